This design comes from an exercise in tuning for small area on the open sky130 flow, not from production work.
RTL that was checked went through simulation tests only; none was proved equivalent to the original.
Runs are listed by start time; runs that overlapped did not see each other's results, and the first one shown may already differ from the original design.
The series may have gaps, and a smaller design here may also do less where the tests do not look.
For runs 12 to 16, 20 and 21, only the layout was checked, not whether the RTL still works.

==> flow/design.v <==
`timescale 1ns/10ps
module udp_echo_top (
    input  logic        clk,
    input  logic        reset,
    input  logic        miso,
    output logic        sck,
    output logic        mosi,
    output logic        ssel_n,
    input  logic [63:0] tx_data,
    output logic [63:0] rx_data,
    output logic        pkg_timeout
);
    localparam logic [31:0] msg_id = 32'h7469_7277;
    localparam logic [47:0] default_peer = {8'd192, 8'd168, 8'd10, 8'd2, 16'd2390};
    localparam logic [1:0] k_cmd = 2'd0, k_push = 2'd1, k_pull = 2'd2;
    localparam logic [3:0] s_init = 4'd0, s_status = 4'd1, s_idle = 4'd2, s_rsr = 4'd3,
        s_pull = 4'd4, s_rd_lo = 4'd5, s_rd_hi = 4'd6, s_recv = 4'd7, s_dest = 4'd8,
        s_push = 4'd9, s_wr_lo = 4'd10, s_wr_hi = 4'd11, s_send = 4'd12;
    logic [7:0] bit_cnt;
    logic [1:0] kind;
    logic sample_bit;
    logic done;
    logic start;
    logic match;
    logic [63:0] chain;
    logic hdr_bit;
    logic active;
    logic last;
    logic shift_en;
    assign active = !ssel_n;
    assign last = (kind == k_cmd) ? (bit_cnt == 8'd32) :
                  (kind == k_push) ? (bit_cnt == 8'd88) : (bit_cnt == 8'd152);
    assign mosi = active && !last &&
                  ((kind == k_push && bit_cnt < 8'd24) ? hdr_bit :
                   !(kind == k_pull && bit_cnt >= 8'd24) && chain[63]);
    assign shift_en = active && !last && sck &&
                      (kind == k_cmd || (kind == k_push && bit_cnt >= 8'd24) ||
                       (kind == k_pull && (bit_cnt < 8'd88 || bit_cnt >= 8'd120)));
    logic [3:0] state;
    logic waiting;
    logic [4:0] step;
    logic [3:0] poll_cnt;
    logic [2:0] dest_idx;
    logic good_len;
    logic commit;
    logic rx_accepted;
    logic tx_request;
    logic [15:0] rd_ptr;
    logic [15:3] wr_ptr;
    logic [47:0] peer;
    logic peer_def;
    logic [31:0] rx_low;
    logic rx_valid;
    logic [7:0] read_byte;
    logic size_ok;
    logic issue;
    logic [31:0] cmdv;
    logic [7:0] peer_byte;
    logic [47:0] peer_cur;
    assign read_byte = chain[7:0];
    assign size_ok = (read_byte == 8'd16);
    assign issue = !reset && !waiting && state != s_idle;
    assign peer_cur = peer_def ? default_peer : peer;
    always_comb begin
        case (dest_idx)
            3'd0: peer_byte = peer_cur[47:40];
            3'd1: peer_byte = peer_cur[39:32];
            3'd2: peer_byte = peer_cur[31:24];
            3'd3: peer_byte = peer_cur[23:16];
            3'd4: peer_byte = peer_cur[15:8];
            default: peer_byte = peer_cur[7:0];
        endcase
    end
    always_comb begin
        case (bit_cnt[4:0])
            5'd0: hdr_bit = wr_ptr[15];
            5'd1: hdr_bit = wr_ptr[14];
            5'd2: hdr_bit = wr_ptr[13];
            5'd3: hdr_bit = wr_ptr[12];
            5'd4: hdr_bit = wr_ptr[11];
            5'd5: hdr_bit = wr_ptr[10];
            5'd6: hdr_bit = wr_ptr[9];
            5'd7: hdr_bit = wr_ptr[8];
            5'd8: hdr_bit = wr_ptr[7];
            5'd9: hdr_bit = wr_ptr[6];
            5'd10: hdr_bit = wr_ptr[5];
            5'd11: hdr_bit = wr_ptr[4];
            5'd12: hdr_bit = wr_ptr[3];
            5'd19, 5'd21: hdr_bit = 1'b1;
            default: hdr_bit = 1'b0;
        endcase
    end
    always_comb begin
        case (state)
            s_init: begin
                case (step)
                    5'd0: cmdv = 32'h002E_04D8;
                    5'd1: cmdv = 32'h0009_04AA;
                    5'd2: cmdv = 32'h000A_04AF;
                    5'd3: cmdv = 32'h000B_04FA;
                    5'd4: cmdv = 32'h000C_04CC;
                    5'd5: cmdv = 32'h000D_04E3;
                    5'd6: cmdv = 32'h000E_041C;
                    5'd7: cmdv = 32'h000F_04C0;
                    5'd8: cmdv = 32'h0010_04A8;
                    5'd9: cmdv = 32'h0011_040A;
                    5'd10: cmdv = 32'h0012_04C1;
                    5'd11: cmdv = 32'h0001_04C0;
                    5'd12: cmdv = 32'h0002_04A8;
                    5'd13: cmdv = 32'h0003_040A;
                    5'd14: cmdv = 32'h0004_0401;
                    5'd15: cmdv = 32'h0005_04FF;
                    5'd16: cmdv = 32'h0006_04FF;
                    5'd17: cmdv = 32'h0007_04FF;
                    5'd18: cmdv = 32'h0008_0400;
                    5'd19: cmdv = 32'h0000_0C02;
                    5'd20: cmdv = 32'h001E_0C10;
                    5'd21: cmdv = 32'h001F_0C10;
                    5'd22: cmdv = 32'h0004_0C09;
                    5'd23: cmdv = 32'h0005_0C56;
                    5'd24: cmdv = 32'h0001_0C01;
                    5'd25: cmdv = 32'h000C_0CC0;
                    5'd26: cmdv = 32'h000D_0CA8;
                    5'd27: cmdv = 32'h000E_0C0A;
                    5'd28: cmdv = 32'h000F_0C02;
                    5'd29: cmdv = 32'h0010_0C09;
                    5'd30: cmdv = 32'h0011_0C56;
                    default: cmdv = 32'h0003_0800;
                endcase
            end
            s_status: cmdv = 32'h0003_0800;
            s_rsr: cmdv = 32'h0027_0800;
            s_pull: cmdv = {rd_ptr, 8'h18, 8'h00};
            s_rd_lo: cmdv = {16'h0029, 8'h0C, rd_ptr[7:0]};
            s_rd_hi: cmdv = {16'h0028, 8'h0C, rd_ptr[15:8]};
            s_recv: cmdv = 32'h0001_0C40;
            s_dest: cmdv = {16'h000C + {13'd0, dest_idx}, 8'h0C, peer_byte};
            s_push: cmdv = tx_data[63:32];
            s_wr_lo: cmdv = {16'h0025, 8'h0C, wr_ptr[7:3], 3'd0};
            s_wr_hi: cmdv = {16'h0024, 8'h0C, wr_ptr[15:8]};
            default: cmdv = 32'h0001_0C20;
        endcase
    end
    always_ff @(posedge clk) begin
        done <= 1'b0;
        if (reset) begin
            ssel_n <= 1'b1;
            sck <= 1'b0;
            bit_cnt <= '0;
        end else if (start && !active) begin
            ssel_n <= 1'b0;
            sck <= 1'b0;
            bit_cnt <= '0;
        end else if (active) begin
            if (last) begin
                ssel_n <= 1'b1;
                done <= 1'b1;
            end else if (!sck) begin
                sck <= 1'b1;
                sample_bit <= miso;
            end else begin
                sck <= 1'b0;
                bit_cnt <= bit_cnt + 8'd1;
            end
        end
    end
    always_ff @(posedge clk) begin
        if (issue) begin
            chain <= {cmdv, tx_data[31:0]};
        end else if (shift_en) begin
            chain <= {chain[62:0], sample_bit};
        end
    end
    always_ff @(posedge clk) begin
        if (issue) begin
            match <= 1'b1;
        end else if (active && !last && sck && kind == k_pull && bit_cnt >= 8'd88 && bit_cnt < 8'd120) begin
            match <= match && (sample_bit == msg_id[5'd23 - bit_cnt[4:0]]);
        end
    end
    always_ff @(posedge clk) begin
        start <= 1'b0;
        commit <= 1'b0;
        rx_accepted <= 1'b0;
        if (reset) begin
            state <= s_init;
            waiting <= 1'b0;
            step <= '0;
            poll_cnt <= '0;
            dest_idx <= '0;
            good_len <= 1'b0;
            rd_ptr <= '0;
            wr_ptr <= '0;
            tx_request <= 1'b0;
        end else begin
            if (rx_accepted) tx_request <= 1'b1;
            if (waiting) begin
                if (done) begin
                    waiting <= 1'b0;
                    case (state)
                        s_init: begin
                            step <= step + 5'd1;
                            if (step == 5'd31) begin
                                state <= (read_byte == 8'h22) ? s_idle : s_status;
                            end
                        end
                        s_status: begin
                            if (read_byte == 8'h22) state <= s_idle;
                        end
                        s_rsr: begin
                            good_len <= size_ok;
                            if (read_byte == 8'd0) begin
                                state <= s_idle;
                            end else if (size_ok) begin
                                state <= s_pull;
                            end else begin
                                rd_ptr <= rd_ptr + {8'd0, read_byte};
                                state <= s_rd_lo;
                            end
                        end
                        s_pull: begin
                            commit <= 1'b1;
                            state <= s_rd_lo;
                        end
                        s_rd_lo: state <= s_rd_hi;
                        s_rd_hi: state <= s_recv;
                        s_recv: begin
                            dest_idx <= '0;
                            state <= good_len ? s_dest : s_idle;
                        end
                        s_dest: begin
                            if (dest_idx == 3'd5) begin
                                rx_accepted <= 1'b1;
                                state <= s_idle;
                            end else begin
                                dest_idx <= dest_idx + 3'd1;
                            end
                        end
                        s_push: begin
                            wr_ptr <= wr_ptr + 13'd1;
                            state <= s_wr_lo;
                        end
                        s_wr_lo: state <= s_wr_hi;
                        s_wr_hi: state <= s_send;
                        default: begin
                            tx_request <= 1'b0;
                            state <= s_idle;
                        end
                    endcase
                end
            end else if (state == s_idle) begin
                if (tx_request) begin
                    state <= s_push;
                end else if (poll_cnt == 4'd10) begin
                    poll_cnt <= '0;
                    state <= s_rsr;
                end else begin
                    poll_cnt <= poll_cnt + 4'd1;
                end
            end else begin
                start <= 1'b1;
                waiting <= 1'b1;
                kind <= (state == s_pull) ? k_pull : (state == s_push) ? k_push : k_cmd;
                if (state == s_pull) rd_ptr <= rd_ptr + {8'd0, read_byte};
            end
        end
    end
    always_ff @(posedge clk) begin
        if (reset) begin
            rx_valid <= 1'b0;
            rx_low <= '0;
        end else if (commit && match) begin
            rx_valid <= 1'b1;
            rx_low <= chain[31:0];
        end
    end
    logic peer_load;
    assign peer_load = active && kind == k_pull && bit_cnt == 8'd120 && !sck && match;
    always_ff @(posedge clk) begin
        if (reset) begin
            peer_def <= 1'b1;
        end else if (peer_load) begin
            peer_def <= 1'b0;
        end
        if (peer_load) peer <= chain[63:16];
    end
    assign rx_data = {rx_valid ? msg_id : 32'd0, rx_low};
    localparam logic [22:0] lfsr_at_timeout = 23'h30F84F;
    logic [22:0] lfsr;
    always_ff @(posedge clk) begin
        if (reset || rx_accepted) begin
            lfsr <= '0;
            pkg_timeout <= 1'b0;
        end else begin
            lfsr <= {lfsr[21:0], ~(lfsr[22] ^ lfsr[17])};
            if (lfsr == lfsr_at_timeout) pkg_timeout <= 1'b1;
        end
    end
endmodule
==> flow/run.sh <==
#!/bin/bash
# synth_recipe.tcl (not shown) runs the flow's synth.tcl, then flattens the netlist and writes it again
# the make line also repeats each setting of config.mk as NAME=value (left out here)
make -C /OpenROAD-flow-scripts/flow DESIGN_CONFIG=/design/flow/config.mk WORK_HOME=/design/flow/orfs CLKGATE_MAP_FILE= SYNTH_SCRIPT=/design/flow/synth_recipe.tcl finish
==> flow/config.mk <==
export PLATFORM = sky130hd
export DESIGN_NAME = udp_echo_top
export DESIGN_NICKNAME = udp_echo_top
export VERILOG_FILES = /design/flow/design.v
export SDC_FILE = /design/flow/constraint.sdc
export NUM_CORES = 4
export LEC_CHECK = 0
export CAP_MARGIN = 20
export CORE_MARGIN = 2
export CORE_UTILIZATION = 40
export SLEW_MARGIN = 20
==> flow/constraint.sdc <==
create_clock -name core_clock -period 5.0 [get_ports {clk}]
set_input_delay 1.0000 -clock core_clock [delete_from_list [all_inputs] [get_ports {clk}]]
set_output_delay 1.0000 -clock core_clock [all_outputs]
set_load 0.01 [all_outputs]
==> metrics.csv, run 1 <==
stage,metric,value,unit
run_status,status,no timing/DRC/antenna violations,
placed_design,globalplace.congestion,0.9129,
layout,nets,1469,
route,drtIter0Drc,1038,
clocking,clk_pin_slew_worst_paths,60,ps
sta,finalHoldViolCount,0,
logic_synthesis,ys_ff_latch,252,
logic_synthesis,synth.top_cell.area_share,28.08,%
logic_synthesis,syn_area,0.01230,mm²
route,postRouteWirelength,33.77,mm
die,placementRows,64,
logic_synthesis,synth_top_area_cell,edfxtp_1,
route,ant_nets,0,
worst_hold_path,hold_path_class,flop to flop,
clocking,cts_max_level,1,
route,via_per_inst,5.582,
logic_synthesis,synth_most_common_cell,nand2_1,
logic_synthesis,netlist_top_cells_count,"nand2_1 (222), dfxtp_1 (137), edfxtp_1 (115)",
clocking,cts.path.max_buffers,3,
die,die_y,179.4,µm
logic_synthesis,ys_seq_area_share,50.38,%
critical_path,path_max_fanout,16,
route,dr.pass1.iters,8,
sta,finalCritPeriodShare,79.36,%
critical_path,worst-setup-path-type,flop to output port,
route,wl_per_cell,18.93,µm
die,boundaryPins,135,
layout,antenna_cells,0,
grt,grtUsageTotal,20.56,%
clocking,cts_setup_buffers,0,
route,drc,0,
sta,worstMarginPinSlew,943.3,ps
critical_path,crit_path_max_incr_delay,830,ps
critical_path,worstPathCellList,"a2111oi_0, nand4b_1, nor2_1, o221ai_1, and3_1, clkdlybuf4s50_1",
logic_synthesis,syn_inst,1299,
critical_path,cp.required,4000,ps
critical_path,r2r_setup_slack,1500,ps
clocking,post_cts_resized,0,
critical_path,arrival,2970,ps
grt,grt_pass1_vias,9190,
sta,whs,451.8,ps
layout,layoutNonFillerInstCount,1784,
layout,synthToLayoutAreaGrowth,18.16,%
logic_synthesis,synth-async-reset-ratio,0,%
placed_design,placed_cells,1734,
critical_path,critPathLaunchType,flop,
sta,tns,0,ps
clocking,cts_tree,built,
sta,setup_viol,0,
clocking,ctsHoldBuffers,0,
route,wl_met1,15.36,mm
route,wl_met2,15.17,mm
route,vias,9959,
die,die_width,179.4,µm
grt,grt_max_degree,64,
clocking,root_buffer,clkbuf_16,
clocking,clk_latency,540,ps
grt,grt-ovfl-total,0,
placed_design,port_buffers,120,
layout,final_layout_size_suffix_gt1_share,6.484,%
die,start_util,40.42,%
sta,rsz0062_at_grt,false,
logic_synthesis,synth_edf_count,115,
placed_design,place_hpwl,23.56,mm
sta,clock_skew,8.037,ps
critical_path,end_kind,output port,
critical_path,critPathSlowestCell,a2111oi_0,
die,coreArea,0.03043,mm²
logic_synthesis,synth_warnings,1,
logic_synthesis,synth_cell_type_count,84,
logic_synthesis,ys_top_cells_by_area,"edfxtp_1 (28%), dfxtp_1 (22%), nand2_1 (6.8%)",
logic_synthesis,synthFlopType,dfxtp_1,
route,route.met3.wl,2.536,mm
route,route.top_layer_used,met4,
logic_synthesis,avgSynthCellArea,9.468,µm²
sta,fmax,252.0,MHz
clocking,cts_made_buffers,27,
grt,antenna_found_initial,0,
flow_run,maxCapViolations,0,
sta,max_slew_margin,36.88,%
sta,slew_viol_final,0,
clocking,cts_sinks,252,
die,dieArea,0.03217,mm²
grt,grt_pass1_wl,52.01,mm
sta,finalCriticalPeriod,3968,ps
## cells in the final DEF, fill, tap and decap left out, types with 10 or more instances in the layout
| master | netlist | routed |
|---|---|---|
| dfxtp_1 | 137 | 137 |
| and3_1 | 11 | 11 |
| a21oi_1 | 87 | 87 |
| clkbuf_16 | 0 | 28 |
| a221oi_1 | 12 | 12 |
| edfxtp_1 | 115 | 115 |
| o21ai_0 | 62 | 61 |
| inv_1 | 36 | 36 |
| mux2i_1 | 18 | 18 |
| ha_1 | 34 | 34 |
| nand3_1 | 29 | 29 |
| nor3_1 | 17 | 17 |
| xnor2_1 | 11 | 11 |
| nand4_1 | 13 | 13 |
| a22oi_1 | 16 | 16 |
| nor2b_1 | 17 | 17 |
| a222oi_1 | 18 | 18 |
| xor2_1 | 22 | 22 |
| clkdlybuf4s50_1 | 0 | 119 |
| a22o_1 | 19 | 19 |
| conb_1 | 1 | 14 |
| buf_4 | 32 | 20 |
| a31oi_1 | 10 | 10 |
| and2_1 | 36 | 36 |
| nor2_1 | 100 | 100 |
| nand2_1 | 222 | 220 |
## flip-flops by register name, indices dropped and copies added, names as in the netlist, 4 cells and up, named ones only
signal,flops
step,5
chain,64
bit_cnt,8
lfsr,23
rx_low,32
state,4
rd_ptr,16
peer,48
wr_ptr,13
poll_cnt,4
## cells by family after synthesis
kind of cell / synth area share [%]
DFF: 50.38
other: 0.03049
buffers and inverters: 5.900
AOI/OAI and AO/OA: 17.16
adders and majority gates: 3.622
muxes: 1.831
and+or+nand+nor: 18.73
xor gates and xnor gates: 2.350
## path summary, 6_finish.rpt
kind,start,to,cells past startpoint
hold reg to reg,rx_low[4]$_SDFFE_PP0P_,rx_low[4]$_SDFFE_PP0P_,2
setup / recovery,bit_cnt[3]$_SDFFE_PP0P_,mosi,6
hold / removal,rx_low[4]$_SDFFE_PP0P_,rx_low[4]$_SDFFE_PP0P_,2
setup reg to reg,waiting$_SDFF_PP0_,flop,9
## area by class of cell
| type | instances | area [µm²] |
|---|---|---|
| fill | 2888 | 15900 |
| sequential | 252 | 6196 |
| multi-input combinational | 909 | 5464 |
| timing repair buffer | 139 | 1341 |
| clock buffer | 38 | 769.5 |
| tap | 396 | 495.5 |
| inverter | 38 | 155.1 |
| clock inverter | 12 | 111.4 |
## metal layers
layer | track usage (%) | vias up
li1 | - | 4764
met1 | 30.16 | 4777
met2 | 31.75 | 370
met3 | 3.228 | 48
met4 | 5.040 | 0
met5 | 0 | -
## metrics by stage
stage / setup WS [ps] / cell area [µm²] / utilization (%)
after floorplan: 1051 / 12360 / -
after global placement: 1667 / 13650 / 44.86
after detailed placement: 1584 / 13650 / 44.86
after CTS: 1039 / 14530 / 47.76
after global routing: 749.6 / 14530 / 47.76
final: 1032 / 14530 / 47.76
## critical path, delay by kind of cell (launching register included)
kind	cells	cell delay, ps
flip-flops	1	480
AO/OA/AOI/OAI	2	940
buffers and inverters	1	480
AND/OR/NAND/NOR	3	530
Power of run 1 is not shown: the default activity estimate is doubtful for this run.
==> run 2: changes to the inputs <==
--- a/flow/config.mk
+++ b/flow/config.mk
@@ -5,6 +5,7 @@
 export SDC_FILE = /design/flow/constraint.sdc
 export NUM_CORES = 4
 export LEC_CHECK = 0
+export ABC_AREA = 1
 export CAP_MARGIN = 20
 export CORE_MARGIN = 2
 export CORE_UTILIZATION = 40
==> metrics.csv, run 2 <==
stage,metric,value,unit,change
run_status,status,no timing/DRC/antenna violations,,
layout,top_register,chain,,
logic_synthesis,synth-async-reset-ratio,0,%,unchanged
route,drc,0,,unchanged
sta,finalHoldViolCount,0,,unchanged
logic_synthesis,synth_most_common_cell,nand2_1,,
layout,final_common_cell,nand2_1,,
route,postRouteWirelength,35.35,mm,+4.7%
die,dieArea,0.03344,mm²,+3.9%
clocking,cts_sinks,252,,unchanged
worst_hold_path,hold_path_class,flop to flop,,
placed_design,placed_cells,2082,,+20%
sta,max_slew_margin,43.85,%,+7.0 points
route,dr.pass1.iters,5,,-3
layout,layoutNonFillerInstCount,2132,,+20%
sta,clock_skew,27.51,ps,+19.47 ps
die,die_y,182.9,µm,+2.0%
route,wl_per_cell,16.58,µm,-12%
worst_hold_path,hold_depth,2,,unchanged
layout,multi_input_area,0.005520,mm²,+1.0%
layout,antenna_cells,0,,unchanged
sta,fmax,260.4,MHz,+3.3%
die,start_util,40.55,%,+0.13 points
logic_synthesis,ys_top_cells_by_area,"edfxtp_1 (27%), dfxtp_1 (21%), nand2_1 (13%)",,
grt,grt_max_degree,61,,-4.7%
layout,fillers,3153,,+9.2%
layout,final_layout_size_suffix_gt1_share,5.145,%,-1.3 points
layout,nets,1811,,+23%
layout,regArea,0.006196,mm²,unchanged
logic_synthesis,netlist_top_cells_count,"nand2_1 (437), nor2_1 (194), inv_1 (155)",,
logic_synthesis,synth_cell_type_count,52,,-38%
clocking,cts_setup_buffers,0,,unchanged
flow_run,maxCapViolations,0,,unchanged
clocking,cts_max_level,1,,unchanged
clocking,clk_latency,550,ps,about the same
clocking,ctsHoldBuffers,0,,unchanged
die,boundaryPins,135,,unchanged
sta,finalCritPeriodShare,76.80,%,-2.6 points
critical_path,worst-setup-path-type,flop to output port,,
logic_synthesis,synth_top_area_cell,edfxtp_1,,
route,via_per_inst,5.150,,-7.7%
grt,grtUsageTotal,21.09,%,+0.53 points
route,drtIter0Drc,953,,-8.2%
logic_synthesis,synth_warnings,1,,unchanged
sta,setup_viol,0,,unchanged
layout,layout_common_cells,"nand2_1 (436), nor2_1 (194), inv_1 (154)",,
logic_synthesis,syn_area,0.01280,mm²,+4.0%
placed_design,port_buffers,120,,unchanged
grt,grt_pass1_wl,56.06,mm,+7.8%
critical_path,end_kind,output port,,
clocking,clk_pin_slew_worst_paths,60,ps,about the same
route,ant_nets,0,,unchanged
sta,worstMarginPinSlew,839.2,ps,-104.1 ps
layout,reg_top3,"chain x64, peer x48, rx_low x32",,
route,vias,10980,,+10%
clocking,cts_tree,built,,
critical_path,critPathLaunchType,flop,,
critical_path,r2r_cells,12,,+3
critical_path,arrival,2840,ps,-130 ps
critical_path,cp.required,4000,ps,about the same
grt,grt-ovfl-total,0,,unchanged
sta,slew_viol_final,0,,unchanged
logic_synthesis,avgSynthCellArea,7.874,µm²,-17%
logic_synthesis,ys_seq_area_share,48.42,%,-2.0 points
critical_path,path_max_fanout,8,,-8
clocking,cts.path.max_buffers,3,,unchanged
placed_design,globalplace.congestion,0.9405,,+3.0%
die,coreArea,0.03156,mm²,+3.7%
logic_synthesis,synth.top_cell.area_share,26.99,%,-1.1 points
layout,largest_reg_flops,64,,unchanged
logic_synthesis,synthFlopType,dfxtp_1,,
die,die_width,182.9,µm,+2.0%
clocking,root_buffer,clkbuf_16,,
sta,tns,0,ps,unchanged
sta,rsz0062_at_grt,false,,
grt,grt_pass1_vias,10360,,+13%
die,placementRows,65,,+1.6%
logic_synthesis,syn_inst,1625,,+25%
grt,antenna_found_initial,1,,+1
placed_design,place_hpwl,25.99,mm,+10%
logic_synthesis,ys_ff_latch,252,,unchanged
clocking,post_cts_resized,0,,unchanged
layout,synthToLayoutAreaGrowth,16.97,%,
logic_synthesis,synth_edf_count,115,,unchanged
clocking,cts_made_buffers,27,,unchanged
sta,finalCriticalPeriod,3840,ps,-127.7 ps
## run 2: through the flow
step | worst slack (ps) | instance area, µm² | hold WS, ps | util (%)
final | 1160 | 14970 | 425.2 | 47.43
after global routing | 922.1 | 14970 | 448.5 | 47.43
after detailed placement | 1744 | 14120 | 416.9 | 44.73
after global placement | 1830 | 14120 | 416.5 | 44.73
after CTS | 1163 | 14970 | 429.4 | 47.43
after floorplan | 153.6 | 12840 | 408.0 | -
## run 2: routing by layer
| layer | GRT usage (%) | part of all wire [%] | vias up |
|---|---|---|---|
| met2 | 33.69 | 45 | 389 |
| li1 | - | - | 5460 |
| met3 | 2.919 | 6.6 | 53 |
| met4 | 5.056 | 2.2 | 0 |
| met5 | 0 | 0 | - |
| met1 | 30.32 | 46 | 5078 |
## run 2: cells by family (layout without fill, tap and decap cells)
group,count (synthesis),after routing,share of synthesized area [%]
AOI/OAI and AO/OA,251,251,10.92
DFF,252,252,48.42
other,1,14,0.02931
adders and majority gates,35,35,3.481
and+or+nand+nor,819,819,27.24
buffers and inverters,252,344,8.879
xor gates and xnor gates,15,15,1.027
## run 2: critical path: stages (launching register included)
cell	delay (ps)
dfxtp_1	470
inv_1	140
ha_1	250
nand2_1	120
nor2_1	80
nand3b_1	90
nand3_1	100
nor2_2	260
nand2_1	90
a21oi_1	140
clkdlybuf4s50_1	560
## run 2: worst paths after layout
check	slack, ps	from	to
min reg2reg	430	lfsr[10]$_SDFF_PP0_	lfsr[11]$_SDFF_PP0_
max	1160	bit_cnt[0]$_SDFFE_PP0P_	mosi
max reg2reg	1800	bit_cnt[0]$_SDFFE_PP0P_	chain[31]$_DFFE_PP_
min	430	lfsr[10]$_SDFF_PP0_	lfsr[11]$_SDFF_PP0_
## run 2: cell type report
| type | instances | share of cell area [%] |
|---|---|---|
| clock buffers | 44 | 5.208 |
| clock inverters | 6 | 0.4848 |
| inverters | 166 | 4.163 |
| multi-input cells | 1134 | 36.88 |
| flip-flops and latches | 252 | 41.39 |
| well taps | 402 | 3.360 |
| repair buffers | 128 | 8.510 |
Power of run 2 is not shown: the default activity estimate is doubtful for this run.
==> run 3: changes to the inputs <==
==> flow/design.v (replaced) <==
`timescale 1ns/10ps
module udp_echo_top (
    input  logic        clk,
    input  logic        reset,
    input  logic        miso,
    output logic        sck,
    output logic        mosi,
    output logic        ssel_n,
    input  logic [63:0] tx_data,
    output logic [63:0] rx_data,
    output logic        pkg_timeout
);
    localparam logic [31:0] msg_id = 32'h7469_7277;
    localparam logic [47:0] default_peer = {8'd192, 8'd168, 8'd10, 8'd2, 16'd2390};
    localparam logic [3:0] s_init = 4'd0, s_status = 4'd1, s_idle = 4'd2, s_rsr = 4'd3,
        s_pull = 4'd4, s_rd_lo = 4'd5, s_rd_hi = 4'd6, s_recv = 4'd7, s_dest = 4'd8,
        s_push = 4'd9, s_wr_lo = 4'd10, s_wr_hi = 4'd11, s_send = 4'd12,
        s_rd_lo_g = 4'd13, s_rd_hi_g = 4'd14, s_recv_g = 4'd15;
    localparam logic [32*32-1:0] init_rom = {32'h00030800, 32'h00110C56, 32'h00100C09, 32'h000F0C02, 32'h000E0C0A, 32'h000D0CA8, 32'h000C0CC0, 32'h00010C01, 32'h00050C56, 32'h00040C09, 32'h001F0C10, 32'h001E0C10, 32'h00000C02, 32'h00080400, 32'h000704FF, 32'h000604FF, 32'h000504FF, 32'h00040401, 32'h0003040A, 32'h000204A8, 32'h000104C0, 32'h001204C1, 32'h0011040A, 32'h001004A8, 32'h000F04C0, 32'h000E041C, 32'h000D04E3, 32'h000C04CC, 32'h000B04FA, 32'h000A04AF, 32'h000904AA, 32'h002E04D8};
    logic [3:0] state;
    logic waiting;
    logic done;
    logic [4:0] sub;         
    logic [3:0] poll_cnt;
    logic tx_request;
    logic [15:0] rd_ptr;
    logic [15:3] wr_ptr;
    logic [7:0] bit_cnt;
    logic sample_bit;
    logic match;
    logic [63:0] chain;
    logic [47:0] peer;
    logic peer_def;
    logic [31:0] rx_low;
    logic rx_valid;
    logic active;
    logic is_pull;
    logic is_push;
    logic is_cmd;
    logic last;
    logic issue;
    logic begin_frame;
    logic shift_en;
    logic rx_acc;
    logic commit;
    logic peer_load;
    logic [7:0] read_byte;
    logic size_ok;
    logic [31:0] cmdv;
    logic cmd_bit;
    logic [7:0] peer_byte;
    logic [47:0] peer_cur;
    assign active = !ssel_n;
    assign is_pull = (state == s_pull);
    assign is_push = (state == s_push);
    assign is_cmd = !is_pull && !is_push;
    assign last = is_pull ? (bit_cnt == 8'd152) : is_push ? (bit_cnt == 8'd88) : (bit_cnt == 8'd32);
    assign issue = !waiting && state != s_idle;
    assign begin_frame = waiting && !active && !done;
    assign rx_acc = (state == s_idle) && sub[1];
    assign commit = issue && state == s_rd_lo_g;
    assign read_byte = chain[7:0];
    assign size_ok = (read_byte == 8'd16);
    assign cmd_bit = cmdv[~bit_cnt[4:0]];
    assign mosi = active && !last &&
                  ((is_cmd || bit_cnt < 8'd24) ? cmd_bit : (is_push && chain[63]));
    assign shift_en = active && !last && sck &&
                      !(is_push && bit_cnt < 8'd24) &&
                      !(is_pull && bit_cnt >= 8'd88 && bit_cnt < 8'd120);
    assign peer_load = active && is_pull && bit_cnt == 8'd120 && !sck && match;
    assign peer_cur = peer_def ? default_peer : peer;
    always_comb begin
        case (sub[2:0])
            3'd0: peer_byte = peer_cur[47:40];
            3'd1: peer_byte = peer_cur[39:32];
            3'd2: peer_byte = peer_cur[31:24];
            3'd3: peer_byte = peer_cur[23:16];
            3'd4: peer_byte = peer_cur[15:8];
            default: peer_byte = peer_cur[7:0];
        endcase
    end
    always_comb begin
        case (state)
            s_init: cmdv = init_rom[32 * sub +: 32];
            s_status: cmdv = 32'h0003_0800;
            s_rsr: cmdv = 32'h0027_0800;
            s_pull: cmdv = {rd_ptr, 8'h18, 8'h00};
            s_rd_lo, s_rd_lo_g: cmdv = {16'h0029, 8'h0C, rd_ptr[7:0]};
            s_rd_hi, s_rd_hi_g: cmdv = {16'h0028, 8'h0C, rd_ptr[15:8]};
            s_recv, s_recv_g: cmdv = 32'h0001_0C40;
            s_dest: cmdv = {16'h000C + {13'd0, sub[2:0]}, 8'h0C, peer_byte};
            s_push: cmdv = {wr_ptr, 3'd0, 8'h14, 8'h00};
            s_wr_lo: cmdv = {16'h0025, 8'h0C, wr_ptr[7:3], 3'd0};
            s_wr_hi: cmdv = {16'h0024, 8'h0C, wr_ptr[15:8]};
            default: cmdv = 32'h0001_0C20;
        endcase
    end
    always_ff @(posedge clk) begin
        done <= 1'b0;
        if (reset) begin
            ssel_n <= 1'b1;
            sck <= 1'b0;
            bit_cnt <= '0;
        end else if (begin_frame) begin
            ssel_n <= 1'b0;
            sck <= 1'b0;
            bit_cnt <= '0;
        end else if (active) begin
            if (last) begin
                ssel_n <= 1'b1;
                done <= 1'b1;
            end else if (!sck) begin
                sck <= 1'b1;
                sample_bit <= miso;
            end else begin
                sck <= 1'b0;
                bit_cnt <= bit_cnt + 8'd1;
            end
        end
    end
    always_ff @(posedge clk) begin
        if (issue) begin
            chain <= tx_data;
        end else if (shift_en) begin
            chain <= {chain[62:0], sample_bit};
        end
    end
    always_ff @(posedge clk) begin
        if (issue) begin
            match <= 1'b1;
        end else if (active && sck && is_pull && bit_cnt >= 8'd88 && bit_cnt < 8'd120) begin
            match <= match && (sample_bit == msg_id[5'd23 - bit_cnt[4:0]]);
        end
    end
    always_ff @(posedge clk) begin
        if (reset) begin
            state <= s_init;
            waiting <= 1'b0;
            sub <= '0;
            poll_cnt <= '0;
            rd_ptr <= '0;
            wr_ptr <= '0;
            tx_request <= 1'b0;
        end else if (waiting) begin
            if (done) begin
                waiting <= 1'b0;
                case (state)
                    s_init: begin
                        sub <= sub + 5'd1;
                        if (sub == 5'd31) begin
                            state <= (read_byte == 8'h22) ? s_idle : s_status;
                        end
                    end
                    s_status: begin
                        if (read_byte == 8'h22) state <= s_idle;
                    end
                    s_rsr: begin
                        if (read_byte == 8'd0) begin
                            state <= s_idle;
                        end else if (size_ok) begin
                            state <= s_pull;
                        end else begin
                            rd_ptr <= rd_ptr + {8'd0, read_byte};
                            state <= s_rd_lo;
                        end
                    end
                    s_pull: begin
                        rd_ptr <= rd_ptr + 16'd16;
                        state <= s_rd_lo_g;
                    end
                    s_rd_lo: state <= s_rd_hi;
                    s_rd_hi: state <= s_recv;
                    s_rd_lo_g: state <= s_rd_hi_g;
                    s_rd_hi_g: state <= s_recv_g;
                    s_recv: state <= s_idle;
                    s_recv_g: state <= s_dest;
                    s_dest: begin
                        sub <= sub + 5'd1;
                        if (sub == 5'd5) state <= s_idle;
                    end
                    s_push: begin
                        wr_ptr <= wr_ptr + 13'd1;
                        state <= s_wr_lo;
                    end
                    s_wr_lo: state <= s_wr_hi;
                    s_wr_hi: state <= s_send;
                    default: begin
                        tx_request <= 1'b0;
                        state <= s_idle;
                    end
                endcase
            end
        end else if (state == s_idle) begin
            if (rx_acc) begin
                sub <= '0;
                tx_request <= 1'b1;
            end
            if (tx_request) begin
                state <= s_push;
            end else if (poll_cnt == 4'd10) begin
                poll_cnt <= '0;
                state <= s_rsr;
            end else begin
                poll_cnt <= poll_cnt + 4'd1;
            end
        end else begin
            waiting <= 1'b1;
        end
    end
    always_ff @(posedge clk) begin
        if (reset) begin
            peer_def <= 1'b1;
        end else if (peer_load) begin
            peer_def <= 1'b0;
        end
        if (peer_load) peer <= chain[63:16];
    end
    always_ff @(posedge clk) begin
        if (reset) begin
            rx_valid <= 1'b0;
            rx_low <= '0;
        end else if (commit && match) begin
            rx_valid <= 1'b1;
            rx_low <= chain[31:0];
        end
    end
    assign rx_data = {rx_valid ? msg_id : 32'd0, rx_low};
    localparam logic [22:0] lfsr_at_timeout = 23'h30F84F;
    logic [22:0] lfsr;
    always_ff @(posedge clk) begin
        if (reset || rx_acc) begin
            lfsr <= '0;
            pkg_timeout <= 1'b0;
        end else begin
            lfsr <= {lfsr[21:0], ~(lfsr[22] ^ lfsr[17])};
            if (lfsr == lfsr_at_timeout) pkg_timeout <= 1'b1;
        end
    end
endmodule
--- a/flow/config.mk
+++ b/flow/config.mk
@@ -5,8 +5,8 @@
 export SDC_FILE = /design/flow/constraint.sdc
 export NUM_CORES = 4
 export LEC_CHECK = 0
-export ABC_AREA = 1
 export CAP_MARGIN = 20
 export CORE_MARGIN = 2
 export CORE_UTILIZATION = 40
+export CTS_BUF_LIST = sky130_fd_sc_hd__clkbuf_2
 export SLEW_MARGIN = 20
==> metrics.csv, run 3 <==
stage,metric,value,unit,change
logic_synthesis,synth_top_area_cell,edfxtp_1,,
logic_synthesis,ys_seq_area_share,49.35,%,+0.93 points
layout,synthToLayoutAreaGrowth,19.03,%,
logic_synthesis,syn_area,0.01150,mm²,-10%
logic_synthesis,synth-async-reset-ratio,0,%,unchanged
route,dr.pass1.iters,5,,unchanged
layout,top_register,chain,,
critical_path,arrival,3480,ps,+640 ps
critical_path,critPathLaunchType,flop,,
worst_hold_path,hold_path_class,flop to flop,,
clocking,ctsHoldBuffers,0,,unchanged
logic_synthesis,synth_most_common_cell,nand2_1,,
die,dieArea,0.03012,mm²,-9.9%
grt,grtUsageTotal,20.70,%,-0.39 points
clocking,clk_latency,890,ps,+340 ps
sta,slew_viol_final,0,,unchanged
route,postRouteWirelength,31.79,mm,-10%
sta,clock_skew,62.35,ps,+34.84 ps
clocking,root_buffer,clkbuf_2,,
clocking,cts.path.max_buffers,3,,unchanged
critical_path,end_kind,output port,,
grt,grt_max_degree,65,,+6.6%
clocking,cts_made_buffers,60,,+120%
die,coreArea,0.02847,mm²,-9.8%
layout,reg_top3,"chain x64, peer x48, rx_low x32",,
logic_synthesis,synth_compound_area_share,15.49,%,+4.6 points
placed_design,globalplace.congestion,0.9414,,about the same
sta,setup_viol,0,,unchanged
flow_run,maxCapViolations,0,,unchanged
grt,antenna_found_initial,1,,unchanged
logic_synthesis,yosys.area_share.simple,16.13,%,-11 points
run_status,status,no timing/DRC/antenna violations,,
route,drc,0,,unchanged
sta,finalHoldViolCount,0,,unchanged
clocking,cts_max_level,2,,+1
route,ant_nets,0,,unchanged
critical_path,cp.required,4000,ps,about the same
grt,grt_pass1_vias,8906,,-14%
placed_design,port_buffers,120,,unchanged
die,die_width,173.6,µm,-5.1%
logic_synthesis,ys_ff_latch,227,,-9.9%
sta,tns,0,ps,unchanged
die,boundaryPins,135,,unchanged
logic_synthesis,synth_fa_ha_area_share,3.003,%,-0.48 points
sta,finalCritPeriodShare,89.61,%,+13 points
logic_synthesis,syn_inst,1142,,-30%
logic_synthesis,netlist_top_cells_count,"nand2_1 (122), dfxtp_1 (114), edfxtp_1 (113)",,
die,placementRows,62,,-4.6%
grt,grt-ovfl-total,0,,unchanged
logic_synthesis,synth_edf_count,113,,-1.7%
die,die_y,173.6,µm,-5.1%
logic_synthesis,synth_xor_area_share,2.742,%,+1.7 points
critical_path,worst-setup-path-type,flop to output port,,
logic_synthesis,synth_cell_type_count,78,,+50%
logic_synthesis,synth.top_cell.area_share,29.50,%,+2.5 points
grt,grt_pass1_wl,49.96,mm,-11%
route,wl_per_cell,18.70,µm,+13%
layout,layout_common_cells,"nand2_1 (121), clkdlybuf4s50_1 (118), edfxtp_1 (113)",,
logic_synthesis,synth_warnings,1,,unchanged
sta,rsz0062_at_grt,false,,
layout,final_common_cell,nand2_1,,
layout,largest_reg_flops,64,,unchanged
sta,finalCriticalPeriod,4480,ps,+640.4 ps
clocking,cts_sinks,227,,-9.9%
die,start_util,40.40,%,-0.15 points
sta,max_slew_margin,36.81,%,-7.0 points
logic_synthesis,muxShareOfSynthArea,7.789,%,+7.8 points
sta,worstMarginPinSlew,936.0,ps,+96.81 ps
logic_synthesis,avgSynthCellArea,10.07,µm²,+28%
clocking,clk_pin_slew_worst_paths,100,ps,+40 ps
sta,fmax,223.2,MHz,-14%
layout,nets,1363,,-25%
logic_synthesis,synth_comb_area_leader,simple AND/OR/NAND/NOR gates,,
route,via_per_inst,5.414,,+5.1%
logic_synthesis,synthFlopType,dfxtp_1,,
route,drtIter0Drc,788,,-17%
layout,final_layout_size_suffix_gt1_share,19.01,%,+14 points
placed_design,place_hpwl,21.98,mm,-15%
logic_synthesis,ys_top_cells_by_area,"edfxtp_1 (30%), dfxtp_1 (20%), mux2_2 (6.7%)",,
critical_path,path_max_fanout,22,,+14
route,vias,9203,,-16%
clocking,cts_tree,built,,
-- run 3: logic make-up after synthesis --
family / after synthesis
fa+ha+maj: 27
flops: 227
other cells: 1
simple gates: 371
compound gates: 271
buf+inv: 128
mux: 81
xor+xnor: 36
-- run 3: what timing repair did --
action,4_1_cts,5_1_grt
gates resized for setup,24,14
pin swaps,3,3
setup buffers,8,5
hold endpoints to repair,0,0
setup endpoints to repair,1,1
-- run 3: stage by stage --
stage | util (%) | cell area (µm²) | std cells | setup slack [ps] | hold WS [ps]
CTS | 47.80 | 13610 | 1694 | 8.562 | 451.1
floorplan | - | 11560 | 1155 | 326.0 | 420.8
global placement | 45.38 | 12920 | 1578 | 567.2 | 430.7
global route | 48.08 | 13690 | 1700 | 293.1 | 466.1
finish | 48.08 | 13690 | 1700 | 519.5 | 447.2
detailed placement | 45.38 | 12920 | 1578 | 515.4 | 430.0
-- run 3: worst max-delay path, cell delays in order, from the launching register on --
cell and delay (ps):
dfxtp_2 530, buf_4 320, nor2_1 140, nand2_2 220, a21oi_1 110, a21boi_0 160, a221o_1 360, o211ai_1 170
nand3_1 140, a32o_2 290, dlymetal6s2s_1 170
-- run 3: final timing paths --
check                   startpoint             endpoint  slack, ps  cells past startpoint
max reg2reg  state[0]$_SDFFE_PP0P_  chain[63]$_DFFE_PP_       1700                      7
min            chain[39]$_DFFE_PP_   peer[23]$_DFFE_PP_        450                      0
max          state[0]$_SDFFE_PP0P_                 mosi        520                     10
min reg2reg    chain[39]$_DFFE_PP_   peer[23]$_DFFE_PP_        450                      0
-- run 3: layout make-up --
class	count	area [µm²]
tap	384	480.5
clock buffer	96	480.5
multi-input combinational	800	5383
inverter	22	90.09
fill	2691	14780
clock inverter	12	63.81
sequential	227	5692
antenna	1	2.502
timing repair buffer	158	1498
-- run 3: layer usage --
| metal | up-vias | GRT usage [%] | routed length [µm] |
|---|---|---|---|
| met4 | 0 | 6.956 | 949 |
| met1 | 4380 | 27.66 | 14070 |
| met5 | - | 0 | 0 |
| met2 | 292 | 33.50 | 14780 |
| met3 | 81 | 4.320 | 1986 |
| li1 | 4450 | - | - |
Power of run 3 is not shown: the default activity estimate is doubtful for this run.
==> run 4: changes to the inputs <==
--- a/flow/config.mk
+++ b/flow/config.mk
@@ -8,5 +8,6 @@
 export CAP_MARGIN = 20
 export CORE_MARGIN = 2
 export CORE_UTILIZATION = 40
-export CTS_BUF_LIST = sky130_fd_sc_hd__clkbuf_2
+export CTS_BUF_LIST = sky130_fd_sc_hd__clkbuf_4
+export CTS_CLUSTER_SIZE = 40
 export SLEW_MARGIN = 20
==> metrics.csv, run 4 <==
stage,metric,value,unit,change
grt,grtUsageTotal,20.81,%,+0.12 points
die,die_y,173.6,µm,unchanged
clocking,root_buffer,clkbuf_4,,
logic_synthesis,ys_seq_area_share,49.35,%,unchanged
layout,multi_input_area,0.005359,mm²,-0.44%
route,vias,9200,,-0.033%
critical_path,arrival,3790,ps,+310 ps
layout,final_layout_size_suffix_gt1_share,18.28,%,-0.73 points
run_status,status,no timing/DRC/antenna violations,,
flow_run,maxCapViolations,0,,unchanged
sta,rsz0062_at_grt,false,,
critical_path,critPathLaunchType,flop,,
critical_path,worst-setup-path-type,flop to output port,,
worst_hold_path,hold_depth,0,,unchanged
critical_path,worstPathCellList,"inv_1, ha_4, nor2b_2, o21ai_0, and2_1, o31ai_1, o221ai_1, o31ai_2, a32o_2, clkdlybuf4s50_1",,
sta,fmax,208.6,MHz,-6.6%
route,dr.pass1.iters,5,,unchanged
grt,grt_max_degree,65,,unchanged
logic_synthesis,netlist_top_cells_count,"nand2_1 (122), dfxtp_1 (114), edfxtp_1 (113)",,
die,dieArea,0.03012,mm²,unchanged
worst_hold_path,hold_path_class,flop to flop,,
grt,grt-ovfl-total,0,,unchanged
critical_path,crit_path_max_incr_delay,540,ps,about the same
critical_path,path_max_fanout,9,,-59%
layout,regArea,0.005682,mm²,-0.18%
route,drc,0,,unchanged
sta,max_slew_margin,30.90,%,-5.9 points
route,wl_per_cell,18.65,µm,-0.27%
logic_synthesis,synth-async-reset-ratio,0,%,unchanged
sta,finalWorstSetupSlack,205.1,ps,-314.4 ps
layout,top_register,chain,,
die,die_width,173.6,µm,unchanged
clocking,cts_made_buffers,66,,+10%
route,ant_nets,0,,unchanged
logic_synthesis,syn_area,0.01150,mm²,unchanged
sta,finalHoldViolCount,0,,unchanged
sta,finalCriticalPeriod,4795,ps,+314.4 ps
sta,setup_viol,0,,unchanged
layout,nets,1359,,-0.29%
clocking,cts_sinks,227,,unchanged
grt,grt_pass1_vias,8927,,+0.24%
critical_path,r2r_cells,7,,unchanged
route,drtIter0Drc,736,,-6.6%
critical_path,critPathSlowestCell,clkdlybuf4s50_1,,
die,coreArea,0.02847,mm²,unchanged
die,placementRows,62,,unchanged
sta,clock_skew,69.47,ps,+7.114 ps
logic_synthesis,syn_inst,1142,,unchanged
logic_synthesis,synthFlopType,dfxtp_1,,
sta,whs,420.0,ps,-27.20 ps
route,via_per_inst,5.418,,about the same
grt,antenna_found_initial,1,,unchanged
logic_synthesis,synth_warnings,1,,unchanged
placed_design,place_hpwl,21.98,mm,unchanged
clocking,clk_latency,690,ps,-200 ps
layout,final_common_cell,nand2_1,,
logic_synthesis,synth_edf_count,113,,unchanged
critical_path,cp.required,4000,ps,about the same
logic_synthesis,ys_top_cells_by_area,"edfxtp_1 (30%), dfxtp_1 (20%), mux2_2 (6.7%)",,
critical_path,cp.depth,10,,unchanged
die,start_util,40.40,%,unchanged
clocking,cts_max_level,3,,+1
clocking,cts.path.max_buffers,3,,unchanged
layout,synthToLayoutAreaGrowth,21.05,%,
clocking,ctsHoldBuffers,0,,unchanged
logic_synthesis,synth_most_common_cell,nand2_1,,
logic_synthesis,synth_cell_type_count,78,,unchanged
logic_synthesis,ys_ff_latch,227,,unchanged
layout,fillers,2663,,-1.0%
sta,finalCritPeriodShare,95.90,%,+6.3 points
logic_synthesis,synth_top_area_cell,edfxtp_1,,
layout,largest_reg_flops,64,,unchanged
grt,grt_pass1_wl,49.84,mm,-0.24%
layout,reg_top3,"chain x64, peer x48, rx_low x32",,
sta,slew_viol_final,0,,unchanged
critical_path,cpLargestDelayFamily,compound AO/OA/AOI/OAI gates,,
placed_design,port_buffers,120,,unchanged
sta,tns,0,ps,unchanged
sta,worstMarginPinSlew,1035,ps,+99.09 ps
placed_design,dp_slack,515.4,ps,unchanged
logic_synthesis,synth.top_cell.area_share,29.50,%,unchanged
placed_design,globalplace.congestion,0.9414,,unchanged
critical_path,end_kind,output port,,
critical_path,cp_num_buf_inv,2,,unchanged
die,boundaryPins,135,,unchanged
clocking,clk_pin_slew_worst_paths,60,ps,-40 ps
logic_synthesis,avgSynthCellArea,10.07,µm²,unchanged
clocking,cts_tree,built,,
layout,layout_common_cells,"nand2_1 (121), clkdlybuf4s50_1 (119), edfxtp_1 (113)",,
route,postRouteWirelength,31.66,mm,-0.39%
-- run 4: timing repair --
item                       CTS  global route
gates resized for setup      5            19
setup endpoints to repair    1             1
pin swaps                    0             1
setup buffers                0             3
-- run 4: path summary, 6_finish.rpt --
check,start,end,slack (ps)
max,sub[1]$_SDFFE_PP0P_,mosi,210
min,chain[39]$_DFFE_PP_,peer[23]$_DFFE_PP_,420
max reg2reg,state[0]$_SDFFE_PP0P_,chain[42]$_DFFE_PP_,1700
min reg2reg,chain[39]$_DFFE_PP_,peer[23]$_DFFE_PP_,420
-- run 4: worst reg2reg max path: stages (launching register included) --
cell and delay, ps:
dfxtp_2 520, buf_4 320, nand2b_1 210, nor3_1 130
buf_4 190, nor2_4 660, buf_4 600, mux2_2 450
-- run 4: area by class of cell --
| class | instances | share of cell area, % |
|---|---|---|
| timing repair buffer | 148 | 10.28 |
| sequential | 227 | 40.81 |
| tap | 384 | 3.451 |
| inverter | 22 | 0.6471 |
| antenna | 1 | 0.01797 |
| multi-input combinational | 800 | 38.49 |
| clock buffer | 102 | 5.500 |
| clock inverter | 14 | 0.7999 |
-- run 4: kinds of logic (layout without fill, tap and decap cells) --
group | count (synthesis) | after routing | synth area share (%)
compound gates | 271 | 271 | 15.49
fa+ha+maj | 27 | 27 | 3.003
mux | 81 | 81 | 7.789
xor+xnor | 36 | 36 | 2.742
buf+inv | 128 | 286 | 5.461
simple gates | 371 | 371 | 16.13
flops | 227 | 227 | 49.35
other cells | 1 | 15 | 0.03261
-- run 4: routing by layer --
metal / GRT usage (%) / part of all wire [%] / up-vias
met2: 33.23 / 47 / 309
met3: 4.846 / 5.6 / 69
met1: 27.35 / 45 / 4380
met4: 8.333 / 3.0 / 0
li1: - / - / 4442
met5: 0 / 0 / -
-- run 4: per-stage QoR --
step	cells	cell area, µm²	utilization, %
2_1_floorplan	1155	11560	-
3_3_place_gp	1578	12920	45.38
3_5_place_dp	1578	12920	45.38
4_1_cts	1694	13810	48.50
5_1_grt	1698	13920	48.90
6_report	1698	13920	48.90
Power of run 4 is not shown: the default activity estimate is doubtful for this run.
==> run 5: changes to the inputs <==
--- a/flow/config.mk
+++ b/flow/config.mk
@@ -8,6 +8,4 @@
 export CAP_MARGIN = 20
 export CORE_MARGIN = 2
 export CORE_UTILIZATION = 40
-export CTS_BUF_LIST = sky130_fd_sc_hd__clkbuf_4
-export CTS_CLUSTER_SIZE = 40
 export SLEW_MARGIN = 20
==> metrics.csv, run 5 <==
stage,metric,value,unit,change
logic_synthesis,syn_area,0.01150,mm²,unchanged
logic_synthesis,synth_xor_area_share,2.742,%,unchanged
grt,grt_max_degree,65,,unchanged
route,vias,8925,,-3.0%
sta,finalCriticalPeriod,4800,ps,+4.947 ps
clocking,clk_latency,560,ps,-130 ps
logic_synthesis,yosys.area_share.simple,16.13,%,unchanged
route,ant_nets,0,,unchanged
logic_synthesis,ys_ff_latch,227,,unchanged
grt,antenna_found_initial,0,,-1
logic_synthesis,netlist_top_cells_count,"nand2_1 (122), dfxtp_1 (114), edfxtp_1 (113)",,
sta,setup_viol,0,,unchanged
grt,grt_pass1_vias,8562,,-4.1%
sta,finalHoldViolCount,0,,unchanged
route,dr.pass1.iters,6,,+1
logic_synthesis,ys_seq_area_share,49.35,%,unchanged
logic_synthesis,synth_fa_ha_area_share,3.003,%,unchanged
sta,max_slew_margin,33.65,%,+2.8 points
clocking,cts_sinks,227,,unchanged
sta,slew_viol_final,0,,unchanged
critical_path,cp.required,4000,ps,about the same
route,wl_per_cell,19.12,µm,+2.5%
clocking,cts_tree,built,,
layout,utilization,48.87,%,about the same
grt,grtUsageTotal,20.39,%,-0.43 points
clocking,cts.path.max_buffers,3,,unchanged
die,start_util,40.40,%,unchanged
layout,fillers,2634,,-1.1%
logic_synthesis,synth_compound_area_share,15.49,%,unchanged
clocking,root_buffer,clkbuf_16,,
logic_synthesis,synth_comb_area_leader,simple AND/OR/NAND/NOR gates,,
layout,reg_top3,"chain x64, peer x48, rx_low x32",,
layout,final_common_cell,nand2_1,,
logic_synthesis,synth.top_cell.area_share,29.50,%,unchanged
route,via_per_inst,5.475,,+1.1%
placed_design,port_buffers,120,,unchanged
sta,worstMarginPinSlew,993.9,ps,-41.21 ps
route,drtIter0Drc,810,,+10%
critical_path,critPathLaunchType,flop,,
die,coreArea,0.02847,mm²,unchanged
die,placementRows,62,,unchanged
critical_path,end_kind,output port,,
route,drc,0,,unchanged
logic_synthesis,synth_cell_type_count,78,,unchanged
sta,clock_skew,21.40,ps,-48.06 ps
clocking,clk_pin_slew_worst_paths,70,ps,about the same
placed_design,globalplace.congestion,0.9414,,unchanged
logic_synthesis,synth_most_common_cell,nand2_1,,
layout,layout_common_cells,"nand2_1 (121), clkdlybuf4s50_1 (119), edfxtp_1 (113)",,
logic_synthesis,ys_top_cells_by_area,"edfxtp_1 (30%), dfxtp_1 (20%), mux2_2 (6.7%)",,
flow_run,maxCapViolations,0,,unchanged
critical_path,worst-setup-path-type,flop to output port,,
layout,antenna_cells,0,,-1
layout,final_layout_size_suffix_gt1_share,13.56,%,-4.7 points
die,boundaryPins,135,,unchanged
route,postRouteWirelength,31.16,mm,-1.6%
die,die_y,173.6,µm,unchanged
grt,grt-ovfl-total,0,,unchanged
critical_path,arrival,3800,ps,about the same
layout,regArea,0.005678,mm²,about the same
logic_synthesis,synthFlopType,dfxtp_1,,
run_status,status,no timing/DRC/antenna violations,,
logic_synthesis,syn_inst,1142,,unchanged
layout,synthToLayoutAreaGrowth,20.97,%,about the same
die,die_width,173.6,µm,unchanged
layout,nets,1319,,-2.9%
logic_synthesis,synth_edf_count,113,,unchanged
sta,fmax,208.3,MHz,-0.10%
worst_hold_path,hold_path_class,flop to flop,,
logic_synthesis,synth_warnings,1,,unchanged
logic_synthesis,avgSynthCellArea,10.07,µm²,unchanged
clocking,cts_max_level,1,,-2
logic_synthesis,muxShareOfSynthArea,7.789,%,unchanged
logic_synthesis,synth_top_area_cell,edfxtp_1,,
placed_design,place_hpwl,21.98,mm,unchanged
clocking,cts_made_buffers,27,,-59%
logic_synthesis,synth-async-reset-ratio,0,%,unchanged
grt,grt_pass1_wl,49.21,mm,-1.3%
sta,finalCritPeriodShare,96.00,%,+0.099 points
critical_path,path_max_fanout,12,,+3
layout,top_register,chain,,
layout,largest_reg_flops,64,,unchanged
layout,multi_input_area,0.005321,mm²,-0.70%
die,dieArea,0.03012,mm²,unchanged
[run 5: cell counts after synthesis]
Identical to the previous run, type by type.
[run 5: logic make-up after synthesis]
family	count (synthesis)
xor gates and xnor gates	36
adders and majority gates	27
muxes	81
buffers and inverters	128
DFF	227
other	1
and+or+nand+nor	371
AOI/OAI and AO/OA	271
[run 5: through the flow]
step / area (µm²) / setup slack [ps] / setup TNS (ps) / cells / hold slack [ps]
6_report: 13910 / 200.2 / 0 / 1630 / 437.7
5_1_grt: 13910 / -3.697 / -3.697 / 1630 / 442.3
4_1_cts: 13860 / 40.26 / 0 / 1628 / 441.3
3_5_place_dp: 12920 / 515.4 / 0 / 1578 / 430.0
3_3_place_gp: 12920 / 567.2 / 0 / 1578 / 430.7
2_1_floorplan: 11560 / 326.0 / 0 / 1155 / 420.8
[run 5: what timing repair did]
action,4_1_cts,5_1_grt
endpoints found under the setup margin,1,1
gates resized for setup,3,11
pin swaps,0,1
hold buffers,0,0
setup buffers,0,2
[run 5: final timing paths]
check / startpoint / endpoint / slack [ps] / cells after the start
max: sub[0]$_SDFFE_PP0P_ / mosi / 200 / 10
max reg2reg: state[0]$_SDFFE_PP0P_ / chain[56]$_DFFE_PP_ / 1480 / 7
min: chain[38]$_DFFE_PP_ / peer[22]$_DFFE_PP_ / 440 / 0
min reg2reg: chain[38]$_DFFE_PP_ / peer[22]$_DFFE_PP_ / 440 / 0
[run 5: worst max-delay path: stages (launching register included)]
cell and delay, ps:
dfxtp_2 470, ha_1 370, ha_1 390, nor2b_1 210
a22oi_1 80, and3_1 190, o22ai_1 220, a21oi_1 110
o31ai_1 350, a32o_1 280, clkdlybuf4s50_1 560
[run 5: per-layer routing]
metal  vias up  GRT usage [%]  wire (µm)
met4         0          6.427        901
met3        57          3.684       1924
met5         -              0          0
li1       4313              -          -
met2       275          33.03      14550
met1      4280          27.76      13790
[run 5: area by class of cell]
| class | instances | share of cell area, % |
|---|---|---|
| clock inverter | 21 | 1.817 |
| timing repair buffer | 147 | 10.14 |
| sequential | 227 | 40.81 |
| clock buffer | 29 | 4.910 |
| tap | 384 | 3.453 |
| inverter | 22 | 0.6205 |
| multi-input combinational | 800 | 38.25 |
Power of run 5 is not shown: the default activity estimate is doubtful for this run.
==> run 6: changes to the inputs <==
--- a/flow/config.mk
+++ b/flow/config.mk
@@ -8,4 +8,5 @@
 export CAP_MARGIN = 20
 export CORE_MARGIN = 2
 export CORE_UTILIZATION = 40
+export CTS_BUF_LIST = sky130_fd_sc_hd__clkbuf_4
 export SLEW_MARGIN = 20
==> metrics.csv, run 6 <==
stage,metric,value,unit,change
run_status,status,no timing/DRC/antenna violations,,
clocking,cts_tree,built,,
layout,final_layout_size_suffix_gt1_share,18.28,%,+4.7 points
placed_design,place_hpwl,21.98,mm,unchanged
grt,grt_pass1_wl,49.84,mm,+1.3%
flow_run,maxCapViolations,0,,unchanged
logic_synthesis,synth_warnings,1,,unchanged
critical_path,path_max_fanout,9,,-3
logic_synthesis,synth_compound_area_share,15.49,%,unchanged
die,placementRows,62,,unchanged
critical_path,worst-setup-path-type,flop to output port,,
logic_synthesis,syn_area,0.01150,mm²,unchanged
grt,antenna_found_initial,1,,+1
logic_synthesis,synth_cell_type_count,78,,unchanged
critical_path,cp.required,4000,ps,about the same
route,vias,9200,,+3.1%
clocking,clk_latency,690,ps,+130 ps
sta,setup_viol,0,,unchanged
clocking,cts_max_level,3,,+2
layout,synthToLayoutAreaGrowth,21.05,%,about the same
die,die_y,173.6,µm,unchanged
critical_path,arrival,3790,ps,about the same
sta,fmax,208.6,MHz,+0.10%
grt,grtUsageTotal,20.81,%,+0.43 points
logic_synthesis,ys_top_cells_by_area,"edfxtp_1 (30%), dfxtp_1 (20%), mux2_2 (6.7%)",,
clocking,cts.path.max_buffers,3,,unchanged
layout,final_common_cell,nand2_1,,
layout,largest_reg_flops,64,,unchanged
grt,grt_max_degree,65,,unchanged
logic_synthesis,synth_fa_ha_area_share,3.003,%,unchanged
logic_synthesis,synth-async-reset-ratio,0,%,unchanged
grt,grt_pass1_vias,8927,,+4.3%
logic_synthesis,synth_edf_count,113,,unchanged
logic_synthesis,synth_xor_area_share,2.742,%,unchanged
die,boundaryPins,135,,unchanged
logic_synthesis,yosys.area_share.simple,16.13,%,unchanged
placed_design,port_buffers,120,,unchanged
route,drtIter0Drc,736,,-9.1%
logic_synthesis,synthFlopType,dfxtp_1,,
critical_path,end_kind,output port,,
sta,finalCritPeriodShare,95.90,%,-0.099 points
logic_synthesis,synth_most_common_cell,nand2_1,,
clocking,cts_made_buffers,66,,+140%
logic_synthesis,muxShareOfSynthArea,7.789,%,unchanged
sta,slew_viol_final,0,,unchanged
layout,nets,1359,,+3.0%
route,postRouteWirelength,31.66,mm,+1.6%
route,wl_per_cell,18.65,µm,-2.5%
layout,fillers,2663,,+1.1%
critical_path,critPathLaunchType,flop,,
logic_synthesis,syn_inst,1142,,unchanged
logic_synthesis,ys_ff_latch,227,,unchanged
route,drc,0,,unchanged
sta,max_slew_margin,30.90,%,-2.8 points
die,coreArea,0.02847,mm²,unchanged
worst_hold_path,hold_path_class,flop to flop,,
clocking,cts_sinks,227,,unchanged
clocking,clk_pin_slew_worst_paths,60,ps,about the same
route,dr.pass1.iters,5,,-1
route,via_per_inst,5.418,,-1.0%
grt,grt-ovfl-total,0,,unchanged
sta,finalCriticalPeriod,4795,ps,-4.947 ps
sta,tns,0,ps,unchanged
logic_synthesis,synth_comb_area_leader,simple AND/OR/NAND/NOR gates,,
sta,clock_skew,69.47,ps,+48.06 ps
die,dieArea,0.03012,mm²,unchanged
layout,top_register,chain,,
logic_synthesis,avgSynthCellArea,10.07,µm²,unchanged
placed_design,globalplace.congestion,0.9414,,unchanged
logic_synthesis,netlist_top_cells_count,"nand2_1 (122), dfxtp_1 (114), edfxtp_1 (113)",,
sta,finalHoldViolCount,0,,unchanged
logic_synthesis,synth_top_area_cell,edfxtp_1,,
logic_synthesis,synth.top_cell.area_share,29.50,%,unchanged
clocking,root_buffer,clkbuf_4,,
layout,layout_common_cells,"nand2_1 (121), clkdlybuf4s50_1 (119), edfxtp_1 (113)",,
layout,reg_top3,"chain x64, peer x48, rx_low x32",,
die,start_util,40.40,%,unchanged
sta,rsz0062_at_grt,false,,
die,die_width,173.6,µm,unchanged
logic_synthesis,ys_seq_area_share,49.35,%,unchanged
sta,worstMarginPinSlew,1035,ps,+41.21 ps
route,ant_nets,0,,unchanged
-- run 6: area by class of cell --
cell class,instances,area (µm²),area share (%)
Antenna cell,1,2.502,0.01797
Clock inverter,14,111.4,0.7999
Sequential cell,227,5682,40.81
Clock buffer,102,765.7,5.500
Timing Repair Buffer,148,1431,10.28
Multi-Input combinational cell,800,5359,38.49
Inverter,22,90.09,0.6471
Tap cell,384,480.5,3.451
-- run 6: routing by layer --
metal  GRT usage (%)  share of wire [%]  vias to the layer above
met1           27.35                 45                     4380
met3           4.846                5.6                       69
li1                -                  -                     4442
met2           33.23                 47                      309
met4           8.333                3.0                        0
met5               0                  0                        -
-- run 6: what timing repair did --
item | CTS | global route
endpoints found under the setup margin | 1 | 1
pin swaps | 0 | 1
setup buffers | 0 | 3
hold buffers | 0 | 0
hold endpoints to repair | 0 | 0
gates resized for setup | 5 | 19
-- run 6: path summary, 6_finish.rpt --
path | startpoint | endpoint | slack (ps) | cells past startpoint
setup reg to reg | state[0]$_SDFFE_PP0P_ | chain[42]$_DFFE_PP_ | 1700 | 7
setup / recovery | sub[1]$_SDFFE_PP0P_ | mosi | 210 | 10
hold reg to reg | chain[39]$_DFFE_PP_ | peer[23]$_DFFE_PP_ | 420 | 0
hold / removal | chain[39]$_DFFE_PP_ | peer[23]$_DFFE_PP_ | 420 | 0
-- run 6: kinds of logic (layout without fill, tap and decap cells) --
kind of cell    Yosys count  count (layout)
mux                      81              81
buf+inv                 128             286
xor+xnor                 36              36
other cells               1              15
compound gates          271             271
simple gates            371             371
flops                   227             227
fa+ha+maj                27              27
-- run 6: through the flow --
step | cell area [µm²] | hold slack [ps] | instances | utilization [%] | setup WS, ps
after floorplan | 11560 | 420.8 | 1155 | - | 326.0
after global placement | 12920 | 430.7 | 1578 | 45.38 | 567.2
after detailed placement | 12920 | 430.0 | 1578 | 45.38 | 515.4
after CTS | 13810 | 408.4 | 1694 | 48.50 | 27.70
after global routing | 13920 | 432.0 | 1698 | 48.90 | 5.862
final | 13920 | 420.0 | 1698 | 48.90 | 205.1
-- run 6: worst max-delay path, cell delays in order, from the launching register on --
cell and delay [ps]:
dfxtp_1 360, inv_1 230, ha_4 250, nor2b_2 390, o21ai_0 140, and2_1 180
o31ai_1 250, o221ai_1 160, o31ai_2 330, a32o_2 260, clkdlybuf4s50_1 540
Power of run 6 is not shown: the default activity estimate is doubtful for this run.
==> run 7: changes to the inputs <==
==> flow/flow/run.sh (new file) <==
#!/bin/bash
# Own layout flow: the standard flow (standard.sh) with an area-oriented ABC
# script, a clock tree without dummy loads, and small port buffers.
set -euo pipefail
WORK=$(pwd)
# A copy of ORFS's scripts whose only change is the ABC mapping script
rm -rf "$WORK/scripts_mod"
cp -r "$FLOW_HOME/scripts" "$WORK/scripts_mod"
cp "$WORK/flow/abc.script" "$WORK/scripts_mod/abc_speed.script"
export SCRIPTS_DIR="$WORK/scripts_mod"


bash standard.sh > "$WORK/standard_flow.log" 2>&1
==> flow/flow/abc.script (new file) <==
strash
&get -n
&fraig -x
&put
scorr
dc2
strash
&get -n
&dch -f
&nf -R 1000
&put
==> flow/standard.sh (new file) <==
#!/bin/bash
# synth_recipe.tcl (not shown) runs the flow's synth.tcl, then flattens the netlist and writes it again
# the make line also repeats each setting of config.mk as NAME=value (left out here)
make -C /OpenROAD-flow-scripts/flow DESIGN_CONFIG=/design/flow/config.mk WORK_HOME=/design/flow/orfs CLKGATE_MAP_FILE= SYNTH_SCRIPT=/design/flow/synth_recipe.tcl "${@:-finish}"
--- a/flow/config.mk
+++ b/flow/config.mk
@@ -8,5 +8,4 @@
 export CAP_MARGIN = 20
 export CORE_MARGIN = 2
 export CORE_UTILIZATION = 40
-export CTS_BUF_LIST = sky130_fd_sc_hd__clkbuf_4
 export SLEW_MARGIN = 20
removed: flow/run.sh
==> metrics.csv, run 7 <==
stage,metric,value,unit,change
placed_design,place_area,0.01242,mm²,-3.9%
placed_design,place_hpwl,21.67,mm,-1.4%
critical_path,crit_path_max_incr_delay,440,ps,-100 ps
critical_path,r2r_setup_slack,940,ps,-760 ps
layout,nets,1420,,+4.5%
logic_synthesis,ys_seq_area_share,52.90,%,+3.6 points
logic_synthesis,synth_fa_ha_area_share,3.219,%,+0.22 points
logic_synthesis,synth_comb_area_leader,simple AND/OR/NAND/NOR gates,,
critical_path,worstPathCellList,"clkinv_2, ha_1, nor2b_1, buf_4, nor4_1, buf_4, a221oi_1, o21ai_0, o21ai_0, nand2_1, nand2_1, nand4_1, a31oi_1, o31ai_1, nand4b_1, a21oi_2, dlymetal6s2s_1",,
critical_path,r2r_start,bit_cnt[1]$_SDFFE_PP0P_,,
grt,grt_max_degree,68,,+4.6%
layout,utilization,50.68,%,+1.8 points
grt,grtUsageTotal,21.96,%,+1.1 points
die,die_y,167.8,µm,-3.3%
layout,layout_common_cells,"nand2_1 (329), clkdlybuf4s50_1 (118), dfxtp_1 (113), edfxtp_1 (113), a21oi_1 (103)",,
sta,slew_viol_final,0,,unchanged
critical_path,path_max_fanout,10,,+1
clocking,clk_pin_slew_worst_paths,70,ps,about the same
layout,final_common_cell,nand2_1,,
logic_synthesis,synth_most_common_cell,nand2_1,,
logic_synthesis,synth_xor_area_share,1.225,%,-1.5 points
layout,top_register,chain,,
logic_synthesis,netlist_top_cells_count,"nand2_1 (330), dfxtp_1 (114), edfxtp_1 (113)",,
clocking,cts_max_level,1,,-2
critical_path,r2r_cells,11,,+4
clocking,cts_sinks,227,,unchanged
critical_path,end_kind,output port,,
critical_path,r2r_end,chain[49]$_DFFE_PP_,,
placed_design,globalplace.congestion,0.9803,,+4.1%
critical_path,cp_num_buf_inv,4,,+2
critical_path,cp.required,4000,ps,about the same
placed_design,port_buffers,120,,unchanged
critical_path,crit_start,sub[1]$_SDFFE_PP0P_,,
logic_synthesis,syn_area,0.01073,mm²,-6.7%
die,placementRows,59,,-4.8%
layout,reg_top3,"chain x64, peer x48, rx_low x32",,
route,vias,9280,,+0.87%
worst_hold_path,holdPathEnd,peer[46]$_DFFE_PP_,,
critical_path,arrival,3470,ps,-320 ps
clocking,cts_made_buffers,25,,-62%
route,drtIter0Drc,866,,+18%
logic_synthesis,synthFlopType,dfxtp_1,,
critical_path,critPathLaunchType,flop,,
grt,grt_pass1_wl,49.94,mm,+0.21%
die,dieArea,0.02815,mm²,-6.6%
logic_synthesis,synth_top_area_cell,edfxtp_1,,
critical_path,worst-setup-path-type,flop to output port,,
die,boundaryPins,135,,unchanged
layout,final_layout_size_suffix_gt1_share,6.543,%,-12 points
sta,rsz0062_at_grt,false,,
layout,antenna_cells,0,,-1
logic_synthesis,syn_inst,1168,,+2.3%
sta,finalCriticalPeriod,4467,ps,-328.2 ps
logic_synthesis,synth-async-reset-ratio,0,%,unchanged
run_status,status,no timing/DRC/antenna violations,,
route,drc,0,,unchanged
clocking,root_buffer,clkbuf_16,,
sta,fmax,223.9,MHz,+7.3%
route,via_per_inst,5.524,,+2.0%
sta,clock_skew,17.24,ps,-52.23 ps
sta,setup_viol,0,,unchanged
route,ant_nets,0,,unchanged
die,start_util,40.94,%,+0.54 points
sta,finalHoldViolCount,0,,unchanged
logic_synthesis,ys_top_cells_by_area,"edfxtp_1 (32%), dfxtp_1 (21%), nand2_1 (12%)",,
logic_synthesis,synth_warnings,1,,unchanged
clocking,cts.path.max_buffers,3,,unchanged
worst_hold_path,hold_path_class,flop to flop,,
critical_path,critPathSlowestCell,dfxtp_2,,
layout,fin_area,0.01328,mm²,-4.6%
route,postRouteWirelength,30.86,mm,-2.5%
flow_run,maxCapViolations,0,,unchanged
sta,tns,0,ps,unchanged
critical_path,cpLargestDelayFamily,simple AND/OR/NAND/NOR gates,,
clocking,clk_latency,540,ps,-150 ps
logic_synthesis,synth_cell_type_count,54,,-31%
die,coreArea,0.02621,mm²,-8.0%
logic_synthesis,synth_compound_area_share,15.43,%,-0.061 points
layout,synthToLayoutAreaGrowth,23.80,%,
clocking,ctsHoldBuffers,0,,unchanged
sta,worstMarginPinSlew,820.2,ps,-214.9 ps
logic_synthesis,ys_ff_latch,227,,unchanged
layout,largest_reg_flops,64,,unchanged
logic_synthesis,avgSynthCellArea,9.185,µm²,-8.8%
logic_synthesis,muxShareOfSynthArea,0.3732,%,-7.4 points
route,dr.pass1.iters,5,,unchanged
logic_synthesis,synth.top_cell.area_share,31.63,%,+2.1 points
clocking,cts_tree,built,,
grt,grt-ovfl-total,0,,unchanged
logic_synthesis,yosys.area_share.simple,24.12,%,+8.0 points
grt,antenna_found_initial,0,,-1
logic_synthesis,synth_edf_count,113,,unchanged
route,wl_per_cell,18.37,µm,-1.5%
grt,grt_pass1_vias,8914,,-0.15%
worst_hold_path,hold_depth,0,,unchanged
sta,finalCritPeriodShare,89.33,%,-6.6 points
die,die_width,167.8,µm,-3.3%
worst_hold_path,min_from,chain[62]$_DFFE_PP_,,
sta,max_slew_margin,44.90,%,+14 points
[run 7: cell count changes after synthesis, sizes merged, moves of 12 or more]
cell / before / now
clkbuf: 59 / 0
buf: 47 / 32
xor2: 21 / 5
nor3: 23 / 41
clkinv: 1 / 13
mux2: 68 / 0
inv: 21 / 0
nand2: 122 / 330
a21oi: 80 / 104
[run 7: per-stage QoR]
| step | setup WS (ps) | cells | hold slack, ps |
|---|---|---|---|
| after detailed placement | 508.0 | 1634 | 434.5 |
| final | 533.3 | 1680 | 440.6 |
| after CTS | 23.19 | 1680 | 442.1 |
| after global placement | 547.1 | 1634 | 429.0 |
| after floorplan | 386.4 | 1181 | 421.8 |
| after global routing | 255.6 | 1680 | 457.2 |
[run 7: cell families (layout without fill, tap and decap cells)]
| kind of cell | after synthesis | after routing |
|---|---|---|
| AOI/OAI and AO/OA | 265 | 265 |
| xor gates and xnor gates | 15 | 15 |
| adders and majority gates | 27 | 27 |
| buffers and inverters | 45 | 209 |
| DFF | 227 | 227 |
| muxes | 4 | 4 |
| other | 1 | 14 |
| and+or+nand+nor | 584 | 584 |
[run 7: worst register-to-register path: cells and delay by family, from the launching register on]
family | cells | cell delay [ps]
adder cells (fa/ha/maj) | 1 | 290
AO/OA/AOI/OAI | 3 | 480
AND/OR/NAND/NOR | 5 | 1590
buffers and inverters | 2 | 690
flip-flops | 1 | 700
[run 7: final cells by class]
class	instances	area, µm²
fill	2484	12920
sequential	227	5677
multi-input combinational	909	4841
timing repair buffer	150	1449
clock buffer	32	723.2
tap	335	419.2
clock inverter	14	122.6
inverter	13	50.05
[run 7: routing by layer]
metal | global-route usage (%) | vias up | wire length (µm)
li1 | - | 4522 | -
met1 | 33.02 | 4360 | 14500
met2 | 32.73 | 353 | 13300
met3 | 3.947 | 45 | 2423
met4 | 5.217 | 0 | 640
met5 | 0 | - | 0
[run 7: timing repair]
| item | 4_1_cts | 5_1_grt |
|---|---|---|
| setup buffers | 0 | 0 |
| pin swaps | 0 | 1 |
| hold endpoints to repair | 0 | 0 |
| setup endpoints to repair | 1 | 1 |
| gates resized for setup | 2 | 8 |
[run 7: how the worst max path moves through the flow]
stage	cells past startpoint	to
2_1_floorplan	3	chain[0]$_DFFE_PP_
3_3_place_gp	17	mosi
6_report	17	mosi
5_1_grt	15	mosi
3_5_place_dp	13	mosi
4_1_cts	17	mosi
Power of run 7 is not shown: the default activity estimate is doubtful for this run.
==> run 8: changes to the inputs <==
--- a/flow/flow/run.sh
+++ b/flow/flow/run.sh
@@ -8,6 +8,6 @@
 cp -r "$FLOW_HOME/scripts" "$WORK/scripts_mod"
 cp "$WORK/flow/abc.script" "$WORK/scripts_mod/abc_speed.script"
 export SCRIPTS_DIR="$WORK/scripts_mod"
-
-
+export CTS_ARGS="-sink_clustering_enable -repair_clock_nets -dont_use_dummy_load"
+export BUFFER_PORTS_ARGS="-buffer_cell sky130_fd_sc_hd__buf_1"
 bash standard.sh > "$WORK/standard_flow.log" 2>&1
==> metrics.csv, run 8 <==
stage,metric,value,unit,change
run_status,status,no timing/DRC/antenna violations,,
layout,multi_input_area,0.004835,mm²,-0.13%
clocking,ctsHoldBuffers,0,,unchanged
layout,antenna_cells,0,,unchanged
sta,setup_viol,0,,unchanged
die,boundaryPins,135,,unchanged
critical_path,critPathSlowestCell,nor2b_1,,
grt,grt_max_degree,66,,-2.9%
grt,grt_pass1_wl,48.03,mm,-3.8%
critical_path,cp.required,4000,ps,about the same
flow_run,maxCapViolations,0,,unchanged
critical_path,crit_path_max_incr_delay,710,ps,+270 ps
clocking,root_buffer,clkbuf_16,,
placed_design,port_buffers,120,,unchanged
grt,grtUsageTotal,21.32,%,-0.64 points
clocking,cts_max_level,1,,unchanged
sta,finalHoldViolCount,0,,unchanged
critical_path,r2r_start,state[0]$_SDFFE_PP0P_,,
die,die_width,167.8,µm,unchanged
logic_synthesis,synth_warnings,1,,unchanged
logic_synthesis,synth_comb_area_leader,simple AND/OR/NAND/NOR gates,,
logic_synthesis,synth_compound_area_share,15.43,%,unchanged
logic_synthesis,synth-async-reset-ratio,0,%,unchanged
placed_design,globalplace.congestion,0.9727,,-0.78%
placed_design,placed_cells,1625,,-0.55%
logic_synthesis,synth_edf_count,113,,unchanged
critical_path,worstPathCellList,"clkinv_1, ha_1, nor2b_1, a22oi_1, a21oi_1, a21oi_1, o21ai_0, a211o_1, a31oi_1, o31ai_1, nand4b_1, a21oi_1, buf_1",,
sta,tns,0,ps,unchanged
critical_path,cp_num_buf_inv,2,,-2
logic_synthesis,synth_top_area_cell,edfxtp_1,,
critical_path,endpoint,mosi,,
worst_hold_path,hold_path_class,flop to flop,,
grt,grt-ovfl-total,0,,unchanged
route,wl_per_cell,18.22,µm,-0.82%
die,die_y,167.8,µm,unchanged
logic_synthesis,syn_inst,1168,,unchanged
clocking,clk_pin_slew_worst_paths,50,ps,-20 ps
logic_synthesis,netlist_top_cells_count,"nand2_1 (330), dfxtp_1 (114), edfxtp_1 (113)",,
critical_path,crit_start,sub[1]$_SDFFE_PP0P_,,
die,placementRows,59,,unchanged
grt,grt_pass1_vias,8820,,-1.1%
logic_synthesis,ys_ff_latch,227,,unchanged
route,vias,9222,,-0.63%
sta,rsz0062_at_grt,false,,
logic_synthesis,synth_xor_area_share,1.225,%,unchanged
route,drc,0,,unchanged
sta,worstMarginPinSlew,939.3,ps,+119.1 ps
critical_path,r2r_setup_slack,1410,ps,+470 ps
layout,fillers,2567,,+3.3%
logic_synthesis,ys_top_cells_by_area,"edfxtp_1 (32%), dfxtp_1 (21%), nand2_1 (12%)",,
clocking,cts_tree,built,,
logic_synthesis,synth.top_cell.area_share,31.63,%,unchanged
clocking,post_cts_resized,0,,-2
logic_synthesis,synth_cell_type_count,54,,unchanged
critical_path,arrival,3740,ps,+270 ps
layout,largest_reg_flops,64,,unchanged
logic_synthesis,yosys.area_share.simple,24.12,%,unchanged
layout,utilization,46.70,%,-4.0 points
layout,reg_top3,"chain x64, peer x48, rx_low x32",,
clocking,cts.path.max_buffers,3,,unchanged
route,postRouteWirelength,30.06,mm,-2.6%
die,coreArea,0.02621,mm²,unchanged
clocking,cts_sinks,227,,unchanged
placed_design,place_hpwl,21.02,mm,-3.0%
layout,final_common_cell,nand2_1,,
layout,top_register,chain,,
logic_synthesis,avgSynthCellArea,9.185,µm²,unchanged
clocking,cts_made_buffers,25,,unchanged
critical_path,critPathMostFrequentCell,a21oi_1,,
sta,finalCriticalPeriod,4740,ps,+272.9 ps
logic_synthesis,syn_area,0.01073,mm²,unchanged
sta,slew_viol_final,0,,unchanged
die,start_util,40.94,%,unchanged
clocking,cts_setup_buffers,0,,unchanged
layout,synthToLayoutAreaGrowth,14.08,%,
layout,layout_common_cells,"nand2_1 (329), buf_1 (119), dfxtp_1 (114)",,
critical_path,worst-setup-path-type,flop to output port,,
sta,clock_skew,38.12,ps,+20.88 ps
layout,regArea,0.005675,mm²,about the same
critical_path,r2r_cells,11,,unchanged
clocking,clk_latency,540,ps,about the same
grt,antenna_found_initial,0,,unchanged
sta,max_slew_margin,37.29,%,-7.6 points
logic_synthesis,ys_seq_area_share,52.90,%,unchanged
critical_path,cpLargestDelayFamily,compound AO/OA/AOI/OAI gates,,
layout,nets,1411,,-0.63%
logic_synthesis,synth_fa_ha_area_share,3.219,%,unchanged
logic_synthesis,muxShareOfSynthArea,0.3732,%,unchanged
route,dr.pass1.iters,6,,+1
layout,final_layout_size_suffix_gt1_share,4.183,%,-2.4 points
sta,finalCritPeriodShare,94.79,%,+5.5 points
route,via_per_inst,5.589,,+1.2%
route,ant_nets,0,,unchanged
critical_path,path_max_fanout,9,,-1
route,drtIter0Drc,860,,-0.69%
critical_path,cp.depth,13,,-4
critical_path,end_kind,output port,,
critical_path,critPathLaunchType,flop,,
sta,fmax,211.0,MHz,-5.8%
die,dieArea,0.02815,mm²,unchanged
logic_synthesis,synth_most_common_cell,nand2_1,,
critical_path,r2r_end,chain[56]$_DFFE_PP_,,
logic_synthesis,synthFlopType,dfxtp_1,,
layout,layoutNonFillerInstCount,1650,,-1.8%
-- run 8: cell counts after synthesis --
No cell type changed its count.
-- run 8: cell type report --
cell class / instances / area share [%]
Tap cell: 335 / 3.425
Multi-Input combinational cell: 909 / 39.51
Sequential cell: 227 / 46.38
Inverter: 13 / 0.3987
Timing Repair Buffer: 141 / 5.184
Clock buffer: 25 / 5.112
-- run 8: worst register-to-register path: cells and delay by family, from the launching register on --
kind / cells / cell delay (ps)
AOI/OAI and AO/OA: 2 / 250
DFF: 1 / 480
and+or+nand+nor: 7 / 1810
buffers and inverters: 2 / 540
-- run 8: routing by layer --
metal / GRT usage [%] / up-vias / wire [µm]
li1: - / 4470 / -
met1: 30.54 / 4326 / 13930
met2: 32.72 / 350 / 13010
met3: 3.073 / 76 / 2005
met4: 8.091 / 0 / 1114
met5: 0 / - / 0
-- run 8: how the worst min path moves through the flow --
stage / startpoint / endpoint / cells after the start
6_report: lfsr[6]$_SDFF_PP0_ / lfsr[7]$_SDFF_PP0_ / 1
5_1_grt: chain[44]$_DFFE_PP_ / peer[28]$_DFFE_PP_ / 0
4_1_cts: chain[34]$_DFFE_PP_ / peer[18]$_DFFE_PP_ / 0
3_5_place_dp: chain[42]$_DFFE_PP_ / peer[26]$_DFFE_PP_ / 0
3_3_place_gp: chain[32]$_DFFE_PP_ / peer[16]$_DFFE_PP_ / 0
2_1_floorplan: lfsr[9]$_SDFF_PP0_ / lfsr[10]$_SDFF_PP0_ / 1
-- run 8: cells by family after synthesis --
family / after synthesis
adder cells (fa/ha/maj): 27
flip-flops: 227
AND/OR/NAND/NOR: 584
AO/OA/AOI/OAI: 265
other: 1
XOR/XNOR: 15
buffers and inverters: 45
multiplexers: 4
-- run 8: metrics by stage --
stage / hold slack [ps] / instance area (µm²) / setup slack, ps
finish: 446.1 / 12240 / 260.4
global route: 462.1 / 12240 / 5.469
CTS: 452.1 / 12230 / 235.2
detailed placement: 437.2 / 11610 / 801.9
global placement: 433.4 / 11610 / 875.2
floorplan: 421.8 / 10780 / 386.4
Power of run 8 is not shown: the default activity estimate is doubtful for this run.
==> run 9: changes to the inputs <==
--- a/flow/flow/run.sh
+++ b/flow/flow/run.sh
@@ -8,6 +8,6 @@
 cp -r "$FLOW_HOME/scripts" "$WORK/scripts_mod"
 cp "$WORK/flow/abc.script" "$WORK/scripts_mod/abc_speed.script"
 export SCRIPTS_DIR="$WORK/scripts_mod"
-export CTS_ARGS="-sink_clustering_enable -repair_clock_nets -dont_use_dummy_load"
+export CTS_ARGS="-sink_clustering_enable -repair_clock_nets -dont_use_dummy_load -buf_list sky130_fd_sc_hd__clkbuf_4"
 export BUFFER_PORTS_ARGS="-buffer_cell sky130_fd_sc_hd__buf_1"
 bash standard.sh > "$WORK/standard_flow.log" 2>&1
==> metrics.csv, run 9 <==
stage,metric,value,unit,change
layout,synthToLayoutAreaGrowth,12.50,%,
grt,antenna_found_initial,2,,+2
clocking,cts.path.max_buffers,3,,unchanged
flow_run,maxCapViolations,0,,unchanged
logic_synthesis,synth_most_common_cell,nand2_1,,
clocking,cts_setup_buffers,0,,unchanged
clocking,cts_made_buffers,59,,+140%
layout,largest_reg_flops,64,,unchanged
critical_path,worst-setup-path-type,flop to output port,,
placed_design,globalplace.congestion,0.9727,,unchanged
logic_synthesis,ys_ff_latch,227,,unchanged
clocking,root_buffer,clkbuf_4,,
die,die_y,167.8,µm,unchanged
layout,reg_top3,"chain x64, peer x48, rx_low x32",,
critical_path,crit_start,sub[0]$_SDFFE_PP0P_,,
clocking,cts_tree,built,,
clocking,clk_pin_slew_worst_paths,60,ps,about the same
sta,finalCriticalPeriod,4781,ps,+41.01 ps
logic_synthesis,syn_inst,1168,,unchanged
route,dr.pass1.iters,6,,unchanged
sta,finalCritPeriodShare,95.61,%,+0.82 points
layout,top_register,chain,,
grt,grt_pass1_vias,9064,,+2.8%
logic_synthesis,synth_edf_count,113,,unchanged
route,drtIter0Drc,824,,-4.2%
logic_synthesis,avgSynthCellArea,9.185,µm²,unchanged
route,via_per_inst,5.557,,-0.58%
critical_path,r2r_start,state[1]$_SDFFE_PP0P_,,
grt,grt-ovfl-total,0,,unchanged
route,ant_nets,0,,unchanged
route,postRouteWirelength,30.36,mm,+0.99%
route,drc,0,,unchanged
sta,slew_viol_final,0,,unchanged
worst_hold_path,min_from,chain[42]$_DFFE_PP_,,
layout,final_common_cell,nand2_1,,
route,wl_per_cell,18.02,µm,-1.1%
sta,clock_skew,71.85,ps,+33.73 ps
sta,finalHoldViolCount,0,,unchanged
critical_path,cp.required,4000,ps,about the same
critical_path,path_max_fanout,9,,unchanged
clocking,clk_latency,690,ps,+150 ps
logic_synthesis,synth-async-reset-ratio,0,%,unchanged
die,start_util,40.94,%,unchanged
layout,layout_common_cells,"nand2_1 (329), buf_1 (119), dfxtp_1 (113), edfxtp_1 (113), a21oi_1 (102)",,
sta,setup_viol,0,,unchanged
die,dieArea,0.02815,mm²,unchanged
critical_path,critPathLaunchType,flop,,
sta,max_slew_margin,36.53,%,-0.76 points
die,die_width,167.8,µm,unchanged
logic_synthesis,synth.top_cell.area_share,31.63,%,unchanged
die,boundaryPins,135,,unchanged
placed_design,placed_cells,1625,,unchanged
die,placementRows,59,,unchanged
logic_synthesis,ys_seq_area_share,52.90,%,unchanged
route,vias,9363,,+1.5%
sta,rsz0062_at_grt,false,,
clocking,cts_max_level,2,,+1
run_status,status,no timing/DRC/antenna violations,,
sta,tns,0,ps,unchanged
grt,grt_pass1_wl,48.62,mm,+1.2%
logic_synthesis,syn_area,0.01073,mm²,unchanged
logic_synthesis,netlist_top_cells_count,"nand2_1 (330), dfxtp_1 (114), edfxtp_1 (113)",,
clocking,cts_sinks,227,,unchanged
layout,nets,1445,,+2.4%
sta,worstMarginPinSlew,952.0,ps,+12.69 ps
die,coreArea,0.02621,mm²,unchanged
logic_synthesis,synthFlopType,dfxtp_1,,
critical_path,arrival,3780,ps,+40 ps
critical_path,end_kind,output port,,
worst_hold_path,hold_path_class,flop to flop,,
grt,grt_max_degree,66,,unchanged
sta,fmax,209.2,MHz,-0.86%
grt,grtUsageTotal,21.64,%,+0.32 points
layout,layoutNonFillerInstCount,1685,,+2.1%
placed_design,port_buffers,120,,unchanged
layout,final_layout_size_suffix_gt1_share,6.894,%,+2.7 points
critical_path,r2r_setup_slack,1420,ps,about the same
logic_synthesis,synth_top_area_cell,edfxtp_1,,
logic_synthesis,synth_warnings,1,,unchanged
logic_synthesis,synth_cell_type_count,54,,unchanged
logic_synthesis,ys_top_cells_by_area,"edfxtp_1 (32%), dfxtp_1 (21%), nand2_1 (12%)",,
clocking,ctsHoldBuffers,0,,unchanged
placed_design,place_hpwl,21.02,mm,unchanged
## run 9: cell count changes in the layout (fill, tap and decap cells not counted), sizes merged
cell,delta
clkinv,-1
clkinvlp,+1
clkbuf,+34
diode,+1
## run 9: per-stage QoR
step	setup slack (ps)	utilization, %	area, µm²	hold WS (ps)
global route	6.209	46.05	12070	443.0
global placement	875.2	44.29	11610	433.4
detailed placement	801.9	44.29	11610	437.2
CTS	138.0	45.99	12050	433.6
finish	219.4	46.05	12070	429.3
floorplan	386.4	-	10780	421.8
## run 9: logic make-up after synthesis
kind of cell,share of synthesized area [%]
AND/OR/NAND/NOR,24.12
AO/OA/AOI/OAI,15.43
flip-flops,52.90
buffers and inverters,2.694
adder cells (fa/ha/maj),3.219
XOR/XNOR,1.225
multiplexers,0.3732
other,0.03496
## run 9: path summary, 6_finish.rpt
kind / end / cells past startpoint
worst max register to register: chain[63]$_DFFE_PP_ / 11
worst max-delay path: mosi / 12
worst min-delay path: peer[26]$_DFFE_PP_ / 0
worst min register to register: peer[26]$_DFFE_PP_ / 0
## run 9: metal layers
metal | track usage, % | routed length [µm] | vias to the layer above
met2 | 32.09 | 13100 | 358
met3 | 4.467 | 2187 | 84
li1 | - | - | 4552
met5 | 0 | 13 | -
met1 | 30.74 | 14040 | 4367
met4 | 9.036 | 1017 | 2
## run 9: what timing repair did
action	in CTS	in global routing
hold endpoints to repair	0	0
gates resized for setup	1	7
endpoints found under the setup margin	1	1
## run 9: cell type report
cell class,count,area (µm²)
well taps,335,419.2
diodes,1,2.502
multi-input cells,909,4841
clock buffers,59,442.9
flip-flops and latches,227,5677
inverters,13,52.55
fillers,2613,14140
repair buffers,141,634.4
## run 9: critical path, stage by stage (launching register included)
cell and delay [ps]:
dfxtp_1 350, buf_4 190, ha_1 310, ha_1 260, or4_1 630, nor2_1 170, nand2_1 70, a21oi_1 160
nor2_1 70, o31ai_1 290, nand4b_1 200, a21oi_2 220, buf_1 170
Power of run 9 is not shown: the default activity estimate is doubtful for this run.
==> run 10: changes to the inputs <==
--- a/flow/flow/run.sh
+++ b/flow/flow/run.sh
@@ -8,6 +8,6 @@
 cp -r "$FLOW_HOME/scripts" "$WORK/scripts_mod"
 cp "$WORK/flow/abc.script" "$WORK/scripts_mod/abc_speed.script"
 export SCRIPTS_DIR="$WORK/scripts_mod"
-export CTS_ARGS="-sink_clustering_enable -repair_clock_nets -dont_use_dummy_load -buf_list sky130_fd_sc_hd__clkbuf_4"
+export CTS_ARGS="-sink_clustering_enable -repair_clock_nets -dont_use_dummy_load -buf_list sky130_fd_sc_hd__clkbuf_2 -sink_clustering_size 10"
 export BUFFER_PORTS_ARGS="-buffer_cell sky130_fd_sc_hd__buf_1"
 bash standard.sh > "$WORK/standard_flow.log" 2>&1
==> metrics.csv, run 10 <==
stage,metric,value,unit,change
sta,clock_skew,101.0,ps,+29.10 ps
logic_synthesis,synth_warnings,1,,unchanged
logic_synthesis,syn_inst,1168,,unchanged
grt,grtUsageTotal,21.71,%,+0.076 points
clocking,cts_tree,built,,
sta,tns,0,ps,unchanged
logic_synthesis,avgSynthCellArea,9.185,µm²,unchanged
logic_synthesis,synthFlopType,dfxtp_1,,
clocking,ctsHoldBuffers,0,,unchanged
run_status,status,no timing/DRC/antenna violations,,
critical_path,r2r_setup_slack,1450,ps,+30 ps
route,wl_per_cell,18.00,µm,about the same
die,die_width,167.8,µm,unchanged
grt,grt_pass1_vias,9071,,+0.077%
sta,finalCriticalPeriod,4675,ps,-106.1 ps
route,drc,0,,unchanged
grt,grt_pass1_wl,48.82,mm,+0.41%
sta,finalHoldViolCount,0,,unchanged
logic_synthesis,muxShareOfSynthArea,0.3732,%,unchanged
route,dr.pass1.iters,5,,-1
critical_path,crit_path_max_incr_delay,570,ps,-60 ps
critical_path,critPathLaunchType,flop,,
logic_synthesis,synth_comb_area_leader,simple AND/OR/NAND/NOR gates,,
grt,use_met1,30.50,%,-0.24 points
die,boundaryPins,135,,unchanged
grt,grt-ovfl-total,0,,unchanged
die,die_y,167.8,µm,unchanged
sta,fmax,213.9,MHz,+2.3%
grt,antenna_found_initial,2,,unchanged
logic_synthesis,netlist_top_cells_count,"nand2_1 (330), dfxtp_1 (114), edfxtp_1 (113)",,
critical_path,worstPathCellList,"buf_4, ha_2, ha_1, or4_4, nor2_1, nand2_1, a21oi_1, nor2_1, o31ai_2, nand4b_1, a21oi_2, buf_1",,
grt,grt_util_met2,32.68,%,+0.59 points
layout,reg_top3,"chain x64, peer x48, rx_low x32",,
grt,met3_usage,4.443,%,-0.024 points
logic_synthesis,synth.top_cell.area_share,31.63,%,unchanged
clocking,cts_made_buffers,59,,unchanged
critical_path,cp_num_buf_inv,2,,unchanged
critical_path,arrival,3670,ps,-110 ps
logic_synthesis,ys_seq_area_share,52.90,%,unchanged
worst_hold_path,hold_path_class,input pin to flop,,
logic_synthesis,ys_ff_latch,227,,unchanged
logic_synthesis,syn_area,0.01073,mm²,unchanged
layout,final_common_cell,nand2_1,,
die,coreArea,0.02621,mm²,unchanged
clocking,root_buffer,clkbuf_2,,
route,via_per_inst,5.578,,+0.38%
clocking,cts_sinks,227,,unchanged
sta,rsz0062_at_grt,false,,
critical_path,r2r_start,state[2]$_SDFFE_PP0P_,,
grt,grt_max_degree,66,,unchanged
logic_synthesis,yosys.area_share.simple,24.12,%,unchanged
logic_synthesis,synth_top_area_cell,edfxtp_1,,
logic_synthesis,synth_most_common_cell,nand2_1,,
logic_synthesis,synth_cell_type_count,54,,unchanged
sta,max_slew_margin,39.16,%,+2.6 points
logic_synthesis,synth-async-reset-ratio,0,%,unchanged
logic_synthesis,ys_top_cells_by_area,"edfxtp_1 (32%), dfxtp_1 (21%), nand2_1 (12%)",,
critical_path,worst-setup-path-type,flop to output port,,
layout,largest_reg_flops,64,,unchanged
logic_synthesis,synth_compound_area_share,15.43,%,unchanged
die,dieArea,0.02815,mm²,unchanged
placed_design,place_hpwl,21.02,mm,unchanged
critical_path,critPathSlowestCell,or4_4,,
clocking,clk_latency,850,ps,+160 ps
grt,grt.busiest_layer,met2,,
critical_path,critPathMostFrequentCell,nor2_1,,
layout,top_register,chain,,
critical_path,r2r_end,chain[63]$_DFFE_PP_,,
route,postRouteWirelength,30.34,mm,about the same
layout,layout_common_cells,"nand2_1 (329), buf_1 (119), edfxtp_1 (113)",,
route,ant_nets,0,,unchanged
placed_design,port_buffers,120,,unchanged
route,drtIter0Drc,789,,-4.2%
critical_path,end_kind,output port,,
clocking,cts.path.max_buffers,3,,unchanged
critical_path,r2r_cells,11,,unchanged
sta,whs,323.9,ps,-105.4 ps
worst_hold_path,holdPathEnd,sample_bit$_DFFE_PP_,,
critical_path,path_max_fanout,9,,unchanged
worst_hold_path,hold_depth,1,,+1
layout,nets,1445,,unchanged
sta,setup_viol,0,,unchanged
layout,fillers,2624,,+0.42%
worst_hold_path,min_from,miso,,
layout,synthToLayoutAreaGrowth,11.37,%,
layout,final_layout_size_suffix_gt1_share,7.635,%,+0.74 points
sta,finalCritPeriodShare,93.49,%,-2.1 points
sta,worstMarginPinSlew,912.6,ps,-39.42 ps
logic_synthesis,synth_edf_count,113,,unchanged
logic_synthesis,synth_xor_area_share,1.225,%,unchanged
route,vias,9399,,+0.38%
logic_synthesis,synth_fa_ha_area_share,3.219,%,unchanged
die,start_util,40.94,%,unchanged
placed_design,globalplace.congestion,0.9727,,unchanged
die,placementRows,59,,unchanged
clocking,clk_pin_slew_worst_paths,80,ps,+20 ps
critical_path,cp.required,4000,ps,about the same
flow_run,maxCapViolations,0,,unchanged
clocking,cts_max_level,2,,unchanged
critical_path,cpLargestDelayFamily,simple AND/OR/NAND/NOR gates,,
sta,slew_viol_final,0,,unchanged
[run 10: timing repair]
item	CTS	global route
setup buffers	0	0
setup endpoints to repair	1	1
resized for setup	5	14
pin swaps	0	1
[run 10: per-stage QoR]
stage / cells / utilization (%) / area (µm²) / worst slack (ps)
floorplan: 1181 / - / 10780 / 386.4
global placement: 1625 / 44.29 / 11610 / 875.2
detailed placement: 1625 / 44.29 / 11610 / 801.9
CTS: 1684 / 45.47 / 11920 / 39.74
global route: 1685 / 45.59 / 11950 / 5.643
finish: 1685 / 45.59 / 11950 / 325.5
[run 10: metal layers]
layer  vias up  wire [µm]
li1       4551          -
met5         -         13
met1      4380      13860
met2       383      13060
met4         2       1057
met3        83       2354
[run 10: worst max-delay path by stage]
stage / startpoint / to / slack, ps / cells past startpoint
after floorplan: state[1]$_SDFFE_PP0P_ / chain[0]$_DFFE_PP_ / 390 / 3
after global placement: sub[0]$_SDFFE_PP0P_ / mosi / 880 / 13
after detailed placement: sub[0]$_SDFFE_PP0P_ / mosi / 800 / 12
after CTS: sub[0]$_SDFFE_PP0P_ / mosi / 40 / 13
after global routing: sub[0]$_SDFFE_PP0P_ / mosi / 6 / 13
final: sub[0]$_SDFFE_PP0P_ / mosi / 330 / 12
[run 10: kinds of logic after synthesis]
family / after synthesis
muxes: 4
other: 1
adders and majority gates: 27
buffers and inverters: 45
AOI/OAI and AO/OA: 265
xor gates and xnor gates: 15
DFF: 227
and+or+nand+nor: 584
[run 10: cell type report]
type                            instances  area (µm²)  share of cell area (%)
Sequential cell                       227        5678                   47.52
Multi-Input combinational cell        909        4868                   40.75
Timing Repair Buffer                  141       634.4                   5.309
Tap cell                              335       419.2                   3.508
Clock buffer                           59       295.3                   2.471
Inverter                               13       50.05                  0.4189
Antenna cell                            1       2.502                 0.02094
[run 10: worst register-to-register path: cells and delay by family, from the launching register on]
kind | cells | cell delay, ps
AOI/OAI and AO/OA | 3 | 430
and+or+nand+nor | 6 | 1490
DFF | 1 | 630
buffers and inverters | 2 | 460
Power of run 10 is not shown: the default activity estimate is doubtful for this run.
==> run 11: changes to the inputs <==
--- a/flow/flow/run.sh
+++ b/flow/flow/run.sh
@@ -8,6 +8,6 @@
 cp -r "$FLOW_HOME/scripts" "$WORK/scripts_mod"
 cp "$WORK/flow/abc.script" "$WORK/scripts_mod/abc_speed.script"
 export SCRIPTS_DIR="$WORK/scripts_mod"
-export CTS_ARGS="-sink_clustering_enable -repair_clock_nets -dont_use_dummy_load -buf_list sky130_fd_sc_hd__clkbuf_2 -sink_clustering_size 10"
+export CTS_ARGS="-sink_clustering_enable -repair_clock_nets -dont_use_dummy_load -buf_list sky130_fd_sc_hd__clkbuf_8 -sink_clustering_size 12 -sink_clustering_max_diameter 60"
 export BUFFER_PORTS_ARGS="-buffer_cell sky130_fd_sc_hd__buf_1"
 bash standard.sh > "$WORK/standard_flow.log" 2>&1
==> metrics.csv, run 11 <==
stage,metric,value,unit,change
run_status,status,no timing/DRC/antenna violations,,
grt,grtUsageTotal,21.28,%,-0.44 points
logic_synthesis,synth_top_area_cell,edfxtp_1,,
die,die_y,167.8,µm,unchanged
grt,grt_max_degree,66,,unchanged
die,start_util,40.94,%,unchanged
placed_design,port_buffers,120,,unchanged
critical_path,worst-setup-path-type,flop to output port,,
clocking,cts_tree,built,,
layout,top_register,chain,,
layout,final_common_cell,nand2_1,,
logic_synthesis,netlist_top_cells_count,"nand2_1 (330), dfxtp_1 (114), edfxtp_1 (113)",,
clocking,cts_made_buffers,25,,-58%
critical_path,cp.required,4000,ps,about the same
critical_path,path_max_fanout,9,,unchanged
sta,slew_viol_final,0,,unchanged
route,dr.pass1.iters,5,,unchanged
sta,tns,0,ps,unchanged
route,ant_nets,0,,unchanged
clocking,cts.path.max_buffers,3,,unchanged
route,vias,9146,,-2.7%
route,drc,0,,unchanged
clocking,root_buffer,clkbuf_8,,
route,drtIter0Drc,887,,+12%
logic_synthesis,ys_seq_area_share,52.90,%,unchanged
route,wl_per_cell,18.17,µm,+0.94%
logic_synthesis,avgSynthCellArea,9.185,µm²,unchanged
critical_path,critPathLaunchType,flop,,
sta,finalCriticalPeriod,4723,ps,+48.57 ps
sta,worstMarginPinSlew,944.1,ps,+31.48 ps
layout,layout_common_cells,"nand2_1 (329), buf_1 (119), dfxtp_1 (114)",,
worst_hold_path,hold_path_class,flop to flop,,
flow_run,maxCapViolations,0,,unchanged
clocking,cts_max_level,1,,-1
layout,nets,1411,,-2.4%
sta,fmax,211.7,MHz,-1.0%
logic_synthesis,ys_ff_latch,227,,unchanged
route,via_per_inst,5.543,,-0.63%
sta,finalCritPeriodShare,94.46,%,+0.97 points
logic_synthesis,syn_inst,1168,,unchanged
layout,layoutNonFillerInstCount,1650,,-2.1%
logic_synthesis,synth-async-reset-ratio,0,%,unchanged
logic_synthesis,synth_edf_count,113,,unchanged
grt,grt-ovfl-total,0,,unchanged
die,die_width,167.8,µm,unchanged
logic_synthesis,synth_most_common_cell,nand2_1,,
layout,utilization,45.65,%,+0.057 points
die,dieArea,0.02815,mm²,unchanged
sta,max_slew_margin,36.97,%,-2.2 points
clocking,post_cts_resized,0,,-5
sta,finalHoldViolCount,0,,unchanged
route,postRouteWirelength,29.99,mm,-1.2%
clocking,clk_latency,560,ps,-290 ps
logic_synthesis,synthFlopType,dfxtp_1,,
die,placementRows,59,,unchanged
grt,grt_pass1_wl,47.90,mm,-1.9%
logic_synthesis,synth_warnings,1,,unchanged
layout,largest_reg_flops,64,,unchanged
placed_design,globalplace.congestion,0.9727,,unchanged
sta,rsz0062_at_grt,false,,
clocking,ctsHoldBuffers,0,,unchanged
logic_synthesis,ys_top_cells_by_area,"edfxtp_1 (32%), dfxtp_1 (21%), nand2_1 (12%)",,
layout,final_layout_size_suffix_gt1_share,4.335,%,-3.3 points
grt,grt_pass1_vias,8787,,-3.1%
die,boundaryPins,135,,unchanged
layout,synthToLayoutAreaGrowth,11.51,%,
placed_design,place_hpwl,21.02,mm,unchanged
sta,clock_skew,51.01,ps,-49.94 ps
critical_path,end_kind,output port,,
clocking,cts_sinks,227,,unchanged
logic_synthesis,synth.top_cell.area_share,31.63,%,unchanged
critical_path,arrival,3720,ps,+50 ps
layout,antenna_cells,0,,-1
die,coreArea,0.02621,mm²,unchanged
grt,antenna_found_initial,0,,-2
placed_design,placed_cells,1625,,unchanged
clocking,clk_pin_slew_worst_paths,80,ps,about the same
layout,reg_top3,"chain x64, peer x48, rx_low x32",,
clocking,cts_setup_buffers,0,,unchanged
sta,setup_viol,0,,unchanged
logic_synthesis,synth_cell_type_count,54,,unchanged
logic_synthesis,syn_area,0.01073,mm²,unchanged
-- run 11: layer usage --
| layer | global-route usage, % | wire length, µm |
|---|---|---|
| met3 | 3.049 | 2128 |
| met4 | 8.015 | 1002 |
| met2 | 32.43 | 12930 |
| met1 | 30.69 | 13920 |
| met5 | 0 | 0 |
-- run 11: cell families (layout without fill, tap and decap cells) --
| kind of cell | count (synthesis) | in the layout | synth area share [%] |
|---|---|---|---|
| multiplexers | 4 | 4 | 0.3732 |
| adder cells (fa/ha/maj) | 27 | 27 | 3.219 |
| AND/OR/NAND/NOR | 584 | 584 | 24.12 |
| other | 1 | 14 | 0.03496 |
| XOR/XNOR | 15 | 15 | 1.225 |
| buffers and inverters | 45 | 179 | 2.694 |
| AO/OA/AOI/OAI | 265 | 265 | 15.43 |
| flip-flops | 227 | 227 | 52.90 |
-- run 11: layout make-up --
cell class,count,area (µm²)
repair buffers,141,634.4
well taps,335,419.2
flip-flops and latches,227,5675
inverters,13,52.55
fillers,2590,14240
clock buffers,25,344.1
multi-input cells,909,4837
-- run 11: worst max-delay path, stage by stage, from the launching register on --
cell        delay [ps]
dfxtp_1            570
clkinvlp_4         300
ha_1               300
or4_1              640
nor2_1             170
nand2_1             70
a21oi_1            160
nor2_1              70
o31ai_1            280
nand4b_1           170
a21oi_1            250
buf_1              180
-- run 11: metrics by stage --
stage	hold WS (ps)	setup slack, ps	instance area [µm²]
final	446.7	276.9	11960
after global placement	433.4	875.2	11610
after global routing	464.9	15.45	11960
after detailed placement	437.2	801.9	11610
after floorplan	421.8	386.4	10780
after CTS	450.1	166.5	11950
-- run 11: path summary, 6_finish.rpt --
check,from,endpoint,slack [ps],cells after the start
worst max-delay path,sub[2]$_SDFFE_PP0P_,mosi,280,11
worst min register to register,chain[42]$_DFFE_PP_,peer[26]$_DFFE_PP_,450,0
worst max register to register,state[1]$_SDFFE_PP0P_,chain[63]$_DFFE_PP_,1430,11
worst min-delay path,chain[42]$_DFFE_PP_,peer[26]$_DFFE_PP_,450,0
Power of run 11 is not shown: the default activity estimate is doubtful for this run.
==> run 12: changes to the inputs <==
--- a/flow/design.v
+++ b/flow/design.v
@@ -12,7 +12,7 @@
 );
     localparam logic [31:0] msg_id = 32'h7469_7277;
     localparam logic [47:0] default_peer = {8'd192, 8'd168, 8'd10, 8'd2, 16'd2390};
-    localparam logic [3:0] s_init = 4'd0, s_status = 4'd1, s_idle = 4'd2, s_rsr = 4'd3,
+    localparam logic [3:0] s_init = 4'd0, s_idle = 4'd2, s_rsr = 4'd3,
         s_pull = 4'd4, s_rd_lo = 4'd5, s_rd_hi = 4'd6, s_recv = 4'd7, s_dest = 4'd8,
         s_push = 4'd9, s_wr_lo = 4'd10, s_wr_hi = 4'd11, s_send = 4'd12,
         s_rd_lo_g = 4'd13, s_rd_hi_g = 4'd14, s_recv_g = 4'd15;
@@ -26,7 +26,6 @@
     logic [15:0] rd_ptr;
     logic [15:3] wr_ptr;
     logic [7:0] bit_cnt;
-    logic sample_bit;
     logic match;
     logic [63:0] chain;
     logic [47:0] peer;
@@ -61,37 +60,55 @@
     assign commit = issue && state == s_rd_lo_g;
     assign read_byte = chain[7:0];
     assign size_ok = (read_byte == 8'd16);
-    assign cmd_bit = cmdv[~bit_cnt[4:0]];
+    assign cmd_bit = use_var ? var_byte[~bit_cnt[2:0]] : cmdv[~bit_cnt[4:0]];
     assign mosi = active && !last &&
                   ((is_cmd || bit_cnt < 8'd24) ? cmd_bit : (is_push && chain[63]));
-    assign shift_en = active && !last && sck &&
-                      !(is_push && bit_cnt < 8'd24) &&
-                      !(is_pull && bit_cnt >= 8'd88 && bit_cnt < 8'd120);
+    assign shift_en = active && !last &&
+                      (is_push ? (sck && bit_cnt >= 8'd24) :
+                       (!sck && !(is_pull && bit_cnt >= 8'd88 && bit_cnt < 8'd120)));
     assign peer_load = active && is_pull && bit_cnt == 8'd120 && !sck && match;
-    assign peer_cur = peer_def ? default_peer : peer;
     always_comb begin
         case (sub[2:0])
-            3'd0: peer_byte = peer_cur[47:40];
-            3'd1: peer_byte = peer_cur[39:32];
-            3'd2: peer_byte = peer_cur[31:24];
-            3'd3: peer_byte = peer_cur[23:16];
-            3'd4: peer_byte = peer_cur[15:8];
-            default: peer_byte = peer_cur[7:0];
+            3'd0: peer_byte = peer_def ? default_peer[47:40] : peer[47:40];
+            3'd1: peer_byte = peer_def ? default_peer[39:32] : peer[39:32];
+            3'd2: peer_byte = peer_def ? default_peer[31:24] : peer[31:24];
+            3'd3: peer_byte = peer_def ? default_peer[23:16] : peer[23:16];
+            3'd4: peer_byte = peer_def ? default_peer[15:8] : peer[15:8];
+            default: peer_byte = peer_def ? default_peer[7:0] : peer[7:0];
+        endcase
+    end
+    logic use_var;
+    logic var_hi;
+    logic [7:0] var_byte;
+    logic [7:0] wr_lo_byte;
+    assign wr_lo_byte = {wr_ptr[7:3], 3'd0};
+    assign var_hi = (is_pull || is_push) ? !bit_cnt[3] : (state == s_rd_hi || state == s_rd_hi_g || state == s_wr_hi);
+    always_comb begin
+        case (state)
+            s_pull, s_rd_lo, s_rd_hi, s_rd_lo_g, s_rd_hi_g: var_byte = var_hi ? rd_ptr[15:8] : rd_ptr[7:0];
+            s_push, s_wr_lo, s_wr_hi: var_byte = var_hi ? wr_ptr[15:8] : wr_lo_byte;
+            default: var_byte = peer_byte;
+        endcase
+    end
+    always_comb begin
+        case (state)
+            s_pull, s_push: use_var = !bit_cnt[4];
+            s_rd_lo, s_rd_hi, s_rd_lo_g, s_rd_hi_g, s_wr_lo, s_wr_hi, s_dest: use_var = bit_cnt[4] && bit_cnt[3];
+            default: use_var = 1'b0;
         endcase
     end
     always_comb begin
         case (state)
             s_init: cmdv = init_rom[32 * sub +: 32];
-            s_status: cmdv = 32'h0003_0800;
             s_rsr: cmdv = 32'h0027_0800;
-            s_pull: cmdv = {rd_ptr, 8'h18, 8'h00};
-            s_rd_lo, s_rd_lo_g: cmdv = {16'h0029, 8'h0C, rd_ptr[7:0]};
-            s_rd_hi, s_rd_hi_g: cmdv = {16'h0028, 8'h0C, rd_ptr[15:8]};
+            s_pull: cmdv = 32'h0000_1800;
+            s_rd_lo, s_rd_lo_g: cmdv = 32'h0029_0C00;
+            s_rd_hi, s_rd_hi_g: cmdv = 32'h0028_0C00;
             s_recv, s_recv_g: cmdv = 32'h0001_0C40;
-            s_dest: cmdv = {16'h000C + {13'd0, sub[2:0]}, 8'h0C, peer_byte};
-            s_push: cmdv = {wr_ptr, 3'd0, 8'h14, 8'h00};
-            s_wr_lo: cmdv = {16'h0025, 8'h0C, wr_ptr[7:3], 3'd0};
-            s_wr_hi: cmdv = {16'h0024, 8'h0C, wr_ptr[15:8]};
+            s_dest: cmdv = {16'h000C + {13'd0, sub[2:0]}, 8'h0C, 8'h00};
+            s_push: cmdv = 32'h0000_1400;
+            s_wr_lo: cmdv = 32'h0025_0C00;
+            s_wr_hi: cmdv = 32'h0024_0C00;
             default: cmdv = 32'h0001_0C20;
         endcase
     end
@@ -111,7 +128,6 @@
                 done <= 1'b1;
             end else if (!sck) begin
                 sck <= 1'b1;
-                sample_bit <= miso;
             end else begin
                 sck <= 1'b0;
                 bit_cnt <= bit_cnt + 8'd1;
@@ -122,14 +138,14 @@
         if (issue) begin
             chain <= tx_data;
         end else if (shift_en) begin
-            chain <= {chain[62:0], sample_bit};
+            chain <= {chain[62:0], miso};
         end
     end
     always_ff @(posedge clk) begin
         if (issue) begin
             match <= 1'b1;
-        end else if (active && sck && is_pull && bit_cnt >= 8'd88 && bit_cnt < 8'd120) begin
-            match <= match && (sample_bit == msg_id[5'd23 - bit_cnt[4:0]]);
+        end else if (active && !sck && is_pull && bit_cnt >= 8'd88 && bit_cnt < 8'd120) begin
+            match <= match && (miso == msg_id[5'd23 - bit_cnt[4:0]]);
         end
     end
     always_ff @(posedge clk) begin
@@ -146,13 +162,8 @@
                 waiting <= 1'b0;
                 case (state)
                     s_init: begin
-                        sub <= sub + 5'd1;
-                        if (sub == 5'd31) begin
-                            state <= (read_byte == 8'h22) ? s_idle : s_status;
-                        end
-                    end
-                    s_status: begin
-                        if (read_byte == 8'h22) state <= s_idle;
+                        if (sub != 5'd31 || read_byte == 8'h22) sub <= sub + 5'd1;
+                        if (sub == 5'd31 && read_byte == 8'h22) state <= s_idle;
                     end
                     s_rsr: begin
                         if (read_byte == 8'd0) begin
==> metrics.csv, run 12 <==
stage,metric,value,unit,change
run_status,status,no timing/DRC/antenna violations,,
logic_synthesis,synth_fa_ha_area_share,3.022,%,-0.20 points
route,postRouteWirelength,28.29,mm,-5.6%
sta,slew_viol_final,0,,unchanged
logic_synthesis,synth_edf_count,112,,-0.88%
die,die_y,166.8,µm,-0.59%
logic_synthesis,synth_top_area_cell,edfxtp_1,,
grt,antenna_found_initial,0,,unchanged
layout,reg_top3,"chain x64, peer x48, rx_low x32",,
grt,grt-ovfl-total,0,,unchanged
layout,final_layout_size_suffix_gt1_share,5.046,%,+0.71 points
sta,worstMarginPinSlew,949.0,ps,+4.893 ps
logic_synthesis,avgSynthCellArea,9.128,µm²,-0.62%
sta,finalCriticalPeriod,4791,ps,+68.35 ps
logic_synthesis,ys_seq_area_share,53.27,%,+0.37 points
layout,nets,1402,,-0.64%
logic_synthesis,synth-async-reset-ratio,0,%,unchanged
clocking,cts.path.max_buffers,3,,unchanged
sta,finalHoldViolCount,0,,unchanged
logic_synthesis,synth_most_common_cell,nand2_1,,
route,via_per_inst,5.425,,-2.1%
layout,final_common_cell,nand2_1,,
logic_synthesis,synth_compound_area_share,15.15,%,-0.28 points
worst_hold_path,hold_path_class,flop to flop,,
layout,synthToLayoutAreaGrowth,11.90,%,
layout,antenna_cells,0,,unchanged
critical_path,critPathLaunchType,flop,,
logic_synthesis,synth_warnings,1,,unchanged
logic_synthesis,synthFlopType,dfxtp_1,,
die,dieArea,0.02781,mm²,-1.2%
sta,finalCritPeriodShare,95.83,%,+1.4 points
sta,fmax,208.7,MHz,-1.4%
clocking,cts_made_buffers,24,,-4.0%
clocking,cts_tree,built,,
sta,max_slew_margin,36.15,%,-0.82 points
die,coreArea,0.02606,mm²,-0.56%
die,die_width,166.8,µm,-0.59%
critical_path,crit_start,state[1]$_SDFFE_PP0P_,,
clocking,root_buffer,clkbuf_8,,
critical_path,arrival,3790,ps,+70 ps
critical_path,path_max_fanout,14,,+5
sta,finalWorstSetupSlack,208.6,ps,-68.35 ps
route,wl_per_cell,17.22,µm,-5.2%
sta,whs,441.7,ps,-4.928 ps
clocking,clk_latency,570,ps,about the same
placed_design,place_hpwl,19.81,mm,-5.8%
layout,regArea,0.005652,mm²,-0.42%
worst_hold_path,min_from,chain[34]$_DFFE_PP_,,
route,ant_nets,0,,unchanged
logic_synthesis,netlist_top_cells_count,"nand2_1 (305), dfxtp_1 (114), edfxtp_1 (112)",,
logic_synthesis,synth_cell_type_count,58,,+7.4%
layout,fillers,2641,,+2.0%
layout,top_register,chain,,
layout,multi_input_area,0.004750,mm²,-1.8%
sta,setup_viol,0,,unchanged
layout,layout_common_cells,"nand2_1 (303), buf_1 (119), edfxtp_1 (112)",,
grt,grt_max_degree,82,,+24%
sta,rsz0062_at_grt,false,,
grt,grt_pass1_wl,45.13,mm,-5.8%
logic_synthesis,yosys.area_share.simple,24.14,%,+0.025 points
clocking,cts_sinks,226,,-0.44%
grt,grtUsageTotal,19.80,%,-1.5 points
logic_synthesis,synth_comb_area_leader,simple AND/OR/NAND/NOR gates,,
placed_design,port_buffers,120,,unchanged
die,boundaryPins,135,,unchanged
sta,tns,0,ps,unchanged
route,dr.pass1.iters,6,,+1
route,vias,8914,,-2.5%
clocking,clk_pin_slew_worst_paths,80,ps,about the same
route,drc,0,,unchanged
placed_design,globalplace.congestion,0.8987,,-7.6%
logic_synthesis,synth.top_cell.area_share,31.74,%,+0.11 points
critical_path,worst-setup-path-type,flop to output port,,
placed_design,dp_slack,365.5,ps,-436.5 ps
layout,largest_reg_flops,64,,unchanged
logic_synthesis,syn_area,0.01060,mm²,-1.2%
placed_design,placed_cells,1619,,-0.37%
grt,grt_pass1_vias,8282,,-5.7%
logic_synthesis,muxShareOfSynthArea,0.2834,%,-0.090 points
die,placementRows,59,,unchanged
layout,layoutNonFillerInstCount,1643,,-0.42%
logic_synthesis,syn_inst,1161,,-0.60%
flow_run,maxCapViolations,0,,unchanged
route,drtIter0Drc,721,,-19%
critical_path,cp.required,4000,ps,about the same
critical_path,end_kind,output port,,
sta,clock_skew,76.40,ps,+25.39 ps
clocking,cts_setup_buffers,0,,unchanged
logic_synthesis,ys_top_cells_by_area,"edfxtp_1 (32%), dfxtp_1 (22%), nand2_1 (11%)",,
critical_path,r2r_start,waiting$_SDFF_PP0_,,
logic_synthesis,synth_xor_area_share,1.157,%,-0.068 points
die,start_util,40.67,%,-0.27 points
logic_synthesis,ys_ff_latch,226,,-0.44%
clocking,cts_max_level,1,,unchanged
## run 12: cell count changes after synthesis, moves of 4 or more
cell      delta
a221oi_1     -9
o21ai_0     +24
o211ai_1     -5
o22ai_1      +4
clkinv_1     +6
a22o_1       +5
nor2_1      +15
a21oi_1     -14
nand2_1     -25
a22oi_1     -14
nand2b_1     +5
## run 12: cell type report
type / count / share of cell area, %
clock buffers: 24 / 2.785
inverters: 19 / 0.6647
multi-input cells: 897 / 40.05
flip-flops and latches: 226 / 47.66
well taps: 335 / 3.534
repair buffers: 142 / 5.307
## run 12: repair_timing
action                                  in CTS  in global routing
endpoints found under the setup margin       1                  1
hold buffers                                 0                  0
resized for setup                            3                 12
## run 12: kinds of logic after synthesis
kind of cell	after synthesis
simple gates	578
compound gates	263
flops	226
buf+inv	51
fa+ha+maj	25
xor+xnor	14
mux	3
other cells	1
## run 12: worst paths after layout
check | end | slack [ps] | depth (start not counted)
max | mosi | 210 | 15
min | peer[18]$_DFFE_PP_ | 440 | 0
max reg2reg | rd_ptr[15]$_SDFFE_PP0P_ | 1720 | 10
min reg2reg | peer[18]$_DFFE_PP_ | 440 | 0
## run 12: stage by stage
stage	utilization [%]	cell area [µm²]
floorplan	-	10650
global placement	44.08	11490
detailed placement	44.08	11490
CTS	45.39	11830
global route	45.51	11860
finish	45.51	11860
## run 12: critical path, cell delays in order (launching register included)
cell,delay (ps)
dfxtp_1,510
nor2_1,190
and2_0,190
nor2_1,330
o21ai_0,150
buf_4,210
o21ai_0,320
o22ai_1,120
o21ai_0,140
o21ai_0,110
a211oi_1,260
o21ai_0,110
a31o_1,220
o21ai_0,100
a211oi_1,150
buf_1,160
## run 12: per-layer routing
metal | track usage [%] | part of all wire (%) | vias to the layer above
li1 | - | - | 4407
met1 | 28.20 | 46 | 4172
met2 | 31.57 | 46 | 290
met3 | 2.947 | 5.3 | 45
met4 | 5.472 | 2.6 | 0
met5 | 0 | 0 | -
Power of run 12 is not shown: the default activity estimate is doubtful for this run.
==> run 13: changes to the inputs <==
==> flow/flow/abc.script (replaced) <==
strash
&get -n
&fraig -x
&put
scorr
dc2
strash
&get -n
&deepsyn -T 60
&dch -f
&nf -R 1000
&put
==> metrics.csv, run 13 <==
stage,metric,value,unit,change
run_status,status,no timing/DRC/antenna violations,,
critical_path,crit_path_max_incr_delay,400,ps,-110 ps
clocking,root_buffer,clkbuf_8,,
logic_synthesis,synth_cell_type_count,57,,-1.7%
critical_path,r2r_cells,11,,+1
clocking,cts_max_level,1,,unchanged
clocking,cts.path.max_buffers,3,,unchanged
clocking,clk_pin_slew_worst_paths,80,ps,about the same
placed_design,place_area,0.01111,mm²,-3.3%
layout,fin_area,0.01146,mm²,-3.3%
sta,fmax,216.5,MHz,+3.7%
critical_path,cp.required,4000,ps,about the same
sta,tns,0,ps,unchanged
clocking,cts_made_buffers,25,,+4.2%
sta,clock_skew,72.39,ps,-4.011 ps
critical_path,r2r_end,chain[57]$_DFFE_PP_,,
critical_path,end_kind,output port,,
layout,antenna_cells,0,,unchanged
sta,max_slew_margin,34.47,%,-1.7 points
sta,finalHoldViolCount,0,,unchanged
logic_synthesis,synthFlopType,dfxtp_1,,
die,coreArea,0.02511,mm²,-3.6%
sta,setup_viol,0,,unchanged
die,boundaryPins,135,,unchanged
layout,utilization,45.65,%,+0.15 points
grt,grtUsageTotal,19.93,%,+0.13 points
route,vias,7803,,-12%
clocking,cts_setup_buffers,0,,unchanged
worst_hold_path,hold_depth,0,,unchanged
critical_path,path_max_fanout,11,,-3
placed_design,port_buffers,120,,unchanged
die,die_width,163.8,µm,-1.8%
layout,final_common_cell,buf_1,,
route,via_per_inst,5.630,,+3.8%
flow_run,maxCapViolations,0,,unchanged
layout,layout_common_cells,"buf_1 (120), dfxtp_1 (113), edfxtp_1 (112)",,
die,start_util,40.68,%,about the same
placed_design,globalplace.congestion,0.9648,,+7.4%
layout,nets,1150,,-18%
clocking,cts_tree,built,,
route,drtIter0Drc,685,,-5.0%
die,dieArea,0.02683,mm²,-3.5%
clocking,cts_sinks,226,,unchanged
sta,whs,430.1,ps,-11.67 ps
logic_synthesis,synth-async-reset-ratio,0,%,unchanged
clocking,clk_latency,570,ps,about the same
sta,finalCritPeriodShare,92.39,%,-3.4 points
layout,top_register,chain,,
route,ant_nets,0,,unchanged
critical_path,r2r_start,state[3]$_SDFFE_PP0P_,,
critical_path,worstPathCellList,"ha_1, ha_1, nor4_1, buf_4, a222oi_1, a211oi_1, a211oi_1, a31oi_1, nand4_1, o311ai_1, o221ai_1, a21boi_1, buf_1",,
logic_synthesis,syn_inst,910,,-22%
grt,antenna_found_initial,0,,unchanged
grt,grt_pass1_wl,42.28,mm,-6.3%
route,dr.pass1.iters,6,,unchanged
clocking,ctsHoldBuffers,0,,unchanged
layout,final_layout_size_suffix_gt1_share,5.208,%,+0.16 points
logic_synthesis,synth_edf_count,112,,unchanged
critical_path,arrival,3620,ps,-170 ps
logic_synthesis,syn_area,0.01021,mm²,-3.6%
sta,worstMarginPinSlew,972.7,ps,+23.71 ps
worst_hold_path,min_from,chain[55]$_DFFE_PP_,,
critical_path,critPathSlowestCell,dfxtp_2,,
layout,reg_top3,"chain x64, peer x48, rx_low x32",,
worst_hold_path,hold_path_class,flop to flop,,
route,drc,0,,unchanged
critical_path,r2r_setup_slack,1100,ps,-620 ps
logic_synthesis,synth.top_cell.area_share,32.93,%,+1.2 points
logic_synthesis,synth_most_common_cell,dfxtp_1,,
logic_synthesis,ys_top_cells_by_area,"edfxtp_1 (33%), dfxtp_1 (22%), mux2_1 (6.9%)",,
logic_synthesis,synth_warnings,1,,unchanged
layout,largest_reg_flops,64,,unchanged
logic_synthesis,avgSynthCellArea,11.22,µm²,+23%
placed_design,place_hpwl,19.27,mm,-2.7%
layout,synthToLayoutAreaGrowth,12.24,%,
sta,finalCriticalPeriod,4619,ps,-171.9 ps
logic_synthesis,synth_top_area_cell,edfxtp_1,,
critical_path,critPathLaunchType,flop,,
logic_synthesis,ys_seq_area_share,55.27,%,+2.0 points
route,wl_per_cell,19.39,µm,+13%
logic_synthesis,netlist_top_cells_count,"dfxtp_1 (114), edfxtp_1 (112), nand2_1 (69)",,
grt,grt_pass1_vias,7484,,-9.6%
sta,slew_viol_final,0,,unchanged
grt,grt_max_degree,65,,-21%
critical_path,worst-setup-path-type,flop to output port,,
die,placementRows,58,,-1.7%
grt,grt-ovfl-total,0,,unchanged
sta,rsz0062_at_grt,false,,
route,postRouteWirelength,26.88,mm,-5.0%
worst_hold_path,holdPathEnd,peer[39]$_DFFE_PP_,,
logic_synthesis,ys_ff_latch,226,,unchanged
die,die_y,163.8,µm,-1.8%
run 13: final cells by class:
type | instances | area (µm²)
inverters | 17 | 63.81
repair buffers | 140 | 625.6
well taps | 330 | 412.9
fillers | 2463 | 13650
flip-flops and latches | 226 | 5647
clock buffers | 25 | 344.1
multi-input cells | 648 | 4370
run 13: worst max path at each step:
stage,from,slack [ps],cells past startpoint,to
floorplan,state[2]$_SDFFE_PP0P_,220,6,chain[0]$_DFFE_PP_
global placement,sub[0]$_SDFFE_PP0P_,590,14,mosi
detailed placement,sub[0]$_SDFFE_PP0P_,510,14,mosi
CTS,sub[0]$_SDFFE_PP0P_,60,14,mosi
global route,sub[0]$_SDFFE_PP0P_,40,14,mosi
finish,sub[0]$_SDFFE_PP0P_,380,13,mosi
run 13: kinds of logic (layout without fill, tap and decap cells):
family | after synthesis | count (layout) | share of synthesized area (%)
compound gates | 252 | 252 | 16.80
xor+xnor | 9 | 9 | 0.7717
fa+ha+maj | 25 | 25 | 3.136
buf+inv | 49 | 182 | 2.977
flops | 226 | 226 | 55.27
mux | 64 | 64 | 7.044
other cells | 1 | 14 | 0.03672
simple gates | 284 | 284 | 13.97
run 13: critical path: cells and delay by family, from the launching register on:
family | cells | cell delay (ps)
AOI/OAI and AO/OA | 7 | 1220
adders and majority gates | 2 | 640
and+or+nand+nor | 2 | 430
DFF | 1 | 400
buffers and inverters | 2 | 370
run 13: what timing repair did:
action	CTS	global route
setup endpoints to repair	1	1
endpoints found under the hold margin	0	0
gates resized for setup	1	5
pin swaps	0	0
run 13: metrics by stage:
step | cells | setup slack (ps)
after floorplan | 923 | 222.1
after global placement | 1361 | 589.2
after detailed placement | 1361 | 505.8
after CTS | 1386 | 59.36
after global routing | 1386 | 41.18
final | 1386 | 380.5
run 13: layer usage:
metal	up-vias	wire, µm	track usage (%)
li1	3748	-	-
met1	3735	12190	28.02
met2	268	12380	31.63
met3	52	1541	3.131
met4	0	773	6.300
met5	-	0	0
Power of run 13 is not shown: the default activity estimate is doubtful for this run.
==> run 14: changes to the inputs <==
--- a/flow/config.mk
+++ b/flow/config.mk
@@ -5,7 +5,7 @@
 export SDC_FILE = /design/flow/constraint.sdc
 export NUM_CORES = 4
 export LEC_CHECK = 0
-export CAP_MARGIN = 20
+export CAP_MARGIN = 0
 export CORE_MARGIN = 2
 export CORE_UTILIZATION = 40
-export SLEW_MARGIN = 20
+export SLEW_MARGIN = 0
==> metrics.csv, run 14 <==
stage,metric,value,unit,change
logic_synthesis,ys_seq_area_share,55.27,%,unchanged
sta,slew_viol_final,0,,unchanged
grt,grt_pass1_wl,42.28,mm,unchanged
run_status,status,no timing/DRC/antenna violations,,
route,dr.pass1.iters,6,,unchanged
clocking,cts_max_level,1,,unchanged
logic_synthesis,yosys.area_share.simple,13.97,%,unchanged
critical_path,cpLargestDelayFamily,compound AO/OA/AOI/OAI gates,,
logic_synthesis,synth_xor_area_share,0.7718,%,unchanged
grt,grt_util_met2,31.63,%,unchanged
critical_path,end_kind,output port,,
clocking,cts_setup_buffers,0,,unchanged
critical_path,cp_num_buf_inv,2,,unchanged
logic_synthesis,synth.top_cell.area_share,32.93,%,unchanged
route,ant_nets,0,,unchanged
logic_synthesis,synth_compound_area_share,16.80,%,unchanged
route,via_per_inst,5.630,,unchanged
layout,reg_top3,"chain x64, peer x48, rx_low x32",,
route,drc,0,,unchanged
logic_synthesis,syn_area,0.01021,mm²,unchanged
grt,grt_max_degree,65,,unchanged
logic_synthesis,synth_most_common_cell,dfxtp_1,,
clocking,ctsHoldBuffers,0,,unchanged
clocking,cts_tree,built,,
critical_path,critPathSlowestCell,dfxtp_2,,
layout,nets,1150,,unchanged
placed_design,globalplace.congestion,0.9648,,unchanged
critical_path,critPathLaunchType,flop,,
critical_path,worstPathCellList,"ha_1, ha_1, nor4_1, buf_4, a222oi_1, a211oi_1, a211oi_1, a31oi_1, nand4_1, o311ai_1, o221ai_1, a21boi_1, buf_1",,
grt,antenna_found_initial,0,,unchanged
layout,layoutNonFillerInstCount,1386,,unchanged
logic_synthesis,netlist_top_cells_count,"dfxtp_1 (114), edfxtp_1 (112), nand2_1 (69)",,
clocking,root_buffer,clkbuf_8,,
layout,largest_reg_flops,64,,unchanged
logic_synthesis,synth_comb_area_leader,compound AO/OA/AOI/OAI gates,,
logic_synthesis,synth_edf_count,112,,unchanged
layout,top_register,chain,,
flow_run,maxCapViolations,0,,unchanged
clocking,clk_pin_slew_worst_paths,80,ps,about the same
worst_hold_path,hold_path_class,flop to flop,,
sta,finalCritPeriodShare,92.39,%,unchanged
sta,setup_viol,0,,unchanged
logic_synthesis,muxShareOfSynthArea,7.044,%,unchanged
critical_path,crit_start,sub[0]$_SDFFE_PP0P_,,
critical_path,r2r_setup_slack,1100,ps,about the same
logic_synthesis,ys_top_cells_by_area,"edfxtp_1 (33%), dfxtp_1 (22%), mux2_1 (6.9%)",,
sta,finalWorstSetupSlack,380.5,ps,unchanged
critical_path,path_max_fanout,11,,unchanged
sta,finalHoldViolCount,0,,unchanged
placed_design,placed_cells,1361,,unchanged
logic_synthesis,synthFlopType,dfxtp_1,,
logic_synthesis,synth_fa_ha_area_share,3.136,%,unchanged
sta,rsz0062_at_grt,false,,
sta,finalCriticalPeriod,4619,ps,unchanged
route,wl_per_cell,19.39,µm,unchanged
critical_path,arrival,3620,ps,about the same
logic_synthesis,synth_warnings,1,,unchanged
critical_path,crit_path_max_incr_delay,400,ps,about the same
critical_path,endpoint,mosi,,
sta,tns,0,ps,unchanged
sta,fmax,216.5,MHz,unchanged
layout,regArea,0.005647,mm²,unchanged
sta,worstMarginPinSlew,972.7,ps,unchanged
critical_path,r2r_end,chain[57]$_DFFE_PP_,,
critical_path,r2r_start,state[3]$_SDFFE_PP0P_,,
layout,final_layout_size_suffix_gt1_share,5.208,%,unchanged
clocking,clk_latency,570,ps,about the same
sta,whs,430.1,ps,unchanged
sta,clock_skew,72.39,ps,unchanged
grt,grtUsageTotal,19.93,%,unchanged
critical_path,cp.depth,13,,unchanged
critical_path,r2r_cells,11,,unchanged
grt,grt-ovfl-total,0,,unchanged
grt,use_met1,28.02,%,unchanged
die,placementRows,58,,unchanged
grt,met3_usage,3.131,%,unchanged
layout,layout_common_cells,"buf_1 (120), dfxtp_1 (113), edfxtp_1 (112)",,
logic_synthesis,avgSynthCellArea,11.22,µm²,unchanged
layout,final_common_cell,buf_1,,
die,die_y,163.8,µm,unchanged
critical_path,cp.required,4000,ps,about the same
die,coreArea,0.02511,mm²,unchanged
placed_design,dp_slack,505.8,ps,unchanged
grt,grt_pass1_vias,7484,,unchanged
logic_synthesis,synth_cell_type_count,57,,unchanged
logic_synthesis,ys_ff_latch,226,,unchanged
layout,fillers,2463,,unchanged
logic_synthesis,synth-async-reset-ratio,0,%,unchanged
logic_synthesis,syn_inst,910,,unchanged
die,die_width,163.8,µm,unchanged
die,boundaryPins,135,,unchanged
sta,max_slew_margin,34.47,%,unchanged
placed_design,port_buffers,120,,unchanged
clocking,cts.path.max_buffers,3,,unchanged
layout,synthToLayoutAreaGrowth,12.24,%,unchanged
die,dieArea,0.02683,mm²,unchanged
clocking,cts_sinks,226,,unchanged
route,drtIter0Drc,685,,unchanged
die,start_util,40.68,%,unchanged
layout,multi_input_area,0.004370,mm²,unchanged
logic_synthesis,synth_top_area_cell,edfxtp_1,,
layout,antenna_cells,0,,unchanged
critical_path,worst-setup-path-type,flop to output port,,
route,postRouteWirelength,26.88,mm,unchanged
clocking,cts_made_buffers,25,,unchanged
placed_design,place_hpwl,19.27,mm,unchanged
grt,grt.busiest_layer,met2,,
route,vias,7803,,unchanged
run 14: cell counts after synthesis:
No cell type changed its count.
run 14: layout make-up:
class                   count  share of cell area, %
repair buffers            140                  5.457
multi-input cells         648                  38.12
clock buffers              25                  3.002
inverters                  17                 0.5566
well taps                 330                  3.602
flip-flops and latches    226                  49.26
run 14: logic make-up (layout without fill, tap and decap cells):
logic type | Yosys count | after routing
AOI/OAI and AO/OA | 252 | 252
xor gates and xnor gates | 9 | 9
adders and majority gates | 25 | 25
buffers and inverters | 49 | 182
DFF | 226 | 226
muxes | 64 | 64
other | 1 | 14
and+or+nand+nor | 284 | 284
run 14: per-stage QoR:
step / util (%) / instance area (µm²)
floorplan: - / 10280
global placement: 44.25 / 11110
detailed placement: 44.25 / 11110
CTS: 45.62 / 11460
global route: 45.65 / 11460
finish: 45.65 / 11460
run 14: how the worst min path moves through the flow:
stage,startpoint,endpoint,slack [ps],cells past startpoint
2_1_floorplan,chain[32]$_DFFE_PP_,peer[16]$_DFFE_PP_,420,0
5_1_grt,chain[55]$_DFFE_PP_,peer[39]$_DFFE_PP_,450,0
4_1_cts,chain[49]$_DFFE_PP_,peer[33]$_DFFE_PP_,430,0
3_3_place_gp,chain[53]$_DFFE_PP_,peer[37]$_DFFE_PP_,430,0
6_report,chain[55]$_DFFE_PP_,peer[39]$_DFFE_PP_,430,0
3_5_place_dp,chain[61]$_DFFE_PP_,peer[45]$_DFFE_PP_,430,0
run 14: timing repair:
item | 4_1_cts | 5_1_grt
gates resized for setup | 1 | 5
pin swaps | 0 | 0
setup endpoints to repair | 1 | 1
run 14: routing by layer:
metal,vias up,wire (µm),part of all wire [%]
li1,3748,-,-
met5,-,0,0
met3,52,1541,5.7
met2,268,12380,46
met1,3735,12190,45
met4,0,773,2.9
Power of run 14 is not shown: the default activity estimate is doubtful for this run.
==> run 15: changes to the inputs <==
--- a/flow/flow/run.sh
+++ b/flow/flow/run.sh
@@ -8,6 +8,6 @@
 cp -r "$FLOW_HOME/scripts" "$WORK/scripts_mod"
 cp "$WORK/flow/abc.script" "$WORK/scripts_mod/abc_speed.script"
 export SCRIPTS_DIR="$WORK/scripts_mod"
-export CTS_ARGS="-sink_clustering_enable -repair_clock_nets -dont_use_dummy_load -buf_list sky130_fd_sc_hd__clkbuf_8 -sink_clustering_size 12 -sink_clustering_max_diameter 60"
+export CTS_ARGS="-sink_clustering_enable -repair_clock_nets -dont_use_dummy_load -buf_list sky130_fd_sc_hd__clkbuf_2 -sink_clustering_size 10"
 export BUFFER_PORTS_ARGS="-buffer_cell sky130_fd_sc_hd__buf_1"
 bash standard.sh > "$WORK/standard_flow.log" 2>&1
--- a/flow/config.mk
+++ b/flow/config.mk
@@ -5,7 +5,7 @@
 export SDC_FILE = /design/flow/constraint.sdc
 export NUM_CORES = 4
 export LEC_CHECK = 0
-export CAP_MARGIN = 0
+export CAP_MARGIN = 20
 export CORE_MARGIN = 2
 export CORE_UTILIZATION = 40
-export SLEW_MARGIN = 0
+export SLEW_MARGIN = 20
==> metrics.csv, run 15 <==
stage,metric,value,unit,change
sta,fmax,211.6,MHz,-2.3%
sta,slew_viol_final,0,,unchanged
logic_synthesis,synth-async-reset-ratio,0,%,unchanged
sta,clock_skew,106.6,ps,+34.17 ps
run_status,status,no timing/DRC/antenna violations,,
grt,grt_max_degree,65,,unchanged
layout,fillers,2478,,+0.61%
logic_synthesis,netlist_top_cells_count,"dfxtp_1 (114), edfxtp_1 (112), nand2_1 (69)",,
worst_hold_path,hold_depth,2,,+2
placed_design,globalplace.congestion,0.9648,,unchanged
grt,grt-ovfl-total,0,,unchanged
logic_synthesis,avgSynthCellArea,11.22,µm²,unchanged
clocking,cts_made_buffers,59,,+140%
critical_path,arrival,3730,ps,+110 ps
logic_synthesis,ys_seq_area_share,55.27,%,unchanged
worst_hold_path,min_from,tx_data[29],,
clocking,root_buffer,clkbuf_2,,
sta,finalCriticalPeriod,4727,ps,+107.5 ps
grt,grtUsageTotal,20.23,%,+0.30 points
sta,max_slew_margin,34.64,%,+0.18 points
die,placementRows,58,,unchanged
layout,synthToLayoutAreaGrowth,11.91,%,
layout,top_register,chain,,
critical_path,r2r_end,chain[58]$_DFFE_PP_,,
critical_path,cp.required,4000,ps,about the same
logic_synthesis,synth.top_cell.area_share,32.93,%,unchanged
logic_synthesis,synth_top_area_cell,edfxtp_1,,
grt,grt_pass1_wl,42.75,mm,+1.1%
clocking,cts.path.max_buffers,3,,unchanged
logic_synthesis,ys_top_cells_by_area,"edfxtp_1 (33%), dfxtp_1 (22%), mux2_1 (6.9%)",,
logic_synthesis,synthFlopType,dfxtp_1,,
clocking,cts_max_level,2,,+1
logic_synthesis,syn_area,0.01021,mm²,unchanged
sta,setup_viol,0,,unchanged
logic_synthesis,synth_warnings,1,,unchanged
logic_synthesis,synth_edf_count,112,,unchanged
route,drc,0,,unchanged
die,coreArea,0.02511,mm²,unchanged
logic_synthesis,ys_ff_latch,226,,unchanged
worst_hold_path,holdPathEnd,chain[29]$_DFFE_PP_,,
clocking,cts_setup_buffers,0,,unchanged
grt,antenna_found_initial,1,,+1
clocking,cts_sinks,226,,unchanged
route,wl_per_cell,19.19,µm,-1.1%
sta,rsz0062_at_grt,false,,
clocking,cts_tree,built,,
clocking,clk_latency,850,ps,+280 ps
critical_path,end_kind,output port,,
die,start_util,40.68,%,unchanged
route,ant_nets,0,,unchanged
sta,worstMarginPinSlew,970.1,ps,-2.599 ps
layout,final_common_cell,buf_1,,
placed_design,port_buffers,120,,unchanged
critical_path,r2r_setup_slack,1100,ps,about the same
critical_path,r2r_start,state[3]$_SDFFE_PP0P_,,
route,dr.pass1.iters,8,,+2
die,die_width,163.8,µm,unchanged
logic_synthesis,syn_inst,910,,unchanged
sta,finalCritPeriodShare,94.54,%,+2.1 points
worst_hold_path,hold_path_class,input pin to flop,,
critical_path,path_max_fanout,9,,-2
die,die_y,163.8,µm,unchanged
layout,final_layout_size_suffix_gt1_share,8.624,%,+3.4 points
flow_run,maxCapViolations,0,,unchanged
layout,reg_top3,"chain x64, peer x48, rx_low x32",,
critical_path,r2r_cells,11,,unchanged
layout,largest_reg_flops,64,,unchanged
critical_path,worst-setup-path-type,flop to output port,,
clocking,clk_pin_slew_worst_paths,100,ps,+20 ps
placed_design,place_hpwl,19.27,mm,unchanged
sta,finalHoldViolCount,0,,unchanged
logic_synthesis,synth_cell_type_count,57,,unchanged
route,drtIter0Drc,685,,unchanged
critical_path,critPathLaunchType,flop,,
logic_synthesis,synth_most_common_cell,dfxtp_1,,
route,via_per_inst,5.632,,about the same
die,dieArea,0.02683,mm²,unchanged
layout,nets,1184,,+3.0%
grt,grt_pass1_vias,7736,,+3.4%
layout,layout_common_cells,"buf_1 (120), dfxtp_1 (113), edfxtp_1 (112)",,
die,boundaryPins,135,,unchanged
sta,tns,0,ps,unchanged
route,vias,8003,,+2.6%
route,postRouteWirelength,27.26,mm,+1.4%
[run 15: cells by family after synthesis]
group	after synthesis	share of synthesized area (%)
other	1	0.03672
and+or+nand+nor	284	13.97
muxes	64	7.044
adders and majority gates	25	3.136
xor gates and xnor gates	9	0.7717
DFF	226	55.27
AOI/OAI and AO/OA	252	16.80
buffers and inverters	49	2.977
[run 15: worst max path at each step]
stage	start	to	slack [ps]	depth (start not counted)
after global routing	state[2]$_SDFFE_PP0P_	mosi	5	13
after floorplan	state[2]$_SDFFE_PP0P_	chain[0]$_DFFE_PP_	220	6
after CTS	sub[1]$_SDFFE_PP0P_	mosi	20	15
final	state[2]$_SDFFE_PP0P_	mosi	270	13
after detailed placement	sub[0]$_SDFFE_PP0P_	mosi	510	14
after global placement	sub[0]$_SDFFE_PP0P_	mosi	590	14
[run 15: critical path, stage by stage, from the launching register on]
cell and delay [ps]:
dfxtp_1 410, buf_4 210, nor2b_1 140, and2_2 250, nor2b_1 470, a221oi_1 190
o21ai_0 140, a211oi_1 70, a31oi_1 180, nand4_1 120, o311ai_1 220, o221ai_1 190
a21boi_1 210, buf_1 170
[run 15: cell type report]
class,instances,area [µm²],share of cell area (%)
diodes,1,2.502,0.02189
clock buffers,59,295.3,2.583
inverters,17,67.56,0.5911
multi-input cells,648,4377,38.29
flip-flops and latches,226,5649,49.43
well taps,330,412.9,3.612
repair buffers,140,625.6,5.473
[run 15: routing by layer]
metal  vias up  GRT usage [%]  share of wire [%]
met4         0          7.097                2.6
met2       295          31.72                 46
met5         -              0                  0
met3        58          4.040                6.0
met1      3822          27.92                 45
li1       3828              -                  -
[run 15: stage by stage]
stage / worst slack [ps] / cell area [µm²] / utilization [%] / instances / hold WS (ps)
6_report: 273.0 / 11430 / 45.52 / 1421 / 429.5
5_1_grt: 5.309 / 11430 / 45.52 / 1421 / 356.6
4_1_cts: 16.07 / 11410 / 45.45 / 1420 / 338.5
3_5_place_dp: 505.8 / 11110 / 44.25 / 1361 / 429.2
3_3_place_gp: 589.2 / 11110 / 44.25 / 1361 / 426.5
2_1_floorplan: 222.1 / 10280 / - / 923 / 418.7
[run 15: repair_timing]
action	in CTS	in global routing
pin swaps	1	1
gates resized for setup	5	9
hold buffers	0	0
endpoints found under the setup margin	1	1
Power of run 15 is not shown: the default activity estimate is doubtful for this run.
==> run 16: changes to the inputs <==
--- a/flow/flow/run.sh
+++ b/flow/flow/run.sh
@@ -8,6 +8,6 @@
 cp -r "$FLOW_HOME/scripts" "$WORK/scripts_mod"
 cp "$WORK/flow/abc.script" "$WORK/scripts_mod/abc_speed.script"
 export SCRIPTS_DIR="$WORK/scripts_mod"
-export CTS_ARGS="-sink_clustering_enable -repair_clock_nets -dont_use_dummy_load -buf_list sky130_fd_sc_hd__clkbuf_2 -sink_clustering_size 10"
+export CTS_ARGS="-sink_clustering_enable -repair_clock_nets -dont_use_dummy_load -buf_list sky130_fd_sc_hd__clkbuf_8 -sink_clustering_size 16 -sink_clustering_max_diameter 80"
 export BUFFER_PORTS_ARGS="-buffer_cell sky130_fd_sc_hd__buf_1"
 bash standard.sh > "$WORK/standard_flow.log" 2>&1
==> metrics.csv, run 16 <==
stage,metric,value,unit,change
die,start_util,40.68,%,unchanged
grt,grt-ovfl-total,0,,unchanged
clocking,cts_max_level,1,,-1
grt,grt_pass1_wl,41.90,mm,-2.0%
critical_path,critPathSlowestCell,nor2b_1,,
critical_path,cpLargestDelayFamily,compound AO/OA/AOI/OAI gates,,
layout,final_layout_size_suffix_gt1_share,4.571,%,-4.1 points
logic_synthesis,syn_area,0.01021,mm²,unchanged
route,vias,7802,,-2.5%
die,dieArea,0.02683,mm²,unchanged
grt,grtUsageTotal,19.82,%,-0.41 points
die,die_width,163.8,µm,unchanged
clocking,clk_latency,540,ps,-310 ps
placed_design,globalplace.congestion,0.9648,,unchanged
grt,grt_pass1_vias,7365,,-4.8%
logic_synthesis,ys_ff_latch,226,,unchanged
clocking,cts_sinks,226,,unchanged
route,wl_per_cell,19.50,µm,+1.6%
critical_path,critPathMostFrequentCell,nand4_1,,
layout,final_common_cell,buf_1,,
sta,finalCritPeriodShare,94.19,%,-0.35 points
critical_path,end_kind,output port,,
sta,clock_skew,47.44,ps,-59.11 ps
sta,fmax,212.3,MHz,+0.37%
placed_design,placed_cells,1361,,unchanged
route,dr.pass1.iters,7,,-1
critical_path,crit_start,sub[0]$_SDFFE_PP0P_,,
worst_hold_path,hold_path_class,flop to flop,,
logic_synthesis,ys_top_cells_by_area,"edfxtp_1 (33%), dfxtp_1 (22%), mux2_1 (6.9%)",,
sta,finalHoldViolCount,0,,unchanged
logic_synthesis,synth_warnings,1,,unchanged
clocking,cts.path.max_buffers,3,,unchanged
die,placementRows,58,,unchanged
sta,whs,391.7,ps,-37.76 ps
layout,reg_top3,"chain x64, peer x48, rx_low x32",,
grt,antenna_found_initial,0,,-1
critical_path,worst-setup-path-type,flop to output port,,
clocking,cts_tree,built,,
critical_path,r2r_start,state[3]$_SDFFE_PP0P_,,
logic_synthesis,synth_top_area_cell,edfxtp_1,,
logic_synthesis,synthFlopType,dfxtp_1,,
die,boundaryPins,135,,unchanged
die,die_y,163.8,µm,unchanged
layout,fillers,2474,,-0.16%
layout,largest_reg_flops,64,,unchanged
flow_run,maxCapViolations,0,,unchanged
sta,finalCriticalPeriod,4710,ps,-17.46 ps
placed_design,port_buffers,120,,unchanged
sta,max_slew_margin,33.95,%,-0.70 points
critical_path,cp.required,4000,ps,about the same
layout,top_register,chain,,
placed_design,place_area,0.01111,mm²,unchanged
logic_synthesis,synth.top_cell.area_share,32.93,%,unchanged
logic_synthesis,synth-async-reset-ratio,0,%,unchanged
layout,nets,1144,,-3.4%
logic_synthesis,synth_most_common_cell,dfxtp_1,,
clocking,root_buffer,clkbuf_8,,
route,postRouteWirelength,26.91,mm,-1.3%
layout,layout_common_cells,"buf_1 (120), dfxtp_1 (113), edfxtp_1 (112)",,
die,coreArea,0.02511,mm²,unchanged
route,via_per_inst,5.654,,+0.38%
layout,antenna_cells,0,,-1
route,drc,0,,unchanged
critical_path,crit_path_max_incr_delay,580,ps,+110 ps
logic_synthesis,synth_edf_count,112,,unchanged
clocking,cts_made_buffers,19,,-68%
logic_synthesis,netlist_top_cells_count,"dfxtp_1 (114), edfxtp_1 (112), nand2_1 (69)",,
critical_path,arrival,3710,ps,-20 ps
clocking,clk_pin_slew_worst_paths,100,ps,about the same
critical_path,worstPathCellList,"clkinv_1, ha_1, nor2b_1, a222oi_1, a211oi_1, a221oi_1, nand4_1, nand4_1, o311ai_1, o221ai_1, a21boi_1, buf_1",,
layout,fin_area,0.01138,mm²,-0.45%
logic_synthesis,ys_seq_area_share,55.27,%,unchanged
sta,worstMarginPinSlew,980.4,ps,+10.32 ps
critical_path,path_max_fanout,11,,+2
layout,synthToLayoutAreaGrowth,11.40,%,
critical_path,cp_num_buf_inv,2,,unchanged
logic_synthesis,avgSynthCellArea,11.22,µm²,unchanged
worst_hold_path,min_from,chain[57]$_DFFE_PP_,,
run_status,status,no timing/DRC/antenna violations,,
sta,slew_viol_final,0,,unchanged
route,drtIter0Drc,681,,-0.58%
sta,setup_viol,0,,unchanged
layout,layoutNonFillerInstCount,1380,,-2.9%
logic_synthesis,synth_cell_type_count,57,,unchanged
logic_synthesis,syn_inst,910,,unchanged
placed_design,place_hpwl,19.27,mm,unchanged
route,ant_nets,0,,unchanged
critical_path,critPathLaunchType,flop,,
sta,tns,0,ps,unchanged
grt,grt_max_degree,65,,unchanged
run 16: through the flow:
stage | utilization, % | setup WS (ps)
after floorplan | - | 222.1
after global placement | 44.25 | 589.2
after detailed placement | 44.25 | 505.8
after CTS | 45.30 | 92.10
after global routing | 45.32 | -0.1008
final | 45.32 | 290.5
run 16: layout make-up:
type / instances / area, µm² / share of cell area, %
repair buffers: 140 / 625.6 / 5.498
inverters: 17 / 63.81 / 0.5608
multi-input cells: 648 / 4368 / 38.39
flip-flops and latches: 226 / 5647 / 49.63
well taps: 330 / 412.9 / 3.629
clock buffers: 19 / 261.5 / 2.298
run 16: what timing repair did:
| action | in CTS | in global routing |
|---|---|---|
| setup buffers | 0 | 0 |
| pin swaps | 0 | 0 |
| hold buffers | 0 | 0 |
| gates resized for setup | 1 | 4 |
| endpoints found under the hold margin | 0 | 0 |
| setup endpoints to repair | 1 | 1 |
run 16: path summary, 6_finish.rpt:
path	endpoint	slack (ps)	cells after the start
worst min-delay path	peer[41]$_DFFE_PP_	390	0
worst min register to register	peer[41]$_DFFE_PP_	390	0
worst max-delay path	mosi	290	12
worst max register to register	chain[57]$_DFFE_PP_	1000	11
run 16: routing by layer:
metal | vias up | routed length, µm | track usage, %
li1 | 3728 | - | -
met1 | 3760 | 12250 | 27.77
met2 | 263 | 12500 | 31.86
met3 | 51 | 1515 | 3.207
met4 | 0 | 642 | 5.463
met5 | - | 0 | 0
run 16: logic make-up after synthesis:
| group | Yosys count | synth area share [%] |
|---|---|---|
| and+or+nand+nor | 284 | 13.97 |
| AOI/OAI and AO/OA | 252 | 16.80 |
| DFF | 226 | 55.27 |
| muxes | 64 | 7.044 |
| buffers and inverters | 49 | 2.977 |
| adders and majority gates | 25 | 3.136 |
| xor gates and xnor gates | 9 | 0.7717 |
| other | 1 | 0.03672 |
Power of run 16 is not shown: the default activity estimate is doubtful for this run.
==> run 17: changes to the inputs <==
--- a/flow/design.v
+++ b/flow/design.v
@@ -11,7 +11,6 @@
     output logic        pkg_timeout
 );
     localparam logic [31:0] msg_id = 32'h7469_7277;
-    localparam logic [47:0] default_peer = {8'd192, 8'd168, 8'd10, 8'd2, 16'd2390};
     localparam logic [3:0] s_init = 4'd0, s_idle = 4'd2, s_rsr = 4'd3,
         s_pull = 4'd4, s_rd_lo = 4'd5, s_rd_hi = 4'd6, s_recv = 4'd7, s_dest = 4'd8,
         s_push = 4'd9, s_wr_lo = 4'd10, s_wr_hi = 4'd11, s_send = 4'd12,
@@ -48,7 +47,6 @@
     logic [31:0] cmdv;
     logic cmd_bit;
     logic [7:0] peer_byte;
-    logic [47:0] peer_cur;
     assign active = !ssel_n;
     assign is_pull = (state == s_pull);
     assign is_push = (state == s_push);
@@ -56,7 +54,7 @@
     assign last = is_pull ? (bit_cnt == 8'd152) : is_push ? (bit_cnt == 8'd88) : (bit_cnt == 8'd32);
     assign issue = !waiting && state != s_idle;
     assign begin_frame = waiting && !active && !done;
-    assign rx_acc = (state == s_idle) && sub[1];
+    assign rx_acc = (state == s_idle) && sub[4];
     assign commit = issue && state == s_rd_lo_g;
     assign read_byte = chain[7:0];
     assign size_ok = (read_byte == 8'd16);
@@ -69,12 +67,12 @@
     assign peer_load = active && is_pull && bit_cnt == 8'd120 && !sck && match;
     always_comb begin
         case (sub[2:0])
-            3'd0: peer_byte = peer_def ? default_peer[47:40] : peer[47:40];
-            3'd1: peer_byte = peer_def ? default_peer[39:32] : peer[39:32];
-            3'd2: peer_byte = peer_def ? default_peer[31:24] : peer[31:24];
-            3'd3: peer_byte = peer_def ? default_peer[23:16] : peer[23:16];
-            3'd4: peer_byte = peer_def ? default_peer[15:8] : peer[15:8];
-            default: peer_byte = peer_def ? default_peer[7:0] : peer[7:0];
+            3'd1: peer_byte = peer[47:40];
+            3'd2: peer_byte = peer[39:32];
+            3'd3: peer_byte = peer[31:24];
+            3'd4: peer_byte = peer[23:16];
+            3'd5: peer_byte = peer[15:8];
+            default: peer_byte = peer[7:0];
         endcase
     end
     logic use_var;
@@ -93,19 +91,19 @@
     always_comb begin
         case (state)
             s_pull, s_push: use_var = !bit_cnt[4];
-            s_rd_lo, s_rd_hi, s_rd_lo_g, s_rd_hi_g, s_wr_lo, s_wr_hi, s_dest: use_var = bit_cnt[4] && bit_cnt[3];
+            s_rd_lo, s_rd_hi, s_rd_lo_g, s_rd_hi_g, s_wr_lo, s_wr_hi: use_var = bit_cnt[4] && bit_cnt[3];
+            s_dest: use_var = !peer_def && bit_cnt[4] && bit_cnt[3];
             default: use_var = 1'b0;
         endcase
     end
     always_comb begin
         case (state)
-            s_init: cmdv = init_rom[32 * sub +: 32];
+            s_init, s_dest: cmdv = init_rom[32 * sub +: 32];
             s_rsr: cmdv = 32'h0027_0800;
             s_pull: cmdv = 32'h0000_1800;
             s_rd_lo, s_rd_lo_g: cmdv = 32'h0029_0C00;
             s_rd_hi, s_rd_hi_g: cmdv = 32'h0028_0C00;
             s_recv, s_recv_g: cmdv = 32'h0001_0C40;
-            s_dest: cmdv = {16'h000C + {13'd0, sub[2:0]}, 8'h0C, 8'h00};
             s_push: cmdv = 32'h0000_1400;
             s_wr_lo: cmdv = 32'h0025_0C00;
             s_wr_hi: cmdv = 32'h0024_0C00;
@@ -184,10 +182,13 @@
                     s_rd_lo_g: state <= s_rd_hi_g;
                     s_rd_hi_g: state <= s_recv_g;
                     s_recv: state <= s_idle;
-                    s_recv_g: state <= s_dest;
+                    s_recv_g: begin
+                        sub <= 5'd25;
+                        state <= s_dest;
+                    end
                     s_dest: begin
                         sub <= sub + 5'd1;
-                        if (sub == 5'd5) state <= s_idle;
+                        if (sub == 5'd30) state <= s_idle;
                     end
                     s_push: begin
                         wr_ptr <= wr_ptr + 13'd1;
@@ -203,7 +204,7 @@
             end
         end else if (state == s_idle) begin
             if (rx_acc) begin
-                sub <= '0;
+                sub <= sub + 5'd1;
                 tx_request <= 1'b1;
             end
             if (tx_request) begin
==> metrics.csv, run 17 <==
stage,metric,value,unit,change
run_status,status,no timing/DRC/antenna violations,,
logic_synthesis,synth_warnings,1,,unchanged
flow_run,maxCapViolations,0,,unchanged
logic_synthesis,ys_top_cells_by_area,"edfxtp_1 (33%), dfxtp_1 (22%), mux2_1 (7.0%)",,
clocking,cts_made_buffers,18,,-1
route,wl_per_cell,18.65,µm,-4.4%
critical_path,critPathLaunchType,flop,,
route,ant_nets,0,,unchanged
logic_synthesis,synth_edf_count,112,,unchanged
route,drtIter0Drc,673,,-1.2%
sta,max_slew_margin,38.19,%,+4.2 points
critical_path,worst-setup-path-type,flop to output port,,
placed_design,place_hpwl,18.36,mm,-4.7%
sta,clock_skew,94.68,ps,+47.24 ps
logic_synthesis,ys_seq_area_share,55.37,%,+0.095 points
grt,grt_pass1_vias,7370,,+0.068%
route,wl_met2,11.45,mm,-8.4%
placed_design,port_buffers,120,,unchanged
route,wl_met1,12.00,mm,-2.1%
critical_path,cp.required,4000,ps,about the same
sta,slew_viol_final,0,,unchanged
route,route.top_layer_used,met4,,
worst_hold_path,hold_depth,0,,unchanged
clocking,cts_max_level,1,,unchanged
clocking,cts.path.max_buffers,3,,unchanged
die,start_util,40.61,%,-0.070 points
grt,antenna_found_initial,0,,unchanged
grt,grt-ovfl-total,0,,unchanged
layout,top_register,chain,,
die,placementRows,58,,unchanged
placed_design,placed_cells,1360,,-0.073%
grt,grtUsageTotal,19.12,%,-0.70 points
layout,synthToLayoutAreaGrowth,11.36,%,about the same
worst_hold_path,min_from,chain[32]$_DFFE_PP_,,
clocking,clk_latency,540,ps,about the same
worst_hold_path,hold_path_class,flop to flop,,
critical_path,r2r_start,state[0]$_SDFFE_PP0P_,,
placed_design,place_area,0.01110,mm²,-0.11%
logic_synthesis,netlist_top_cells_count,"dfxtp_1 (114), edfxtp_1 (112), a21oi_1 (66)",,
layout,reg_top3,"chain x64, peer x48, rx_low x32",,
logic_synthesis,synth-async-reset-ratio,0,%,unchanged
layout,layout_common_cells,"buf_1 (119), dfxtp_1 (112), edfxtp_1 (112)",,
layout,final_layout_size_suffix_gt1_share,4.866,%,+0.29 points
sta,finalCritPeriodShare,94.69,%,+0.50 points
sta,finalCriticalPeriod,4735,ps,+25.15 ps
clocking,cts_setup_buffers,0,,unchanged
logic_synthesis,syn_inst,906,,-0.44%
critical_path,r2r_end,bit_cnt[7]$_SDFFE_PP0P_,,
sta,finalHoldViolCount,0,,unchanged
route,postRouteWirelength,25.69,mm,-4.5%
layout,largest_reg_flops,64,,unchanged
critical_path,r2r_cells,15,,+4
critical_path,arrival,3730,ps,+20 ps
sta,whs,448.2,ps,+56.47 ps
layout,final_common_cell,buf_1,,
sta,fmax,211.2,MHz,-0.53%
worst_hold_path,holdPathEnd,peer[16]$_DFFE_PP_,,
sta,tns,0,ps,unchanged
sta,rsz0062_at_grt,false,,
logic_synthesis,avgSynthCellArea,11.25,µm²,+0.27%
grt,grt_max_degree,65,,unchanged
critical_path,r2r_setup_slack,1360,ps,+360 ps
layout,antenna_cells,0,,unchanged
clocking,clk_pin_slew_worst_paths,100,ps,about the same
die,boundaryPins,135,,unchanged
route,vias,7668,,-1.7%
critical_path,path_max_fanout,10,,-1
clocking,cts_tree,built,,
route,drc,0,,unchanged
die,die_y,163.7,µm,about the same
die,coreArea,0.02511,mm²,unchanged
route,route.met3.wl,1.447,mm,-4.5%
logic_synthesis,syn_area,0.01020,mm²,-0.17%
grt,grt_pass1_wl,40.52,mm,-3.3%
logic_synthesis,synth_top_area_cell,edfxtp_1,,
layout,nets,1146,,+0.17%
sta,worstMarginPinSlew,925.1,ps,-55.36 ps
clocking,ctsHoldBuffers,0,,unchanged
die,die_width,163.7,µm,about the same
critical_path,end_kind,output port,,
logic_synthesis,ys_ff_latch,226,,unchanged
logic_synthesis,synth_most_common_cell,dfxtp_1,,
clocking,cts_sinks,226,,unchanged
sta,setup_viol,0,,unchanged
logic_synthesis,synth_cell_type_count,56,,-1.8%
logic_synthesis,synth.top_cell.area_share,32.99,%,+0.057 points
logic_synthesis,synthFlopType,dfxtp_1,,
route,via_per_inst,5.565,,-1.6%
die,dieArea,0.02678,mm²,-0.17%
route,dr.pass1.iters,6,,-1
clocking,root_buffer,clkbuf_8,,
layout,layoutNonFillerInstCount,1378,,-0.14%
placed_design,globalplace.congestion,0.9253,,-4.1%
layout,fin_area,0.01135,mm²,-0.21%
-- run 17: through the flow --
| step | util, % | setup slack [ps] |
|---|---|---|
| after floorplan | - | 51.80 |
| after global placement | 44.20 | 670.7 |
| after detailed placement | 44.20 | 523.4 |
| after CTS | 45.20 | 115.2 |
| after global routing | 45.22 | 8.794 |
| final | 45.22 | 265.3 |
-- run 17: worst max-delay path by stage --
stage	end	slack, ps	cells past startpoint	start
CTS	mosi	120	11	sub[1]$_SDFFE_PP0P_
global placement	mosi	670	11	sub[1]$_SDFFE_PP0P_
detailed placement	mosi	520	11	sub[1]$_SDFFE_PP0P_
finish	mosi	270	14	sub[0]$_SDFFE_PP0P_
global route	mosi	9	13	state[0]$_SDFFE_PP0P_
floorplan	chain[0]$_DFFE_PP_	50	5	state[1]$_SDFFE_PP0P_
-- run 17: layout make-up --
cell class              instances  area, µm²
flip-flops and latches        226       5648
clock buffers                  18      247.7
multi-input cells             640       4327
fillers                      2446      13750
inverters                      21      82.58
repair buffers                143      636.9
well taps                     330      412.9
-- run 17: cells by family after synthesis --
| family | after synthesis | synth area share (%) |
|---|---|---|
| xor gates and xnor gates | 11 | 0.9449 |
| buffers and inverters | 53 | 3.129 |
| DFF | 226 | 55.37 |
| muxes | 65 | 7.154 |
| AOI/OAI and AO/OA | 235 | 15.57 |
| and+or+nand+nor | 286 | 14.16 |
| other | 1 | 0.03678 |
| adders and majority gates | 29 | 3.632 |
-- run 17: critical path, cell delays in order (launching register included) --
cell and delay [ps]:
dfxtp_1 490, clkinv_1 290, ha_1 410, nor2b_1 200, buf_4 190, a222oi_1 370
o211ai_1 140, a21oi_1 170, a21oi_1 60, o22ai_1 180, o211ai_1 100, o311a_1 160
mux2i_1 180, a221oi_1 140, buf_1 160
-- run 17: metal layers --
metal / global-route usage, % / vias up
met5: 0 / -
met4: 6.978 / 0
met3: 2.920 / 58
met2: 29.20 / 264
met1: 27.47 / 3644
li1: - / 3702
-- run 17: repair_timing --
| item | in CTS | in global routing |
|---|---|---|
| resized for setup | 1 | 4 |
| hold endpoints to repair | 0 | 0 |
| endpoints found under the setup margin | 1 | 1 |
Power of run 17 is not shown: the default activity estimate is doubtful for this run.
==> run 18: changes to the inputs <==
--- a/flow/flow/run.sh
+++ b/flow/flow/run.sh
@@ -8,6 +8,6 @@
 cp -r "$FLOW_HOME/scripts" "$WORK/scripts_mod"
 cp "$WORK/flow/abc.script" "$WORK/scripts_mod/abc_speed.script"
 export SCRIPTS_DIR="$WORK/scripts_mod"
-export CTS_ARGS="-sink_clustering_enable -repair_clock_nets -dont_use_dummy_load -buf_list sky130_fd_sc_hd__clkbuf_8 -sink_clustering_size 16 -sink_clustering_max_diameter 80"
+export CTS_ARGS="-sink_clustering_enable -repair_clock_nets -dont_use_dummy_load -buf_list sky130_fd_sc_hd__clkbuf_16 -sink_clustering_size 25 -sink_clustering_max_diameter 100"
 export BUFFER_PORTS_ARGS="-buffer_cell sky130_fd_sc_hd__buf_1"
 bash standard.sh > "$WORK/standard_flow.log" 2>&1
==> metrics.csv, run 18 <==
stage,metric,value,unit,change
clocking,cts_setup_buffers,0,,unchanged
grt,grt_max_degree,65,,unchanged
sta,worstMarginPinSlew,931.5,ps,+6.400 ps
critical_path,r2r_cells,15,,unchanged
logic_synthesis,synth_most_common_cell,dfxtp_1,,
die,start_util,40.61,%,unchanged
sta,clock_skew,51.02,ps,-43.66 ps
sta,fmax,212.9,MHz,+0.82%
clocking,root_buffer,clkbuf_16,,
layout,reg_top3,"chain x64, peer x48, rx_low x32",,
route,via_per_inst,5.560,,about the same
sta,setup_viol,0,,unchanged
die,placementRows,58,,unchanged
route,drtIter0Drc,735,,+9.2%
critical_path,r2r_setup_slack,1370,ps,about the same
critical_path,r2r_end,bit_cnt[7]$_SDFFE_PP0P_,,
sta,max_slew_margin,37.76,%,-0.43 points
clocking,cts.path.max_buffers,3,,unchanged
logic_synthesis,netlist_top_cells_count,"dfxtp_1 (114), edfxtp_1 (112), a21oi_1 (66)",,
layout,layout_common_cells,"buf_1 (119), dfxtp_1 (113), edfxtp_1 (112)",,
logic_synthesis,synth_compound_area_share,15.57,%,unchanged
clocking,ctsHoldBuffers,0,,unchanged
grt,grt-ovfl-total,0,,unchanged
critical_path,crit_start,sub[0]$_SDFFE_PP0P_,,
worst_hold_path,min_from,chain[57]$_DFFE_PP_,,
logic_synthesis,avgSynthCellArea,11.25,µm²,unchanged
logic_synthesis,ys_seq_area_share,55.37,%,unchanged
layout,top_register,chain,,
clocking,clk_latency,480,ps,-60 ps
logic_synthesis,synth_fa_ha_area_share,3.632,%,unchanged
route,dr.pass1.iters,7,,+1
sta,rsz0062_at_grt,false,,
route,postRouteWirelength,25.59,mm,-0.39%
die,die_width,163.7,µm,unchanged
logic_synthesis,muxShareOfSynthArea,7.154,%,unchanged
sta,finalHoldViolCount,0,,unchanged
logic_synthesis,synth_warnings,1,,unchanged
logic_synthesis,yosys.area_share.simple,14.16,%,unchanged
logic_synthesis,ys_ff_latch,226,,unchanged
logic_synthesis,synthFlopType,dfxtp_1,,
clocking,cts_tree,built,,
clocking,cts_made_buffers,13,,-5
placed_design,place_hpwl,18.36,mm,unchanged
placed_design,globalplace.congestion,0.9253,,unchanged
worst_hold_path,holdPathEnd,peer[41]$_DFFE_PP_,,
logic_synthesis,synth_xor_area_share,0.9449,%,unchanged
critical_path,critPathLaunchType,flop,,
worst_hold_path,hold_depth,0,,unchanged
die,boundaryPins,135,,unchanged
sta,slew_viol_final,0,,unchanged
layout,final_common_cell,buf_1,,
grt,grt_pass1_vias,7316,,-0.73%
sta,finalCritPeriodShare,93.92,%,-0.77 points
logic_synthesis,synth_cell_type_count,56,,unchanged
critical_path,cp.required,4000,ps,about the same
critical_path,arrival,3700,ps,-30 ps
clocking,cts_max_level,1,,unchanged
layout,synthToLayoutAreaGrowth,12.11,%,
die,die_y,163.7,µm,unchanged
grt,grtUsageTotal,19.05,%,-0.066 points
grt,antenna_found_initial,0,,unchanged
die,dieArea,0.02678,mm²,unchanged
critical_path,path_max_fanout,10,,unchanged
logic_synthesis,synth_top_area_cell,edfxtp_1,,
clocking,post_cts_resized,1,,unchanged
route,vias,7634,,-0.44%
clocking,clk_pin_slew_worst_paths,100,ps,about the same
critical_path,worst-setup-path-type,flop to output port,,
layout,antenna_cells,0,,unchanged
logic_synthesis,synth-async-reset-ratio,0,%,unchanged
logic_synthesis,synth_comb_area_leader,compound AO/OA/AOI/OAI gates,,
logic_synthesis,syn_area,0.01020,mm²,unchanged
route,ant_nets,0,,unchanged
logic_synthesis,ys_top_cells_by_area,"edfxtp_1 (33%), dfxtp_1 (22%), mux2_1 (7.0%)",,
layout,final_layout_size_suffix_gt1_share,4.314,%,-0.55 points
run_status,status,no timing/DRC/antenna violations,,
logic_synthesis,syn_inst,906,,unchanged
placed_design,port_buffers,120,,unchanged
route,drc,0,,unchanged
layout,nets,1141,,-0.44%
die,coreArea,0.02511,mm²,unchanged
grt,grt_pass1_wl,40.40,mm,-0.31%
flow_run,maxCapViolations,0,,unchanged
sta,finalCriticalPeriod,4696,ps,-38.55 ps
critical_path,r2r_start,state[0]$_SDFFE_PP0P_,,
layout,largest_reg_flops,64,,unchanged
worst_hold_path,hold_path_class,flop to flop,,
logic_synthesis,synth.top_cell.area_share,32.99,%,unchanged
critical_path,end_kind,output port,,
sta,tns,0,ps,unchanged
clocking,cts_sinks,226,,unchanged
route,wl_per_cell,18.64,µm,about the same
logic_synthesis,synth_edf_count,112,,unchanged
-- run 18: worst max-delay path: stages, from the launching register on --
cell      delay [ps]
dfxtp_1          490
clkinv_1         280
ha_1             410
nor2b_1          200
buf_4            190
a222oi_1         370
o211ai_1         140
a21oi_1          170
a21oi_1           60
o22ai_1          180
o211ai_1         100
o311a_1          150
mux2i_1          180
a221oi_1         140
buf_1            160
-- run 18: worst max path at each step --
stage                                     to  slack (ps)  cells after the start
after floorplan           chain[0]$_DFFE_PP_          50                      5
after global placement                  mosi         670                     11
after detailed placement                mosi         520                     11
after CTS                               mosi         150                     11
after global routing                    mosi          20                     14
final                                   mosi         300                     14
-- run 18: logic make-up (layout without fill, tap and decap cells) --
family                     after synthesis  count (layout)
muxes                                   65              65
xor gates and xnor gates                11              11
other                                    1              14
buffers and inverters                   53             177
AOI/OAI and AO/OA                      235             235
DFF                                    226             226
and+or+nand+nor                        286             286
adders and majority gates               29              29
-- run 18: final cells by class --
cell class | count | area [µm²]
fill | 2439 | 13680
sequential | 226 | 5647
multi-input combinational | 640 | 4327
timing repair buffer | 143 | 636.9
tap | 330 | 412.9
clock buffer | 13 | 325.3
inverter | 21 | 82.58
-- run 18: layer usage --
layer,up-vias,GRT usage (%),share of wire (%)
met4,0,6.898,3.4
met3,56,2.590,5.2
li1,3689,-,-
met1,3615,27.58,47
met5,-,0,0
met2,274,29.13,44
-- run 18: through the flow --
stage                     area [µm²]  cells  hold slack (ps)  worst slack, ps  util [%]
after global routing           11430   1373            451.3            19.33     45.53
final                          11430   1373            417.7            303.9     45.53
after detailed placement       11100   1360            428.0            523.4     44.20
after floorplan                10260    919            418.7            51.80         -
after CTS                      11430   1373            427.1            148.5     45.51
after global placement         11100   1360            427.5            670.7     44.20
Power of run 18 is not shown: the default activity estimate is doubtful for this run.
==> run 19: changes to the inputs <==
--- a/flow/design.v
+++ b/flow/design.v
@@ -17,15 +17,10 @@
         s_rd_lo_g = 4'd13, s_rd_hi_g = 4'd14, s_recv_g = 4'd15;
     localparam logic [32*32-1:0] init_rom = {32'h00030800, 32'h00110C56, 32'h00100C09, 32'h000F0C02, 32'h000E0C0A, 32'h000D0CA8, 32'h000C0CC0, 32'h00010C01, 32'h00050C56, 32'h00040C09, 32'h001F0C10, 32'h001E0C10, 32'h00000C02, 32'h00080400, 32'h000704FF, 32'h000604FF, 32'h000504FF, 32'h00040401, 32'h0003040A, 32'h000204A8, 32'h000104C0, 32'h001204C1, 32'h0011040A, 32'h001004A8, 32'h000F04C0, 32'h000E041C, 32'h000D04E3, 32'h000C04CC, 32'h000B04FA, 32'h000A04AF, 32'h000904AA, 32'h002E04D8};
     logic [3:0] state;
-    logic waiting;
-    logic done;
-    logic [4:0] sub;         
-    logic [3:0] poll_cnt;
-    logic tx_request;
+    logic [4:0] sub;
     logic [15:0] rd_ptr;
     logic [15:3] wr_ptr;
     logic [7:0] bit_cnt;
-    logic match;
     logic [63:0] chain;
     logic [47:0] peer;
     logic peer_def;
@@ -38,6 +33,8 @@
     logic last;
     logic issue;
     logic begin_frame;
+    logic done;
+    logic ready;
     logic shift_en;
     logic rx_acc;
     logic commit;
@@ -52,9 +49,11 @@
     assign is_push = (state == s_push);
     assign is_cmd = !is_pull && !is_push;
     assign last = is_pull ? (bit_cnt == 8'd152) : is_push ? (bit_cnt == 8'd88) : (bit_cnt == 8'd32);
-    assign issue = !waiting && state != s_idle;
-    assign begin_frame = waiting && !active && !done;
-    assign rx_acc = (state == s_idle) && sub[4];
+    assign ready = !active && bit_cnt[1:0] == 2'd0;
+    assign issue = ready && state != s_idle;
+    assign begin_frame = !active && bit_cnt[1];
+    assign done = !active && bit_cnt[0];
+    assign rx_acc = (state == s_idle) && sub == 5'd31;
     assign commit = issue && state == s_rd_lo_g;
     assign read_byte = chain[7:0];
     assign size_ok = (read_byte == 8'd16);
@@ -64,7 +63,7 @@
     assign shift_en = active && !last &&
                       (is_push ? (sck && bit_cnt >= 8'd24) :
                        (!sck && !(is_pull && bit_cnt >= 8'd88 && bit_cnt < 8'd120)));
-    assign peer_load = active && is_pull && bit_cnt == 8'd120 && !sck && match;
+    assign peer_load = active && is_pull && bit_cnt == 8'd120 && !sck && sub[0];
     always_comb begin
         case (sub[2:0])
             3'd1: peer_byte = peer[47:40];
@@ -111,7 +110,6 @@
         endcase
     end
     always_ff @(posedge clk) begin
-        done <= 1'b0;
         if (reset) begin
             ssel_n <= 1'b1;
             sck <= 1'b0;
@@ -123,13 +121,17 @@
         end else if (active) begin
             if (last) begin
                 ssel_n <= 1'b1;
-                done <= 1'b1;
+                bit_cnt <= bit_cnt + 8'd1;
             end else if (!sck) begin
                 sck <= 1'b1;
             end else begin
                 sck <= 1'b0;
                 bit_cnt <= bit_cnt + 8'd1;
             end
+        end else if (done) begin
+            bit_cnt <= '0;
+        end else if (issue) begin
+            bit_cnt <= 8'd2;
         end
     end
     always_ff @(posedge clk) begin
@@ -140,24 +142,16 @@
         end
     end
     always_ff @(posedge clk) begin
-        if (issue) begin
-            match <= 1'b1;
-        end else if (active && !sck && is_pull && bit_cnt >= 8'd88 && bit_cnt < 8'd120) begin
-            match <= match && (miso == msg_id[5'd23 - bit_cnt[4:0]]);
-        end
-    end
-    always_ff @(posedge clk) begin
         if (reset) begin
             state <= s_init;
-            waiting <= 1'b0;
             sub <= '0;
-            poll_cnt <= '0;
             rd_ptr <= '0;
             wr_ptr <= '0;
-            tx_request <= 1'b0;
-        end else if (waiting) begin
-            if (done) begin
-                waiting <= 1'b0;
+        end else if (active) begin
+            if (!sck && is_pull && bit_cnt >= 8'd88 && bit_cnt < 8'd120) begin
+                sub[0] <= sub[0] && (miso == msg_id[5'd23 - bit_cnt[4:0]]);
+            end
+        end else if (done) begin
                 case (state)
                     s_init: begin
                         if (sub != 5'd31 || read_byte == 8'h22) sub <= sub + 5'd1;
@@ -196,27 +190,22 @@
                     end
                     s_wr_lo: state <= s_wr_hi;
                     s_wr_hi: state <= s_send;
-                    default: begin
-                        tx_request <= 1'b0;
-                        state <= s_idle;
-                    end
+                    default: state <= s_idle;
                 endcase
-            end
         end else if (state == s_idle) begin
             if (rx_acc) begin
-                sub <= sub + 5'd1;
-                tx_request <= 1'b1;
-            end
-            if (tx_request) begin
+                sub <= 5'd30;
+            end else if (sub == 5'd30) begin
+                sub <= 5'd1;
                 state <= s_push;
-            end else if (poll_cnt == 4'd10) begin
-                poll_cnt <= '0;
+            end else if (sub == 5'd10) begin
+                sub <= '0;
                 state <= s_rsr;
             end else begin
-                poll_cnt <= poll_cnt + 4'd1;
+                sub <= sub + 5'd1;
             end
-        end else begin
-            waiting <= 1'b1;
+        end else if (issue && is_pull) begin
+            sub <= 5'd1;
         end
     end
     always_ff @(posedge clk) begin
@@ -231,7 +220,7 @@
         if (reset) begin
             rx_valid <= 1'b0;
             rx_low <= '0;
-        end else if (commit && match) begin
+        end else if (commit && sub[0]) begin
             rx_valid <= 1'b1;
             rx_low <= chain[31:0];
         end
--- a/flow/flow/run.sh
+++ b/flow/flow/run.sh
@@ -8,6 +8,6 @@
 cp -r "$FLOW_HOME/scripts" "$WORK/scripts_mod"
 cp "$WORK/flow/abc.script" "$WORK/scripts_mod/abc_speed.script"
 export SCRIPTS_DIR="$WORK/scripts_mod"
-export CTS_ARGS="-sink_clustering_enable -repair_clock_nets -dont_use_dummy_load -buf_list sky130_fd_sc_hd__clkbuf_16 -sink_clustering_size 25 -sink_clustering_max_diameter 100"
+export CTS_ARGS="-sink_clustering_enable -repair_clock_nets -dont_use_dummy_load -buf_list sky130_fd_sc_hd__clkbuf_8 -sink_clustering_size 16 -sink_clustering_max_diameter 80"
 export BUFFER_PORTS_ARGS="-buffer_cell sky130_fd_sc_hd__buf_1"
 bash standard.sh > "$WORK/standard_flow.log" 2>&1
==> metrics.csv, run 19 <==
stage,metric,value,unit,change
logic_synthesis,muxShareOfSynthArea,0.1132,%,-7.0 points
critical_path,cpLargestDelayFamily,simple AND/OR/NAND/NOR gates,,
grt,grt.busiest_layer,met2,,
critical_path,arrival,3690,ps,about the same
logic_synthesis,ys_top_cells_by_area,"edfxtp_1 (34%), dfxtp_1 (21%), nor2_1 (9.5%)",,
layout,fillers,2428,,-0.45%
logic_synthesis,ys_ff_latch,218,,-3.5%
critical_path,cp.required,4000,ps,about the same
grt,met3_usage,2.247,%,-0.34 points
logic_synthesis,synth_comb_area_leader,simple AND/OR/NAND/NOR gates,,
sta,setup_viol,0,,unchanged
grt,grt_max_degree,64,,-1.5%
critical_path,critPathLaunchType,flop,,
clocking,clk_latency,530,ps,+50 ps
sta,finalHoldViolCount,0,,unchanged
grt,grt_util_met2,33.28,%,+4.1 points
layout,top_register,chain,,
sta,tns,0,ps,unchanged
clocking,clk_pin_slew_worst_paths,100,ps,about the same
logic_synthesis,synth-async-reset-ratio,0,%,unchanged
logic_synthesis,synth_most_common_cell,nor2_1,,
route,via_per_inst,5.487,,-1.3%
die,start_util,40.80,%,+0.20 points
die,boundaryPins,135,,unchanged
logic_synthesis,synth_top_area_cell,edfxtp_1,,
clocking,cts_tree,built,,
placed_design,port_buffers,120,,unchanged
route,ant_nets,0,,unchanged
sta,slew_viol_final,0,,unchanged
layout,nets,1250,,+9.6%
layout,regArea,0.005487,mm²,-2.8%
logic_synthesis,synth_compound_area_share,15.72,%,+0.14 points
logic_synthesis,synth_edf_count,112,,unchanged
clocking,cts.path.max_buffers,3,,unchanged
sta,fmax,213.4,MHz,+0.22%
sta,finalCritPeriodShare,93.72,%,-0.20 points
clocking,cts_made_buffers,19,,+6
logic_synthesis,synth_xor_area_share,0.8801,%,-0.065 points
logic_synthesis,synth_warnings,1,,unchanged
route,drtIter0Drc,717,,-2.4%
die,die_width,161.7,µm,-1.2%
layout,reg_top3,"chain x64, peer x48, rx_low x32",,
grt,grt-ovfl-total,0,,unchanged
clocking,cts_max_level,1,,unchanged
sta,clock_skew,56.25,ps,+5.227 ps
layout,layout_common_cells,"nor2_1 (248), buf_1 (120), edfxtp_1 (112)",,
grt,grt_pass1_wl,42.90,mm,+6.2%
critical_path,path_max_fanout,12,,+2
worst_hold_path,hold_path_class,flop to flop,,
logic_synthesis,syn_inst,1017,,+12%
route,dr.pass1.iters,6,,-1
grt,use_met1,29.02,%,+1.4 points
critical_path,critPathSlowestCell,dfxtp_2,,
die,placementRows,57,,-1.7%
logic_synthesis,netlist_top_cells_count,"nor2_1 (251), edfxtp_1 (112), dfxtp_1 (106)",,
route,wl_per_cell,18.40,µm,-1.3%
flow_run,maxCapViolations,0,,unchanged
logic_synthesis,synth.top_cell.area_share,33.79,%,+0.81 points
clocking,cts_setup_buffers,0,,unchanged
sta,worstMarginPinSlew,952.2,ps,+20.77 ps
grt,antenna_found_initial,0,,unchanged
route,drc,0,,unchanged
sta,max_slew_margin,36.03,%,-1.7 points
critical_path,worst-setup-path-type,flop to output port,,
sta,finalCriticalPeriod,4686,ps,-10.11 ps
die,dieArea,0.02616,mm²,-2.3%
layout,multi_input_area,0.004234,mm²,-2.1%
die,die_y,161.7,µm,-1.2%
sta,rsz0062_at_grt,false,,
logic_synthesis,synthFlopType,edfxtp_1,,
grt,grtUsageTotal,20.59,%,+1.5 points
logic_synthesis,synth_fa_ha_area_share,3.344,%,-0.29 points
placed_design,place_hpwl,19.36,mm,+5.5%
grt,grt_pass1_vias,7807,,+6.7%
layout,final_common_cell,nor2_1,,
critical_path,cp_num_buf_inv,3,,unchanged
run_status,status,no timing/DRC/antenna violations,,
logic_synthesis,synth_cell_type_count,56,,unchanged
die,coreArea,0.02439,mm²,-2.9%
clocking,root_buffer,clkbuf_8,,
critical_path,crit_path_max_incr_delay,510,ps,+20 ps
logic_synthesis,avgSynthCellArea,9.786,µm²,-13%
placed_design,globalplace.congestion,0.9530,,+3.0%
critical_path,critPathMostFrequentCell,nor4_1,,
logic_synthesis,yosys.area_share.simple,21.59,%,+7.4 points
logic_synthesis,syn_area,0.009952,mm²,-2.4%
layout,synthToLayoutAreaGrowth,11.21,%,
critical_path,end_kind,output port,,
route,postRouteWirelength,27.21,mm,+6.3%
clocking,cts_sinks,218,,-3.5%
layout,largest_reg_flops,64,,unchanged
logic_synthesis,ys_seq_area_share,55.12,%,-0.25 points
route,vias,8115,,+6.3%
layout,antenna_cells,0,,unchanged
critical_path,worstPathCellList,"clkinvlp_4, ha_1, and2_0, nor4_1, buf_4, nand2_1, a31oi_1, a211oi_1, nor4_1, o21ai_0, a2bb2oi_1, a21oi_1, nor2b_1, buf_1",,
layout,final_layout_size_suffix_gt1_share,4.069,%,-0.25 points
[run 19: changes by cell type after synthesis, moves of 8 or more]
cell / previous run / this run
nor2_1: 56 / 251
mux2_1: 63 / 1
dfxtp_1: 114 / 106
a31oi_1: 6 / 20
a21oi_1: 66 / 58
a22oi_1: 23 / 14
[run 19: final timing paths]
path / startpoint / to / slack [ps] / cells after the start
min: chain[52]$_DFFE_PP_ / peer[36]$_DFFE_PP_ / 390 / 0
min reg2reg: chain[52]$_DFFE_PP_ / peer[36]$_DFFE_PP_ / 390 / 0
max: sub[0]$_SDFFE_PP0P_ / mosi / 310 / 14
max reg2reg: state[1]$_SDFFE_PP0P_ / chain[5]$_DFFE_PP_ / 1490 / 10
[run 19: per-layer routing]
metal  vias to the layer above  routed length, µm
met2                       258              12450
met5                         -                  0
met1                      3833              12450
li1                       3962                  -
met3                        62               1435
met4                         0                882
[run 19: through the flow]
stage	instance area (µm²)	util (%)	hold WS, ps	setup slack [ps]	instances
3_3_place_gp	10790	44.25	434.6	661.2	1460
4_1_cts	11050	45.32	384.0	36.24	1479
2_1_floorplan	10010	-	421.6	371.0	1030
3_5_place_dp	10790	44.25	435.2	636.1	1460
6_report	11070	45.38	385.2	314.0	1479
5_1_grt	11070	45.38	383.5	9.586	1479
[run 19: cell families (layout without fill, tap and decap cells)]
group                    Yosys count  count (layout)
AND/OR/NAND/NOR                  479             479
other                              1              14
XOR/XNOR                          10              10
adder cells (fa/ha/maj)           26              26
multiplexers                       1               1
AO/OA/AOI/OAI                    229             229
buffers and inverters             53             178
flip-flops                       218             218
[run 19: what timing repair did]
item / in CTS / in global routing
endpoints found under the setup margin: 0 / 1
hold buffers: 0 / 0
resized for setup: 0 / 3
[run 19: area by class of cell]
class / instances / area share (%)
sequential: 218 / 49.57
multi-input combinational: 759 / 38.25
timing repair buffer: 138 / 5.404
tap: 324 / 3.663
clock buffer: 19 / 2.363
inverter: 21 / 0.7461
Power of run 19 is not shown: the default activity estimate is doubtful for this run.
==> run 20: changes to the inputs <==
--- a/flow/design.v
+++ b/flow/design.v
@@ -23,7 +23,6 @@
     logic [7:0] bit_cnt;
     logic [63:0] chain;
     logic [47:0] peer;
-    logic peer_def;
     logic [31:0] rx_low;
     logic rx_valid;
     logic active;
@@ -91,7 +90,7 @@
         case (state)
             s_pull, s_push: use_var = !bit_cnt[4];
             s_rd_lo, s_rd_hi, s_rd_lo_g, s_rd_hi_g, s_wr_lo, s_wr_hi: use_var = bit_cnt[4] && bit_cnt[3];
-            s_dest: use_var = !peer_def && bit_cnt[4] && bit_cnt[3];
+            s_dest: use_var = rx_valid && bit_cnt[4] && bit_cnt[3];
             default: use_var = 1'b0;
         endcase
     end
@@ -209,11 +208,6 @@
         end
     end
     always_ff @(posedge clk) begin
-        if (reset) begin
-            peer_def <= 1'b1;
-        end else if (peer_load) begin
-            peer_def <= 1'b0;
-        end
         if (peer_load) peer <= chain[63:16];
     end
     always_ff @(posedge clk) begin
--- a/flow/flow/run.sh
+++ b/flow/flow/run.sh
@@ -10,4 +10,6 @@
 export SCRIPTS_DIR="$WORK/scripts_mod"
 export CTS_ARGS="-sink_clustering_enable -repair_clock_nets -dont_use_dummy_load -buf_list sky130_fd_sc_hd__clkbuf_8 -sink_clustering_size 16 -sink_clustering_max_diameter 80"
 export BUFFER_PORTS_ARGS="-buffer_cell sky130_fd_sc_hd__buf_1"
+export SKIP_REPAIR_TIE_FANOUT=1
+export GPL_KEEP_OVERFLOW=0
 bash standard.sh > "$WORK/standard_flow.log" 2>&1
==> metrics.csv, run 20 <==
stage,metric,value,unit,change
logic_synthesis,ys_top_cells_by_area,"edfxtp_1 (34%), dfxtp_1 (21%), nor2_1 (9.4%)",,
route,postRouteWirelength,27.11,mm,-0.37%
layout,layout_common_cells,"nor2_1 (247), buf_1 (119), edfxtp_1 (112)",,
critical_path,critPathSlowestCell,or4_1,,
layout,synthToLayoutAreaGrowth,12.10,%,
clocking,clk_latency,560,ps,+30 ps
logic_synthesis,synth_most_common_cell,nor2_1,,
layout,nets,1241,,-0.72%
sta,finalCriticalPeriod,4760,ps,+74.43 ps
critical_path,cpLargestDelayFamily,simple AND/OR/NAND/NOR gates,,
layout,top_register,chain,,
route,wl_per_cell,18.49,µm,+0.51%
grt,grtUsageTotal,20.31,%,-0.28 points
logic_synthesis,synth_top_area_cell,edfxtp_1,,
die,dieArea,0.02622,mm²,+0.23%
die,die_y,161.9,µm,+0.11%
sta,rsz0062_at_grt,false,,
logic_synthesis,synth_cell_type_count,56,,unchanged
die,placementRows,57,,unchanged
sta,clock_skew,87.53,ps,+31.28 ps
grt,met3_usage,3.830,%,+1.6 points
placed_design,placed_cells,1448,,-0.82%
grt,antenna_found_initial,0,,unchanged
grt,grt_pass1_vias,7717,,-1.2%
layout,antenna_cells,0,,unchanged
logic_synthesis,syn_inst,1017,,unchanged
clocking,cts.path.max_buffers,3,,unchanged
die,die_width,161.9,µm,+0.11%
sta,finalCritPeriodShare,95.21,%,+1.5 points
route,ant_nets,0,,unchanged
route,via_per_inst,5.583,,+1.7%
logic_synthesis,ys_seq_area_share,54.78,%,-0.33 points
worst_hold_path,hold_path_class,flop to flop,,
logic_synthesis,synth.top_cell.area_share,33.71,%,-0.081 points
layout,fin_area,0.01118,mm²,+1.0%
critical_path,cp_num_buf_inv,2,,-1
sta,finalHoldViolCount,0,,unchanged
logic_synthesis,synth_edf_count,112,,unchanged
flow_run,maxCapViolations,0,,unchanged
placed_design,port_buffers,120,,unchanged
clocking,root_buffer,clkbuf_8,,
critical_path,arrival,3760,ps,+70 ps
placed_design,place_hpwl,19.65,mm,+1.5%
critical_path,critPathMostFrequentCell,a21oi_1,,
clocking,ctsHoldBuffers,0,,unchanged
sta,worstMarginPinSlew,936.3,ps,-15.90 ps
sta,whs,401.8,ps,+16.58 ps
worst_hold_path,holdPathEnd,peer[36]$_DFFE_PP_,,
route,dr.pass1.iters,7,,+1
critical_path,path_max_fanout,11,,-1
placed_design,place_area,0.01092,mm²,+1.1%
clocking,cts_max_level,1,,unchanged
critical_path,critPathLaunchType,flop,,
logic_synthesis,ys_ff_latch,217,,-0.46%
layout,largest_reg_flops,64,,unchanged
die,boundaryPins,135,,unchanged
grt,use_met1,28.92,%,-0.10 points
clocking,clk_pin_slew_worst_paths,120,ps,+20 ps
critical_path,r2r_end,chain[45]$_DFFE_PP_,,
worst_hold_path,min_from,chain[52]$_DFFE_PP_,,
route,drc,0,,unchanged
logic_synthesis,synth_warnings,1,,unchanged
clocking,post_cts_resized,4,,+4
route,drtIter0Drc,497,,-31%
sta,fmax,210.1,MHz,-1.6%
grt,grt_pass1_wl,42.54,mm,-0.84%
clocking,cts_sinks,217,,-0.46%
sta,setup_viol,0,,unchanged
grt,grt.busiest_layer,met2,,
placed_design,dp_slack,-52.28,ps,-688.4 ps
layout,reg_top3,"chain x64, peer x48, rx_low x32",,
grt,grt_util_met2,31.18,%,-2.1 points
critical_path,crit_path_max_incr_delay,520,ps,about the same
critical_path,r2r_start,bit_cnt[1]$_SDFFE_PP0P_,,
worst_hold_path,hold_depth,0,,unchanged
logic_synthesis,avgSynthCellArea,9.809,µm²,+0.24%
die,coreArea,0.02439,mm²,unchanged
critical_path,cp.required,4000,ps,about the same
clocking,cts_setup_buffers,0,,unchanged
logic_synthesis,synthFlopType,edfxtp_1,,
critical_path,worst-setup-path-type,flop to output port,,
run_status,status,no timing/DRC/antenna violations,,
route,vias,8184,,+0.85%
critical_path,crit_start,sub[0]$_SDFFE_PP0P_,,
critical_path,end_kind,output port,,
die,start_util,40.90,%,+0.097 points
critical_path,worstPathCellList,"clkinv_1, ha_1, nor2b_1, a22oi_1, nand3_1, a21oi_1, or4_1, a32oi_1, o22ai_1, a21oi_1, a21oi_1, nor2_1, buf_1",,
layout,final_layout_size_suffix_gt1_share,5.604,%,+1.5 points
critical_path,r2r_cells,13,,+3
sta,max_slew_margin,37.42,%,+1.4 points
logic_synthesis,syn_area,0.009976,mm²,+0.24%
layout,layoutNonFillerInstCount,1466,,-0.88%
logic_synthesis,synth-async-reset-ratio,0,%,unchanged
clocking,cts_made_buffers,18,,-1
sta,finalWorstSetupSlack,239.6,ps,-74.43 ps
layout,final_common_cell,nor2_1,,
critical_path,r2r_setup_slack,1510,ps,+20 ps
grt,grt-ovfl-total,0,,unchanged
grt,grt_max_degree,41,,-36%
clocking,cts_tree,built,,
sta,slew_viol_final,0,,unchanged
logic_synthesis,netlist_top_cells_count,"nor2_1 (250), edfxtp_1 (112), dfxtp_1 (105)",,
placed_design,globalplace.congestion,0.9240,,-3.0%
run 20: changes by cell type in the layout (fill, tap and decap cells not counted), moves of 6 or more:
cell and delta:
a222oi_1 -8, a31oi_1 -9, and2_0 -20, and3_1 +21, buf_2 +7, buf_4 -14, conb_1 -13, dfxtp_1 -9
dfxtp_2 +6, nor3_1 -10, o21ai_0 +12, o22ai_1 +12
run 20: stage by stage:
step | setup TNS [ps] | util [%]
CTS | 0 | 45.81
finish | 0 | 45.85
global route | 0 | 45.85
floorplan | -152230 | -
global placement | -555400 | 43.57
detailed placement | -52.28 | 44.75
run 20: worst max-delay path by stage:
stage | end | cells after the start | slack, ps
after detailed placement | mosi | 12 | -50
after global placement | chain[47]$_DFFE_PP_ | 4 | -5210
after floorplan | chain[0]$_DFFE_PP_ | 7 | -1570
after CTS | mosi | 14 | 60
final | mosi | 13 | 240
after global routing | mosi | 14 | 20
run 20: cell type report:
cell class | count | area [µm²]
Fill cell | 2401 | 13210
Clock buffer | 18 | 247.7
Inverter | 20 | 82.58
Timing Repair Buffer | 139 | 681.9
Tap cell | 324 | 405.4
Multi-Input combinational cell | 748 | 4284
Sequential cell | 217 | 5482
run 20: cell families (layout without fill, tap and decap cells):
family,Yosys count,in the layout,share of synthesized area [%]
compound gates,242,242,16.32
xor+xnor,10,10,0.8779
fa+ha+maj,30,30,3.838
buf+inv,52,177,3.161
flops,217,217,54.78
mux,1,1,0.1003
other cells,1,1,0.03759
simple gates,464,464,20.88
run 20: per-layer routing:
metal / part of all wire [%] / up-vias
li1: - / 3966
met1: 46 / 3878
met2: 45 / 285
met3: 6.3 / 55
met4: 2.9 / 0
met5: 0 / -
Power of run 20 is not shown: the default activity estimate is doubtful for this run.
==> run 21: changes to the inputs <==
--- a/flow/flow/run.sh
+++ b/flow/flow/run.sh
@@ -11,5 +11,4 @@
 export CTS_ARGS="-sink_clustering_enable -repair_clock_nets -dont_use_dummy_load -buf_list sky130_fd_sc_hd__clkbuf_8 -sink_clustering_size 16 -sink_clustering_max_diameter 80"
 export BUFFER_PORTS_ARGS="-buffer_cell sky130_fd_sc_hd__buf_1"
 export SKIP_REPAIR_TIE_FANOUT=1
-export GPL_KEEP_OVERFLOW=0
 bash standard.sh > "$WORK/standard_flow.log" 2>&1
==> metrics.csv, run 21 <==
stage,metric,value,unit,change
run_status,status,no timing/DRC/antenna violations,,
layout,fin_area,0.01102,mm²,-1.4%
logic_synthesis,synth_top_area_cell,edfxtp_1,,
critical_path,worstPathCellList,"clkinv_1, ha_1, and2_0, a222oi_1, a21oi_1, a221oi_1, a21oi_1, a31oi_1, mux2i_1, a22oi_1, nor2_1, buf_1",,
critical_path,arrival,3680,ps,-80 ps
critical_path,path_max_fanout,11,,unchanged
logic_synthesis,synth_fa_ha_area_share,3.851,%,+0.014 points
flow_run,maxCapViolations,0,,unchanged
grt,antenna_found_initial,0,,unchanged
layout,layout_common_cells,"nor2_1 (244), buf_1 (120), edfxtp_1 (112)",,
logic_synthesis,ys_ff_latch,217,,unchanged
layout,top_register,chain,,
grt,grt_pass1_vias,7632,,-1.1%
route,drtIter0Drc,766,,+54%
route,route.top_layer_used,met4,,
logic_synthesis,synth_most_common_cell,nor2_1,,
logic_synthesis,avgSynthCellArea,9.941,µm²,+1.3%
layout,synthToLayoutAreaGrowth,10.90,%,
sta,tns,0,ps,unchanged
die,boundaryPins,135,,unchanged
clocking,cts.path.max_buffers,3,,unchanged
layout,final_common_cell,nor2_1,,
logic_synthesis,synth_xor_area_share,0.9692,%,+0.091 points
sta,max_slew_margin,31.21,%,-6.2 points
logic_synthesis,ys_seq_area_share,54.98,%,+0.19 points
die,start_util,40.76,%,-0.14 points
layout,antenna_cells,0,,unchanged
sta,finalCritPeriodShare,93.69,%,-1.5 points
logic_synthesis,syn_inst,1000,,-1.7%
die,placementRows,57,,unchanged
logic_synthesis,synth-async-reset-ratio,0,%,unchanged
logic_synthesis,synth_edf_count,112,,unchanged
clocking,clk_latency,530,ps,-30 ps
sta,finalCriticalPeriod,4684,ps,-76.17 ps
worst_hold_path,hold_path_class,flop to flop,,
layout,reg_top3,"chain x64, peer x48, rx_low x32",,
clocking,root_buffer,clkbuf_8,,
layout,final_layout_size_suffix_gt1_share,5.080,%,-0.52 points
sta,setup_viol,0,,unchanged
clocking,cts_setup_buffers,0,,unchanged
die,coreArea,0.02439,mm²,unchanged
route,wl_per_cell,18.86,µm,+2.0%
logic_synthesis,synth_cell_type_count,54,,-3.6%
sta,rsz0062_at_grt,false,,
critical_path,end_kind,output port,,
sta,finalHoldViolCount,0,,unchanged
clocking,clk_pin_slew_worst_paths,90,ps,-30 ps
grt,grt-ovfl-total,0,,unchanged
logic_synthesis,muxShareOfSynthArea,0.3021,%,+0.20 points
layout,utilization,45.20,%,-0.65 points
die,die_y,161.6,µm,-0.17%
logic_synthesis,syn_area,0.009941,mm²,-0.35%
logic_synthesis,synth_compound_area_share,16.64,%,+0.32 points
logic_synthesis,synth.top_cell.area_share,33.83,%,+0.12 points
route,wl_met2,11.86,mm,-1.8%
route,dr.pass1.iters,5,,-2
critical_path,worst-setup-path-type,flop to output port,,
logic_synthesis,synthFlopType,edfxtp_1,,
critical_path,cp_num_buf_inv,2,,unchanged
grt,grt_pass1_wl,42.95,mm,+0.97%
die,die_width,161.6,µm,-0.17%
critical_path,critPathMostFrequentCell,a21oi_1,,
layout,nets,1221,,-1.6%
grt,grtUsageTotal,20.61,%,+0.30 points
sta,clock_skew,44.32,ps,-43.21 ps
critical_path,critPathLaunchType,flop,,
layout,largest_reg_flops,64,,unchanged
die,dieArea,0.02613,mm²,-0.34%
clocking,cts_tree,built,,
route,postRouteWirelength,27.27,mm,+0.59%
sta,fmax,213.5,MHz,+1.6%
route,wl_met1,12.72,mm,+1.4%
critical_path,crit_path_max_incr_delay,500,ps,-20 ps
sta,worstMarginPinSlew,1006,ps,+69.56 ps
placed_design,port_buffers,120,,unchanged
placed_design,globalplace.congestion,0.9862,,+6.7%
critical_path,critPathSlowestCell,dfxtp_2,,
logic_synthesis,synth_warnings,1,,unchanged
logic_synthesis,synth_comb_area_leader,simple AND/OR/NAND/NOR gates,,
clocking,cts_sinks,217,,unchanged
sta,whs,429.7,ps,+27.98 ps
route,drc,0,,unchanged
layout,fillers,2396,,-0.21%
logic_synthesis,ys_top_cells_by_area,"edfxtp_1 (34%), dfxtp_1 (21%), nor2_1 (9.3%)",,
clocking,cts_max_level,1,,unchanged
logic_synthesis,netlist_top_cells_count,"nor2_1 (247), edfxtp_1 (112), dfxtp_1 (105)",,
logic_synthesis,yosys.area_share.simple,20.01,%,-0.87 points
sta,slew_viol_final,0,,unchanged
route,vias,8235,,+0.62%
placed_design,place_hpwl,18.86,mm,-4.0%
clocking,cts_made_buffers,18,,unchanged
critical_path,cpLargestDelayFamily,compound AO/OA/AOI/OAI gates,,
route,route.met3.wl,1.920,mm,+13%
placed_design,place_area,0.01076,mm²,-1.4%
route,via_per_inst,5.695,,+2.0%
grt,grt_max_degree,66,,+61%
route,ant_nets,0,,unchanged
critical_path,cp.required,4000,ps,about the same
-- run 21: final cells by class --
cell class              count  area (µm²)  share of cell area [%]
flip-flops and latches    217        5478                   49.69
multi-input cells         730        4239                   38.45
repair buffers            136       570.5                   5.175
well taps                 324       405.4                   3.677
clock buffers              18       247.7                   2.247
inverters                  21       83.83                  0.7604
-- run 21: metal layers --
| metal | vias to the layer above | GRT usage (%) |
|---|---|---|
| met5 | - | 0 |
| met3 | 68 | 3.287 |
| met2 | 360 | 30.91 |
| met4 | 0 | 6.396 |
| li1 | 3924 | - |
| met1 | 3883 | 30.61 |
-- run 21: logic make-up after synthesis --
logic type,after synthesis
muxes,3
adders and majority gates,30
other,1
buffers and inverters,53
AOI/OAI and AO/OA,237
DFF,217
xor gates and xnor gates,11
and+or+nand+nor,448
-- run 21: what timing repair did --
action | 4_1_cts | 5_1_grt
endpoints found under the setup margin | 0 | 1
endpoints found under the hold margin | 0 | 0
hold buffers | 0 | 0
gates resized for setup | 0 | 5
-- run 21: worst paths after layout --
check | start | depth (start not counted) | end | slack [ps]
hold / removal | lfsr[9]$_SDFF_PP0_ | 1 | lfsr[10]$_SDFF_PP0_ | 430
hold reg to reg | lfsr[9]$_SDFF_PP0_ | 1 | lfsr[10]$_SDFF_PP0_ | 430
setup reg to reg | state[1]$_SDFFE_PP0P_ | 9 | sub[1]$_SDFFE_PP0P_ | 1420
setup / recovery | sub[0]$_SDFFE_PP0P_ | 12 | mosi | 320
-- run 21: metrics by stage --
stage,setup slack (ps),cells
after floorplan,-1601,1000
final,315.7,1446
after global placement,897.0,1428
after CTS,156.5,1446
after detailed placement,736.6,1428
after global routing,88.59,1446
Power of run 21 is not shown: the default activity estimate is doubtful for this run.
==> run 22: changes to the inputs <==
--- a/flow/design.v
+++ b/flow/design.v
@@ -23,6 +23,7 @@
     logic [7:0] bit_cnt;
     logic [63:0] chain;
     logic [47:0] peer;
+    logic peer_def;
     logic [31:0] rx_low;
     logic rx_valid;
     logic active;
@@ -90,7 +91,7 @@
         case (state)
             s_pull, s_push: use_var = !bit_cnt[4];
             s_rd_lo, s_rd_hi, s_rd_lo_g, s_rd_hi_g, s_wr_lo, s_wr_hi: use_var = bit_cnt[4] && bit_cnt[3];
-            s_dest: use_var = rx_valid && bit_cnt[4] && bit_cnt[3];
+            s_dest: use_var = !peer_def && bit_cnt[4] && bit_cnt[3];
             default: use_var = 1'b0;
         endcase
     end
@@ -208,6 +209,11 @@
         end
     end
     always_ff @(posedge clk) begin
+        if (reset) begin
+            peer_def <= 1'b1;
+        end else if (peer_load) begin
+            peer_def <= 1'b0;
+        end
         if (peer_load) peer <= chain[63:16];
     end
     always_ff @(posedge clk) begin
==> metrics.csv, run 22 <==
stage,metric,value,unit,change
logic_synthesis,synth_cell_type_count,56,,+3.7%
placed_design,dp_slack,552.2,ps,-184.4 ps
sta,rsz0062_at_grt,false,,
route,ant_nets,0,,unchanged
die,die_width,161.7,µm,about the same
route,drtIter0Drc,891,,+16%
critical_path,end_kind,output port,,
layout,final_common_cell,nor2_1,,
flow_run,maxCapViolations,0,,unchanged
route,via_per_inst,5.533,,-2.8%
clocking,cts_tree,built,,
sta,slew_viol_final,0,,unchanged
die,coreArea,0.02439,mm²,unchanged
route,drc,0,,unchanged
clocking,clk_latency,520,ps,about the same
layout,synthToLayoutAreaGrowth,10.42,%,
logic_synthesis,avgSynthCellArea,9.786,µm²,-1.6%
sta,worstMarginPinSlew,953.6,ps,-52.27 ps
logic_synthesis,synth-async-reset-ratio,0,%,unchanged
grt,grt-ovfl-total,0,,unchanged
critical_path,critPathMostFrequentCell,o21ai_0,,
sta,finalHoldViolCount,0,,unchanged
logic_synthesis,syn_area,0.009952,mm²,+0.11%
critical_path,worst-setup-path-type,flop to output port,,
sta,tns,0,ps,unchanged
critical_path,crit_path_max_incr_delay,550,ps,+50 ps
critical_path,worstPathCellList,"clkinv_1, ha_1, nor4_1, buf_4, nand2_1, a31o_1, a41oi_1, o21ai_0, a31oi_1, o21ai_0, a2bb2oi_1, a21oi_1, nor2b_1, buf_1",,
sta,max_slew_margin,35.94,%,+4.7 points
logic_synthesis,synth_warnings,1,,unchanged
sta,fmax,214.5,MHz,+0.50%
layout,top_register,chain,,
sta,finalCriticalPeriod,4661,ps,-23.08 ps
grt,grt_pass1_vias,7769,,+1.8%
logic_synthesis,synth.top_cell.area_share,33.79,%,-0.038 points
clocking,cts.path.max_buffers,3,,unchanged
logic_synthesis,synth_top_area_cell,edfxtp_1,,
die,dieArea,0.02616,mm²,+0.11%
placed_design,place_hpwl,19.11,mm,+1.3%
clocking,cts_max_level,1,,unchanged
layout,reg_top3,"chain x64, peer x48, rx_low x32",,
clocking,root_buffer,clkbuf_8,,
grt,grt_max_degree,65,,-1.5%
critical_path,path_max_fanout,11,,unchanged
critical_path,cp.required,4000,ps,about the same
layout,fillers,2443,,+2.0%
layout,antenna_cells,0,,unchanged
run_status,status,no timing/DRC/antenna violations,,
route,postRouteWirelength,27.05,mm,-0.83%
placed_design,port_buffers,120,,unchanged
logic_synthesis,synth_most_common_cell,nor2_1,,
worst_hold_path,hold_path_class,flop to flop,,
clocking,cts_made_buffers,18,,unchanged
critical_path,critPathSlowestCell,dfxtp_1,,
route,vias,8106,,-1.6%
clocking,clk_pin_slew_worst_paths,90,ps,about the same
route,wl_per_cell,18.46,µm,-2.1%
route,dr.pass1.iters,6,,+1
die,boundaryPins,135,,unchanged
sta,setup_viol,0,,unchanged
layout,fin_area,0.01099,mm²,-0.32%
die,die_y,161.7,µm,about the same
logic_synthesis,ys_seq_area_share,55.12,%,+0.14 points
logic_synthesis,synth_edf_count,112,,unchanged
die,placementRows,57,,unchanged
die,start_util,40.80,%,+0.046 points
grt,grtUsageTotal,20.64,%,+0.026 points
sta,finalCritPeriodShare,93.22,%,-0.46 points
clocking,ctsHoldBuffers,0,,unchanged
layout,largest_reg_flops,64,,unchanged
logic_synthesis,ys_top_cells_by_area,"edfxtp_1 (34%), dfxtp_1 (21%), nor2_1 (9.5%)",,
logic_synthesis,ys_ff_latch,218,,+0.46%
grt,grt_pass1_wl,43.48,mm,+1.2%
layout,final_layout_size_suffix_gt1_share,3.944,%,-1.1 points
placed_design,place_area,0.01073,mm²,-0.29%
layout,layout_common_cells,"nor2_1 (248), buf_1 (120), edfxtp_1 (112)",,
logic_synthesis,netlist_top_cells_count,"nor2_1 (251), edfxtp_1 (112), dfxtp_1 (106)",,
critical_path,cp_num_buf_inv,3,,+1
logic_synthesis,synthFlopType,edfxtp_1,,
critical_path,critPathLaunchType,flop,,
sta,clock_skew,44.58,ps,+0.2583 ps
critical_path,cpLargestDelayFamily,compound AO/OA/AOI/OAI gates,,
grt,antenna_found_initial,0,,unchanged
layout,nets,1236,,+1.2%
sta,finalWorstSetupSlack,338.8,ps,+23.08 ps
clocking,cts_sinks,218,,+0.46%
placed_design,globalplace.congestion,0.9110,,-7.6%
logic_synthesis,syn_inst,1017,,+1.7%
critical_path,arrival,3660,ps,-20 ps
## run 22: cell count changes in the layout (fill, tap and decap cells not counted), moves of 5 or more
cell,before,now
o21ai_0,42,37
and3_1,50,24
nor2b_1,7,12
a31oi_1,9,20
nand2_1,54,62
nand3_1,8,19
a221oi_1,12,4
dfxtp_1,97,105
a21oi_1,50,58
o22ai_1,8,2
dfxtp_2,7,1
and2_0,14,33
## run 22: path summary, 6_finish.rpt
check	startpoint	endpoint	slack, ps	depth (start not counted)
hold reg to reg	lfsr[16]$_SDFF_PP0_	lfsr[17]$_SDFF_PP0_	420	1
setup / recovery	sub[2]$_SDFFE_PP0P_	mosi	340	14
hold / removal	lfsr[16]$_SDFF_PP0_	lfsr[17]$_SDFF_PP0_	420	1
setup reg to reg	state[1]$_SDFFE_PP0P_	chain[63]$_DFFE_PP_	1460	10
## run 22: cells by family after synthesis
family | after synthesis | synth area share [%]
mux | 1 | 0.1131
fa+ha+maj | 26 | 3.344
buf+inv | 53 | 3.206
compound gates | 229 | 15.72
xor+xnor | 10 | 0.8801
simple gates | 479 | 21.59
other cells | 1 | 0.03768
flops | 218 | 55.12
## run 22: per-layer routing
metal  share of wire (%)  vias up  GRT usage [%]  routed length, µm
met2                  47      279          33.04              12670
met3                 5.8       47          2.962               1570
met1                  45     3835          29.48              12160
met5                   0        -              0                  0
met4                 2.4        0          5.551                647
li1                    -     3945              -                  -
## run 22: area by class of cell
cell class | instances | area, µm² | area share [%]
Sequential cell | 218 | 5487 | 49.93
Multi-Input combinational cell | 746 | 4185 | 38.08
Timing Repair Buffer | 138 | 585.6 | 5.328
Tap cell | 324 | 405.4 | 3.689
Clock buffer | 18 | 247.7 | 2.254
Inverter | 21 | 78.83 | 0.7173
## run 22: what timing repair did
| action | in CTS | in global routing |
|---|---|---|
| resized for setup | 1 | 1 |
| setup buffers | 0 | 0 |
| endpoints found under the setup margin | 1 | 1 |
## run 22: stage by stage
stage	hold WS, ps	util (%)	std cells
6_report	421.8	45.05	1465
5_1_grt	438.8	45.05	1465
4_1_cts	428.8	45.02	1465
3_5_place_dp	438.7	44.00	1447
3_3_place_gp	430.8	44.00	1447
2_1_floorplan	421.6	-	1017
Power of run 22 is not shown: the default activity estimate is doubtful for this run.
==> run 23: changes to the inputs <==
--- a/flow/design.v
+++ b/flow/design.v
@@ -21,7 +21,10 @@
     logic [15:0] rd_ptr;
     logic [15:3] wr_ptr;
     logic [7:0] bit_cnt;
+    localparam logic [63:0] chain_inv = {32{2'b10}};
+    logic [63:0] chain_s;
     logic [63:0] chain;
+    logic [47:0] peer_s;
     logic [47:0] peer;
     logic peer_def;
     logic [31:0] rx_low;
@@ -55,6 +58,8 @@
     assign done = !active && bit_cnt[0];
     assign rx_acc = (state == s_idle) && sub == 5'd31;
     assign commit = issue && state == s_rd_lo_g;
+    assign chain = chain_s ^ chain_inv;
+    assign peer = peer_s ^ chain_inv[63:16];
     assign read_byte = chain[7:0];
     assign size_ok = (read_byte == 8'd16);
     assign cmd_bit = use_var ? var_byte[~bit_cnt[2:0]] : cmdv[~bit_cnt[4:0]];
@@ -136,9 +141,9 @@
     end
     always_ff @(posedge clk) begin
         if (issue) begin
-            chain <= tx_data;
+            chain_s <= tx_data ^ chain_inv;
         end else if (shift_en) begin
-            chain <= {chain[62:0], miso};
+            chain_s <= {~chain_s[62:0], miso};
         end
     end
     always_ff @(posedge clk) begin
@@ -214,7 +219,7 @@
         end else if (peer_load) begin
             peer_def <= 1'b0;
         end
-        if (peer_load) peer <= chain[63:16];
+        if (peer_load) peer_s <= chain_s[63:16];
     end
     always_ff @(posedge clk) begin
         if (reset) begin
@@ -227,13 +232,16 @@
     end
     assign rx_data = {rx_valid ? msg_id : 32'd0, rx_low};
     localparam logic [22:0] lfsr_at_timeout = 23'h30F84F;
+    localparam logic [22:0] lfsr_inv = {1'b0, {11{2'b10}}};
+    logic [22:0] lfsr_s;
     logic [22:0] lfsr;
+    assign lfsr = lfsr_s ^ lfsr_inv;
     always_ff @(posedge clk) begin
         if (reset || rx_acc) begin
-            lfsr <= '0;
+            lfsr_s <= lfsr_inv;
             pkg_timeout <= 1'b0;
         end else begin
-            lfsr <= {lfsr[21:0], ~(lfsr[22] ^ lfsr[17])};
+            lfsr_s <= {lfsr[21:0], ~(lfsr[22] ^ lfsr[17])} ^ lfsr_inv;
             if (lfsr == lfsr_at_timeout) pkg_timeout <= 1'b1;
         end
     end
==> metrics.csv, run 23 <==
stage,metric,value,unit,change
run_status,status,no timing/DRC/antenna violations,,
grt,grt_pass1_vias,7499,,-3.5%
sta,fmax,210.0,MHz,-2.1%
route,postRouteWirelength,26.38,mm,-2.4%
critical_path,r2r_setup_slack,1270,ps,-190 ps
critical_path,r2r_end,chain_s[63]$_DFFE_PP_,,
logic_synthesis,synth_top_area_cell,edfxtp_1,,
clocking,root_buffer,clkbuf_8,,
clocking,cts_max_level,1,,unchanged
worst_hold_path,min_from,lfsr_s[20]$_SDFF_PP0_,,
logic_synthesis,synthFlopType,edfxtp_1,,
logic_synthesis,ys_ff_latch,218,,unchanged
route,wl_per_cell,18.99,µm,+2.9%
logic_synthesis,synth_cell_type_count,54,,-3.6%
layout,antenna_cells,0,,unchanged
route,drc,0,,unchanged
logic_synthesis,syn_inst,935,,-8.1%
grt,grt_max_degree,85,,+31%
layout,final_common_cell,buf_1,,
route,via_per_inst,5.661,,+2.3%
route,ant_nets,0,,unchanged
logic_synthesis,synth_edf_count,112,,unchanged
sta,max_slew_margin,39.39,%,+3.5 points
sta,tns,0,ps,unchanged
sta,finalCritPeriodShare,95.26,%,+2.0 points
sta,clock_skew,79.76,ps,+35.18 ps
grt,grt_pass1_wl,41.03,mm,-5.6%
critical_path,worst-setup-path-type,flop to output port,,
clocking,ctsHoldBuffers,0,,unchanged
route,dr.pass1.iters,5,,-1
sta,slew_viol_final,0,,unchanged
die,die_y,160.4,µm,-0.85%
layout,top_register,chain_s,,
sta,finalHoldViolCount,0,,unchanged
logic_synthesis,avgSynthCellArea,10.46,µm²,+6.9%
placed_design,placed_cells,1371,,-5.3%
route,drtIter0Drc,684,,-23%
worst_hold_path,hold_path_class,flop to flop,,
critical_path,arrival,3760,ps,+100 ps
die,coreArea,0.02418,mm²,-0.88%
critical_path,end_kind,output port,,
die,dieArea,0.02572,mm²,-1.7%
layout,final_layout_size_suffix_gt1_share,5.540,%,+1.6 points
layout,reg_top3,"chain_s x64, peer_s x48, rx_low x32",,
clocking,clk_pin_slew_worst_paths,100,ps,about the same
clocking,cts_sinks,218,,unchanged
worst_hold_path,holdPathEnd,lfsr_s[21]$_SDFF_PP1_,,
layout,layoutNonFillerInstCount,1389,,-5.2%
worst_hold_path,hold_depth,1,,unchanged
die,die_width,160.4,µm,-0.85%
sta,worstMarginPinSlew,909.1,ps,-44.54 ps
critical_path,path_max_fanout,8,,-3
logic_synthesis,ys_top_cells_by_area,"edfxtp_1 (34%), dfxtp_1 (22%), a21oi_1 (4.9%)",,
clocking,cts_made_buffers,18,,unchanged
logic_synthesis,synth_most_common_cell,edfxtp_1,,
route,vias,7863,,-3.0%
clocking,cts.path.max_buffers,3,,unchanged
logic_synthesis,syn_area,0.009779,mm²,-1.7%
die,boundaryPins,135,,unchanged
clocking,clk_latency,550,ps,+30 ps
logic_synthesis,netlist_top_cells_count,"edfxtp_1 (112), nor2_1 (109), dfxtp_1 (106)",,
clocking,cts_tree,built,,
placed_design,port_buffers,120,,unchanged
critical_path,critPathLaunchType,flop,,
sta,setup_viol,0,,unchanged
critical_path,r2r_start,state[0]$_SDFFE_PP0P_,,
logic_synthesis,synth_warnings,1,,unchanged
flow_run,maxCapViolations,0,,unchanged
sta,finalCriticalPeriod,4763,ps,+101.7 ps
critical_path,cp.required,4000,ps,about the same
logic_synthesis,synth.top_cell.area_share,34.39,%,+0.60 points
sta,rsz0062_at_grt,false,,
die,placementRows,57,,unchanged
layout,largest_reg_flops,64,,unchanged
grt,grtUsageTotal,19.97,%,-0.66 points
placed_design,place_hpwl,18.89,mm,-1.1%
layout,layout_common_cells,"buf_1 (119), edfxtp_1 (112), nor2_1 (108)",,
die,start_util,40.45,%,-0.35 points
layout,synthToLayoutAreaGrowth,11.73,%,
layout,nets,1160,,-6.1%
placed_design,globalplace.congestion,0.9580,,+5.2%
grt,grt-ovfl-total,0,,unchanged
layout,utilization,45.19,%,+0.14 points
logic_synthesis,ys_seq_area_share,56.09,%,+0.97 points
logic_synthesis,synth-async-reset-ratio,0,%,unchanged
grt,antenna_found_initial,0,,unchanged
critical_path,r2r_cells,11,,+1
==> run 23: area by class of cell <==
cell class                 count  area, µm²
sequential                   218       5487
inverter                      23      90.09
fill                        2317      13250
multi-input combinational    662       4040
timing repair buffer         144      656.9
clock buffer                  18      247.7
tap                          324      405.4
==> run 23: worst max path at each step <==
stage / startpoint / to
after CTS: sub[1]$_SDFFE_PP0P_ / mosi
after floorplan: bit_cnt[0]$_SDFFE_PP0P_ / chain_s[0]$_DFFE_PP_
final: sub[1]$_SDFFE_PP0P_ / mosi
after global placement: sub[1]$_SDFFE_PP0P_ / mosi
after global routing: sub[3]$_SDFFE_PP0P_ / mosi
after detailed placement: sub[1]$_SDFFE_PP0P_ / mosi
==> run 23: through the flow <==
stage,hold slack (ps),cell area (µm²),worst slack [ps]
floorplan,352.4,9784,364.5
global placement,357.7,10630,668.3
detailed placement,363.8,10630,636.2
CTS,384.3,10870,96.30
global route,397.3,10930,16.56
finish,376.2,10930,237.1
==> run 23: metal layers <==
metal	up-vias	GRT usage, %	wire length (µm)
met4	0	7.658	924
met3	64	3.048	1636
li1	3757	-	-
met5	-	0	0
met2	278	31.25	11840
met1	3764	28.13	11980
==> run 23: what timing repair did <==
| action | CTS | global route |
|---|---|---|
| setup buffers | 0 | 0 |
| resized for setup | 0 | 14 |
| setup endpoints to repair | 0 | 1 |
==> run 23: cells by family (layout without fill, tap and decap cells) <==
kind of cell	after synthesis	count (layout)	share of synthesized area (%)
AOI/OAI and AO/OA	259	259	16.90
xor gates and xnor gates	14	14	1.254
adders and majority gates	26	26	3.403
buffers and inverters	55	185	3.339
DFF	218	218	56.09
muxes	34	34	3.493
other	1	1	0.03835
and+or+nand+nor	328	328	15.48
==> run 23: critical path: stages, from the launching register on <==
cell and delay (ps):
dfxtp_1 380, clkinvlp_4 220, ha_2 300, nand2_1 230, o21ai_0 170, nor4_1 390, nor4_1 100, nor4_1 310
nor4bb_1 90, a21oi_1 160, o21ai_0 110, a21oi_1 180, o22ai_1 100, o21ai_0 80, o21ai_0 140, and2_0 180
buf_1 130
Power of run 23 is not shown: the default activity estimate is doubtful for this run.
==> run 24: changes to the inputs <==
--- a/flow/flow/run.sh
+++ b/flow/flow/run.sh
@@ -8,7 +8,7 @@
 cp -r "$FLOW_HOME/scripts" "$WORK/scripts_mod"
 cp "$WORK/flow/abc.script" "$WORK/scripts_mod/abc_speed.script"
 export SCRIPTS_DIR="$WORK/scripts_mod"
-export CTS_ARGS="-sink_clustering_enable -repair_clock_nets -dont_use_dummy_load -buf_list sky130_fd_sc_hd__clkbuf_8 -sink_clustering_size 16 -sink_clustering_max_diameter 80"
+export CTS_ARGS="-sink_clustering_enable -repair_clock_nets -dont_use_dummy_load -buf_list sky130_fd_sc_hd__clkbuf_8 -sink_clustering_size 14 -sink_clustering_max_diameter 70"
 export BUFFER_PORTS_ARGS="-buffer_cell sky130_fd_sc_hd__buf_1"
 export SKIP_REPAIR_TIE_FANOUT=1
 bash standard.sh > "$WORK/standard_flow.log" 2>&1
==> metrics.csv, run 24 <==
stage,metric,value,unit,change
die,die_y,160.4,µm,unchanged
clocking,cts.path.max_buffers,3,,unchanged
critical_path,arrival,3740,ps,-20 ps
sta,finalCriticalPeriod,4737,ps,-26.22 ps
layout,fillers,2313,,-0.17%
run_status,status,no timing/DRC/antenna violations,,
route,via_per_inst,5.671,,+0.17%
route,vias,7888,,+0.32%
clocking,root_buffer,clkbuf_8,,
critical_path,critPathSlowestCell,o41ai_1,,
placed_design,place_hpwl,18.89,mm,unchanged
sta,slew_viol_final,0,,unchanged
grt,grt_pass1_vias,7531,,+0.43%
sta,worstMarginPinSlew,896.9,ps,-12.19 ps
grt,antenna_found_initial,0,,unchanged
logic_synthesis,synth_edf_count,112,,unchanged
critical_path,worst-setup-path-type,flop to output port,,
die,placementRows,57,,unchanged
route,postRouteWirelength,26.39,mm,about the same
logic_synthesis,syn_inst,935,,unchanged
clocking,cts_max_level,1,,unchanged
layout,final_common_cell,buf_1,,
clocking,ctsHoldBuffers,0,,unchanged
layout,reg_top3,"chain_s x64, peer_s x48, rx_low x32",,
logic_synthesis,ys_ff_latch,218,,unchanged
sta,finalCritPeriodShare,94.73,%,-0.52 points
sta,max_slew_margin,40.21,%,+0.81 points
die,start_util,40.45,%,unchanged
logic_synthesis,synth_most_common_cell,edfxtp_1,,
logic_synthesis,avgSynthCellArea,10.46,µm²,unchanged
layout,multi_input_area,0.004046,mm²,+0.15%
clocking,cts_setup_buffers,0,,unchanged
layout,synthToLayoutAreaGrowth,12.09,%,
die,coreArea,0.02418,mm²,unchanged
critical_path,critPathLaunchType,flop,,
route,dr.pass1.iters,5,,unchanged
route,ant_nets,0,,unchanged
logic_synthesis,ys_seq_area_share,56.09,%,unchanged
critical_path,path_max_fanout,7,,-1
die,dieArea,0.02572,mm²,unchanged
route,wl_per_cell,18.97,µm,-0.12%
worst_hold_path,hold_path_class,flop to flop,,
placed_design,place_area,0.01063,mm²,unchanged
critical_path,end_kind,output port,,
logic_synthesis,ys_top_cells_by_area,"edfxtp_1 (34%), dfxtp_1 (22%), a21oi_1 (4.9%)",,
clocking,cts_sinks,218,,unchanged
logic_synthesis,synth_cell_type_count,54,,unchanged
placed_design,port_buffers,120,,unchanged
clocking,clk_pin_slew_worst_paths,80,ps,-20 ps
layout,layoutNonFillerInstCount,1391,,+0.14%
logic_synthesis,syn_area,0.009779,mm²,unchanged
layout,layout_common_cells,"buf_1 (119), edfxtp_1 (112), nor2_1 (108)",,
logic_synthesis,synth_top_area_cell,edfxtp_1,,
critical_path,worstPathCellList,"buf_4, ha_1, ha_2, or4_1, nor2_1, o41ai_1, nand4_1, o21ai_0, nor3_1, a21oi_1, o22ai_1, o21ai_0, o21ai_0, and2_0, buf_1",,
logic_synthesis,synth.top_cell.area_share,34.39,%,unchanged
logic_synthesis,synth_warnings,1,,unchanged
sta,clock_skew,50.60,ps,-29.16 ps
layout,regArea,0.005488,mm²,about the same
logic_synthesis,netlist_top_cells_count,"edfxtp_1 (112), nor2_1 (109), dfxtp_1 (106)",,
layout,largest_reg_flops,64,,unchanged
critical_path,cp.required,4000,ps,about the same
layout,fin_area,0.01096,mm²,+0.32%
critical_path,critPathMostFrequentCell,o21ai_0,,
logic_synthesis,synth-async-reset-ratio,0,%,unchanged
layout,top_register,chain_s,,
layout,antenna_cells,0,,unchanged
sta,fmax,211.1,MHz,+0.55%
logic_synthesis,synthFlopType,edfxtp_1,,
clocking,cts_tree,built,,
die,boundaryPins,135,,unchanged
placed_design,globalplace.congestion,0.9580,,unchanged
grt,grt-ovfl-total,0,,unchanged
sta,setup_viol,0,,unchanged
layout,nets,1162,,+0.17%
sta,finalHoldViolCount,0,,unchanged
layout,final_layout_size_suffix_gt1_share,5.904,%,+0.36 points
clocking,clk_latency,540,ps,about the same
placed_design,placed_cells,1371,,unchanged
clocking,cts_made_buffers,20,,+2
grt,grt_max_degree,85,,unchanged
critical_path,r2r_setup_slack,1340,ps,+70 ps
route,drc,0,,unchanged
grt,grtUsageTotal,19.99,%,about the same
die,die_width,160.4,µm,unchanged
flow_run,maxCapViolations,0,,unchanged
critical_path,cp_num_buf_inv,2,,unchanged
grt,grt_pass1_wl,40.93,mm,-0.24%
route,drtIter0Drc,680,,-0.58%
critical_path,crit_path_max_incr_delay,500,ps,+110 ps
critical_path,cpLargestDelayFamily,compound AO/OA/AOI/OAI gates,,
-- run 24: cell counts after synthesis --
No cell type changed its count.
-- run 24: stage by stage --
stage          utilization [%]  hold slack, ps  worst slack, ps  TNS, ps
2_1_floorplan                -           352.4            364.5        0
3_3_place_gp             43.95           357.7            668.3        0
3_5_place_dp             43.95           363.8            636.2        0
4_1_cts                  45.09           384.3            33.04        0
5_1_grt                  45.34           397.5           -6.850   -6.850
6_report                 45.34           378.8            263.3        0
-- run 24: kinds of logic after synthesis --
| group | synth area share [%] |
|---|---|
| xor+xnor | 1.254 |
| simple gates | 15.48 |
| fa+ha+maj | 3.403 |
| flops | 56.09 |
| other cells | 0.03835 |
| compound gates | 16.90 |
| mux | 3.493 |
| buf+inv | 3.339 |
-- run 24: final timing paths --
| kind | from | endpoint | depth (start not counted) |
|---|---|---|---|
| min | lfsr_s[16]$_SDFF_PP0_ | lfsr_s[17]$_SDFF_PP1_ | 1 |
| max | sub[0]$_SDFFE_PP0P_ | mosi | 15 |
| max reg2reg | state[1]$_SDFFE_PP0P_ | bit_cnt[7]$_SDFFE_PP0P_ | 15 |
| min reg2reg | lfsr_s[16]$_SDFF_PP0_ | lfsr_s[17]$_SDFF_PP1_ | 1 |
-- run 24: cell type report --
type | count | share of cell area, %
tap | 324 | 3.698
inverter | 23 | 0.8218
multi-input combinational | 662 | 36.91
timing repair buffer | 144 | 5.992
clock buffer | 20 | 2.511
sequential | 218 | 50.06
-- run 24: per-layer routing --
metal	vias up	global-route usage [%]	share of wire (%)
met5	-	0	0
met4	0	8.149	3.6
met3	68	3.202	6.2
met2	284	31.03	45
met1	3769	28.06	46
li1	3767	-	-
-- run 24: what timing repair did --
action,in CTS,in global routing
gates resized for setup,0,16
endpoints found under the setup margin,0,1
endpoints found under the hold margin,0,0
-- run 24: worst reg2reg max path, stage by stage (launching register included) --
cell and delay [ps]:
dfxtp_1 370, nor2_1 420, nand2_1 300, o31ai_1 130, o21ai_0 180, nand2_1 260
nand2_1 80, o41ai_1 260, a21oi_1 190, nor2b_1 190, nor2_1 300, nand2_1 90
nor2_1 220, and3_1 240, a21oi_1 80, a311oi_1 260
Power of run 24 is not shown: the default activity estimate is doubtful for this run.
==> run 25: changes to the inputs <==
--- a/flow/flow/run.sh
+++ b/flow/flow/run.sh
@@ -8,7 +8,7 @@
 cp -r "$FLOW_HOME/scripts" "$WORK/scripts_mod"
 cp "$WORK/flow/abc.script" "$WORK/scripts_mod/abc_speed.script"
 export SCRIPTS_DIR="$WORK/scripts_mod"
-export CTS_ARGS="-sink_clustering_enable -repair_clock_nets -dont_use_dummy_load -buf_list sky130_fd_sc_hd__clkbuf_8 -sink_clustering_size 14 -sink_clustering_max_diameter 70"
+export CTS_ARGS="-sink_clustering_enable -repair_clock_nets -dont_use_dummy_load -buf_list sky130_fd_sc_hd__clkbuf_16 -sink_clustering_size 22 -sink_clustering_max_diameter 100"
 export BUFFER_PORTS_ARGS="-buffer_cell sky130_fd_sc_hd__buf_1"
 export SKIP_REPAIR_TIE_FANOUT=1
 bash standard.sh > "$WORK/standard_flow.log" 2>&1
==> metrics.csv, run 25 <==
stage,metric,value,unit,change
clocking,cts_made_buffers,15,,-25%
logic_synthesis,netlist_top_cells_count,"edfxtp_1 (112), nor2_1 (109), dfxtp_1 (106)",,
sta,max_slew_margin,39.94,%,-0.26 points
critical_path,end_kind,output port,,
critical_path,critPathMostFrequentCell,o21ai_0,,
layout,reg_top3,"chain_s x64, peer_s x48, rx_low x32",,
logic_synthesis,ys_ff_latch,218,,unchanged
logic_synthesis,synth_top_area_cell,edfxtp_1,,
layout,antenna_cells,0,,unchanged
sta,finalHoldViolCount,0,,unchanged
critical_path,cp.required,4000,ps,about the same
die,boundaryPins,135,,unchanged
grt,use_met1,28.12,%,+0.055 points
placed_design,globalplace.congestion,0.9580,,unchanged
logic_synthesis,synth_edf_count,112,,unchanged
sta,worstMarginPinSlew,900.8,ps,+3.933 ps
layout,layout_common_cells,"buf_1 (119), edfxtp_1 (112), nor2_1 (108)",,
logic_synthesis,synth_cell_type_count,54,,unchanged
critical_path,cp_num_buf_inv,2,,unchanged
grt,grtUsageTotal,19.93,%,-0.060 points
placed_design,place_hpwl,18.89,mm,unchanged
clocking,clk_pin_slew_worst_paths,80,ps,about the same
layout,final_layout_size_suffix_gt1_share,4.896,%,-1.0 points
logic_synthesis,synth-async-reset-ratio,0,%,unchanged
clocking,ctsHoldBuffers,0,,unchanged
critical_path,arrival,3790,ps,+50 ps
route,wl_per_cell,18.91,µm,-0.30%
clocking,root_buffer,clkbuf_16,,
clocking,cts.path.max_buffers,3,,unchanged
grt,grt_util_met2,31.33,%,+0.30 points
grt,grt-ovfl-total,0,,unchanged
flow_run,maxCapViolations,0,,unchanged
die,die_y,160.4,µm,unchanged
die,dieArea,0.02572,mm²,unchanged
sta,finalCriticalPeriod,4785,ps,+48.76 ps
grt,met3_usage,2.996,%,-0.21 points
sta,fmax,209.0,MHz,-1.0%
logic_synthesis,synthFlopType,edfxtp_1,,
critical_path,worstPathCellList,"buf_4, ha_1, ha_1, or4_1, nor2_1, o41ai_1, nand4_1, o21ai_0, nor3_1, a21oi_1, o22ai_1, o21ai_0, o21ai_0, and2_0, buf_1",,
critical_path,critPathLaunchType,flop,,
grt,antenna_found_initial,0,,unchanged
grt,grt_pass1_wl,40.90,mm,about the same
critical_path,critPathSlowestCell,o41ai_1,,
worst_hold_path,hold_path_class,flop to flop,,
grt,grt_max_degree,85,,unchanged
critical_path,worst-setup-path-type,flop to output port,,
clocking,cts_max_level,1,,unchanged
route,drc,0,,unchanged
logic_synthesis,syn_inst,935,,unchanged
logic_synthesis,synth_warnings,1,,unchanged
logic_synthesis,syn_area,0.009779,mm²,unchanged
route,postRouteWirelength,26.22,mm,-0.66%
sta,slew_viol_final,0,,unchanged
layout,nets,1157,,-0.43%
layout,final_common_cell,buf_1,,
logic_synthesis,ys_top_cells_by_area,"edfxtp_1 (34%), dfxtp_1 (22%), a21oi_1 (4.9%)",,
clocking,cts_tree,built,,
sta,rsz0062_at_grt,false,,
die,coreArea,0.02418,mm²,unchanged
die,die_width,160.4,µm,unchanged
sta,clock_skew,30.33,ps,-20.26 ps
sta,finalCritPeriodShare,95.71,%,+0.98 points
grt,grt_pass1_vias,7460,,-0.94%
critical_path,r2r_setup_slack,1330,ps,about the same
run_status,status,no timing/DRC/antenna violations,,
sta,setup_viol,0,,unchanged
logic_synthesis,avgSynthCellArea,10.46,µm²,unchanged
critical_path,path_max_fanout,7,,unchanged
clocking,cts_sinks,218,,unchanged
route,via_per_inst,5.648,,-0.40%
layout,top_register,chain_s,,
logic_synthesis,synth_most_common_cell,edfxtp_1,,
logic_synthesis,synth.top_cell.area_share,34.39,%,unchanged
die,placementRows,57,,unchanged
route,dr.pass1.iters,5,,unchanged
critical_path,cpLargestDelayFamily,compound AO/OA/AOI/OAI gates,,
clocking,clk_latency,480,ps,-60 ps
route,ant_nets,0,,unchanged
die,start_util,40.45,%,unchanged
sta,tns,0,ps,unchanged
placed_design,port_buffers,120,,unchanged
route,drtIter0Drc,691,,+1.6%
layout,largest_reg_flops,64,,unchanged
route,vias,7828,,-0.76%
layout,synthToLayoutAreaGrowth,12.78,%,
logic_synthesis,ys_seq_area_share,56.09,%,unchanged
grt,grt.busiest_layer,met2,,
critical_path,crit_path_max_incr_delay,510,ps,about the same
[run 25: cell types whose count changed in the layout (fill, tap and decap cells not counted), moves of 2 or more]
cell       before  now
nor4_2          4    2
nor4_1          8   10
ha_2            3    1
nor2b_2         0    2
clkbuf_16       0   15
nor2b_4         2    0
ha_1           21   23
clkbuf_8       20    0
[run 25: timing repair]
action                                 in CTS  in global routing
resized for setup                           0                  8
setup endpoints to repair                   0                  1
setup buffers                               0                  0
endpoints found under the hold margin       0                  0
[run 25: cell families (layout without fill, tap and decap cells)]
group	Yosys count	after routing	share of synthesized area [%]
XOR/XNOR	14	14	1.254
flip-flops	218	218	56.09
other	1	1	0.03835
buffers and inverters	55	182	3.339
multiplexers	34	34	3.493
AO/OA/AOI/OAI	259	259	16.90
AND/OR/NAND/NOR	328	328	15.48
adder cells (fa/ha/maj)	26	26	3.403
[run 25: cell type report]
cell class              count  area [µm²]
fillers                  2292       13150
multi-input cells         662        4019
inverters                  23       86.33
clock buffers              15       375.4
repair buffers            144       656.9
flip-flops and latches    218        5487
well taps                 324       405.4
[run 25: stage by stage]
stage | util, % | cells | instance area [µm²] | worst slack, ps | hold WS (ps)
2_1_floorplan | - | 935 | 9784 | 364.5 | 352.4
3_3_place_gp | 43.95 | 1371 | 10630 | 668.3 | 357.7
3_5_place_dp | 43.95 | 1371 | 10630 | 636.2 | 363.8
4_1_cts | 45.51 | 1386 | 11000 | 144.6 | 375.5
5_1_grt | 45.62 | 1386 | 11030 | 11.46 | 397.1
6_report | 45.62 | 1386 | 11030 | 214.5 | 377.0
[run 25: worst paths after layout]
kind	startpoint	to	depth (start not counted)
max	sub[0]$_SDFFE_PP0P_	mosi	15
min	lfsr_s[8]$_SDFF_PP0_	lfsr_s[9]$_SDFF_PP1_	1
max reg2reg	chain_s[2]$_DFFE_PP_	chain_s[53]$_DFFE_PP_	11
min reg2reg	lfsr_s[8]$_SDFF_PP0_	lfsr_s[9]$_SDFF_PP1_	1
[run 25: per-layer routing]
layer,part of all wire (%),vias to the layer above
met3,6.2,59
met4,3.3,0
met5,0,-
met2,45,305
li1,-,3768
met1,45,3696
Power of run 25 is not shown: the default activity estimate is doubtful for this run.
==> run 26: changes to the inputs <==
--- a/flow/design.v
+++ b/flow/design.v
@@ -26,7 +26,6 @@
     logic [63:0] chain;
     logic [47:0] peer_s;
     logic [47:0] peer;
-    logic peer_def;
     logic [31:0] rx_low;
     logic rx_valid;
     logic active;
@@ -96,7 +95,7 @@
         case (state)
             s_pull, s_push: use_var = !bit_cnt[4];
             s_rd_lo, s_rd_hi, s_rd_lo_g, s_rd_hi_g, s_wr_lo, s_wr_hi: use_var = bit_cnt[4] && bit_cnt[3];
-            s_dest: use_var = !peer_def && bit_cnt[4] && bit_cnt[3];
+            s_dest: use_var = rx_valid && bit_cnt[4] && bit_cnt[3];
             default: use_var = 1'b0;
         endcase
     end
@@ -214,11 +213,6 @@
         end
     end
     always_ff @(posedge clk) begin
-        if (reset) begin
-            peer_def <= 1'b1;
-        end else if (peer_load) begin
-            peer_def <= 1'b0;
-        end
         if (peer_load) peer_s <= chain_s[63:16];
     end
     always_ff @(posedge clk) begin
--- a/flow/flow/run.sh
+++ b/flow/flow/run.sh
@@ -8,7 +8,7 @@
 cp -r "$FLOW_HOME/scripts" "$WORK/scripts_mod"
 cp "$WORK/flow/abc.script" "$WORK/scripts_mod/abc_speed.script"
 export SCRIPTS_DIR="$WORK/scripts_mod"
-export CTS_ARGS="-sink_clustering_enable -repair_clock_nets -dont_use_dummy_load -buf_list sky130_fd_sc_hd__clkbuf_16 -sink_clustering_size 22 -sink_clustering_max_diameter 100"
+export CTS_ARGS="-sink_clustering_enable -repair_clock_nets -dont_use_dummy_load -buf_list sky130_fd_sc_hd__clkbuf_8 -sink_clustering_size 14 -sink_clustering_max_diameter 70"
 export BUFFER_PORTS_ARGS="-buffer_cell sky130_fd_sc_hd__buf_1"
 export SKIP_REPAIR_TIE_FANOUT=1
 bash standard.sh > "$WORK/standard_flow.log" 2>&1
==> flow/flow/README.md (new file) <==
Own flow: bench's standard flow (standard.sh, standard synthesis and layout) with
- an area-oriented ABC script (abc.script) in place of ORFS's abc_speed.script,
- clock tree synthesis without dummy loads, with clkbuf_8 clusters,
- port buffers of sky130_fd_sc_hd__buf_1 (every input and output still gets one),
- a single tie cell for the constant outputs (SKIP_REPAIR_TIE_FANOUT).
make's output goes to standard_flow.log; each ORFS step logs under orfs/logs/.
==> metrics.csv, run 26 <==
stage,metric,value,unit,change
run_status,status,no timing/DRC/antenna violations,,
critical_path,critPathSlowestCell,dfxtp_1,,
clocking,cts_max_level,1,,unchanged
route,via_per_inst,5.708,,+1.1%
clocking,root_buffer,clkbuf_8,,
layout,layoutNonFillerInstCount,1393,,+0.51%
grt,grt_util_met2,33.94,%,+2.6 points
placed_design,place_area,0.01060,mm²,-0.28%
logic_synthesis,syn_inst,930,,-0.53%
placed_design,port_buffers,120,,unchanged
layout,final_layout_size_suffix_gt1_share,6.174,%,+1.3 points
route,vias,7951,,+1.6%
logic_synthesis,synth_cell_type_count,58,,+7.4%
layout,top_register,chain_s,,
layout,reg_top3,"chain_s x64, peer_s x48, rx_low x32",,
die,boundaryPins,135,,unchanged
flow_run,maxCapViolations,0,,unchanged
clocking,cts.path.max_buffers,3,,unchanged
logic_synthesis,synthFlopType,edfxtp_1,,
sta,fmax,211.2,MHz,+1.0%
logic_synthesis,synth_edf_count,112,,unchanged
die,dieArea,0.02568,mm²,-0.15%
route,drc,0,,unchanged
critical_path,critPathLaunchType,flop,,
placed_design,place_hpwl,19.99,mm,+5.8%
logic_synthesis,ys_top_cells_by_area,"edfxtp_1 (34%), dfxtp_1 (22%), nand2_1 (4.2%)",,
clocking,ctsHoldBuffers,0,,unchanged
critical_path,worst-setup-path-type,flop to output port,,
grt,use_met1,29.37,%,+1.3 points
layout,final_common_cell,buf_1,,
sta,max_slew_margin,30.68,%,-9.3 points
grt,grtUsageTotal,21.42,%,+1.5 points
sta,slew_viol_final,0,,unchanged
clocking,clk_latency,530,ps,+50 ps
grt,grt_pass1_wl,43.49,mm,+6.3%
logic_synthesis,synth.top_cell.area_share,34.44,%,+0.053 points
logic_synthesis,netlist_top_cells_count,"edfxtp_1 (112), nand2_1 (109), dfxtp_1 (105)",,
critical_path,cp.required,4000,ps,about the same
logic_synthesis,synth_warnings,1,,unchanged
sta,finalCriticalPeriod,4736,ps,-49.52 ps
sta,finalHoldViolCount,0,,unchanged
placed_design,globalplace.congestion,0.9616,,+0.38%
critical_path,path_max_fanout,10,,+3
grt,grt_pass1_vias,7647,,+2.5%
logic_synthesis,ys_seq_area_share,55.97,%,-0.12 points
grt,grt_max_degree,65,,-24%
layout,nets,1164,,+0.61%
layout,largest_reg_flops,64,,unchanged
placed_design,placed_cells,1368,,-0.22%
logic_synthesis,synth_top_area_cell,edfxtp_1,,
layout,synthToLayoutAreaGrowth,12.22,%,
die,placementRows,57,,unchanged
logic_synthesis,synth_most_common_cell,edfxtp_1,,
route,postRouteWirelength,27.61,mm,+5.3%
grt,met3_usage,3.766,%,+0.77 points
logic_synthesis,syn_area,0.009764,mm²,-0.15%
layout,antenna_cells,0,,unchanged
logic_synthesis,avgSynthCellArea,10.50,µm²,+0.38%
clocking,clk_pin_slew_worst_paths,90,ps,about the same
logic_synthesis,synth-async-reset-ratio,0,%,unchanged
clocking,cts_tree,built,,
route,drtIter0Drc,622,,-10%
die,die_width,160.2,µm,about the same
critical_path,worstPathCellList,"clkinv_1, nand3_1, nand2_1, a31oi_1, a21oi_1, nor4_1, nor4_1, o21ai_0, o311ai_2, buf_4, o21ai_0, and2_0, buf_1",,
layout,multi_input_area,0.004024,mm²,+0.12%
clocking,cts_made_buffers,20,,+5
layout,fin_area,0.01096,mm²,-0.65%
sta,finalWorstSetupSlack,264.1,ps,+49.52 ps
die,start_util,40.39,%,-0.062 points
route,ant_nets,0,,unchanged
die,coreArea,0.02418,mm²,unchanged
layout,regArea,0.005468,mm²,-0.34%
placed_design,dp_slack,502.9,ps,-133.2 ps
layout,fillers,2335,,+1.9%
sta,clock_skew,34.27,ps,+3.941 ps
clocking,cts_sinks,217,,-0.46%
critical_path,arrival,3740,ps,-50 ps
sta,finalCritPeriodShare,94.72,%,-0.99 points
grt,antenna_found_initial,0,,unchanged
worst_hold_path,hold_depth,1,,unchanged
worst_hold_path,hold_path_class,flop to flop,,
layout,layout_common_cells,"buf_1 (119), edfxtp_1 (112), nand2_1 (109)",,
critical_path,crit_path_max_incr_delay,550,ps,+40 ps
sta,setup_viol,0,,unchanged
critical_path,end_kind,output port,,
die,die_y,160.2,µm,about the same
logic_synthesis,ys_ff_latch,217,,-0.46%
grt,grt-ovfl-total,0,,unchanged
route,wl_per_cell,19.82,µm,+4.8%
route,dr.pass1.iters,6,,+1
sta,worstMarginPinSlew,1040,ps,+139.0 ps
grt,grt.busiest_layer,met2,,
critical_path,r2r_cells,9,,-2
## run 26: cell count changes in the layout (fill, tap and decap cells not counted), moves of 4 or more
cell       before  now
nand4_1        10    5
nand3_1        20   14
o41ai_1         7    3
or2_0           1    5
clkbuf_16      15    0
clkbuf_8        0   20
and3_1         21   25
nand2_1        80  109
buf_4          22   30
o21ai_0        49   81
nor2b_1         4   10
a31oi_1        10   19
nor2_1        108   71
a21oi_1        96   60
## run 26: metrics by stage
stage          util [%]  setup TNS, ps  hold slack, ps
4_1_cts           44.97              0           389.6
5_1_grt           45.32         -12.70           403.6
6_report          45.32              0           387.9
2_1_floorplan         -              0           352.4
3_5_place_dp      43.83              0           367.5
3_3_place_gp      43.83              0           362.9
## run 26: cell type report
type	count	area share (%)
flip-flops and latches	217	49.90
multi-input cells	656	36.72
repair buffers	151	6.280
well taps	324	3.699
clock buffers	20	2.512
inverters	25	0.8906
## run 26: metal layers
layer | routed length, µm | part of all wire (%)
met5 | 0 | 0
met4 | 1120 | 4.1
met3 | 1792 | 6.5
met2 | 12550 | 45
met1 | 12150 | 44
## run 26: final timing paths
| kind | start | endpoint | slack (ps) |
|---|---|---|---|
| max | state[3]$_SDFFE_PP0P_ | mosi | 260 |
| min | lfsr_s[10]$_SDFF_PP0_ | lfsr_s[11]$_SDFF_PP1_ | 390 |
| max reg2reg | bit_cnt[1]$_SDFFE_PP0P_ | chain_s[46]$_DFFE_PP_ | 1450 |
| min reg2reg | lfsr_s[10]$_SDFF_PP0_ | lfsr_s[11]$_SDFF_PP1_ | 390 |
## run 26: cell families after synthesis
group                    synth area share, %
flip-flops                             55.97
multiplexers                           3.485
buffers and inverters                  3.421
other                                0.03840
AO/OA/AOI/OAI                          17.81
adder cells (fa/ha/maj)                3.409
AND/OR/NAND/NOR                        14.97
XOR/XNOR                              0.8970
## run 26: critical path, delay by kind of cell (launching register included)
kind / cells / cell delay [ps]
buffers and inverters: 3 / 600
AOI/OAI and AO/OA: 5 / 960
DFF: 1 / 550
and+or+nand+nor: 5 / 1100
## run 26: what timing repair did
item                       in CTS  in global routing
pin swaps                       0                  1
setup endpoints to repair       1                  1
setup buffers                   0                  4
resized for setup               1                 13
hold endpoints to repair        0                  0
Power of run 26 is not shown: the default activity estimate is doubtful for this run.
==> run 27: changes to the inputs <==
--- a/flow/design.v
+++ b/flow/design.v
@@ -46,6 +46,10 @@
     logic [31:0] cmdv;
     logic cmd_bit;
     logic [7:0] peer_byte;
+    logic use_var;
+    logic var_hi;
+    logic [7:0] var_byte;
+    logic [7:0] wr_lo_byte;
     assign active = !ssel_n;
     assign is_pull = (state == s_pull);
     assign is_push = (state == s_push);
@@ -78,10 +82,6 @@
             default: peer_byte = peer[7:0];
         endcase
     end
-    logic use_var;
-    logic var_hi;
-    logic [7:0] var_byte;
-    logic [7:0] wr_lo_byte;
     assign wr_lo_byte = {wr_ptr[7:3], 3'd0};
     assign var_hi = (is_pull || is_push) ? !bit_cnt[3] : (state == s_rd_hi || state == s_rd_hi_g || state == s_wr_hi);
     always_comb begin
@@ -156,46 +156,46 @@
                 sub[0] <= sub[0] && (miso == msg_id[5'd23 - bit_cnt[4:0]]);
             end
         end else if (done) begin
-                case (state)
-                    s_init: begin
-                        if (sub != 5'd31 || read_byte == 8'h22) sub <= sub + 5'd1;
-                        if (sub == 5'd31 && read_byte == 8'h22) state <= s_idle;
+            case (state)
+                s_init: begin
+                    if (sub != 5'd31 || read_byte == 8'h22) sub <= sub + 5'd1;
+                    if (sub == 5'd31 && read_byte == 8'h22) state <= s_idle;
+                end
+                s_rsr: begin
+                    if (read_byte == 8'd0) begin
+                        state <= s_idle;
+                    end else if (size_ok) begin
+                        state <= s_pull;
+                    end else begin
+                        rd_ptr <= rd_ptr + {8'd0, read_byte};
+                        state <= s_rd_lo;
                     end
-                    s_rsr: begin
-                        if (read_byte == 8'd0) begin
-                            state <= s_idle;
-                        end else if (size_ok) begin
-                            state <= s_pull;
-                        end else begin
-                            rd_ptr <= rd_ptr + {8'd0, read_byte};
-                            state <= s_rd_lo;
-                        end
-                    end
-                    s_pull: begin
-                        rd_ptr <= rd_ptr + 16'd16;
-                        state <= s_rd_lo_g;
-                    end
-                    s_rd_lo: state <= s_rd_hi;
-                    s_rd_hi: state <= s_recv;
-                    s_rd_lo_g: state <= s_rd_hi_g;
-                    s_rd_hi_g: state <= s_recv_g;
-                    s_recv: state <= s_idle;
-                    s_recv_g: begin
-                        sub <= 5'd25;
-                        state <= s_dest;
-                    end
-                    s_dest: begin
-                        sub <= sub + 5'd1;
-                        if (sub == 5'd30) state <= s_idle;
-                    end
-                    s_push: begin
-                        wr_ptr <= wr_ptr + 13'd1;
-                        state <= s_wr_lo;
-                    end
-                    s_wr_lo: state <= s_wr_hi;
-                    s_wr_hi: state <= s_send;
-                    default: state <= s_idle;
-                endcase
+                end
+                s_pull: begin
+                    rd_ptr <= rd_ptr + 16'd16;
+                    state <= s_rd_lo_g;
+                end
+                s_rd_lo: state <= s_rd_hi;
+                s_rd_hi: state <= s_recv;
+                s_rd_lo_g: state <= s_rd_hi_g;
+                s_rd_hi_g: state <= s_recv_g;
+                s_recv: state <= s_idle;
+                s_recv_g: begin
+                    sub <= 5'd25;
+                    state <= s_dest;
+                end
+                s_dest: begin
+                    sub <= sub + 5'd1;
+                    if (sub == 5'd30) state <= s_idle;
+                end
+                s_push: begin
+                    wr_ptr <= wr_ptr + 13'd1;
+                    state <= s_wr_lo;
+                end
+                s_wr_lo: state <= s_wr_hi;
+                s_wr_hi: state <= s_send;
+                default: state <= s_idle;
+            endcase
         end else if (state == s_idle) begin
             if (rx_acc) begin
                 sub <= 5'd30;
==> metrics.csv, run 27 <==
stage,metric,value,unit,change
clocking,cts_max_level,1,,unchanged
clocking,clk_latency,530,ps,about the same
layout,nets,1164,,unchanged
layout,layout_common_cells,"buf_1 (119), edfxtp_1 (112), nand2_1 (109)",,
clocking,cts.path.max_buffers,3,,unchanged
sta,finalHoldViolCount,0,,unchanged
layout,multi_input_area,0.004024,mm²,unchanged
logic_synthesis,synth_cell_type_count,58,,unchanged
worst_hold_path,min_from,lfsr_s[10]$_SDFF_PP0_,,
sta,setup_viol,0,,unchanged
route,via_per_inst,5.708,,unchanged
layout,fillers,2335,,unchanged
clocking,cts_tree,built,,
layout,regArea,0.005468,mm²,unchanged
flow_run,maxCapViolations,0,,unchanged
layout,final_layout_size_suffix_gt1_share,6.174,%,unchanged
route,wl_per_cell,19.82,µm,unchanged
clocking,cts_made_buffers,20,,unchanged
die,die_y,160.2,µm,unchanged
placed_design,port_buffers,120,,unchanged
logic_synthesis,synth_top_area_cell,edfxtp_1,,
grt,grt_pass1_wl,43.49,mm,unchanged
placed_design,placed_cells,1368,,unchanged
grt,grt_max_degree,65,,unchanged
sta,worstMarginPinSlew,1040,ps,unchanged
logic_synthesis,synth_warnings,1,,unchanged
route,vias,7951,,unchanged
critical_path,worst-setup-path-type,flop to output port,,
clocking,root_buffer,clkbuf_8,,
clocking,cts_sinks,217,,unchanged
run_status,status,no timing/DRC/antenna violations,,
grt,grt_pass1_vias,7647,,unchanged
sta,fmax,211.2,MHz,unchanged
critical_path,cp.required,4000,ps,about the same
route,dr.pass1.iters,6,,unchanged
layout,largest_reg_flops,64,,unchanged
critical_path,path_max_fanout,10,,unchanged
logic_synthesis,ys_top_cells_by_area,"edfxtp_1 (34%), dfxtp_1 (22%), nand2_1 (4.2%)",,
clocking,clk_pin_slew_worst_paths,90,ps,about the same
logic_synthesis,synthFlopType,edfxtp_1,,
worst_hold_path,hold_path_class,flop to flop,,
sta,max_slew_margin,30.68,%,unchanged
layout,fin_area,0.01096,mm²,unchanged
layout,utilization,45.32,%,unchanged
layout,synthToLayoutAreaGrowth,12.22,%,unchanged
layout,layoutNonFillerInstCount,1393,,unchanged
sta,clock_skew,34.27,ps,unchanged
die,dieArea,0.02568,mm²,unchanged
logic_synthesis,synth-async-reset-ratio,0,%,unchanged
critical_path,r2r_setup_slack,1450,ps,about the same
die,start_util,40.39,%,unchanged
placed_design,globalplace.congestion,0.9616,,unchanged
die,placementRows,57,,unchanged
logic_synthesis,netlist_top_cells_count,"edfxtp_1 (112), nand2_1 (109), dfxtp_1 (105)",,
clocking,ctsHoldBuffers,0,,unchanged
layout,antenna_cells,0,,unchanged
route,drtIter0Drc,622,,unchanged
logic_synthesis,ys_ff_latch,217,,unchanged
logic_synthesis,ys_seq_area_share,55.97,%,unchanged
die,boundaryPins,135,,unchanged
logic_synthesis,avgSynthCellArea,10.50,µm²,unchanged
grt,grtUsageTotal,21.42,%,unchanged
critical_path,critPathLaunchType,flop,,
logic_synthesis,synth.top_cell.area_share,34.44,%,unchanged
die,die_width,160.2,µm,unchanged
critical_path,r2r_start,bit_cnt[1]$_SDFFE_PP0P_,,
critical_path,arrival,3740,ps,about the same
route,postRouteWirelength,27.61,mm,unchanged
layout,top_register,chain_s,,
route,ant_nets,0,,unchanged
sta,finalCritPeriodShare,94.72,%,unchanged
die,coreArea,0.02418,mm²,unchanged
route,drc,0,,unchanged
sta,slew_viol_final,0,,unchanged
critical_path,end_kind,output port,,
logic_synthesis,synth_most_common_cell,edfxtp_1,,
worst_hold_path,hold_depth,1,,unchanged
worst_hold_path,holdPathEnd,lfsr_s[11]$_SDFF_PP1_,,
grt,antenna_found_initial,0,,unchanged
grt,grt-ovfl-total,0,,unchanged
logic_synthesis,synth_edf_count,112,,unchanged
logic_synthesis,syn_inst,930,,unchanged
critical_path,r2r_cells,9,,unchanged
layout,reg_top3,"chain_s x64, peer_s x48, rx_low x32",,
sta,finalCriticalPeriod,4736,ps,unchanged
placed_design,place_area,0.01060,mm²,unchanged
logic_synthesis,syn_area,0.009764,mm²,unchanged
sta,tns,0,ps,unchanged
layout,final_common_cell,buf_1,,
placed_design,place_hpwl,19.99,mm,unchanged
critical_path,r2r_end,chain_s[46]$_DFFE_PP_,,
[run 27: cell counts after synthesis]
Identical to the previous run, type by type.
[run 27: cell families (layout without fill, tap and decap cells)]
kind of cell	count (synthesis)	count (layout)	synth area share [%]
muxes	34	34	3.485
AOI/OAI and AO/OA	270	270	17.81
buffers and inverters	57	196	3.421
xor gates and xnor gates	10	10	0.8970
adders and majority gates	26	26	3.409
other	1	1	0.03840
DFF	217	217	55.97
and+or+nand+nor	315	315	14.97
[run 27: how the worst max path moves through the flow]
stage / start / endpoint / cells past startpoint
final: state[3]$_SDFFE_PP0P_ / mosi / 13
after floorplan: bit_cnt[0]$_SDFFE_PP0P_ / chain_s[0]$_DFFE_PP_ / 5
after detailed placement: sub[0]$_SDFFE_PP0P_ / mosi / 16
after CTS: sub[0]$_SDFFE_PP0P_ / mosi / 16
after global routing: sub[0]$_SDFFE_PP0P_ / mosi / 15
after global placement: sub[0]$_SDFFE_PP0P_ / mosi / 16
[run 27: through the flow]
stage	hold WS, ps	setup slack, ps
final	387.9	264.1
after global routing	403.6	-12.70
after CTS	389.6	83.04
after detailed placement	367.5	502.9
after global placement	362.9	508.6
after floorplan	352.4	776.2
[run 27: timing repair]
action                                 in CTS  in global routing
resized for setup                           1                 13
setup buffers                               0                  4
setup endpoints to repair                   1                  1
pin swaps                                   0                  1
endpoints found under the hold margin       0                  0
[run 27: area by class of cell]
class,count,area share (%)
repair buffers,151,6.280
clock buffers,20,2.512
inverters,25,0.8906
well taps,324,3.699
multi-input cells,656,36.72
flip-flops and latches,217,49.90
[run 27: metal layers]
layer  part of all wire (%)  track usage, %
met5                      0               0
met1                     44           29.37
met3                    6.5           3.766
met4                    4.1           8.231
met2                     45           33.94
[run 27: critical path, stage by stage (launching register included)]
cell and delay [ps]:
dfxtp_1 550, clkinv_1 270, nand3_1 350, nand2_1 260
a31oi_1 360, a21oi_1 120, nor4_1 240, nor4_1 90
o21ai_0 240, o311ai_2 170, buf_4 170, o21ai_0 70
and2_0 160, buf_1 160
Power of run 27 is not shown: the default activity estimate is doubtful for this run.
==> run 28: changes to the inputs <==
--- a/flow/config.mk
+++ b/flow/config.mk
@@ -7,5 +7,6 @@
 export LEC_CHECK = 0
 export CAP_MARGIN = 20
 export CORE_MARGIN = 2
-export CORE_UTILIZATION = 40
+export CORE_UTILIZATION = 65
+export PLACE_DENSITY = 0.75
 export SLEW_MARGIN = 20
==> metrics.csv, run 28 <==
stage,metric,value,unit,change
run_status,status,no timing/DRC/antenna violations,,
critical_path,cp.depth,15,,+2
die,boundaryPins,135,,unchanged
route,vias,8076,,+1.6%
layout,fillers,1029,,-56%
critical_path,worstPathCellList,"clkinv_1, buf_4, ha_1, and2_0, or4_1, or2_0, nor2_1, a2111oi_0, a21oi_1, o221ai_1, a31oi_1, o311ai_1, o21ai_0, and2_0, buf_1",,
logic_synthesis,syn_inst,930,,unchanged
logic_synthesis,netlist_top_cells_count,"edfxtp_1 (112), nand2_1 (109), dfxtp_1 (105)",,
layout,largest_reg_flops,64,,unchanged
grt,grt_pass1_vias,7457,,-2.5%
grt,grt-ovfl-total,0,,unchanged
sta,max_slew_margin,27.52,%,-3.2 points
critical_path,critPathLaunchType,flop,,
route,drc,0,,unchanged
clocking,ctsHoldBuffers,0,,unchanged
critical_path,arrival,3800,ps,+60 ps
placed_design,place_hpwl,17.49,mm,-13%
placed_design,place_area,0.01034,mm²,-2.4%
layout,utilization,73.16,%,+28 points
sta,slew_viol_final,0,,unchanged
grt,grt_max_degree,96,,+48%
clocking,clk_pin_slew_worst_paths,80,ps,about the same
logic_synthesis,ys_seq_area_share,55.97,%,unchanged
critical_path,critPathSlowestCell,dfxtp_4,,
critical_path,r2r_start,bit_cnt[1]$_SDFFE_PP0P_,,
critical_path,end_kind,output port,,
grt,grt_pass1_wl,39.88,mm,-8.3%
die,start_util,66.93,%,+27 points
logic_synthesis,synth.top_cell.area_share,34.44,%,unchanged
layout,final_common_cell,buf_1,,
clocking,cts.path.max_buffers,3,,unchanged
clocking,cts_max_level,1,,unchanged
flow_run,maxCapViolations,0,,unchanged
logic_synthesis,synth_cell_type_count,58,,unchanged
layout,fin_area,0.01067,mm²,-2.6%
sta,tns,0,ps,unchanged
critical_path,r2r_end,chain_s[58]$_DFFE_PP_,,
critical_path,crit_path_max_incr_delay,390,ps,-160 ps
critical_path,cp_num_buf_inv,3,,unchanged
logic_synthesis,synthFlopType,edfxtp_1,,
critical_path,critPathMostFrequentCell,and2_0,,
layout,final_layout_size_suffix_gt1_share,4.554,%,-1.6 points
logic_synthesis,synth_edf_count,112,,unchanged
worst_hold_path,hold_path_class,flop to flop,,
sta,worstMarginPinSlew,1087,ps,+47.32 ps
route,postRouteWirelength,25.30,mm,-8.4%
placed_design,globalplace.congestion,1.037,,+7.8%
die,die_y,126.6,µm,-21%
grt,grtUsageTotal,31.10,%,+9.7 points
layout,nets,1149,,-1.3%
logic_synthesis,syn_area,0.009764,mm²,unchanged
route,via_per_inst,6.523,,+14%
logic_synthesis,ys_top_cells_by_area,"edfxtp_1 (34%), dfxtp_1 (22%), nand2_1 (4.2%)",,
critical_path,r2r_cells,8,,-1
critical_path,r2r_setup_slack,1430,ps,-20 ps
clocking,cts_sinks,217,,unchanged
critical_path,cp.required,4000,ps,about the same
placed_design,port_buffers,120,,unchanged
sta,fmax,208.5,MHz,-1.2%
grt,antenna_found_initial,0,,unchanged
logic_synthesis,synth-async-reset-ratio,0,%,unchanged
route,wl_per_cell,20.43,µm,+3.1%
sta,finalHoldViolCount,0,,unchanged
clocking,cts_setup_buffers,0,,unchanged
sta,finalCriticalPeriod,4796,ps,+59.73 ps
sta,clock_skew,41.92,ps,+7.649 ps
die,die_width,126.6,µm,-21%
layout,layout_common_cells,"buf_1 (119), edfxtp_1 (112), nand2_1 (107)",,
clocking,root_buffer,clkbuf_8,,
route,dr.pass1.iters,6,,unchanged
clocking,clk_latency,530,ps,about the same
route,drtIter0Drc,912,,+47%
logic_synthesis,synth_top_area_cell,edfxtp_1,,
critical_path,path_max_fanout,9,,-1
placed_design,dp_slack,256.0,ps,-247.0 ps
layout,synthToLayoutAreaGrowth,9.303,%,
logic_synthesis,avgSynthCellArea,10.50,µm²,unchanged
sta,finalCritPeriodShare,95.91,%,+1.2 points
critical_path,cpLargestDelayFamily,compound AO/OA/AOI/OAI gates,,
critical_path,worst-setup-path-type,flop to output port,,
sta,setup_viol,0,,unchanged
layout,reg_top3,"chain_s x64, peer_s x48, rx_low x32",,
clocking,cts_tree,built,,
logic_synthesis,ys_ff_latch,217,,unchanged
die,placementRows,44,,-23%
clocking,cts_made_buffers,20,,unchanged
logic_synthesis,synth_warnings,1,,unchanged
die,dieArea,0.01602,mm²,-38%
worst_hold_path,holdPathEnd,lfsr_s[5]$_SDFF_PP1_,,
logic_synthesis,synth_most_common_cell,edfxtp_1,,
worst_hold_path,min_from,lfsr_s[4]$_SDFF_PP0_,,
worst_hold_path,hold_depth,1,,unchanged
layout,antenna_cells,0,,unchanged
layout,top_register,chain_s,,
sta,finalWorstSetupSlack,204.3,ps,-59.73 ps
die,coreArea,0.01459,mm²,-40%
route,ant_nets,0,,unchanged
-- run 28: cells by family after synthesis --
family | Yosys count | synth area share [%]
other | 1 | 0.03840
AOI/OAI and AO/OA | 270 | 17.81
xor gates and xnor gates | 10 | 0.8970
DFF | 217 | 55.97
and+or+nand+nor | 315 | 14.97
muxes | 34 | 3.485
buffers and inverters | 57 | 3.421
adders and majority gates | 26 | 3.409
-- run 28: worst max-delay path by stage --
| stage | to | slack (ps) | from |
|---|---|---|---|
| 2_1_floorplan | chain_s[0]$_DFFE_PP_ | 780 | bit_cnt[0]$_SDFFE_PP0P_ |
| 3_3_place_gp | mosi | 410 | sub[1]$_SDFFE_PP0P_ |
| 3_5_place_dp | mosi | 260 | sub[1]$_SDFFE_PP0P_ |
| 4_1_cts | mosi | 9 | sub[1]$_SDFFE_PP0P_ |
| 5_1_grt | mosi | -20 | sub[0]$_SDFFE_PP0P_ |
| 6_report | mosi | 200 | sub[0]$_SDFFE_PP0P_ |
-- run 28: per-stage QoR --
step	hold WS (ps)	cells
final	382.2	1238
after global routing	399.3	1238
after CTS	384.0	1237
after detailed placement	365.6	1217
after global placement	364.6	1217
after floorplan	352.4	930
-- run 28: repair_timing --
| action | CTS | global route |
|---|---|---|
| hold endpoints to repair | 0 | 0 |
| setup endpoints to repair | 1 | 1 |
| gates resized for setup | 2 | 10 |
| gates cloned | 0 | 0 |
-- run 28: area by class of cell --
cell class                      instances  area (µm²)  area share [%]
Sequential cell                       217        5473           51.28
Multi-Input combinational cell        656        4005           37.53
Timing Repair Buffer                  136       591.8           5.545
Clock buffer                           20       275.3           2.579
Tap cell                              184       230.2           2.157
Inverter                               25       97.59          0.9144
-- run 28: layer usage --
layer / global-route usage (%) / vias to the layer above / part of all wire, %
met2: 48.10 / 441 / 46
li1: - / 3752 / -
met1: 44.16 / 3814 / 42
met5: 0 / - / 0
met4: 10.92 / 0 / 3.2
met3: 6.242 / 69 / 8.6
Power of run 28 is not shown: the default activity estimate is doubtful for this run.
==> run 29: changes to the inputs <==
--- a/flow/config.mk
+++ b/flow/config.mk
@@ -7,6 +7,6 @@
 export LEC_CHECK = 0
 export CAP_MARGIN = 20
 export CORE_MARGIN = 2
-export CORE_UTILIZATION = 65
-export PLACE_DENSITY = 0.75
+export CORE_UTILIZATION = 75
+export PLACE_DENSITY = 0.85
 export SLEW_MARGIN = 20
==> metrics.csv, run 29 <==
stage,metric,value,unit,change
critical_path,crit_path_max_incr_delay,830,ps,+440 ps
critical_path,r2r_cells,8,,unchanged
die,die_width,118.1,µm,-6.7%
logic_synthesis,avgSynthCellArea,10.50,µm²,unchanged
sta,finalHoldViolCount,0,,unchanged
worst_hold_path,hold_path_class,flop to flop,,
critical_path,end_kind,output port,,
clocking,post_cts_resized,0,,-2
grt,grt-ovfl-total,0,,unchanged
route,ant_nets,0,,unchanged
worst_hold_path,holdPathEnd,lfsr_s[5]$_SDFF_PP1_,,
grt,grt_pass1_wl,43.50,mm,+9.1%
run_status,status,no timing/DRC/antenna violations,,
logic_synthesis,syn_inst,930,,unchanged
route,drc,0,,unchanged
clocking,cts_sinks,217,,unchanged
placed_design,globalplace.congestion,1.112,,+7.3%
sta,slew_viol_final,0,,unchanged
layout,layoutNonFillerInstCount,1225,,-1.1%
route,postRouteWirelength,28.52,mm,+13%
logic_synthesis,synth_warnings,1,,unchanged
route,dr.pass1.iters,9,,+3
layout,nets,1148,,-0.087%
critical_path,cp.depth,12,,-3
layout,layout_common_cells,"buf_1 (119), edfxtp_1 (112), nand2_1 (109)",,
logic_synthesis,synth_edf_count,112,,unchanged
placed_design,port_buffers,120,,unchanged
worst_hold_path,min_from,lfsr_s[4]$_SDFF_PP0_,,
sta,fmax,208.8,MHz,+0.15%
layout,reg_top3,"chain_s x64, peer_s x48, rx_low x32",,
logic_synthesis,synth_most_common_cell,edfxtp_1,,
route,wl_per_cell,23.28,µm,+14%
critical_path,r2r_setup_slack,1340,ps,-90 ps
logic_synthesis,synth_top_area_cell,edfxtp_1,,
critical_path,cpLargestDelayFamily,compound AO/OA/AOI/OAI gates,,
worst_hold_path,hold_depth,1,,unchanged
clocking,cts_made_buffers,19,,-5.0%
grt,grtUsageTotal,39.74,%,+8.6 points
clocking,cts_setup_buffers,0,,unchanged
sta,finalCritPeriodShare,95.77,%,-0.14 points
route,vias,8611,,+6.6%
die,dieArea,0.01395,mm²,-13%
sta,setup_viol,0,,unchanged
critical_path,arrival,3790,ps,about the same
layout,antenna_cells,0,,unchanged
critical_path,worstPathCellList,"clkinv_1, nand2_1, or2_0, nor2_1, a2111oi_0, a21oi_1, o221ai_1, a31oi_1, o311ai_1, o21ai_0, and2_0, buf_1",,
layout,final_common_cell,buf_1,,
logic_synthesis,ys_seq_area_share,55.97,%,unchanged
clocking,ctsHoldBuffers,0,,unchanged
logic_synthesis,ys_top_cells_by_area,"edfxtp_1 (34%), dfxtp_1 (22%), nand2_1 (4.2%)",,
logic_synthesis,synth_cell_type_count,58,,unchanged
clocking,root_buffer,clkbuf_8,,
logic_synthesis,netlist_top_cells_count,"edfxtp_1 (112), nand2_1 (109), dfxtp_1 (105)",,
clocking,cts_max_level,1,,unchanged
critical_path,critPathLaunchType,flop,,
critical_path,critPathSlowestCell,dfxtp_1,,
critical_path,r2r_start,bit_cnt[1]$_SDFFE_PP0P_,,
clocking,cts_tree,built,,
grt,grt_max_degree,96,,unchanged
sta,max_slew_margin,27.77,%,+0.25 points
die,boundaryPins,135,,unchanged
die,coreArea,0.01267,mm²,-13%
die,placementRows,41,,-6.8%
sta,finalCriticalPeriod,4789,ps,-7.152 ps
critical_path,worst-setup-path-type,flop to output port,,
sta,rsz0062_at_grt,false,,
layout,final_layout_size_suffix_gt1_share,4.274,%,-0.28 points
logic_synthesis,syn_area,0.009764,mm²,unchanged
logic_synthesis,synth.top_cell.area_share,34.44,%,unchanged
placed_design,placed_cells,1206,,-0.90%
die,die_y,118.1,µm,-6.7%
die,start_util,77.06,%,+10 points
placed_design,place_hpwl,19.41,mm,+11%
layout,largest_reg_flops,64,,unchanged
clocking,clk_latency,530,ps,about the same
critical_path,cp_num_buf_inv,2,,-1
flow_run,maxCapViolations,0,,unchanged
sta,tns,0,ps,unchanged
critical_path,cp.required,4000,ps,about the same
route,via_per_inst,7.029,,+7.8%
clocking,cts.path.max_buffers,3,,unchanged
logic_synthesis,ys_ff_latch,217,,unchanged
grt,antenna_found_initial,0,,unchanged
logic_synthesis,synthFlopType,edfxtp_1,,
critical_path,path_max_fanout,21,,+12
route,drtIter0Drc,1447,,+59%
sta,clock_skew,32.31,ps,-9.614 ps
layout,top_register,chain_s,,
logic_synthesis,synth-async-reset-ratio,0,%,unchanged
critical_path,r2r_end,chain_s[3]$_DFFE_PP_,,
grt,grt_pass1_vias,8015,,+7.5%
layout,synthToLayoutAreaGrowth,8.598,%,
clocking,clk_pin_slew_worst_paths,100,ps,+20 ps
sta,worstMarginPinSlew,1083,ps,-3.758 ps
-- run 29: worst max-delay path by stage --
stage | startpoint | to
after floorplan | bit_cnt[0]$_SDFFE_PP0P_ | chain_s[0]$_DFFE_PP_
after global routing | state[2]$_SDFFE_PP0P_ | mosi
after global placement | sub[1]$_SDFFE_PP0P_ | mosi
after detailed placement | sub[1]$_SDFFE_PP0P_ | mosi
after CTS | sub[1]$_SDFFE_PP0P_ | mosi
final | state[2]$_SDFFE_PP0P_ | mosi
-- run 29: area by class of cell --
type / count / area [µm²]
Multi-Input combinational cell: 656 / 3995
Timing Repair Buffer: 136 / 571.8
Sequential cell: 217 / 5466
Inverter: 25 / 93.84
Fill cell: 670 / 2067
Clock buffer: 19 / 261.5
Tap cell: 172 / 215.2
-- run 29: worst reg2reg max path: cells and delay by family, from the launching register on --
family	cells	cell delay (ps)
and+or+nand+nor	6	1760
DFF	1	580
AOI/OAI and AO/OA	2	860
-- run 29: cell families after synthesis --
| family | Yosys count | synth area share [%] |
|---|---|---|
| compound gates | 270 | 17.81 |
| xor+xnor | 10 | 0.8970 |
| fa+ha+maj | 26 | 3.409 |
| buf+inv | 57 | 3.421 |
| flops | 217 | 55.97 |
| mux | 34 | 3.485 |
| other cells | 1 | 0.03840 |
| simple gates | 315 | 14.97 |
-- run 29: layer usage --
metal	share of wire [%]	GRT usage, %	wire length, µm
met1	36	52.26	10220
met5	0	0	0
met3	11	6.928	3090
met2	48	65.46	13810
met4	4.9	16.64	1407
-- run 29: through the flow --
stage	cell area [µm²]	setup WS [ps]	utilization, %	hold WS [ps]
after global placement	10330	803.1	81.53	362.9
after global routing	10600	10.60	83.69	406.3
after CTS	10590	139.4	83.60	392.0
after floorplan	9772	776.2	-	352.4
final	10600	211.5	83.69	389.0
after detailed placement	10330	722.1	81.53	365.6
Power of run 29 is not shown: the default activity estimate is doubtful for this run.
==> run 30: changes to the inputs <==
--- a/flow/config.mk
+++ b/flow/config.mk
@@ -7,6 +7,6 @@
 export LEC_CHECK = 0
 export CAP_MARGIN = 20
 export CORE_MARGIN = 2
-export CORE_UTILIZATION = 75
-export PLACE_DENSITY = 0.85
+export CORE_UTILIZATION = 55
+export PLACE_DENSITY = 0.65
 export SLEW_MARGIN = 20
==> metrics.csv, run 30 <==
stage,metric,value,unit,change
die,dieArea,0.01883,mm²,+35%
placed_design,globalplace.congestion,0.9969,,-10%
layout,final_common_cell,buf_1,,
grt,grt_pass1_vias,7155,,-11%
route,drc,0,,unchanged
clocking,root_buffer,clkbuf_8,,
logic_synthesis,synth_warnings,1,,unchanged
critical_path,r2r_cells,9,,+1
critical_path,worst-setup-path-type,flop to output port,,
sta,fmax,209.4,MHz,+0.28%
flow_run,maxCapViolations,0,,unchanged
logic_synthesis,synth.top_cell.area_share,34.44,%,unchanged
logic_synthesis,syn_inst,930,,unchanged
logic_synthesis,synth_cell_type_count,58,,unchanged
logic_synthesis,ys_top_cells_by_area,"edfxtp_1 (34%), dfxtp_1 (22%), nand2_1 (4.2%)",,
critical_path,r2r_setup_slack,1460,ps,+120 ps
critical_path,arrival,3770,ps,-20 ps
route,vias,7870,,-8.6%
sta,tns,0,ps,unchanged
logic_synthesis,ys_ff_latch,217,,unchanged
critical_path,path_max_fanout,13,,-38%
layout,nets,1157,,+0.78%
layout,top_register,chain_s,,
clocking,cts_tree,built,,
sta,slew_viol_final,0,,unchanged
route,ant_nets,0,,unchanged
route,via_per_inst,6.115,,-13%
run_status,status,no timing/DRC/antenna violations,,
grt,antenna_found_initial,0,,unchanged
die,coreArea,0.01736,mm²,+37%
grt,grt_max_degree,51,,-47%
layout,fillers,1450,,+120%
layout,layout_common_cells,"buf_1 (119), edfxtp_1 (112), nand2_1 (109)",,
layout,reg_top3,"chain_s x64, peer_s x48, rx_low x32",,
critical_path,r2r_end,chain_s[37]$_DFFE_PP_,,
sta,rsz0062_at_grt,false,,
logic_synthesis,synth-async-reset-ratio,0,%,unchanged
clocking,cts_made_buffers,20,,+1
die,die_width,137.2,µm,+16%
clocking,cts_max_level,1,,unchanged
grt,grt_pass1_wl,39.47,mm,-9.2%
sta,finalHoldViolCount,0,,unchanged
logic_synthesis,netlist_top_cells_count,"edfxtp_1 (112), nand2_1 (109), dfxtp_1 (105)",,
critical_path,end_kind,output port,,
route,dr.pass1.iters,6,,-3
logic_synthesis,syn_area,0.009764,mm²,unchanged
die,placementRows,48,,+17%
sta,finalCritPeriodShare,95.50,%,-0.27 points
die,die_y,137.2,µm,+16%
clocking,cts.path.max_buffers,3,,unchanged
sta,setup_viol,0,,unchanged
critical_path,r2r_start,bit_cnt[1]$_SDFFE_PP0P_,,
sta,worstMarginPinSlew,983.5,ps,-99.91 ps
grt,grtUsageTotal,27.34,%,-12 points
logic_synthesis,synth_top_area_cell,edfxtp_1,,
layout,final_layout_size_suffix_gt1_share,5.179,%,+0.91 points
placed_design,place_area,0.01044,mm²,+1.0%
worst_hold_path,min_from,lfsr_s[4]$_SDFF_PP0_,,
layout,synthToLayoutAreaGrowth,10.19,%,
clocking,clk_latency,510,ps,-20 ps
die,start_util,56.26,%,-21 points
worst_hold_path,holdPathEnd,lfsr_s[5]$_SDFF_PP1_,,
logic_synthesis,synthFlopType,edfxtp_1,,
placed_design,place_hpwl,18.80,mm,-3.2%
layout,largest_reg_flops,64,,unchanged
route,drtIter0Drc,685,,-53%
layout,fin_area,0.01076,mm²,+1.5%
worst_hold_path,hold_depth,1,,unchanged
logic_synthesis,synth_most_common_cell,edfxtp_1,,
logic_synthesis,synth_edf_count,112,,unchanged
clocking,clk_pin_slew_worst_paths,80,ps,-20 ps
logic_synthesis,avgSynthCellArea,10.50,µm²,unchanged
grt,grt-ovfl-total,0,,unchanged
critical_path,cp.required,4000,ps,about the same
clocking,ctsHoldBuffers,0,,unchanged
clocking,cts_sinks,217,,unchanged
logic_synthesis,ys_seq_area_share,55.97,%,unchanged
sta,max_slew_margin,34.43,%,+6.7 points
sta,finalCriticalPeriod,4775,ps,-13.53 ps
worst_hold_path,hold_path_class,flop to flop,,
layout,antenna_cells,0,,unchanged
placed_design,port_buffers,120,,unchanged
route,wl_per_cell,20.08,µm,-14%
route,postRouteWirelength,25.84,mm,-9.4%
die,boundaryPins,135,,unchanged
critical_path,critPathLaunchType,flop,,
sta,clock_skew,31.40,ps,-0.9107 ps
-- run 30: critical path: stages (launching register included) --
cell and delay, ps:
dfxtp_2 470, clkinv_1 240, ha_1 350, nand2_1 280, o22ai_1 120, nor3_1 240, o21ai_0 110, a2111oi_0 410
a31oi_1 70, o21ai_0 110, nor3_1 80, o311ai_2 350, o21ai_0 170, and2_0 180, buf_1 120
-- run 30: worst max-delay path by stage --
stage | startpoint | endpoint
after global placement | sub[1]$_SDFFE_PP0P_ | mosi
after detailed placement | sub[1]$_SDFFE_PP0P_ | mosi
after floorplan | bit_cnt[0]$_SDFFE_PP0P_ | chain_s[0]$_DFFE_PP_
final | sub[1]$_SDFFE_PP0P_ | mosi
after global routing | sub[3]$_SDFFE_PP0P_ | mosi
after CTS | sub[0]$_SDFFE_PP0P_ | mosi
-- run 30: kinds of logic (layout without fill, tap and decap cells) --
group / count (synthesis) / after routing / synth area share, %
AOI/OAI and AO/OA: 270 / 270 / 17.81
xor gates and xnor gates: 10 / 10 / 0.8970
adders and majority gates: 26 / 26 / 3.409
buffers and inverters: 57 / 189 / 3.421
DFF: 217 / 217 / 55.97
muxes: 34 / 34 / 3.485
other: 1 / 1 / 0.03840
and+or+nand+nor: 315 / 315 / 14.97
-- run 30: area by class of cell --
class / count / area, µm² / area share [%]
sequential: 217 / 5468 / 50.82
multi-input combinational: 656 / 4005 / 37.23
timing repair buffer: 144 / 631.9 / 5.873
tap: 225 / 281.5 / 2.617
clock buffer: 20 / 275.3 / 2.558
inverter: 25 / 97.59 / 0.9071
-- run 30: per-stage QoR --
step           cells  utilization (%)  hold WS (ps)  worst slack [ps]
2_1_floorplan    930                -         352.4             776.2
3_3_place_gp    1264            60.12         363.2             452.8
3_5_place_dp    1264            60.12         369.6             415.1
4_1_cts         1284            61.71         387.3             8.191
5_1_grt         1287            61.99         396.6             14.87
6_report        1287            61.99         382.7             225.0
-- run 30: per-layer routing --
layer / wire [µm] / global-route usage (%) / vias to the layer above
li1: - / - / 3762
met1: 11560 / 39.30 / 3746
met2: 11930 / 42.87 / 299
met3: 1545 / 4.305 / 63
met4: 805 / 8.247 / 0
met5: 0 / 0 / -
-- run 30: repair_timing --
| item | in CTS | in global routing |
|---|---|---|
| gates resized for setup | 1 | 6 |
| setup buffers | 0 | 3 |
| endpoints found under the setup margin | 1 | 1 |
Power of run 30 is not shown: the default activity estimate is doubtful for this run.
==> run 31: changes to the inputs <==
--- a/flow/config.mk
+++ b/flow/config.mk
@@ -7,6 +7,7 @@
 export LEC_CHECK = 0
 export CAP_MARGIN = 20
 export CORE_MARGIN = 2
-export CORE_UTILIZATION = 55
-export PLACE_DENSITY = 0.65
+export CORE_UTILIZATION = 75
+export PLACE_DENSITY = 0.85
+export SETUP_SLACK_MARGIN = 0.15
 export SLEW_MARGIN = 20
==> metrics.csv, run 31 <==
stage,metric,value,unit,change
logic_synthesis,netlist_top_cells_count,"edfxtp_1 (112), nand2_1 (109), dfxtp_1 (105)",,
critical_path,r2r_end,chain_s[3]$_DFFE_PP_,,
logic_synthesis,syn_area,0.009764,mm²,unchanged
layout,fillers,669,,-54%
clocking,ctsHoldBuffers,0,,unchanged
route,vias,8555,,+8.7%
sta,setup_viol,0,,unchanged
critical_path,r2r_setup_slack,1350,ps,-110 ps
sta,rsz0062_at_grt,false,,
critical_path,arrival,3750,ps,-20 ps
logic_synthesis,synth_cell_type_count,58,,unchanged
route,wl_per_cell,23.16,µm,+15%
layout,multi_input_area,0.004015,mm²,+0.25%
sta,finalCritPeriodShare,94.99,%,-0.51 points
critical_path,critPathSlowestCell,dfxtp_1,,
critical_path,cp.required,4000,ps,about the same
critical_path,crit_path_max_incr_delay,470,ps,about the same
logic_synthesis,avgSynthCellArea,10.50,µm²,unchanged
route,postRouteWirelength,28.37,mm,+9.8%
route,drc,0,,unchanged
sta,slew_viol_final,0,,unchanged
route,drtIter0Drc,1438,,+110%
critical_path,worstPathCellList,"inv_2, ha_1, and2_1, or4_1, or2_0, nor2_1, a2111oi_1, a21oi_1, o221ai_1, a31oi_1, o311ai_2, o21ai_0, and2_0, buf_1",,
logic_synthesis,synth.top_cell.area_share,34.44,%,unchanged
flow_run,maxCapViolations,0,,unchanged
logic_synthesis,synth_most_common_cell,edfxtp_1,,
logic_synthesis,synth_top_area_cell,edfxtp_1,,
logic_synthesis,ys_seq_area_share,55.97,%,unchanged
grt,grt_max_degree,96,,+88%
clocking,post_cts_resized,1,,unchanged
route,via_per_inst,6.984,,+14%
layout,synthToLayoutAreaGrowth,8.842,%,
layout,final_common_cell,buf_1,,
layout,layout_common_cells,"buf_1 (119), edfxtp_1 (112), nand2_1 (109)",,
route,dr.pass1.iters,7,,+1
logic_synthesis,synthFlopType,edfxtp_1,,
sta,clock_skew,31.13,ps,-0.2729 ps
grt,antenna_found_initial,0,,unchanged
logic_synthesis,ys_ff_latch,217,,unchanged
clocking,clk_pin_slew_worst_paths,90,ps,about the same
critical_path,r2r_start,bit_cnt[1]$_SDFFE_PP0P_,,
grt,grt_pass1_wl,43.50,mm,+10%
run_status,status,no timing/DRC/antenna violations,,
clocking,clk_latency,530,ps,+20 ps
worst_hold_path,hold_path_class,flop to flop,,
critical_path,end_kind,output port,,
logic_synthesis,synth_edf_count,112,,unchanged
critical_path,critPathLaunchType,flop,,
clocking,cts_made_buffers,19,,-5.0%
clocking,cts_max_level,1,,unchanged
critical_path,path_max_fanout,6,,-7
clocking,cts_sinks,217,,unchanged
sta,worstMarginPinSlew,1083,ps,+99.59 ps
grt,grt_pass1_vias,8015,,+12%
grt,grt-ovfl-total,0,,unchanged
logic_synthesis,synth_warnings,1,,unchanged
layout,antenna_cells,0,,unchanged
clocking,cts_setup_buffers,0,,unchanged
layout,final_layout_size_suffix_gt1_share,4.748,%,-0.43 points
sta,finalCriticalPeriod,4750,ps,-25.43 ps
die,dieArea,0.01395,mm²,-26%
clocking,cts_tree,built,,
layout,largest_reg_flops,64,,unchanged
logic_synthesis,synth-async-reset-ratio,0,%,unchanged
placed_design,globalplace.congestion,1.112,,+12%
die,die_y,118.1,µm,-14%
worst_hold_path,min_from,lfsr_s[4]$_SDFF_PP0_,,
worst_hold_path,holdPathEnd,lfsr_s[5]$_SDFF_PP1_,,
clocking,cts.path.max_buffers,3,,unchanged
layout,nets,1148,,-0.78%
sta,tns,0,ps,unchanged
critical_path,worst-setup-path-type,flop to output port,,
sta,finalHoldViolCount,0,,unchanged
logic_synthesis,ys_top_cells_by_area,"edfxtp_1 (34%), dfxtp_1 (22%), nand2_1 (4.2%)",,
worst_hold_path,hold_depth,1,,unchanged
layout,reg_top3,"chain_s x64, peer_s x48, rx_low x32",,
die,boundaryPins,135,,unchanged
logic_synthesis,syn_inst,930,,unchanged
die,coreArea,0.01267,mm²,-27%
route,ant_nets,0,,unchanged
sta,max_slew_margin,27.79,%,-6.6 points
placed_design,port_buffers,120,,unchanged
critical_path,r2r_cells,8,,-1
die,start_util,77.06,%,+21 points
die,die_width,118.1,µm,-14%
sta,fmax,210.5,MHz,+0.54%
layout,top_register,chain_s,,
layout,regArea,0.005469,mm²,about the same
die,placementRows,41,,-15%
grt,grtUsageTotal,39.74,%,+12 points
clocking,root_buffer,clkbuf_8,,
placed_design,place_hpwl,19.41,mm,+3.3%
run 31: worst max path at each step:
stage | start | endpoint | slack, ps | cells past startpoint
2_1_floorplan | bit_cnt[0]$_SDFFE_PP0P_ | chain_s[0]$_DFFE_PP_ | 780 | 5
3_3_place_gp | sub[1]$_SDFFE_PP0P_ | mosi | 800 | 14
3_5_place_dp | sub[1]$_SDFFE_PP0P_ | mosi | 720 | 14
4_1_cts | sub[1]$_SDFFE_PP0P_ | mosi | 160 | 13
5_1_grt | sub[1]$_SDFFE_PP0P_ | mosi | 80 | 14
6_report | sub[0]$_SDFFE_PP0P_ | mosi | 250 | 14
run 31: metrics by stage:
stage               instance area, µm²  setup WS, ps  utilization [%]  hold slack [ps]  instances
floorplan                         9772         776.2                -            352.4        930
global placement                 10330         803.1            81.53            362.9       1206
detailed placement               10330         722.1            81.53            365.6       1206
CTS                              10590         155.6            83.61            392.0       1225
global route                     10630         84.17            83.87            406.3       1225
finish                           10630         250.4            83.87            387.2       1225
run 31: cell families (layout without fill, tap and decap cells):
family	after synthesis	count (layout)	share of synthesized area (%)
and+or+nand+nor	315	315	14.97
AOI/OAI and AO/OA	270	270	17.81
DFF	217	217	55.97
buffers and inverters	57	180	3.421
muxes	34	34	3.485
adders and majority gates	26	26	3.409
xor gates and xnor gates	10	10	0.8970
other	1	1	0.03840
run 31: layout make-up:
cell class | count | area share [%]
Sequential cell | 217 | 51.46
Tap cell | 172 | 2.025
Multi-Input combinational cell | 656 | 37.78
Clock buffer | 19 | 2.461
Timing Repair Buffer | 136 | 5.380
Inverter | 25 | 0.8947
run 31: routing by layer:
layer	vias to the layer above	share of wire, %	GRT usage, %
met2	680	48	65.46
met3	140	11	6.928
li1	3743	-	-
met1	3992	36	52.26
met5	-	0	0
met4	0	5.2	16.64
run 31: worst max-delay path: cells and delay by family, from the launching register on:
kind	cells	cell delay, ps
and+or+nand+nor	5	1240
AOI/OAI and AO/OA	6	980
DFF	1	470
adders and majority gates	1	280
buffers and inverters	2	270
Power of run 31 is not shown: the default activity estimate is doubtful for this run.
==> run 32: changes to the inputs <==
--- a/flow/config.mk
+++ b/flow/config.mk
@@ -7,7 +7,7 @@
 export LEC_CHECK = 0
 export CAP_MARGIN = 20
 export CORE_MARGIN = 2
-export CORE_UTILIZATION = 75
-export PLACE_DENSITY = 0.85
+export CORE_UTILIZATION = 70
+export PLACE_DENSITY = 0.8
 export SETUP_SLACK_MARGIN = 0.15
 export SLEW_MARGIN = 20
==> metrics.csv, run 32 <==
stage,metric,value,unit,change
run_status,status,no timing/DRC/antenna violations,,
clocking,cts_sinks,217,,unchanged
placed_design,port_buffers,120,,unchanged
grt,grt-ovfl-total,0,,unchanged
flow_run,maxCapViolations,0,,unchanged
die,dieArea,0.01491,mm²,+6.9%
critical_path,end_kind,output port,,
critical_path,arrival,3830,ps,+80 ps
route,dr.pass1.iters,8,,+1
route,vias,8405,,-1.8%
logic_synthesis,ys_seq_area_share,55.97,%,unchanged
layout,reg_top3,"chain_s x64, peer_s x48, rx_low x32",,
grt,met3_usage,5.946,%,-0.98 points
grt,grt_max_degree,95,,-1.0%
logic_synthesis,synthFlopType,edfxtp_1,,
grt,grt.busiest_layer,met2,,
layout,fillers,887,,+33%
grt,antenna_found_initial,0,,unchanged
logic_synthesis,synth_top_area_cell,edfxtp_1,,
sta,rsz0062_at_grt,false,,
critical_path,worst-setup-path-type,flop to output port,,
sta,clock_skew,20.52,ps,-10.60 ps
logic_synthesis,ys_top_cells_by_area,"edfxtp_1 (34%), dfxtp_1 (22%), nand2_1 (4.2%)",,
critical_path,path_max_fanout,12,,+6
sta,fmax,207.2,MHz,-1.6%
die,coreArea,0.01377,mm²,+8.7%
sta,max_slew_margin,25.24,%,-2.6 points
placed_design,globalplace.congestion,1.076,,-3.2%
sta,setup_viol,0,,unchanged
route,via_per_inst,6.778,,-2.9%
placed_design,place_area,0.01037,mm²,+0.39%
clocking,clk_pin_slew_worst_paths,100,ps,about the same
route,postRouteWirelength,26.90,mm,-5.2%
route,ant_nets,0,,unchanged
grt,grtUsageTotal,35.71,%,-4.0 points
die,die_y,122.1,µm,+3.4%
logic_synthesis,synth_warnings,1,,unchanged
layout,largest_reg_flops,64,,unchanged
grt,use_met1,47.95,%,-4.3 points
layout,final_common_cell,buf_1,,
critical_path,cp.required,4000,ps,about the same
grt,grt_pass1_vias,7637,,-4.7%
layout,fin_area,0.01069,mm²,+0.55%
route,wl_per_cell,21.69,µm,-6.3%
sta,slew_viol_final,0,,unchanged
sta,finalCriticalPeriod,4827,ps,+77.40 ps
clocking,root_buffer,clkbuf_8,,
clocking,cts_made_buffers,19,,unchanged
die,start_util,70.89,%,-6.2 points
sta,tns,0,ps,unchanged
placed_design,placed_cells,1218,,+1.0%
layout,nets,1155,,+0.61%
clocking,cts.path.max_buffers,3,,unchanged
layout,antenna_cells,0,,unchanged
logic_synthesis,synth-async-reset-ratio,0,%,unchanged
placed_design,place_hpwl,19.12,mm,-1.5%
logic_synthesis,synth_edf_count,112,,unchanged
route,drc,0,,unchanged
layout,top_register,chain_s,,
sta,worstMarginPinSlew,1121,ps,+38.32 ps
clocking,cts_tree,built,,
layout,layoutNonFillerInstCount,1240,,+1.2%
clocking,clk_latency,520,ps,about the same
worst_hold_path,hold_path_class,flop to flop,,
layout,layout_common_cells,"buf_1 (119), edfxtp_1 (112), nand2_1 (109)",,
layout,synthToLayoutAreaGrowth,9.444,%,
die,die_width,122.1,µm,+3.4%
critical_path,critPathLaunchType,flop,,
sta,finalCritPeriodShare,96.54,%,+1.5 points
grt,grt_util_met2,57.96,%,-7.5 points
logic_synthesis,syn_inst,930,,unchanged
die,boundaryPins,135,,unchanged
logic_synthesis,synth.top_cell.area_share,34.44,%,unchanged
sta,finalHoldViolCount,0,,unchanged
logic_synthesis,synth_cell_type_count,58,,unchanged
logic_synthesis,ys_ff_latch,217,,unchanged
route,drtIter0Drc,1070,,-26%
logic_synthesis,netlist_top_cells_count,"edfxtp_1 (112), nand2_1 (109), dfxtp_1 (105)",,
logic_synthesis,synth_most_common_cell,edfxtp_1,,
logic_synthesis,syn_area,0.009764,mm²,unchanged
die,placementRows,43,,+4.9%
grt,grt_pass1_wl,41.06,mm,-5.6%
layout,final_layout_size_suffix_gt1_share,5.000,%,+0.25 points
logic_synthesis,avgSynthCellArea,10.50,µm²,unchanged
clocking,cts_max_level,1,,unchanged
==> run 32: cell counts after synthesis <==
Identical to the previous run, type by type.
==> run 32: worst paths after layout <==
check / startpoint / to / slack, ps / cells after the start
worst max-delay path: state[2]$_SDFFE_PP0P_ / mosi / 170 / 12
worst min-delay path: lfsr_s[16]$_SDFF_PP0_ / lfsr_s[17]$_SDFF_PP1_ / 380 / 1
worst max register to register: bit_cnt[1]$_SDFFE_PP0P_ / chain_s[52]$_DFFE_PP_ / 1400 / 8
worst min register to register: lfsr_s[16]$_SDFF_PP0_ / lfsr_s[17]$_SDFF_PP1_ / 380 / 1
==> run 32: worst max-delay path: stages (launching register included) <==
cell and delay [ps]:
dfxtp_1 610, clkinv_1 240, nand2_1 440, or2_0 280, nor2_1 80, a2111oi_0 460
a21oi_1 80, o221ai_1 210, a31oi_1 80, o311ai_0 350, o21ai_0 180, and2_0 190
buf_1 120
==> run 32: per-stage QoR <==
| step | setup slack [ps] | utilization, % | hold WS (ps) |
|---|---|---|---|
| finish | 173.0 | 77.59 | 384.5 |
| global route | 59.58 | 77.59 | 404.5 |
| CTS | 215.4 | 77.22 | 387.6 |
| detailed placement | 606.1 | 75.30 | 367.0 |
| global placement | 510.8 | 75.30 | 363.7 |
| floorplan | 776.2 | - | 352.4 |
==> run 32: area by class of cell <==
type,count,area [µm²],area share [%]
multi-input combinational,656,4011,37.54
tap,180,225.2,2.107
inverter,25,97.59,0.9132
clock buffer,19,261.5,2.447
sequential,217,5466,51.15
timing repair buffer,143,624.3,5.842
==> run 32: kinds of logic (layout without fill, tap and decap cells) <==
group	Yosys count	in the layout	synth area share (%)
AO/OA/AOI/OAI	270	270	17.81
XOR/XNOR	10	10	0.8970
buffers and inverters	57	187	3.421
multiplexers	34	34	3.485
flip-flops	217	217	55.97
adder cells (fa/ha/maj)	26	26	3.409
AND/OR/NAND/NOR	315	315	14.97
other	1	1	0.03840
==> run 32: routing by layer <==
metal  routed length [µm]  share of wire, %  vias to the layer above
met5                    0                 0                        -
met4                 1115               4.1                        0
met3                 2531               9.4                       97
met2                12890                48                      545
met1                10360                39                     4005
li1                     -                 -                     3758
==> run 32: what timing repair did <==
| action | CTS | global route |
|---|---|---|
| pin swaps | 0 | 1 |
| hold buffers | 0 | 0 |
| gates resized for setup | 1 | 8 |
| setup endpoints to repair | 1 | 1 |
| gates cloned | 0 | 0 |
| setup buffers | 0 | 3 |
| hold endpoints to repair | 0 | 0 |
Power of run 32 is not shown: the default activity estimate is doubtful for this run.

## port drivers added, routing unchanged
The flow's constraints put no driver on any port. The routed layouts listed below were extracted and timed again, unchanged, in two steps. Step 1 sets driving cells, clkbuf_16 on the clock port and buf_2 on the other inputs (assumed; they add their load-dependent delay and slew). Step 2 moves the port delays by t, midway between the first and last clock arrival at a register: inputs arrive t later, outputs are due t later. That takes back most of the time a late clock gives input paths. Three values: ideal, step 1, step 2; two values: the first two.
| run | shift t [ns] | slack for setup (ns) | worst setup path at the end | worst register clock-pin slew, ns | worst data-port slew with drivers (ns) |
|---|---|---|---|---|---|
| run 1 | 0.589 | 1.032 / 0.983 / 1.500 | register to register | 0.06 / 0.06 | 0.06 |
| run 2 | 0.591 | 1.160 / 1.109 / 1.700 | register to output | 0.07 / 0.07 | 0.05 |
| run 3 | 0.900 | 0.520 / 0.478 / 1.378 | register to output | 0.12 / 0.12 | 0.07 |
| run 4 | 0.700 | 0.205 / 0.163 / 0.863 | register to output | 0.07 / 0.07 | 0.07 |
| run 5 | 0.599 | 0.200 / 0.152 / 0.751 | register to output | 0.07 / 0.07 | 0.07 |
| run 6 | 0.700 | 0.205 / 0.163 / 0.863 | register to output | 0.07 / 0.07 | 0.07 |
| run 7 | 0.575 | 0.533 / 0.488 / 0.939 | register to register | 0.07 / 0.07 | 0.06 |
| run 8 | 0.565 | 0.260 / 0.213 / 0.778 | register to output | 0.06 / 0.06 | 0.05 |
| run 9 | 0.701 | 0.219 / 0.177 / 0.878 | register to output | 0.07 / 0.07 | 0.05 |
| run 10 | 0.855 | 0.325 / 0.284 / 1.138 | register to output | 0.11 / 0.11 | 0.05 |
| run 11 | 0.593 | 0.277 / 0.229 / 0.822 | register to output | 0.09 / 0.09 | 0.05 |
| run 12 | 0.580 | 0.209 / 0.163 / 0.742 | register to output | 0.08 / 0.08 | 0.07 |
| run 13 | 0.577 | 0.381 / 0.334 / 0.911 | register to output | 0.08 / 0.08 | 0.06 |
| run 14 | 0.577 | 0.381 / 0.334 / 0.911 | register to output | 0.08 / 0.08 | 0.06 |
| run 15 | 0.831 | 0.273 / 0.231 / 1.062 | register to output | 0.11 / 0.11 | 0.05 |
| run 16 | 0.562 | 0.291 / 0.243 / 0.805 | register to output | 0.11 / 0.11 | 0.05 |
| run 17 | 0.535 | 0.265 / 0.222 / 0.757 | register to output | 0.11 / 0.11 | 0.05 |
| run 18 | 0.502 | 0.304 / 0.257 / 0.758 | register to output | 0.10 / 0.10 | 0.05 |
| run 19 | 0.542 | 0.314 / 0.271 / 0.813 | register to output | 0.10 / 0.10 | 0.04 |
| run 20 | 0.557 | 0.240 / 0.195 / 0.752 | register to output | 0.12 / 0.12 | 0.04 |
| run 21 | 0.554 | 0.316 / 0.273 / 0.828 | register to output | 0.11 / 0.11 | 0.04 |
| run 22 | 0.540 | 0.339 / 0.298 / 0.838 | register to output | 0.11 / 0.11 | 0.04 |
| run 23 | 0.556 | 0.237 / 0.195 / 0.751 | register to output | 0.12 / 0.12 | 0.05 |
| run 24 | 0.563 | 0.263 / 0.219 / 0.782 | register to output | 0.10 / 0.10 | 0.05 |
| run 25 | 0.514 | 0.215 / 0.170 / 0.684 | register to output | 0.09 / 0.09 | 0.04 |
| run 26 | 0.558 | 0.264 / 0.218 / 0.776 | register to output | 0.09 / 0.09 | 0.05 |
| run 27 | 0.558 | 0.264 / 0.218 / 0.776 | register to output | 0.09 / 0.09 | 0.05 |
| run 28 | 0.543 | 0.204 / 0.165 / 0.709 | register to output | 0.11 / 0.11 | 0.06 |
| run 29 | 0.556 | 0.211 / 0.169 / 0.726 | register to output | 0.10 / 0.10 | 0.05 |
| run 30 | 0.534 | 0.225 / 0.186 / 0.721 | register to output | 0.09 / 0.09 | 0.05 |
| run 31 | 0.556 | 0.250 / 0.208 / 0.764 | register to output | 0.10 / 0.10 | 0.06 |
| run 32 | 0.550 | 0.173 / 0.131 / 0.681 | register to output | 0.10 / 0.10 | 0.05 |
After both steps setup and hold are still met in every run listed.
